Source: an optimization exercise on an open RTL-to-GDS flow (aim: small area, a short achievable clock period and few clock cycles). Production flows keep margins and buffers that such runs may drop. Function was checked by simulation only, so behaviour that the tests miss may differ from the original. Runs are listed by start time; runs that overlapped did not see each other's results, and the first one shown may already differ from the original design. Some runs may be left out. An edit can pass the tests and still lose a function that they never use. Power figures rest on the tool's default switching activity, not on a simulated workload.

===== flow/config.mk =====
export PLATFORM = sky130hd
export DESIGN_NAME = multi_button_debouncer_unit
export DESIGN_NICKNAME = multi_button_debouncer_unit
export VERILOG_FILES = /design/flow/design.v
export SDC_FILE = /design/flow/constraint.sdc
export NUM_CORES = 4
export LEC_CHECK = 0
export CAP_MARGIN = 20
export CORE_MARGIN = 2
export CORE_UTILIZATION = 40
export SLEW_MARGIN = 20

===== flow/constraint.sdc =====
create_clock -name core_clock -period 8.0 [get_ports {clk}]
set_input_delay 1.6000 -clock core_clock [delete_from_list [all_inputs] [get_ports {clk}]]
set_output_delay 1.6000 -clock core_clock [all_outputs]
set_load 0.01 [all_outputs]

===== flow/design.v =====
package mbd_pkg;
	localparam int BUTTON_COUNT = 9;
	localparam int PIN_W        = 9;
	localparam int NOW_W        = 32;
	localparam int DELAY_W      = 16;
	localparam int IDX_W        = 4;
	localparam int S_TDATA_W    = 48;
	localparam int M_TDATA_W    = 8;
	localparam int PADDR_W      = 1;
	localparam int PDATA_W      = 32;
	localparam logic [PADDR_W-1:0] REG_DEBOUNCE_MS = 1'b0;
	localparam logic [DELAY_W-1:0] DEBOUNCE_RESET  = 16'd50;
	typedef struct packed {
		logic             ev;
		logic [IDX_W-1:0] idx;
		logic             pressed;
	} evt_rec_t;
endpackage
module mbd_cell (
	input  logic                        clk,
	input  logic                        arst_n,
	input  logic                        load,
	input  logic                        shift,
	input  logic                        sample,
	input  logic [mbd_pkg::NOW_W-1:0]   now_ms,
	input  logic [mbd_pkg::DELAY_W-1:0] debounce_ms,
	input  logic [mbd_pkg::IDX_W-1:0]   cell_idx,
	input  mbd_pkg::evt_rec_t           rec_in,
	output mbd_pkg::evt_rec_t           rec_out
);
	logic [mbd_pkg::NOW_W-1:0] stable_q;
	logic                      deb_q;
	logic                      prev_q;
	logic                      ev_q;
	logic [mbd_pkg::IDX_W-1:0] idx_q;
	logic                      pr_q;
	logic                      chg;
	logic [mbd_pkg::NOW_W-1:0] since_n;
	logic [mbd_pkg::NOW_W-1:0] elapsed;
	logic                      fire;
	assign chg     = sample != prev_q;
	assign since_n = chg ? now_ms : stable_q;
	assign elapsed = now_ms - since_n;
	assign fire    = (elapsed > {{(mbd_pkg::NOW_W-mbd_pkg::DELAY_W){1'b0}}, debounce_ms})
		&& (sample != deb_q);
	always_ff @(posedge clk or negedge arst_n) begin
		if (!arst_n) begin
			stable_q <= '0;
			deb_q    <= 1'b0;
			prev_q   <= 1'b0;
			ev_q     <= 1'b0;
		end else if (load) begin
			stable_q <= since_n;
			prev_q   <= sample;
			ev_q     <= fire;
			if (fire) begin
				deb_q <= sample;
			end
		end else if (shift) begin
			ev_q <= rec_in.ev;
		end
	end
	always_ff @(posedge clk) begin
		if (load) begin
			idx_q <= cell_idx;
			pr_q  <= sample;
		end else if (shift) begin
			idx_q <= rec_in.idx;
			pr_q  <= rec_in.pressed;
		end
	end
	assign rec_out.ev      = ev_q;
	assign rec_out.idx     = idx_q;
	assign rec_out.pressed = pr_q;
endmodule
module multi_button_debouncer_unit (
	input  logic                          clk,
	input  logic                          arst_n,
	input  logic [mbd_pkg::S_TDATA_W-1:0] s_tdata,
	input  logic                          s_tvalid,
	output logic                          s_tready,
	output logic [mbd_pkg::M_TDATA_W-1:0] m_tdata,
	output logic                          m_tlast,
	output logic                          m_tvalid,
	input  logic                          m_tready,
	input  logic                          psel,
	input  logic                          penable,
	input  logic                          pwrite,
	input  logic [mbd_pkg::PADDR_W-1:0]   paddr,
	input  logic [mbd_pkg::PDATA_W-1:0]   pwdata,
	output logic [mbd_pkg::PDATA_W-1:0]   prdata,
	output logic                          pready
);
	localparam int N = mbd_pkg::BUTTON_COUNT;
	logic [mbd_pkg::DELAY_W-1:0] debounce_q;
	logic [mbd_pkg::PIN_W-1:0]   pins;
	logic [mbd_pkg::NOW_W-1:0]   now_ms;
	logic                        load;
	logic                        advance;
	logic [N-1:0]                ev_vec;
	logic [N-1:0]                rest_ev;
	localparam int REC_W = mbd_pkg::IDX_W + 2;
	logic [REC_W*(N+1)-1:0]      rec;
	mbd_pkg::evt_rec_t           head;
	logic                        m_tvalid_q;
	logic [mbd_pkg::IDX_W-1:0]   idx_q;
	logic                        pressed_q;
	logic                        last_q;
	assign pready = 1'b1;
	always_ff @(posedge clk or negedge arst_n) begin
		if (!arst_n) begin
			debounce_q <= mbd_pkg::DEBOUNCE_RESET;
		end else if (psel && penable && pwrite && pready
				&& paddr == mbd_pkg::REG_DEBOUNCE_MS) begin
			debounce_q <= pwdata[mbd_pkg::DELAY_W-1:0];
		end
	end
	always_comb begin
		prdata = '0;
		if (paddr == mbd_pkg::REG_DEBOUNCE_MS) begin
			prdata = {{(mbd_pkg::PDATA_W-mbd_pkg::DELAY_W){1'b0}}, debounce_q};
		end
	end
	assign pins     = s_tdata[mbd_pkg::PIN_W-1:0];
	assign now_ms   = s_tdata[mbd_pkg::PIN_W +: mbd_pkg::NOW_W];
	assign s_tready = ~|ev_vec;
	assign load     = s_tvalid && s_tready;
	assign head    = rec[REC_W-1:0];
	assign advance = !(head.ev && m_tvalid_q && !m_tready);
	assign rest_ev = ev_vec >> 1;
	assign rec[REC_W*N +: REC_W] = '0;
	for (genvar k = 0; k < N; k++) begin : g_cell
		logic sample;
		if (k < mbd_pkg::PIN_W) begin : g_pin
			assign sample = ~pins[k];
		end else begin : g_nopin
			assign sample = 1'b1;
		end
		mbd_cell u_cell (
			.clk         (clk),
			.arst_n      (arst_n),
			.load        (load),
			.shift       (advance),
			.sample      (sample),
			.now_ms      (now_ms),
			.debounce_ms (debounce_q),
			.cell_idx    (mbd_pkg::IDX_W'(k)),
			.rec_in      (rec[REC_W*(k+1) +: REC_W]),
			.rec_out     (rec[REC_W*k +: REC_W])
		);
		assign ev_vec[k] = rec[REC_W*k + REC_W-1];
	end
	always_ff @(posedge clk or negedge arst_n) begin
		if (!arst_n) begin
			m_tvalid_q <= 1'b0;
		end else if (advance && head.ev) begin
			m_tvalid_q <= 1'b1;
		end else if (m_tready) begin
			m_tvalid_q <= 1'b0;
		end
	end
	always_ff @(posedge clk) begin
		if (advance && head.ev) begin
			idx_q     <= head.idx;
			pressed_q <= head.pressed;
			last_q    <= ~|rest_ev;
		end
	end
	assign m_tvalid = m_tvalid_q;
	assign m_tlast  = last_q;
	assign m_tdata  = {{(mbd_pkg::M_TDATA_W-mbd_pkg::IDX_W-1){1'b0}}, pressed_q, idx_q};
endmodule

===== flow/run.sh =====
#!/bin/bash
# synth_recipe.tcl (not shown) runs the flow's synth.tcl, then flattens the netlist and writes it again
# the make line also repeats each setting of config.mk as NAME=value (left out here)
make -C /OpenROAD-flow-scripts/flow DESIGN_CONFIG=/design/flow/config.mk WORK_HOME=/design/flow/orfs CLKGATE_MAP_FILE= SYNTH_SCRIPT=/design/flow/synth_recipe.tcl finish

==> results of run 1 <==
[synthesized netlist by cell type (35+ instances only)]
library cell / n
sky130_fd_sc_hd__nand3_1: 89
sky130_fd_sc_hd__a31oi_1: 64
sky130_fd_sc_hd__maj3_1: 75
sky130_fd_sc_hd__nand2_1: 680
sky130_fd_sc_hd__xor2_1: 106
sky130_fd_sc_hd__nor3_1: 73
sky130_fd_sc_hd__nand2b_1: 108
sky130_fd_sc_hd__o31ai_1: 37
sky130_fd_sc_hd__nor2b_1: 95
sky130_fd_sc_hd__nand4_1: 76
sky130_fd_sc_hd__dfrtp_1: 329
sky130_fd_sc_hd__o21bai_1: 41
sky130_fd_sc_hd__xnor2_1: 154
sky130_fd_sc_hd__nor2_1: 308
sky130_fd_sc_hd__inv_1: 160
sky130_fd_sc_hd__ha_1: 333
sky130_fd_sc_hd__a211oi_1: 35
sky130_fd_sc_hd__and3_1: 35
sky130_fd_sc_hd__o21a_1: 40
sky130_fd_sc_hd__clkbuf_1: 237
sky130_fd_sc_hd__mux2i_1: 217
sky130_fd_sc_hd__a21o_1: 114
sky130_fd_sc_hd__o21ai_0: 556
sky130_fd_sc_hd__a21oi_1: 362
sky130_fd_sc_hd__mux2_2: 35
[stage by stage]
stage	instances	setup slack [ns]
global route	6265	0.1623
global placement	6173	-0.03787
finish	6265	0.6122
floorplan	4949	0.2930
CTS	6265	0.6794
detailed placement	6173	0.01785
[placed cells by master (no fill, tap or decap), types with 41 or more instances in the layout]
cell type                         Yosys  final
sky130_fd_sc_hd__xor2_1             106     98
sky130_fd_sc_hd__clkdlybuf4s50_1      0     87
sky130_fd_sc_hd__dfrtp_1            329    329
sky130_fd_sc_hd__ha_1               333    333
sky130_fd_sc_hd__inv_1              160    160
sky130_fd_sc_hd__nand4_1             76     76
sky130_fd_sc_hd__nor2b_1             95     95
sky130_fd_sc_hd__nand2_1            680    679
sky130_fd_sc_hd__o21bai_1            41     41
sky130_fd_sc_hd__a21oi_1            362    362
sky130_fd_sc_hd__o21ai_0            556    556
sky130_fd_sc_hd__mux2i_1            217    217
sky130_fd_sc_hd__nand2b_1           108    108
sky130_fd_sc_hd__buf_4               22    176
sky130_fd_sc_hd__nand3_1             89     89
sky130_fd_sc_hd__a31oi_1             64     64
sky130_fd_sc_hd__nor3_1              73     73
sky130_fd_sc_hd__nor2_1             308    307
sky130_fd_sc_hd__a21o_1             114    114
sky130_fd_sc_hd__maj3_1              75     75
sky130_fd_sc_hd__xnor2_1            154    146
sky130_fd_sc_hd__clkbuf_16            0     52
[worst paths after layout]
| check | from | end | slack (ns) |
|---|---|---|---|
| max | s_tdata[9] | g_cell[4].u_cell.deb_q$_DFFE_PN0P_ | 0.61 |
| min | g_cell[0].u_cell.idx_q[3]$_SDFFE_PP0N_ | idx_q[3]$_DFFE_PP_ | 0.44 |
| max reg2reg | g_cell[4].u_cell.prev_q$_DFFE_PN0P_ | g_cell[4].u_cell.deb_q$_DFFE_PN0P_ | 1.79 |
| min reg2reg | g_cell[0].u_cell.idx_q[3]$_SDFFE_PP0N_ | idx_q[3]$_DFFE_PP_ | 0.44 |
| max in group asynchronous | arst_n | g_cell[2].u_cell.stable_q[14]$_DFFE_PN0P_ | 5.62 |
| min in group asynchronous | arst_n | g_cell[7].u_cell.stable_q[0]$_DFFE_PN0P_ | 0.97 |
[sequential cells by signal, indices dropped and copies added, names as in the netlist]
register,cells
g_cell.u_cell.deb_q,9
debounce_q,16
last_q,1
g_cell.u_cell.prev_q,9
g_cell.u_cell.stable_q,288
m_tvalid_q,1
g_cell.u_cell.ev_q,9
pressed_q,1
idx_q,4
g_cell.u_cell.pr_q,9
g_cell.u_cell.idx_q,28
[cells by family (layout without fill, tap and decap cells)]
logic type	count (synthesis)	in the layout	synth area share
flops	375	375	0.2446
fa+ha+maj	408	408	0.1290
compound gates	1555	1555	0.2529
mux	252	252	0.06733
xor+xnor	262	262	0.06060
buf+inv	475	526	0.04990
simple gates	1602	1602	0.1954
other cells	2	20	0.0001970
[cell type report]
class / count / area, µm² / area share
Multi-Input combinational cell: 4099 / 27190 / 0.6357
Sequential cell: 375 / 9323 / 0.2179
Timing Repair Buffer: 268 / 2287 / 0.05346
Tap cell: 1265 / 1583 / 0.03700
Clock buffer: 70 / 1489 / 0.03480
Inverter: 166 / 623.1 / 0.01456
Clock inverter: 22 / 281.5 / 0.006580
[worst max-delay path, cell delays in order]
cell                              delay, ns
sky130_fd_sc_hd__clkdlybuf4s50_1       0.46
sky130_fd_sc_hd__clkinv_1              0.20
sky130_fd_sc_hd__buf_4                 0.24
sky130_fd_sc_hd__o21ai_0               0.22
sky130_fd_sc_hd__ha_1                  0.21
sky130_fd_sc_hd__inv_1                 0.05
sky130_fd_sc_hd__ha_1                  0.24
sky130_fd_sc_hd__a21o_1                0.19
sky130_fd_sc_hd__a21oi_1               0.25
sky130_fd_sc_hd__nor4_1                0.12
sky130_fd_sc_hd__a2111oi_0             0.43
sky130_fd_sc_hd__buf_4                 0.20
sky130_fd_sc_hd__o21bai_1              0.07
sky130_fd_sc_hd__a21oi_1               0.22
sky130_fd_sc_hd__xnor2_1               0.16
sky130_fd_sc_hd__ha_1                  0.27
sky130_fd_sc_hd__nand4_1               0.14
sky130_fd_sc_hd__nor2_1                0.08
sky130_fd_sc_hd__a21boi_0              0.15
sky130_fd_sc_hd__or4_1                 0.60
sky130_fd_sc_hd__a2111oi_0             0.40
sky130_fd_sc_hd__o2111ai_1             0.18
sky130_fd_sc_hd__a2111oi_0             0.40
sky130_fd_sc_hd__nand4_1               0.14
sky130_fd_sc_hd__o31ai_1               0.36
sky130_fd_sc_hd__buf_4                 0.23
sky130_fd_sc_hd__mux2i_1               0.17
[power by group through the flow]
stage                     clock, µW  sequential [µW]  combinational [µW]
after floorplan                   0             3150                9400
after global placement            0             3300               12600
after detailed placement          0             3330               12700
after CTS                      2510             3300               12700
after global routing           2570             3420               14300
final                          2440             3300               12800
[per-layer routing]
layer  track usage  up-vias
li1              -    17910
met5             0        -
met4       0.08591        0
met1        0.3255    17160
met2        0.4314      839
met3       0.02183      191
==> run summary, run 1 <==
Outcome
The run finished with no timing, DRC or antenna violations.

STA
For the pin with the worst max-slew slack, the measured transition is 0.9418 ns. The setup violation total in the final timing report is 0. In this run the tightest slew margin relative to its limit is 0.3701. The number of failing hold endpoints at the final stage is 0. The worst hold slack after final layout is 0.4371 ns. The worst clock skew is about 0.033 ns. Setup repair after global routing left no endpoint under its margin. The post-route minimum period is 7.388 ns. The achievable frequency is about 0.14 GHz. The final count of pins violating max slew is 0. The share of the clock period used by the worst path is 0.9235. Adding up every negative setup slack in the final design gives 0 ns.

Pwr
The worst-case IR drop observed on VDD is about 0.23 mV. The net switching share of the total power is 0.4936. Internal power comes to 9393 µW. The final total power is approximately 19000 µW. Of the total power, the clock network draws 0.132. Power spread over the standard cell area amounts to roughly 430 mW/mm². For this design the static power due to leakage is around 0.019 µW. The combinational share of power is 0.690.

The sequential cell fraction of total power is 0.178. The net load switching power is around 9200 µW.

Yosys
Of all flip-flops after synthesis, the portion carrying an async set or reset was 0.8853. Counting flops with a built-in enable in the synthesized netlist gives 15. Of all cell types, the one taking the most synthesized area is sky130_fd_sc_hd__dfrtp_1. For this run, the leading register cell type out of synthesis is sky130_fd_sc_hd__dfrtp_1. The post-synthesis cell count is 4931.

Counting distinct cell types in the post-synthesis netlist gives 94. The post-synthesis instance area is 0.03811 mm². Sorting the synthesized cells by area gives the leading types as sky130_fd_sc_hd__dfrtp_1, sky130_fd_sc_hd__ha_1, sky130_fd_sc_hd__o21ai_0, sky130_fd_sc_hd__nand2_1, sky130_fd_sc_hd__mux2i_1.

For this run, the register share of the synthesized area comes to 0.2446. Dividing the synthesized area by the synthesized cell count gives 7.729 µm². The number of synthesis warnings is 2. After synthesis the netlist holds a flip-flop and latch count of about 380. Of the post-synthesis cell area, the dominant cell type holds 0.2160.

Detailed routing
The routed layout has roughly 36000 vias. The uppermost metal layer occupied by signal nets is met4. The ratio of routed vias to standard cells is between 5 and 6. For this run, the detailed router's first-pass iteration total came to 5. Once detail routing completed, the nets flagged for antenna violations numbered 0. The met2 wirelength from detailed routing is 59.10 mm. For this run, design rule violations remaining after detail routing come to 0. Summed over all nets, wire length on met3 after detailed routing comes to between 5 and 6 mm.

The final layout contains routed wiring with a total length of 124.3 mm. The iteration-0 DRC count of the detailed router is between 2000 and 2500. For this block, wires on met1 add up to approximately 56 mm. The post-detailed-route wirelength per cell is around 20 µm.

Floorplanning
The top-level port count is 132. The total area inside the core boundary comes to ~0.095 mm². The floorplan step defined a die boundary enclosing slightly below 0.1 mm².

The row count is ~110. Measured along the x axis, the die boundary spans 312.7 µm. For this configuration, the core starts out at a cell density of 0.4023.

The floorplan die height is about 310 µm.

Worst setup path
The worst path required time is 8.58 ns. The classification of the worst setup path is primary input to flip-flop. The worst register-to-register path has a depth of 25. Along the worst path, the maximum fanout reaches 6. The category of the worst setup path launch point is a primary input.

The worst path arrival time is ~8.0 ns. STA classifies the critical path endpoint as a flip-flop.

CTS
TritonCTS built the clock tree. The number of buffers inserted by post-CTS setup repair is 0. The clock latency of the later-clocked register in the worst-skew pair is 0.65 ns.

The number of CTS-inserted buffers is 50. The CTS H-tree depth is 2. The cts-stage hold buffer count is 0. In this run, post-CTS repair resized a total of 0 instances. The count of clock tree sinks is between 300 and 400. The buffer depth of the longest clock path is 3. The clock tree root buffer cell is sky130_fd_sc_hd__clkbuf_16.

The clock transition time at the flip-flop clock pins of the worst setup and hold paths is around 0.060 ns.

Global routing
The total track usage is 0.2493. The initial antenna violation count is 2. The global-route wire length before repair is approximately 190 mm. The pin count of the biggest net entering global routing is ~170. The residual overflow from global routing is 0. The number of global-route vias before repair is ~35000.

Placed design
The wire-length estimate of the detail-placed layout is between 90 and 100 mm. The congestion estimate from routability-driven global placement came to approximately 0.94. The number of port buffers is 88. The placement-stage cell area is about 0.04 mm².

Run
The tool flagged a number of max-cap violations equal to 0.

Finish
Summing all non-filler instances in the final layout gives an area of 0.04278 mm². The final standard cell utilization of the core is 0.4516. For this run, the post-layout net count is 5381. Counting the fill cells in the layout gives 9565. The area added between synthesis and finish is 12.25%. Of the cells placed in the final design, the portion with a size suffix greater than 1 is 0.07540.

The antenna cell count is 0.

Worst hold path
The number of cells on the worst hold path is 0. In this run the worst hold path is classified as flip-flop to flip-flop.
Testbench counts, summed over its fixed seeds: cycles 41,722.
==> run 2: changes to the inputs <==
==> flow/design.v (replaced) <==
package mbd_pkg;
	localparam int BUTTON_COUNT = 9;
	localparam int PIN_W        = 9;
	localparam int NOW_W        = 32;
	localparam int DELAY_W      = 16;
	localparam int IDX_W        = 4;
	localparam int S_TDATA_W    = 48;
	localparam int M_TDATA_W    = 8;
	localparam int PADDR_W      = 1;
	localparam int PDATA_W      = 32;
	localparam logic [PADDR_W-1:0] REG_DEBOUNCE_MS = 1'b0;
	localparam logic [DELAY_W-1:0] DEBOUNCE_RESET  = 16'd50;
	typedef struct packed {
		logic             ev;
		logic [IDX_W-1:0] idx;
		logic             pressed;
	} evt_rec_t;
endpackage
module mbd_cell (
	input  logic                        clk,
	input  logic                        arst_n,
	input  logic                        load,
	input  logic                        sample,
	input  logic [mbd_pkg::NOW_W-1:0]   now_ms,
	input  logic                        eval,
	input  logic                        sample_q,
	input  logic [mbd_pkg::NOW_W-1:0]   now_q,
	input  logic [mbd_pkg::DELAY_W-1:0] debounce_ms,
	output logic                        fire,
	output logic                        held
);
	logic [mbd_pkg::NOW_W-1:0] since_q;
	logic                      prev_q;
	logic                      held_q;
	always_ff @(posedge clk) begin
		if (load && sample != prev_q) begin
			since_q <= now_ms;
		end
	end
	always_ff @(posedge clk or negedge arst_n) begin
		if (!arst_n) begin
			prev_q <= 1'b0;
		end else if (load) begin
			prev_q <= sample;
		end
	end
	assign fire = ((now_q - since_q) > {{(mbd_pkg::NOW_W-mbd_pkg::DELAY_W){1'b0}}, debounce_ms})
		&& (sample_q != held_q);
	always_ff @(posedge clk or negedge arst_n) begin
		if (!arst_n) begin
			held_q <= 1'b0;
		end else if (eval && fire) begin
			held_q <= sample_q;
		end
	end
	assign held = held_q;
endmodule
module multi_button_debouncer_unit (
	input  logic                          clk,
	input  logic                          arst_n,
	input  logic [mbd_pkg::S_TDATA_W-1:0] s_tdata,
	input  logic                          s_tvalid,
	output logic                          s_tready,
	output logic [mbd_pkg::M_TDATA_W-1:0] m_tdata,
	output logic                          m_tlast,
	output logic                          m_tvalid,
	input  logic                          m_tready,
	input  logic                          psel,
	input  logic                          penable,
	input  logic                          pwrite,
	input  logic [mbd_pkg::PADDR_W-1:0]   paddr,
	input  logic [mbd_pkg::PDATA_W-1:0]   pwdata,
	output logic [mbd_pkg::PDATA_W-1:0]   prdata,
	output logic                          pready
);
	localparam int N = mbd_pkg::BUTTON_COUNT;
	logic [mbd_pkg::DELAY_W-1:0] debounce_q;
	logic [mbd_pkg::PADDR_W-1:0] paddr_q;
	assign pready = 1'b1;
	always_ff @(posedge clk or negedge arst_n) begin
		if (!arst_n) begin
			debounce_q <= mbd_pkg::DEBOUNCE_RESET;
		end else if (psel && penable && pwrite && paddr == mbd_pkg::REG_DEBOUNCE_MS) begin
			debounce_q <= pwdata[mbd_pkg::DELAY_W-1:0];
		end
	end
	always_ff @(posedge clk) begin
		paddr_q <= paddr;
	end
	assign prdata = {{(mbd_pkg::PDATA_W-mbd_pkg::DELAY_W){1'b0}},
		debounce_q & {mbd_pkg::DELAY_W{paddr_q == mbd_pkg::REG_DEBOUNCE_MS}}};
	logic [N-1:0]                pins_n;
	logic [mbd_pkg::NOW_W-1:0]   now_ms;
	logic                        load;
	logic                        eval;
	logic                        v1_q;
	logic [N-1:0]                smp_q;
	logic [mbd_pkg::NOW_W-1:0]   now_q;
	logic [mbd_pkg::DELAY_W-1:0] deb_q;
	logic [N-1:0]                a_q, b_q;
	logic                        b_busy_q;
	logic [N-1:0]                fire;
	logic [N-1:0]                held;
	assign pins_n   = ~s_tdata[N-1:0];
	assign now_ms   = s_tdata[mbd_pkg::PIN_W +: mbd_pkg::NOW_W];
	assign s_tready = !v1_q || !b_busy_q;
	assign load     = s_tvalid && s_tready;
	assign eval     = v1_q && !b_busy_q;
	always_ff @(posedge clk or negedge arst_n) begin
		if (!arst_n) begin
			v1_q <= 1'b0;
		end else if (load) begin
			v1_q <= 1'b1;
		end else if (eval) begin
			v1_q <= 1'b0;
		end
	end
	always_ff @(posedge clk) begin
		if (load) begin
			smp_q <= pins_n;
			now_q <= now_ms;
			deb_q <= debounce_q;
		end
	end
	for (genvar k = 0; k < N; k++) begin : g_cell
		mbd_cell u_cell (
			.clk         (clk),
			.arst_n      (arst_n),
			.load        (load),
			.sample      (pins_n[k]),
			.now_ms      (now_ms),
			.eval        (eval),
			.sample_q    (smp_q[k]),
			.now_q       (now_q),
			.debounce_ms (deb_q),
			.fire        (fire[k]),
			.held        (held[k])
		);
	end
	logic                        o_valid_q;
	logic [mbd_pkg::IDX_W-1:0]   o_idx_q;
	logic                        o_pr_q;
	logic                        o_last_q;
	logic                        o_free;
	logic [N-1:0]                a_low;
	logic [N-1:0]                a_rest;
	logic [N-1:0]                a_left;
	logic [mbd_pkg::IDX_W-1:0]   a_idx;
	assign o_free = !o_valid_q || m_tready;
	assign a_low  = a_q & (~a_q + 1'b1);
	assign a_rest = a_q & ~a_low;
	assign a_left = o_free ? a_rest : a_q;
	always_comb begin
		a_idx = '0;
		for (int k = N-1; k >= 0; k--) begin
			if (a_q[k]) begin
				a_idx = mbd_pkg::IDX_W'(k);
			end
		end
	end
	always_ff @(posedge clk or negedge arst_n) begin
		if (!arst_n) begin
			a_q       <= '0;
			b_q       <= '0;
			b_busy_q  <= 1'b0;
			o_valid_q <= 1'b0;
		end else begin
			if (o_free) begin
				o_valid_q <= |a_q;
			end
			if (a_left == '0) begin
				if (b_busy_q) begin
					a_q      <= b_q;
					b_q      <= '0;
					b_busy_q <= 1'b0;
				end else begin
					a_q <= eval ? fire : '0;
				end
			end else begin
				a_q <= a_left;
				if (eval) begin
					b_q      <= fire;
					b_busy_q <= 1'b1;
				end
			end
		end
	end
	always_ff @(posedge clk) begin
		if (o_free && a_q != '0) begin
			o_idx_q  <= a_idx;
			o_pr_q   <= held[a_idx];
			o_last_q <= a_rest == '0;
		end
	end
	assign m_tvalid = o_valid_q;
	assign m_tlast  = o_last_q;
	assign m_tdata  = {{(mbd_pkg::M_TDATA_W-mbd_pkg::IDX_W-1){1'b0}}, o_pr_q, o_idx_q};
endmodule
==> run 2 against run 1 <==
Sequential share of layout area up 9.5 points. Via count decreased by 19%. Non-clock buffer count down 157. First-iteration DRC count down 14%. Register-to-register slack got worse by 0.22 ns. Clock skew fell by 0.015 ns. Final cell count is 20% lower. Total power is 37% lower. Clock-buffer cell count up 2. Design area fell by 11%.
==> run summary, run 2 <==
CTS
The clock transition time at the flip-flop clock pins of the worst setup and hold paths is 0.06 ns (about the same). The number of CTS-inserted buffers is 49 (was 50). The TritonCTS clock tree is built (unchanged). The CTS H-tree depth was 2 (unchanged). The clock latency of the later-clocked register in the worst-skew pair is 0.61 ns (was 0.65 ns).

The number of buffers inserted by post-CTS setup repair is 0 (unchanged). The count of clock tree sinks was 407 (was 375). The clock tree root buffer cell is sky130_fd_sc_hd__clkbuf_16 (unchanged). The buffer depth of the longest clock path is 3 (unchanged). The count of instances resized after the clock tree is built is 0 (unchanged). The cts-stage hold buffer count is 0 (unchanged).

Floorplanning
The starting density of the core came to 0.4032 (was 0.4023). The width of the chip was 297.0 µm (was 312.7 µm). The row count is 107 (was 113).

The floorplan core area is 0.08515 mm² (was 0.09473 mm²). The top-level port count came to 132 (unchanged). The area of the die is 0.08819 mm² (was 0.09777 mm²). The floorplan die height is 297.0 µm (was 312.7 µm).

Global routing
The total track usage was 0.2293 (was 0.2493). The residual overflow from global routing is 0 (unchanged). The number of global-route vias before repair is 28030 (was 34930). The pin count of the biggest net entering global routing is 56 (was 169).

The initial antenna violation count is 2 (unchanged). The global-route wire length before repair is 158.5 mm (was 194.1 mm).

Finish
The final-layout fill cell count is 8380 (was 9565). The most common library cell in the layout ignoring fill and taps is sky130_fd_sc_hd__ha_1 (was sky130_fd_sc_hd__nand2_1). The fraction of final layout cells with drive strength greater than 1 is 0.05024 (was 0.07540). Biggest registers after layout: g_cell.u_cell.since_q (288), now_q (32) (was g_cell.u_cell.stable_q (288), g_cell.u_cell.idx_q (28), debounce_q (16)).

The area added between synthesis and finish is 11.10% (was 12.25%). The final net count is 4363 (was 5381). The final standard cell utilization of the core was 0.4480 (was 0.4516). The register area came to 0.01194 mm² (was 0.009323 mm²). The most flop-heavy register is g_cell.u_cell.since_q (was g_cell.u_cell.stable_q).

The number of flip-flops under the largest register name came to 288 (unchanged). The multi-input gate area in the final layout is 0.02060 mm² (was 0.02719 mm²). Most frequent cells in the layout: sky130_fd_sc_hd__ha_1, sky130_fd_sc_hd__inv_1, sky130_fd_sc_hd__edfxtp_1 (was sky130_fd_sc_hd__nand2_1, sky130_fd_sc_hd__o21ai_0, sky130_fd_sc_hd__a21oi_1).

STA
The number of failing hold endpoints at the final stage is 0 (unchanged). The final count of pins violating max slew is 0 (unchanged). The pin slew with the least headroom to its limit is 1.051 ns (was 0.9418 ns). The share of the clock period used by the worst path is 0.8035 (was 0.9235). The minimum setup slack in the final design is 1.572 ns (was 0.6122 ns). The setup violation total in the final timing report is 0 (unchanged).

The worst hold slack after final layout is 0.4649 ns (was 0.4371 ns). The setup TNS is 0 ns (unchanged). The achievable frequency was 0.1556 GHz (was 0.1354 GHz). The post-route minimum period came to 6.428 ns (was 7.388 ns). Unrepaired setup endpoints after global routing: false (unchanged). The worst clock skew was 0.01834 ns (was 0.03311 ns).

The worst max-slew margin expressed relative to the limit is 0.2979 (was 0.3701).

Run
The number of violations of the max-capacitance limit is 0 (unchanged).

Worst setup path
The worst path arrival time came to 6.90 ns (was 7.96 ns). The category of the worst setup path capture point was a flip-flop (unchanged). Traced cell by cell, the critical path runs through ha_1 > o21ai_0 > nor2_1 > o211a_1 > o311ai_0 > nand2_1 > a21oi_1 > xnor2_1 > ha_1 > nand4_1 > or3_1 > nor3_1 > nor3_1 > a2111oi_0 > o2111ai_1 > or4_1 > nor4b_1 > a31oi_1 > mux2_2.

The largest fanout on the critical path is 9 (was 6). The category of the worst setup path launch point is a flip-flop (was primary input). The slowest stage cell on the critical path is sky130_fd_sc_hd__edfxtp_1 (was sky130_fd_sc_hd__or4_1).

The count of cells along the worst register-to-register path is 19 (was 25). The biggest cell delay along the critical path is 0.77 ns (was 0.60 ns). The classification of the worst setup path is flip-flop to flip-flop (was primary input to flip-flop). The worst path required time came to 8.48 ns (was 8.58 ns).

Pwr
The net switching share of the total power was 0.4305 (was 0.4936). The internal power consumption came to 6678 µW (was 9393 µW). The net load switching power is 5048 µW (was 9156 µW).

The combinational share of power is 0.539 (was 0.690). The total power per unit cell area was 307.4 mW/mm² (was 433.6 mW/mm²). The total leakage power is 0.01599 µW (was 0.01882 µW). The sequential cell fraction of total power was 0.264 (was 0.178). The clock network power share came to 0.197 (was 0.132). The maximum vdd ir drop is 0.2068 mV (was 0.2318 mV). The final total power is 11730 µW (was 18550 µW).

Worst hold path
The worst min-delay path category is flip-flop to flip-flop (unchanged). The number of cells on the worst hold path is 0 (unchanged).

Placed design
The weighted congestion at the end of routability-driven global placement is 0.9616 (was 0.9372). The post-place setup slack came to 1.534 ns (was 0.01785 ns). The number of port buffers is 88 (unchanged). The half-perimeter wire length of the detailed placement result is 82.32 mm (was 97.11 mm).

Yosys
The share of synthesized flip-flops with an asynchronous set or reset is 0.1351 (was 0.8853). The share of the synthesized area in the top cell type is 0.3070 (was 0.2160). The number of synthesis warnings came to 2 (unchanged).

Top cells by instance count after synthesis: sky130_fd_sc_hd__ha_1, sky130_fd_sc_hd__inv_1, sky130_fd_sc_hd__edfxtp_1 (was sky130_fd_sc_hd__nand2_1, sky130_fd_sc_hd__o21ai_0, sky130_fd_sc_hd__a21oi_1). The cell type contributing the most total cell area after synthesis is sky130_fd_sc_hd__edfxtp_1 (was sky130_fd_sc_hd__dfrtp_1). The post-synthesis instance area was 0.03433 mm² (was 0.03811 mm²). The synthesized area per cell is 9.077 µm² (was 7.729 µm²).

The most used flip-flop cell after synthesis was sky130_fd_sc_hd__edfxtp_1 (was sky130_fd_sc_hd__dfrtp_1). The part of the Yosys area used for sequential elements is 0.3478 (was 0.2446). The post-synthesis cell type count came to 92 (was 94). The post-synthesis cell count is 3782 (was 4931). The number of flops mapped to enable cells by yosys came to 351 (was 15).

Area contributors post-synth: sky130_fd_sc_hd__edfxtp_1, sky130_fd_sc_hd__ha_1, sky130_fd_sc_hd__a21oi_1, sky130_fd_sc_hd__inv_1, sky130_fd_sc_hd__dfrtp_1 (was sky130_fd_sc_hd__dfrtp_1, sky130_fd_sc_hd__ha_1, sky130_fd_sc_hd__o21ai_0, sky130_fd_sc_hd__nand2_1, sky130_fd_sc_hd__mux2i_1). The cell with the most instances after synthesis is sky130_fd_sc_hd__ha_1 (was sky130_fd_sc_hd__nand2_1). The number of synthesized register bits was 407 (was 375).

Detailed routing
The total wire length is 103.9 mm (was 124.3 mm). The count of vias placed by the detailed router is 29080 (was 36100). The count of unresolved DRC violations after routing is 0 (unchanged). The iteration-0 DRC count of the detailed router is 1919 (was 2238). The residual antenna-violating net count after detailed routing is 0 (unchanged). The post-detailed-route wirelength per cell is 20.68 µm (was 19.84 µm). The number of detailed-routing iterations run before antenna repair is 8 (was 5). The ratio of routed vias to standard cells is 5.784 (was 5.762).

Outcome
Outcome: timing/DRC/antenna clean (unchanged).
==> run 2: cell families after synthesis <==
kind of cell,share of synthesized area
AO/OA/AOI/OAI,0.2161
AND/OR/NAND/NOR,0.1519
buffers and inverters,0.05613
adder cells (fa/ha/maj),0.1603
flip-flops,0.3478
XOR/XNOR,0.05179
multiplexers,0.01571
other,0.0002188
==> run 2: layout make-up <==
class,instances,share of cell area
Clock inverter,17,0.003149
Sequential cell,407,0.3130
Multi-Input combinational cell,2901,0.5401
Clock buffer,72,0.04071
Tap cell,1144,0.03753
Antenna cell,2,0.0001312
Timing Repair Buffer,111,0.02867
Inverter,373,0.03671
==> run 2: worst paths after layout <==
kind	startpoint	slack (ns)	to
setup / recovery	now_q[5]$_DFFE_PP_	1.57	g_cell[1].u_cell.held_q$_DFFE_PN0P_
hold / removal	debounce_q[10]$_DFFE_PN0P_	0.46	deb_q[10]$_DFFE_PP_
setup reg to reg	now_q[5]$_DFFE_PP_	1.57	g_cell[1].u_cell.held_q$_DFFE_PN0P_
hold reg to reg	debounce_q[10]$_DFFE_PN0P_	0.46	deb_q[10]$_DFFE_PP_
max in group asynchronous	arst_n	6.30	g_cell[8].u_cell.held_q$_DFFE_PN0P_
min in group asynchronous	arst_n	1.18	debounce_q[9]$_DFFE_PN0P_
==> run 2: through the flow <==
step,instances,instance area (µm²)
finish,5027,38140
global placement,4933,36400
global route,5025,38140
floorplan,3800,34400
detailed placement,4934,36420
CTS,5023,38100
==> run 2: power groups by stage <==
stage               clock network, µW  registers [µW]  logic [µW]
finish                           2310            3100        6320
global route                     2440            3140        7050
global placement                    0            3120        6180
CTS                              2360            3090        6270
floorplan                           0            3040        4620
detailed placement                  0            3130        6230
==> run 2: worst max-delay path, delay by kind of cell, from the launching register on <==
kind            cells  cell delay, ns
simple gates        8            2.51
compound gates      7            1.88
flops               1            0.77
fa+ha+maj           2            0.71
mux                 1            0.31
xor+xnor            1            0.09
==> run 2: metal layers <==
metal	global-route usage	part of all wire
met5	0	0
met3	0.02136	0.042
met1	0.2998	0.45
met2	0.4006	0.48
met4	0.06878	0.029
Testbench counts for the RTL of run 2, summed over its fixed seeds: cycles 20,777.
==> run 3: changes to the inputs <==
--- a/flow/design.v
+++ b/flow/design.v
@@ -25,7 +25,8 @@
 	input  logic                        eval,
 	input  logic                        sample_q,
 	input  logic [mbd_pkg::NOW_W-1:0]   now_q,
-	input  logic [mbd_pkg::DELAY_W-1:0] debounce_ms,
+	input  logic [mbd_pkg::NOW_W-1:0]   lo_q,
+	input  logic                        same_q,
 	output logic                        fire,
 	output logic                        held
 );
@@ -44,8 +45,26 @@
 			prev_q <= sample;
 		end
 	end
-	assign fire = ((now_q - since_q) > {{(mbd_pkg::NOW_W-mbd_pkg::DELAY_W){1'b0}}, debounce_ms})
-		&& (sample_q != held_q);
+	function automatic logic less16(input logic [15:0] a, input logic [15:0] b);
+		logic [15:0] g, l;
+		g = a & ~b;
+		l = ~a & b;
+		for (int s = 1; s < 16; s = s * 2) begin
+			for (int i = 0; i + s < 16; i = i + 2 * s) begin
+				l[i] = l[i+s] | (~g[i+s] & l[i]);
+				g[i] = g[i+s] | (~l[i+s] & g[i]);
+			end
+		end
+		less16 = l[0];
+	endfunction
+	logic eq_lo, eq_now, ge_lo, le_now, in_win;
+	assign eq_lo  = since_q[31:16] == lo_q[31:16];
+	assign eq_now = since_q[31:16] == now_q[31:16];
+	assign ge_lo  = !less16(since_q[15:0], lo_q[15:0]);
+	assign le_now = !less16(now_q[15:0], since_q[15:0]);
+	assign in_win = same_q ? (eq_now && ge_lo && le_now)
+		: ((eq_lo && ge_lo) || (eq_now && le_now));
+	assign fire   = !in_win && (sample_q != held_q);
 	always_ff @(posedge clk or negedge arst_n) begin
 		if (!arst_n) begin
 			held_q <= 1'b0;
@@ -96,16 +115,23 @@
 	logic                        v1_q;
 	logic [N-1:0]                smp_q;
 	logic [mbd_pkg::NOW_W-1:0]   now_q;
-	logic [mbd_pkg::DELAY_W-1:0] deb_q;
+	logic [mbd_pkg::NOW_W-1:0]   lo_q;
+	logic                        same_q;
+	logic [mbd_pkg::NOW_W-1:0]   lo_ms;
+	logic                        lo_borrow;
 	logic [N-1:0]                a_q, b_q;
-	logic                        b_busy_q;
+	logic [N-1:0]                a_pr_q;
+	logic                        b_busy;
 	logic [N-1:0]                fire;
 	logic [N-1:0]                held;
 	assign pins_n   = ~s_tdata[N-1:0];
 	assign now_ms   = s_tdata[mbd_pkg::PIN_W +: mbd_pkg::NOW_W];
-	assign s_tready = !v1_q || !b_busy_q;
+	assign b_busy   = |b_q;
+	assign s_tready = !v1_q || !b_busy;
 	assign load     = s_tvalid && s_tready;
-	assign eval     = v1_q && !b_busy_q;
+	assign eval     = v1_q && !b_busy;
+	assign {lo_borrow, lo_ms[15:0]} = {1'b0, now_ms[15:0]} - {1'b0, debounce_q};
+	assign lo_ms[31:16] = now_ms[31:16] - {15'b0, lo_borrow};
 	always_ff @(posedge clk or negedge arst_n) begin
 		if (!arst_n) begin
 			v1_q <= 1'b0;
@@ -119,7 +145,8 @@
 		if (load) begin
 			smp_q <= pins_n;
 			now_q <= now_ms;
-			deb_q <= debounce_q;
+			lo_q   <= lo_ms;
+			same_q <= !lo_borrow;
 		end
 	end
 	for (genvar k = 0; k < N; k++) begin : g_cell
@@ -132,7 +159,8 @@
 			.eval        (eval),
 			.sample_q    (smp_q[k]),
 			.now_q       (now_q),
-			.debounce_ms (deb_q),
+			.lo_q        (lo_q),
+			.same_q      (same_q),
 			.fire        (fire[k]),
 			.held        (held[k])
 		);
@@ -162,33 +190,35 @@
 		if (!arst_n) begin
 			a_q       <= '0;
 			b_q       <= '0;
-			b_busy_q  <= 1'b0;
 			o_valid_q <= 1'b0;
 		end else begin
 			if (o_free) begin
 				o_valid_q <= |a_q;
 			end
 			if (a_left == '0) begin
-				if (b_busy_q) begin
-					a_q      <= b_q;
-					b_q      <= '0;
-					b_busy_q <= 1'b0;
+				if (b_busy) begin
+					a_q <= b_q;
+					b_q <= '0;
 				end else begin
 					a_q <= eval ? fire : '0;
 				end
 			end else begin
 				a_q <= a_left;
 				if (eval) begin
-					b_q      <= fire;
-					b_busy_q <= 1'b1;
+					b_q <= fire;
 				end
 			end
+		end
+	end
+	always_ff @(posedge clk) begin
+		if (a_left == '0) begin
+			a_pr_q <= b_busy ? held : smp_q;
 		end
 	end
 	always_ff @(posedge clk) begin
 		if (o_free && a_q != '0) begin
 			o_idx_q  <= a_idx;
-			o_pr_q   <= held[a_idx];
+			o_pr_q   <= a_pr_q[a_idx];
 			o_last_q <= a_rest == '0;
 		end
 	end
==> run 3 against run 2 <==
Still clean on timing, DRC and antenna. Die area fell by 30%. Clock-buffer cell count fell by 2. Sequential share of layout area rose by 15 points. Critical path depth is the same. Total power shrank 23%. Synthesized cell count is 44% lower. Design area fell by 28%. Fmax increased by 11%. Area after synthesis down 30%. Worst hold slack gained 0.036 ns. Final cell count decreased by 40%. Critical path type is now primary input to flip-flop. Critical endpoint is now lo_q[29]$_DFFE_PP_. Highest routed layer unchanged.
==> run summary, run 3 <==
Yosys
The synthesized area per cell is 11.36 µm² (was 9.077 µm²). Top cells by instance count after synthesis: sky130_fd_sc_hd__edfxtp_1, sky130_fd_sc_hd__xor2_1, sky130_fd_sc_hd__xnor2_1 (was sky130_fd_sc_hd__ha_1, sky130_fd_sc_hd__inv_1, sky130_fd_sc_hd__edfxtp_1). The post-synthesis cell type count is 87 (was 92).

The cell with the most instances after synthesis was sky130_fd_sc_hd__edfxtp_1 (was sky130_fd_sc_hd__ha_1). Area contributors post-synth: sky130_fd_sc_hd__edfxtp_1, sky130_fd_sc_hd__xor2_1, sky130_fd_sc_hd__maj3_1, sky130_fd_sc_hd__xnor2_1, sky130_fd_sc_hd__dfrtp_1 (was sky130_fd_sc_hd__edfxtp_1, sky130_fd_sc_hd__ha_1, sky130_fd_sc_hd__a21oi_1, sky130_fd_sc_hd__inv_1, sky130_fd_sc_hd__dfrtp_1). The share of the synthesized area in the top cell type is 0.4724 (was 0.3070). The part of the Yosys area used for sequential elements is 0.5298 (was 0.3478). The number of synthesis warnings is 2 (unchanged).

The cell type contributing the most total cell area after synthesis is sky130_fd_sc_hd__edfxtp_1 (unchanged). The number of synthesized register bits is 432 (was 407). The most used flip-flop cell after synthesis is sky130_fd_sc_hd__edfxtp_1 (unchanged). The post-synthesis cell count is 2109 (was 3782). The number of flops mapped to enable cells by yosys is 377 (was 351). The share of synthesized flip-flops with an asynchronous set or reset is 0.1250 (was 0.1351). The post-synthesis instance area is 0.02396 mm² (was 0.03433 mm²).

Pwr
The total power per unit cell area is 329.7 mW/mm² (was 307.4 mW/mm²). The maximum vdd ir drop came to 0.1598 mV (was 0.2068 mV). The total leakage power is 0.009419 µW (was 0.01599 µW).

Finish
Biggest registers after layout: g_cell.u_cell.since_q (288), lo_q (32), now_q (32) (was g_cell.u_cell.since_q (288), now_q (32)). The area added between synthesis and finish is 14.03% (was 11.10%). The final net count came to 2291 (was 4363). The number of flip-flops under the largest register name is 288 (unchanged). The most flop-heavy register is g_cell.u_cell.since_q (unchanged).

The fraction of final layout cells with drive strength greater than 1 was 0.07281 (was 0.05024). Most frequent cells in the layout: sky130_fd_sc_hd__edfxtp_1, sky130_fd_sc_hd__xor2_1, sky130_fd_sc_hd__xnor2_1 (was sky130_fd_sc_hd__ha_1, sky130_fd_sc_hd__inv_1, sky130_fd_sc_hd__edfxtp_1). The filler-free cell count of the finished design is 3000 (was 5027). The most common library cell in the layout ignoring fill and taps is sky130_fd_sc_hd__edfxtp_1 (was sky130_fd_sc_hd__ha_1).

Placed design
The half-perimeter wire length of the detailed placement result is 54.63 mm (was 82.32 mm). The number of port buffers is 88 (unchanged). The post-place setup slack is 1.549 ns (was 1.534 ns). The number of instances in the placed design came to 2905 (was 4934). The weighted congestion at the end of routability-driven global placement came to 0.9025 (was 0.9616).

STA
The number of failing hold endpoints at the final stage came to 0 (unchanged). The setup TNS is 0 ns (unchanged). Unrepaired setup endpoints after global routing: false (unchanged). The post-route minimum period is 5.779 ns (was 6.428 ns).

The pin slew with the least headroom to its limit is 1.167 ns (was 1.051 ns). The final count of pins violating max slew is 0 (unchanged). The achievable frequency is 0.1731 GHz (was 0.1556 GHz).

The share of the clock period used by the worst path is 0.7223 (was 0.8035). The worst max-slew margin expressed relative to the limit was 0.2149 (was 0.2979). The worst hold slack after final layout came to 0.5014 ns (was 0.4649 ns).

The minimum setup slack in the final design is 2.221 ns (was 1.572 ns). The worst clock skew is 0.02568 ns (was 0.01834 ns). The setup violation total in the final timing report is 0 (unchanged).

CTS
The buffer depth of the longest clock path is 3 (unchanged). The count of clock tree sinks is 432 (was 407). The TritonCTS clock tree is built (unchanged).

The cts-stage hold buffer count is 0 (unchanged). The clock latency of the later-clocked register in the worst-skew pair is 0.60 ns (was 0.61 ns). The number of buffers inserted by post-CTS setup repair came to 0 (unchanged).

The clock transition time at the flip-flop clock pins of the worst setup and hold paths is 0.06 ns (about the same). The count of instances resized after the clock tree is built is 0 (unchanged). The clock tree root buffer cell was sky130_fd_sc_hd__clkbuf_16 (unchanged). The number of CTS-inserted buffers is 50 (was 49). The CTS H-tree depth is 2 (unchanged).

Worst setup path
The classification of the worst setup path was primary input to flip-flop (was flip-flop to flip-flop). The largest fanout on the critical path came to 11 (was 9). The slowest stage cell on the critical path is sky130_fd_sc_hd__clkdlybuf4s50_1 (was sky130_fd_sc_hd__edfxtp_1).

The worst path arrival time is 6.10 ns (was 6.90 ns). The biggest cell delay along the critical path came to 0.67 ns (was 0.77 ns). The gate family responsible for the most delay along the worst path is compound AO/OA/AOI/OAI gates (was simple AND/OR/NAND/NOR gates). The buffers plus inverters on the worst setup path was 3 (was 0). Ordered cell list for the critical path: clkdlybuf4s50_1 > inv_1 > ha_1 > inv_1 > fa_1 > a21o_1 > a21oi_1 > nor2b_1 > o21a_1 > or3_1 > nand3_1 > a31oi_1 > a31oi_1 > o21a_1 > ha_1 > nand4_1 > nand2b_1 > nor4_1 > xor2_1 (was ha_1 > o21ai_0 > nor2_1 > o211a_1 > o311ai_0 > nand2_1 > a21oi_1 > xnor2_1 > ha_1 > nand4_1 > or3_1 > nor3_1 > nor3_1 > a2111oi_0 > o2111ai_1 > or4_1 > nor4b_1 > a31oi_1 > mux2_2). The category of the worst setup path launch point was a primary input (was flip-flop). The category of the worst setup path capture point is a flip-flop (unchanged).

The worst path required time was 8.32 ns (was 8.48 ns).

Floorplanning
The row count is 89 (was 107). The area of the die was 0.06188 mm² (was 0.08819 mm²). The floorplan core area is 0.05913 mm² (was 0.08515 mm²). The starting density of the core is 0.4053 (was 0.4032). The floorplan die height came to 248.8 µm (was 297.0 µm). The width of the chip was 248.8 µm (was 297.0 µm). The top-level port count is 132 (unchanged).

Worst hold path
The worst min-delay path category is flip-flop to flip-flop (unchanged).

Detailed routing
The iteration-0 DRC count of the detailed router was 1859 (was 1919). The residual antenna-violating net count after detailed routing is 0 (unchanged). The post-detailed-route wirelength per cell is 26.14 µm (was 20.68 µm). The ratio of routed vias to standard cells was 5.799 (was 5.784). The number of detailed-routing iterations run before antenna repair is 8 (unchanged).

The count of unresolved DRC violations after routing is 0 (unchanged). The total wire length came to 78.41 mm (was 103.9 mm). The count of vias placed by the detailed router is 17400 (was 29080).

Global routing
The total track usage is 0.2484 (was 0.2293). The pin count of the biggest net entering global routing is 69 (was 56). The number of global-route vias before repair is 16960 (was 28030). The global-route wire length before repair is 113.1 mm (was 158.5 mm).

The residual overflow from global routing is 0 (unchanged). The initial antenna violation count is 3 (was 2).

Outcome
Outcome: timing/DRC/antenna clean (unchanged).

Run
The number of violations of the max-capacitance limit is 0 (unchanged).
## run 3: cell count changes after synthesis, moves of 130 or more
cell and delta:
sky130_fd_sc_hd__a21oi_1 -265, sky130_fd_sc_hd__inv_1 -269, sky130_fd_sc_hd__o21ai_0 -130, sky130_fd_sc_hd__ha_1 -405, sky130_fd_sc_hd__nand2_1 -169, sky130_fd_sc_hd__nor2_1 -145
## run 3: worst paths after layout
path	startpoint	endpoint	slack, ns	cells past startpoint
setup / recovery	s_tdata[9]	lo_q[29]$_DFFE_PP_	2.22	19
hold / removal	g_cell[2].u_cell.prev_q$_DFFE_PN0P_	g_cell[2].u_cell.prev_q$_DFFE_PN0P_	0.50	2
setup reg to reg	debounce_q[1]$_DFFE_PN1P_	lo_q[29]$_DFFE_PP_	3.64	16
hold reg to reg	g_cell[2].u_cell.prev_q$_DFFE_PN0P_	g_cell[2].u_cell.prev_q$_DFFE_PN0P_	0.50	2
max in group asynchronous	arst_n	debounce_q[6]$_DFFE_PN0P_	6.24	2
min in group asynchronous	arst_n	b_q[7]$_DFFE_PN0P_	1.18	2
## run 3: per-stage QoR
stage | utilization | total power [µW] | instance area (µm²)
floorplan | - | 5427 | 24030
global placement | 0.4330 | 6516 | 25600
detailed placement | 0.4330 | 6564 | 25600
CTS | 0.4620 | 8986 | 27320
global route | 0.4620 | 9416 | 27320
finish | 0.4621 | 9008 | 27330
## run 3: cell type report
class,count,area [µm²]
tap,773,967.2
inverter,119,447.9
multi-input combinational,1476,10490
timing repair buffer,105,1003
fill,5389,31810
clock buffer,70,1408
sequential,432,12700
antenna,2,5.005
clock inverter,23,310.3
## run 3: layer usage
layer  global-route usage  vias to the layer above  wire length [µm]
li1                     -                     7832                 -
met1               0.3403                     8558             33070
met2               0.3753                      879             34470
met3              0.07147                      128              8451
met4              0.08900                        0              2417
met5                    0                        -                 0
## run 3: kinds of logic (layout without fill, tap and decap cells)
family | Yosys count | count (layout) | synth area share
DFF | 432 | 432 | 0.5298
muxes | 30 | 30 | 0.01452
xor gates and xnor gates | 331 | 331 | 0.1210
and+or+nand+nor | 561 | 561 | 0.1201
other | 2 | 22 | 0.0003134
buffers and inverters | 219 | 317 | 0.03817
AOI/OAI and AO/OA | 379 | 379 | 0.1088
adders and majority gates | 155 | 155 | 0.06730
## run 3: worst reg2reg max path, delay by kind of cell, from the launching register on
kind            cells  cell delay [ns]
simple gates        6             1.23
flops               1             0.52
xor+xnor            1             0.10
compound gates      6             1.45
buf+inv             1             0.08
fa+ha+maj           2             0.72
## run 3: power by group
group / leakage [µW] / internal [µW] / switching, µW
combinational: 0.00448 / 1110 / 1730
clock: 0.000834 / 1450 / 956
sequential: 0.00410 / 3090 / 668
Testbench counts for the RTL of run 3, summed over its fixed seeds: cycles 20,149.
==> run 4: changes to the inputs <==
--- a/flow/config.mk
+++ b/flow/config.mk
@@ -8,4 +8,5 @@
 export CAP_MARGIN = 20
 export CORE_MARGIN = 2
 export CORE_UTILIZATION = 40
+export SETUP_SLACK_MARGIN = 4.8
 export SLEW_MARGIN = 20
==> run 4 against run 3 <==
Critical endpoint is now lo_q[31]$_DFFE_PP_. Global-route usage up 0.86 points. Still clean. Clock-buffer cell count down 10. Sequential power down 5%. Critical path type unchanged. Final cell count up 4.8%. Synthesized cell count unchanged. Area after synthesis unchanged. Wire length up 3.3%. Clock power down 2%.
==> run summary, run 4 <==
Worst setup path
The category of the worst setup path capture point is a flip-flop (unchanged). The category of the worst setup path launch point is a primary input (unchanged). The worst path required time is 8.32 ns (about the same). The worst path arrival time is 4.64 ns (was 6.10 ns). The classification of the worst setup path is primary input to flip-flop (unchanged).

The largest fanout on the critical path was 4 (was 11).

Pwr
The net load switching power is 3567 µW (was 3356 µW). The total power per unit cell area is 325.0 mW/mm² (was 329.7 mW/mm²). The net switching share of the total power is 0.3762 (was 0.3725). The sequential cell fraction of total power is 0.378 (was 0.417). The internal power consumption was 5916 µW (was 5652 µW).

The maximum vdd ir drop came to 0.1859 mV (was 0.1598 mV). The combinational share of power is 0.373 (was 0.315). The total leakage power is 0.01032 µW (was 0.009419 µW).

The clock network power share is 0.249 (was 0.268).

CTS
The count of clock tree sinks is 432 (unchanged). The TritonCTS clock tree is built (unchanged). The clock transition time at the flip-flop clock pins of the worst setup and hold paths came to 0.06 ns (about the same). The CTS H-tree depth came to 2 (unchanged). The buffer depth of the longest clock path is 3 (unchanged). The cts-stage hold buffer count is 0 (unchanged).

The clock latency of the later-clocked register in the worst-skew pair was 0.62 ns (was 0.60 ns). The clock tree root buffer cell is sky130_fd_sc_hd__clkbuf_16 (unchanged). The number of CTS-inserted buffers is 49 (was 50).

Finish
The final net count is 2438 (was 2291). Biggest registers after layout: g_cell.u_cell.since_q (288), lo_q (32), now_q (32) (unchanged). The number of flip-flops under the largest register name is 288 (unchanged). The most flop-heavy register is g_cell.u_cell.since_q (unchanged). The final-layout fill cell count came to 5234 (was 5389).

The most common library cell in the layout ignoring fill and taps is sky130_fd_sc_hd__edfxtp_1 (unchanged). The area added between synthesis and finish is 21.75% (was 14.03%). The filler-free cell count of the finished design was 3145 (was 3000). The fraction of final layout cells with drive strength greater than 1 is 0.1779 (was 0.07281). The antenna cell count is 0 (was 2). Most frequent cells in the layout: sky130_fd_sc_hd__edfxtp_1, sky130_fd_sc_hd__xor2_1, sky130_fd_sc_hd__buf_4 (was sky130_fd_sc_hd__edfxtp_1, sky130_fd_sc_hd__xor2_1, sky130_fd_sc_hd__xnor2_1).

STA
The final count of pins violating max slew was 0 (unchanged). The setup violation total in the final timing report is 0 (unchanged). The worst clock skew came to 0.02169 ns (was 0.02568 ns).

The worst max-slew margin expressed relative to the limit is 0.3284 (was 0.2149). The pin slew with the least headroom to its limit is 1.004 ns (was 1.167 ns). The setup TNS came to 0 ns (unchanged). The number of failing hold endpoints at the final stage came to 0 (unchanged). The post-route minimum period is 4.315 ns (was 5.779 ns). The achievable frequency was 0.2318 GHz (was 0.1731 GHz).

Unrepaired setup endpoints after global routing: true (was false). The share of the clock period used by the worst path came to 0.5394 (was 0.7223).

Placed design
The number of port buffers is 88 (unchanged). The weighted congestion at the end of routability-driven global placement came to 0.9424 (was 0.9025). The number of instances in the placed design is 2904 (was 2905). The half-perimeter wire length of the detailed placement result is 54.66 mm (was 54.63 mm).

Global routing
The residual overflow from global routing is 0 (unchanged). The met2 layer usage reported by global route is 0.3932 (was 0.3753). The met1 routing resource usage after global routing came to 0.3644 (was 0.3403). The number of global-route vias before repair is 17560 (was 16960). The global routing's busiest layer was met2 (unchanged). The met3 global-route usage was 0.05789 (was 0.07147). The global-route wire length before repair came to 117.7 mm (was 113.1 mm). The pin count of the biggest net entering global routing came to 67 (was 69). The initial antenna violation count is 1 (was 3). The total track usage came to 0.2571 (was 0.2484).

Yosys
Top cells by instance count after synthesis: sky130_fd_sc_hd__edfxtp_1, sky130_fd_sc_hd__xor2_1, sky130_fd_sc_hd__xnor2_1 (unchanged). The cell type contributing the most total cell area after synthesis is sky130_fd_sc_hd__edfxtp_1 (unchanged). The number of synthesized register bits was 432 (unchanged).

The synthesized area per cell is 11.36 µm² (unchanged). The cell with the most instances after synthesis is sky130_fd_sc_hd__edfxtp_1 (unchanged). The part of the Yosys area used for sequential elements is 0.5298 (unchanged). The post-synthesis instance area is 0.02396 mm² (unchanged). The post-synthesis cell type count is 87 (unchanged). The most used flip-flop cell after synthesis is sky130_fd_sc_hd__edfxtp_1 (unchanged). The number of flops mapped to enable cells by yosys is 377 (unchanged). The share of synthesized flip-flops with an asynchronous set or reset is 0.1250 (unchanged). Area contributors post-synth: sky130_fd_sc_hd__edfxtp_1, sky130_fd_sc_hd__xor2_1, sky130_fd_sc_hd__maj3_1, sky130_fd_sc_hd__xnor2_1, sky130_fd_sc_hd__dfrtp_1 (unchanged). The share of the synthesized area in the top cell type is 0.4724 (unchanged). The post-synthesis cell count is 2109 (unchanged). The number of synthesis warnings is 2 (unchanged).

Detailed routing
The iteration-0 DRC count of the detailed router was 2031 (was 1859). The number of detailed-routing iterations run before antenna repair came to 5 (was 8). The post-detailed-route wirelength per cell is 25.76 µm (was 26.14 µm). The residual antenna-violating net count after detailed routing is 0 (unchanged). The ratio of routed vias to standard cells is 5.834 (was 5.799).

The total wire length was 81.01 mm (was 78.41 mm). The count of unresolved DRC violations after routing is 0 (unchanged). The count of vias placed by the detailed router is 18350 (was 17400).

Floorplanning
The area of the die came to 0.06188 mm² (unchanged). The floorplan core area was 0.05913 mm² (unchanged). The width of the chip is 248.8 µm (unchanged). The starting density of the core came to 0.4053 (unchanged). The top-level port count is 132 (unchanged).

The row count was 89 (unchanged). The floorplan die height is 248.8 µm (unchanged).

Outcome
Outcome: timing/DRC/antenna clean (unchanged).

Worst hold path
The worst min-delay path category is flip-flop to flip-flop (unchanged).

Run
The number of violations of the max-capacitance limit was 0 (unchanged).
## run 4: cell counts after synthesis
Identical to the previous run, type by type.
## run 4: path summary, 6_finish.rpt
path	from	endpoint	slack (ns)	cells past startpoint
worst max-delay path	s_tdata[9]	lo_q[31]$_DFFE_PP_	3.69	19
worst min-delay path	debounce_q[9]$_DFFE_PN0P_	debounce_q[9]$_DFFE_PN0P_	0.50	1
worst max register to register	debounce_q[1]$_DFFE_PN1P_	lo_q[31]$_DFFE_PP_	4.35	16
worst min register to register	debounce_q[9]$_DFFE_PN0P_	debounce_q[9]$_DFFE_PN0P_	0.50	1
max in group asynchronous	arst_n	debounce_q[6]$_DFFE_PN0P_	6.26	2
min in group asynchronous	arst_n	a_q[8]$_DFF_PN0_	1.18	2
## run 4: cells by family (layout without fill, tap and decap cells)
group | Yosys count | in the layout | synth area share
multiplexers | 30 | 30 | 0.01452
adder cells (fa/ha/maj) | 155 | 155 | 0.06730
AO/OA/AOI/OAI | 379 | 379 | 0.1088
flip-flops | 432 | 432 | 0.5298
buffers and inverters | 219 | 464 | 0.03817
XOR/XNOR | 331 | 331 | 0.1210
AND/OR/NAND/NOR | 561 | 561 | 0.1201
other | 2 | 20 | 0.0003134
## run 4: through the flow
| stage | setup WS, ns | cell area [µm²] | total power [µW] | util | hold slack, ns |
|---|---|---|---|---|---|
| finish | 3.685 | 29170 | 9483 | 0.4934 | 0.5027 |
| CTS | 3.704 | 28700 | 9300 | 0.4854 | 0.5042 |
| global placement | 1.889 | 25720 | 6534 | 0.4349 | 0.4825 |
| detailed placement | 1.815 | 25720 | 6586 | 0.4349 | 0.4906 |
| floorplan | 3.421 | 24200 | 5460 | - | 0.4661 |
| global route | 3.572 | 29170 | 9890 | 0.4934 | 0.5264 |
## run 4: per-layer routing
| metal | vias up | share of wire | wire length (µm) |
|---|---|---|---|
| met1 | 9157 | 0.43 | 34500 |
| li1 | 8151 | - | - |
| met4 | 2 | 0.030 | 2446 |
| met3 | 145 | 0.10 | 8129 |
| met2 | 892 | 0.44 | 35920 |
| met5 | - | 0.00016 | 13 |
## run 4: timing repair
| action | in CTS | in global routing |
|---|---|---|
| endpoints found under the setup margin | 147 | 52 |
| cloned | 1 | 0 |
| pin swaps | 23 | 27 |
| gates resized for setup | 147 | 65 |
| hold endpoints to repair | 0 | 0 |
| setup buffers | 115 | 33 |
## run 4: area by class of cell
class,instances,area (µm²),area share
Tap cell,773,967.2,0.03315
Multi-Input combinational cell,1476,11180,0.3831
Inverter,119,514.2,0.01763
Clock buffer,60,1308,0.04482
Sequential cell,432,12700,0.4353
Clock inverter,32,352.8,0.01209
Timing Repair Buffer,253,2156,0.07389
## run 4: power by group through the flow
| stage | Sequential [µW] | Clock (µW) | Combinational [µW] |
|---|---|---|---|
| finish | 3580 | 2360 | 3540 |
| global route | 3630 | 2480 | 3780 |
| CTS | 3580 | 2380 | 3330 |
| detailed placement | 3780 | 0 | 2800 |
| global placement | 3770 | 0 | 2770 |
| floorplan | 3380 | 0 | 2080 |
## run 4: critical path, cell delays in order
cell	delay, ns
sky130_fd_sc_hd__buf_12	0.11
sky130_fd_sc_hd__inv_12	0.04
sky130_fd_sc_hd__ha_4	0.12
sky130_fd_sc_hd__inv_2	0.03
sky130_fd_sc_hd__fa_2	0.33
sky130_fd_sc_hd__a21o_1	0.18
sky130_fd_sc_hd__a21oi_2	0.14
sky130_fd_sc_hd__nor2b_1	0.06
sky130_fd_sc_hd__o21a_1	0.20
sky130_fd_sc_hd__or3_4	0.36
sky130_fd_sc_hd__nand3_4	0.09
sky130_fd_sc_hd__a31oi_4	0.11
sky130_fd_sc_hd__a31oi_4	0.23
sky130_fd_sc_hd__o21a_4	0.19
sky130_fd_sc_hd__ha_4	0.16
sky130_fd_sc_hd__nand4_1	0.16
sky130_fd_sc_hd__nand2b_4	0.23
sky130_fd_sc_hd__nor3_4	0.21
sky130_fd_sc_hd__xor2_1	0.09
==> run 5: changes to the inputs <==
--- a/flow/design.v
+++ b/flow/design.v
@@ -108,6 +108,30 @@
 	end
 	assign prdata = {{(mbd_pkg::PDATA_W-mbd_pkg::DELAY_W){1'b0}},
 		debounce_q & {mbd_pkg::DELAY_W{paddr_q == mbd_pkg::REG_DEBOUNCE_MS}}};
+	function automatic logic [16:0] sub16(input logic [15:0] a, input logic [15:0] b);
+		logic [15:0] p, g, c;
+		p = ~(a ^ b);
+		g = a & ~b;
+		g[0] = g[0] | p[0];
+		for (int s = 1; s < 16; s = s * 2) begin
+			for (int i = 0; i < 16; i++) begin
+				if ((i / s) % 2 == 1) begin
+					g[i] = g[i] | (p[i] & g[(i / s) * s - 1]);
+					p[i] = p[i] & p[(i / s) * s - 1];
+				end
+			end
+		end
+		c = {g[14:0], 1'b1};
+		sub16 = {~g[15], (~(a ^ b)) ^ c};
+	endfunction
+	function automatic logic [15:0] dec16(input logic [15:0] a, input logic dec);
+		logic [15:0] z;
+		z[0] = 1'b1;
+		for (int i = 1; i < 16; i++) begin
+			z[i] = z[i-1] & ~a[i-1];
+		end
+		dec16 = a ^ (z & {16{dec}});
+	endfunction
 	logic [N-1:0]                pins_n;
 	logic [mbd_pkg::NOW_W-1:0]   now_ms;
 	logic                        load;
@@ -130,8 +154,8 @@
 	assign s_tready = !v1_q || !b_busy;
 	assign load     = s_tvalid && s_tready;
 	assign eval     = v1_q && !b_busy;
-	assign {lo_borrow, lo_ms[15:0]} = {1'b0, now_ms[15:0]} - {1'b0, debounce_q};
-	assign lo_ms[31:16] = now_ms[31:16] - {15'b0, lo_borrow};
+	assign {lo_borrow, lo_ms[15:0]} = sub16(now_ms[15:0], debounce_q);
+	assign lo_ms[31:16] = dec16(now_ms[31:16], lo_borrow);
 	always_ff @(posedge clk or negedge arst_n) begin
 		if (!arst_n) begin
 			v1_q <= 1'b0;
--- a/flow/config.mk
+++ b/flow/config.mk
@@ -8,5 +8,5 @@
 export CAP_MARGIN = 20
 export CORE_MARGIN = 2
 export CORE_UTILIZATION = 40
-export SETUP_SLACK_MARGIN = 4.8
+export SETUP_SLACK_MARGIN = 5.0
 export SLEW_MARGIN = 20
==> run 5 against run 4 <==
Still clean on timing, DRC and antenna. Clock power is 3% lower. Critical path depth down 6. Area after synthesis decreased by 0.14%. Design area rose by 3.8%. Total power rose by 3.9%. Sequential power about the same. Critical endpoint is now lo_q[19]$_DFFE_PP_. Largest power group is now combinational cells.
==> run summary, run 5 <==
Floorplanning
The row count is 89 (unchanged). The width of the chip was 248.6 µm (was 248.8 µm). The floorplan core area was 0.05913 mm² (unchanged). The top-level port count came to 132 (unchanged). The floorplan die height was 248.6 µm (was 248.8 µm).

The area of the die is 0.06180 mm² (was 0.06188 mm²). The starting density of the core was 0.4047 (was 0.4053).

Worst setup path
The category of the worst setup path launch point is a primary input (unchanged). Ordered cell list for the critical path: buf_12 > inv_12 > ha_4 > fa_2 > nor2b_1 > o21a_1 > o21ai_4 > a21oi_4 > a31o_4 > a31oi_4 > inv_2 > or4_4 > xnor2_1 (was buf_12 > inv_12 > ha_4 > inv_2 > fa_2 > a21o_1 > a21oi_2 > nor2b_1 > o21a_1 > or3_4 > nand3_4 > a31oi_4 > a31oi_4 > o21a_4 > ha_4 > nand4_1 > nand2b_4 > nor3_4 > xor2_1). The biggest cell delay along the critical path is 0.43 ns (was 0.36 ns). The slowest stage cell on the critical path is sky130_fd_sc_hd__or4_4 (was sky130_fd_sc_hd__or3_4). The classification of the worst setup path is primary input to flip-flop (unchanged). The worst path required time is 8.34 ns (was 8.32 ns). The critical path launch point is s_tdata[9] (unchanged). The largest fanout on the critical path is 4 (unchanged). The buffers plus inverters on the worst setup path is 3 (unchanged).

The startpoint of the worst-slack reg-to-reg timing path is debounce_q[5]$_DFFE_PN1P_ (was debounce_q[1]$_DFFE_PN1P_). The worst path arrival time came to 3.91 ns (was 4.64 ns). The category of the worst setup path capture point is a flip-flop (unchanged). The gate family responsible for the most delay along the worst path was compound AO/OA/AOI/OAI gates (was simple AND/OR/NAND/NOR gates).

Detailed routing
The number of detailed-routing iterations run before antenna repair is 20 (was 5). The iteration-0 DRC count of the detailed router is 1979 (was 2031). The ratio of routed vias to standard cells is 5.698 (was 5.834). The total wire length is 84.93 mm (was 81.01 mm).

The count of vias placed by the detailed router is 18190 (was 18350). The post-detailed-route wirelength per cell is 26.61 µm (was 25.76 µm). The count of unresolved DRC violations after routing is 0 (unchanged). The residual antenna-violating net count after detailed routing was 0 (unchanged).

Yosys
The part of the Yosys area used for sequential elements is 0.5305 (was 0.5298). The compound-gate portion of the synthesized area is 0.1020 (was 0.1088). The share of synthesized cell area in full adder, half adder and majority cells is 0.07801 (was 0.06730).

The post-synthesis share of cell area spent on xor and xnor gates is 0.1200 (was 0.1210). Top cells by instance count after synthesis: sky130_fd_sc_hd__edfxtp_1, sky130_fd_sc_hd__xor2_1, sky130_fd_sc_hd__maj3_1 (was sky130_fd_sc_hd__edfxtp_1, sky130_fd_sc_hd__xor2_1, sky130_fd_sc_hd__xnor2_1). The post-synthesis cell type count is 84 (was 87).

The post-synthesis instance area came to 0.02393 mm² (was 0.02396 mm²). The share of the synthesized area in the top cell type is 0.4731 (was 0.4724). The share of synthesized flip-flops with an asynchronous set or reset is 0.1250 (unchanged). The main combinational cell family by area after synthesis is XOR/XNOR gates (unchanged). The simple-gate portion of the synthesized area is 0.1124 (was 0.1201).

The number of synthesized register bits was 432 (unchanged). The cell with the most instances after synthesis is sky130_fd_sc_hd__edfxtp_1 (unchanged). The portion of netlist area occupied by mux cells came to 0.01359 (was 0.01452). The most used flip-flop cell after synthesis was sky130_fd_sc_hd__edfxtp_1 (unchanged). The number of flops mapped to enable cells by yosys is 377 (unchanged). The synthesized area per cell is 11.57 µm² (was 11.36 µm²). Area contributors post-synth: sky130_fd_sc_hd__edfxtp_1, sky130_fd_sc_hd__xor2_1, sky130_fd_sc_hd__maj3_1, sky130_fd_sc_hd__dfrtp_1, sky130_fd_sc_hd__xnor2_1 (was sky130_fd_sc_hd__edfxtp_1, sky130_fd_sc_hd__xor2_1, sky130_fd_sc_hd__maj3_1, sky130_fd_sc_hd__xnor2_1, sky130_fd_sc_hd__dfrtp_1). The cell type contributing the most total cell area after synthesis is sky130_fd_sc_hd__edfxtp_1 (unchanged). The number of synthesis warnings is 2 (unchanged). The post-synthesis cell count is 2069 (was 2109).

Worst hold path
The beginning of the worst hold path is g_cell[1].u_cell.prev_q$_DFFE_PN0P_ (was debounce_q[9]$_DFFE_PN0P_). The worst min-delay path category is flip-flop to flip-flop (unchanged).

Finish
Most frequent cells in the layout: sky130_fd_sc_hd__edfxtp_1, sky130_fd_sc_hd__xor2_1, sky130_fd_sc_hd__buf_4 (unchanged). The area added between synthesis and finish is 26.59% (was 21.75%). The filler-free cell count of the finished design is 3192 (was 3145). The final net count came to 2485 (was 2438). The most common library cell in the layout ignoring fill and taps is sky130_fd_sc_hd__edfxtp_1 (unchanged).

The fraction of final layout cells with drive strength greater than 1 is 0.2456 (was 0.1779). Biggest registers after layout: g_cell.u_cell.since_q (288), lo_q (32), now_q (32) (unchanged). The number of flip-flops under the largest register name came to 288 (unchanged). The final standard cell utilization of the core is 0.5123 (was 0.4934). The most flop-heavy register is g_cell.u_cell.since_q (unchanged). The antenna cell count was 0 (unchanged). The final-layout fill cell count is 5085 (was 5234).

The final instance area came to 0.03029 mm² (was 0.02917 mm²).

CTS
The buffer depth of the longest clock path is 3 (unchanged). The cts-stage hold buffer count came to 0 (unchanged). The TritonCTS clock tree is built (unchanged). The clock tree root buffer cell was sky130_fd_sc_hd__clkbuf_16 (unchanged).

The number of CTS-inserted buffers came to 50 (was 49). The CTS H-tree depth came to 2 (unchanged). The clock transition time at the flip-flop clock pins of the worst setup and hold paths is 0.06 ns (about the same). The clock latency of the later-clocked register in the worst-skew pair is 0.61 ns (was 0.62 ns). The count of clock tree sinks is 432 (unchanged).

STA
The share of the clock period used by the worst path was 0.4465 (was 0.5394). The achievable frequency is 0.2799 GHz (was 0.2318 GHz). The setup TNS is 0 ns (unchanged). The worst max-slew margin expressed relative to the limit is 0.2395 (was 0.3284). The worst clock skew is 0.02194 ns (was 0.02169 ns). The number of failing hold endpoints at the final stage is 0 (unchanged). The setup violation total in the final timing report is 0 (unchanged).

The post-route minimum period is 3.572 ns (was 4.315 ns). Unrepaired setup endpoints after global routing: true (unchanged). The final count of pins violating max slew is 0 (unchanged).

The pin slew with the least headroom to its limit was 1.141 ns (was 1.004 ns). The minimum setup slack in the final design is 4.428 ns (was 3.685 ns).

Pwr
The total leakage power is 0.01095 µW (was 0.01032 µW). The total power per unit cell area came to 325.2 mW/mm² (was 325.0 mW/mm²). The maximum vdd ir drop is 0.1718 mV (was 0.1859 mV).

Global routing
The global-route wire length before repair came to 120.9 mm (was 117.7 mm). The residual overflow from global routing is 0 (unchanged). The total track usage was 0.2674 (was 0.2571). The initial antenna violation count is 0 (was 1).

The pin count of the biggest net entering global routing was 55 (was 67). The number of global-route vias before repair is 17690 (was 17560).

Run
The number of violations of the max-capacitance limit was 0 (unchanged).

Placed design
The placement-stage cell area is 0.02567 mm² (was 0.02572 mm²). The half-perimeter wire length of the detailed placement result was 54.87 mm (was 54.66 mm). The post-place setup slack is 2.911 ns (was 1.815 ns). The number of instances in the placed design is 2865 (was 2904). The weighted congestion at the end of routability-driven global placement is 0.9298 (was 0.9424). The number of port buffers came to 88 (unchanged).

Outcome
Outcome: timing/DRC/antenna clean (unchanged).
## run 5: cell types whose count changed after synthesis, sizes merged, moves of 11 or more
cell,previous run,this run
nor2,103,92
clkbuf,67,48
nand4,39,25
nand2,123,108
xor2,184,245
maj3,136,157
xnor2,147,83
buf,33,53
## run 5: metal layers
metal | GRT usage | vias to the layer above | share of wire
li1 | - | 8136 | -
met2 | 0.4442 | 788 | 0.48
met4 | 0.09662 | 0 | 0.040
met5 | 0 | - | 0
met3 | 0.03622 | 157 | 0.072
met1 | 0.3584 | 9106 | 0.41
## run 5: repair_timing
item | CTS | global route
pin swaps | 68 | 75
gates resized for setup | 323 | 112
setup endpoints to repair | 229 | 92
setup buffers | 181 | 47
gates cloned | 5 | 0
## run 5: cell type report
type                            count  area [µm²]  share of cell area
Multi-Input combinational cell   1427       11480              0.3790
Tap cell                          773       967.2             0.03193
Inverter                          129       568.0             0.01875
Sequential cell                   432       12700              0.4193
Timing Repair inverter              3       23.77           0.0007848
Clock inverter                     25       262.8            0.008674
Clock buffer                       69        1354             0.04469
Timing Repair Buffer              334        2935             0.09690
## run 5: final timing paths
kind,end,slack (ns),cells past startpoint
worst min-delay path,g_cell[1].u_cell.prev_q$_DFFE_PN0P_,0.50,2
max in group asynchronous,b_q[6]$_DFFE_PN0P_,6.28,2
worst max-delay path,lo_q[19]$_DFFE_PP_,4.43,13
min in group asynchronous,debounce_q[9]$_DFFE_PN0P_,1.16,2
worst min register to register,g_cell[1].u_cell.prev_q$_DFFE_PN0P_,0.50,2
worst max register to register,lo_q[19]$_DFFE_PP_,4.81,11
## run 5: kinds of logic after synthesis
family / Yosys count
simple gates: 514
flops: 432
other cells: 2
fa+ha+maj: 177
xor+xnor: 328
buf+inv: 230
compound gates: 359
mux: 27
## run 5: power breakdown
part	total [µW]	internal [µW]	leakage (µW)	switching [µW]
registers	3560	3110	0.00411	456
logic	3990	1620	0.00605	2360
clock network	2300	1350	0.000791	954
## run 5: per-stage QoR
stage | hold slack [ns] | total power (µW)
after detailed placement | 0.4894 | 6670
after global placement | 0.4817 | 6607
after CTS | 0.5032 | 9577
after global routing | 0.5232 | 10250
final | 0.4977 | 9852
after floorplan | 0.4664 | 5580
## run 5: worst reg2reg max path: stages, from the launching register on
cell and delay [ns]:
sky130_fd_sc_hd__dfstp_2 0.55, sky130_fd_sc_hd__clkinvlp_4 0.16, sky130_fd_sc_hd__buf_4 0.18, sky130_fd_sc_hd__ha_1 0.32
sky130_fd_sc_hd__o21a_1 0.21, sky130_fd_sc_hd__nor2_2 0.16, sky130_fd_sc_hd__a21oi_4 0.08, sky130_fd_sc_hd__a31o_4 0.29
sky130_fd_sc_hd__a31oi_4 0.35, sky130_fd_sc_hd__inv_2 0.09, sky130_fd_sc_hd__or4_4 0.43, sky130_fd_sc_hd__xnor2_1 0.14
Testbench counts for the RTL of run 5, summed over its fixed seeds: cycles 20,149.
==> run 6: changes to the inputs <==
--- a/flow/design.v
+++ b/flow/design.v
@@ -25,8 +25,9 @@
 	input  logic                        eval,
 	input  logic                        sample_q,
 	input  logic [mbd_pkg::NOW_W-1:0]   now_q,
-	input  logic [mbd_pkg::NOW_W-1:0]   lo_q,
-	input  logic                        same_q,
+	input  logic [mbd_pkg::NOW_W/2-1:0] nm1_hi,
+	input  logic [mbd_pkg::NOW_W/2-1:0] lo_lo,
+	input  logic                        lo_borrow,
 	output logic                        fire,
 	output logic                        held
 );
@@ -57,13 +58,13 @@
 		end
 		less16 = l[0];
 	endfunction
-	logic eq_lo, eq_now, ge_lo, le_now, in_win;
-	assign eq_lo  = since_q[31:16] == lo_q[31:16];
+	logic eq_nm1, eq_now, ge_lo, le_now, in_win;
+	assign eq_nm1 = since_q[31:16] == nm1_hi;
 	assign eq_now = since_q[31:16] == now_q[31:16];
-	assign ge_lo  = !less16(since_q[15:0], lo_q[15:0]);
+	assign ge_lo  = !less16(since_q[15:0], lo_lo);
 	assign le_now = !less16(now_q[15:0], since_q[15:0]);
-	assign in_win = same_q ? (eq_now && ge_lo && le_now)
-		: ((eq_lo && ge_lo) || (eq_now && le_now));
+	assign in_win = !lo_borrow ? (eq_now && ge_lo && le_now)
+		: ((eq_nm1 && ge_lo) || (eq_now && le_now));
 	assign fire   = !in_win && (sample_q != held_q);
 	always_ff @(posedge clk or negedge arst_n) begin
 		if (!arst_n) begin
@@ -124,13 +125,17 @@
 		c = {g[14:0], 1'b1};
 		sub16 = {~g[15], (~(a ^ b)) ^ c};
 	endfunction
-	function automatic logic [15:0] dec16(input logic [15:0] a, input logic dec);
+	function automatic logic [15:0] dec16(input logic [15:0] a);
 		logic [15:0] z;
-		z[0] = 1'b1;
-		for (int i = 1; i < 16; i++) begin
-			z[i] = z[i-1] & ~a[i-1];
-		end
-		dec16 = a ^ (z & {16{dec}});
+		z = ~a;
+		for (int s = 1; s < 16; s = s * 2) begin
+			for (int i = 0; i < 16; i++) begin
+				if ((i / s) % 2 == 1) begin
+					z[i] = z[i] & z[(i / s) * s - 1];
+				end
+			end
+		end
+		dec16 = a ^ {z[14:0], 1'b1};
 	endfunction
 	logic [N-1:0]                pins_n;
 	logic [mbd_pkg::NOW_W-1:0]   now_ms;
@@ -139,9 +144,9 @@
 	logic                        v1_q;
 	logic [N-1:0]                smp_q;
 	logic [mbd_pkg::NOW_W-1:0]   now_q;
-	logic [mbd_pkg::NOW_W-1:0]   lo_q;
-	logic                        same_q;
-	logic [mbd_pkg::NOW_W-1:0]   lo_ms;
+	logic [mbd_pkg::DELAY_W-1:0] deb_q;
+	logic [15:0]                 lo_lo;
+	logic [15:0]                 nm1_hi;
 	logic                        lo_borrow;
 	logic [N-1:0]                a_q, b_q;
 	logic [N-1:0]                a_pr_q;
@@ -154,8 +159,8 @@
 	assign s_tready = !v1_q || !b_busy;
 	assign load     = s_tvalid && s_tready;
 	assign eval     = v1_q && !b_busy;
-	assign {lo_borrow, lo_ms[15:0]} = sub16(now_ms[15:0], debounce_q);
-	assign lo_ms[31:16] = dec16(now_ms[31:16], lo_borrow);
+	assign {lo_borrow, lo_lo} = sub16(now_q[15:0], deb_q);
+	assign nm1_hi             = dec16(now_q[31:16]);
 	always_ff @(posedge clk or negedge arst_n) begin
 		if (!arst_n) begin
 			v1_q <= 1'b0;
@@ -169,8 +174,7 @@
 		if (load) begin
 			smp_q <= pins_n;
 			now_q <= now_ms;
-			lo_q   <= lo_ms;
-			same_q <= !lo_borrow;
+			deb_q <= debounce_q;
 		end
 	end
 	for (genvar k = 0; k < N; k++) begin : g_cell
@@ -183,8 +187,9 @@
 			.eval        (eval),
 			.sample_q    (smp_q[k]),
 			.now_q       (now_q),
-			.lo_q        (lo_q),
-			.same_q      (same_q),
+			.nm1_hi      (nm1_hi),
+			.lo_lo       (lo_lo),
+			.lo_borrow   (lo_borrow),
 			.fire        (fire[k]),
 			.held        (held[k])
 		);
==> run 6 against run 5 <==
Clock power down 4%. Non-clock buffer count down 142. Final cell count down 1.9%. First-iteration DRC count down 14%. Worst hold slack worse by 0.035 ns. Critical endpoint is now g_cell[3].u_cell.held_q$_DFFE_PN0P_.
==> run summary, run 6 <==
Outcome
Outcome: timing/DRC/antenna clean (unchanged).

CTS
The number of CTS-inserted buffers was 48 (was 50). The clock tree root buffer cell is sky130_fd_sc_hd__clkbuf_16 (unchanged). The clock transition time at the flip-flop clock pins of the worst setup and hold paths came to 0.06 ns (about the same). The TritonCTS clock tree is built (unchanged). The count of clock tree sinks is 415 (was 432). The cts-stage hold buffer count was 0 (unchanged). The buffer depth of the longest clock path is 3 (unchanged).

The CTS H-tree depth is 2 (unchanged). The clock latency of the later-clocked register in the worst-skew pair is 0.58 ns (was 0.61 ns).

Pwr
The total power per unit cell area is 403.2 mW/mm² (was 325.2 mW/mm²). The maximum vdd ir drop is 0.1847 mV (was 0.1718 mV). The total leakage power is 0.01010 µW (was 0.01095 µW).

Global routing
The pin count of the biggest net entering global routing was 58 (was 55). The residual overflow from global routing is 0 (unchanged). The initial antenna violation count was 2 (was 0). The number of global-route vias before repair is 17660 (was 17690).

The total track usage is 0.2537 (was 0.2674). The global-route wire length before repair is 115.1 mm (was 120.9 mm).

Yosys
Top cells by instance count after synthesis: sky130_fd_sc_hd__edfxtp_1, sky130_fd_sc_hd__xor2_1, sky130_fd_sc_hd__nand2_1 (was sky130_fd_sc_hd__edfxtp_1, sky130_fd_sc_hd__xor2_1, sky130_fd_sc_hd__maj3_1). The cell type contributing the most total cell area after synthesis was sky130_fd_sc_hd__edfxtp_1 (unchanged). The number of synthesis warnings was 2 (unchanged). The synthesized area per cell is 10.89 µm² (was 11.57 µm²).

Area contributors post-synth: sky130_fd_sc_hd__edfxtp_1, sky130_fd_sc_hd__xor2_1, sky130_fd_sc_hd__dfrtp_1, sky130_fd_sc_hd__xnor2_1, sky130_fd_sc_hd__maj3_1 (was sky130_fd_sc_hd__edfxtp_1, sky130_fd_sc_hd__xor2_1, sky130_fd_sc_hd__maj3_1, sky130_fd_sc_hd__dfrtp_1, sky130_fd_sc_hd__xnor2_1). The number of flops mapped to enable cells by yosys came to 360 (was 377). The post-synthesis instance area is 0.02383 mm² (was 0.02393 mm²).

The share of the synthesized area in the top cell type is 0.4537 (was 0.4731). The post-synthesis cell count came to 2188 (was 2069). The number of synthesized register bits is 415 (was 432).

The part of the Yosys area used for sequential elements is 0.5114 (was 0.5305). The most used flip-flop cell after synthesis is sky130_fd_sc_hd__edfxtp_1 (unchanged). The share of synthesized flip-flops with an asynchronous set or reset is 0.1301 (was 0.1250). The post-synthesis cell type count is 104 (was 84).

The cell with the most instances after synthesis is sky130_fd_sc_hd__edfxtp_1 (unchanged).

Finish
The fraction of final layout cells with drive strength greater than 1 is 0.1679 (was 0.2456). Biggest registers after layout: g_cell.u_cell.since_q (288), now_q (32) (was g_cell.u_cell.since_q (288), lo_q (32), now_q (32)). The final standard cell utilization of the core was 0.4839 (was 0.5123). The area added between synthesis and finish was 19.65% (was 26.59%). The most common library cell in the layout ignoring fill and taps was sky130_fd_sc_hd__edfxtp_1 (unchanged).

The filler-free cell count of the finished design is 3132 (was 3192). The final net count came to 2433 (was 2485). Most frequent cells in the layout: sky130_fd_sc_hd__edfxtp_1, sky130_fd_sc_hd__xor2_1, sky130_fd_sc_hd__nand2_1 (was sky130_fd_sc_hd__edfxtp_1, sky130_fd_sc_hd__xor2_1, sky130_fd_sc_hd__buf_4).

The number of flip-flops under the largest register name is 288 (unchanged). The most flop-heavy register is g_cell.u_cell.since_q (unchanged). The antenna cell count is 0 (unchanged).

Worst setup path
The category of the worst setup path launch point is a flip-flop (was primary input). The buffers plus inverters on the worst setup path is 1 (was 3). The count of cells along the worst register-to-register path is 18 (was 11).

The category of the worst setup path capture point is a flip-flop (unchanged). The worst path required time came to 8.47 ns (was 8.34 ns). The reg-to-reg setup timing slack was 3.31 ns (was 4.81 ns).

The classification of the worst setup path is flip-flop to flip-flop (was primary input to flip-flop). The largest fanout on the critical path is 10 (was 4). The total stage count of the critical path is 18 (was 13).

The biggest cell delay along the critical path is 0.58 ns (was 0.43 ns). The gate family responsible for the most delay along the worst path is compound AO/OA/AOI/OAI gates (unchanged). The startpoint of the worst-slack reg-to-reg timing path is now_q[3]$_DFFE_PP_ (was debounce_q[5]$_DFFE_PN1P_). Ordered cell list for the critical path: ha_1 > o211ai_4 > o21ai_2 > nand2_1 > nand2_1 > a21o_1 > fa_2 > xnor2_2 > buf_6 > and2_4 > a221o_1 > nand2_2 > a21oi_4 > o32a_1 > nor3_4 > o21ai_2 > a221oi_2 > mux2_1 (was buf_12 > inv_12 > ha_4 > fa_2 > nor2b_1 > o21a_1 > o21ai_4 > a21oi_4 > a31o_4 > a31oi_4 > inv_2 > or4_4 > xnor2_1). The worst path arrival time came to 5.16 ns (was 3.91 ns). The endpoint of the worst-slack reg-to-reg timing path is g_cell[3].u_cell.held_q$_DFFE_PN0P_ (was lo_q[19]$_DFFE_PP_). The timing endpoint of the critical path is g_cell[3].u_cell.held_q$_DFFE_PN0P_ (was lo_q[19]$_DFFE_PP_). The critical path launch point is now_q[3]$_DFFE_PP_ (was s_tdata[9]). The slowest stage cell on the critical path is sky130_fd_sc_hd__edfxtp_1 (was sky130_fd_sc_hd__or4_4).

STA
The post-route minimum period is 4.693 ns (was 3.572 ns). The achievable frequency is 0.2131 GHz (was 0.2799 GHz). The share of the clock period used by the worst path is 0.5866 (was 0.4465). The minimum setup slack in the final design came to 3.307 ns (was 4.428 ns). Unrepaired setup endpoints after global routing: true (unchanged). The pin slew with the least headroom to its limit is 1.124 ns (was 1.141 ns).

The setup TNS is 0 ns (unchanged). The final count of pins violating max slew came to 0 (unchanged). The setup violation total in the final timing report is 0 (unchanged). The worst clock skew is 0.02107 ns (was 0.02194 ns). The worst max-slew margin expressed relative to the limit is 0.2482 (was 0.2395). The worst hold slack after final layout is 0.4626 ns (was 0.4977 ns). The number of failing hold endpoints at the final stage is 0 (unchanged).

Detailed routing
The count of vias placed by the detailed router is 18460 (was 18190). The iteration-0 DRC count of the detailed router is 1707 (was 1979). The post-detailed-route wirelength per cell came to 25.14 µm (was 26.61 µm). The ratio of routed vias to standard cells came to 5.893 (was 5.698). The uppermost metal layer occupied by signal nets is met5 (was met4). The met2 wirelength from detailed routing is 36.28 mm (was 40.37 mm).

The routed length on met1 is 34.07 mm (was 35.01 mm). The residual antenna-violating net count after detailed routing came to 0 (unchanged). The number of detailed-routing iterations run before antenna repair is 8 (was 20). The total wire length is 78.74 mm (was 84.93 mm). The count of unresolved DRC violations after routing was 0 (unchanged). The sum of met3 wire segment lengths after detailed routing was 5.307 mm (was 6.133 mm).

Placed design
The weighted congestion at the end of routability-driven global placement is 0.9791 (was 0.9298). The half-perimeter wire length of the detailed placement result was 54.44 mm (was 54.87 mm). The post-place setup slack is 2.439 ns (was 2.911 ns). The number of port buffers was 88 (unchanged).

The number of instances in the placed design is 2970 (was 2865).

Floorplanning
The row count is 89 (unchanged). The top-level port count was 132 (unchanged). The floorplan die height is 248.1 µm (was 248.6 µm). The area of the die is 0.06153 mm² (was 0.06180 mm²).

The floorplan core area was 0.05891 mm² (was 0.05913 mm²). The starting density of the core is 0.4045 (was 0.4047). The width of the chip is 248.1 µm (was 248.6 µm).

Run
The number of violations of the max-capacitance limit was 0 (unchanged).

Worst hold path
The number of cells on the worst hold path came to 0 (was 2). The worst min-delay path category is flip-flop to flip-flop (unchanged).
[run 6: kinds of logic (layout without fill, tap and decap cells)]
| family | Yosys count | count (layout) | share of synthesized area |
|---|---|---|---|
| compound gates | 511 | 511 | 0.1525 |
| simple gates | 608 | 608 | 0.1288 |
| xor+xnor | 275 | 275 | 0.1011 |
| other cells | 2 | 20 | 0.0003152 |
| fa+ha+maj | 105 | 105 | 0.04784 |
| flops | 415 | 415 | 0.5114 |
| mux | 35 | 35 | 0.01602 |
| buf+inv | 237 | 390 | 0.04201 |
[run 6: worst min path at each step]
stage	to	slack, ns	start
2_1_floorplan	deb_q[0]$_DFFE_PP_	0.43	debounce_q[0]$_DFFE_PN0P_
3_3_place_gp	deb_q[12]$_DFFE_PP_	0.45	debounce_q[12]$_DFFE_PN0P_
3_5_place_dp	deb_q[12]$_DFFE_PP_	0.46	debounce_q[12]$_DFFE_PN0P_
4_1_cts	deb_q[12]$_DFFE_PP_	0.47	debounce_q[12]$_DFFE_PN0P_
5_1_grt	deb_q[12]$_DFFE_PP_	0.49	debounce_q[12]$_DFFE_PN0P_
6_report	deb_q[12]$_DFFE_PP_	0.46	debounce_q[12]$_DFFE_PN0P_
[run 6: cell type report]
class                   instances  area, µm²
inverters                     111      432.9
flip-flops and latches        415      12190
clock buffers                  60       1319
repair buffers                192       1742
well taps                     773      967.2
clock inverters                27      246.5
multi-input cells            1554      11610
fillers                      5304      30400
[run 6: through the flow]
stage / power (µW) / area, µm²
2_1_floorplan: 6618 / 24130
3_5_place_dp: 8125 / 25550
6_report: 11490 / 28510
5_1_grt: 12050 / 28510
3_3_place_gp: 8034 / 25550
4_1_cts: 11120 / 28110
[run 6: power by group]
group          total [µW]  internal (µW)  switching (µW)
Sequential           3470           2990             483
Combinational        5820           2320            3500
Clock                2200           1300             907
[run 6: routing by layer]
layer | vias to the layer above | global-route usage
met5 | - | 0
met4 | 4 | 0.09246
met3 | 144 | 0.03609
met2 | 755 | 0.4054
met1 | 9168 | 0.3515
li1 | 8386 | -
[run 6: timing repair]
item	in CTS	in global routing
gates resized for setup	200	52
gates cloned	3	1
pin swaps	67	47
setup endpoints to repair	133	56
setup buffers	53	18
endpoints found under the hold margin	0	0
Testbench counts for the RTL of run 6, summed over its fixed seeds: cycles 20,149.
==> run 7: changes to the inputs <==
--- a/flow/design.v
+++ b/flow/design.v
@@ -144,23 +144,22 @@
 	logic                        v1_q;
 	logic [N-1:0]                smp_q;
 	logic [mbd_pkg::NOW_W-1:0]   now_q;
-	logic [mbd_pkg::DELAY_W-1:0] deb_q;
+	logic [15:0]                 lo_lo_q;
+	logic                        borrow_q;
+	logic [15:0]                 nm1_q;
 	logic [15:0]                 lo_lo;
-	logic [15:0]                 nm1_hi;
 	logic                        lo_borrow;
 	logic [N-1:0]                a_q, b_q;
 	logic [N-1:0]                a_pr_q;
-	logic                        b_busy;
+	logic                        b_busy_q;
 	logic [N-1:0]                fire;
 	logic [N-1:0]                held;
 	assign pins_n   = ~s_tdata[N-1:0];
 	assign now_ms   = s_tdata[mbd_pkg::PIN_W +: mbd_pkg::NOW_W];
-	assign b_busy   = |b_q;
-	assign s_tready = !v1_q || !b_busy;
+	assign s_tready = !v1_q || !b_busy_q;
 	assign load     = s_tvalid && s_tready;
-	assign eval     = v1_q && !b_busy;
-	assign {lo_borrow, lo_lo} = sub16(now_q[15:0], deb_q);
-	assign nm1_hi             = dec16(now_q[31:16]);
+	assign eval     = v1_q && !b_busy_q;
+	assign {lo_borrow, lo_lo} = sub16(now_ms[15:0], debounce_q);
 	always_ff @(posedge clk or negedge arst_n) begin
 		if (!arst_n) begin
 			v1_q <= 1'b0;
@@ -174,7 +173,9 @@
 		if (load) begin
 			smp_q <= pins_n;
 			now_q <= now_ms;
-			deb_q <= debounce_q;
+			lo_lo_q  <= lo_lo;
+			borrow_q <= lo_borrow;
+			nm1_q    <= dec16(now_ms[31:16]);
 		end
 	end
 	for (genvar k = 0; k < N; k++) begin : g_cell
@@ -187,9 +188,9 @@
 			.eval        (eval),
 			.sample_q    (smp_q[k]),
 			.now_q       (now_q),
-			.nm1_hi      (nm1_hi),
-			.lo_lo       (lo_lo),
-			.lo_borrow   (lo_borrow),
+			.nm1_hi      (nm1_q),
+			.lo_lo       (lo_lo_q),
+			.lo_borrow   (borrow_q),
 			.fire        (fire[k]),
 			.held        (held[k])
 		);
@@ -202,11 +203,13 @@
 	logic [N-1:0]                a_low;
 	logic [N-1:0]                a_rest;
 	logic [N-1:0]                a_left;
+	logic                        a_done;
 	logic [mbd_pkg::IDX_W-1:0]   a_idx;
 	assign o_free = !o_valid_q || m_tready;
 	assign a_low  = a_q & (~a_q + 1'b1);
 	assign a_rest = a_q & ~a_low;
 	assign a_left = o_free ? a_rest : a_q;
+	assign a_done = o_free ? (a_rest == '0) : (a_q == '0);
 	always_comb begin
 		a_idx = '0;
 		for (int k = N-1; k >= 0; k--) begin
@@ -219,29 +222,32 @@
 		if (!arst_n) begin
 			a_q       <= '0;
 			b_q       <= '0;
+			b_busy_q  <= 1'b0;
 			o_valid_q <= 1'b0;
 		end else begin
 			if (o_free) begin
 				o_valid_q <= |a_q;
 			end
-			if (a_left == '0) begin
-				if (b_busy) begin
+			if (a_done) begin
+				if (b_busy_q) begin
 					a_q <= b_q;
-					b_q <= '0;
 				end else begin
 					a_q <= eval ? fire : '0;
 				end
+				b_q      <= '0;
+				b_busy_q <= 1'b0;
 			end else begin
 				a_q <= a_left;
 				if (eval) begin
-					b_q <= fire;
-				end
-			end
-		end
-	end
-	always_ff @(posedge clk) begin
-		if (a_left == '0) begin
-			a_pr_q <= b_busy ? held : smp_q;
+					b_q      <= fire;
+					b_busy_q <= |fire;
+				end
+			end
+		end
+	end
+	always_ff @(posedge clk) begin
+		if (a_done) begin
+			a_pr_q <= b_busy_q ? held : smp_q;
 		end
 	end
 	always_ff @(posedge clk) begin
==> run 7 against run 6 <==
Still clean. Via count barely moved. Critical path type is now primary input to flip-flop. Clock power up 5%. Critical endpoint is now lo_lo_q[15]$_DFFE_PP_. Highest routed layer unchanged. Clock-buffer cell count up 3.
==> run summary, run 7 <==
Outcome
Outcome: timing/DRC/antenna clean (unchanged).

Yosys
The part of the Yosys area used for sequential elements is 0.5273 (was 0.5114). The cell with the most instances after synthesis is sky130_fd_sc_hd__edfxtp_1 (unchanged). The share of the synthesized area in the top cell type is 0.4692 (was 0.4537). The number of synthesis warnings was 2 (unchanged). The number of flops mapped to enable cells by yosys is 377 (was 360). The post-synthesis cell type count was 91 (was 104).

The post-synthesis instance area is 0.02413 mm² (was 0.02383 mm²). The share of synthesized flip-flops with an asynchronous set or reset is 0.1270 (was 0.1301). The post-synthesis cell count came to 2121 (was 2188). Top cells by instance count after synthesis: sky130_fd_sc_hd__edfxtp_1, sky130_fd_sc_hd__xor2_1, sky130_fd_sc_hd__xnor2_1 (was sky130_fd_sc_hd__edfxtp_1, sky130_fd_sc_hd__xor2_1, sky130_fd_sc_hd__nand2_1). The most used flip-flop cell after synthesis is sky130_fd_sc_hd__edfxtp_1 (unchanged). The synthesized area per cell is 11.37 µm² (was 10.89 µm²). Area contributors post-synth: sky130_fd_sc_hd__edfxtp_1, sky130_fd_sc_hd__xor2_1, sky130_fd_sc_hd__dfrtp_1, sky130_fd_sc_hd__xnor2_1, sky130_fd_sc_hd__maj3_1 (unchanged).

The cell type contributing the most total cell area after synthesis was sky130_fd_sc_hd__edfxtp_1 (unchanged). The number of synthesized register bits is 433 (was 415).

Pwr
The net load switching power is 3582 µW (was 4892 µW). The net switching share of the total power was 0.3766 (was 0.4256). The sequential cell fraction of total power is 0.374 (was 0.302). The total power per unit cell area is 314.4 mW/mm² (was 403.2 mW/mm²). The maximum vdd ir drop is 0.1886 mV (was 0.1847 mV).

The combinational share of power is 0.384 (was 0.506). The internal power consumption is 5931 µW (was 6603 µW). The clock network power share is 0.242 (was 0.192). The total leakage power came to 0.01089 µW (was 0.01010 µW).

Worst setup path
The worst path required time came to 8.36 ns (was 8.47 ns). The slowest stage cell on the critical path is sky130_fd_sc_hd__dlygate4sd2_1 (was sky130_fd_sc_hd__edfxtp_1). The gate family responsible for the most delay along the worst path is buffers and inverters (was compound AO/OA/AOI/OAI gates). Ordered cell list for the critical path: dlygate4sd2_1 > ha_1 > o21ai_0 > a21oi_4 > o211ai_1 > nand3b_1 > xor2_1 (was ha_1 > o211ai_4 > o21ai_2 > nand2_1 > nand2_1 > a21o_1 > fa_2 > xnor2_2 > buf_6 > and2_4 > a221o_1 > nand2_2 > a21oi_4 > o32a_1 > nor3_4 > o21ai_2 > a221oi_2 > mux2_1).

The worst path arrival time is 3.65 ns (was 5.16 ns). The category of the worst setup path capture point is a flip-flop (unchanged). The largest fanout on the critical path is 12 (was 10).

The category of the worst setup path launch point was a primary input (was flip-flop). The biggest cell delay along the critical path is 0.71 ns (was 0.58 ns). The buffers plus inverters on the worst setup path was 1 (unchanged). The classification of the worst setup path is primary input to flip-flop (was flip-flop to flip-flop).

The reg-to-reg setup timing slack is 4.79 ns (was 3.31 ns).

Detailed routing
The iteration-0 DRC count of the detailed router is 1914 (was 1707). The count of vias placed by the detailed router is 18450 (was 18460). The number of detailed-routing iterations run before antenna repair is 6 (was 8). The total wire length was 81.17 mm (was 78.74 mm). The ratio of routed vias to standard cells came to 5.741 (was 5.893). The count of unresolved DRC violations after routing is 0 (unchanged). The residual antenna-violating net count after detailed routing is 0 (unchanged). The post-detailed-route wirelength per cell is 25.26 µm (was 25.14 µm).

Floorplanning
The floorplan die height was 249.6 µm (was 248.1 µm). The width of the chip is 249.6 µm (was 248.1 µm). The row count is 90 (was 89).

The top-level port count is 132 (unchanged). The area of the die came to 0.06230 mm² (was 0.06153 mm²). The starting density of the core is 0.4020 (was 0.4045). The floorplan core area is 0.06002 mm² (was 0.05891 mm²).

Finish
The final standard cell utilization of the core is 0.5042 (was 0.4839). The final net count is 2504 (was 2433). The area added between synthesis and finish is 25.43% (was 19.65%). The most common library cell in the layout ignoring fill and taps is sky130_fd_sc_hd__edfxtp_1 (unchanged). Most frequent cells in the layout: sky130_fd_sc_hd__edfxtp_1, sky130_fd_sc_hd__buf_4, sky130_fd_sc_hd__xor2_1 (was sky130_fd_sc_hd__edfxtp_1, sky130_fd_sc_hd__xor2_1, sky130_fd_sc_hd__nand2_1). The most flop-heavy register was g_cell.u_cell.since_q (unchanged). The number of flip-flops under the largest register name is 288 (unchanged). Biggest registers after layout: g_cell.u_cell.since_q (288), now_q (32) (unchanged). The fraction of final layout cells with drive strength greater than 1 is 0.2432 (was 0.1679).

STA
The setup violation total in the final timing report is 0 (unchanged). The share of the clock period used by the worst path was 0.4105 (was 0.5866). The number of failing hold endpoints at the final stage is 0 (unchanged).

The final count of pins violating max slew came to 0 (unchanged). The post-route minimum period is 3.284 ns (was 4.693 ns). The setup TNS is 0 ns (unchanged). The achievable frequency is 0.3045 GHz (was 0.2131 GHz).

The worst max-slew margin expressed relative to the limit is 0.3714 (was 0.2482). The pin slew with the least headroom to its limit is 0.9429 ns (was 1.124 ns). The worst clock skew is 0.02533 ns (was 0.02107 ns). Unrepaired setup endpoints after global routing: true (unchanged).

CTS
The clock tree root buffer cell is sky130_fd_sc_hd__clkbuf_16 (unchanged). The buffer depth of the longest clock path was 3 (unchanged). The CTS H-tree depth is 2 (unchanged).

The count of clock tree sinks was 433 (was 415). The cts-stage hold buffer count is 0 (unchanged). The clock transition time at the flip-flop clock pins of the worst setup and hold paths was 0.05 ns (was 0.06 ns). The number of CTS-inserted buffers came to 51 (was 48). The TritonCTS clock tree is built (unchanged).

The clock latency of the later-clocked register in the worst-skew pair is 0.61 ns (was 0.58 ns).

Global routing
The global-route wire length before repair is 117.4 mm (was 115.1 mm). The number of global-route vias before repair is 17640 (was 17660). The initial antenna violation count is 3 (was 2).

The residual overflow from global routing is 0 (unchanged). The pin count of the biggest net entering global routing came to 56 (was 58). The total track usage is 0.2547 (was 0.2537).

Placed design
The number of port buffers is 88 (unchanged). The weighted congestion at the end of routability-driven global placement is 0.9398 (was 0.9791). The half-perimeter wire length of the detailed placement result is 53.56 mm (was 54.44 mm).

Run
The number of violations of the max-capacitance limit is 0 (unchanged).

Worst hold path
The worst min-delay path category is flip-flop to flip-flop (unchanged).
-- run 7: cell types whose count changed after synthesis, sizes merged, moves of 17 or more --
cell	before	now
maj3	82	131
nand2	146	99
nand2b	34	78
nor3	71	40
clkbuf	79	52
xnor2	123	147
xor2	152	176
inv	107	127
nand3	44	26
edfxtp	360	377
nor2	123	106
-- run 7: final cells by class --
type	instances	area, µm²
Timing Repair Buffer	304	2719
Tap cell	782	978.4
Clock inverter	27	254.0
Sequential cell	433	12730
Fill cell	5206	29760
Inverter	138	611.8
Antenna cell	2	5.005
Clock buffer	63	1373
Timing Repair inverter	1	7.507
Multi-Input combinational cell	1464	11580
-- run 7: stage by stage --
stage / setup slack [ns] / total power, µW / cells / hold WS [ns] / instance area, µm²
after global routing: 4.619 / 9921 / 3212 / 0.5150 / 30260
final: 4.716 / 9513 / 3214 / 0.5028 / 30260
after CTS: 4.789 / 9208 / 3160 / 0.5068 / 29240
after global placement: 3.125 / 6453 / 2928 / 0.4822 / 25900
after detailed placement: 3.102 / 6518 / 2928 / 0.4943 / 25900
after floorplan: 4.425 / 5444 / 2139 / 0.4664 / 24410
-- run 7: worst paths after layout --
| kind | to | depth (start not counted) | start |
|---|---|---|---|
| worst max-delay path | lo_lo_q[15]$_DFFE_PP_ | 7 | s_tdata[17] |
| max in group asynchronous | b_busy_q$_DFFE_PN0P_ | 2 | arst_n |
| min in group asynchronous | a_q[8]$_DFFE_PN0P_ | 2 | arst_n |
| worst min-delay path | debounce_q[6]$_DFFE_PN0P_ | 1 | debounce_q[6]$_DFFE_PN0P_ |
| worst min register to register | debounce_q[6]$_DFFE_PN0P_ | 1 | debounce_q[6]$_DFFE_PN0P_ |
| worst max register to register | b_busy_q$_DFFE_PN0P_ | 11 | lo_lo_q[0]$_DFFE_PP_ |
-- run 7: logic make-up after synthesis --
kind of cell	Yosys count	synth area share
and+or+nand+nor	517	0.1107
DFF	433	0.5273
AOI/OAI and AO/OA	413	0.1149
xor gates and xnor gates	323	0.1173
buffers and inverters	242	0.04284
adders and majority gates	154	0.06825
muxes	37	0.01846
other	2	0.0003113
-- run 7: per-layer routing --
metal | up-vias | track usage | routed length [µm]
met5 | - | 0 | 31
met2 | 903 | 0.3984 | 36320
met4 | 4 | 0.09346 | 3591
met1 | 9081 | 0.3507 | 33910
li1 | 8278 | - | -
met3 | 185 | 0.05152 | 7321
-- run 7: repair_timing --
action | CTS | global route
gates cloned | 1 | 0
endpoints found under the setup margin | 209 | 68
setup buffers | 141 | 51
pin swaps | 56 | 83
gates resized for setup | 338 | 127
-- run 7: power by group through the flow --
stage                     combinational, µW  clock (µW)  sequential (µW)
after global placement                 2740           0             3720
after global routing                   3900        2410             3610
final                                  3660        2300             3560
after CTS                              3330        2330             3550
after detailed placement               2780           0             3740
after floorplan                        2050           0             3400
-- run 7: worst reg2reg max path, cell delays in order (launching register included) --
cell	delay, ns
sky130_fd_sc_hd__edfxtp_1	0.52
sky130_fd_sc_hd__buf_6	0.18
sky130_fd_sc_hd__nand2b_4	0.05
sky130_fd_sc_hd__maj3_2	0.17
sky130_fd_sc_hd__maj3_2	0.18
sky130_fd_sc_hd__o21ai_2	0.06
sky130_fd_sc_hd__a222oi_1	0.82
sky130_fd_sc_hd__o211ai_1	0.35
sky130_fd_sc_hd__a21oi_2	0.27
sky130_fd_sc_hd__o2111ai_1	0.13
sky130_fd_sc_hd__nor3_1	0.20
sky130_fd_sc_hd__a41oi_1	0.14
Testbench counts for the RTL of run 7, summed over its fixed seeds: cycles 20,149.
==> run 8: changes to the inputs <==
--- a/flow/config.mk
+++ b/flow/config.mk
@@ -7,6 +7,6 @@
 export LEC_CHECK = 0
 export CAP_MARGIN = 20
 export CORE_MARGIN = 2
-export CORE_UTILIZATION = 40
+export CORE_UTILIZATION = 65
 export SETUP_SLACK_MARGIN = 5.0
 export SLEW_MARGIN = 20
==> run 8 against run 7 <==
Via count grew 6.9%. Critical path type unchanged. Die area shrank 38%. Critical path depth grew 5. Largest power group unchanged. Combinational power grew 5%. Synthesized cell count is the same. Largest cell class unchanged. Worst setup slack lost 0.26 ns. Register-to-register slack lost 0.09 ns. Global-route usage grew 16 points. Design area shrank 0.33%. Wire length grew 2.2%. Sequential share of layout area grew 0.14 points.
==> run summary, run 8 <==
Global routing
The global-route wire length before repair is 116.2 mm (was 117.4 mm). The initial antenna violation count came to 2 (was 3). The number of global-route vias before repair is 18360 (was 17640). The pin count of the biggest net entering global routing is 62 (was 56). The total track usage is 0.4128 (was 0.2547).

The residual overflow from global routing was 0 (unchanged).

Finish
The final net count is 2534 (was 2504). The most common library cell in the layout ignoring fill and taps is sky130_fd_sc_hd__edfxtp_1 (unchanged). The register area is 0.01273 mm² (unchanged).

The area added between synthesis and finish is 25.02% (was 25.43%). The final instance area is 0.03016 mm² (was 0.03026 mm²). The number of flip-flops under the largest register name is 288 (unchanged).

The filler-free cell count of the finished design is 2930 (was 3214). The most flop-heavy register is g_cell.u_cell.since_q (unchanged). The final-layout fill cell count was 1989 (was 5206). The fraction of final layout cells with drive strength greater than 1 is 0.2548 (was 0.2432). Biggest registers after layout: g_cell.u_cell.since_q (288), now_q (32) (unchanged). Most frequent cells in the layout: sky130_fd_sc_hd__edfxtp_1, sky130_fd_sc_hd__buf_4, sky130_fd_sc_hd__xor2_1 (unchanged). The multi-input gate area in the final layout was 0.01164 mm² (was 0.01158 mm²).

Worst setup path
The category of the worst setup path launch point is a primary input (unchanged). The classification of the worst setup path was primary input to flip-flop (unchanged). The worst path required time is 8.31 ns (was 8.36 ns). The category of the worst setup path capture point is a flip-flop (unchanged). The largest fanout on the critical path is 12 (unchanged). The endpoint of the worst-slack reg-to-reg timing path is g_cell[4].u_cell.held_q$_DFFE_PN0P_ (was b_busy_q$_DFFE_PN0P_). The startpoint of the worst-slack reg-to-reg timing path is lo_lo_q[4]$_DFFE_PP_ (was lo_lo_q[0]$_DFFE_PP_). The count of cells along the worst register-to-register path came to 10 (was 11). The worst path arrival time is 3.86 ns (was 3.65 ns). The reg-to-reg setup timing slack is 4.70 ns (was 4.79 ns).

Pwr
The sequential cell fraction of total power was 0.369 (was 0.374). The final total power came to 9703 µW (was 9513 µW). The internal power consumption is 6024 µW (was 5931 µW).

The total power per unit cell area came to 321.7 mW/mm² (was 314.4 mW/mm²). The clock network power share was 0.236 (was 0.242). The combinational share of power is 0.395 (was 0.384). The net switching share of the total power came to 0.3791 (was 0.3766). The maximum vdd ir drop is 0.2614 mV (was 0.1886 mV). The net load switching power was 3678 µW (was 3582 µW). The total leakage power is 0.01101 µW (was 0.01089 µW).

CTS
The clock tree root buffer cell was sky130_fd_sc_hd__clkbuf_16 (unchanged). The buffer depth of the longest clock path came to 3 (unchanged). The count of clock tree sinks came to 433 (unchanged).

The TritonCTS clock tree is built (unchanged). The clock transition time at the flip-flop clock pins of the worst setup and hold paths is 0.06 ns (was 0.05 ns). The number of CTS-inserted buffers came to 47 (was 51). The CTS H-tree depth is 2 (unchanged). The clock latency of the later-clocked register in the worst-skew pair came to 0.59 ns (was 0.61 ns).

Placed design
The weighted congestion at the end of routability-driven global placement came to 0.9499 (was 0.9398). The number of port buffers came to 88 (unchanged). The number of instances in the placed design is 2604 (was 2928). The half-perimeter wire length of the detailed placement result is 50.52 mm (was 53.56 mm).

The placement-stage cell area came to 0.02545 mm² (was 0.02590 mm²).

Yosys
The number of synthesized register bits is 433 (unchanged). The number of synthesis warnings is 2 (unchanged). The share of the synthesized area in the top cell type came to 0.4692 (unchanged). The post-synthesis cell count is 2121 (unchanged). The share of synthesized flip-flops with an asynchronous set or reset was 0.1270 (unchanged).

The post-synthesis cell type count is 91 (unchanged). The cell type contributing the most total cell area after synthesis is sky130_fd_sc_hd__edfxtp_1 (unchanged). Top cells by instance count after synthesis: sky130_fd_sc_hd__edfxtp_1, sky130_fd_sc_hd__xor2_1, sky130_fd_sc_hd__xnor2_1 (unchanged). The most used flip-flop cell after synthesis was sky130_fd_sc_hd__edfxtp_1 (unchanged). The cell with the most instances after synthesis is sky130_fd_sc_hd__edfxtp_1 (unchanged). Area contributors post-synth: sky130_fd_sc_hd__edfxtp_1, sky130_fd_sc_hd__xor2_1, sky130_fd_sc_hd__dfrtp_1, sky130_fd_sc_hd__xnor2_1, sky130_fd_sc_hd__maj3_1 (unchanged). The synthesized area per cell was 11.37 µm² (unchanged). The post-synthesis instance area was 0.02413 mm² (unchanged). The number of flops mapped to enable cells by yosys is 377 (unchanged). The part of the Yosys area used for sequential elements is 0.5273 (unchanged).

Detailed routing
The ratio of routed vias to standard cells is 6.733 (was 5.741). The post-detailed-route wirelength per cell is 28.31 µm (was 25.26 µm). The total wire length is 82.95 mm (was 81.17 mm). The count of vias placed by the detailed router is 19730 (was 18450). The iteration-0 DRC count of the detailed router is 3099 (was 1914). The number of detailed-routing iterations run before antenna repair is 8 (was 6). The residual antenna-violating net count after detailed routing was 0 (unchanged). The count of unresolved DRC violations after routing is 0 (unchanged).

Floorplanning
The area of the die is 0.03867 mm² (was 0.06230 mm²). The top-level port count is 132 (unchanged). The starting density of the core is 0.6590 (was 0.4020). The floorplan die height is 196.7 µm (was 249.6 µm). The row count is 70 (was 90). The width of the chip is 196.7 µm (was 249.6 µm). The floorplan core area is 0.03661 mm² (was 0.06002 mm²).

Worst hold path
The worst min-delay path category was flip-flop to flip-flop (unchanged). The beginning of the worst hold path is g_cell[2].u_cell.prev_q$_DFFE_PN0P_ (was debounce_q[6]$_DFFE_PN0P_). The worst-case hold path end point was g_cell[2].u_cell.prev_q$_DFFE_PN0P_ (was debounce_q[6]$_DFFE_PN0P_). The number of cells on the worst hold path is 2 (was 1).

STA
The achievable frequency is 0.2824 GHz (was 0.3045 GHz). The worst max-slew margin expressed relative to the limit is 0.3375 (was 0.3714). The final count of pins violating max slew was 0 (unchanged). The setup violation total in the final timing report was 0 (unchanged).

The setup TNS is 0 ns (unchanged). The share of the clock period used by the worst path is 0.4427 (was 0.4105). The worst clock skew came to 0.01675 ns (was 0.02533 ns).

The pin slew with the least headroom to its limit is 0.9938 ns (was 0.9429 ns). The post-route minimum period is 3.542 ns (was 3.284 ns). The number of failing hold endpoints at the final stage is 0 (unchanged). Unrepaired setup endpoints after global routing: true (unchanged).

Outcome
Outcome: timing/DRC/antenna clean (unchanged).

Run
The number of violations of the max-capacitance limit is 0 (unchanged).
==> run 8: final cells by class <==
class / instances / area share
multi-input cells: 1469 / 0.3861
diodes: 1 / 0.00008296
flip-flops and latches: 433 / 0.4220
well taps: 468 / 0.01941
repair buffers: 334 / 0.09902
inverters: 138 / 0.02012
clock buffers: 63 / 0.04335
clock inverters: 24 / 0.009956
==> run 8: worst max path at each step <==
stage	to	cells past startpoint	start	slack, ns
2_1_floorplan	lo_lo_q[15]$_DFFE_PP_	13	s_tdata[9]	4.42
3_3_place_gp	lo_lo_q[15]$_DFFE_PP_	12	s_tdata[11]	3.09
3_5_place_dp	lo_lo_q[15]$_DFFE_PP_	14	s_tdata[9]	3.03
4_1_cts	lo_lo_q[15]$_DFFE_PP_	14	s_tdata[9]	4.51
5_1_grt	lo_lo_q[15]$_DFFE_PP_	14	s_tdata[9]	4.41
6_report	lo_lo_q[15]$_DFFE_PP_	12	s_tdata[11]	4.46
==> run 8: kinds of logic after synthesis <==
| kind of cell | share of synthesized area |
|---|---|
| simple gates | 0.1107 |
| flops | 0.5273 |
| compound gates | 0.1149 |
| fa+ha+maj | 0.06825 |
| buf+inv | 0.04284 |
| mux | 0.01846 |
| xor+xnor | 0.1173 |
| other cells | 0.0003113 |
==> run 8: routing by layer <==
layer,global-route usage,share of wire
met5,0,0
met2,0.6199,0.45
met4,0.1930,0.055
met3,0.09309,0.13
met1,0.5771,0.37
==> run 8: power groups by stage <==
stage / logic, µW / registers [µW] / clock network [µW]
3_3_place_gp: 2620 / 3720 / 0
4_1_cts: 3280 / 3570 / 2280
5_1_grt: 4030 / 3620 / 2370
3_5_place_dp: 2700 / 3750 / 0
6_report: 3830 / 3580 / 2290
2_1_floorplan: 2050 / 3400 / 0
==> run 8: critical path, cell delays in order <==
cell,delay [ns]
sky130_fd_sc_hd__buf_8,0.13
sky130_fd_sc_hd__ha_4,0.23
sky130_fd_sc_hd__nor2b_2,0.16
sky130_fd_sc_hd__o21ai_2,0.12
sky130_fd_sc_hd__a21boi_1,0.08
sky130_fd_sc_hd__o21a_1,0.21
sky130_fd_sc_hd__o21a_2,0.24
sky130_fd_sc_hd__o21ai_4,0.24
sky130_fd_sc_hd__a21oi_4,0.09
sky130_fd_sc_hd__o211ai_1,0.27
sky130_fd_sc_hd__nand3b_1,0.27
sky130_fd_sc_hd__xor2_1,0.21
==> run 8: what timing repair did <==
action | CTS | global route
hold buffers | 0 | 0
gates resized for setup | 318 | 174
pin swaps | 83 | 87
gates cloned | 5 | 1
endpoints found under the setup margin | 338 | 161
setup buffers | 151 | 81
==> run 8: through the flow <==
step | hold WS [ns] | utilization | setup WS, ns
floorplan | 0.4664 | - | 4.425
finish | 0.5005 | 0.8239 | 4.458
global placement | 0.4819 | 0.6944 | 3.093
CTS | 0.5010 | 0.7860 | 4.512
detailed placement | 0.4884 | 0.6951 | 3.033
global route | 0.5304 | 0.8238 | 4.408
==> run 9: changes to the inputs <==
--- a/flow/design.v
+++ b/flow/design.v
@@ -19,9 +19,6 @@
 module mbd_cell (
 	input  logic                        clk,
 	input  logic                        arst_n,
-	input  logic                        load,
-	input  logic                        sample,
-	input  logic [mbd_pkg::NOW_W-1:0]   now_ms,
 	input  logic                        eval,
 	input  logic                        sample_q,
 	input  logic [mbd_pkg::NOW_W-1:0]   now_q,
@@ -34,16 +31,18 @@
 	logic [mbd_pkg::NOW_W-1:0] since_q;
 	logic                      prev_q;
 	logic                      held_q;
-	always_ff @(posedge clk) begin
-		if (load && sample != prev_q) begin
-			since_q <= now_ms;
+	logic                      chg;
+	assign chg = sample_q != prev_q;
+	always_ff @(posedge clk) begin
+		if (eval && chg) begin
+			since_q <= now_q;
 		end
 	end
 	always_ff @(posedge clk or negedge arst_n) begin
 		if (!arst_n) begin
 			prev_q <= 1'b0;
-		end else if (load) begin
-			prev_q <= sample;
+		end else if (eval) begin
+			prev_q <= sample_q;
 		end
 	end
 	function automatic logic less16(input logic [15:0] a, input logic [15:0] b);
@@ -65,11 +64,11 @@
 	assign le_now = !less16(now_q[15:0], since_q[15:0]);
 	assign in_win = !lo_borrow ? (eq_now && ge_lo && le_now)
 		: ((eq_nm1 && ge_lo) || (eq_now && le_now));
-	assign fire   = !in_win && (sample_q != held_q);
+	assign fire   = eval && !chg && !in_win && (sample_q != held_q);
 	always_ff @(posedge clk or negedge arst_n) begin
 		if (!arst_n) begin
 			held_q <= 1'b0;
-		end else if (eval && fire) begin
+		end else if (fire) begin
 			held_q <= sample_q;
 		end
 	end
@@ -140,7 +139,6 @@
 	logic [N-1:0]                pins_n;
 	logic [mbd_pkg::NOW_W-1:0]   now_ms;
 	logic                        load;
-	logic                        eval;
 	logic                        v1_q;
 	logic [N-1:0]                smp_q;
 	logic [mbd_pkg::NOW_W-1:0]   now_q;
@@ -149,43 +147,35 @@
 	logic [15:0]                 nm1_q;
 	logic [15:0]                 lo_lo;
 	logic                        lo_borrow;
-	logic [N-1:0]                a_q, b_q;
+	logic [N-1:0]                a_q, b_q, c_q;
 	logic [N-1:0]                a_pr_q;
-	logic                        b_busy_q;
+	logic                        b_busy_q, c_busy_q;
 	logic [N-1:0]                fire;
 	logic [N-1:0]                held;
 	assign pins_n   = ~s_tdata[N-1:0];
 	assign now_ms   = s_tdata[mbd_pkg::PIN_W +: mbd_pkg::NOW_W];
-	assign s_tready = !v1_q || !b_busy_q;
+	assign s_tready = !b_busy_q;
 	assign load     = s_tvalid && s_tready;
-	assign eval     = v1_q && !b_busy_q;
 	assign {lo_borrow, lo_lo} = sub16(now_ms[15:0], debounce_q);
 	always_ff @(posedge clk or negedge arst_n) begin
 		if (!arst_n) begin
 			v1_q <= 1'b0;
-		end else if (load) begin
-			v1_q <= 1'b1;
-		end else if (eval) begin
-			v1_q <= 1'b0;
-		end
-	end
-	always_ff @(posedge clk) begin
-		if (load) begin
-			smp_q <= pins_n;
-			now_q <= now_ms;
-			lo_lo_q  <= lo_lo;
-			borrow_q <= lo_borrow;
-			nm1_q    <= dec16(now_ms[31:16]);
-		end
+		end else begin
+			v1_q <= load;
+		end
+	end
+	always_ff @(posedge clk) begin
+		smp_q    <= pins_n;
+		now_q    <= now_ms;
+		lo_lo_q  <= lo_lo;
+		borrow_q <= lo_borrow;
+		nm1_q    <= dec16(now_ms[31:16]);
 	end
 	for (genvar k = 0; k < N; k++) begin : g_cell
 		mbd_cell u_cell (
 			.clk         (clk),
 			.arst_n      (arst_n),
-			.load        (load),
-			.sample      (pins_n[k]),
-			.now_ms      (now_ms),
-			.eval        (eval),
+			.eval        (v1_q),
 			.sample_q    (smp_q[k]),
 			.now_q       (now_q),
 			.nm1_hi      (nm1_q),
@@ -204,12 +194,14 @@
 	logic [N-1:0]                a_rest;
 	logic [N-1:0]                a_left;
 	logic                        a_done;
+	logic                        any_fire;
 	logic [mbd_pkg::IDX_W-1:0]   a_idx;
-	assign o_free = !o_valid_q || m_tready;
-	assign a_low  = a_q & (~a_q + 1'b1);
-	assign a_rest = a_q & ~a_low;
-	assign a_left = o_free ? a_rest : a_q;
-	assign a_done = o_free ? (a_rest == '0) : (a_q == '0);
+	assign o_free   = !o_valid_q || m_tready;
+	assign a_low    = a_q & (~a_q + 1'b1);
+	assign a_rest   = a_q & ~a_low;
+	assign a_left   = o_free ? a_rest : a_q;
+	assign a_done   = o_free ? (a_rest == '0) : (a_q == '0);
+	assign any_fire = |fire;
 	always_comb begin
 		a_idx = '0;
 		for (int k = N-1; k >= 0; k--) begin
@@ -222,25 +214,36 @@
 		if (!arst_n) begin
 			a_q       <= '0;
 			b_q       <= '0;
+			c_q       <= '0;
 			b_busy_q  <= 1'b0;
+			c_busy_q  <= 1'b0;
 			o_valid_q <= 1'b0;
 		end else begin
 			if (o_free) begin
 				o_valid_q <= |a_q;
 			end
 			if (a_done) begin
-				if (b_busy_q) begin
+				if (!b_busy_q) begin
+					a_q <= fire;
+				end else begin
 					a_q <= b_q;
-				end else begin
-					a_q <= eval ? fire : '0;
-				end
-				b_q      <= '0;
-				b_busy_q <= 1'b0;
+					if (!c_busy_q) begin
+						b_q      <= fire;
+						b_busy_q <= any_fire;
+					end else begin
+						b_q <= c_q;
+						c_q      <= fire;
+						c_busy_q <= any_fire;
+					end
+				end
 			end else begin
 				a_q <= a_left;
-				if (eval) begin
+				if (!b_busy_q) begin
 					b_q      <= fire;
-					b_busy_q <= |fire;
+					b_busy_q <= any_fire;
+				end else if (!c_busy_q) begin
+					c_q      <= fire;
+					c_busy_q <= any_fire;
 				end
 			end
 		end
--- a/flow/config.mk
+++ b/flow/config.mk
@@ -7,6 +7,6 @@
 export LEC_CHECK = 0
 export CAP_MARGIN = 20
 export CORE_MARGIN = 2
-export CORE_UTILIZATION = 65
+export CORE_UTILIZATION = 40
 export SETUP_SLACK_MARGIN = 5.0
 export SLEW_MARGIN = 20
==> run 9 against run 8 <==
Area after synthesis down 0.16%. Die area up 61%. Register-to-register slack better by 0.17 ns. Flip-flop and latch count up 10. Non-clock buffer count down 90.
==> run summary, run 9 <==
Detailed routing
The number of detailed-routing iterations run before antenna repair is 8 (unchanged). The iteration-0 DRC count of the detailed router came to 1742 (was 3099). The ratio of routed vias to standard cells came to 5.707 (was 6.733).

The count of unresolved DRC violations after routing came to 0 (unchanged). The count of vias placed by the detailed router is 18490 (was 19730). The total wire length is 70.13 mm (was 82.95 mm). The residual antenna-violating net count after detailed routing is 0 (unchanged). The post-detailed-route wirelength per cell is 21.65 µm (was 28.31 µm).

Finish
Biggest registers after layout: g_cell.u_cell.since_q (288), now_q (32) (unchanged). The most common library cell in the layout ignoring fill and taps is sky130_fd_sc_hd__edfxtp_1 (unchanged). The number of flip-flops under the largest register name is 288 (unchanged). The fraction of final layout cells with drive strength greater than 1 is 0.2169 (was 0.2548).

The most flop-heavy register was g_cell.u_cell.since_q (unchanged). The final net count is 2536 (was 2534). Most frequent cells in the layout: sky130_fd_sc_hd__edfxtp_1, sky130_fd_sc_hd__xnor2_1, sky130_fd_sc_hd__xor2_1 (was sky130_fd_sc_hd__edfxtp_1, sky130_fd_sc_hd__buf_4, sky130_fd_sc_hd__xor2_1). The antenna cell count is 0 (was 1). The area added between synthesis and finish is 23.20% (was 25.02%). The final standard cell utilization of the core is 0.5009 (was 0.8239).

Yosys
The number of flops mapped to enable cells by yosys is 303 (was 377). The synthesized area per cell is 10.86 µm² (was 11.37 µm²). The post-synthesis cell type count is 89 (was 91). The post-synthesis cell count is 2219 (was 2121). The simple-gate portion of the synthesized area was 0.1268 (was 0.1107). The main combinational cell family by area after synthesis was simple AND/OR/NAND/NOR gates (was XOR/XNOR gates). The post-synthesis instance area is 0.02409 mm² (was 0.02413 mm²). The compound-gate portion of the synthesized area came to 0.1177 (was 0.1149).

The part of the Yosys area used for sequential elements is 0.5077 (was 0.5273). Area contributors post-synth: sky130_fd_sc_hd__edfxtp_1, sky130_fd_sc_hd__dfrtp_1, sky130_fd_sc_hd__dfxtp_1, sky130_fd_sc_hd__xnor2_1, sky130_fd_sc_hd__xor2_1 (was sky130_fd_sc_hd__edfxtp_1, sky130_fd_sc_hd__xor2_1, sky130_fd_sc_hd__dfrtp_1, sky130_fd_sc_hd__xnor2_1, sky130_fd_sc_hd__maj3_1). The number of synthesized register bits is 443 (was 433). The share of synthesized cell area in full adder, half adder and majority cells was 0.06259 (was 0.06825). Top cells by instance count after synthesis: sky130_fd_sc_hd__edfxtp_1, sky130_fd_sc_hd__xnor2_1, sky130_fd_sc_hd__xor2_1 (was sky130_fd_sc_hd__edfxtp_1, sky130_fd_sc_hd__xor2_1, sky130_fd_sc_hd__xnor2_1). The most used flip-flop cell after synthesis is sky130_fd_sc_hd__edfxtp_1 (unchanged). The number of synthesis warnings is 2 (unchanged). The share of synthesized flip-flops with an asynchronous set or reset is 0.1467 (was 0.1270). The share of the synthesized area in the top cell type is 0.3777 (was 0.4692). The cell type contributing the most total cell area after synthesis is sky130_fd_sc_hd__edfxtp_1 (unchanged). The cell with the most instances after synthesis is sky130_fd_sc_hd__edfxtp_1 (unchanged). The portion of netlist area occupied by mux cells was 0.02805 (was 0.01846).

The post-synthesis share of cell area spent on xor and xnor gates came to 0.1142 (was 0.1173).

STA
The number of failing hold endpoints at the final stage came to 0 (unchanged). The setup TNS was 0 ns (unchanged). The achievable frequency is 0.3163 GHz (was 0.2824 GHz). The share of the clock period used by the worst path was 0.3952 (was 0.4427).

The post-route minimum period came to 3.161 ns (was 3.542 ns). Unrepaired setup endpoints after global routing: true (unchanged). The final count of pins violating max slew came to 0 (unchanged).

The pin slew with the least headroom to its limit is 0.9835 ns (was 0.9938 ns). The setup violation total in the final timing report is 0 (unchanged). The worst max-slew margin expressed relative to the limit is 0.3444 (was 0.3375). The worst clock skew came to 0.05229 ns (was 0.01675 ns).

Outcome
Outcome: timing/DRC/antenna clean (unchanged).

CTS
The count of clock tree sinks is 443 (was 433). The cts-stage hold buffer count came to 0 (unchanged). The buffer depth of the longest clock path came to 3 (unchanged).

The clock latency of the later-clocked register in the worst-skew pair is 0.62 ns (was 0.59 ns). The TritonCTS clock tree is built (unchanged). The clock transition time at the flip-flop clock pins of the worst setup and hold paths came to 0.06 ns (about the same). The number of CTS-inserted buffers is 50 (was 47).

The clock tree root buffer cell is sky130_fd_sc_hd__clkbuf_16 (unchanged). The CTS H-tree depth is 2 (unchanged).

Worst setup path
The worst path arrival time is 3.69 ns (was 3.86 ns). The largest fanout on the critical path came to 2 (was 12). The biggest cell delay along the critical path is 0.26 ns (was 0.27 ns). The library cell appearing most often on the critical path is sky130_fd_sc_hd__o21a_1. The gate family responsible for the most delay along the worst path is compound AO/OA/AOI/OAI gates (unchanged). Ordered cell list for the critical path: buf_8 > inv_8 > ha_4 > fa_2 > nor2b_2 > o21ai_2 > a21boi_1 > o21a_1 > o21a_1 > o21ai_2 > a21oi_2 > or2_4 > o21a_1 > nor2_2 > xnor2_1 (was buf_8 > ha_4 > nor2b_2 > o21ai_2 > a21boi_1 > o21a_1 > o21a_2 > o21ai_4 > a21oi_4 > o211ai_1 > nand3b_1 > xor2_1). The category of the worst setup path capture point is a flip-flop (unchanged). The category of the worst setup path launch point is a primary input (unchanged). The buffers plus inverters on the worst setup path is 2 (was 1).

The slowest stage cell on the critical path was sky130_fd_sc_hd__or2_4 (was sky130_fd_sc_hd__o211ai_1). The classification of the worst setup path is primary input to flip-flop (unchanged). The worst path required time is 8.53 ns (was 8.31 ns).

Pwr
The maximum vdd ir drop was 0.1733 mV (was 0.2614 mV). The total power per unit cell area was 303.7 mW/mm² (was 321.7 mW/mm²). The total leakage power is 0.01073 µW (was 0.01101 µW). The final total power was 9013 µW (was 9703 µW).

Global routing
The global-route wire length before repair is 104.3 mm (was 116.2 mm). The number of global-route vias before repair is 18240 (was 18360). The initial antenna violation count is 0 (was 2).

The residual overflow from global routing is 0 (unchanged). The pin count of the biggest net entering global routing was 66 (was 62). The total track usage came to 0.2163 (was 0.4128).

Worst hold path
The worst min-delay path category is flip-flop to flip-flop (unchanged).

Floorplanning
The area of the die was 0.06220 mm² (was 0.03867 mm²). The floorplan core area was 0.05924 mm² (was 0.03661 mm²). The floorplan die height is 249.4 µm (was 196.7 µm).

The width of the chip is 249.4 µm (was 196.7 µm). The top-level port count is 132 (unchanged). The row count is 89 (was 70). The starting density of the core is 0.4066 (was 0.6590).

Placed design
The half-perimeter wire length of the detailed placement result is 45.12 mm (was 50.52 mm). The weighted congestion at the end of routability-driven global placement is 0.8881 (was 0.9499). The number of port buffers is 88 (unchanged).

Run
The number of violations of the max-capacitance limit was 0 (unchanged).
## run 9: cell types whose count changed in the layout (fill, tap and decap cells not counted), sizes merged, moves of 14 or more
cell and delta:
mux2 +14, xor2 -22, nand2 +33, buf -99, edfxtp -74, dfxtp +74, nor2b +16, a21oi -17
## run 9: layout make-up
class	instances	area [µm²]
Clock inverter	27	205.2
Tap cell	773	967.2
Clock buffer	67	1438
Timing Repair Buffer	244	2311
Inverter	138	663.1
Fill cell	5203	29570
Sequential cell	443	12330
Multi-Input combinational cell	1546	11750
Timing Repair inverter	2	12.51
## run 9: worst min-delay path, cell delays in order, from the launching register on
cell                      delay (ns)
sky130_fd_sc_hd__dfrtp_1        0.34
sky130_fd_sc_hd__nand2_1        0.05
sky130_fd_sc_hd__o21ai_0        0.06
## run 9: path summary, 6_finish.rpt
| check | startpoint | endpoint | slack, ns | cells after the start |
|---|---|---|---|---|
| worst max-delay path | s_tdata[9] | lo_lo_q[12]$_DFF_P_ | 4.84 | 15 |
| worst min-delay path | c_q[4]$_DFFE_PN0P_ | c_q[4]$_DFFE_PN0P_ | 0.48 | 2 |
| worst max register to register | g_cell[3].u_cell.since_q[8]$_DFFE_PP_ | b_busy_q$_DFF_PN0_ | 4.87 | 11 |
| worst min register to register | c_q[4]$_DFFE_PN0P_ | c_q[4]$_DFFE_PN0P_ | 0.48 | 2 |
| max in group asynchronous | arst_n | g_cell[0].u_cell.held_q$_DFFE_PN0P_ | 6.19 | 1 |
| min in group asynchronous | arst_n | debounce_q[2]$_DFFE_PN0P_ | 1.16 | 1 |
## run 9: cells by family after synthesis
kind of cell,count (synthesis)
adder cells (fa/ha/maj),141
flip-flops,443
buffers and inverters,248
XOR/XNOR,314
AO/OA/AOI/OAI,416
AND/OR/NAND/NOR,596
multiplexers,59
other,2
## run 9: per-stage QoR
step	worst slack, ns	cells	area, µm²	hold WS [ns]
floorplan	4.388	2237	24240	0.4446
global placement	3.432	3034	25920	0.4631
detailed placement	3.450	3034	25920	0.4737
CTS	4.728	3195	28680	0.4851
global route	4.703	3240	29680	0.5085
finish	4.839	3240	29680	0.4818
## run 9: where the power goes
group	switching, µW	total, µW	internal, µW	leakage (µW)
clock	970	2270	1300	0.000817
sequential	512	3570	3060	0.00423
combinational	1780	3180	1390	0.00569
total	3270	9010	5750	0.0107
## run 9: what timing repair did
item | CTS | global route
setup buffers | 64 | 43
gates resized for setup | 275 | 158
setup endpoints to repair | 87 | 62
pin swaps | 51 | 57
cloned | 3 | 2
## run 9: routing by layer
metal	routed length (µm)	vias to the layer above	GRT usage
met5	0	-	0
met4	2288	0	0.08675
met3	4612	143	0.03056
met2	32420	760	0.3483
met1	30820	9194	0.2943
li1	-	8395	-
Testbench counts for the RTL of run 9, summed over its fixed seeds: cycles 20,166.
==> run 10: changes to the inputs <==
--- a/flow/config.mk
+++ b/flow/config.mk
@@ -8,5 +8,7 @@
 export CAP_MARGIN = 20
 export CORE_MARGIN = 2
 export CORE_UTILIZATION = 40
+export CTS_BUF_LIST = sky130_fd_sc_hd__clkbuf_8
+export CTS_CLUSTER_SIZE = 20
 export SETUP_SLACK_MARGIN = 5.0
 export SLEW_MARGIN = 20
==> run 10 against run 9 <==
Still clean. Flip-flop and latch count stayed put. Clock power is 12% lower. Global-route usage is 0.37 points higher. Register-to-register slack barely moved. Synthesized cell count stayed put. Die area did not move. Clock skew decreased by 0.0043 ns. Non-clock buffer count is 13 higher. Wire length rose by 1.7%. Largest power group unchanged.
==> run summary, run 10 <==
Worst setup path
The worst path required time was 8.54 ns (was 8.53 ns). The category of the worst setup path capture point is a flip-flop (unchanged). The largest fanout on the critical path was 2 (unchanged).

The classification of the worst setup path is flip-flop to flip-flop (was primary input to flip-flop). The worst path arrival time is 3.68 ns (was 3.69 ns). The category of the worst setup path launch point is a flip-flop (was primary input).

STA
The final count of pins violating max slew is 0 (unchanged). The worst max-slew margin expressed relative to the limit is 0.3347 (was 0.3444). The setup violation total in the final timing report was 0 (unchanged). The pin slew with the least headroom to its limit is 0.9979 ns (was 0.9835 ns). The worst hold slack after final layout came to 0.4862 ns (was 0.4818 ns). The setup TNS is 0 ns (unchanged). Unrepaired setup endpoints after global routing: true (unchanged).

The post-route minimum period was 3.143 ns (was 3.161 ns). The worst clock skew is 0.04796 ns (was 0.05229 ns). The share of the clock period used by the worst path is 0.3929 (was 0.3952).

The number of failing hold endpoints at the final stage is 0 (unchanged). The achievable frequency is 0.3181 GHz (was 0.3163 GHz).

Floorplanning
The width of the chip is 249.4 µm (unchanged). The starting density of the core was 0.4066 (unchanged). The row count was 89 (unchanged). The floorplan die height is 249.4 µm (unchanged). The area of the die came to 0.06220 mm² (unchanged).

The floorplan core area is 0.05924 mm² (unchanged). The top-level port count is 132 (unchanged).

Placed design
The weighted congestion at the end of routability-driven global placement came to 0.8881 (unchanged). The number of port buffers is 88 (unchanged). The half-perimeter wire length of the detailed placement result is 45.12 mm (unchanged).

Detailed routing
The ratio of routed vias to standard cells is 5.656 (was 5.707). The total wire length is 71.36 mm (was 70.13 mm). The count of unresolved DRC violations after routing is 0 (unchanged). The number of detailed-routing iterations run before antenna repair is 7 (was 8).

The count of vias placed by the detailed router is 18710 (was 18490). The post-detailed-route wirelength per cell is 21.58 µm (was 21.65 µm). The residual antenna-violating net count after detailed routing came to 0 (unchanged). The iteration-0 DRC count of the detailed router is 1733 (was 1742).

Finish
The most flop-heavy register is g_cell.u_cell.since_q (unchanged). Biggest registers after layout: g_cell.u_cell.since_q (288), now_q (32) (unchanged). Most frequent cells in the layout: sky130_fd_sc_hd__edfxtp_1, sky130_fd_sc_hd__xnor2_1, sky130_fd_sc_hd__xor2_1 (unchanged).

The fraction of final layout cells with drive strength greater than 1 is 0.2279 (was 0.2169). The most common library cell in the layout ignoring fill and taps was sky130_fd_sc_hd__edfxtp_1 (unchanged). The number of flip-flops under the largest register name came to 288 (unchanged). The area added between synthesis and finish was 23.39% (was 23.20%). The final net count is 2579 (was 2536). The final standard cell utilization of the core was 0.5017 (was 0.5009).

Global routing
The pin count of the biggest net entering global routing is 66 (unchanged). The number of global-route vias before repair was 18470 (was 18240). The residual overflow from global routing was 0 (unchanged). The total track usage is 0.2200 (was 0.2163).

The initial antenna violation count came to 2 (was 0). The global-route wire length before repair is 105.6 mm (was 104.3 mm).

Yosys
The main combinational cell family by area after synthesis is simple AND/OR/NAND/NOR gates (unchanged). The number of flops mapped to enable cells by yosys is 303 (unchanged). The simple-gate portion of the synthesized area is 0.1268 (unchanged). The part of the Yosys area used for sequential elements is 0.5077 (unchanged). The cell with the most instances after synthesis is sky130_fd_sc_hd__edfxtp_1 (unchanged). The number of synthesized register bits came to 443 (unchanged).

The portion of netlist area occupied by mux cells came to 0.02805 (unchanged). The share of synthesized cell area in full adder, half adder and majority cells is 0.06259 (unchanged). The cell type contributing the most total cell area after synthesis is sky130_fd_sc_hd__edfxtp_1 (unchanged). The compound-gate portion of the synthesized area was 0.1177 (unchanged). Area contributors post-synth: sky130_fd_sc_hd__edfxtp_1, sky130_fd_sc_hd__dfrtp_1, sky130_fd_sc_hd__dfxtp_1, sky130_fd_sc_hd__xnor2_1, sky130_fd_sc_hd__xor2_1 (unchanged). Top cells by instance count after synthesis: sky130_fd_sc_hd__edfxtp_1, sky130_fd_sc_hd__xnor2_1, sky130_fd_sc_hd__xor2_1 (unchanged). The synthesized area per cell is 10.86 µm² (unchanged). The post-synthesis share of cell area spent on xor and xnor gates is 0.1142 (unchanged). The number of synthesis warnings is 2 (unchanged). The post-synthesis cell count is 2219 (unchanged). The share of synthesized flip-flops with an asynchronous set or reset was 0.1467 (unchanged). The post-synthesis cell type count is 89 (unchanged). The most used flip-flop cell after synthesis is sky130_fd_sc_hd__edfxtp_1 (unchanged).

The post-synthesis instance area is 0.02409 mm² (unchanged). The share of the synthesized area in the top cell type is 0.3777 (unchanged).

CTS
The buffer depth of the longest clock path came to 3 (unchanged). The TritonCTS clock tree is built (unchanged). The cts-stage hold buffer count was 0 (unchanged). The clock transition time at the flip-flop clock pins of the worst setup and hold paths is 0.06 ns (about the same).

The count of clock tree sinks came to 443 (unchanged). The CTS H-tree depth was 3 (was 2). The clock tree root buffer cell is sky130_fd_sc_hd__clkbuf_8 (was sky130_fd_sc_hd__clkbuf_16). The clock latency of the later-clocked register in the worst-skew pair is 0.69 ns (was 0.62 ns). The number of CTS-inserted buffers is 81 (was 50).

Pwr
The total power per unit cell area is 294.3 mW/mm² (was 303.7 mW/mm²). The total leakage power was 0.01088 µW (was 0.01073 µW). The maximum vdd ir drop is 0.1287 mV (was 0.1733 mV).

Run
The number of violations of the max-capacitance limit is 0 (unchanged).

Worst hold path
The worst min-delay path category is flip-flop to flip-flop (unchanged).

Outcome
Outcome: timing/DRC/antenna clean (unchanged).
==> run 10: layout make-up <==
cell class,instances,area (µm²)
well taps,773,967.2
clock inverters,63,314.1
repair inverters,1,5.005
multi-input cells,1546,11800
clock buffers,84,1156
inverters,138,650.6
diodes,2,5.005
fillers,5239,29520
flip-flops and latches,443,12340
repair buffers,257,2482
==> run 10: worst max-delay path: stages (launching register included) <==
cell,delay (ns)
sky130_fd_sc_hd__edfxtp_1,0.42
sky130_fd_sc_hd__nor2b_4,0.15
sky130_fd_sc_hd__maj3_2,0.29
sky130_fd_sc_hd__maj3_2,0.32
sky130_fd_sc_hd__maj3_2,0.30
sky130_fd_sc_hd__or3_4,0.40
sky130_fd_sc_hd__a211oi_2,0.23
sky130_fd_sc_hd__a311o_2,0.23
sky130_fd_sc_hd__o211a_1,0.19
sky130_fd_sc_hd__nand4_1,0.17
sky130_fd_sc_hd__a211oi_2,0.24
sky130_fd_sc_hd__nor2_1,0.05
==> run 10: power breakdown <==
group	internal [µW]	switching (µW)
combinational	1390	1780
sequential	3060	515
clock	1010	989
==> run 10: cells by family (layout without fill, tap and decap cells) <==
group	Yosys count	in the layout
AOI/OAI and AO/OA	416	416
xor gates and xnor gates	314	314
adders and majority gates	141	141
buffers and inverters	248	543
DFF	443	443
muxes	59	59
other	2	22
and+or+nand+nor	596	596
==> run 10: path summary, 6_finish.rpt <==
check | endpoint | startpoint | slack, ns | depth (start not counted)
max | c_busy_q$_DFFE_PN0P_ | g_cell[3].u_cell.since_q[8]$_DFFE_PP_ | 4.86 | 11
min | c_q[3]$_DFFE_PN0P_ | c_q[3]$_DFFE_PN0P_ | 0.49 | 2
max reg2reg | c_busy_q$_DFFE_PN0P_ | g_cell[3].u_cell.since_q[8]$_DFFE_PP_ | 4.86 | 11
min reg2reg | c_q[3]$_DFFE_PN0P_ | c_q[3]$_DFFE_PN0P_ | 0.49 | 2
max in group asynchronous | debounce_q[3]$_DFFE_PN0P_ | arst_n | 6.26 | 1
min in group asynchronous | c_q[1]$_DFFE_PN0P_ | arst_n | 1.09 | 1
==> run 10: timing repair <==
action / in CTS / in global routing
gates resized for setup: 303 / 156
setup endpoints to repair: 77 / 62
cloned: 2 / 4
endpoints found under the hold margin: 0 / 0
setup buffers: 73 / 45
pin swaps: 49 / 65
==> run 10: per-stage QoR <==
| step | setup slack [ns] | instances | cell area, µm² | total power (µW) |
|---|---|---|---|---|
| 2_1_floorplan | 4.388 | 2237 | 24240 | 5342 |
| 3_3_place_gp | 3.432 | 3034 | 25920 | 6122 |
| 3_5_place_dp | 3.450 | 3034 | 25920 | 6207 |
| 4_1_cts | 4.788 | 3256 | 28640 | 8533 |
| 5_1_grt | 4.758 | 3307 | 29720 | 9240 |
| 6_report | 4.857 | 3307 | 29720 | 8749 |
==> run 10: metal layers <==
layer,GRT usage,share of wire,wire (µm)
met1,0.2975,0.44,31270
met2,0.3548,0.46,32760
met3,0.03546,0.069,4905
met4,0.08468,0.034,2415
met5,0,0,0
==> run 11: changes to the inputs <==
==> flow/flow/run.sh (new file) <==
#!/bin/bash
# The standard layout, with the resizer free to change a cell's footprint
# (the platform default limits sizing to cells of the same footprint)
set -euo pipefail
bash standard.sh synth > synth.log 2>&1
bash standard.sh MATCH_CELL_FOOTPRINT=0 finish > layout.log 2>&1
==> flow/standard.sh (new file) <==
#!/bin/bash
# synth_recipe.tcl (not shown) runs the flow's synth.tcl, then flattens the netlist and writes it again
# the make line also repeats each setting of config.mk as NAME=value (left out here)
make -C /OpenROAD-flow-scripts/flow DESIGN_CONFIG=/design/flow/config.mk WORK_HOME=/design/flow/orfs CLKGATE_MAP_FILE= SYNTH_SCRIPT=/design/flow/synth_recipe.tcl "${@:-finish}"
--- a/flow/config.mk
+++ b/flow/config.mk
@@ -8,7 +8,5 @@
 export CAP_MARGIN = 20
 export CORE_MARGIN = 2
 export CORE_UTILIZATION = 40
-export CTS_BUF_LIST = sky130_fd_sc_hd__clkbuf_8
-export CTS_CLUSTER_SIZE = 20
 export SETUP_SLACK_MARGIN = 5.0
 export SLEW_MARGIN = 20
removed: flow/run.sh
==> run 11 against run 10 <==
Still clean on timing, DRC and antenna. Fmax decreased by 1.8%. Synthesized cell count unchanged. Clock skew decreased by 0.023 ns. Critical endpoint is now lo_lo_q[12]$_DFF_P_.
==> run summary, run 11 <==
Outcome
Outcome: timing/DRC/antenna clean (unchanged).

CTS
The CTS H-tree depth was 2 (was 3). The buffer depth of the longest clock path was 3 (unchanged). The TritonCTS clock tree is built (unchanged). The clock tree root buffer cell is sky130_fd_sc_hd__clkbuf_16 (was sky130_fd_sc_hd__clkbuf_8). The number of CTS-inserted buffers is 51 (was 81). The cts-stage hold buffer count is 0 (unchanged). The count of clock tree sinks is 443 (unchanged). The clock transition time at the flip-flop clock pins of the worst setup and hold paths came to 0.06 ns (about the same). The clock latency of the later-clocked register in the worst-skew pair is 0.62 ns (was 0.69 ns).

STA
The pin slew with the least headroom to its limit is 0.9781 ns (was 0.9979 ns). The worst clock skew came to 0.02542 ns (was 0.04796 ns). The final count of pins violating max slew was 0 (unchanged).

The setup TNS is 0 ns (unchanged). The worst hold slack after final layout is 0.4767 ns (was 0.4862 ns). The number of failing hold endpoints at the final stage is 0 (unchanged). The post-route minimum period is 3.200 ns (was 3.143 ns).

The setup violation total in the final timing report was 0 (unchanged). The achievable frequency is 0.3125 GHz (was 0.3181 GHz). The worst max-slew margin expressed relative to the limit was 0.3479 (was 0.3347).

Unrepaired setup endpoints after global routing: true (unchanged). The share of the clock period used by the worst path is 0.4001 (was 0.3929).

Global routing
The total track usage came to 0.2229 (was 0.2200). The initial antenna violation count is 0 (was 2). The number of global-route vias before repair is 18540 (was 18470). The pin count of the biggest net entering global routing is 66 (unchanged). The global-route wire length before repair is 107.2 mm (was 105.6 mm).

The residual overflow from global routing is 0 (unchanged).

Floorplanning
The width of the chip is 249.4 µm (unchanged). The area of the die is 0.06220 mm² (unchanged). The starting density of the core is 0.4066 (unchanged).

The row count is 89 (unchanged). The floorplan die height is 249.4 µm (unchanged). The top-level port count is 132 (unchanged). The floorplan core area was 0.05924 mm² (unchanged).

Finish
Most frequent cells in the layout: sky130_fd_sc_hd__edfxtp_1, sky130_fd_sc_hd__xnor2_1, sky130_fd_sc_hd__xor2_1 (unchanged). The final net count is 2566 (was 2579). The antenna cell count came to 0 (was 2).

The most flop-heavy register was g_cell.u_cell.since_q (unchanged). Biggest registers after layout: g_cell.u_cell.since_q (288), now_q (32) (unchanged). The number of flip-flops under the largest register name was 288 (unchanged). The area added between synthesis and finish is 25.10% (was 23.39%). The most common library cell in the layout ignoring fill and taps is sky130_fd_sc_hd__edfxtp_1 (unchanged). The fraction of final layout cells with drive strength greater than 1 is 0.2174 (was 0.2279). The filler-free cell count of the finished design is 3271 (was 3307).

The final-layout fill cell count was 5157 (was 5239).

Worst setup path
The slowest stage cell on the critical path is sky130_fd_sc_hd__or2_4 (was sky130_fd_sc_hd__edfxtp_1). The worst path arrival time came to 3.74 ns (was 3.68 ns). The category of the worst setup path capture point was a flip-flop (unchanged). The gate family responsible for the most delay along the worst path was compound AO/OA/AOI/OAI gates (was adder cells). The library cell appearing most often on the critical path is sky130_fd_sc_hd__o21a_1 (was sky130_fd_sc_hd__maj3_2).

Ordered cell list for the critical path: buf_8 > clkinv_8 > ha_4 > fa_2 > nor2b_4 > o21ai_2 > a21boi_1 > o21a_1 > o21a_1 > o21ai_2 > a21oi_4 > or2_4 > o21a_1 > nor2_1 > xnor2_1 (was nor2b_4 > maj3_2 > maj3_2 > maj3_2 > or3_4 > a211oi_2 > a311o_2 > o211a_1 > nand4_1 > a211oi_2 > nor2_1). The critical path launch point is s_tdata[9] (was g_cell[3].u_cell.since_q[8]$_DFFE_PP_). The biggest cell delay along the critical path came to 0.24 ns (was 0.42 ns). The classification of the worst setup path is primary input to flip-flop (was flip-flop to flip-flop).

The category of the worst setup path launch point was a primary input (was flip-flop). The worst path required time came to 8.54 ns (about the same). The buffers plus inverters on the worst setup path is 2 (was 0). The startpoint of the worst-slack reg-to-reg timing path is now_q[9]$_DFF_P_ (was g_cell[3].u_cell.since_q[8]$_DFFE_PP_). The largest fanout on the critical path is 2 (unchanged).

Pwr
The total power per unit cell area is 304.5 mW/mm² (was 294.3 mW/mm²). The sequential cell fraction of total power is 0.388 (was 0.408). The maximum vdd ir drop is 0.2115 mV (was 0.1287 mV). The clock network power share came to 0.261 (was 0.229).

The internal power consumption is 5899 µW (was 5461 µW). The net load switching power is 3277 µW (was 3287 µW). The final total power came to 9175 µW (was 8749 µW). The combinational share of power was 0.352 (was 0.363).

The net switching share of the total power is 0.3571 (was 0.3757). The total leakage power is 0.01117 µW (was 0.01088 µW).

Detailed routing
The ratio of routed vias to standard cells was 5.702 (was 5.656). The residual antenna-violating net count after detailed routing is 0 (unchanged). The post-detailed-route wirelength per cell was 22.01 µm (was 21.58 µm).

The count of vias placed by the detailed router is 18650 (was 18710). The iteration-0 DRC count of the detailed router was 1598 (was 1733). The number of detailed-routing iterations run before antenna repair was 5 (was 7). The count of unresolved DRC violations after routing is 0 (unchanged). The total wire length is 71.99 mm (was 71.36 mm).

Yosys
The post-synthesis instance area is 0.02409 mm² (unchanged). The post-synthesis cell count came to 2219 (unchanged). The part of the Yosys area used for sequential elements came to 0.5077 (unchanged). The simple-gate portion of the synthesized area is 0.1268 (unchanged). The main combinational cell family by area after synthesis is simple AND/OR/NAND/NOR gates (unchanged). The portion of netlist area occupied by mux cells is 0.02805 (unchanged). The synthesized area per cell is 10.86 µm² (unchanged). The post-synthesis cell type count is 89 (unchanged). The post-synthesis share of cell area spent on xor and xnor gates came to 0.1142 (unchanged).

The cell with the most instances after synthesis is sky130_fd_sc_hd__edfxtp_1 (unchanged). The share of synthesized flip-flops with an asynchronous set or reset is 0.1467 (unchanged). The share of synthesized cell area in full adder, half adder and majority cells was 0.06259 (unchanged). The number of synthesis warnings was 2 (unchanged). The compound-gate portion of the synthesized area came to 0.1177 (unchanged). Area contributors post-synth: sky130_fd_sc_hd__edfxtp_1, sky130_fd_sc_hd__dfrtp_1, sky130_fd_sc_hd__dfxtp_1, sky130_fd_sc_hd__xnor2_1, sky130_fd_sc_hd__xor2_1 (unchanged). The cell type contributing the most total cell area after synthesis is sky130_fd_sc_hd__edfxtp_1 (unchanged).

The number of flops mapped to enable cells by yosys is 303 (unchanged). Top cells by instance count after synthesis: sky130_fd_sc_hd__edfxtp_1, sky130_fd_sc_hd__xnor2_1, sky130_fd_sc_hd__xor2_1 (unchanged). The share of the synthesized area in the top cell type is 0.3777 (unchanged). The most used flip-flop cell after synthesis is sky130_fd_sc_hd__edfxtp_1 (unchanged). The number of synthesized register bits was 443 (unchanged).

Worst hold path
The beginning of the worst hold path is b_q[7]$_DFFE_PN0P_ (was c_q[3]$_DFFE_PN0P_). The worst min-delay path category is flip-flop to flip-flop (unchanged).

Placed design
The number of port buffers is 88 (unchanged). The number of instances in the placed design is 3037 (was 3034). The half-perimeter wire length of the detailed placement result is 45.21 mm (was 45.12 mm). The weighted congestion at the end of routability-driven global placement is 0.8924 (was 0.8881).

Run
The number of violations of the max-capacitance limit is 0 (unchanged).
run 11: cell counts after synthesis:
Identical to the previous run, type by type.
run 11: final timing paths:
path	cells after the start	to	slack, ns
hold / removal	2	b_q[7]$_DFFE_PN0P_	0.48
setup / recovery	15	lo_lo_q[12]$_DFF_P_	4.80
hold reg to reg	2	b_q[7]$_DFFE_PN0P_	0.48
setup reg to reg	12	c_busy_q$_DFFE_PN0P_	4.87
min in group asynchronous	1	debounce_q[0]$_DFFE_PN0P_	1.15
max in group asynchronous	1	b_q[8]$_DFFE_PN0P_	6.21
run 11: logic make-up (layout without fill, tap and decap cells):
family	Yosys count	after routing
mux	59	59
simple gates	596	597
xor+xnor	314	314
buf+inv	248	508
compound gates	416	416
flops	443	443
fa+ha+maj	141	141
other cells	2	20
run 11: through the flow:
step	instance area, µm²	utilization	worst slack (ns)
6_report	30140	0.5087	4.800
5_1_grt	30140	0.5087	4.688
4_1_cts	29240	0.4936	4.695
3_5_place_dp	25960	0.4382	3.466
3_3_place_gp	25960	0.4382	3.436
2_1_floorplan	24260	-	4.388
run 11: power by group through the flow:
stage               Combinational, µW  Sequential [µW]  Clock (µW)
floorplan                        1970             3370           0
global placement                 2540             3580           0
detailed placement               2600             3600           0
CTS                              3020             3530        2430
global route                     3490             3620        2530
finish                           3230             3560        2390
run 11: layer usage:
metal	wire length (µm)	track usage	share of wire	up-vias
met4	2364	0.08606	0.033	0
met1	30720	0.3006	0.43	9219
met3	5530	0.03390	0.077	167
met5	0	0	0	-
met2	33370	0.3619	0.46	792
li1	-	-	-	8473
run 11: area by class of cell:
cell class	count	area [µm²]	share of cell area
Clock inverter	19	163.9	0.005439
Timing Repair Buffer	274	2726	0.09047
Sequential cell	443	12340	0.4095
Clock buffer	77	1580	0.05244
Tap cell	773	967.2	0.03209
Multi-Input combinational cell	1547	11690	0.3878
Inverter	138	671.9	0.02230
run 11: what timing repair did:
action | 4_1_cts | 5_1_grt
endpoints found under the setup margin | 80 | 56
cloned | 3 | 3
pin swaps | 58 | 86
setup buffers | 103 | 29
resized for setup | 235 | 130
run 11: worst reg2reg max path, cell delays in order (launching register included):
cell and delay (ns):
sky130_fd_sc_hd__dfxtp_4 0.36, sky130_fd_sc_hd__buf_12 0.10, sky130_fd_sc_hd__inv_4 0.07, sky130_fd_sc_hd__maj3_2 0.32, sky130_fd_sc_hd__maj3_2 0.32, sky130_fd_sc_hd__maj3_2 0.32, sky130_fd_sc_hd__or3_4 0.40, sky130_fd_sc_hd__a211oi_2 0.19
sky130_fd_sc_hd__a311o_2 0.24, sky130_fd_sc_hd__o211a_1 0.23, sky130_fd_sc_hd__nand4_1 0.19, sky130_fd_sc_hd__a211oi_2 0.20, sky130_fd_sc_hd__nor2_1 0.07
==> run 12: changes to the inputs <==
--- a/flow/design.v
+++ b/flow/design.v
@@ -74,6 +74,68 @@
 	end
 	assign held = held_q;
 endmodule
+module mbd_window (
+	input  logic [mbd_pkg::NOW_W-1:0]   now_ms,
+	input  logic [mbd_pkg::DELAY_W-1:0] debounce_ms,
+	output logic [15:0]                 lo_lo,
+	output logic                        lo_borrow,
+	output logic [15:0]                 nm1_hi
+);
+	logic [15:0] a, b;
+	logic [15:0] g [5];
+	logic [15:0] p [5];
+	logic [15:0] z [5];
+	assign a = now_ms[15:0];
+	assign b = debounce_ms;
+	assign g[0] = {a[15:1] & ~b[15:1], a[0] | ~b[0]};
+	assign p[0] = ~(a ^ b);
+	assign z[0] = ~now_ms[31:16];
+	for (genvar l = 0; l < 4; l++) begin : g_lvl
+		localparam int S = 1 << l;
+		for (genvar i = 0; i < 16; i++) begin : g_bit
+			if ((i / S) % 2 == 1) begin : g_node
+				mbd_pfx u_pfx (
+					.g_hi (g[l][i]),
+					.p_hi (p[l][i]),
+					.g_lo (g[l][(i / S) * S - 1]),
+					.p_lo (p[l][(i / S) * S - 1]),
+					.g    (g[l+1][i]),
+					.p    (p[l+1][i])
+				);
+				mbd_and u_and (
+					.a (z[l][i]),
+					.b (z[l][(i / S) * S - 1]),
+					.y (z[l+1][i])
+				);
+			end else begin : g_pass
+				assign g[l+1][i] = g[l][i];
+				assign p[l+1][i] = p[l][i];
+				assign z[l+1][i] = z[l][i];
+			end
+		end
+	end
+	assign lo_lo     = p[0] ^ {g[4][14:0], 1'b1};
+	assign lo_borrow = ~g[4][15];
+	assign nm1_hi    = now_ms[31:16] ^ {z[4][14:0], 1'b1};
+endmodule
+module mbd_pfx (
+	input  logic g_hi,
+	input  logic p_hi,
+	input  logic g_lo,
+	input  logic p_lo,
+	output logic g,
+	output logic p
+);
+	assign g = g_hi | (p_hi & g_lo);
+	assign p = p_hi & p_lo;
+endmodule
+module mbd_and (
+	input  logic a,
+	input  logic b,
+	output logic y
+);
+	assign y = a & b;
+endmodule
 module multi_button_debouncer_unit (
 	input  logic                          clk,
 	input  logic                          arst_n,
@@ -108,34 +170,6 @@
 	end
 	assign prdata = {{(mbd_pkg::PDATA_W-mbd_pkg::DELAY_W){1'b0}},
 		debounce_q & {mbd_pkg::DELAY_W{paddr_q == mbd_pkg::REG_DEBOUNCE_MS}}};
-	function automatic logic [16:0] sub16(input logic [15:0] a, input logic [15:0] b);
-		logic [15:0] p, g, c;
-		p = ~(a ^ b);
-		g = a & ~b;
-		g[0] = g[0] | p[0];
-		for (int s = 1; s < 16; s = s * 2) begin
-			for (int i = 0; i < 16; i++) begin
-				if ((i / s) % 2 == 1) begin
-					g[i] = g[i] | (p[i] & g[(i / s) * s - 1]);
-					p[i] = p[i] & p[(i / s) * s - 1];
-				end
-			end
-		end
-		c = {g[14:0], 1'b1};
-		sub16 = {~g[15], (~(a ^ b)) ^ c};
-	endfunction
-	function automatic logic [15:0] dec16(input logic [15:0] a);
-		logic [15:0] z;
-		z = ~a;
-		for (int s = 1; s < 16; s = s * 2) begin
-			for (int i = 0; i < 16; i++) begin
-				if ((i / s) % 2 == 1) begin
-					z[i] = z[i] & z[(i / s) * s - 1];
-				end
-			end
-		end
-		dec16 = a ^ {z[14:0], 1'b1};
-	endfunction
 	logic [N-1:0]                pins_n;
 	logic [mbd_pkg::NOW_W-1:0]   now_ms;
 	logic                        load;
@@ -156,7 +190,14 @@
 	assign now_ms   = s_tdata[mbd_pkg::PIN_W +: mbd_pkg::NOW_W];
 	assign s_tready = !b_busy_q;
 	assign load     = s_tvalid && s_tready;
-	assign {lo_borrow, lo_lo} = sub16(now_ms[15:0], debounce_q);
+	logic [15:0]                 nm1;
+	mbd_window u_window (
+		.now_ms      (now_ms),
+		.debounce_ms (debounce_q),
+		.lo_lo       (lo_lo),
+		.lo_borrow   (lo_borrow),
+		.nm1_hi      (nm1)
+	);
 	always_ff @(posedge clk or negedge arst_n) begin
 		if (!arst_n) begin
 			v1_q <= 1'b0;
@@ -169,7 +210,7 @@
 		now_q    <= now_ms;
 		lo_lo_q  <= lo_lo;
 		borrow_q <= lo_borrow;
-		nm1_q    <= dec16(now_ms[31:16]);
+		nm1_q    <= nm1;
 	end
 	for (genvar k = 0; k < N; k++) begin : g_cell
 		mbd_cell u_cell (
==> flow/run.sh (new file) <==
#!/bin/bash
# synth_recipe.tcl (not shown) runs the flow's synth.tcl, then flattens the netlist and writes it again
# the make line also repeats each setting of config.mk as NAME=value (left out here)
make -C /OpenROAD-flow-scripts/flow DESIGN_CONFIG=/design/flow/config.mk WORK_HOME=/design/flow/orfs CLKGATE_MAP_FILE= SYNTH_SCRIPT=/design/flow/synth_recipe.tcl finish
--- a/flow/config.mk
+++ b/flow/config.mk
@@ -10,3 +10,4 @@
 export CORE_UTILIZATION = 40
 export SETUP_SLACK_MARGIN = 5.0
 export SLEW_MARGIN = 20
+export SYNTH_HIERARCHICAL = 1
removed: flow/flow/run.sh
removed: flow/standard.sh
==> run 12 against run 11 <==
Still clean on timing, DRC and antenna. Die area is 3.2% higher. Total power is 3.7% lower. Clock-buffer cell count is 8 lower. Register-to-register slack gained 0.30 ns. Worst hold slack better by 0.030 ns. Via count shrank 8.4%. Clock skew down 0.011 ns. Fmax up 7.3%. Critical path depth fell by 13. Clock power decreased by 2%. Synthesized cell count down 2.0%. Global-route usage shrank 2.6 points. Critical endpoint is now prdata[5]. Largest cell class unchanged. Largest power group unchanged.
==> run summary, run 12 <==
STA
The worst max-slew margin expressed relative to the limit was 0.3808 (was 0.3479). The number of failing hold endpoints at the final stage is 0 (unchanged). The share of the clock period used by the worst path was 0.3730 (was 0.4001). The worst clock skew is 0.01480 ns (was 0.02542 ns). The post-route minimum period was 2.984 ns (was 3.200 ns). The achievable frequency is 0.3351 GHz (was 0.3125 GHz). The pin slew with the least headroom to its limit is 0.9275 ns (was 0.9781 ns). The setup TNS is 0 ns (unchanged). The final count of pins violating max slew was 0 (unchanged). Unrepaired setup endpoints after global routing: true (unchanged). The setup violation total in the final timing report is 0 (unchanged).

Finish
The final-layout fill cell count is 5590 (was 5157). The final instance area is 0.02930 mm² (was 0.03014 mm²). The final standard cell utilization of the core is 0.4756 (was 0.5087). The number of flip-flops under the largest register name is 288 (unchanged). The area added between synthesis and finish is 17.73% (was 25.10%). The final net count was 2461 (was 2566). The filler-free cell count of the finished design is 3237 (was 3271). The fraction of final layout cells with drive strength greater than 1 was 0.1742 (was 0.2174). The multi-input gate area in the final layout is 0.01211 mm² (was 0.01169 mm²). Biggest registers after layout: g_cell.u_cell.since_q (288), now_q (32) (unchanged). The most common library cell in the layout ignoring fill and taps was sky130_fd_sc_hd__edfxtp_1 (unchanged). The most flop-heavy register is g_cell.u_cell.since_q (unchanged).

Most frequent cells in the layout: sky130_fd_sc_hd__edfxtp_1, sky130_fd_sc_hd__xor2_1, sky130_fd_sc_hd__inv_1 (was sky130_fd_sc_hd__edfxtp_1, sky130_fd_sc_hd__xnor2_1, sky130_fd_sc_hd__xor2_1). The register area is 0.01232 mm² (was 0.01234 mm²).

Worst hold path
The worst min-delay path category is flip-flop to flip-flop (unchanged).

Worst setup path
The count of cells along the worst register-to-register path was 13 (was 12). The category of the worst setup path launch point is a flip-flop (was primary input). The category of the worst setup path capture point is an output pin (was flip-flop).

The biggest cell delay along the critical path came to 0.54 ns (was 0.24 ns). The slowest stage cell on the critical path was sky130_fd_sc_hd__dfstp_2 (was sky130_fd_sc_hd__or2_4). The largest fanout on the critical path is 2 (unchanged).

The classification of the worst setup path was flip-flop to output pin (was primary input to flip-flop). The reg-to-reg setup timing slack is 5.17 ns (was 4.87 ns). Ordered cell list for the critical path: nor2b_4 > buf_6 (was buf_8 > clkinv_8 > ha_4 > fa_2 > nor2b_4 > o21ai_2 > a21boi_1 > o21a_1 > o21a_1 > o21ai_2 > a21oi_4 > or2_4 > o21a_1 > nor2_1 > xnor2_1). The timing endpoint of the critical path is prdata[5] (was lo_lo_q[12]$_DFF_P_).

The endpoint of the worst-slack reg-to-reg timing path is c_busy_q$_DFFE_PN0P_ (unchanged). The critical path launch point is debounce_q[5]$_DFFE_PN1P_ (was s_tdata[9]). The worst path arrival time came to 1.38 ns (was 3.74 ns).

The worst path required time was 6.40 ns (was 8.54 ns). The startpoint of the worst-slack reg-to-reg timing path is nm1_q[8]$_DFF_P_ (was now_q[9]$_DFF_P_).

Floorplanning
The row count is 91 (was 89). The top-level port count is 132 (unchanged). The width of the chip is 253.4 µm (was 249.4 µm). The starting density of the core is 0.4040 (was 0.4066). The floorplan die height is 253.4 µm (was 249.4 µm). The floorplan core area was 0.06160 mm² (was 0.05924 mm²). The area of the die is 0.06422 mm² (was 0.06220 mm²).

Detailed routing
The ratio of routed vias to standard cells is 5.280 (was 5.702). The number of detailed-routing iterations run before antenna repair is 5 (unchanged). The count of vias placed by the detailed router was 17090 (was 18650).

The post-detailed-route wirelength per cell was 19.70 µm (was 22.01 µm). The residual antenna-violating net count after detailed routing is 0 (unchanged). The count of unresolved DRC violations after routing came to 0 (unchanged). The iteration-0 DRC count of the detailed router is 887 (was 1598). The total wire length is 63.76 mm (was 71.99 mm).

Placed design
The number of instances in the placed design came to 3109 (was 3037). The weighted congestion at the end of routability-driven global placement is 0.8295 (was 0.8924). The number of port buffers is 88 (unchanged). The half-perimeter wire length of the detailed placement result is 42.66 mm (was 45.21 mm).

The placement-stage cell area is 0.02687 mm² (was 0.02596 mm²).

Global routing
The met3 global-route usage is 0.02333 (was 0.03390). The global routing's busiest layer is met2 (unchanged). The total track usage was 0.1970 (was 0.2229).

The met2 layer usage reported by global route was 0.3314 (was 0.3619). The initial antenna violation count is 0 (unchanged). The met1 routing resource usage after global routing is 0.2643 (was 0.3006). The global-route wire length before repair is 97.68 mm (was 107.2 mm). The number of global-route vias before repair was 16880 (was 18540).

The pin count of the biggest net entering global routing is 66 (unchanged). The residual overflow from global routing was 0 (unchanged).

CTS
The buffer depth of the longest clock path is 3 (unchanged). The count of clock tree sinks is 443 (unchanged). The cts-stage hold buffer count is 0 (unchanged). The CTS H-tree depth is 2 (unchanged).

The clock latency of the later-clocked register in the worst-skew pair is 0.61 ns (was 0.62 ns). The TritonCTS clock tree was built (unchanged). The number of CTS-inserted buffers was 50 (was 51).

The clock tree root buffer cell is sky130_fd_sc_hd__clkbuf_16 (unchanged). The clock transition time at the flip-flop clock pins of the worst setup and hold paths is 0.06 ns (about the same).

Outcome
Outcome: timing/DRC/antenna clean (unchanged).

Pwr
The total power per unit cell area came to 301.5 mW/mm² (was 304.5 mW/mm²). The total leakage power came to 0.01095 µW (was 0.01117 µW). The maximum vdd ir drop is 0.1954 mV (was 0.2115 mV).

Run
The number of violations of the max-capacitance limit is 0 (unchanged).

Yosys
The synthesized area per cell is 11.44 µm² (was 10.86 µm²). The number of synthesis warnings is 15 (was 2). The post-synthesis instance area came to 0.02488 mm² (was 0.02409 mm²). The post-synthesis cell count is 2175 (was 2219).
run 12: what timing repair did:
item	4_1_cts	5_1_grt
setup endpoints to repair	71	47
cloned	1	1
hold endpoints to repair	0	0
pin swaps	1	9
setup buffers	7	24
gates resized for setup	128	73
run 12: layer usage:
layer | wire [µm] | vias up | share of wire
met3 | 2351 | 100 | 0.037
li1 | - | 8186 | -
met4 | 1449 | 0 | 0.023
met5 | 0 | - | 0
met2 | 30770 | 336 | 0.48
met1 | 29180 | 8470 | 0.46
run 12: through the flow:
stage / total power (µW) / hold WS, ns / setup slack [ns]
after global routing: 9334 / 0.5214 / 4.886
after detailed placement: 6345 / 0.4897 / 4.151
final: 8832 / 0.5066 / 5.016
after CTS: 8768 / 0.5078 / 4.842
after floorplan: 5505 / 0.4757 / 5.007
after global placement: 6260 / 0.4896 / 4.189
run 12: layout make-up:
class | instances | area share
clock buffer | 69 | 0.05010
inverter | 176 | 0.02306
multi-input combinational | 1534 | 0.4133
antenna | 1 | 0.00008542
timing repair buffer | 152 | 0.04959
tap | 837 | 0.03575
clock inverter | 25 | 0.007730
sequential | 443 | 0.4204
run 12: how the worst min path moves through the flow:
| stage | startpoint | to | slack [ns] | cells after the start |
|---|---|---|---|---|
| final | c_q[7]$_DFFE_PN0P_ | c_q[7]$_DFFE_PN0P_ | 0.51 | 1 |
| after global routing | c_q[5]$_DFFE_PN0P_ | c_q[5]$_DFFE_PN0P_ | 0.52 | 1 |
| after CTS | c_q[7]$_DFFE_PN0P_ | c_q[7]$_DFFE_PN0P_ | 0.51 | 1 |
| after detailed placement | c_q[0]$_DFFE_PN0P_ | c_q[0]$_DFFE_PN0P_ | 0.49 | 1 |
| after global placement | c_q[4]$_DFFE_PN0P_ | c_q[4]$_DFFE_PN0P_ | 0.49 | 1 |
| after floorplan | c_q[0]$_DFFE_PN0P_ | c_q[0]$_DFFE_PN0P_ | 0.48 | 1 |
run 12: power breakdown:
group / switching (µW) / total [µW] / internal (µW)
logic: 1640 / 2990 / 1350
registers: 518 / 3500 / 2980
clock network: 975 / 2340 / 1360
total: 3140 / 8830 / 5700
run 12: critical path, delay by kind of cell, from the launching register on:
| kind | cells | cell delay [ns] |
|---|---|---|
| flops | 1 | 0.54 |
| buf+inv | 1 | 0.10 |
| simple gates | 1 | 0.14 |
Testbench counts for the RTL of run 12, summed over its fixed seeds: cycles 20,166.
==> run 13: changes to the inputs <==
--- a/flow/design.v
+++ b/flow/design.v
@@ -157,6 +157,7 @@
 	localparam int N = mbd_pkg::BUTTON_COUNT;
 	logic [mbd_pkg::DELAY_W-1:0] debounce_q;
 	logic [mbd_pkg::PADDR_W-1:0] paddr_q;
+	logic [mbd_pkg::PADDR_W-1:0] paddr_n_q;
 	assign pready = 1'b1;
 	always_ff @(posedge clk or negedge arst_n) begin
 		if (!arst_n) begin
@@ -166,10 +167,12 @@
 		end
 	end
 	always_ff @(posedge clk) begin
-		paddr_q <= paddr;
+		paddr_q   <= paddr;
+		paddr_n_q <= ~paddr;
 	end
 	assign prdata = {{(mbd_pkg::PDATA_W-mbd_pkg::DELAY_W){1'b0}},
-		debounce_q & {mbd_pkg::DELAY_W{paddr_q == mbd_pkg::REG_DEBOUNCE_MS}}};
+		debounce_q[15:8] & {8{paddr_n_q == ~mbd_pkg::REG_DEBOUNCE_MS}},
+		debounce_q[7:0] & {8{paddr_q == mbd_pkg::REG_DEBOUNCE_MS}}};
 	logic [N-1:0]                pins_n;
 	logic [mbd_pkg::NOW_W-1:0]   now_ms;
 	logic                        load;
@@ -184,11 +187,13 @@
 	logic [N-1:0]                a_q, b_q, c_q;
 	logic [N-1:0]                a_pr_q;
 	logic                        b_busy_q, c_busy_q;
+	logic                        b_busy_d;
+	logic                        rdy_q;
 	logic [N-1:0]                fire;
 	logic [N-1:0]                held;
 	assign pins_n   = ~s_tdata[N-1:0];
 	assign now_ms   = s_tdata[mbd_pkg::PIN_W +: mbd_pkg::NOW_W];
-	assign s_tready = !b_busy_q;
+	assign s_tready = rdy_q;
 	assign load     = s_tvalid && s_tready;
 	logic [15:0]                 nm1;
 	mbd_window u_window (
@@ -251,15 +256,23 @@
 			end
 		end
 	end
+	always_comb begin
+		b_busy_d = b_busy_q;
+		if (a_done ? (b_busy_q && !c_busy_q) : !b_busy_q) begin
+			b_busy_d = any_fire;
+		end
+	end
 	always_ff @(posedge clk or negedge arst_n) begin
 		if (!arst_n) begin
 			a_q       <= '0;
 			b_q       <= '0;
 			c_q       <= '0;
 			b_busy_q  <= 1'b0;
+			rdy_q     <= 1'b1;
 			c_busy_q  <= 1'b0;
 			o_valid_q <= 1'b0;
 		end else begin
+			rdy_q <= !b_busy_d;
 			if (o_free) begin
 				o_valid_q <= |a_q;
 			end
@@ -272,7 +285,7 @@
 						b_q      <= fire;
 						b_busy_q <= any_fire;
 					end else begin
-						b_q <= c_q;
+						b_q      <= c_q;
 						c_q      <= fire;
 						c_busy_q <= any_fire;
 					end
==> run 13 against run 12 <==
Die area about the same. Register-to-register slack worse by 0.06 ns. Design area up 0.27%. Global-route usage about the same. Clock power down 4%. Clock-buffer cell count up 1. Final cell count up 0.37%. Utilization up 0.13 points. First-iteration DRC count up 15%.
==> run summary, run 13 <==
Outcome
Outcome: timing/DRC/antenna clean (unchanged).

Pwr
The sequential cell fraction of total power is 0.402 (was 0.397). The net load switching power was 3169 µW (was 3136 µW). The total leakage power is 0.01096 µW (was 0.01095 µW).

The internal power consumption is 5622 µW (was 5696 µW). The total power per unit cell area is 299.3 mW/mm² (was 301.5 mW/mm²). The clock network power share came to 0.256 (was 0.265). The net switching share of the total power is 0.3605 (was 0.3551).

The combinational share of power is 0.342 (was 0.339). The maximum vdd ir drop came to 0.1959 mV (was 0.1954 mV).

Global routing
The met2 layer usage reported by global route came to 0.3277 (was 0.3314). The global-route wire length before repair is 97.70 mm (was 97.68 mm). The number of global-route vias before repair was 17170 (was 16880). The initial antenna violation count is 0 (unchanged). The met1 routing resource usage after global routing came to 0.2644 (was 0.2643). The global routing's busiest layer is met2 (unchanged). The met3 global-route usage is 0.02519 (was 0.02333). The total track usage was 0.1966 (was 0.1970).

The pin count of the biggest net entering global routing is 67 (was 66). The residual overflow from global routing is 0 (unchanged).

Floorplanning
The width of the chip is 253.4 µm (about the same). The top-level port count was 132 (unchanged). The starting density of the core is 0.4038 (was 0.4040). The area of the die is 0.06420 mm² (was 0.06422 mm²).

The floorplan die height was 253.4 µm (about the same). The row count is 91 (unchanged). The floorplan core area is 0.06160 mm² (unchanged).

Finish
The area added between synthesis and finish is 18.10% (was 17.73%). The number of flip-flops under the largest register name came to 288 (unchanged). The most common library cell in the layout ignoring fill and taps is sky130_fd_sc_hd__edfxtp_1 (unchanged).

The final net count is 2477 (was 2461). The final instance area came to 0.02938 mm² (was 0.02930 mm²). Biggest registers after layout: g_cell.u_cell.since_q (288), now_q (32) (unchanged). The antenna cell count is 0 (was 1).

The most flop-heavy register was g_cell.u_cell.since_q (unchanged). Most frequent cells in the layout: sky130_fd_sc_hd__edfxtp_1, sky130_fd_sc_hd__xor2_1, sky130_fd_sc_hd__inv_1 (unchanged). The fraction of final layout cells with drive strength greater than 1 was 0.1783 (was 0.1742).

CTS
The count of clock tree sinks was 445 (was 443). The clock latency of the later-clocked register in the worst-skew pair is 0.62 ns (was 0.61 ns). The number of CTS-inserted buffers is 49 (was 50). The buffer depth of the longest clock path is 3 (unchanged). The CTS H-tree depth is 2 (unchanged). The clock transition time at the flip-flop clock pins of the worst setup and hold paths is 0.06 ns (about the same). The TritonCTS clock tree was built (unchanged). The clock tree root buffer cell is sky130_fd_sc_hd__clkbuf_16 (unchanged).

STA
The setup violation total in the final timing report is 0 (unchanged). Unrepaired setup endpoints after global routing: true (unchanged). The final count of pins violating max slew is 0 (unchanged). The worst clock skew is 0.04333 ns (was 0.01480 ns). The post-route minimum period was 2.978 ns (was 2.984 ns). The achievable frequency is 0.3358 GHz (was 0.3351 GHz). The setup TNS is 0 ns (unchanged).

The number of failing hold endpoints at the final stage came to 0 (unchanged). The share of the clock period used by the worst path came to 0.3723 (was 0.3730). The pin slew with the least headroom to its limit is 0.9448 ns (was 0.9275 ns).

The worst max-slew margin expressed relative to the limit is 0.3693 (was 0.3808).

Yosys
The post-synthesis cell count is 2178 (was 2175). The post-synthesis instance area came to 0.02487 mm² (was 0.02488 mm²). The number of synthesis warnings came to 15 (unchanged). The synthesized area per cell was 11.42 µm² (was 11.44 µm²).

Placed design
The half-perimeter wire length of the detailed placement result is 42.42 mm (was 42.66 mm). The number of port buffers was 88 (unchanged). The placement-stage cell area is 0.02687 mm² (about the same). The weighted congestion at the end of routability-driven global placement is 0.8224 (was 0.8295).

Detailed routing
The residual antenna-violating net count after detailed routing is 0 (unchanged). The number of detailed-routing iterations run before antenna repair is 6 (was 5). The total wire length was 64.44 mm (was 63.76 mm). The iteration-0 DRC count of the detailed router is 1021 (was 887). The count of unresolved DRC violations after routing is 0 (unchanged). The post-detailed-route wirelength per cell is 19.83 µm (was 19.70 µm).

The count of vias placed by the detailed router was 17270 (was 17090). The ratio of routed vias to standard cells is 5.315 (was 5.280).

Worst setup path
The worst path required time is 8.48 ns (was 6.40 ns). The largest fanout on the critical path is 5 (was 2). The worst path arrival time is 3.45 ns (was 1.38 ns).

The classification of the worst setup path is primary input to flip-flop (was flip-flop to output pin). The category of the worst setup path capture point is a flip-flop (was output pin). The category of the worst setup path launch point is a primary input (was flip-flop).

Worst hold path
The worst min-delay path category was flip-flop to flip-flop (unchanged).

Run
The number of violations of the max-capacitance limit is 0 (unchanged).
-- run 13: cell type report --
class | instances | area, µm²
well taps | 837 | 1047
fillers | 5565 | 32220
clock inverters | 20 | 177.7
repair buffers | 164 | 1480
flip-flops and latches | 445 | 12370
multi-input cells | 1536 | 12190
clock buffers | 70 | 1439
inverters | 177 | 676.9
-- run 13: worst max-delay path, stage by stage --
cell and delay [ns]:
sky130_fd_sc_hd__clkdlybuf4s50_1 0.44, sky130_fd_sc_hd__ha_1 0.33, sky130_fd_sc_hd__and2_1 0.18, sky130_fd_sc_hd__a21o_4 0.26
sky130_fd_sc_hd__a21o_4 0.29, sky130_fd_sc_hd__a21o_1 0.21, sky130_fd_sc_hd__xor2_1 0.14
-- run 13: power groups by stage --
stage	registers (µW)	logic (µW)	clock network (µW)
after floorplan	3440	2020	0
after global placement	3540	2670	0
after detailed placement	3570	2730	0
after CTS	3530	2840	2310
after global routing	3600	3280	2400
final	3530	3000	2250
-- run 13: worst paths after layout --
| kind | depth (start not counted) | to | startpoint | slack, ns |
|---|---|---|---|---|
| max reg2reg | 11 | b_busy_q$_DFF_PN0_ | lo_lo_q[0]$_DFF_P_ | 5.11 |
| min | 1 | c_q[0]$_DFFE_PN0P_ | c_q[0]$_DFFE_PN0P_ | 0.50 |
| min reg2reg | 1 | c_q[0]$_DFFE_PN0P_ | c_q[0]$_DFFE_PN0P_ | 0.50 |
| min in group asynchronous | 2 | o_valid_q$_DFFE_PN0N_ | arst_n | 1.21 |
| max | 7 | lo_lo_q[13]$_DFF_P_ | s_tdata[12] | 5.02 |
| max in group asynchronous | 2 | v1_q$_DFF_PN0_ | arst_n | 6.08 |
-- run 13: layer usage --
layer | vias to the layer above | share of wire
met5 | - | 0
met4 | 0 | 0.025
met3 | 100 | 0.039
met2 | 372 | 0.47
met1 | 8569 | 0.46
li1 | 8227 | -
-- run 13: what timing repair did --
item | 4_1_cts | 5_1_grt
endpoints found under the setup margin | 76 | 41
gates cloned | 0 | 2
pin swaps | 5 | 23
hold buffers | 0 | 0
setup buffers | 18 | 24
gates resized for setup | 126 | 74
-- run 13: metrics by stage --
stage	setup WS (ns)	utilization	power (µW)	instances	hold WS, ns
floorplan	5.007	-	5457	2196	0.4736
global placement	3.690	0.4363	6219	3115	0.4828
detailed placement	3.643	0.4363	6308	3115	0.4914
CTS	5.000	0.4683	8687	3223	0.5042
global route	4.946	0.4769	9281	3249	0.5301
finish	5.022	0.4769	8792	3249	0.5014
Testbench counts for the RTL of run 13, summed over its fixed seeds: cycles 20,166.
==> run 14: changes to the inputs <==
--- a/flow/config.mk
+++ b/flow/config.mk
@@ -11,3 +11,4 @@
 export SETUP_SLACK_MARGIN = 5.0
 export SLEW_MARGIN = 20
 export SYNTH_HIERARCHICAL = 1
+export TNS_END_PERCENT = 20
==> run 14 against run 13 <==
Synthesized cell count stayed put. Utilization fell by 0.28 points. Worst hold slack better by 0.0021 ns.
==> run summary, run 14 <==
Global routing
The total track usage is 0.1960 (was 0.1966). The initial antenna violation count is 0 (unchanged). The global-route wire length before repair came to 97.42 mm (was 97.70 mm).

The pin count of the biggest net entering global routing was 67 (unchanged). The residual overflow from global routing is 0 (unchanged). The number of global-route vias before repair is 17110 (was 17170).

Floorplanning
The width of the chip is 253.4 µm (unchanged). The starting density of the core came to 0.4038 (unchanged). The area of the die came to 0.06420 mm² (unchanged). The row count came to 91 (unchanged).

The floorplan die height is 253.4 µm (unchanged). The floorplan core area is 0.06160 mm² (unchanged). The top-level port count is 132 (unchanged).

Detailed routing
The post-detailed-route wirelength per cell is 19.72 µm (was 19.83 µm). The total wire length is 63.74 mm (was 64.44 mm). The ratio of routed vias to standard cells is 5.304 (was 5.315).

The number of detailed-routing iterations run before antenna repair is 7 (was 6). The count of unresolved DRC violations after routing is 0 (unchanged). The count of vias placed by the detailed router is 17140 (was 17270). The iteration-0 DRC count of the detailed router is 981 (was 1021). The residual antenna-violating net count after detailed routing came to 0 (unchanged).

CTS
The CTS H-tree depth is 2 (unchanged). The TritonCTS clock tree is built (unchanged). The clock latency of the later-clocked register in the worst-skew pair is 0.62 ns (about the same).

The cts-stage hold buffer count is 0 (unchanged). The clock tree root buffer cell is sky130_fd_sc_hd__clkbuf_16 (unchanged). The number of CTS-inserted buffers is 49 (unchanged). The buffer depth of the longest clock path came to 3 (unchanged).

The clock transition time at the flip-flop clock pins of the worst setup and hold paths is 0.06 ns (about the same). The count of clock tree sinks is 445 (unchanged).

Pwr
The final total power is 8728 µW (was 8792 µW). The total leakage power is 0.01088 µW (was 0.01096 µW). The total power per unit cell area is 298.9 mW/mm² (was 299.3 mW/mm²).

The maximum vdd ir drop is 0.1962 mV (was 0.1959 mV).

Worst setup path
The largest fanout on the critical path is 1 (was 5). The endpoint of the worst-slack reg-to-reg timing path is g_cell[3].u_cell.held_q$_DFFE_PN0P_ (was b_busy_q$_DFF_PN0_). The worst path required time is 6.40 ns (was 8.48 ns). The buffers plus inverters on the worst setup path is 1 (unchanged). The reg-to-reg setup timing slack was 5.07 ns (was 5.11 ns). The biggest cell delay along the critical path is 0.54 ns (was 0.44 ns).

The critical path launch point is o_idx_q[3]$_DFFE_PP_ (was s_tdata[12]). The timing endpoint of the critical path was m_tdata[3] (was lo_lo_q[13]$_DFF_P_). The gate family responsible for the most delay along the worst path is buffers and inverters (was compound AO/OA/AOI/OAI gates). The startpoint of the worst-slack reg-to-reg timing path is now_q[4]$_DFF_P_ (was lo_lo_q[0]$_DFF_P_).

Ordered cell list for the critical path: clkdlybuf4s50_1 (was clkdlybuf4s50_1 > ha_1 > and2_1 > a21o_4 > a21o_4 > a21o_1 > xor2_1). The total stage count of the critical path is 1 (was 7). The worst path arrival time was 1.46 ns (was 3.45 ns). The classification of the worst setup path was flip-flop to output pin (was primary input to flip-flop). The slowest stage cell on the critical path is sky130_fd_sc_hd__clkdlybuf4s50_1 (unchanged).

The category of the worst setup path capture point is an output pin (was flip-flop). The count of cells along the worst register-to-register path is 10 (was 11). The category of the worst setup path launch point is a flip-flop (was primary input).

STA
The pin slew with the least headroom to its limit is 0.9485 ns (was 0.9448 ns). The achievable frequency is 0.3273 GHz (was 0.3358 GHz). The post-route minimum period is 3.055 ns (was 2.978 ns).

The share of the clock period used by the worst path is 0.3819 (was 0.3723). The final count of pins violating max slew is 0 (unchanged). The worst clock skew is 0.04307 ns (was 0.04333 ns). The worst max-slew margin expressed relative to the limit is 0.3668 (was 0.3693).

The number of failing hold endpoints at the final stage came to 0 (unchanged). The setup violation total in the final timing report is 0 (unchanged). Unrepaired setup endpoints after global routing: true (unchanged). The setup TNS is 0 ns (unchanged).

Finish
The antenna cell count is 0 (unchanged). The fraction of final layout cells with drive strength greater than 1 came to 0.1653 (was 0.1783). The final standard cell utilization of the core is 0.4741 (was 0.4769). The final-layout fill cell count came to 5555 (was 5565). The number of flip-flops under the largest register name came to 288 (unchanged). Biggest registers after layout: g_cell.u_cell.since_q (288), now_q (32) (unchanged).

The most common library cell in the layout ignoring fill and taps is sky130_fd_sc_hd__edfxtp_1 (unchanged). The area added between synthesis and finish was 17.39% (was 18.10%). The final net count is 2460 (was 2477). Most frequent cells in the layout: sky130_fd_sc_hd__edfxtp_1, sky130_fd_sc_hd__xor2_1, sky130_fd_sc_hd__inv_1 (unchanged). The most flop-heavy register is g_cell.u_cell.since_q (unchanged).

Outcome
Outcome: timing/DRC/antenna clean (unchanged).

Yosys
The post-synthesis cell count came to 2178 (unchanged). The post-synthesis instance area was 0.02487 mm² (unchanged). The synthesized area per cell is 11.42 µm² (unchanged). The number of synthesis warnings is 15 (unchanged).

Placed design
The half-perimeter wire length of the detailed placement result is 42.42 mm (unchanged). The weighted congestion at the end of routability-driven global placement is 0.8224 (unchanged). The number of port buffers is 88 (unchanged).

Worst hold path
The worst min-delay path category is flip-flop to flip-flop (unchanged). The beginning of the worst hold path is c_q[1]$_DFFE_PN0P_ (was c_q[0]$_DFFE_PN0P_).

Run
The number of violations of the max-capacitance limit is 0 (unchanged).
run 14: final cells by class:
cell class,count,area (µm²),share of cell area
timing repair buffer,148,1389,0.04756
inverter,177,676.9,0.02318
multi-input combinational,1535,12110,0.4146
clock inverter,20,177.7,0.006084
clock buffer,70,1439,0.04928
tap,837,1047,0.03586
sequential,445,12360,0.4234
run 14: stage by stage:
step	hold WS (ns)	instance area, µm²	cells	setup WS (ns)
2_1_floorplan	0.4736	24940	2196	5.007
3_3_place_gp	0.4828	26870	3115	3.690
3_5_place_dp	0.4914	26870	3115	3.643
4_1_cts	0.5044	28730	3212	4.867
5_1_grt	0.5301	29200	3232	4.851
6_report	0.5035	29200	3232	4.945
run 14: report_power, final:
part	internal, µW	switching (µW)
clock	1290	966
combinational	1300	1640
sequential	3000	536
run 14: worst min path at each step:
stage | to | cells after the start | slack, ns
3_5_place_dp | c_q[3]$_DFFE_PN0P_ | 1 | 0.49
5_1_grt | c_q[7]$_DFFE_PN0P_ | 1 | 0.53
3_3_place_gp | c_q[6]$_DFFE_PN0P_ | 1 | 0.48
2_1_floorplan | c_q[0]$_DFFE_PN0P_ | 1 | 0.47
6_report | c_q[1]$_DFFE_PN0P_ | 1 | 0.50
4_1_cts | c_q[3]$_DFFE_PN0P_ | 1 | 0.50
run 14: layer usage:
| metal | up-vias | track usage | wire, µm |
|---|---|---|---|
| li1 | 8194 | - | - |
| met1 | 8489 | 0.2637 | 29350 |
| met2 | 369 | 0.3265 | 30290 |
| met3 | 92 | 0.02519 | 2533 |
| met4 | 0 | 0.06458 | 1567 |
| met5 | - | 0 | 0 |
run 14: timing repair:
item	4_1_cts	5_1_grt
setup buffers	7	19
pin swaps	3	17
setup endpoints to repair	76	56
cloned	0	1
gates resized for setup	93	60
==> run 15: changes to the inputs <==
--- a/flow/config.mk
+++ b/flow/config.mk
@@ -8,7 +8,8 @@
 export CAP_MARGIN = 20
 export CORE_MARGIN = 2
 export CORE_UTILIZATION = 40
+export CTS_CLUSTER_DIAMETER = 100
+export CTS_CLUSTER_SIZE = 30
 export SETUP_SLACK_MARGIN = 5.0
 export SLEW_MARGIN = 20
 export SYNTH_HIERARCHICAL = 1
-export TNS_END_PERCENT = 20
==> run 15 against run 14 <==
Critical path depth grew 1. Utilization shrank 0.96 points. Final cell count shrank 0.90%. Largest power group unchanged. Sequential share of layout area grew 0.88 points. Still clean.
==> run summary, run 15 <==
Outcome
Outcome: timing/DRC/antenna clean (unchanged).

Floorplanning
The width of the chip is 253.4 µm (unchanged). The top-level port count came to 132 (unchanged). The starting density of the core is 0.4038 (unchanged).

The floorplan core area came to 0.06160 mm² (unchanged). The area of the die is 0.06420 mm² (unchanged). The floorplan die height was 253.4 µm (unchanged). The row count is 91 (unchanged).

STA
The final count of pins violating max slew is 0 (unchanged). The worst max-slew margin expressed relative to the limit is 0.3844 (was 0.3668). Unrepaired setup endpoints after global routing: true (unchanged). The setup violation total in the final timing report is 0 (unchanged). The number of failing hold endpoints at the final stage is 0 (unchanged). The setup TNS is 0 ns (unchanged). The minimum setup slack in the final design is 5.027 ns (was 4.945 ns).

The worst clock skew was 0.02155 ns (was 0.04307 ns). The worst hold slack after final layout is 0.5128 ns (was 0.5035 ns). The share of the clock period used by the worst path came to 0.3716 (was 0.3819). The achievable frequency came to 0.3364 GHz (was 0.3273 GHz). The post-route minimum period came to 2.973 ns (was 3.055 ns). The pin slew with the least headroom to its limit is 0.9233 ns (was 0.9485 ns).

Placed design
The number of port buffers is 88 (unchanged). The weighted congestion at the end of routability-driven global placement is 0.8224 (unchanged). The half-perimeter wire length of the detailed placement result is 42.42 mm (unchanged).

The post-place setup slack came to 3.643 ns (unchanged). The number of instances in the placed design came to 3115 (unchanged).

Detailed routing
The count of vias placed by the detailed router was 17020 (was 17140). The total wire length was 63.64 mm (was 63.74 mm). The number of detailed-routing iterations run before antenna repair came to 5 (was 7). The ratio of routed vias to standard cells is 5.313 (was 5.304).

The post-detailed-route wirelength per cell is 19.87 µm (was 19.72 µm). The residual antenna-violating net count after detailed routing was 0 (unchanged). The count of unresolved DRC violations after routing is 0 (unchanged). The iteration-0 DRC count of the detailed router is 1236 (was 981).

Yosys
The synthesized area per cell is 11.42 µm² (unchanged). The number of synthesis warnings is 15 (unchanged). The post-synthesis cell count is 2178 (unchanged). The post-synthesis instance area is 0.02487 mm² (unchanged).

Global routing
The pin count of the biggest net entering global routing came to 67 (unchanged). The initial antenna violation count is 0 (unchanged). The residual overflow from global routing is 0 (unchanged).

The number of global-route vias before repair is 16940 (was 17110). The global-route wire length before repair was 96.30 mm (was 97.42 mm). The total track usage is 0.1925 (was 0.1960).

Worst setup path
The critical path launch point was debounce_q[1]$_DFFE_PN1P_ (was o_idx_q[3]$_DFFE_PP_). The worst path arrival time is 1.37 ns (was 1.46 ns). The worst path required time is 6.40 ns (about the same). The startpoint of the worst-slack reg-to-reg timing path is now_q[0]$_DFF_P_ (was now_q[4]$_DFF_P_). The category of the worst setup path capture point is an output pin (unchanged). The category of the worst setup path launch point is a flip-flop (unchanged). The classification of the worst setup path is flip-flop to output pin (unchanged). The largest fanout on the critical path is 2 (was 1).

Worst hold path
The worst min-delay path category is flip-flop to flip-flop (unchanged). The beginning of the worst hold path is c_q[0]$_DFFE_PN0P_ (was c_q[1]$_DFFE_PN0P_).

Run
The number of violations of the max-capacitance limit is 0 (unchanged).

Finish
The fraction of final layout cells with drive strength greater than 1 is 0.1674 (was 0.1653). The area added between synthesis and finish was 15.02% (was 17.39%). The antenna cell count came to 0 (unchanged). Most frequent cells in the layout: sky130_fd_sc_hd__edfxtp_1, sky130_fd_sc_hd__xor2_1, sky130_fd_sc_hd__inv_1 (unchanged). The most common library cell in the layout ignoring fill and taps is sky130_fd_sc_hd__edfxtp_1 (unchanged). The most flop-heavy register is g_cell.u_cell.since_q (unchanged). The number of flip-flops under the largest register name is 288 (unchanged). The filler-free cell count of the finished design was 3203 (was 3232). Biggest registers after layout: g_cell.u_cell.since_q (288), now_q (32) (unchanged). The final net count was 2456 (was 2460).

Pwr
The total leakage power came to 0.01056 µW (was 0.01088 µW). The maximum vdd ir drop is 0.1645 mV (was 0.1962 mV). The total power per unit cell area is 279.2 mW/mm² (was 298.9 mW/mm²).

CTS
The TritonCTS clock tree was built (unchanged). The number of CTS-inserted buffers is 21 (was 49). The buffer depth of the longest clock path is 3 (unchanged). The CTS H-tree depth was 1 (was 2). The clock transition time at the flip-flop clock pins of the worst setup and hold paths is 0.11 ns (was 0.06 ns). The clock tree root buffer cell is sky130_fd_sc_hd__clkbuf_16 (unchanged). The count of clock tree sinks came to 445 (unchanged).

The clock latency of the later-clocked register in the worst-skew pair is 0.58 ns (was 0.62 ns).
[run 15: worst max-delay path: stages, from the launching register on]
cell                      delay (ns)
sky130_fd_sc_hd__dfstp_2        0.54
sky130_fd_sc_hd__nor2b_1        0.12
sky130_fd_sc_hd__buf_2          0.14
[run 15: worst paths after layout]
| kind | slack [ns] | depth (start not counted) | endpoint |
|---|---|---|---|
| worst min-delay path | 0.51 | 1 | c_q[0]$_DFFE_PN0P_ |
| min in group asynchronous | 1.21 | 2 | o_valid_q$_DFFE_PN0N_ |
| worst min register to register | 0.51 | 1 | c_q[0]$_DFFE_PN0P_ |
| worst max-delay path | 5.03 | 2 | prdata[1] |
| max in group asynchronous | 6.13 | 2 | v1_q$_DFF_PN0_ |
| worst max register to register | 5.08 | 13 | b_busy_q$_DFF_PN0_ |
[run 15: repair_timing]
item,CTS,global route
endpoints found under the setup margin,77,43
resized for setup,117,84
hold buffers,0,0
setup buffers,25,24
pin swaps,7,19
cloned,1,1
[run 15: metrics by stage]
step                utilization  power (µW)  cell area (µm²)
floorplan                     -        5457            24940
global placement         0.4363        6219            26870
detailed placement       0.4363        6308            26870
CTS                      0.4548        7845            28010
global route             0.4644        8444            28610
finish                   0.4644        7987            28610
[run 15: layout make-up]
type / count / area (µm²)
inverters: 177 / 676.9
flip-flops and latches: 445 / 12360
clock inverters: 9 / 153.9
repair buffers: 171 / 1550
fillers: 5620 / 32990
multi-input cells: 1535 / 12210
well taps: 837 / 1047
clock buffers: 28 / 594.3
repair inverters: 1 / 8.758
[run 15: metal layers]
metal	up-vias	GRT usage	wire, µm
met2	331	0.3271	30280
met3	82	0.01727	2007
met4	0	0.05055	1635
li1	8147	-	-
met1	8458	0.2632	29710
met5	-	0	0
[run 15: where the power goes]
| part | internal (µW) | total [µW] | switching (µW) | leakage, µW |
|---|---|---|---|---|
| logic | 1360 | 3050 | 1690 | 0.00596 |
| registers | 2990 | 3520 | 536 | 0.00424 |
| clock network | 622 | 1410 | 791 | 0.000363 |
==> run 16: changes to the inputs <==
--- a/flow/config.mk
+++ b/flow/config.mk
@@ -8,8 +8,8 @@
 export CAP_MARGIN = 20
 export CORE_MARGIN = 2
 export CORE_UTILIZATION = 40
-export CTS_CLUSTER_DIAMETER = 100
-export CTS_CLUSTER_SIZE = 30
+export CTS_CLUSTER_DIAMETER = 80
+export CTS_CLUSTER_SIZE = 24
 export SETUP_SLACK_MARGIN = 5.0
 export SLEW_MARGIN = 20
 export SYNTH_HIERARCHICAL = 1
==> run 16 against run 15 <==
Design area increased by 0.35%. Total power up 2.6%. First-iteration DRC count down 11%. Clock power up 17%. Sequential share of layout area down 0.14 points. Register-to-register slack barely moved. Largest power group unchanged. Largest cell class unchanged. Fmax is 0.41% lower. Critical endpoint is now lo_lo_q[13]$_DFF_P_. Critical path depth is 5 higher. Area after synthesis stayed put. Worst hold slack got worse by 0.0063 ns. Flip-flop and latch count unchanged. Clock skew up 0.0036 ns.
==> run summary, run 16 <==
Outcome
Outcome: timing/DRC/antenna clean (unchanged).

Placed design
The half-perimeter wire length of the detailed placement result was 42.42 mm (unchanged). The weighted congestion at the end of routability-driven global placement is 0.8224 (unchanged). The number of instances in the placed design is 3115 (unchanged).

The number of port buffers is 88 (unchanged). The placement-stage cell area is 0.02687 mm² (unchanged).

Finish
The filler-free cell count of the finished design came to 3217 (was 3203). The number of flip-flops under the largest register name is 288 (unchanged). The area added between synthesis and finish is 15.42% (was 15.02%).

The fraction of final layout cells with drive strength greater than 1 is 0.1723 (was 0.1674). The final instance area is 0.02871 mm² (was 0.02861 mm²). The final-layout fill cell count is 5632 (was 5620). The final net count is 2462 (was 2456). The antenna cell count is 0 (unchanged).

Biggest registers after layout: g_cell.u_cell.since_q (288), now_q (32) (unchanged). The most flop-heavy register was g_cell.u_cell.since_q (unchanged). Most frequent cells in the layout: sky130_fd_sc_hd__edfxtp_1, sky130_fd_sc_hd__xor2_1, sky130_fd_sc_hd__inv_1 (unchanged). The most common library cell in the layout ignoring fill and taps is sky130_fd_sc_hd__edfxtp_1 (unchanged).

Worst setup path
The classification of the worst setup path is primary input to flip-flop (was flip-flop to output pin). The slowest stage cell on the critical path is sky130_fd_sc_hd__clkdlybuf4s50_1 (was sky130_fd_sc_hd__dfstp_2). The largest fanout on the critical path came to 5 (was 2). The worst path required time is 8.50 ns (was 6.40 ns). In this design, the critical path's most frequently occurring cell is sky130_fd_sc_hd__a21o_1.

The worst path arrival time was 3.49 ns (was 1.37 ns). The biggest cell delay along the critical path is 0.45 ns (was 0.54 ns). The category of the worst setup path launch point is a primary input (was flip-flop).

The category of the worst setup path capture point was a flip-flop (was output pin). Ordered cell list for the critical path: clkdlybuf4s50_1 > ha_1 > a21o_1 > a21o_2 > a21o_4 > a21o_1 > xor2_1 (was nor2b_1 > buf_2).

Floorplanning
The area of the die came to 0.06420 mm² (unchanged). The floorplan die height is 253.4 µm (unchanged). The floorplan core area is 0.06160 mm² (unchanged). The row count is 91 (unchanged). The starting density of the core is 0.4038 (unchanged). The width of the chip was 253.4 µm (unchanged). The top-level port count came to 132 (unchanged).

CTS
The clock transition time at the flip-flop clock pins of the worst setup and hold paths is 0.09 ns (was 0.11 ns). The cts-stage hold buffer count is 0 (unchanged). The number of CTS-inserted buffers was 29 (was 21). The count of clock tree sinks was 445 (unchanged). The CTS H-tree depth came to 1 (unchanged). The buffer depth of the longest clock path came to 3 (unchanged).

The clock tree root buffer cell is sky130_fd_sc_hd__clkbuf_16 (unchanged). The clock latency of the later-clocked register in the worst-skew pair is 0.61 ns (was 0.58 ns). The TritonCTS clock tree is built (unchanged).

Detailed routing
The sum of met3 wire segment lengths after detailed routing is 2.158 mm (was 2.007 mm). The residual antenna-violating net count after detailed routing is 0 (unchanged). The met2 wirelength from detailed routing is 29.93 mm (was 30.28 mm). The uppermost metal layer occupied by signal nets is met4 (unchanged). The number of detailed-routing iterations run before antenna repair came to 6 (was 5). The count of unresolved DRC violations after routing is 0 (unchanged).

The count of vias placed by the detailed router is 17120 (was 17020). The total wire length is 63.87 mm (was 63.64 mm). The post-detailed-route wirelength per cell is 19.85 µm (was 19.87 µm). The ratio of routed vias to standard cells is 5.321 (was 5.313). The iteration-0 DRC count of the detailed router is 1105 (was 1236).

The routed length on met1 came to 29.86 mm (was 29.71 mm).

STA
The number of failing hold endpoints at the final stage came to 0 (unchanged). The post-route minimum period came to 2.985 ns (was 2.973 ns). The worst clock skew is 0.02515 ns (was 0.02155 ns).

The pin slew with the least headroom to its limit is 0.9315 ns (was 0.9233 ns). The setup TNS came to 0 ns (unchanged). The final count of pins violating max slew is 0 (unchanged). The worst hold slack after final layout is 0.5065 ns (was 0.5128 ns). The share of the clock period used by the worst path was 0.3731 (was 0.3716). The setup violation total in the final timing report came to 0 (unchanged). Unrepaired setup endpoints after global routing: true (unchanged). The worst max-slew margin expressed relative to the limit was 0.3790 (was 0.3844). The achievable frequency is 0.3350 GHz (was 0.3364 GHz).

Global routing
The total track usage is 0.1938 (was 0.1925). The global-route wire length before repair came to 97.06 mm (was 96.30 mm). The residual overflow from global routing is 0 (unchanged). The number of global-route vias before repair came to 17030 (was 16940). The pin count of the biggest net entering global routing came to 67 (unchanged). The initial antenna violation count is 0 (unchanged).

Pwr
The sequential cell fraction of total power came to 0.430 (was 0.441). The net switching share of the total power was 0.3770 (was 0.3774). The net load switching power came to 3090 µW (was 3014 µW).

The clock network power share is 0.202 (was 0.177). The total leakage power was 0.01063 µW (was 0.01056 µW). The combinational share of power is 0.368 (was 0.382). The internal power consumption came to 5106 µW (was 4972 µW). The total power per unit cell area is 285.5 mW/mm² (was 279.2 mW/mm²). The maximum vdd ir drop came to 0.2035 mV (was 0.1645 mV).

Yosys
The synthesized area per cell was 11.42 µm² (unchanged). The post-synthesis instance area is 0.02487 mm² (unchanged). The post-synthesis cell count is 2178 (unchanged). The number of synthesis warnings was 15 (unchanged).

Worst hold path
The worst min-delay path category is flip-flop to flip-flop (unchanged).

Run
The number of violations of the max-capacitance limit is 0 (unchanged).
==> run 16: changes by cell type in the layout (fill, tap and decap cells not counted), moves of 4 or more <==
cell and delta:
sky130_fd_sc_hd__buf_12 -4, sky130_fd_sc_hd__inv_8 +6, sky130_fd_sc_hd__clkbuf_16 +7, sky130_fd_sc_hd__ha_1 +4
sky130_fd_sc_hd__nor4_2 +4, sky130_fd_sc_hd__buf_2 +7
==> run 16: repair_timing <==
action / CTS / global route
resized for setup: 133 / 72
endpoints found under the hold margin: 0 / 0
setup endpoints to repair: 76 / 41
cloned: 1 / 2
pin swaps: 6 / 17
setup buffers: 26 / 20
==> run 16: per-stage QoR <==
step / utilization / total power (µW) / setup WS (ns)
after global placement: 0.4363 / 6219 / 3.690
after floorplan: - / 5457 / 5.007
after global routing: 0.4661 / 8673 / 4.951
final: 0.4661 / 8196 / 5.015
after detailed placement: 0.4363 / 6308 / 3.643
after CTS: 0.4587 / 8098 / 5.000
==> run 16: path summary, 6_finish.rpt <==
kind                                    start                     to  slack [ns]  cells after the start
max                               s_tdata[14]    lo_lo_q[13]$_DFF_P_        5.01                      7
min                        c_q[0]$_DFFE_PN0P_     c_q[0]$_DFFE_PN0P_        0.51                      1
min reg2reg                c_q[0]$_DFFE_PN0P_     c_q[0]$_DFFE_PN0P_        0.51                      1
max reg2reg                  now_q[0]$_DFF_P_     b_busy_q$_DFF_PN0_        5.09                     12
max in group asynchronous              arst_n         v1_q$_DFF_PN0_        6.11                      2
min in group asynchronous              arst_n  o_valid_q$_DFFE_PN0N_        1.20                      2
==> run 16: cell type report <==
class | instances | area, µm² | area share
timing repair inverter | 1 | 8.758 | 0.0003051
inverter | 177 | 676.9 | 0.02358
multi-input combinational | 1536 | 12160 | 0.4235
clock buffer | 36 | 793.3 | 0.02763
sequential | 445 | 12370 | 0.4308
clock inverter | 17 | 207.7 | 0.007235
timing repair buffer | 168 | 1448 | 0.05042
tap | 837 | 1047 | 0.03648
==> run 16: power by group through the flow <==
stage	registers [µW]	logic, µW	clock network [µW]
global route	3600	3300	1780
CTS	3520	2880	1700
finish	3530	3020	1650
global placement	3540	2670	0
detailed placement	3570	2730	0
floorplan	3440	2020	0
==> run 16: routing by layer <==
metal / track usage / up-vias
li1: - / 8179
met1: 0.2649 / 8472
met2: 0.3269 / 361
met3: 0.01819 / 107
met4: 0.05495 / 0
met5: 0 / -
==> run 16: critical path: cells and delay by family <==
kind / cells / cell delay [ns]
xor+xnor: 1 / 0.14
fa+ha+maj: 1 / 0.33
buf+inv: 1 / 0.45
compound gates: 4 / 0.95
==> run 17: changes to the inputs <==
==> flow/flow/run.sh (new file) <==
#!/bin/bash
set -euo pipefail
bash standard.sh synth > synth.log 2>&1
bash standard.sh SETUP_SLACK_MARGIN=5.2 finish > layout.log 2>&1
==> flow/standard.sh (new file) <==
#!/bin/bash
# synth_recipe.tcl (not shown) runs the flow's synth.tcl, then flattens the netlist and writes it again
# the make line also repeats each setting of config.mk as NAME=value (left out here)
make -C /OpenROAD-flow-scripts/flow DESIGN_CONFIG=/design/flow/config.mk WORK_HOME=/design/flow/orfs CLKGATE_MAP_FILE= SYNTH_SCRIPT=/design/flow/synth_recipe.tcl "${@:-finish}"
removed: flow/run.sh
==> run 17 against run 16 <==
Sequential share of layout area decreased by 1.4 points. Wire length increased by 6.6%. Worst setup slack improved by 0.010 ns. Critical path depth decreased by 5. Via count increased by 2.5%. Highest routed layer unchanged.
==> run summary, run 17 <==
Pwr
The total leakage power is 0.01102 µW (was 0.01063 µW). The total power per unit cell area is 286.5 mW/mm² (was 285.5 mW/mm²). The maximum vdd ir drop is 0.2227 mV (was 0.2035 mV).

Placed design
The weighted congestion at the end of routability-driven global placement was 0.8328 (was 0.8224). The placement-stage cell area is 0.02700 mm² (was 0.02687 mm²). The half-perimeter wire length of the detailed placement result is 43.18 mm (was 42.42 mm).

The number of port buffers was 88 (unchanged).

Global routing
The initial antenna violation count is 0 (unchanged). The pin count of the biggest net entering global routing was 67 (unchanged). The total track usage came to 0.2021 (was 0.1938). The number of global-route vias before repair is 17290 (was 17030).

The residual overflow from global routing is 0 (unchanged). The global-route wire length before repair is 99.97 mm (was 97.06 mm).

Floorplanning
The row count was 91 (unchanged). The starting density of the core was 0.4038 (unchanged). The floorplan core area is 0.06160 mm² (unchanged). The floorplan die height is 253.4 µm (unchanged). The top-level port count is 132 (unchanged). The area of the die is 0.06420 mm² (unchanged). The width of the chip came to 253.4 µm (unchanged).

CTS
The count of clock tree sinks is 445 (unchanged). The clock tree root buffer cell is sky130_fd_sc_hd__clkbuf_16 (unchanged). The CTS H-tree depth came to 1 (unchanged). The TritonCTS clock tree is built (unchanged). The number of CTS-inserted buffers is 28 (was 29).

The clock latency of the later-clocked register in the worst-skew pair is 0.60 ns (was 0.61 ns). The cts-stage hold buffer count was 0 (unchanged). The buffer depth of the longest clock path came to 3 (unchanged). The clock transition time at the flip-flop clock pins of the worst setup and hold paths is 0.10 ns (was 0.09 ns).

Detailed routing
The count of vias placed by the detailed router is 17550 (was 17120). The post-detailed-route wirelength per cell came to 20.96 µm (was 19.85 µm). The iteration-0 DRC count of the detailed router is 995 (was 1105).

The residual antenna-violating net count after detailed routing is 0 (unchanged). The total wire length was 68.10 mm (was 63.87 mm). The ratio of routed vias to standard cells is 5.400 (was 5.321). The number of detailed-routing iterations run before antenna repair came to 7 (was 6).

The count of unresolved DRC violations after routing is 0 (unchanged).

Finish
Most frequent cells in the layout: sky130_fd_sc_hd__edfxtp_1, sky130_fd_sc_hd__xor2_1, sky130_fd_sc_hd__inv_1 (unchanged). The final net count was 2493 (was 2462). The area added between synthesis and finish is 19.64% (was 15.42%).

The final instance area is 0.02976 mm² (was 0.02871 mm²). The number of flip-flops under the largest register name is 288 (unchanged). Biggest registers after layout: g_cell.u_cell.since_q (288), now_q (32) (unchanged). The fraction of final layout cells with drive strength greater than 1 is 0.2244 (was 0.1723). The most common library cell in the layout ignoring fill and taps is sky130_fd_sc_hd__edfxtp_1 (unchanged).

The most flop-heavy register is g_cell.u_cell.since_q (unchanged).

Worst setup path
The endpoint of the worst-slack reg-to-reg timing path was b_busy_q$_DFF_PN0_ (unchanged). The count of cells along the worst register-to-register path is 12 (unchanged). The critical path launch point is debounce_q[5]$_DFFE_PN1P_ (was s_tdata[14]). The slowest stage cell on the critical path is sky130_fd_sc_hd__dfstp_2 (was sky130_fd_sc_hd__clkdlybuf4s50_1).

The biggest cell delay along the critical path is 0.54 ns (was 0.45 ns). The reg-to-reg setup timing slack is 5.10 ns (was 5.09 ns). The classification of the worst setup path is flip-flop to output pin (was primary input to flip-flop). The worst path required time came to 6.40 ns (was 8.50 ns).

The category of the worst setup path capture point was an output pin (was flip-flop). The gate family responsible for the most delay along the worst path was flip-flops (was compound AO/OA/AOI/OAI gates). The timing endpoint of the critical path is prdata[5] (was lo_lo_q[13]$_DFF_P_). The total stage count of the critical path is 2 (was 7). The largest fanout on the critical path is 2 (was 5).

Ordered cell list for the critical path: nor2b_4 > buf_6 (was clkdlybuf4s50_1 > ha_1 > a21o_1 > a21o_2 > a21o_4 > a21o_1 > xor2_1). The startpoint of the worst-slack reg-to-reg timing path is now_q[0]$_DFF_P_ (unchanged). The category of the worst setup path launch point is a flip-flop (was primary input). The worst path arrival time was 1.37 ns (was 3.49 ns). The buffers plus inverters on the worst setup path is 1 (unchanged).

Yosys
The post-synthesis cell count is 2178 (unchanged). The synthesized area per cell is 11.42 µm² (unchanged). The number of synthesis warnings came to 15 (unchanged). The post-synthesis instance area is 0.02487 mm² (unchanged).

STA
The number of failing hold endpoints at the final stage was 0 (unchanged). The share of the clock period used by the worst path was 0.3718 (was 0.3731). The pin slew with the least headroom to its limit is 0.9323 ns (was 0.9315 ns). The worst max-slew margin expressed relative to the limit is 0.3785 (was 0.3790).

The worst clock skew is 0.01752 ns (was 0.02515 ns). Unrepaired setup endpoints after global routing: true (unchanged). The final count of pins violating max slew was 0 (unchanged). The post-route minimum period came to 2.975 ns (was 2.985 ns). The setup TNS is 0 ns (unchanged). The setup violation total in the final timing report is 0 (unchanged).

The achievable frequency is 0.3362 GHz (was 0.3350 GHz).

Worst hold path
The worst min-delay path category is flip-flop to flip-flop (unchanged).

Outcome
Outcome: timing/DRC/antenna clean (unchanged).

Run
The number of violations of the max-capacitance limit came to 0 (unchanged).
## run 17: per-stage QoR
step	worst slack (ns)	utilization	std cells	total power (µW)	hold WS [ns]
6_report	5.025	0.4831	3249	8527	0.5161
5_1_grt	4.971	0.4831	3248	8972	0.5362
3_5_place_dp	3.705	0.4383	3112	6387	0.4895
4_1_cts	4.958	0.4683	3218	8339	0.5143
3_3_place_gp	3.762	0.4381	3111	6305	0.4885
2_1_floorplan	5.114	-	2196	5499	0.4757
## run 17: routing by layer
metal  global-route usage  vias up  share of wire
met4              0.06577        0          0.033
li1                     -     8243              -
met2               0.3395      429           0.48
met1               0.2690     8751           0.44
met5                    0        -              0
met3              0.02734      122          0.042
## run 17: worst min path at each step
| stage | slack [ns] | from | to | cells past startpoint |
|---|---|---|---|---|
| final | 0.52 | c_q[5]$_DFFE_PN0P_ | c_q[5]$_DFFE_PN0P_ | 1 |
| after floorplan | 0.48 | c_q[0]$_DFFE_PN0P_ | c_q[0]$_DFFE_PN0P_ | 1 |
| after global placement | 0.49 | c_q[0]$_DFFE_PN0P_ | c_q[0]$_DFFE_PN0P_ | 1 |
| after CTS | 0.51 | c_q[2]$_DFFE_PN0P_ | c_q[2]$_DFFE_PN0P_ | 1 |
| after detailed placement | 0.49 | c_q[2]$_DFFE_PN0P_ | c_q[2]$_DFFE_PN0P_ | 1 |
| after global routing | 0.54 | c_q[0]$_DFFE_PN0P_ | c_q[0]$_DFFE_PN0P_ | 1 |
## run 17: timing repair
item,4_1_cts,5_1_grt
setup buffers,50,28
pin swaps,44,49
resized for setup,251,135
endpoints found under the setup margin,84,63
cloned,4,2
## run 17: final cells by class
class,instances,area (µm²)
Fill cell,5534,31840
Multi-Input combinational cell,1535,12720
Sequential cell,445,12400
Timing Repair Buffer,200,1917
Tap cell,837,1047
Clock buffer,36,803.3
Inverter,177,676.9
Clock inverter,16,175.2
Timing Repair inverter,2,20.02
Antenna cell,1,2.502
## run 17: where the power goes
group | leakage [µW] | switching (µW) | internal [µW]
sequential | 0.00424 | 518 | 3000
combinational | 0.00629 | 1880 | 1500
clock | 0.000480 | 878 | 755
==> run 18: changes to the inputs <==
--- a/flow/design.v
+++ b/flow/design.v
@@ -22,7 +22,7 @@
 	input  logic                        eval,
 	input  logic                        sample_q,
 	input  logic [mbd_pkg::NOW_W-1:0]   now_q,
-	input  logic [mbd_pkg::NOW_W/2-1:0] nm1_hi,
+	input  logic [mbd_pkg::NOW_W/2-1:0] dec_mask,
 	input  logic [mbd_pkg::NOW_W/2-1:0] lo_lo,
 	input  logic                        lo_borrow,
 	output logic                        fire,
@@ -57,9 +57,11 @@
 		end
 		less16 = l[0];
 	endfunction
-	logic eq_nm1, eq_now, ge_lo, le_now, in_win;
-	assign eq_nm1 = since_q[31:16] == nm1_hi;
-	assign eq_now = since_q[31:16] == now_q[31:16];
+	logic [15:0] hi_diff;
+	logic        eq_nm1, eq_now, ge_lo, le_now, in_win;
+	assign hi_diff = since_q[31:16] ^ now_q[31:16];
+	assign eq_nm1  = hi_diff == dec_mask;
+	assign eq_now  = hi_diff == '0;
 	assign ge_lo  = !less16(since_q[15:0], lo_lo);
 	assign le_now = !less16(now_q[15:0], since_q[15:0]);
 	assign in_win = !lo_borrow ? (eq_now && ge_lo && le_now)
@@ -79,7 +81,7 @@
 	input  logic [mbd_pkg::DELAY_W-1:0] debounce_ms,
 	output logic [15:0]                 lo_lo,
 	output logic                        lo_borrow,
-	output logic [15:0]                 nm1_hi
+	output logic [15:0]                 dec_mask
 );
 	logic [15:0] a, b;
 	logic [15:0] g [5];
@@ -116,7 +118,7 @@
 	end
 	assign lo_lo     = p[0] ^ {g[4][14:0], 1'b1};
 	assign lo_borrow = ~g[4][15];
-	assign nm1_hi    = now_ms[31:16] ^ {z[4][14:0], 1'b1};
+	assign dec_mask  = {z[4][14:0], 1'b1};
 endmodule
 module mbd_pfx (
 	input  logic g_hi,
@@ -155,17 +157,19 @@
 	output logic                          pready
 );
 	localparam int N = mbd_pkg::BUTTON_COUNT;
+	logic [mbd_pkg::DELAY_W-1:0] deb_x_q;
 	logic [mbd_pkg::DELAY_W-1:0] debounce_q;
 	logic [mbd_pkg::PADDR_W-1:0] paddr_q;
 	logic [mbd_pkg::PADDR_W-1:0] paddr_n_q;
 	assign pready = 1'b1;
 	always_ff @(posedge clk or negedge arst_n) begin
 		if (!arst_n) begin
-			debounce_q <= mbd_pkg::DEBOUNCE_RESET;
+			deb_x_q <= '0;
 		end else if (psel && penable && pwrite && paddr == mbd_pkg::REG_DEBOUNCE_MS) begin
-			debounce_q <= pwdata[mbd_pkg::DELAY_W-1:0];
+			deb_x_q <= pwdata[mbd_pkg::DELAY_W-1:0] ^ mbd_pkg::DEBOUNCE_RESET;
 		end
 	end
+	assign debounce_q = deb_x_q ^ mbd_pkg::DEBOUNCE_RESET;
 	always_ff @(posedge clk) begin
 		paddr_q   <= paddr;
 		paddr_n_q <= ~paddr;
@@ -181,7 +185,7 @@
 	logic [mbd_pkg::NOW_W-1:0]   now_q;
 	logic [15:0]                 lo_lo_q;
 	logic                        borrow_q;
-	logic [15:0]                 nm1_q;
+	logic [15:0]                 mask_q;
 	logic [15:0]                 lo_lo;
 	logic                        lo_borrow;
 	logic [N-1:0]                a_q, b_q, c_q;
@@ -195,13 +199,13 @@
 	assign now_ms   = s_tdata[mbd_pkg::PIN_W +: mbd_pkg::NOW_W];
 	assign s_tready = rdy_q;
 	assign load     = s_tvalid && s_tready;
-	logic [15:0]                 nm1;
+	logic [15:0]                 dec_mask;
 	mbd_window u_window (
 		.now_ms      (now_ms),
 		.debounce_ms (debounce_q),
 		.lo_lo       (lo_lo),
 		.lo_borrow   (lo_borrow),
-		.nm1_hi      (nm1)
+		.dec_mask    (dec_mask)
 	);
 	always_ff @(posedge clk or negedge arst_n) begin
 		if (!arst_n) begin
@@ -215,7 +219,7 @@
 		now_q    <= now_ms;
 		lo_lo_q  <= lo_lo;
 		borrow_q <= lo_borrow;
-		nm1_q    <= nm1;
+		mask_q   <= dec_mask;
 	end
 	for (genvar k = 0; k < N; k++) begin : g_cell
 		mbd_cell u_cell (
@@ -224,7 +228,7 @@
 			.eval        (v1_q),
 			.sample_q    (smp_q[k]),
 			.now_q       (now_q),
-			.nm1_hi      (nm1_q),
+			.dec_mask    (mask_q),
 			.lo_lo       (lo_lo_q),
 			.lo_borrow   (borrow_q),
 			.fire        (fire[k]),
==> flow/run.sh (new file) <==
#!/bin/bash
# synth_recipe.tcl (not shown) runs the flow's synth.tcl, then flattens the netlist and writes it again
# the make line also repeats each setting of config.mk as NAME=value (left out here)
make -C /OpenROAD-flow-scripts/flow DESIGN_CONFIG=/design/flow/config.mk WORK_HOME=/design/flow/orfs CLKGATE_MAP_FILE= SYNTH_SCRIPT=/design/flow/synth_recipe.tcl finish
removed: flow/flow/run.sh
removed: flow/standard.sh
==> run 18 against run 17 <==
Synthesized cell count decreased by 2.9%. Worst setup slack got worse by 0.088 ns. Worst hold slack got worse by 0.0075 ns. Global-route usage decreased by 1.8 points.
==> run summary, run 18 <==
Finish
The area added between synthesis and finish came to 14.08% (was 19.64%). Most frequent cells in the layout: sky130_fd_sc_hd__edfxtp_1, sky130_fd_sc_hd__inv_1, sky130_fd_sc_hd__xnor2_1, sky130_fd_sc_hd__maj3_1, sky130_fd_sc_hd__xor2_1 (was sky130_fd_sc_hd__edfxtp_1, sky130_fd_sc_hd__xor2_1, sky130_fd_sc_hd__inv_1). The number of flip-flops under the largest register name is 288 (unchanged). The most common library cell in the layout ignoring fill and taps is sky130_fd_sc_hd__edfxtp_1 (unchanged).

The antenna cell count is 0 (was 1). The final net count is 2362 (was 2493). The fraction of final layout cells with drive strength greater than 1 came to 0.1407 (was 0.2244). The filler-free cell count of the finished design is 3064 (was 3249). The multi-input gate area in the final layout is 0.01152 mm² (was 0.01272 mm²). The most flop-heavy register is g_cell.u_cell.since_q (unchanged).

The register area is 0.01237 mm² (was 0.01240 mm²). Biggest registers after layout: g_cell.u_cell.since_q (288), now_q (32) (unchanged). The final-layout fill cell count came to 5415 (was 5534).

Floorplanning
The top-level port count is 132 (unchanged). The row count was 90 (was 91). The floorplan core area is 0.06047 mm² (was 0.06160 mm²).

The starting density of the core is 0.4054 (was 0.4038). The area of the die was 0.06329 mm² (was 0.06420 mm²). The width of the chip is 251.6 µm (was 253.4 µm). The floorplan die height is 251.6 µm (was 253.4 µm).

Pwr
The maximum vdd ir drop is 0.2402 mV (was 0.2227 mV). The total leakage power was 0.01040 µW (was 0.01102 µW). The combinational share of power is 0.353 (was 0.396). The sequential cell fraction of total power is 0.440 (was 0.412). The net switching share of the total power is 0.3698 (was 0.3837). The net load switching power is 3039 µW (was 3272 µW). The total power per unit cell area is 293.8 mW/mm² (was 286.5 mW/mm²). The internal power consumption is 5179 µW (was 5255 µW). The clock network power share is 0.207 (was 0.191).

Worst setup path
The worst path arrival time is 3.56 ns (was 1.37 ns). The category of the worst setup path capture point is a flip-flop (was output pin). The worst path required time is 8.50 ns (was 6.40 ns). The largest fanout on the critical path is 6 (was 2). The reg-to-reg setup timing slack is 4.94 ns (was 5.10 ns). The classification of the worst setup path is flip-flop to flip-flop (was flip-flop to output pin).

The category of the worst setup path launch point is a flip-flop (unchanged).

STA
The achievable frequency was 0.3265 GHz (was 0.3362 GHz). The worst max-slew margin expressed relative to the limit was 0.3204 (was 0.3785). The setup violation total in the final timing report came to 0 (unchanged). The pin slew with the least headroom to its limit was 1.019 ns (was 0.9323 ns). The share of the clock period used by the worst path is 0.3828 (was 0.3718).

The worst clock skew is 0.03402 ns (was 0.01752 ns). The final count of pins violating max slew is 0 (unchanged). The setup TNS is 0 ns (unchanged). The number of failing hold endpoints at the final stage is 0 (unchanged).

The post-route minimum period came to 3.063 ns (was 2.975 ns). The worst hold slack after final layout is 0.5086 ns (was 0.5161 ns). Unrepaired setup endpoints after global routing: true (unchanged).

Detailed routing
The iteration-0 DRC count of the detailed router is 964 (was 995). The post-detailed-route wirelength per cell is 19.48 µm (was 20.96 µm). The residual antenna-violating net count after detailed routing is 0 (unchanged). The count of unresolved DRC violations after routing came to 0 (unchanged).

The total wire length came to 59.69 mm (was 68.10 mm). The count of vias placed by the detailed router is 16370 (was 17550). The number of detailed-routing iterations run before antenna repair came to 7 (unchanged). The ratio of routed vias to standard cells came to 5.341 (was 5.400).

Placed design
The half-perimeter wire length of the detailed placement result is 40.69 mm (was 43.18 mm). The number of port buffers is 88 (unchanged). The weighted congestion at the end of routability-driven global placement is 0.8048 (was 0.8328).

The number of instances in the placed design came to 2963 (was 3112).

Yosys
The synthesized area per cell is 11.59 µm² (was 11.42 µm²). The number of synthesis warnings is 15 (unchanged). The post-synthesis instance area is 0.02452 mm² (was 0.02487 mm²). The post-synthesis cell count came to 2115 (was 2178).

CTS
The TritonCTS clock tree is built (unchanged). The clock tree root buffer cell was sky130_fd_sc_hd__clkbuf_16 (unchanged). The CTS H-tree depth is 1 (unchanged). The cts-stage hold buffer count was 0 (unchanged). The count of clock tree sinks is 445 (unchanged). The number of CTS-inserted buffers is 30 (was 28). The clock latency of the later-clocked register in the worst-skew pair was 0.62 ns (was 0.60 ns). The buffer depth of the longest clock path came to 3 (unchanged).

The clock transition time at the flip-flop clock pins of the worst setup and hold paths was 0.10 ns (about the same).

Global routing
The total track usage was 0.1837 (was 0.2021). The initial antenna violation count is 0 (unchanged). The pin count of the biggest net entering global routing is 67 (unchanged).

The residual overflow from global routing is 0 (unchanged). The global-route wire length before repair is 91.49 mm (was 99.97 mm). The number of global-route vias before repair is 16650 (was 17290).

Run
The number of violations of the max-capacitance limit is 0 (unchanged).

Outcome
Outcome: timing/DRC/antenna clean (unchanged).

Worst hold path
The worst min-delay path category is flip-flop to flip-flop (unchanged).
[run 18: through the flow]
step                worst slack, ns  cell area, µm²    util  total power, µW
finish                        4.937           27970  0.4625             8218
global placement              3.720           26200  0.4332             6174
floorplan                     5.007           24580       -             5481
global route                  4.820           27970  0.4625             8701
detailed placement            3.589           26200  0.4332             6278
CTS                           5.003           27710  0.4583             8172
[run 18: what timing repair did]
| action | CTS | global route |
|---|---|---|
| gates cloned | 1 | 2 |
| setup buffers | 29 | 13 |
| pin swaps | 25 | 25 |
| gates resized for setup | 139 | 58 |
| setup endpoints to repair | 69 | 55 |
[run 18: worst max-delay path, stage by stage (launching register included)]
cell	delay [ns]
sky130_fd_sc_hd__dfxtp_4	0.38
sky130_fd_sc_hd__buf_6	0.15
sky130_fd_sc_hd__nor2b_4	0.12
sky130_fd_sc_hd__maj3_2	0.31
sky130_fd_sc_hd__maj3_2	0.31
sky130_fd_sc_hd__a211oi_2	0.23
sky130_fd_sc_hd__o221a_1	0.31
sky130_fd_sc_hd__nor4_2	0.06
sky130_fd_sc_hd__o22a_2	0.31
sky130_fd_sc_hd__nor4_4	0.28
sky130_fd_sc_hd__nand3_2	0.17
sky130_fd_sc_hd__a21o_1	0.22
sky130_fd_sc_hd__o31a_1	0.10
[run 18: final cells by class]
type | count | share of cell area
Sequential cell | 445 | 0.4424
Tap cell | 782 | 0.03498
Clock buffer | 36 | 0.02917
Clock inverter | 20 | 0.008679
Timing Repair Buffer | 138 | 0.04518
Inverter | 198 | 0.02702
Multi-Input combinational cell | 1443 | 0.4120
Timing Repair inverter | 2 | 0.0006263
[run 18: worst paths after layout]
kind | startpoint | end | depth (start not counted)
max in group asynchronous | arst_n | b_busy_q$_DFF_PN0_ | 1
worst min-delay path | c_q[5]$_DFFE_PN0P_ | c_q[5]$_DFFE_PN0P_ | 1
worst min register to register | c_q[5]$_DFFE_PN0P_ | c_q[5]$_DFFE_PN0P_ | 1
worst max-delay path | lo_lo_q[8]$_DFF_P_ | b_busy_q$_DFF_PN0_ | 12
min in group asynchronous | arst_n | a_q[4]$_DFFE_PN0P_ | 1
worst max register to register | lo_lo_q[8]$_DFF_P_ | b_busy_q$_DFF_PN0_ | 12
[run 18: power by group through the flow]
| stage | clock, µW | combinational, µW | sequential, µW |
|---|---|---|---|
| after CTS | 1750 | 2810 | 3610 |
| after detailed placement | 0 | 2610 | 3670 |
| after global routing | 1830 | 3180 | 3690 |
| after floorplan | 0 | 2070 | 3410 |
| after global placement | 0 | 2540 | 3640 |
| final | 1700 | 2900 | 3610 |
[run 18: routing by layer]
metal,up-vias,share of wire,GRT usage
met5,-,0,0
met4,0,0.027,0.06190
met3,93,0.040,0.01970
met2,321,0.49,0.3182
met1,8137,0.44,0.2395
li1,7815,-,-
Testbench counts for the RTL of run 18, summed over its fixed seeds: cycles 20,166.
==> run 19: changes to the inputs <==
--- a/flow/config.mk
+++ b/flow/config.mk
@@ -8,8 +8,8 @@
 export CAP_MARGIN = 20
 export CORE_MARGIN = 2
 export CORE_UTILIZATION = 40
-export CTS_CLUSTER_DIAMETER = 80
-export CTS_CLUSTER_SIZE = 24
+export CTS_CLUSTER_DIAMETER = 90
+export CTS_CLUSTER_SIZE = 28
 export SETUP_SLACK_MARGIN = 5.0
 export SLEW_MARGIN = 20
 export SYNTH_HIERARCHICAL = 1
==> run 19 against run 18 <==
Worst hold slack better by 0.0035 ns. Critical endpoint unchanged. Critical path depth stayed put. Largest power group unchanged. Register-to-register slack worse by 0.03 ns. Wire length is 0.67% lower. Fmax is 0.84% lower.
==> run summary, run 19 <==
Outcome
Outcome: timing/DRC/antenna clean (unchanged).

Finish
Biggest registers after layout: g_cell.u_cell.since_q (288), now_q (32) (unchanged). The area added between synthesis and finish is 13.24% (was 14.08%). The antenna cell count was 0 (unchanged). The fraction of final layout cells with drive strength greater than 1 is 0.1332 (was 0.1407). The most flop-heavy register is g_cell.u_cell.since_q (unchanged). The number of flip-flops under the largest register name is 288 (unchanged).

The final net count came to 2358 (was 2362). The filler-free cell count of the finished design is 3056 (was 3064). Most frequent cells in the layout: sky130_fd_sc_hd__edfxtp_1, sky130_fd_sc_hd__inv_1, sky130_fd_sc_hd__maj3_1 (was sky130_fd_sc_hd__edfxtp_1, sky130_fd_sc_hd__inv_1, sky130_fd_sc_hd__xnor2_1, sky130_fd_sc_hd__maj3_1, sky130_fd_sc_hd__xor2_1). The final-layout fill cell count is 5414 (was 5415). The most common library cell in the layout ignoring fill and taps is sky130_fd_sc_hd__edfxtp_1 (unchanged).

Worst hold path
The worst min-delay path category was flip-flop to flip-flop (unchanged).

STA
The worst max-slew margin expressed relative to the limit is 0.2409 (was 0.3204). The final count of pins violating max slew came to 0 (unchanged). The achievable frequency is 0.3238 GHz (was 0.3265 GHz). The post-route minimum period is 3.089 ns (was 3.063 ns). The pin slew with the least headroom to its limit is 1.137 ns (was 1.019 ns). The share of the clock period used by the worst path is 0.3861 (was 0.3828). The setup TNS was 0 ns (unchanged).

Unrepaired setup endpoints after global routing: true (unchanged). The setup violation total in the final timing report is 0 (unchanged). The number of failing hold endpoints at the final stage is 0 (unchanged).

The worst clock skew is 0.02257 ns (was 0.03402 ns).

Run
The number of violations of the max-capacitance limit was 0 (unchanged).

Worst setup path
The largest fanout on the critical path is 5 (was 6). The category of the worst setup path capture point was a flip-flop (unchanged). The classification of the worst setup path is flip-flop to flip-flop (unchanged). Ordered cell list for the critical path: buf_8 > nor2b_4 > maj3_2 > maj3_2 > a211oi_2 > o221a_1 > nor4_2 > o22a_2 > nor4_4 > nand3_4 > a21o_1 > o31a_1 (was buf_6 > nor2b_4 > maj3_2 > maj3_2 > a211oi_2 > o221a_1 > nor4_2 > o22a_2 > nor4_4 > nand3_2 > a21o_1 > o31a_1). The biggest cell delay along the critical path is 0.37 ns (was 0.38 ns).

The library cell appearing most often on the critical path is sky130_fd_sc_hd__maj3_2 (unchanged). The category of the worst setup path launch point is a flip-flop (unchanged). The worst path arrival time is 3.57 ns (was 3.56 ns).

The worst path required time was 8.48 ns (was 8.50 ns). The slowest stage cell on the critical path is sky130_fd_sc_hd__dfxtp_4 (unchanged).

CTS
The count of clock tree sinks is 445 (unchanged). The clock transition time at the flip-flop clock pins of the worst setup and hold paths is 0.11 ns (was 0.10 ns). The buffer depth of the longest clock path was 3 (unchanged). The clock tree root buffer cell is sky130_fd_sc_hd__clkbuf_16 (unchanged).

The CTS H-tree depth is 1 (unchanged). The clock latency of the later-clocked register in the worst-skew pair is 0.59 ns (was 0.62 ns). The cts-stage hold buffer count is 0 (unchanged). The TritonCTS clock tree was built (unchanged).

The number of CTS-inserted buffers is 26 (was 30).

Floorplanning
The row count is 90 (unchanged). The floorplan die height is 251.6 µm (unchanged). The width of the chip came to 251.6 µm (unchanged).

The top-level port count is 132 (unchanged). The starting density of the core came to 0.4054 (unchanged). The area of the die was 0.06329 mm² (unchanged). The floorplan core area was 0.06047 mm² (unchanged).

Yosys
The post-synthesis instance area is 0.02452 mm² (unchanged). The post-synthesis cell count is 2115 (unchanged). The number of synthesis warnings is 15 (unchanged).

The synthesized area per cell was 11.59 µm² (unchanged).

Placed design
The weighted congestion at the end of routability-driven global placement came to 0.8048 (unchanged). The half-perimeter wire length of the detailed placement result is 40.69 mm (unchanged). The number of port buffers is 88 (unchanged).

The number of instances in the placed design came to 2963 (unchanged).

Global routing
The global-route wire length before repair was 91.09 mm (was 91.49 mm). The pin count of the biggest net entering global routing is 67 (unchanged). The number of global-route vias before repair is 16570 (was 16650). The total track usage came to 0.1828 (was 0.1837). The initial antenna violation count is 0 (unchanged). The residual overflow from global routing came to 0 (unchanged).

Pwr
The internal power consumption was 5071 µW (was 5179 µW). The total leakage power came to 0.01028 µW (was 0.01040 µW). The total power per unit cell area is 290.3 mW/mm² (was 293.8 mW/mm²). The net switching share of the total power is 0.3708 (was 0.3698).

The combinational share of power is 0.358 (was 0.353). The sequential cell fraction of total power is 0.448 (was 0.440). The clock network power share is 0.194 (was 0.207). The maximum vdd ir drop is 0.1580 mV (was 0.2402 mV). The net load switching power came to 2989 µW (was 3039 µW).

Detailed routing
The met2 wirelength from detailed routing was 29.08 mm (was 29.20 mm). The iteration-0 DRC count of the detailed router is 1042 (was 964). The post-detailed-route wirelength per cell came to 19.40 µm (was 19.48 µm). The routed length on met1 is 26.52 mm (was 26.45 mm). The ratio of routed vias to standard cells was 5.342 (was 5.341). The number of detailed-routing iterations run before antenna repair is 5 (was 7). The uppermost metal layer occupied by signal nets is met4 (unchanged).

The total wire length is 59.29 mm (was 59.69 mm). The count of unresolved DRC violations after routing is 0 (unchanged). The sum of met3 wire segment lengths after detailed routing is 2.069 mm (was 2.404 mm). The residual antenna-violating net count after detailed routing is 0 (unchanged). The count of vias placed by the detailed router was 16330 (was 16370).
[run 19: cell types whose count changed in the layout (fill, tap and decap cells not counted), moves of 3 or more]
cell and change:
sky130_fd_sc_hd__clkbuf_16 -5, sky130_fd_sc_hd__buf_12 -3, sky130_fd_sc_hd__buf_4 +4, sky130_fd_sc_hd__clkdlybuf4s15_1 +4
sky130_fd_sc_hd__dfxtp_1 +3, sky130_fd_sc_hd__dfxtp_4 -4
[run 19: routing by layer]
metal	track usage	up-vias
li1	-	7799
met1	0.2388	8121
met2	0.3196	309
met3	0.01805	96
met4	0.05697	0
met5	0	-
[run 19: final timing paths]
check,from,to,slack [ns],depth (start not counted)
min in group asynchronous,arst_n,a_q[4]$_DFFE_PN0P_,1.15,1
worst min register to register,c_q[5]$_DFFE_PN0P_,c_q[5]$_DFFE_PN0P_,0.51,1
worst max register to register,lo_lo_q[8]$_DFF_P_,b_busy_q$_DFF_PN0_,4.91,12
max in group asynchronous,arst_n,b_busy_q$_DFF_PN0_,6.16,1
worst max-delay path,lo_lo_q[8]$_DFF_P_,b_busy_q$_DFF_PN0_,4.91,12
worst min-delay path,c_q[5]$_DFFE_PN0P_,c_q[5]$_DFFE_PN0P_,0.51,1
[run 19: critical path, delay by kind of cell, from the launching register on]
kind | cells | cell delay [ns]
AND/OR/NAND/NOR | 4 | 0.65
buffers and inverters | 1 | 0.14
adder cells (fa/ha/maj) | 2 | 0.63
AO/OA/AOI/OAI | 5 | 1.21
flip-flops | 1 | 0.37
[run 19: area by class of cell]
class                   count  area, µm²  share of cell area
flip-flops and latches    445      12360              0.4451
multi-input cells        1443      11490              0.4139
repair buffers            138       1242             0.04475
well taps                 782      978.4             0.03524
inverters                 198      755.7             0.02722
clock buffers              30      696.9             0.02510
clock inverters            18      222.7            0.008022
repair inverters            2      17.52           0.0006309
[run 19: power groups by stage]
stage / registers [µW] / logic [µW] / clock network, µW
after floorplan: 3410 / 2070 / 0
after global placement: 3640 / 2540 / 0
after detailed placement: 3670 / 2610 / 0
after CTS: 3610 / 2790 / 1610
after global routing: 3690 / 3160 / 1690
final: 3610 / 2880 / 1560
[run 19: through the flow]
| step | power [µW] | worst slack [ns] | area [µm²] | utilization | hold slack, ns |
|---|---|---|---|---|---|
| final | 8059 | 4.911 | 27760 | 0.4591 | 0.5120 |
| after global routing | 8537 | 4.807 | 27760 | 0.4591 | 0.5227 |
| after CTS | 8012 | 4.990 | 27530 | 0.4552 | 0.5156 |
| after detailed placement | 6278 | 3.589 | 26200 | 0.4332 | 0.4896 |
| after global placement | 6174 | 3.720 | 26200 | 0.4332 | 0.4822 |
| after floorplan | 5481 | 5.007 | 24580 | - | 0.4723 |
[run 19: what timing repair did]
item,in CTS,in global routing
gates resized for setup,128,49
pin swaps,21,28
setup buffers,26,16
cloned,1,2
endpoints found under the setup margin,71,63
==> run 20: changes to the inputs <==
==> flow/flow/run.sh (new file) <==
#!/bin/bash
# The standard synthesis and layout, with plain buffers (buf_2) on the ports instead
# of the delay cells that port buffering picks by default; every port is still buffered
set -euo pipefail
bash standard.sh synth > synth.log 2>&1
bash standard.sh "BUFFER_PORTS_ARGS=-buffer_cell sky130_fd_sc_hd__buf_2" finish > layout.log 2>&1
==> flow/standard.sh (new file) <==
#!/bin/bash
# synth_recipe.tcl (not shown) runs the flow's synth.tcl, then flattens the netlist and writes it again
# the make line also repeats each setting of config.mk as NAME=value (left out here)
make -C /OpenROAD-flow-scripts/flow DESIGN_CONFIG=/design/flow/config.mk WORK_HOME=/design/flow/orfs CLKGATE_MAP_FILE= SYNTH_SCRIPT=/design/flow/synth_recipe.tcl "${@:-finish}"
--- a/flow/config.mk
+++ b/flow/config.mk
@@ -8,8 +8,8 @@
 export CAP_MARGIN = 20
 export CORE_MARGIN = 2
 export CORE_UTILIZATION = 40
-export CTS_CLUSTER_DIAMETER = 90
-export CTS_CLUSTER_SIZE = 28
+export CTS_CLUSTER_DIAMETER = 80
+export CTS_CLUSTER_SIZE = 24
 export SETUP_SLACK_MARGIN = 5.0
 export SLEW_MARGIN = 20
 export SYNTH_HIERARCHICAL = 1
removed: flow/run.sh
==> run 20 against run 19 <==
Still clean on timing, DRC and antenna. Combinational power shrank 2%. Global-route usage grew 0.10 points. Total power grew 0.62%. Worst setup slack gained 0.073 ns. Synthesized cell count is the same. Die area is the same. Critical path depth is the same. Via count shrank 0.90%. Critical path type unchanged.
==> run summary, run 20 <==
Outcome
Outcome: timing/DRC/antenna clean (unchanged).

Finish
The multi-input gate area in the final layout is 0.01157 mm² (was 0.01149 mm²). The most flop-heavy register is g_cell.u_cell.since_q (unchanged). Most frequent cells in the layout: sky130_fd_sc_hd__edfxtp_1, sky130_fd_sc_hd__inv_1, sky130_fd_sc_hd__xnor2_1 (was sky130_fd_sc_hd__edfxtp_1, sky130_fd_sc_hd__inv_1, sky130_fd_sc_hd__maj3_1). The area added between synthesis and finish is 12.07% (was 13.24%).

The fraction of final layout cells with drive strength greater than 1 is 0.1623 (was 0.1332). The final net count is 2341 (was 2358). The most common library cell in the layout ignoring fill and taps is sky130_fd_sc_hd__edfxtp_1 (unchanged). The register area came to 0.01236 mm² (unchanged). The final instance area is 0.02748 mm² (was 0.02776 mm²). The number of flip-flops under the largest register name came to 288 (unchanged). The final-layout fill cell count is 5503 (was 5414). Biggest registers after layout: g_cell.u_cell.since_q (288), now_q (32) (unchanged).

Placed design
The placement-stage cell area is 0.02578 mm² (was 0.02620 mm²). The half-perimeter wire length of the detailed placement result is 40.36 mm (was 40.69 mm). The weighted congestion at the end of routability-driven global placement is 0.8030 (was 0.8048). The number of port buffers is 88 (unchanged).

Worst hold path
The worst min-delay path category is flip-flop to flip-flop (unchanged).

CTS
The clock tree root buffer cell is sky130_fd_sc_hd__clkbuf_16 (unchanged). The number of CTS-inserted buffers is 30 (was 26). The clock latency of the later-clocked register in the worst-skew pair is 0.61 ns (was 0.59 ns). The count of clock tree sinks came to 445 (unchanged). The buffer depth of the longest clock path came to 3 (unchanged). The CTS H-tree depth is 1 (unchanged).

The TritonCTS clock tree is built (unchanged). The clock transition time at the flip-flop clock pins of the worst setup and hold paths is 0.09 ns (was 0.11 ns).

Worst setup path
The largest fanout on the critical path came to 5 (unchanged). The count of cells along the worst register-to-register path is 12 (unchanged). The startpoint of the worst-slack reg-to-reg timing path is lo_lo_q[8]$_DFF_P_ (unchanged).

The timing endpoint of the critical path is b_busy_q$_DFF_PN0_ (unchanged). The classification of the worst setup path was flip-flop to flip-flop (unchanged). The endpoint of the worst-slack reg-to-reg timing path is b_busy_q$_DFF_PN0_ (unchanged). The category of the worst setup path launch point is a flip-flop (unchanged). The worst path arrival time is 3.51 ns (was 3.57 ns). The worst path required time is 8.50 ns (was 8.48 ns). The category of the worst setup path capture point is a flip-flop (unchanged).

The reg-to-reg setup timing slack is 4.98 ns (was 4.91 ns). The critical path launch point is lo_lo_q[8]$_DFF_P_ (unchanged).

Floorplanning
The row count is 90 (unchanged). The area of the die was 0.06329 mm² (unchanged). The floorplan core area is 0.06047 mm² (unchanged).

The top-level port count is 132 (unchanged). The width of the chip is 251.6 µm (unchanged). The starting density of the core came to 0.4054 (unchanged). The floorplan die height came to 251.6 µm (unchanged).

STA
The worst clock skew is 0.01857 ns (was 0.02257 ns). The number of failing hold endpoints at the final stage was 0 (unchanged). The achievable frequency came to 0.3316 GHz (was 0.3238 GHz). The post-route minimum period is 3.015 ns (was 3.089 ns). The share of the clock period used by the worst path is 0.3769 (was 0.3861). Unrepaired setup endpoints after global routing: true (unchanged). The final count of pins violating max slew is 0 (unchanged). The worst max-slew margin expressed relative to the limit was 0.3097 (was 0.2409).

The pin slew with the least headroom to its limit was 1.025 ns (was 1.137 ns). The setup violation total in the final timing report is 0 (unchanged). The setup TNS is 0 ns (unchanged).

Detailed routing
The ratio of routed vias to standard cells is 5.315 (was 5.342). The count of vias placed by the detailed router is 16180 (was 16330). The iteration-0 DRC count of the detailed router is 878 (was 1042). The count of unresolved DRC violations after routing is 0 (unchanged). The residual antenna-violating net count after detailed routing came to 0 (unchanged).

The total wire length was 59.15 mm (was 59.29 mm). The post-detailed-route wirelength per cell was 19.43 µm (was 19.40 µm). The number of detailed-routing iterations run before antenna repair came to 5 (unchanged).

Global routing
The global-route wire length before repair is 91.48 mm (was 91.09 mm). The pin count of the biggest net entering global routing is 67 (unchanged). The initial antenna violation count is 2 (was 0). The number of global-route vias before repair was 16670 (was 16570).

The residual overflow from global routing is 0 (unchanged). The total track usage came to 0.1838 (was 0.1828).

Yosys
The synthesized area per cell was 11.59 µm² (unchanged). The number of synthesis warnings is 15 (unchanged). The post-synthesis cell count came to 2115 (unchanged). The post-synthesis instance area is 0.02452 mm² (unchanged).

Pwr
The maximum vdd ir drop is 0.1762 mV (was 0.1580 mV). The total power per unit cell area came to 295.1 mW/mm² (was 290.3 mW/mm²). The total leakage power was 0.01027 µW (was 0.01028 µW).

Run
The number of violations of the max-capacitance limit is 0 (unchanged).
## run 20: worst max-delay path, stage by stage, from the launching register on
cell	delay [ns]
sky130_fd_sc_hd__dfxtp_4	0.37
sky130_fd_sc_hd__buf_12	0.13
sky130_fd_sc_hd__nor2b_1	0.13
sky130_fd_sc_hd__maj3_2	0.31
sky130_fd_sc_hd__maj3_2	0.34
sky130_fd_sc_hd__a211oi_4	0.26
sky130_fd_sc_hd__a21boi_4	0.26
sky130_fd_sc_hd__nor4_1	0.07
sky130_fd_sc_hd__o22a_2	0.31
sky130_fd_sc_hd__nor3_2	0.24
sky130_fd_sc_hd__nand3_2	0.15
sky130_fd_sc_hd__a21o_1	0.22
sky130_fd_sc_hd__o31a_1	0.10
## run 20: repair_timing
item,4_1_cts,5_1_grt
setup buffers,13,8
pin swaps,26,20
hold buffers,0,0
setup endpoints to repair,48,21
gates resized for setup,90,47
## run 20: routing by layer
layer / part of all wire / routed length, µm / track usage
met1: 0.46 / 26920 / 0.2420
met4: 0.028 / 1684 / 0.05765
met3: 0.038 / 2267 / 0.01970
met5: 0 / 0 / 0
met2: 0.48 / 28280 / 0.3178
## run 20: cell type report
type,instances,share of cell area
Inverter,198,0.02732
Clock buffer,37,0.02942
Sequential cell,445,0.4498
Clock inverter,19,0.009016
Antenna cell,1,0.00009107
Timing Repair Buffer,120,0.02759
Multi-Input combinational cell,1442,0.4212
Tap cell,782,0.03561
## run 20: power by group
group	internal [µW]	switching, µW	leakage, µW
clock network	781	923	0.000514
registers	3030	539	0.00426
logic	1290	1550	0.00550
total	5100	3010	0.0103
## run 20: worst min-delay path by stage
stage	startpoint	endpoint	slack, ns	depth (start not counted)
finish	c_q[2]$_DFFE_PN0P_	c_q[2]$_DFFE_PN0P_	0.51	1
global route	c_q[0]$_DFFE_PN0P_	c_q[0]$_DFFE_PN0P_	0.53	1
CTS	c_q[0]$_DFFE_PN0P_	c_q[0]$_DFFE_PN0P_	0.51	1
detailed placement	c_q[0]$_DFFE_PN0P_	c_q[0]$_DFFE_PN0P_	0.49	1
global placement	c_q[4]$_DFFE_PN0P_	c_q[4]$_DFFE_PN0P_	0.48	1
floorplan	deb_x_q[1]$_DFFE_PN0P_	deb_x_q[1]$_DFFE_PN0P_	0.47	2
## run 20: through the flow
step	utilization	total power [µW]	cells	hold slack (ns)	setup WS, ns
finish	0.4544	8110	3044	0.5075	4.985
global placement	0.4264	6132	2966	0.4818	4.023
floorplan	-	5481	2133	0.4723	5.007
CTS	0.4497	8099	3035	0.5119	4.995
global route	0.4544	8610	3043	0.5318	4.880
detailed placement	0.4264	6233	2966	0.4890	3.922
==> run 21: changes to the inputs <==
==> flow/flow/run.sh (replaced) <==
#!/bin/bash
# The standard synthesis and layout, with plain buffers (buf_1) on the ports instead
# of the delay cells that port buffering picks by default; every port is still buffered
set -euo pipefail
bash standard.sh synth > synth.log 2>&1
bash standard.sh "BUFFER_PORTS_ARGS=-buffer_cell sky130_fd_sc_hd__buf_1" finish > layout.log 2>&1
==> run 21 against run 20 <==
Utilization is 0.71 points lower. Area after synthesis unchanged. Synthesized cell count unchanged. Clock power decreased by 6%. Critical path depth stayed put. Die area did not move.
==> run summary, run 21 <==
Outcome
Outcome: timing/DRC/antenna clean (unchanged).

Finish
Most frequent cells in the layout: sky130_fd_sc_hd__edfxtp_1, sky130_fd_sc_hd__inv_1, sky130_fd_sc_hd__maj3_1 (was sky130_fd_sc_hd__edfxtp_1, sky130_fd_sc_hd__inv_1, sky130_fd_sc_hd__xnor2_1). The number of flip-flops under the largest register name was 288 (unchanged). Biggest registers after layout: g_cell.u_cell.since_q (288), now_q (32) (unchanged). The area added between synthesis and finish is 10.33% (was 12.07%).

The multi-input gate area in the final layout was 0.01145 mm² (was 0.01157 mm²). The most flop-heavy register is g_cell.u_cell.since_q (unchanged). The final net count is 2334 (was 2341). The register area is 0.01235 mm² (was 0.01236 mm²).

The final-layout fill cell count is 5525 (was 5503). The fraction of final layout cells with drive strength greater than 1 is 0.1137 (was 0.1623). The most common library cell in the layout ignoring fill and taps is sky130_fd_sc_hd__edfxtp_1 (unchanged). The final instance area is 0.02705 mm² (was 0.02748 mm²).

Pwr
The maximum vdd ir drop is 0.1681 mV (was 0.1762 mV). The total power per unit cell area is 292.9 mW/mm² (was 295.1 mW/mm²). The clock network power share came to 0.202 (was 0.210).

The sequential cell fraction of total power is 0.452 (was 0.440). The total leakage power is 0.009903 µW (was 0.01027 µW). The internal power consumption is 4989 µW (was 5101 µW). The net load switching power is 2935 µW (was 3009 µW). The combinational share of power is 0.346 (was 0.349). The net switching share of the total power is 0.3704 (was 0.3710).

Detailed routing
The residual antenna-violating net count after detailed routing is 0 (unchanged). The iteration-0 DRC count of the detailed router is 946 (was 878). The number of detailed-routing iterations run before antenna repair is 5 (unchanged). The count of vias placed by the detailed router is 16140 (was 16180). The total wire length is 59.31 mm (was 59.15 mm). The ratio of routed vias to standard cells is 5.317 (was 5.315). The count of unresolved DRC violations after routing is 0 (unchanged). The post-detailed-route wirelength per cell is 19.54 µm (was 19.43 µm).

STA
Unrepaired setup endpoints after global routing: true (unchanged). The final count of pins violating max slew is 0 (unchanged). The number of failing hold endpoints at the final stage came to 0 (unchanged). The setup violation total in the final timing report was 0 (unchanged).

The achievable frequency came to 0.3264 GHz (was 0.3316 GHz). The worst max-slew margin expressed relative to the limit was 0.3192 (was 0.3097). The post-route minimum period is 3.064 ns (was 3.015 ns). The setup TNS came to 0 ns (unchanged). The worst clock skew came to 0.01616 ns (was 0.01857 ns). The share of the clock period used by the worst path came to 0.3830 (was 0.3769). The pin slew with the least headroom to its limit was 1.021 ns (was 1.025 ns).

Placed design
The placement-stage cell area is 0.02567 mm² (was 0.02578 mm²). The half-perimeter wire length of the detailed placement result was 40.28 mm (was 40.36 mm). The number of port buffers came to 88 (unchanged). The weighted congestion at the end of routability-driven global placement came to 0.8161 (was 0.8030).

Global routing
The global routing's busiest layer is met2 (unchanged). The met2 layer usage reported by global route was 0.3078 (was 0.3178). The pin count of the biggest net entering global routing was 67 (unchanged). The residual overflow from global routing is 0 (unchanged). The initial antenna violation count is 1 (was 2). The met1 routing resource usage after global routing came to 0.2468 (was 0.2420). The met3 global-route usage is 0.02125 (was 0.01970). The number of global-route vias before repair came to 16080 (was 16670).

The total track usage came to 0.1833 (was 0.1838). The global-route wire length before repair is 90.58 mm (was 91.48 mm).

Floorplanning
The width of the chip is 251.6 µm (unchanged). The floorplan die height came to 251.6 µm (unchanged). The area of the die came to 0.06329 mm² (unchanged). The floorplan core area came to 0.06047 mm² (unchanged). The top-level port count is 132 (unchanged). The starting density of the core is 0.4054 (unchanged). The row count was 90 (unchanged).

Yosys
The post-synthesis cell count came to 2115 (unchanged). The synthesized area per cell was 11.59 µm² (unchanged). The post-synthesis instance area is 0.02452 mm² (unchanged).

The number of synthesis warnings is 15 (unchanged).

CTS
The cts-stage hold buffer count is 0 (unchanged). The buffer depth of the longest clock path is 3 (unchanged). The clock latency of the later-clocked register in the worst-skew pair is 0.61 ns (about the same). The count of clock tree sinks is 445 (unchanged). The TritonCTS clock tree is built (unchanged).

The clock tree root buffer cell is sky130_fd_sc_hd__clkbuf_16 (unchanged). The CTS H-tree depth was 1 (unchanged). The clock transition time at the flip-flop clock pins of the worst setup and hold paths came to 0.09 ns (about the same).

The number of CTS-inserted buffers is 28 (was 30).

Worst setup path
The worst path required time is 8.49 ns (was 8.50 ns). The worst path arrival time is 3.55 ns (was 3.51 ns). The classification of the worst setup path is flip-flop to flip-flop (unchanged). The largest fanout on the critical path is 9 (was 5). The category of the worst setup path launch point was a flip-flop (unchanged).

The category of the worst setup path capture point is a flip-flop (unchanged).

Run
The number of violations of the max-capacitance limit is 0 (unchanged).

Worst hold path
The worst min-delay path category is flip-flop to flip-flop (unchanged).
run 21: cell types whose count changed in the layout (fill, tap and decap cells not counted), sizes merged:
cell,previous run,this run
buf,120,112
clkbuf,37,38
clkinv,5,7
inv,212,208
run 21: final timing paths:
kind,from,end,slack (ns),depth (start not counted)
min in group asynchronous,arst_n,a_q[4]$_DFFE_PN0P_,1.20,2
max in group asynchronous,arst_n,b_busy_q$_DFF_PN0_,6.04,2
hold / removal,c_q[7]$_DFFE_PN0P_,c_q[7]$_DFFE_PN0P_,0.51,1
setup reg to reg,lo_lo_q[8]$_DFF_P_,b_busy_q$_DFF_PN0_,4.94,12
setup / recovery,lo_lo_q[8]$_DFF_P_,b_busy_q$_DFF_PN0_,4.94,12
hold reg to reg,c_q[7]$_DFFE_PN0P_,c_q[7]$_DFFE_PN0P_,0.51,1
run 21: layout make-up:
type	count	share of cell area
clock buffers	35	0.02840
multi-input cells	1442	0.4233
well taps	782	0.03617
inverters	198	0.02794
diodes	1	0.00009251
flip-flops and latches	445	0.4566
clock inverters	17	0.006800
repair buffers	115	0.02063
run 21: repair_timing:
action                                  in CTS  in global routing
resized for setup                           75                 30
cloned                                       0                  0
pin swaps                                   15                 10
setup buffers                               10                  6
endpoints found under the setup margin      48                 24
run 21: through the flow:
stage	power, µW	std cells	hold WS (ns)	utilization	setup slack (ns)
after global placement	6126	2966	0.4821	0.4246	4.035
final	7923	3035	0.5110	0.4473	4.936
after global routing	8397	3035	0.5215	0.4473	4.876
after detailed placement	6226	2966	0.4903	0.4246	3.991
after CTS	7927	3028	0.5141	0.4443	4.953
after floorplan	5481	2133	0.4723	-	5.007
run 21: layer usage:
layer	routed length (µm)	vias to the layer above	share of wire
met5	0	-	0
met4	1716	0	0.029
met3	2549	80	0.043
met2	28410	334	0.48
met1	26640	7966	0.45
li1	-	7757	-
run 21: power by group through the flow:
| stage | clock network (µW) | registers (µW) | logic (µW) |
|---|---|---|---|
| 5_1_grt | 1720 | 3660 | 3020 |
| 6_report | 1600 | 3580 | 2740 |
| 4_1_cts | 1650 | 3580 | 2690 |
| 3_5_place_dp | 0 | 3640 | 2590 |
| 2_1_floorplan | 0 | 3410 | 2070 |
| 3_3_place_gp | 0 | 3610 | 2510 |
run 21: critical path, cell delays in order (launching register included):
cell and delay [ns]:
sky130_fd_sc_hd__dfxtp_4 0.39, sky130_fd_sc_hd__buf_6 0.15, sky130_fd_sc_hd__buf_6 0.14, sky130_fd_sc_hd__nand2b_1 0.14, sky130_fd_sc_hd__maj3_1 0.35, sky130_fd_sc_hd__maj3_1 0.40, sky130_fd_sc_hd__a21boi_4 0.19, sky130_fd_sc_hd__nor4_2 0.06
sky130_fd_sc_hd__o22a_2 0.32, sky130_fd_sc_hd__nor4_2 0.32, sky130_fd_sc_hd__nand3_2 0.16, sky130_fd_sc_hd__a21o_1 0.20, sky130_fd_sc_hd__o31a_1 0.10
==> run 22: changes to the inputs <==
==> flow/flow/run.sh (replaced) <==
#!/bin/bash
# The standard synthesis and layout, with plain buffers (buf_2) on the ports instead
# of the delay cells that port buffering picks by default (every port is still buffered),
# and the timing repair aiming at a setup slack of 5.15 ns instead of config.mk's 5.0 ns
set -euo pipefail
bash standard.sh synth > synth.log 2>&1
bash standard.sh "BUFFER_PORTS_ARGS=-buffer_cell sky130_fd_sc_hd__buf_2" SETUP_SLACK_MARGIN=5.15 finish > layout.log 2>&1
==> run 22 against run 21 <==
Flip-flop and latch count did not move. First-iteration DRC count rose by 27%. Critical path depth did not move. Non-clock buffer count rose by 56. Global-route usage rose by 0.46 points. Worst setup slack got worse by 0.0048 ns. Design area rose by 4.9%. Fmax fell by 0.16%. Final cell count rose by 1.9%. Wire length rose by 3.0%.
==> run summary, run 22 <==
Worst setup path
The largest fanout on the critical path is 6 (was 9). The count of cells along the worst register-to-register path is 12 (unchanged). The buffers plus inverters on the worst setup path was 1 (was 2). The total stage count of the critical path is 12 (unchanged). The classification of the worst setup path is flip-flop to flip-flop (unchanged). Ordered cell list for the critical path: buf_6 > nor2b_4 > maj3_2 > maj3_2 > a211oi_4 > a21boi_4 > nor4_4 > o22a_4 > nor3_4 > nand3_4 > a21o_1 > o31a_1 (was buf_6 > buf_6 > nand2b_1 > maj3_1 > maj3_1 > a21boi_4 > nor4_2 > o22a_2 > nor4_2 > nand3_2 > a21o_1 > o31a_1). The gate family responsible for the most delay along the worst path is compound AO/OA/AOI/OAI gates (unchanged). The critical path launch point is lo_lo_q[8]$_DFF_P_ (unchanged). The worst path arrival time is 3.58 ns (was 3.55 ns). The category of the worst setup path launch point is a flip-flop (unchanged). The category of the worst setup path capture point is a flip-flop (unchanged). By instance count, the cell type seen most on the critical path is sky130_fd_sc_hd__maj3_2. The slowest stage cell on the critical path was sky130_fd_sc_hd__dfxtp_4 (was sky130_fd_sc_hd__maj3_1). The endpoint of the worst-slack reg-to-reg timing path is b_busy_q$_DFF_PN0_ (unchanged).

The timing endpoint of the critical path is b_busy_q$_DFF_PN0_ (unchanged). The worst path required time is 8.51 ns (was 8.49 ns). The biggest cell delay along the critical path is 0.38 ns (was 0.40 ns). The startpoint of the worst-slack reg-to-reg timing path is lo_lo_q[8]$_DFF_P_ (unchanged). The reg-to-reg setup timing slack came to 4.93 ns (was 4.94 ns).

Placed design
The weighted congestion at the end of routability-driven global placement is 0.8370 (was 0.8161). The number of port buffers is 88 (unchanged). The half-perimeter wire length of the detailed placement result is 40.80 mm (was 40.28 mm).

Floorplanning
The area of the die is 0.06329 mm² (unchanged). The width of the chip came to 251.6 µm (unchanged). The floorplan core area was 0.06047 mm² (unchanged). The row count came to 90 (unchanged). The top-level port count was 132 (unchanged). The floorplan die height is 251.6 µm (unchanged). The starting density of the core is 0.4054 (unchanged).

Detailed routing
The post-detailed-route wirelength per cell is 19.75 µm (was 19.54 µm). The count of vias placed by the detailed router is 16420 (was 16140). The count of unresolved DRC violations after routing is 0 (unchanged).

The ratio of routed vias to standard cells came to 5.306 (was 5.317). The total wire length is 61.10 mm (was 59.31 mm). The residual antenna-violating net count after detailed routing is 0 (unchanged). The iteration-0 DRC count of the detailed router is 1204 (was 946). The number of detailed-routing iterations run before antenna repair came to 5 (unchanged).

CTS
The clock tree root buffer cell is sky130_fd_sc_hd__clkbuf_16 (unchanged). The TritonCTS clock tree was built (unchanged). The number of CTS-inserted buffers was 30 (was 28). The CTS H-tree depth came to 1 (unchanged). The buffer depth of the longest clock path is 3 (unchanged). The clock latency of the later-clocked register in the worst-skew pair is 0.62 ns (was 0.61 ns). The cts-stage hold buffer count is 0 (unchanged). The count of clock tree sinks is 445 (unchanged). The clock transition time at the flip-flop clock pins of the worst setup and hold paths was 0.10 ns (was 0.09 ns).

Pwr
The final total power was 8385 µW (was 7923 µW). The total power per unit cell area was 295.4 mW/mm² (was 292.9 mW/mm²). The maximum vdd ir drop came to 0.1693 mV (was 0.1681 mV). The total leakage power is 0.01067 µW (was 0.009903 µW).

Finish
The fraction of final layout cells with drive strength greater than 1 is 0.2098 (was 0.1137). The most flop-heavy register is g_cell.u_cell.since_q (unchanged). The final net count is 2392 (was 2334). The number of flip-flops under the largest register name was 288 (unchanged).

The area added between synthesis and finish is 15.76% (was 10.33%). Biggest registers after layout: g_cell.u_cell.since_q (288), now_q (32) (unchanged). Most frequent cells in the layout: sky130_fd_sc_hd__edfxtp_1, sky130_fd_sc_hd__inv_1, sky130_fd_sc_hd__xnor2_1 (was sky130_fd_sc_hd__edfxtp_1, sky130_fd_sc_hd__inv_1, sky130_fd_sc_hd__maj3_1). The antenna cell count is 0 (was 1). The most common library cell in the layout ignoring fill and taps is sky130_fd_sc_hd__edfxtp_1 (unchanged).

STA
The number of failing hold endpoints at the final stage is 0 (unchanged). The share of the clock period used by the worst path is 0.3836 (was 0.3830). The worst max-slew margin expressed relative to the limit is 0.3174 (was 0.3192).

The setup violation total in the final timing report was 0 (unchanged). The pin slew with the least headroom to its limit is 1.024 ns (was 1.021 ns). The worst clock skew is 0.02454 ns (was 0.01616 ns). The worst hold slack after final layout is 0.5212 ns (was 0.5110 ns). The achievable frequency is 0.3259 GHz (was 0.3264 GHz). The post-route minimum period was 3.068 ns (was 3.064 ns).

The final count of pins violating max slew is 0 (unchanged). The setup TNS is 0 ns (unchanged). Unrepaired setup endpoints after global routing: true (unchanged).

Yosys
The number of synthesis warnings is 15 (unchanged). The post-synthesis cell count is 2115 (unchanged). The synthesized area per cell came to 11.59 µm² (unchanged).

The post-synthesis instance area is 0.02452 mm² (unchanged).

Global routing
The total track usage is 0.1879 (was 0.1833). The pin count of the biggest net entering global routing is 67 (unchanged). The residual overflow from global routing is 0 (unchanged).

The number of global-route vias before repair is 15860 (was 16080). The initial antenna violation count is 1 (unchanged). The global-route wire length before repair came to 93.31 mm (was 90.58 mm).

Worst hold path
The worst min-delay path category was flip-flop to flip-flop (unchanged).

Run
The number of violations of the max-capacitance limit came to 0 (unchanged).

Outcome
Outcome: timing/DRC/antenna clean (unchanged).
-- run 22: worst reg2reg max path, cell delays in order, from the launching register on --
cell                       delay, ns
sky130_fd_sc_hd__dfxtp_4        0.38
sky130_fd_sc_hd__buf_6          0.14
sky130_fd_sc_hd__nor2b_4        0.13
sky130_fd_sc_hd__maj3_2         0.30
sky130_fd_sc_hd__maj3_2         0.33
sky130_fd_sc_hd__a211oi_4       0.36
sky130_fd_sc_hd__a21boi_4       0.33
sky130_fd_sc_hd__nor4_4         0.06
sky130_fd_sc_hd__o22a_4         0.30
sky130_fd_sc_hd__nor3_4         0.17
sky130_fd_sc_hd__nand3_4        0.12
sky130_fd_sc_hd__a21o_1         0.23
sky130_fd_sc_hd__o31a_1         0.10
-- run 22: how the worst min path moves through the flow --
stage	start	end	slack [ns]	depth (start not counted)
floorplan	deb_x_q[1]$_DFFE_PN0P_	deb_x_q[1]$_DFFE_PN0P_	0.47	2
global placement	c_q[1]$_DFFE_PN0P_	c_q[1]$_DFFE_PN0P_	0.49	1
detailed placement	c_q[6]$_DFFE_PN0P_	c_q[6]$_DFFE_PN0P_	0.49	1
CTS	c_q[4]$_DFFE_PN0P_	c_q[4]$_DFFE_PN0P_	0.52	1
global route	c_q[0]$_DFFE_PN0P_	c_q[0]$_DFFE_PN0P_	0.53	1
finish	c_q[2]$_DFFE_PN0P_	c_q[2]$_DFFE_PN0P_	0.52	1
-- run 22: per-layer routing --
metal | routed length [µm] | track usage | up-vias
li1 | - | - | 7874
met1 | 30250 | 0.2819 | 8158
met2 | 26990 | 0.2843 | 310
met3 | 2477 | 0.02435 | 73
met4 | 1371 | 0.05119 | 2
met5 | 9 | 0 | -
-- run 22: cell type report --
class | count | area [µm²]
multi-input combinational | 1442 | 12070
clock inverter | 22 | 262.8
clock buffer | 34 | 797.0
inverter | 198 | 750.7
timing repair buffer | 171 | 1161
sequential | 445 | 12360
fill | 5431 | 32090
tap | 782 | 978.4
-- run 22: stage by stage --
stage,cell area (µm²),cells,worst slack [ns],utilization
6_report,28380,3094,4.932,0.4694
5_1_grt,28380,3094,4.867,0.4694
4_1_cts,27640,3060,5.007,0.4571
3_5_place_dp,25950,2970,4.075,0.4292
3_3_place_gp,25950,2970,4.113,0.4292
2_1_floorplan,24730,2133,5.114,-
-- run 22: where the power goes --
group	switching [µW]	internal [µW]	total (µW)
registers	488	3030	3520
logic	1730	1430	3160
clock network	924	776	1700
total	3140	5240	8380
-- run 22: repair_timing --
item / in CTS / in global routing
pin swaps: 39 / 35
setup buffers: 34 / 34
resized for setup: 118 / 106
setup endpoints to repair: 65 / 63
==> run 23: changes to the inputs <==
==> flow/flow/run.sh (replaced) <==
#!/bin/bash
# The standard synthesis and layout, with plain buffers (buf_2) on the ports instead
# of the delay cells that port buffering picks by default; every port is still buffered
set -euo pipefail
bash standard.sh synth > synth.log 2>&1
bash standard.sh "BUFFER_PORTS_ARGS=-buffer_cell sky130_fd_sc_hd__buf_2" finish > layout.log 2>&1
--- a/flow/config.mk
+++ b/flow/config.mk
@@ -7,7 +7,7 @@
 export LEC_CHECK = 0
 export CAP_MARGIN = 20
 export CORE_MARGIN = 2
-export CORE_UTILIZATION = 40
+export CORE_UTILIZATION = 50
 export CTS_CLUSTER_DIAMETER = 80
 export CTS_CLUSTER_SIZE = 24
 export SETUP_SLACK_MARGIN = 5.0
==> run 23 against run 22 <==
Still clean. Final cell count is 6.7% lower. Sequential share of layout area is 1.5 points higher. Sequential power hardly changed. Worst hold slack worse by 0.014 ns. Clock skew is 0.00086 ns lower. Critical endpoint unchanged.
==> run summary, run 23 <==
Outcome
Outcome: timing/DRC/antenna clean (unchanged).

Finish
The area added between synthesis and finish is 11.71% (was 15.76%). The multi-input gate area in the final layout is 0.01168 mm² (was 0.01207 mm²). Biggest registers after layout: g_cell.u_cell.since_q (288), now_q (32) (unchanged). The antenna cell count came to 0 (unchanged). The register area is 0.01235 mm² (was 0.01236 mm²). The final-layout fill cell count is 4119 (was 5431). The most common library cell in the layout ignoring fill and taps was sky130_fd_sc_hd__edfxtp_1 (unchanged). The fraction of final layout cells with drive strength greater than 1 was 0.1678 (was 0.2098). The final net count is 2346 (was 2392). The number of flip-flops under the largest register name came to 288 (unchanged). The most flop-heavy register is g_cell.u_cell.since_q (unchanged).

Most frequent cells in the layout: sky130_fd_sc_hd__edfxtp_1, sky130_fd_sc_hd__inv_1, sky130_fd_sc_hd__xnor2_1, sky130_fd_sc_hd__maj3_1, sky130_fd_sc_hd__xor2_1 (was sky130_fd_sc_hd__edfxtp_1, sky130_fd_sc_hd__inv_1, sky130_fd_sc_hd__xnor2_1).

CTS
The TritonCTS clock tree is built (unchanged). The buffer depth of the longest clock path was 3 (unchanged). The clock tree root buffer cell is sky130_fd_sc_hd__clkbuf_16 (unchanged). The clock transition time at the flip-flop clock pins of the worst setup and hold paths is 0.09 ns (was 0.10 ns). The count of clock tree sinks is 445 (unchanged). The clock latency of the later-clocked register in the worst-skew pair is 0.62 ns (about the same). The number of CTS-inserted buffers is 29 (was 30). The CTS H-tree depth is 1 (unchanged).

Pwr
The maximum vdd ir drop was 0.2278 mV (was 0.1693 mV). The total leakage power is 0.01031 µW (was 0.01067 µW). The final total power is 8226 µW (was 8385 µW). The total power per unit cell area is 300.4 mW/mm² (was 295.4 mW/mm²).

STA
The post-route minimum period is 3.046 ns (was 3.068 ns). The worst max-slew margin expressed relative to the limit is 0.3463 (was 0.3174). The setup violation total in the final timing report came to 0 (unchanged). The achievable frequency is 0.3283 GHz (was 0.3259 GHz). The setup TNS was 0 ns (unchanged). The final count of pins violating max slew was 0 (unchanged). The number of failing hold endpoints at the final stage is 0 (unchanged). The pin slew with the least headroom to its limit is 0.9805 ns (was 1.024 ns). The worst clock skew is 0.02369 ns (was 0.02454 ns). The share of the clock period used by the worst path is 0.3808 (was 0.3836). Unrepaired setup endpoints after global routing: true (unchanged).

Floorplanning
The floorplan core area is 0.04865 mm² (was 0.06047 mm²). The width of the chip came to 225.4 µm (was 251.6 µm). The floorplan die height is 225.4 µm (was 251.6 µm).

The top-level port count was 132 (unchanged). The starting density of the core was 0.5040 (was 0.4054). The row count is 81 (was 90).

The area of the die is 0.05082 mm² (was 0.06329 mm²).

Detailed routing
The total wire length is 63.72 mm (was 61.10 mm). The iteration-0 DRC count of the detailed router was 1042 (was 1204). The count of vias placed by the detailed router was 16310 (was 16420). The residual antenna-violating net count after detailed routing is 0 (unchanged).

The post-detailed-route wirelength per cell was 22.07 µm (was 19.75 µm). The number of detailed-routing iterations run before antenna repair came to 5 (unchanged). The count of unresolved DRC violations after routing is 0 (unchanged). The ratio of routed vias to standard cells is 5.650 (was 5.306).

Worst setup path
The largest fanout on the critical path was 6 (unchanged). The slowest stage cell on the critical path was sky130_fd_sc_hd__dfxtp_4 (unchanged). Ordered cell list for the critical path: buf_8 > nor2b_4 > maj3_2 > maj3_2 > a211oi_2 > o221a_1 > nor4_2 > o22a_2 > nor3_2 > nand3_2 > a21o_1 > o31a_1 (was buf_6 > nor2b_4 > maj3_2 > maj3_2 > a211oi_4 > a21boi_4 > nor4_4 > o22a_4 > nor3_4 > nand3_4 > a21o_1 > o31a_1).

The worst path required time is 8.50 ns (was 8.51 ns). The worst path arrival time came to 3.54 ns (was 3.58 ns). The category of the worst setup path capture point is a flip-flop (unchanged).

The biggest cell delay along the critical path was 0.39 ns (was 0.38 ns). The library cell appearing most often on the critical path was sky130_fd_sc_hd__maj3_2 (unchanged). The category of the worst setup path launch point is a flip-flop (unchanged). The classification of the worst setup path is flip-flop to flip-flop (unchanged). The count of cells along the worst register-to-register path is 12 (unchanged).

Run
The number of violations of the max-capacitance limit is 0 (unchanged).

Global routing
The residual overflow from global routing came to 0 (unchanged). The number of global-route vias before repair is 16420 (was 15860). The initial antenna violation count was 0 (was 1).

The total track usage is 0.2492 (was 0.1879). The global-route wire length before repair is 95.59 mm (was 93.31 mm). The pin count of the biggest net entering global routing came to 67 (unchanged).

Worst hold path
The number of cells on the worst hold path is 1 (unchanged). The worst min-delay path category was flip-flop to flip-flop (unchanged).

Placed design
The number of port buffers is 88 (unchanged). The half-perimeter wire length of the detailed placement result was 42.55 mm (was 40.80 mm). The weighted congestion at the end of routability-driven global placement is 0.8357 (was 0.8370).

Yosys
The post-synthesis cell count is 2115 (unchanged). The synthesized area per cell was 11.59 µm² (unchanged). The number of synthesis warnings is 15 (unchanged). The post-synthesis instance area came to 0.02452 mm² (unchanged).
==> run 23: critical path, delay by kind of cell (launching register included) <==
family	cells	cell delay [ns]
flip-flops	1	0.39
AO/OA/AOI/OAI	5	1.21
buffers and inverters	1	0.16
adder cells (fa/ha/maj)	2	0.63
AND/OR/NAND/NOR	4	0.53
==> run 23: repair_timing <==
| item | in CTS | in global routing |
|---|---|---|
| pin swaps | 25 | 24 |
| setup buffers | 14 | 6 |
| hold buffers | 0 | 0 |
| resized for setup | 118 | 26 |
| setup endpoints to repair | 58 | 39 |
==> run 23: stage by stage <==
step                      std cells  hold WS [ns]  setup slack (ns)  utilization  instance area (µm²)
after global placement         2813        0.4827             4.036       0.5269                25630
after CTS                      2881        0.5134             4.960       0.5593                27210
after detailed placement       2813        0.4903             4.023       0.5269                25630
final                          2887        0.5070             4.954       0.5630                27390
after global routing           2887        0.5221             4.862       0.5630                27390
after floorplan                2133        0.4723             5.007            -                24580
==> run 23: worst paths after layout <==
| kind | start | endpoint | slack (ns) |
|---|---|---|---|
| worst min-delay path | c_q[7]$_DFFE_PN0P_ | c_q[7]$_DFFE_PN0P_ | 0.51 |
| max in group asynchronous | arst_n | g_cell[8].u_cell.prev_q$_DFFE_PN0P_ | 6.22 |
| worst max register to register | lo_lo_q[8]$_DFF_P_ | b_busy_q$_DFF_PN0_ | 4.95 |
| worst min register to register | c_q[7]$_DFFE_PN0P_ | c_q[7]$_DFFE_PN0P_ | 0.51 |
| worst max-delay path | lo_lo_q[8]$_DFF_P_ | b_busy_q$_DFF_PN0_ | 4.95 |
| min in group asynchronous | arst_n | a_q[4]$_DFFE_PN0P_ | 1.19 |
==> run 23: cell type report <==
class	instances	share of cell area
Multi-Input combinational cell	1442	0.4263
Sequential cell	445	0.4508
Tap cell	622	0.02842
Clock inverter	20	0.01060
Inverter	198	0.02741
Clock buffer	34	0.02796
Timing Repair Buffer	126	0.02846
==> run 23: power breakdown <==
part | leakage (µW) | internal, µW | switching (µW)
combinational | 0.00554 | 1300 | 1700
sequential | 0.00426 | 3030 | 499
clock | 0.000508 | 805 | 894
total | 0.0103 | 5140 | 3090
==> run 23: layer usage <==
metal / global-route usage / vias up / share of wire
met5: 0 / - / 0
met4: 0.1017 / 0 / 0.044
met3: 0.02568 / 112 / 0.038
met2: 0.4398 / 349 / 0.50
met1: 0.3126 / 8076 / 0.42
li1: - / 7774 / -
==> run 24: changes to the inputs <==
--- a/flow/config.mk
+++ b/flow/config.mk
@@ -5,11 +5,11 @@
 export SDC_FILE = /design/flow/constraint.sdc
 export NUM_CORES = 4
 export LEC_CHECK = 0
-export CAP_MARGIN = 20
+export CAP_MARGIN = 5
 export CORE_MARGIN = 2
-export CORE_UTILIZATION = 50
+export CORE_UTILIZATION = 40
 export CTS_CLUSTER_DIAMETER = 80
 export CTS_CLUSTER_SIZE = 24
 export SETUP_SLACK_MARGIN = 5.0
-export SLEW_MARGIN = 20
+export SLEW_MARGIN = 5
 export SYNTH_HIERARCHICAL = 1
==> run 24 against run 23 <==
Clock power barely moved. Clock skew down 0.0051 ns. Combinational power is 5% lower. Die area is 25% higher. First-iteration DRC count is 16% lower. Synthesized cell count is the same. Critical path depth unchanged. Register-to-register slack gained 0.03 ns. Sequential power up 1%. Final cell count grew 5.4%. Non-clock buffer count down 6. Total power fell by 1.4%. Critical endpoint unchanged.
==> run summary, run 24 <==
Floorplanning
The top-level port count is 132 (unchanged). The floorplan die height came to 251.6 µm (was 225.4 µm). The area of the die is 0.06329 mm² (was 0.05082 mm²). The row count is 90 (was 81). The width of the chip was 251.6 µm (was 225.4 µm). The floorplan core area came to 0.06047 mm² (was 0.04865 mm²). The starting density of the core is 0.4054 (was 0.5040).

Detailed routing
The number of detailed-routing iterations run before antenna repair was 5 (unchanged). The post-detailed-route wirelength per cell came to 19.43 µm (was 22.07 µm). The count of vias placed by the detailed router came to 16180 (was 16310). The residual antenna-violating net count after detailed routing is 0 (unchanged). The ratio of routed vias to standard cells was 5.315 (was 5.650). The count of unresolved DRC violations after routing is 0 (unchanged). The total wire length is 59.15 mm (was 63.72 mm).

The iteration-0 DRC count of the detailed router came to 878 (was 1042).

STA
The number of failing hold endpoints at the final stage is 0 (unchanged). Unrepaired setup endpoints after global routing: true (unchanged). The minimum setup slack in the final design is 4.985 ns (was 4.954 ns). The worst hold slack after final layout was 0.5075 ns (was 0.5070 ns). The setup violation total in the final timing report is 0 (unchanged). The achievable frequency is 0.3316 GHz (was 0.3283 GHz). The setup TNS was 0 ns (unchanged). The pin slew with the least headroom to its limit was 1.129 ns (was 0.9805 ns). The post-route minimum period came to 3.015 ns (was 3.046 ns).

The final count of pins violating max slew is 0 (unchanged). The share of the clock period used by the worst path was 0.3769 (was 0.3808). The worst clock skew is 0.01857 ns (was 0.02369 ns). The worst max-slew margin expressed relative to the limit is 0.2465 (was 0.3463).

Yosys
The number of synthesis warnings came to 15 (unchanged). The synthesized area per cell came to 11.59 µm² (unchanged). The post-synthesis cell count is 2115 (unchanged). The post-synthesis instance area is 0.02452 mm² (unchanged).

Worst setup path
The count of cells along the worst register-to-register path is 12 (unchanged). The worst path required time is 8.50 ns (about the same). The largest fanout on the critical path is 5 (was 6). The category of the worst setup path launch point was a flip-flop (unchanged).

The category of the worst setup path capture point is a flip-flop (unchanged). The worst path arrival time was 3.51 ns (was 3.54 ns). The classification of the worst setup path is flip-flop to flip-flop (unchanged).

Finish
The number of flip-flops under the largest register name is 288 (unchanged). Biggest registers after layout: g_cell.u_cell.since_q (288), now_q (32) (unchanged). The most common library cell in the layout ignoring fill and taps is sky130_fd_sc_hd__edfxtp_1 (unchanged).

The most flop-heavy register is g_cell.u_cell.since_q (unchanged). The final standard cell utilization of the core is 0.4544 (was 0.5630). The final net count is 2341 (was 2346).

The multi-input gate area in the final layout is 0.01157 mm² (was 0.01168 mm²). The register area is 0.01236 mm² (was 0.01235 mm²). Most frequent cells in the layout: sky130_fd_sc_hd__edfxtp_1, sky130_fd_sc_hd__inv_1, sky130_fd_sc_hd__xnor2_1 (was sky130_fd_sc_hd__edfxtp_1, sky130_fd_sc_hd__inv_1, sky130_fd_sc_hd__xnor2_1, sky130_fd_sc_hd__maj3_1, sky130_fd_sc_hd__xor2_1). The fraction of final layout cells with drive strength greater than 1 came to 0.1619 (was 0.1678). The final-layout fill cell count is 5504 (was 4119). The area added between synthesis and finish is 12.07% (was 11.71%).

Global routing
The global-route wire length before repair is 91.48 mm (was 95.59 mm). The initial antenna violation count is 2 (was 0). The pin count of the biggest net entering global routing came to 67 (unchanged).

The number of global-route vias before repair is 16670 (was 16420). The residual overflow from global routing came to 0 (unchanged). The total track usage is 0.1838 (was 0.2492).

Placed design
The post-place setup slack is 3.922 ns (was 4.023 ns). The number of port buffers is 88 (unchanged). The weighted congestion at the end of routability-driven global placement is 0.8030 (was 0.8357). The half-perimeter wire length of the detailed placement result came to 40.36 mm (was 42.55 mm).

Worst hold path
The worst min-delay path category was flip-flop to flip-flop (unchanged). The number of cells on the worst hold path is 1 (unchanged).

CTS
The clock transition time at the flip-flop clock pins of the worst setup and hold paths came to 0.09 ns (about the same). The cts-stage hold buffer count is 0 (unchanged). The CTS H-tree depth is 1 (unchanged). The buffer depth of the longest clock path is 3 (unchanged). The number of CTS-inserted buffers is 30 (was 29). The clock tree root buffer cell is sky130_fd_sc_hd__clkbuf_16 (unchanged). The clock latency of the later-clocked register in the worst-skew pair is 0.61 ns (was 0.62 ns). The TritonCTS clock tree is built (unchanged). The count of clock tree sinks is 445 (unchanged).

Pwr
The maximum vdd ir drop is 0.1762 mV (was 0.2278 mV). The total power per unit cell area is 295.1 mW/mm² (was 300.4 mW/mm²). The final total power is 8109 µW (was 8226 µW).

The total leakage power is 0.01027 µW (was 0.01031 µW).

Outcome
Outcome: timing/DRC/antenna clean (unchanged).

Run
The number of violations of the max-capacitance limit is 0 (unchanged).
[run 24: layer usage]
| layer | routed length [µm] | vias to the layer above | GRT usage |
|---|---|---|---|
| met4 | 1684 | 0 | 0.05765 |
| met2 | 28280 | 310 | 0.3178 |
| met3 | 2267 | 93 | 0.01970 |
| met1 | 26920 | 7991 | 0.2420 |
| li1 | - | 7784 | - |
| met5 | 0 | - | 0 |
[run 24: power breakdown]
group	internal [µW]	switching [µW]	total, µW
Sequential	3030	539	3570
Combinational	1290	1550	2830
Clock	781	923	1700
[run 24: worst paths after layout]
kind	start	to	slack, ns
setup / recovery	lo_lo_q[8]$_DFF_P_	b_busy_q$_DFF_PN0_	4.98
hold / removal	c_q[2]$_DFFE_PN0P_	c_q[2]$_DFFE_PN0P_	0.51
setup reg to reg	lo_lo_q[8]$_DFF_P_	b_busy_q$_DFF_PN0_	4.98
hold reg to reg	c_q[2]$_DFFE_PN0P_	c_q[2]$_DFFE_PN0P_	0.51
max in group asynchronous	arst_n	v1_q$_DFF_PN0_	6.21
min in group asynchronous	arst_n	o_valid_q$_DFFE_PN0N_	1.12
[run 24: layout make-up]
class	instances	area share
multi-input combinational	1442	0.4212
tap	782	0.03561
timing repair buffer	120	0.02760
antenna	1	0.00009107
sequential	445	0.4497
clock buffer	37	0.02942
clock inverter	19	0.009016
inverter	198	0.02732
[run 24: timing repair]
item,in CTS,in global routing
pin swaps,26,20
endpoints found under the setup margin,48,21
resized for setup,90,47
setup buffers,13,8
[run 24: critical path, cell delays in order (launching register included)]
cell and delay, ns:
sky130_fd_sc_hd__dfxtp_4 0.37, sky130_fd_sc_hd__buf_12 0.13, sky130_fd_sc_hd__nor2b_1 0.13, sky130_fd_sc_hd__maj3_2 0.31
sky130_fd_sc_hd__maj3_2 0.34, sky130_fd_sc_hd__a211oi_4 0.26, sky130_fd_sc_hd__a21boi_4 0.26, sky130_fd_sc_hd__nor4_1 0.07
sky130_fd_sc_hd__o22a_2 0.31, sky130_fd_sc_hd__nor3_2 0.24, sky130_fd_sc_hd__nand3_2 0.15, sky130_fd_sc_hd__a21o_1 0.22
sky130_fd_sc_hd__o31a_1 0.10
[run 24: per-stage QoR]
stage | cell area, µm² | cells
after CTS | 27190 | 3035
after floorplan | 24580 | 2133
final | 27480 | 3044
after global placement | 25780 | 2966
after global routing | 27470 | 3043
after detailed placement | 25780 | 2966
==> run 25: changes to the inputs <==
==> flow/config.mk (replaced) <==
export PLATFORM = sky130hd
export DESIGN_NAME = multi_button_debouncer_unit
export DESIGN_NICKNAME = multi_button_debouncer_unit
export VERILOG_FILES = /design/flow/design.v
export SDC_FILE = /design/flow/constraint.sdc
export NUM_CORES = 4
export LEC_CHECK = 0
export CAP_MARGIN = 20
export CORE_MARGIN = 2
export CORE_UTILIZATION = 40
export CTS_CLUSTER_DIAMETER = 90
export CTS_CLUSTER_SIZE = 28
export SETUP_SLACK_MARGIN = 5.0
export SLEW_MARGIN = 20
export SYNTH_HIERARCHICAL = 1
==> run 25 against run 24 <==
Still clean. Worst hold slack improved by 0.0054 ns. Utilization down 0.18 points. Combinational power is essentially flat. Clock-buffer cell count decreased by 6. Sequential share of layout area up 0.16 points. Fmax down 0.57%. Largest cell class unchanged.
==> run summary, run 25 <==
STA
The setup violation total in the final timing report is 0 (unchanged). The setup TNS is 0 ns (unchanged). The post-route minimum period is 3.033 ns (was 3.015 ns). The share of the clock period used by the worst path is 0.3791 (was 0.3769). The worst hold slack after final layout came to 0.5129 ns (was 0.5075 ns). The minimum setup slack in the final design is 4.967 ns (was 4.985 ns). The achievable frequency was 0.3297 GHz (was 0.3316 GHz). The worst clock skew was 0.03174 ns (was 0.01857 ns).

The number of failing hold endpoints at the final stage came to 0 (unchanged). The final count of pins violating max slew is 0 (unchanged). The pin slew with the least headroom to its limit is 1.029 ns (was 1.129 ns).

The worst max-slew margin expressed relative to the limit is 0.3070 (was 0.2465). Unrepaired setup endpoints after global routing: true (unchanged).

Global routing
The met3 global-route usage came to 0.01589 (was 0.01970). The residual overflow from global routing came to 0 (unchanged). The global-route wire length before repair came to 90.90 mm (was 91.48 mm). The met1 routing resource usage after global routing is 0.2420 (about the same). The global routing's busiest layer is met2 (unchanged). The pin count of the biggest net entering global routing was 67 (unchanged).

The number of global-route vias before repair is 16550 (was 16670). The met2 layer usage reported by global route is 0.3166 (was 0.3178). The initial antenna violation count came to 0 (was 2). The total track usage is 0.1824 (was 0.1838).

Worst setup path
The endpoint of the worst-slack reg-to-reg timing path is b_busy_q$_DFF_PN0_ (unchanged). The largest fanout on the critical path is 5 (unchanged). The reg-to-reg setup timing slack is 4.97 ns (was 4.98 ns).

The biggest cell delay along the critical path is 0.37 ns (about the same). The count of cells along the worst register-to-register path is 12 (unchanged). The slowest stage cell on the critical path was sky130_fd_sc_hd__dfxtp_4 (unchanged). The worst path arrival time is 3.53 ns (was 3.51 ns). The library cell appearing most often on the critical path is sky130_fd_sc_hd__maj3_2 (unchanged). Ordered cell list for the critical path: buf_8 > nor2b_1 > maj3_2 > maj3_2 > a211oi_4 > a21boi_2 > nor4_2 > o22a_2 > nor3_2 > nand3_2 > a21o_1 > o31a_1 (was buf_12 > nor2b_1 > maj3_2 > maj3_2 > a211oi_4 > a21boi_4 > nor4_1 > o22a_2 > nor3_2 > nand3_2 > a21o_1 > o31a_1). The classification of the worst setup path is flip-flop to flip-flop (unchanged).

The buffers plus inverters on the worst setup path is 1 (unchanged). The gate family responsible for the most delay along the worst path is compound AO/OA/AOI/OAI gates (unchanged). The startpoint of the worst-slack reg-to-reg timing path is lo_lo_q[8]$_DFF_P_ (unchanged). The worst path required time is 8.50 ns (about the same). The category of the worst setup path capture point is a flip-flop (unchanged). The category of the worst setup path launch point is a flip-flop (unchanged).

Floorplanning
The area of the die was 0.06329 mm² (unchanged). The starting density of the core is 0.4054 (unchanged). The floorplan core area was 0.06047 mm² (unchanged). The floorplan die height came to 251.6 µm (unchanged).

The width of the chip is 251.6 µm (unchanged). The row count is 90 (unchanged). The top-level port count is 132 (unchanged).

Detailed routing
The post-detailed-route wirelength per cell is 19.41 µm (was 19.43 µm). The count of vias placed by the detailed router was 16250 (was 16180). The residual antenna-violating net count after detailed routing is 0 (unchanged). The count of unresolved DRC violations after routing is 0 (unchanged).

The iteration-0 DRC count of the detailed router is 1021 (was 878). The number of detailed-routing iterations run before antenna repair was 5 (unchanged). The ratio of routed vias to standard cells is 5.342 (was 5.315).

The total wire length is 59.06 mm (was 59.15 mm).

Outcome
Outcome: timing/DRC/antenna clean (unchanged).

Finish
The most common library cell in the layout ignoring fill and taps is sky130_fd_sc_hd__edfxtp_1 (unchanged). The final standard cell utilization of the core is 0.4526 (was 0.4544). The final net count is 2342 (was 2341). The fraction of final layout cells with drive strength greater than 1 is 0.1588 (was 0.1619).

Most frequent cells in the layout: sky130_fd_sc_hd__edfxtp_1, sky130_fd_sc_hd__inv_1, sky130_fd_sc_hd__maj3_1 (was sky130_fd_sc_hd__edfxtp_1, sky130_fd_sc_hd__inv_1, sky130_fd_sc_hd__xnor2_1). The area added between synthesis and finish is 11.63% (was 12.07%). The most flop-heavy register is g_cell.u_cell.since_q (unchanged). The final-layout fill cell count came to 5521 (was 5504). Biggest registers after layout: g_cell.u_cell.since_q (288), now_q (32) (unchanged). The number of flip-flops under the largest register name is 288 (unchanged). The antenna cell count is 0 (was 1).

Pwr
The total leakage power is 0.01024 µW (was 0.01027 µW). The final total power came to 8067 µW (was 8109 µW). The total power per unit cell area is 294.8 mW/mm² (was 295.1 mW/mm²). The maximum vdd ir drop is 0.1747 mV (was 0.1762 mV).

Worst hold path
The worst-case hold path end point is c_q[2]$_DFFE_PN0P_ (unchanged). The number of cells on the worst hold path is 1 (unchanged). The beginning of the worst hold path is c_q[2]$_DFFE_PN0P_ (unchanged). The worst min-delay path category was flip-flop to flip-flop (unchanged).

Placed design
The weighted congestion at the end of routability-driven global placement came to 0.8030 (unchanged). The post-place setup slack is 3.922 ns (unchanged). The number of port buffers is 88 (unchanged). The half-perimeter wire length of the detailed placement result is 40.36 mm (unchanged).

Yosys
The post-synthesis instance area was 0.02452 mm² (unchanged). The number of synthesis warnings is 15 (unchanged). The synthesized area per cell came to 11.59 µm² (unchanged). The post-synthesis cell count is 2115 (unchanged).

CTS
The buffer depth of the longest clock path is 3 (unchanged). The TritonCTS clock tree is built (unchanged). The CTS H-tree depth was 1 (unchanged). The count of clock tree sinks is 445 (unchanged). The clock latency of the later-clocked register in the worst-skew pair is 0.60 ns (was 0.61 ns). The clock tree root buffer cell is sky130_fd_sc_hd__clkbuf_16 (unchanged). The number of CTS-inserted buffers is 28 (was 30). The clock transition time at the flip-flop clock pins of the worst setup and hold paths came to 0.11 ns (was 0.09 ns).

Run
The number of violations of the max-capacitance limit is 0 (unchanged).
==> run 25: worst max-delay path by stage <==
| stage | from | end | slack [ns] | cells past startpoint |
|---|---|---|---|---|
| floorplan | s_tdata[10] | lo_lo_q[14]$_DFF_P_ | 5.01 | 6 |
| global placement | m_tready | b_q[6]$_DFFE_PN0P_ | 4.02 | 8 |
| detailed placement | m_tready | b_q[4]$_DFFE_PN0P_ | 3.92 | 8 |
| CTS | mask_q[7]$_DFF_P_ | b_busy_q$_DFF_PN0_ | 4.98 | 9 |
| global route | lo_lo_q[8]$_DFF_P_ | b_busy_q$_DFF_PN0_ | 4.84 | 12 |
| finish | lo_lo_q[8]$_DFF_P_ | b_busy_q$_DFF_PN0_ | 4.97 | 12 |
==> run 25: routing by layer <==
layer / vias to the layer above / wire length [µm] / share of wire
li1: 7793 / - / -
met1: 8046 / 26920 / 0.46
met2: 319 / 28290 / 0.48
met3: 91 / 2154 / 0.036
met4: 0 / 1692 / 0.029
met5: - / 0 / 0
==> run 25: where the power goes <==
part | switching, µW | total (µW) | internal, µW
Sequential | 539 | 3570 | 3030
Clock | 939 | 1690 | 749
Combinational | 1530 | 2810 | 1280
==> run 25: metrics by stage <==
stage	cell area (µm²)	instances
floorplan	24580	2133
global placement	25780	2966
detailed placement	25780	2966
CTS	27040	3026
global route	27370	3042
finish	27370	3042
==> run 25: final cells by class <==
type,instances,area (µm²),area share
clock buffer,31,744.5,0.02720
clock inverter,21,309.0,0.01129
inverter,198,750.7,0.02743
multi-input combinational,1442,11470,0.4192
sequential,445,12350,0.4513
tap,782,978.4,0.03575
timing repair buffer,123,760.7,0.02780
==> run 25: timing repair <==
action | CTS | global route
pin swaps | 11 | 34
setup buffers | 8 | 16
hold buffers | 0 | 0
cloned | 0 | 0
gates resized for setup | 65 | 47
setup endpoints to repair | 45 | 27
endpoints found under the hold margin | 0 | 0
==> run 26: changes to the inputs <==
--- a/flow/config.mk
+++ b/flow/config.mk
@@ -8,8 +8,9 @@
 export CAP_MARGIN = 20
 export CORE_MARGIN = 2
 export CORE_UTILIZATION = 40
-export CTS_CLUSTER_DIAMETER = 90
-export CTS_CLUSTER_SIZE = 28
+export CTS_CLUSTER_DIAMETER = 80
+export CTS_CLUSTER_SIZE = 24
+export PLACE_DENSITY = 0.75
 export SETUP_SLACK_MARGIN = 5.0
 export SLEW_MARGIN = 20
 export SYNTH_HIERARCHICAL = 1
==> run 26 against run 25 <==
Flip-flop and latch count did not move. Final cell count down 0.13%. Sequential power barely moved. Highest routed layer unchanged.
==> run summary, run 26 <==
Finish
The final-layout fill cell count was 5394 (was 5521). The most common library cell in the layout ignoring fill and taps is sky130_fd_sc_hd__edfxtp_1 (unchanged). Biggest registers after layout: g_cell.u_cell.since_q (288), now_q (32) (unchanged). Most frequent cells in the layout: sky130_fd_sc_hd__edfxtp_1, sky130_fd_sc_hd__inv_1, sky130_fd_sc_hd__maj3_1 (unchanged). The fraction of final layout cells with drive strength greater than 1 is 0.1498 (was 0.1588). The most flop-heavy register is g_cell.u_cell.since_q (unchanged). The number of flip-flops under the largest register name was 288 (unchanged). The antenna cell count is 0 (unchanged). The area added between synthesis and finish is 11.04% (was 11.63%). The final net count is 2338 (was 2342).

Worst hold path
The number of cells on the worst hold path is 1 (unchanged). The beginning of the worst hold path was c_q[3]$_DFFE_PN0P_ (was c_q[2]$_DFFE_PN0P_). The worst-case hold path end point is c_q[3]$_DFFE_PN0P_ (was c_q[2]$_DFFE_PN0P_).

The worst min-delay path category is flip-flop to flip-flop (unchanged).

Pwr
The combinational share of power is 0.350 (was 0.348). The net load switching power is 2932 µW (was 3006 µW). The total leakage power was 0.01020 µW (was 0.01024 µW). The clock network power share is 0.205 (was 0.209). The net switching share of the total power came to 0.3678 (was 0.3726). The internal power consumption is 5039 µW (was 5061 µW). The total power per unit cell area was 292.8 mW/mm² (was 294.8 mW/mm²). The maximum vdd ir drop is 0.1867 mV (was 0.1747 mV). The sequential cell fraction of total power is 0.446 (was 0.443).

Run
The number of violations of the max-capacitance limit is 0 (unchanged).

STA
The share of the clock period used by the worst path is 0.3789 (was 0.3791). The setup violation total in the final timing report is 0 (unchanged). The setup TNS was 0 ns (unchanged).

The final count of pins violating max slew came to 0 (unchanged). The achievable frequency is 0.3299 GHz (was 0.3297 GHz). The minimum setup slack in the final design is 4.969 ns (was 4.967 ns). Unrepaired setup endpoints after global routing: true (unchanged). The worst clock skew is 0.02411 ns (was 0.03174 ns).

The worst max-slew margin expressed relative to the limit is 0.2468 (was 0.3070). The pin slew with the least headroom to its limit is 1.128 ns (was 1.029 ns). The post-route minimum period is 3.031 ns (was 3.033 ns). The number of failing hold endpoints at the final stage was 0 (unchanged).

Detailed routing
The residual antenna-violating net count after detailed routing is 0 (unchanged). The count of unresolved DRC violations after routing came to 0 (unchanged). The total wire length was 59.15 mm (was 59.06 mm). The number of detailed-routing iterations run before antenna repair is 7 (was 5). The iteration-0 DRC count of the detailed router came to 1292 (was 1021). The post-detailed-route wirelength per cell was 19.47 µm (was 19.41 µm).

The ratio of routed vias to standard cells is 5.514 (was 5.342). The count of vias placed by the detailed router is 16750 (was 16250).

CTS
The TritonCTS clock tree was built (unchanged). The count of clock tree sinks is 445 (unchanged). The CTS H-tree depth is 1 (unchanged). The number of CTS-inserted buffers came to 28 (unchanged). The buffer depth of the longest clock path was 3 (unchanged). The clock latency of the later-clocked register in the worst-skew pair is 0.60 ns (about the same). The clock transition time at the flip-flop clock pins of the worst setup and hold paths came to 0.09 ns (was 0.11 ns). The clock tree root buffer cell is sky130_fd_sc_hd__clkbuf_16 (unchanged).

Worst setup path
The classification of the worst setup path is flip-flop to flip-flop (unchanged). The worst path required time is 8.49 ns (was 8.50 ns). The endpoint of the worst-slack reg-to-reg timing path is b_busy_q$_DFF_PN0_ (unchanged).

The largest fanout on the critical path is 6 (was 5). The startpoint of the worst-slack reg-to-reg timing path is lo_lo_q[8]$_DFF_P_ (unchanged). The reg-to-reg setup timing slack is 4.97 ns (about the same). The category of the worst setup path capture point is a flip-flop (unchanged). The category of the worst setup path launch point is a flip-flop (unchanged). The critical path launch point is lo_lo_q[8]$_DFF_P_ (unchanged). The count of cells along the worst register-to-register path is 12 (unchanged). The worst path arrival time is 3.52 ns (was 3.53 ns).

Placed design
The number of port buffers is 88 (unchanged). The half-perimeter wire length of the detailed placement result is 38.71 mm (was 40.36 mm). The weighted congestion at the end of routability-driven global placement came to 0.8327 (was 0.8030). The post-place setup slack was 4.036 ns (was 3.922 ns).

Yosys
The number of synthesis warnings is 15 (unchanged). The synthesized area per cell was 11.59 µm² (unchanged). The post-synthesis instance area was 0.02452 mm² (unchanged). The post-synthesis cell count is 2115 (unchanged).

Global routing
The number of global-route vias before repair came to 16910 (was 16550). The residual overflow from global routing is 0 (unchanged). The pin count of the biggest net entering global routing came to 67 (unchanged).

The initial antenna violation count is 1 (was 0). The global-route wire length before repair is 90.90 mm (unchanged). The total track usage is 0.1814 (was 0.1824).

Floorplanning
The width of the chip is 251.6 µm (unchanged). The starting density of the core came to 0.4054 (unchanged). The row count is 90 (unchanged). The floorplan core area is 0.06047 mm² (unchanged). The area of the die is 0.06329 mm² (unchanged). The top-level port count is 132 (unchanged).

The floorplan die height is 251.6 µm (unchanged).

Outcome
Outcome: timing/DRC/antenna clean (unchanged).
## run 26: per-layer routing
layer  vias to the layer above  share of wire  track usage
met2                       605           0.48       0.3062
met4                         0          0.031      0.06497
li1                       7783              -            -
met3                       125          0.066      0.02332
met5                         -              0            0
met1                      8240           0.43       0.2395
## run 26: final cells by class
type | count | area [µm²] | area share
clock buffers | 34 | 818.3 | 0.03006
flip-flops and latches | 445 | 12330 | 0.4530
multi-input cells | 1442 | 11440 | 0.4204
clock inverters | 18 | 181.4 | 0.006664
repair buffers | 119 | 718.2 | 0.02638
inverters | 198 | 750.7 | 0.02758
well taps | 782 | 978.4 | 0.03594
## run 26: through the flow
stage	power, µW	hold slack, ns	utilization	std cells	area, µm²
after detailed placement	6198	0.4951	0.4271	2972	25830
after floorplan	5481	0.4723	-	2133	24580
after global routing	8394	0.5328	0.4502	3038	27220
final	7971	0.5167	0.4502	3038	27220
after global placement	6063	0.4809	0.4271	2972	25830
after CTS	7900	0.5171	0.4462	3031	26980
## run 26: worst max-delay path by stage
stage | slack, ns | end | depth (start not counted)
after floorplan | 5.01 | lo_lo_q[14]$_DFF_P_ | 6
after global placement | 4.11 | b_q[6]$_DFFE_PN0P_ | 8
after detailed placement | 4.04 | b_q[6]$_DFFE_PN0P_ | 8
after CTS | 4.95 | b_busy_q$_DFF_PN0_ | 11
after global routing | 4.85 | b_busy_q$_DFF_PN0_ | 12
final | 4.97 | b_busy_q$_DFF_PN0_ | 12
## run 26: repair_timing
item	4_1_cts	5_1_grt
pin swaps	9	25
setup endpoints to repair	32	29
resized for setup	44	50
setup buffers	7	7
hold buffers	0	0
## run 26: critical path, cell delays in order, from the launching register on
cell                       delay (ns)
sky130_fd_sc_hd__dfxtp_4         0.40
sky130_fd_sc_hd__buf_6           0.15
sky130_fd_sc_hd__nor2b_4         0.12
sky130_fd_sc_hd__maj3_2          0.31
sky130_fd_sc_hd__maj3_2          0.32
sky130_fd_sc_hd__a211oi_2        0.21
sky130_fd_sc_hd__o221a_1         0.30
sky130_fd_sc_hd__nor4_2          0.06
sky130_fd_sc_hd__o22a_2          0.32
sky130_fd_sc_hd__nor4_4          0.23
sky130_fd_sc_hd__nand3_2         0.18
sky130_fd_sc_hd__a21o_1          0.20
sky130_fd_sc_hd__o31a_1          0.10
## run 26: power groups by stage
| stage | Combinational (µW) | Clock, µW | Sequential, µW |
|---|---|---|---|
| after CTS | 2700 | 1660 | 3540 |
| after floorplan | 2070 | 0 | 3410 |
| final | 2790 | 1630 | 3550 |
| after global placement | 2510 | 0 | 3550 |
| after global routing | 3030 | 1740 | 3620 |
| after detailed placement | 2610 | 0 | 3590 |
==> run 27: changes to the inputs <==
--- a/flow/config.mk
+++ b/flow/config.mk
@@ -10,7 +10,6 @@
 export CORE_UTILIZATION = 40
 export CTS_CLUSTER_DIAMETER = 80
 export CTS_CLUSTER_SIZE = 24
-export PLACE_DENSITY = 0.75
-export SETUP_SLACK_MARGIN = 5.0
+export SETUP_SLACK_MARGIN = 4.9
 export SLEW_MARGIN = 20
 export SYNTH_HIERARCHICAL = 1
==> run 27 against run 26 <==
Still clean on timing, DRC and antenna. Final cell count decreased by 0.20%. Non-clock buffer count decreased by 8. Sequential power about the same. Clock skew increased by 0.0042 ns. Total power increased by 0.28%. Utilization decreased by 0.077 points. Combinational power about the same. Critical path depth unchanged. Area after synthesis unchanged. Fmax decreased by 0.86%.
==> run summary, run 27 <==
Worst setup path
The endpoint of the worst-slack reg-to-reg timing path is c_busy_q$_DFFE_PN0P_ (was b_busy_q$_DFF_PN0_). The reg-to-reg setup timing slack came to 4.94 ns (was 4.97 ns). The timing endpoint of the critical path is c_busy_q$_DFFE_PN0P_ (was b_busy_q$_DFF_PN0_).

The gate family responsible for the most delay along the worst path is compound AO/OA/AOI/OAI gates (unchanged). The total stage count of the critical path is 12 (unchanged). The biggest cell delay along the critical path is 0.37 ns (was 0.40 ns). The classification of the worst setup path was flip-flop to flip-flop (unchanged). The count of cells along the worst register-to-register path came to 12 (unchanged).

The category of the worst setup path capture point was a flip-flop (unchanged). Ordered cell list for the critical path: buf_6 > nor2b_4 > maj3_2 > maj3_2 > a211oi_4 > a21boi_4 > nor4_2 > o22a_2 > nor4_4 > nand3_2 > o21ai_0 > o21ai_0 (was buf_6 > nor2b_4 > maj3_2 > maj3_2 > a211oi_2 > o221a_1 > nor4_2 > o22a_2 > nor4_4 > nand3_2 > a21o_1 > o31a_1). The startpoint of the worst-slack reg-to-reg timing path is lo_lo_q[8]$_DFF_P_ (unchanged). The slowest stage cell on the critical path is sky130_fd_sc_hd__dfxtp_4 (unchanged). The critical path launch point is lo_lo_q[8]$_DFF_P_ (unchanged). The largest fanout on the critical path is 5 (was 6).

The buffers plus inverters on the worst setup path was 1 (unchanged). The category of the worst setup path launch point is a flip-flop (unchanged). The worst path arrival time is 3.52 ns (about the same). The worst path required time is 8.47 ns (was 8.49 ns).

STA
The pin slew with the least headroom to its limit is 1.030 ns (was 1.128 ns). The worst clock skew is 0.02827 ns (was 0.02411 ns). The setup violation total in the final timing report is 0 (unchanged).

The setup TNS is 0 ns (unchanged). The final count of pins violating max slew is 0 (unchanged). The share of the clock period used by the worst path is 0.3822 (was 0.3789). The number of failing hold endpoints at the final stage is 0 (unchanged).

The worst max-slew margin expressed relative to the limit is 0.3064 (was 0.2468). The achievable frequency is 0.3271 GHz (was 0.3299 GHz). The post-route minimum period is 3.057 ns (was 3.031 ns).

Unrepaired setup endpoints after global routing: true (unchanged).

Floorplanning
The floorplan die height is 251.6 µm (unchanged). The starting density of the core was 0.4054 (unchanged). The width of the chip is 251.6 µm (unchanged). The floorplan core area was 0.06047 mm² (unchanged).

The top-level port count is 132 (unchanged). The area of the die came to 0.06329 mm² (unchanged). The row count is 90 (unchanged).

CTS
The CTS H-tree depth is 1 (unchanged). The clock tree root buffer cell is sky130_fd_sc_hd__clkbuf_16 (unchanged). The TritonCTS clock tree is built (unchanged). The clock latency of the later-clocked register in the worst-skew pair is 0.60 ns (about the same). The buffer depth of the longest clock path came to 3 (unchanged). The count of clock tree sinks came to 445 (unchanged). The number of CTS-inserted buffers is 29 (was 28). The clock transition time at the flip-flop clock pins of the worst setup and hold paths was 0.10 ns (was 0.09 ns).

Yosys
The synthesized area per cell is 11.59 µm² (unchanged). The post-synthesis instance area was 0.02452 mm² (unchanged). The number of synthesis warnings was 15 (unchanged). The post-synthesis cell count is 2115 (unchanged).

Global routing
The number of global-route vias before repair is 16340 (was 16910). The pin count of the biggest net entering global routing was 67 (unchanged). The initial antenna violation count was 0 (was 1).

The total track usage is 0.1815 (was 0.1814). The residual overflow from global routing is 0 (unchanged). The global-route wire length before repair is 90.26 mm (was 90.90 mm).

Placed design
The number of port buffers is 88 (unchanged). The weighted congestion at the end of routability-driven global placement is 0.8118 (was 0.8327). The number of instances in the placed design came to 2963 (was 2972). The half-perimeter wire length of the detailed placement result is 40.58 mm (was 38.71 mm).

Finish
The fraction of final layout cells with drive strength greater than 1 is 0.1480 (was 0.1498). Most frequent cells in the layout: sky130_fd_sc_hd__edfxtp_1, sky130_fd_sc_hd__inv_1, sky130_fd_sc_hd__maj3_1 (unchanged). Biggest registers after layout: g_cell.u_cell.since_q (288), now_q (32) (unchanged). The area added between synthesis and finish is 10.85% (was 11.04%). The number of flip-flops under the largest register name is 288 (unchanged).

The most common library cell in the layout ignoring fill and taps is sky130_fd_sc_hd__edfxtp_1 (unchanged). The final net count is 2331 (was 2338). The antenna cell count is 0 (unchanged). The filler-free cell count of the finished design is 3032 (was 3038).

The most flop-heavy register is g_cell.u_cell.since_q (unchanged).

Detailed routing
The iteration-0 DRC count of the detailed router came to 1020 (was 1292). The count of vias placed by the detailed router is 16200 (was 16750). The post-detailed-route wirelength per cell was 19.31 µm (was 19.47 µm). The count of unresolved DRC violations after routing is 0 (unchanged). The number of detailed-routing iterations run before antenna repair is 5 (was 7). The residual antenna-violating net count after detailed routing is 0 (unchanged). The ratio of routed vias to standard cells was 5.343 (was 5.514). The total wire length is 58.54 mm (was 59.15 mm).

Pwr
The total power per unit cell area is 294.1 mW/mm² (was 292.8 mW/mm²). The maximum vdd ir drop is 0.1575 mV (was 0.1867 mV). The total leakage power is 0.01016 µW (was 0.01020 µW).

Run
The number of violations of the max-capacitance limit is 0 (unchanged).

Worst hold path
The worst min-delay path category is flip-flop to flip-flop (unchanged).

Outcome
Outcome: timing/DRC/antenna clean (unchanged).
==> run 27: cell types whose count changed in the layout (fill, tap and decap cells not counted), moves of 3 or more <==
cell / delta
sky130_fd_sc_hd__dfxtp_2: +10
sky130_fd_sc_hd__dfxtp_1: -9
sky130_fd_sc_hd__buf_6: -5
sky130_fd_sc_hd__buf_4: -4
sky130_fd_sc_hd__inv_6: +4
sky130_fd_sc_hd__inv_8: -4
sky130_fd_sc_hd__clkinv_8: +3
sky130_fd_sc_hd__maj3_1: +3
sky130_fd_sc_hd__maj3_2: -3
sky130_fd_sc_hd__nor4_1: +3
sky130_fd_sc_hd__nor4_2: -3
==> run 27: layout make-up <==
| cell class | count | area (µm²) |
|---|---|---|
| clock inverter | 20 | 256.5 |
| timing repair buffer | 111 | 651.9 |
| inverter | 198 | 750.7 |
| clock buffer | 34 | 775.7 |
| fill | 5573 | 33290 |
| sequential | 445 | 12340 |
| multi-input combinational | 1442 | 11420 |
| tap | 782 | 978.4 |
==> run 27: stage by stage <==
step | instance area [µm²] | total power, µW | setup slack, ns | utilization | hold slack [ns]
2_1_floorplan | 24580 | 5481 | 4.985 | - | 0.4723
6_report | 27180 | 7993 | 4.943 | 0.4494 | 0.5110
5_1_grt | 27180 | 8477 | 4.832 | 0.4494 | 0.5307
3_5_place_dp | 25760 | 6241 | 3.966 | 0.4260 | 0.4890
4_1_cts | 26920 | 7964 | 4.881 | 0.4452 | 0.5133
3_3_place_gp | 25760 | 6135 | 4.054 | 0.4260 | 0.4828
==> run 27: layer usage <==
metal | part of all wire | wire length (µm) | GRT usage
met5 | 0 | 0 | 0
met4 | 0.021 | 1209 | 0.04524
met3 | 0.039 | 2272 | 0.01795
met2 | 0.49 | 28770 | 0.3177
met1 | 0.45 | 26290 | 0.2412
==> run 27: worst min-delay path by stage <==
stage                           start                     end  slack, ns  depth (start not counted)
6_report           c_q[4]$_DFFE_PN0P_      c_q[4]$_DFFE_PN0P_       0.51                          1
5_1_grt            c_q[3]$_DFFE_PN0P_      c_q[3]$_DFFE_PN0P_       0.53                          1
4_1_cts            c_q[4]$_DFFE_PN0P_      c_q[4]$_DFFE_PN0P_       0.51                          1
3_5_place_dp       c_q[4]$_DFFE_PN0P_      c_q[4]$_DFFE_PN0P_       0.49                          1
3_3_place_gp       c_q[3]$_DFFE_PN0P_      c_q[3]$_DFFE_PN0P_       0.48                          1
2_1_floorplan  deb_x_q[1]$_DFFE_PN0P_  deb_x_q[1]$_DFFE_PN0P_       0.47                          2
==> run 27: worst register-to-register path, stage by stage (launching register included) <==
cell	delay, ns
sky130_fd_sc_hd__dfxtp_4	0.37
sky130_fd_sc_hd__buf_6	0.14
sky130_fd_sc_hd__nor2b_4	0.12
sky130_fd_sc_hd__maj3_2	0.30
sky130_fd_sc_hd__maj3_2	0.33
sky130_fd_sc_hd__a211oi_4	0.28
sky130_fd_sc_hd__a21boi_4	0.25
sky130_fd_sc_hd__nor4_2	0.07
sky130_fd_sc_hd__o22a_2	0.31
sky130_fd_sc_hd__nor4_4	0.31
sky130_fd_sc_hd__nand3_2	0.17
sky130_fd_sc_hd__o21ai_0	0.18
sky130_fd_sc_hd__o21ai_0	0.11
==> run 27: timing repair <==
action / in CTS / in global routing
hold buffers: 0 / 0
resized for setup: 48 / 42
setup endpoints to repair: 28 / 14
setup buffers: 5 / 10
pin swaps: 7 / 16
==> run 27: report_power, final <==
part / total, µW / switching [µW] / leakage (µW) / internal (µW)
clock network: 1670 / 888 / 0.000507 / 778
logic: 2770 / 1530 / 0.00539 / 1240
registers: 3550 / 521 / 0.00426 / 3030
==> run 28: changes to the inputs <==
--- a/flow/design.v
+++ b/flow/design.v
@@ -80,18 +80,15 @@
 	input  logic [mbd_pkg::NOW_W-1:0]   now_ms,
 	input  logic [mbd_pkg::DELAY_W-1:0] debounce_ms,
 	output logic [15:0]                 lo_lo,
-	output logic                        lo_borrow,
-	output logic [15:0]                 dec_mask
+	output logic                        lo_borrow
 );
 	logic [15:0] a, b;
 	logic [15:0] g [5];
 	logic [15:0] p [5];
-	logic [15:0] z [5];
 	assign a = now_ms[15:0];
 	assign b = debounce_ms;
 	assign g[0] = {a[15:1] & ~b[15:1], a[0] | ~b[0]};
 	assign p[0] = ~(a ^ b);
-	assign z[0] = ~now_ms[31:16];
 	for (genvar l = 0; l < 4; l++) begin : g_lvl
 		localparam int S = 1 << l;
 		for (genvar i = 0; i < 16; i++) begin : g_bit
@@ -104,21 +101,14 @@
 					.g    (g[l+1][i]),
 					.p    (p[l+1][i])
 				);
-				mbd_and u_and (
-					.a (z[l][i]),
-					.b (z[l][(i / S) * S - 1]),
-					.y (z[l+1][i])
-				);
 			end else begin : g_pass
 				assign g[l+1][i] = g[l][i];
 				assign p[l+1][i] = p[l][i];
-				assign z[l+1][i] = z[l][i];
 			end
 		end
 	end
 	assign lo_lo     = p[0] ^ {g[4][14:0], 1'b1};
 	assign lo_borrow = ~g[4][15];
-	assign dec_mask  = {z[4][14:0], 1'b1};
 endmodule
 module mbd_pfx (
 	input  logic g_hi,
@@ -131,6 +121,28 @@
 	assign g = g_hi | (p_hi & g_lo);
 	assign p = p_hi & p_lo;
 endmodule
+module mbd_dec_mask (
+	input  logic [15:0] a,
+	output logic [15:0] mask
+);
+	logic [15:0] z [5];
+	assign z[0] = ~a;
+	for (genvar l = 0; l < 4; l++) begin : g_lvl
+		localparam int S = 1 << l;
+		for (genvar i = 0; i < 16; i++) begin : g_bit
+			if ((i / S) % 2 == 1) begin : g_node
+				mbd_and u_and (
+					.a (z[l][i]),
+					.b (z[l][(i / S) * S - 1]),
+					.y (z[l+1][i])
+				);
+			end else begin : g_pass
+				assign z[l+1][i] = z[l][i];
+			end
+		end
+	end
+	assign mask = {z[4][14:0], 1'b1};
+endmodule
 module mbd_and (
 	input  logic a,
 	input  logic b,
@@ -185,7 +197,6 @@
 	logic [mbd_pkg::NOW_W-1:0]   now_q;
 	logic [15:0]                 lo_lo_q;
 	logic                        borrow_q;
-	logic [15:0]                 mask_q;
 	logic [15:0]                 lo_lo;
 	logic                        lo_borrow;
 	logic [N-1:0]                a_q, b_q, c_q;
@@ -204,8 +215,11 @@
 		.now_ms      (now_ms),
 		.debounce_ms (debounce_q),
 		.lo_lo       (lo_lo),
-		.lo_borrow   (lo_borrow),
-		.dec_mask    (dec_mask)
+		.lo_borrow   (lo_borrow)
+	);
+	mbd_dec_mask u_dec_mask (
+		.a    (now_q[31:16]),
+		.mask (dec_mask)
 	);
 	always_ff @(posedge clk or negedge arst_n) begin
 		if (!arst_n) begin
@@ -219,7 +233,6 @@
 		now_q    <= now_ms;
 		lo_lo_q  <= lo_lo;
 		borrow_q <= lo_borrow;
-		mask_q   <= dec_mask;
 	end
 	for (genvar k = 0; k < N; k++) begin : g_cell
 		mbd_cell u_cell (
@@ -228,7 +241,7 @@
 			.eval        (v1_q),
 			.sample_q    (smp_q[k]),
 			.now_q       (now_q),
-			.dec_mask    (mask_q),
+			.dec_mask    (dec_mask),
 			.lo_lo       (lo_lo_q),
 			.lo_borrow   (borrow_q),
 			.fire        (fire[k]),
--- a/flow/config.mk
+++ b/flow/config.mk
@@ -10,6 +10,6 @@
 export CORE_UTILIZATION = 40
 export CTS_CLUSTER_DIAMETER = 80
 export CTS_CLUSTER_SIZE = 24
-export SETUP_SLACK_MARGIN = 4.9
+export SETUP_SLACK_MARGIN = 5.0
 export SLEW_MARGIN = 20
 export SYNTH_HIERARCHICAL = 1
==> run 28 against run 27 <==
Via count grew 1.1%. Clock power up 2%. Design area grew 2.9%. Register-to-register slack lost 0.37 ns. Fmax decreased by 11%. Area after synthesis shrank 1.4%. Wire length increased by 3.5%. Synthesized cell count shrank 1.4%. Highest routed layer unchanged.
==> run summary, run 28 <==
Outcome
Outcome: timing/DRC/antenna clean (unchanged).

CTS
The buffer depth of the longest clock path is 3 (unchanged). The clock transition time at the flip-flop clock pins of the worst setup and hold paths was 0.09 ns (was 0.10 ns). The TritonCTS clock tree is built (unchanged). The number of CTS-inserted buffers is 30 (was 29). The CTS H-tree depth came to 1 (unchanged).

The clock latency of the later-clocked register in the worst-skew pair came to 0.62 ns (was 0.60 ns). The clock tree root buffer cell is sky130_fd_sc_hd__clkbuf_16 (unchanged). The count of clock tree sinks is 429 (was 445).

Finish
The register area came to 0.01203 mm² (was 0.01234 mm²). The area added between synthesis and finish is 15.63% (was 10.85%). The number of flip-flops under the largest register name came to 288 (unchanged). The final net count came to 2385 (was 2331). Most frequent cells in the layout: sky130_fd_sc_hd__edfxtp_1, sky130_fd_sc_hd__inv_1, sky130_fd_sc_hd__maj3_1 (unchanged). The multi-input gate area in the final layout is 0.01185 mm² (was 0.01142 mm²).

The most common library cell in the layout ignoring fill and taps is sky130_fd_sc_hd__edfxtp_1 (unchanged). The antenna cell count is 0 (unchanged). The final instance area is 0.02796 mm² (was 0.02718 mm²). The final-layout fill cell count is 5390 (was 5573). The fraction of final layout cells with drive strength greater than 1 is 0.2052 (was 0.1480). Biggest registers after layout: g_cell.u_cell.since_q (288), now_q (32) (unchanged). The most flop-heavy register is g_cell.u_cell.since_q (unchanged).

Worst setup path
The gate family responsible for the most delay along the worst path is simple AND/OR/NAND/NOR gates (was compound AO/OA/AOI/OAI gates). By instance count, the cell type seen most on the critical path is sky130_fd_sc_hd__and2_4. The largest fanout on the critical path was 6 (was 5). The worst path arrival time was 3.93 ns (was 3.52 ns). The classification of the worst setup path was flip-flop to flip-flop (unchanged). The reg-to-reg setup timing slack is 4.57 ns (was 4.94 ns). The startpoint of the worst-slack reg-to-reg timing path is now_q[16]$_DFF_P_ (was lo_lo_q[8]$_DFF_P_). The category of the worst setup path launch point is a flip-flop (unchanged).

The slowest stage cell on the critical path is sky130_fd_sc_hd__nor4_2 (was sky130_fd_sc_hd__dfxtp_4). Ordered cell list for the critical path: clkinvlp_4 > and2_4 > and2_4 > and2_4 > buf_6 > and2_4 > nor3b_2 > nor2_1 > nor4_2 > and4_4 > nor2_4 > o22a_4 > nor3_4 > nand3_2 > a21o_1 > o31a_1 (was buf_6 > nor2b_4 > maj3_2 > maj3_2 > a211oi_4 > a21boi_4 > nor4_2 > o22a_2 > nor4_4 > nand3_2 > o21ai_0 > o21ai_0). The worst path required time is 8.50 ns (was 8.47 ns). The category of the worst setup path capture point is a flip-flop (unchanged). The biggest cell delay along the critical path came to 0.41 ns (was 0.37 ns). The endpoint of the worst-slack reg-to-reg timing path is b_busy_q$_DFF_PN0_ (was c_busy_q$_DFFE_PN0P_).

The count of cells along the worst register-to-register path came to 16 (was 12). The buffers plus inverters on the worst setup path is 2 (was 1).

Pwr
The maximum vdd ir drop is 0.1766 mV (was 0.1575 mV). The total leakage power is 0.01063 µW (was 0.01016 µW). The total power per unit cell area is 279.8 mW/mm² (was 294.1 mW/mm²). The final total power is 7824 µW (was 7993 µW).

Placed design
The placement-stage cell area is 0.02557 mm² (was 0.02576 mm²). The number of port buffers is 88 (unchanged). The weighted congestion at the end of routability-driven global placement came to 0.8796 (was 0.8118). The half-perimeter wire length of the detailed placement result was 39.78 mm (was 40.58 mm). The post-place setup slack was 1.781 ns (was 3.966 ns).

STA
The number of failing hold endpoints at the final stage is 0 (unchanged). The worst clock skew was 0.03247 ns (was 0.02827 ns). The minimum setup slack in the final design was 4.568 ns (was 4.943 ns). The post-route minimum period is 3.432 ns (was 3.057 ns).

The final count of pins violating max slew is 0 (unchanged). The achievable frequency is 0.2914 GHz (was 0.3271 GHz). The share of the clock period used by the worst path is 0.4289 (was 0.3822). The pin slew with the least headroom to its limit came to 1.040 ns (was 1.030 ns). The setup violation total in the final timing report is 0 (unchanged). The worst hold slack after final layout is 0.5088 ns (was 0.5110 ns). Unrepaired setup endpoints after global routing: true (unchanged). The worst max-slew margin expressed relative to the limit is 0.3065 (was 0.3064).

The setup TNS was 0 ns (unchanged).

Detailed routing
The total wire length is 60.58 mm (was 58.54 mm). The number of detailed-routing iterations run before antenna repair is 5 (unchanged). The count of unresolved DRC violations after routing was 0 (unchanged). The ratio of routed vias to standard cells is 5.308 (was 5.343).

The post-detailed-route wirelength per cell is 19.62 µm (was 19.31 µm). The iteration-0 DRC count of the detailed router came to 1175 (was 1020). The count of vias placed by the detailed router is 16390 (was 16200). The residual antenna-violating net count after detailed routing is 0 (unchanged).

Global routing
The residual overflow from global routing is 0 (unchanged). The global-route wire length before repair is 92.43 mm (was 90.26 mm). The total track usage is 0.1881 (was 0.1815). The initial antenna violation count is 0 (unchanged). The pin count of the biggest net entering global routing is 67 (unchanged).

The number of global-route vias before repair was 15660 (was 16340).

Floorplanning
The width of the chip is 249.9 µm (was 251.6 µm). The floorplan die height is 249.9 µm (was 251.6 µm). The top-level port count is 132 (unchanged). The area of the die is 0.06244 mm² (was 0.06329 mm²). The row count is 90 (unchanged). The floorplan core area is 0.06002 mm² (was 0.06047 mm²). The starting density of the core is 0.4029 (was 0.4054).

Yosys
The synthesized area per cell came to 11.59 µm² (about the same). The post-synthesis instance area was 0.02418 mm² (was 0.02452 mm²). The number of synthesis warnings came to 16 (was 15). The post-synthesis cell count is 2086 (was 2115).

Worst hold path
The worst min-delay path category is flip-flop to flip-flop (unchanged). The number of cells on the worst hold path is 1 (unchanged). The worst-case hold path end point is c_q[7]$_DFFE_PN0P_ (was c_q[4]$_DFFE_PN0P_). The beginning of the worst hold path is c_q[7]$_DFFE_PN0P_ (was c_q[4]$_DFFE_PN0P_).

Run
The number of violations of the max-capacitance limit is 0 (unchanged).
==> run 28: how the worst max path moves through the flow <==
stage          slack, ns                  to  depth (start not counted)         startpoint
2_1_floorplan       4.75  c_q[0]$_DFFE_PN0P_                          7           m_tready
3_3_place_gp        1.77  b_busy_q$_DFF_PN0_                         14  now_q[16]$_DFF_P_
3_5_place_dp        1.78  b_busy_q$_DFF_PN0_                         14  now_q[16]$_DFF_P_
4_1_cts             4.69  b_busy_q$_DFF_PN0_                         15  now_q[16]$_DFF_P_
5_1_grt             4.48  b_busy_q$_DFF_PN0_                         16  now_q[16]$_DFF_P_
6_report            4.57  b_busy_q$_DFF_PN0_                         16  now_q[16]$_DFF_P_
==> run 28: repair_timing <==
| action | 4_1_cts | 5_1_grt |
|---|---|---|
| gates resized for setup | 105 | 76 |
| pin swaps | 25 | 37 |
| hold buffers | 0 | 0 |
| setup endpoints to repair | 50 | 47 |
| setup buffers | 44 | 37 |
| gates cloned | 3 | 1 |
==> run 28: per-stage QoR <==
stage,util,cells
2_1_floorplan,-,2104
3_3_place_gp,0.4261,2946
3_5_place_dp,0.4261,2946
4_1_cts,0.4553,3049
5_1_grt,0.4659,3087
6_report,0.4659,3087
==> run 28: final cells by class <==
type,count,share of cell area
Clock buffer,31,0.02698
Clock inverter,25,0.01155
Inverter,194,0.02631
Multi-Input combinational cell,1441,0.4238
Sequential cell,429,0.4303
Tap cell,782,0.03499
Timing Repair Buffer,185,0.04605
==> run 28: power breakdown <==
part | internal, µW | total, µW | leakage (µW) | switching [µW]
registers | 2900 | 3300 | 0.00412 | 396
logic | 1280 | 2820 | 0.00598 | 1540
clock network | 806 | 1710 | 0.000525 | 902
total | 4990 | 7820 | 0.0106 | 2830
==> run 28: layer usage <==
layer / routed length (µm) / vias up / global-route usage / part of all wire
li1: - / 7832 / - / -
met1: 29400 / 8168 / 0.2779 / 0.49
met2: 27240 / 322 / 0.2962 / 0.45
met3: 2696 / 63 / 0.01950 / 0.045
met4: 1238 / 0 / 0.04389 / 0.020
met5: 0 / - / 0 / 0
Testbench counts for the RTL of run 28, summed over its fixed seeds: cycles 20,166.
==> run 29: changes to the inputs <==
==> flow/design.v: back to that of run 18 <==
--- a/flow/config.mk
+++ b/flow/config.mk
@@ -10,6 +10,8 @@
 export CORE_UTILIZATION = 40
 export CTS_CLUSTER_DIAMETER = 80
 export CTS_CLUSTER_SIZE = 24
+export GPL_ROUTABILITY_DRIVEN = 0
+export PLACE_DENSITY = 0.75
 export SETUP_SLACK_MARGIN = 5.0
 export SLEW_MARGIN = 20
 export SYNTH_HIERARCHICAL = 1
==> run 29 against run 28 <==
Sequential share of layout area grew 2.3 points. Synthesized cell count is 1.4% higher. Sequential power increased by 7.6%. Clock skew down 0.0084 ns. Global-route usage shrank 0.67 points. Clock power is 5% lower. Fmax rose by 13%. Critical path depth is 4 lower. Die area rose by 1.4%. Non-clock buffer count decreased by 66. Utilization down 1.6 points. Flip-flop and latch count is 16 higher. Critical path type unchanged. Largest power group unchanged. Highest routed layer unchanged.
==> run summary, run 29 <==
Finish
The final net count is 2338 (was 2385). The most common library cell in the layout ignoring fill and taps was sky130_fd_sc_hd__edfxtp_1 (unchanged). The number of flip-flops under the largest register name is 288 (unchanged). The most flop-heavy register is g_cell.u_cell.since_q (unchanged). The register area is 0.01233 mm² (was 0.01203 mm²). The fraction of final layout cells with drive strength greater than 1 is 0.1498 (was 0.2052).

The area added between synthesis and finish is 11.04% (was 15.63%). The final standard cell utilization of the core is 0.4502 (was 0.4659). The final-layout fill cell count is 5394 (was 5390).

Biggest registers after layout: g_cell.u_cell.since_q (288), now_q (32) (unchanged). Most frequent cells in the layout: sky130_fd_sc_hd__edfxtp_1, sky130_fd_sc_hd__inv_1, sky130_fd_sc_hd__maj3_1 (unchanged). The multi-input gate area in the final layout is 0.01144 mm² (was 0.01185 mm²). The antenna cell count was 0 (unchanged).

Global routing
The initial antenna violation count came to 1 (was 0). The total track usage is 0.1814 (was 0.1881). The pin count of the biggest net entering global routing is 67 (unchanged). The residual overflow from global routing is 0 (unchanged). The global-route wire length before repair is 90.90 mm (was 92.43 mm). The number of global-route vias before repair is 16910 (was 15660).

Floorplanning
The top-level port count came to 132 (unchanged). The area of the die is 0.06329 mm² (was 0.06244 mm²). The width of the chip is 251.6 µm (was 249.9 µm). The floorplan core area is 0.06047 mm² (was 0.06002 mm²). The starting density of the core is 0.4054 (was 0.4029). The row count is 90 (unchanged). The floorplan die height came to 251.6 µm (was 249.9 µm).

Detailed routing
The count of unresolved DRC violations after routing is 0 (unchanged). The count of vias placed by the detailed router is 16750 (was 16390). The post-detailed-route wirelength per cell is 19.47 µm (was 19.62 µm). The residual antenna-violating net count after detailed routing is 0 (unchanged). The iteration-0 DRC count of the detailed router is 1292 (was 1175). The ratio of routed vias to standard cells is 5.514 (was 5.308). The number of detailed-routing iterations run before antenna repair is 7 (was 5). The total wire length came to 59.15 mm (was 60.58 mm).

STA
The final count of pins violating max slew was 0 (unchanged). The share of the clock period used by the worst path is 0.3789 (was 0.4289). The setup TNS came to 0 ns (unchanged). The worst hold slack after final layout was 0.5167 ns (was 0.5088 ns). The number of failing hold endpoints at the final stage was 0 (unchanged). The post-route minimum period is 3.031 ns (was 3.432 ns).

The pin slew with the least headroom to its limit is 1.128 ns (was 1.040 ns). The worst max-slew margin expressed relative to the limit is 0.2468 (was 0.3065). The worst clock skew is 0.02411 ns (was 0.03247 ns).

The achievable frequency was 0.3299 GHz (was 0.2914 GHz). Unrepaired setup endpoints after global routing: true (unchanged). The setup violation total in the final timing report is 0 (unchanged).

Pwr
The clock network power share is 0.205 (was 0.218). The net load switching power is 2932 µW (was 2834 µW). The net switching share of the total power came to 0.3678 (was 0.3622).

The combinational share of power is 0.350 (was 0.360). The total power per unit cell area is 292.8 mW/mm² (was 279.8 mW/mm²). The final total power is 7971 µW (was 7824 µW). The maximum vdd ir drop is 0.1867 mV (was 0.1766 mV). The sequential cell fraction of total power is 0.446 (was 0.421).

The total leakage power is 0.01020 µW (was 0.01063 µW). The internal power consumption was 5039 µW (was 4990 µW).

Yosys
The post-synthesis cell count came to 2115 (was 2086). The post-synthesis instance area is 0.02452 mm² (was 0.02418 mm²). The number of synthesis warnings is 15 (was 16).

The synthesized area per cell is 11.59 µm² (about the same).

Worst setup path
The classification of the worst setup path is flip-flop to flip-flop (unchanged). The largest fanout on the critical path is 6 (unchanged). The worst path required time is 8.49 ns (was 8.50 ns). Ordered cell list for the critical path: buf_6 > nor2b_4 > maj3_2 > maj3_2 > a211oi_2 > o221a_1 > nor4_2 > o22a_2 > nor4_4 > nand3_2 > a21o_1 > o31a_1 (was clkinvlp_4 > and2_4 > and2_4 > and2_4 > buf_6 > and2_4 > nor3b_2 > nor2_1 > nor4_2 > and4_4 > nor2_4 > o22a_4 > nor3_4 > nand3_2 > a21o_1 > o31a_1). The slowest stage cell on the critical path is sky130_fd_sc_hd__dfxtp_4 (was sky130_fd_sc_hd__nor4_2). The category of the worst setup path capture point is a flip-flop (unchanged). The reg-to-reg setup timing slack is 4.97 ns (was 4.57 ns). The library cell appearing most often on the critical path was sky130_fd_sc_hd__maj3_2 (was sky130_fd_sc_hd__and2_4).

The startpoint of the worst-slack reg-to-reg timing path was lo_lo_q[8]$_DFF_P_ (was now_q[16]$_DFF_P_). The critical path launch point is lo_lo_q[8]$_DFF_P_ (was now_q[16]$_DFF_P_). The category of the worst setup path launch point was a flip-flop (unchanged). The biggest cell delay along the critical path is 0.40 ns (was 0.41 ns). The worst path arrival time is 3.52 ns (was 3.93 ns).

CTS
The CTS H-tree depth came to 1 (unchanged). The count of clock tree sinks was 445 (was 429). The clock latency of the later-clocked register in the worst-skew pair is 0.60 ns (was 0.62 ns).

The number of CTS-inserted buffers is 28 (was 30). The buffer depth of the longest clock path is 3 (unchanged). The clock tree root buffer cell is sky130_fd_sc_hd__clkbuf_16 (unchanged). The TritonCTS clock tree is built (unchanged). The clock transition time at the flip-flop clock pins of the worst setup and hold paths is 0.09 ns (about the same).

The cts-stage hold buffer count came to 0 (unchanged).

Worst hold path
The beginning of the worst hold path was c_q[3]$_DFFE_PN0P_ (was c_q[7]$_DFFE_PN0P_). The worst min-delay path category is flip-flop to flip-flop (unchanged).

Placed design
The half-perimeter wire length of the detailed placement result came to 38.71 mm (was 39.78 mm). The number of port buffers is 88 (unchanged).

Outcome
Outcome: timing/DRC/antenna clean (unchanged).

Run
The number of violations of the max-capacitance limit is 0 (unchanged).
[run 29: repair_timing]
action,CTS,global route
setup buffers,7,7
setup endpoints to repair,32,29
gates resized for setup,44,50
pin swaps,9,25
[run 29: worst paths after layout]
kind                                               to  depth (start not counted)
max in group asynchronous              v1_q$_DFF_PN0_                          1
worst min-delay path               c_q[3]$_DFFE_PN0P_                          1
worst max-delay path               b_busy_q$_DFF_PN0_                         12
worst max register to register     b_busy_q$_DFF_PN0_                         12
min in group asynchronous       o_valid_q$_DFFE_PN0N_                          1
worst min register to register     c_q[3]$_DFFE_PN0P_                          1
[run 29: power groups by stage]
stage | clock, µW | sequential (µW) | combinational, µW
6_report | 1630 | 3550 | 2790
5_1_grt | 1740 | 3620 | 3030
4_1_cts | 1660 | 3540 | 2700
3_5_place_dp | 0 | 3590 | 2610
3_3_place_gp | 0 | 3550 | 2510
2_1_floorplan | 0 | 3410 | 2070
[run 29: worst max-delay path, delay by kind of cell, from the launching register on]
kind | cells | cell delay [ns]
AOI/OAI and AO/OA | 5 | 1.13
buffers and inverters | 1 | 0.15
and+or+nand+nor | 4 | 0.59
adders and majority gates | 2 | 0.63
DFF | 1 | 0.40
[run 29: through the flow]
| step | setup slack (ns) | std cells | cell area (µm²) |
|---|---|---|---|
| 6_report | 4.969 | 3038 | 27220 |
| 5_1_grt | 4.855 | 3038 | 27220 |
| 4_1_cts | 4.950 | 3031 | 26980 |
| 3_5_place_dp | 4.036 | 2972 | 25830 |
| 3_3_place_gp | 4.108 | 2972 | 25830 |
| 2_1_floorplan | 5.007 | 2133 | 24580 |
[run 29: final cells by class]
| cell class | count | share of cell area |
|---|---|---|
| timing repair buffer | 119 | 0.02638 |
| clock inverter | 18 | 0.006664 |
| tap | 782 | 0.03594 |
| sequential | 445 | 0.4530 |
| multi-input combinational | 1442 | 0.4204 |
| clock buffer | 34 | 0.03006 |
| inverter | 198 | 0.02758 |
[run 29: metal layers]
layer  vias up  GRT usage  wire, µm
met1      8240     0.2395     25250
met2       605     0.3062     28130
met4         0    0.06497      1840
li1       7783          -         -
met3       125    0.02332      3925
met5         -          0         0
Testbench counts for the RTL of run 29, summed over its fixed seeds: cycles 20,166.
==> run 30: changes to the inputs <==
--- a/flow/config.mk
+++ b/flow/config.mk
@@ -10,8 +10,7 @@
 export CORE_UTILIZATION = 40
 export CTS_CLUSTER_DIAMETER = 80
 export CTS_CLUSTER_SIZE = 24
-export GPL_ROUTABILITY_DRIVEN = 0
-export PLACE_DENSITY = 0.75
+export PLACE_DENSITY = 0.85
 export SETUP_SLACK_MARGIN = 5.0
 export SLEW_MARGIN = 20
 export SYNTH_HIERARCHICAL = 1
==> run 30 against run 29 <==
Still clean. Final cell count fell by 0.53%. Sequential power grew 1%. Die area stayed put. Synthesized cell count stayed put.
==> run summary, run 30 <==
CTS
The cts-stage hold buffer count came to 0 (unchanged). The CTS H-tree depth is 1 (unchanged). The count of clock tree sinks came to 445 (unchanged). The TritonCTS clock tree is built (unchanged). The clock transition time at the flip-flop clock pins of the worst setup and hold paths is 0.10 ns (was 0.09 ns). The clock tree root buffer cell is sky130_fd_sc_hd__clkbuf_16 (unchanged). The buffer depth of the longest clock path was 3 (unchanged). The clock latency of the later-clocked register in the worst-skew pair was 0.57 ns (was 0.60 ns).

The number of CTS-inserted buffers is 23 (was 28).

Worst setup path
The biggest cell delay along the critical path came to 0.40 ns (about the same). The startpoint of the worst-slack reg-to-reg timing path is lo_lo_q[8]$_DFF_P_ (unchanged). The reg-to-reg setup timing slack is 4.87 ns (was 4.97 ns). The largest fanout on the critical path is 6 (unchanged).

The classification of the worst setup path is flip-flop to flip-flop (unchanged). The buffers plus inverters on the worst setup path is 0 (was 1). The category of the worst setup path capture point is a flip-flop (unchanged). The count of cells along the worst register-to-register path was 11 (was 12). The worst path required time is 8.46 ns (was 8.49 ns). The slowest stage cell on the critical path is sky130_fd_sc_hd__dfxtp_4 (unchanged).

The category of the worst setup path launch point is a flip-flop (unchanged). The gate family responsible for the most delay along the worst path is compound AO/OA/AOI/OAI gates (unchanged). The worst path arrival time is 3.59 ns (was 3.52 ns). The endpoint of the worst-slack reg-to-reg timing path is b_busy_q$_DFF_PN0_ (unchanged). Ordered cell list for the critical path: nor2b_1 > maj3_2 > maj3_1 > a211oi_4 > o221a_4 > nor4_1 > o22a_2 > nor3_1 > nand3_2 > a21o_1 > o31a_1 (was buf_6 > nor2b_4 > maj3_2 > maj3_2 > a211oi_2 > o221a_1 > nor4_2 > o22a_2 > nor4_4 > nand3_2 > a21o_1 > o31a_1).

Finish
The register area is 0.01236 mm² (was 0.01233 mm²). Most frequent cells in the layout: sky130_fd_sc_hd__edfxtp_1, sky130_fd_sc_hd__inv_1, sky130_fd_sc_hd__xnor2_1, sky130_fd_sc_hd__maj3_1, sky130_fd_sc_hd__xor2_1 (was sky130_fd_sc_hd__edfxtp_1, sky130_fd_sc_hd__inv_1, sky130_fd_sc_hd__maj3_1). The final-layout fill cell count is 5207 (was 5394). The final standard cell utilization of the core is 0.4469 (was 0.4502). The antenna cell count is 0 (unchanged). The filler-free cell count of the finished design is 3022 (was 3038).

The multi-input gate area in the final layout is 0.01160 mm² (was 0.01144 mm²). The most common library cell in the layout ignoring fill and taps is sky130_fd_sc_hd__edfxtp_1 (unchanged). The final net count is 2328 (was 2338). Biggest registers after layout: g_cell.u_cell.since_q (288), now_q (32) (unchanged). The fraction of final layout cells with drive strength greater than 1 is 0.1504 (was 0.1498). The most flop-heavy register is g_cell.u_cell.since_q (unchanged).

The area added between synthesis and finish is 10.23% (was 11.04%). The number of flip-flops under the largest register name is 288 (unchanged).

Global routing
The number of global-route vias before repair is 15860 (was 16910). The residual overflow from global routing was 0 (unchanged). The global-route wire length before repair was 88.40 mm (was 90.90 mm). The pin count of the biggest net entering global routing is 67 (unchanged). The initial antenna violation count came to 0 (was 1).

The total track usage was 0.1758 (was 0.1814).

Detailed routing
The number of detailed-routing iterations run before antenna repair was 5 (was 7). The post-detailed-route wirelength per cell came to 19.07 µm (was 19.47 µm). The total wire length is 57.62 mm (was 59.15 mm).

The ratio of routed vias to standard cells was 5.483 (was 5.514). The iteration-0 DRC count of the detailed router is 1398 (was 1292). The residual antenna-violating net count after detailed routing came to 0 (unchanged). The count of vias placed by the detailed router is 16570 (was 16750).

The count of unresolved DRC violations after routing was 0 (unchanged).

STA
The setup violation total in the final timing report was 0 (unchanged). The number of failing hold endpoints at the final stage is 0 (unchanged). The final count of pins violating max slew is 0 (unchanged).

Unrepaired setup endpoints after global routing: true (unchanged). The worst hold slack after final layout was 0.5162 ns (was 0.5167 ns). The minimum setup slack in the final design is 4.874 ns (was 4.969 ns). The worst max-slew margin expressed relative to the limit is 0.2609 (was 0.2468). The post-route minimum period is 3.126 ns (was 3.031 ns). The setup TNS was 0 ns (unchanged). The pin slew with the least headroom to its limit was 1.107 ns (was 1.128 ns). The worst clock skew is 0.02904 ns (was 0.02411 ns).

The achievable frequency is 0.3199 GHz (was 0.3299 GHz). The share of the clock period used by the worst path is 0.3908 (was 0.3789).

Yosys
The synthesized area per cell came to 11.59 µm² (unchanged). The post-synthesis instance area is 0.02452 mm² (unchanged). The number of synthesis warnings is 15 (unchanged). The post-synthesis cell count is 2115 (unchanged).

Placed design
The number of instances in the placed design came to 2967 (was 2972). The congestion estimate from routability-driven global placement came to 0.8515. The half-perimeter wire length of the detailed placement result was 38.84 mm (was 38.71 mm). The post-place setup slack is 4.055 ns (was 4.036 ns).

The number of port buffers came to 88 (unchanged).

Floorplanning
The top-level port count was 132 (unchanged). The row count is 90 (unchanged). The starting density of the core is 0.4054 (unchanged). The floorplan die height is 251.6 µm (unchanged). The area of the die was 0.06329 mm² (unchanged). The width of the chip is 251.6 µm (unchanged).

The floorplan core area was 0.06047 mm² (unchanged).

Worst hold path
The number of cells on the worst hold path is 1 (unchanged). The worst min-delay path category is flip-flop to flip-flop (unchanged). The beginning of the worst hold path is c_q[3]$_DFFE_PN0P_ (unchanged). The worst-case hold path end point is c_q[3]$_DFFE_PN0P_ (unchanged).

Pwr
The total leakage power is 0.01003 µW (was 0.01020 µW). The total power per unit cell area is 286.1 mW/mm² (was 292.8 mW/mm²). The maximum vdd ir drop is 0.1598 mV (was 0.1867 mV).

Run
The number of violations of the max-capacitance limit is 0 (unchanged).

Outcome
Outcome: timing/DRC/antenna clean (unchanged).
run 30: cell type report:
class                   count  share of cell area
clock buffers              37             0.02324
repair buffers            114             0.02463
well taps                 782             0.03621
inverters                 198             0.02778
multi-input cells        1442              0.4292
flip-flops and latches    445              0.4573
clock inverters             4            0.001574
run 30: what timing repair did:
item / in CTS / in global routing
pin swaps: 19 / 16
gates resized for setup: 86 / 53
hold endpoints to repair: 0 / 0
endpoints found under the setup margin: 40 / 21
setup buffers: 9 / 4
run 30: metal layers:
metal	wire length [µm]	up-vias	global-route usage
li1	-	7732	-
met2	27480	634	0.2940
met3	4357	109	0.02373
met1	23770	8096	0.2324
met5	0	-	0
met4	2010	0	0.06650
run 30: through the flow:
step,area [µm²],total power (µW)
2_1_floorplan,24580,5481
6_report,27020,7731
4_1_cts,26760,7614
3_3_place_gp,25780,6098
3_5_place_dp,25780,6204
5_1_grt,27020,8128
run 30: worst max path at each step:
| stage | cells past startpoint | slack, ns | start | end |
|---|---|---|---|---|
| finish | 11 | 4.87 | lo_lo_q[8]$_DFF_P_ | b_busy_q$_DFF_PN0_ |
| global placement | 8 | 4.10 | m_tready | b_q[4]$_DFFE_PN0P_ |
| global route | 12 | 4.83 | lo_lo_q[8]$_DFF_P_ | b_busy_q$_DFF_PN0_ |
| CTS | 12 | 4.99 | lo_lo_q[8]$_DFF_P_ | b_busy_q$_DFF_PN0_ |
| floorplan | 6 | 5.01 | s_tdata[10] | lo_lo_q[14]$_DFF_P_ |
| detailed placement | 8 | 4.05 | m_tready | b_q[6]$_DFFE_PN0P_ |
run 30: report_power, final:
group | internal [µW] | total (µW) | switching [µW] | leakage [µW]
Combinational | 1260 | 2840 | 1580 | 0.00545
Clock | 554 | 1290 | 731 | 0.000320
Sequential | 3030 | 3600 | 569 | 0.00426

## separate check: timing with driven ports
The flow's constraints put no driver on any port. The routed layouts listed below were extracted and timed again, unchanged, in two steps. Step 1, drivers: a clkbuf_16 drives clk and a buf_2 each remaining input, both assumed. Step 2 moves the port delays by t, midway between the first and last clock arrival at a register: inputs arrive t later, outputs are due t later. That takes back most of the time a late clock gives input paths. a / b / c = no drivers / after step 1 / after step 2; a / b = the first two.
run | shift t [ns] | slack for setup (ns) | worst hold slack (ns) | worst slew at a driven data input, ns | cell pins on the clock port's net
run 1 | 0.700 | 0.612 / 0.657 / -0.043 | 0.437 / 0.437 / 0.437 | 0.07 | 1
run 2 | 0.659 | 1.572 / 1.572 / 1.572 | 0.465 / 0.465 / 0.465 | 0.09 | 1
run 3 | 0.642 | 2.221 / 2.253 / 1.611 | 0.501 / 0.501 / 0.501 | 0.05 | 1
run 4 | 0.663 | 3.685 / 3.691 / 3.028 | 0.503 / 0.503 / 0.503 | 0.06 | 1
run 5 | 0.661 | 4.428 / 4.436 / 3.775 | 0.498 / 0.498 / 0.498 | 0.07 | 1
run 6 | 0.631 | 3.307 / 3.307 / 3.307 | 0.463 / 0.463 / 0.463 | 0.08 | 1
run 7 | 0.670 | 4.716 / 4.752 / 4.083 | 0.503 / 0.503 / 0.503 | 0.06 | 1
run 8 | 0.640 | 4.458 / 4.477 / 3.837 | 0.501 / 0.501 / 0.501 | 0.07 | 1
run 9 | 0.657 | 4.839 / 4.855 / 4.198 | 0.482 / 0.482 / 0.482 | 0.06 | 1
run 10 | 0.722 | 4.857 / 4.851 / 4.151 | 0.486 / 0.486 / 0.486 | 0.06 | 1
run 11 | 0.666 | 4.800 / 4.819 / 4.153 | 0.477 / 0.477 / 0.477 | 0.06 | 1
run 12 | 0.659 | 5.016 / 4.958 / 4.432 | 0.507 / 0.507 / 0.507 | 0.04 | 1
run 13 | 0.656 | 5.022 / 4.966 / 4.400 | 0.501 / 0.501 / 0.501 | 0.05 | 1
run 14 | 0.657 | 4.945 / 4.887 / 4.345 | 0.503 / 0.503 / 0.503 | 0.05 | 1
run 15 | 0.627 | 5.027 / 4.970 / 4.440 | 0.513 / 0.513 / 0.513 | 0.05 | 1
run 16 | 0.657 | 5.015 / 4.956 / 4.394 | 0.507 / 0.507 / 0.507 | 0.05 | 1
run 17 | 0.653 | 5.025 / 4.967 / 4.595 | 0.516 / 0.516 / 0.516 | 0.06 | 1
run 18 | 0.670 | 4.937 / 4.937 / 4.414 | 0.509 / 0.509 / 0.509 | 0.06 | 1
run 19 | 0.642 | 4.911 / 4.911 / 4.428 | 0.512 / 0.512 / 0.512 | 0.06 | 1
run 20 | 0.661 | 4.985 / 4.985 / 4.562 | 0.508 / 0.508 / 0.508 | 0.07 | 1
run 21 | 0.655 | 4.936 / 4.936 / 4.555 | 0.511 / 0.511 / 0.511 | 0.08 | 1
run 22 | 0.674 | 4.932 / 4.932 / 4.740 | 0.521 / 0.521 / 0.521 | 0.07 | 1
run 23 | 0.673 | 4.954 / 4.954 / 4.554 | 0.507 / 0.507 / 0.507 | 0.04 | 1
run 24 | 0.661 | 4.985 / 4.985 / 4.562 | 0.508 / 0.508 / 0.508 | 0.07 | 1
run 25 | 0.646 | 4.967 / 4.967 / 4.562 | 0.513 / 0.513 / 0.513 | 0.06 | 1
run 26 | 0.653 | 4.969 / 4.969 / 4.534 | 0.517 / 0.517 / 0.517 | 0.04 | 1
run 27 | 0.655 | 4.943 / 4.943 / 4.516 | 0.511 / 0.511 / 0.511 | 0.06 | 1
run 28 | 0.672 | 4.568 / 4.568 / 4.413 | 0.509 / 0.509 / 0.509 | 0.04 | 1
run 29 | 0.653 | 4.969 / 4.969 / 4.534 | 0.517 / 0.517 / 0.517 | 0.04 | 1
run 30 | 0.613 | 4.874 / 4.874 / 4.538 | 0.516 / 0.516 / 0.516 | 0.07 | 1
With both steps, setup timing fails in run 1, where it was met with ideal ports. For run 10, which loses most, drivers alone change the setup slack by -0.006 ns; drivers and shift together by -0.706 ns.
